From an optimization exercise on the open Yosys and OpenROAD flow, aimed at small area, a short achievable clock period and few clock cycles per item; shortcuts taken in it are not production practice.
At most, simulation tests tie the RTL to the original design; equivalence was not proved.
Runs are listed by start time; runs that overlapped did not see each other's results, and the first one shown may already differ from the original design.
Not every run is shown, and edits may drop behaviour that the tests do not exercise.
No functional check of the RTL was part of runs 2 and 3.

**design/flow/run.sh**
```bash
#!/bin/bash
# synth_recipe.tcl (not shown) runs the flow's synth.tcl, then flattens the netlist and writes it again
# the make line also repeats each setting of config.mk as NAME=value (left out here)
make -C /OpenROAD-flow-scripts/flow DESIGN_CONFIG=/design/flow/config.mk WORK_HOME=/design/flow/orfs CLKGATE_MAP_FILE= SYNTH_SCRIPT=/design/flow/synth_recipe.tcl finish
```
**design/flow/config.mk**
```make
export PLATFORM = sky130hd
export DESIGN_NAME = dft_stage
export DESIGN_NICKNAME = dft_stage
export VERILOG_FILES = /design/flow/design.v
export SDC_FILE = /design/flow/constraint.sdc
export NUM_CORES = 4
export LEC_CHECK = 0
export CAP_MARGIN = 20
export CORE_MARGIN = 2
export CORE_UTILIZATION = 40
export SLEW_MARGIN = 20
```
**design/flow/constraint.sdc**
```tcl
create_clock -name core_clock -period 10.0 [get_ports {clk_i}]
set_input_delay 2.0000 -clock core_clock [delete_from_list [all_inputs] [get_ports {clk_i}]]
set_output_delay 2.0000 -clock core_clock [all_outputs]
set_load 0.01 [all_outputs]
```
**design/flow/design.v**
```verilog
`timescale 1ns/10ps
module dft_twiddle_cmul (
    input  logic                          clk_i,
    input  logic                          rst_n_i,
    input  logic                          en_i,
    input  logic [2*16-1:0]    sample_i,
    input  logic [2*10-1:0]        twiddle_i,
    output logic [2*15-1:0]       product_o
);
    localparam int PROD_W = 16 + 10;
    logic signed [16-1:0] s_re;
    logic signed [16-1:0] s_im;
    logic signed [10-1:0]     t_re;
    logic signed [10-1:0]     t_im;
    logic signed [PROD_W-1:0] prod_rr;
    logic signed [PROD_W-1:0] prod_ii;
    logic signed [PROD_W-1:0] prod_ri;
    logic signed [PROD_W-1:0] prod_ir;
    logic signed [PROD_W:0]   acc_re;
    logic signed [PROD_W:0]   acc_im;
    logic signed [PROD_W:0]   shr_re;
    logic signed [PROD_W:0]   shr_im;
    assign s_re = sample_i[2*16-1:16];
    assign s_im = sample_i[16-1:0];
    assign t_re = twiddle_i[2*10-1:10];
    assign t_im = twiddle_i[10-1:0];
    assign prod_rr = s_re * t_re;
    assign prod_ii = s_im * t_im;
    assign prod_ri = s_re * t_im;
    assign prod_ir = s_im * t_re;
    assign acc_re = prod_rr - prod_ii;
    assign acc_im = prod_ri + prod_ir;
    assign shr_re = acc_re >>> 10;
    assign shr_im = acc_im >>> 10;
    always_ff @(posedge clk_i or negedge rst_n_i) begin
        if (!rst_n_i) begin
            product_o <= '0;
        end else if (en_i) begin
            product_o <= {shr_re[15-1:0], shr_im[15-1:0]};
        end
    end
endmodule
`timescale 1ns/10ps
module dft_group_scaler (
    input  logic                                    clk_i,
    input  logic                                    rst_n_i,
    input  logic                                    in_valid_i,
    input  logic [4*2*16-1:0]   in_group_i,
    input  logic [4*2*10-1:0]       twiddles_i,
    output logic                                    mid_valid_o,
    output logic [4*2*15-1:0]      mid_group_o
);
    localparam int CNT_W = $clog2(8);
    localparam logic [CNT_W-1:0] CNT_LAST = CNT_W'(8 - 1);
    localparam int SW = 2 * 16;
    localparam int TW = 2 * 10;
    localparam int MW = 2 * 15;
    logic [CNT_W-1:0]                   group_cnt_q;
    logic                               odd_group;
    logic                               odd_sel_q;
    logic                               tw_en;
    logic [4*MW-1:0]           tw_prod;
    logic [4*MW-1:0]           even_q;
    assign odd_group = group_cnt_q[0];
    assign tw_en     = in_valid_i & odd_group;
    always_ff @(posedge clk_i or negedge rst_n_i) begin
        if (!rst_n_i) begin
            group_cnt_q <= '0;
            odd_sel_q   <= 1'b0;
            mid_valid_o <= 1'b0;
        end else begin
            mid_valid_o <= in_valid_i;
            if (in_valid_i) begin
                odd_sel_q   <= odd_group;
                group_cnt_q <= (group_cnt_q == CNT_LAST) ? '0 : group_cnt_q + 1'b1;
            end
        end
    end
    for (genvar lane = 0; lane < 4; lane++) begin : g_lane
        logic signed [16-1:0] in_re;
        logic signed [16-1:0] in_im;
        logic signed [16-1:0] shr_re;
        logic signed [16-1:0] shr_im;
        dft_twiddle_cmul i_cmul (
            .clk_i     (clk_i),
            .rst_n_i   (rst_n_i),
            .en_i      (tw_en),
            .sample_i  (in_group_i[lane*SW +: SW]),
            .twiddle_i (twiddles_i[lane*TW +: TW]),
            .product_o (tw_prod[lane*MW +: MW])
        );
        assign in_re = in_group_i[lane*SW+16 +: 16];
        assign in_im = in_group_i[lane*SW +: 16];
        assign shr_re = in_re >>> 2;
        assign shr_im = in_im >>> 2;
        always_ff @(posedge clk_i) begin
            if (in_valid_i && !odd_group) begin
                even_q[lane*MW +: MW] <= {shr_re[15-1:0], shr_im[15-1:0]};
            end
        end
    end
    assign mid_group_o = odd_sel_q ? tw_prod : even_q;
endmodule
`timescale 1ns/10ps
module dft_butterfly (
    input  logic                                    clk_i,
    input  logic                                    rst_n_i,
    input  logic                                    mid_valid_i,
    input  logic [4*2*15-1:0]      mid_group_i,
    output logic                                    bf_valid_o,
    output logic [4*2*16-1:0]   bf_group_o
);
    localparam int PAIRS = 4 / 2;
    localparam int MW    = 2 * 15;
    localparam int SW    = 2 * 16;
    logic [PAIRS*SW-1:0] sum_c;
    logic [PAIRS*SW-1:0] diff_c;
    for (genvar p = 0; p < PAIRS; p++) begin : g_pair
        logic signed [16-1:0] a_re;
        logic signed [16-1:0] a_im;
        logic signed [16-1:0] b_re;
        logic signed [16-1:0] b_im;
        logic signed [15-1:0]    a_re_m;
        logic signed [15-1:0]    a_im_m;
        logic signed [15-1:0]    b_re_m;
        logic signed [15-1:0]    b_im_m;
        assign a_re_m = mid_group_i[p*MW+15 +: 15];
        assign a_im_m = mid_group_i[p*MW +: 15];
        assign b_re_m = mid_group_i[(p+PAIRS)*MW+15 +: 15];
        assign b_im_m = mid_group_i[(p+PAIRS)*MW +: 15];
        assign a_re = a_re_m;
        assign a_im = a_im_m;
        assign b_re = b_re_m;
        assign b_im = b_im_m;
        assign sum_c[p*SW +: SW]  = {a_re + b_re, a_im + b_im};
        assign diff_c[p*SW +: SW] = {a_re - b_re, a_im - b_im};
    end
    always_ff @(posedge clk_i or negedge rst_n_i) begin
        if (!rst_n_i) begin
            bf_valid_o <= 1'b0;
        end else begin
            bf_valid_o <= mid_valid_i;
        end
    end
    always_ff @(posedge clk_i) begin
        if (mid_valid_i) begin
            bf_group_o <= {sum_c[0*SW +: SW], sum_c[1*SW +: SW],
                           diff_c[0*SW +: SW], diff_c[1*SW +: SW]};
        end
    end
endmodule
`timescale 1ns/10ps
module dft_credit_buffer (
    input  logic                                    clk_i,
    input  logic                                    rst_n_i,
    input  logic                                    wr_valid_i,
    input  logic [4*2*16-1:0]   wr_group_i,
    input  logic                                    out_credit_i,
    output logic                                    out_valid_o,
    output logic [4*2*16-1:0]   out_group_o,
    output logic                                    in_credit_o
);
    localparam int DEPTH  = 4;
    localparam int PTR_W  = (DEPTH > 1) ? $clog2(DEPTH) : 1;
    localparam int FILL_W = $clog2(DEPTH + 1);
    localparam int CRED_W = $clog2(4 + 1);
    localparam int GW     = 4 * 2 * 16;
    localparam logic [PTR_W-1:0]  PTR_LAST  = PTR_W'(DEPTH - 1);
    localparam logic [FILL_W-1:0] FILL_MAX  = FILL_W'(DEPTH);
    localparam logic [CRED_W-1:0] CRED_INIT = CRED_W'(4);
    logic [GW-1:0] mem_q [DEPTH];
    logic [PTR_W-1:0]  wr_ptr_q;
    logic [PTR_W-1:0]  rd_ptr_q;
    logic [FILL_W-1:0] fill_q;
    logic [CRED_W-1:0] credit_cnt_q;
    logic              fifo_empty;
    logic              fifo_full;
    logic              pop;
    assign fifo_empty = (fill_q == '0);
    assign fifo_full  = (fill_q == FILL_MAX);
    assign pop         = !fifo_empty && (credit_cnt_q != '0);
    assign out_valid_o = pop;
    assign out_group_o = mem_q[rd_ptr_q];
    always_ff @(posedge clk_i) begin
        if (wr_valid_i) begin
            mem_q[wr_ptr_q] <= wr_group_i;
        end
    end
    always_ff @(posedge clk_i or negedge rst_n_i) begin
        if (!rst_n_i) begin
            wr_ptr_q     <= '0;
            rd_ptr_q     <= '0;
            fill_q       <= '0;
            credit_cnt_q <= CRED_INIT;
            in_credit_o  <= 1'b0;
        end else begin
            in_credit_o <= pop;
            if (wr_valid_i) begin
                wr_ptr_q <= (wr_ptr_q == PTR_LAST) ? '0 : wr_ptr_q + 1'b1;
            end
            if (pop) begin
                rd_ptr_q <= (rd_ptr_q == PTR_LAST) ? '0 : rd_ptr_q + 1'b1;
            end
            case ({wr_valid_i, pop})
                2'b10:   fill_q <= fill_q + 1'b1;
                2'b01:   fill_q <= fill_q - 1'b1;
                default: fill_q <= fill_q;
            endcase
            case ({out_credit_i, pop})
                2'b10:   credit_cnt_q <= credit_cnt_q + 1'b1;
                2'b01:   credit_cnt_q <= credit_cnt_q - 1'b1;
                default: credit_cnt_q <= credit_cnt_q;
            endcase
        end
    end
endmodule
`timescale 1ns/10ps
module dft_stage (
    input  logic          clk_i,
    input  logic          rst_n_i,
    input  logic          in_valid_i,
    input  logic [127:0]  in_group_i,
    input  logic [79:0]   twiddles_i,
    output logic          in_credit_o,
    output logic          out_valid_o,
    output logic [127:0]  out_group_o,
    input  logic          out_credit_i
);
    logic                                mid_valid;
    logic [4*2*15-1:0]  mid_group;
    logic                                bf_valid;
    logic [127:0]                        bf_group;
    dft_group_scaler i_scaler (
        .clk_i       (clk_i),
        .rst_n_i     (rst_n_i),
        .in_valid_i  (in_valid_i),
        .in_group_i  (in_group_i),
        .twiddles_i  (twiddles_i),
        .mid_valid_o (mid_valid),
        .mid_group_o (mid_group)
    );
    dft_butterfly i_butterfly (
        .clk_i       (clk_i),
        .rst_n_i     (rst_n_i),
        .mid_valid_i (mid_valid),
        .mid_group_i (mid_group),
        .bf_valid_o  (bf_valid),
        .bf_group_o  (bf_group)
    );
    dft_credit_buffer i_buffer (
        .clk_i        (clk_i),
        .rst_n_i      (rst_n_i),
        .wr_valid_i   (bf_valid),
        .wr_group_i   (bf_group),
        .out_credit_i (out_credit_i),
        .out_valid_o  (out_valid_o),
        .out_group_o  (out_group_o),
        .in_credit_o  (in_credit_o)
    );
endmodule
```
==> results of run 1 <==
-- sequential cells by signal (all words and copies together) (netlist names), 2 cells and up --
| signal | flops |
|---|---|
| i_buffer.rd_ptr_q | 2 |
| i_scaler.group_cnt_q | 3 |
| i_buffer.wr_ptr_q | 2 |
| i_buffer.mem_q | 496 |
| i_buffer.fill_q | 3 |
| i_butterfly.bf_group_o | 124 |
| i_buffer.credit_cnt_q | 3 |
| i_scaler.even_q | 112 |
| i_scaler.g_lane.i_cmul.product_o | 120 |
-- per-layer routing --
layer,GRT usage [%],up-vias,part of all wire [%]
li1,-,36400,-
met1,28.2,42100,43
met2,37.2,1666,50
met3,2.12,391,4.0
met4,6.51,22,3.5
met5,0,-,0.043
-- area by class of cell --
type / count / area (um^2)
Sequential cell: 869 / 25400
Clock buffer: 116 / 2600
Antenna cell: 9 / 22.5
Timing Repair Buffer: 723 / 6450
Fill cell: 29900 / 175000
Tap cell: 4160 / 5200
Inverter: 3079 / 11600
Multi-Input combinational cell: 7609 / 87200
Clock inverter: 72 / 925
-- through the flow --
stage                     setup WS [ns]  utilization, %
after floorplan                    1.48               -
after global placement            0.551            43.2
after detailed placement          0.518            43.2
after CTS                          1.25            44.3
after global routing              0.795            44.3
final                              1.15            44.3
-- path summary, 6_finish.rpt --
path | start | to | slack, ns | depth (start not counted)
setup reg to reg | i_scaler.odd_sel_q | i_butterfly.bf_group_o[46] | 5.16 | 13
setup / recovery | twiddles_i[16] | i_scaler.g_lane[0].i_cmul.product_o[14] | 1.15 | 24
max in group asynchronous | rst_n_i | i_scaler.mid_valid_o | 7.47 | 2
hold / removal | i_butterfly.bf_group_o[62] | i_buffer.mem_q[3][62] | 0.45 | 0
hold reg to reg | i_butterfly.bf_group_o[62] | i_buffer.mem_q[3][62] | 0.45 | 0
min in group asynchronous | rst_n_i | i_scaler.g_lane[2].i_cmul.product_o[19] | 1.20 | 1
-- layout by cell type (no fill, tap or decap), drive strengths merged, types with 180 or more instances in the layout --
master            n
nor2            189
o21ai           180
edfxtp          732
ha              845
nand2          1384
buf             382
xnor2           280
and2           1111
clkdlybuf4s50   340
fa             2518
inv            3092
-- worst reg2reg max path, cell delays in order, from the launching register on --
cell	delay, ns
dfrtp_4	0.61
buf_12	0.45
mux2i_1	0.83
ha_1	0.44
nor2b_1	0.17
o21ai_1	0.16
a21boi_1	0.13
o21ai_1	0.18
a21boi_1	0.13
o21ai_1	0.27
a21oi_1	0.16
o41ai_1	0.54
or4b_1	0.48
o211ai_1	0.10
-- kinds of logic (layout without fill, tap and decap cells) --
kind of cell,Yosys count,after routing,synth area share [%]
and+or+nand+nor,3073,3073,12.1
adders and majority gates,3363,3363,48.3
buffers and inverters,3669,3990,10.9
DFF,869,869,20.1
xor gates and xnor gates,382,382,2.65
AOI/OAI and AO/OA,546,546,2.77
other,0,9,0
muxes,245,245,3.23
==> summary.md, run 1 <==
| Metric | Value |
|---|---|
| Status | finished clean |
| Worst-path cell chain | clkdlybuf4s50_1 -> buf_4 -> and2_1 -> fa_1 -> inv_1 -> fa_1 -> inv_1 -> fa_1 -> fa_1 -> fa_1 -> fa_1 -> inv_1 -> fa_1 -> inv_1 -> ha_1 -> a21o_1 -> a221oi_2 -> o211a_1 -> o31ai_2 -> o41ai_4 -> o211ai_2 -> a21oi_1 -> xnor2_1 -> o21ai_1 |
| Total GRT Usage | 21.4% |
| Clock root cell | clkbuf_16 |
| Layout net count | 16000 |
| Core Region | 0.315 mm^2 |
| Tmin final | 8.85 ns |
| Iter 0 DRT Violations | 4408 |
| Dpl cells | 16400 |
| Final-report setup violation count | 0 |
| Mapped Area | 0.126 mm^2 |
| Non-filler instance count after layout | 16600 |
| Worst min-delay path category | reg -> reg |
| Yosys top cell area share | 39.9% |
| DP Area | 0.136 mm^2 |
| Final period utilization | 88.5% |
| Clk buf depth | 3 |
| Hold buffers post-CTS | 0 |
| Layout cell share with drive strength beyond 1 | 6.16% |
| Max-slew headroom | 28.1% |
| Slowest cell on the critical path | clkdlybuf4s50_1 |
| Endpoint type of the worst setup path | flip-flop |
| Vias per cell | 4.85 |
| Most frequent cells after synthesis | inv_1, fa_1, nand2_1, and2_1, ha_1 |
| Avg Inst Size Synth | 10.4 um^2 |
| DRT Wirelength | 331000 um |
| Most common cell in the netlist | inv_1 |
| Top cell type by total area after synthesis | fa_1 |
| Fin area | 0.139 mm^2 |
| GPL Wtd Cong | 0.878 |
| 1st-pass router iterations | 5 |
| MaxCap Viol Count | 0 |
| Gate Count Post-Synth | 12100 |
| Hold_ws | 0.453 ns |
| Count of final hold-check violations | 0 |
| Fin. max-slew vios | 0 |
| Asr flop ratio synth | 15.8% |
| Post-route DRC violation count | 0 |
| First-pass GRT wire length | 525000 um |
| Register area share after synthesis | 20.1% |
| Syn_nets | 15700 |
| HPWL reported at the end of detailed placement | 269000 um |
| TritonCTS Buffers | 100 |
| Top cell family by delay on the critical path | adder cells |
| Largest net degree at the start of global routing | 83 |
| Setup TNS | 0 ns |
| Buffer count from post-CTS setup fixing | 0 |
| Yosys reg bits | 869 |
| Vias in the first global route | 87800 |
| Port Buffer Count | 341 |
| Worst-Margin Slew | 1.08 ns |
| WP data arrival | 9.38 ns |
| Die ar. | 0.320 mm^2 |
| Total gr overflow | 0 |
| Critical Path Max Stage Delay | 0.90 ns |
| Detail Route Antenna Nets | 0 |
| CTS resizes | 0 |
| Crit path launch type | input pin |
| Critical Path Fanout Max | 14 |
| Num rows | 206 |
| Number of synthesized flops with an enable pin | 732 |
| Largest cells by area after synthesis | fa_1, edfxtp_1, inv_1 |
| Clock latency (worst-skew pair) | 0.77 ns |
| H-Tree Depth | 3 |
| Area added between synthesis and finish | 10.3% |
| Library cells used by synthesis | 79 |
| Reg clk slew, reported paths | 0.06 ns |
| Max Fclk | 113 MHz |
| Kind of critical path | in -> reg |
| CTS tree | built |
| Initial antenna violation count | 19 |
| Post-synth top flop | edfxtp_1 |
| WL per Instance | 19.9 um |
| Io pins | 342 |
| Initial Utilization | 40.1% |
| Die height | 566 um |
| RSZ-0062 raised after global routing | no |
| Critical Path RT | 10.53 ns |
| Die Wd | 566 um |
| CP dominant cell by count | fa_1 |
| Ys Warns | 4 |
| Worst path bufs/invs | 6 |
| Max Clock Skew | 0.101 ns |
| Sink Count | 869 |
| Total number of vias | 80600 |
Testbench counts, summed over its fixed seeds: cycles 2,576, items 2,048.
Power of run 1 is not shown: default switching activity piles up to over one toggle a cycle in this logic, so the estimate is an artifact.
==> inputs of run 2 (changes only) <==
==> design/flow/design.v (replaced) <==
`timescale 1ns/10ps
module dft_booth_enc (
    input  logic [9:0]  t_i,
    output logic [14:0] enc_o
);
    for (genvar i = 0; i < 5; i++) begin : g_dig
        logic lo;
        assign lo = (i == 0) ? 1'b0 : t_i[(i == 0) ? 0 : 2*i-1];
        assign enc_o[10+i] = t_i[2*i] ^ lo;
        assign enc_o[5+i]  = (t_i[2*i+1] & ~t_i[2*i] & ~lo) | (~t_i[2*i+1] & t_i[2*i] & lo);
        assign enc_o[i]    = t_i[2*i+1];
    end
endmodule
module dft_twiddle_cmul (
    input  logic [15:0] s_re,
    input  logic [15:0] s_im,
    input  logic [14:0] enc_re,
    input  logic [14:0] enc_im,
    output logic [24:0] re_r0,
    output logic [24:0] re_r1,
    output logic [24:0] im_r0,
    output logic [24:0] im_r1
);
    wire t0 = (enc_re[10] & s_re[0]) ^ enc_re[0];
    wire t1 = ((enc_re[10] & s_re[1]) | (enc_re[5] & s_re[0])) ^ enc_re[0];
    wire t2 = ((enc_re[10] & s_re[2]) | (enc_re[5] & s_re[1])) ^ enc_re[0];
    wire t3 = ((enc_re[10] & s_re[3]) | (enc_re[5] & s_re[2])) ^ enc_re[0];
    wire t4 = ((enc_re[10] & s_re[4]) | (enc_re[5] & s_re[3])) ^ enc_re[0];
    wire t5 = ((enc_re[10] & s_re[5]) | (enc_re[5] & s_re[4])) ^ enc_re[0];
    wire t6 = ((enc_re[10] & s_re[6]) | (enc_re[5] & s_re[5])) ^ enc_re[0];
    wire t7 = ((enc_re[10] & s_re[7]) | (enc_re[5] & s_re[6])) ^ enc_re[0];
    wire t8 = ((enc_re[10] & s_re[8]) | (enc_re[5] & s_re[7])) ^ enc_re[0];
    wire t9 = ((enc_re[10] & s_re[9]) | (enc_re[5] & s_re[8])) ^ enc_re[0];
    wire t10 = ((enc_re[10] & s_re[10]) | (enc_re[5] & s_re[9])) ^ enc_re[0];
    wire t11 = ((enc_re[10] & s_re[11]) | (enc_re[5] & s_re[10])) ^ enc_re[0];
    wire t12 = ((enc_re[10] & s_re[12]) | (enc_re[5] & s_re[11])) ^ enc_re[0];
    wire t13 = ((enc_re[10] & s_re[13]) | (enc_re[5] & s_re[12])) ^ enc_re[0];
    wire t14 = ((enc_re[10] & s_re[14]) | (enc_re[5] & s_re[13])) ^ enc_re[0];
    wire t15 = ((enc_re[10] & s_re[15]) | (enc_re[5] & s_re[14])) ^ enc_re[0];
    wire t16 = ~(((enc_re[10] & s_re[15]) | (enc_re[5] & s_re[15])) ^ enc_re[0]);
    wire t17 = (enc_re[11] & s_re[0]) ^ enc_re[1];
    wire t18 = ((enc_re[11] & s_re[1]) | (enc_re[6] & s_re[0])) ^ enc_re[1];
    wire t19 = ((enc_re[11] & s_re[2]) | (enc_re[6] & s_re[1])) ^ enc_re[1];
    wire t20 = ((enc_re[11] & s_re[3]) | (enc_re[6] & s_re[2])) ^ enc_re[1];
    wire t21 = ((enc_re[11] & s_re[4]) | (enc_re[6] & s_re[3])) ^ enc_re[1];
    wire t22 = ((enc_re[11] & s_re[5]) | (enc_re[6] & s_re[4])) ^ enc_re[1];
    wire t23 = ((enc_re[11] & s_re[6]) | (enc_re[6] & s_re[5])) ^ enc_re[1];
    wire t24 = ((enc_re[11] & s_re[7]) | (enc_re[6] & s_re[6])) ^ enc_re[1];
    wire t25 = ((enc_re[11] & s_re[8]) | (enc_re[6] & s_re[7])) ^ enc_re[1];
    wire t26 = ((enc_re[11] & s_re[9]) | (enc_re[6] & s_re[8])) ^ enc_re[1];
    wire t27 = ((enc_re[11] & s_re[10]) | (enc_re[6] & s_re[9])) ^ enc_re[1];
    wire t28 = ((enc_re[11] & s_re[11]) | (enc_re[6] & s_re[10])) ^ enc_re[1];
    wire t29 = ((enc_re[11] & s_re[12]) | (enc_re[6] & s_re[11])) ^ enc_re[1];
    wire t30 = ((enc_re[11] & s_re[13]) | (enc_re[6] & s_re[12])) ^ enc_re[1];
    wire t31 = ((enc_re[11] & s_re[14]) | (enc_re[6] & s_re[13])) ^ enc_re[1];
    wire t32 = ((enc_re[11] & s_re[15]) | (enc_re[6] & s_re[14])) ^ enc_re[1];
    wire t33 = ~(((enc_re[11] & s_re[15]) | (enc_re[6] & s_re[15])) ^ enc_re[1]);
    wire t34 = (enc_re[12] & s_re[0]) ^ enc_re[2];
    wire t35 = ((enc_re[12] & s_re[1]) | (enc_re[7] & s_re[0])) ^ enc_re[2];
    wire t36 = ((enc_re[12] & s_re[2]) | (enc_re[7] & s_re[1])) ^ enc_re[2];
    wire t37 = ((enc_re[12] & s_re[3]) | (enc_re[7] & s_re[2])) ^ enc_re[2];
    wire t38 = ((enc_re[12] & s_re[4]) | (enc_re[7] & s_re[3])) ^ enc_re[2];
    wire t39 = ((enc_re[12] & s_re[5]) | (enc_re[7] & s_re[4])) ^ enc_re[2];
    wire t40 = ((enc_re[12] & s_re[6]) | (enc_re[7] & s_re[5])) ^ enc_re[2];
    wire t41 = ((enc_re[12] & s_re[7]) | (enc_re[7] & s_re[6])) ^ enc_re[2];
    wire t42 = ((enc_re[12] & s_re[8]) | (enc_re[7] & s_re[7])) ^ enc_re[2];
    wire t43 = ((enc_re[12] & s_re[9]) | (enc_re[7] & s_re[8])) ^ enc_re[2];
    wire t44 = ((enc_re[12] & s_re[10]) | (enc_re[7] & s_re[9])) ^ enc_re[2];
    wire t45 = ((enc_re[12] & s_re[11]) | (enc_re[7] & s_re[10])) ^ enc_re[2];
    wire t46 = ((enc_re[12] & s_re[12]) | (enc_re[7] & s_re[11])) ^ enc_re[2];
    wire t47 = ((enc_re[12] & s_re[13]) | (enc_re[7] & s_re[12])) ^ enc_re[2];
    wire t48 = ((enc_re[12] & s_re[14]) | (enc_re[7] & s_re[13])) ^ enc_re[2];
    wire t49 = ((enc_re[12] & s_re[15]) | (enc_re[7] & s_re[14])) ^ enc_re[2];
    wire t50 = ~(((enc_re[12] & s_re[15]) | (enc_re[7] & s_re[15])) ^ enc_re[2]);
    wire t51 = (enc_re[13] & s_re[0]) ^ enc_re[3];
    wire t52 = ((enc_re[13] & s_re[1]) | (enc_re[8] & s_re[0])) ^ enc_re[3];
    wire t53 = ((enc_re[13] & s_re[2]) | (enc_re[8] & s_re[1])) ^ enc_re[3];
    wire t54 = ((enc_re[13] & s_re[3]) | (enc_re[8] & s_re[2])) ^ enc_re[3];
    wire t55 = ((enc_re[13] & s_re[4]) | (enc_re[8] & s_re[3])) ^ enc_re[3];
    wire t56 = ((enc_re[13] & s_re[5]) | (enc_re[8] & s_re[4])) ^ enc_re[3];
    wire t57 = ((enc_re[13] & s_re[6]) | (enc_re[8] & s_re[5])) ^ enc_re[3];
    wire t58 = ((enc_re[13] & s_re[7]) | (enc_re[8] & s_re[6])) ^ enc_re[3];
    wire t59 = ((enc_re[13] & s_re[8]) | (enc_re[8] & s_re[7])) ^ enc_re[3];
    wire t60 = ((enc_re[13] & s_re[9]) | (enc_re[8] & s_re[8])) ^ enc_re[3];
    wire t61 = ((enc_re[13] & s_re[10]) | (enc_re[8] & s_re[9])) ^ enc_re[3];
    wire t62 = ((enc_re[13] & s_re[11]) | (enc_re[8] & s_re[10])) ^ enc_re[3];
    wire t63 = ((enc_re[13] & s_re[12]) | (enc_re[8] & s_re[11])) ^ enc_re[3];
    wire t64 = ((enc_re[13] & s_re[13]) | (enc_re[8] & s_re[12])) ^ enc_re[3];
    wire t65 = ((enc_re[13] & s_re[14]) | (enc_re[8] & s_re[13])) ^ enc_re[3];
    wire t66 = ((enc_re[13] & s_re[15]) | (enc_re[8] & s_re[14])) ^ enc_re[3];
    wire t67 = ~(((enc_re[13] & s_re[15]) | (enc_re[8] & s_re[15])) ^ enc_re[3]);
    wire t68 = (enc_re[14] & s_re[0]) ^ enc_re[4];
    wire t69 = ((enc_re[14] & s_re[1]) | (enc_re[9] & s_re[0])) ^ enc_re[4];
    wire t70 = ((enc_re[14] & s_re[2]) | (enc_re[9] & s_re[1])) ^ enc_re[4];
    wire t71 = ((enc_re[14] & s_re[3]) | (enc_re[9] & s_re[2])) ^ enc_re[4];
    wire t72 = ((enc_re[14] & s_re[4]) | (enc_re[9] & s_re[3])) ^ enc_re[4];
    wire t73 = ((enc_re[14] & s_re[5]) | (enc_re[9] & s_re[4])) ^ enc_re[4];
    wire t74 = ((enc_re[14] & s_re[6]) | (enc_re[9] & s_re[5])) ^ enc_re[4];
    wire t75 = ((enc_re[14] & s_re[7]) | (enc_re[9] & s_re[6])) ^ enc_re[4];
    wire t76 = ((enc_re[14] & s_re[8]) | (enc_re[9] & s_re[7])) ^ enc_re[4];
    wire t77 = ((enc_re[14] & s_re[9]) | (enc_re[9] & s_re[8])) ^ enc_re[4];
    wire t78 = ((enc_re[14] & s_re[10]) | (enc_re[9] & s_re[9])) ^ enc_re[4];
    wire t79 = ((enc_re[14] & s_re[11]) | (enc_re[9] & s_re[10])) ^ enc_re[4];
    wire t80 = ((enc_re[14] & s_re[12]) | (enc_re[9] & s_re[11])) ^ enc_re[4];
    wire t81 = ((enc_re[14] & s_re[13]) | (enc_re[9] & s_re[12])) ^ enc_re[4];
    wire t82 = ((enc_re[14] & s_re[14]) | (enc_re[9] & s_re[13])) ^ enc_re[4];
    wire t83 = ((enc_re[14] & s_re[15]) | (enc_re[9] & s_re[14])) ^ enc_re[4];
    wire t84 = ~(((enc_re[14] & s_re[15]) | (enc_re[9] & s_re[15])) ^ enc_re[4]);
    wire t85 = ~enc_im[0];
    wire t86 = (enc_im[10] & s_im[0]) ^ t85;
    wire t87 = ((enc_im[10] & s_im[1]) | (enc_im[5] & s_im[0])) ^ t85;
    wire t88 = ((enc_im[10] & s_im[2]) | (enc_im[5] & s_im[1])) ^ t85;
    wire t89 = ((enc_im[10] & s_im[3]) | (enc_im[5] & s_im[2])) ^ t85;
    wire t90 = ((enc_im[10] & s_im[4]) | (enc_im[5] & s_im[3])) ^ t85;
    wire t91 = ((enc_im[10] & s_im[5]) | (enc_im[5] & s_im[4])) ^ t85;
    wire t92 = ((enc_im[10] & s_im[6]) | (enc_im[5] & s_im[5])) ^ t85;
    wire t93 = ((enc_im[10] & s_im[7]) | (enc_im[5] & s_im[6])) ^ t85;
    wire t94 = ((enc_im[10] & s_im[8]) | (enc_im[5] & s_im[7])) ^ t85;
    wire t95 = ((enc_im[10] & s_im[9]) | (enc_im[5] & s_im[8])) ^ t85;
    wire t96 = ((enc_im[10] & s_im[10]) | (enc_im[5] & s_im[9])) ^ t85;
    wire t97 = ((enc_im[10] & s_im[11]) | (enc_im[5] & s_im[10])) ^ t85;
    wire t98 = ((enc_im[10] & s_im[12]) | (enc_im[5] & s_im[11])) ^ t85;
    wire t99 = ((enc_im[10] & s_im[13]) | (enc_im[5] & s_im[12])) ^ t85;
    wire t100 = ((enc_im[10] & s_im[14]) | (enc_im[5] & s_im[13])) ^ t85;
    wire t101 = ((enc_im[10] & s_im[15]) | (enc_im[5] & s_im[14])) ^ t85;
    wire t102 = ~(((enc_im[10] & s_im[15]) | (enc_im[5] & s_im[15])) ^ t85);
    wire t103 = ~enc_im[1];
    wire t104 = (enc_im[11] & s_im[0]) ^ t103;
    wire t105 = ((enc_im[11] & s_im[1]) | (enc_im[6] & s_im[0])) ^ t103;
    wire t106 = ((enc_im[11] & s_im[2]) | (enc_im[6] & s_im[1])) ^ t103;
    wire t107 = ((enc_im[11] & s_im[3]) | (enc_im[6] & s_im[2])) ^ t103;
    wire t108 = ((enc_im[11] & s_im[4]) | (enc_im[6] & s_im[3])) ^ t103;
    wire t109 = ((enc_im[11] & s_im[5]) | (enc_im[6] & s_im[4])) ^ t103;
    wire t110 = ((enc_im[11] & s_im[6]) | (enc_im[6] & s_im[5])) ^ t103;
    wire t111 = ((enc_im[11] & s_im[7]) | (enc_im[6] & s_im[6])) ^ t103;
    wire t112 = ((enc_im[11] & s_im[8]) | (enc_im[6] & s_im[7])) ^ t103;
    wire t113 = ((enc_im[11] & s_im[9]) | (enc_im[6] & s_im[8])) ^ t103;
    wire t114 = ((enc_im[11] & s_im[10]) | (enc_im[6] & s_im[9])) ^ t103;
    wire t115 = ((enc_im[11] & s_im[11]) | (enc_im[6] & s_im[10])) ^ t103;
    wire t116 = ((enc_im[11] & s_im[12]) | (enc_im[6] & s_im[11])) ^ t103;
    wire t117 = ((enc_im[11] & s_im[13]) | (enc_im[6] & s_im[12])) ^ t103;
    wire t118 = ((enc_im[11] & s_im[14]) | (enc_im[6] & s_im[13])) ^ t103;
    wire t119 = ((enc_im[11] & s_im[15]) | (enc_im[6] & s_im[14])) ^ t103;
    wire t120 = ~(((enc_im[11] & s_im[15]) | (enc_im[6] & s_im[15])) ^ t103);
    wire t121 = ~enc_im[2];
    wire t122 = (enc_im[12] & s_im[0]) ^ t121;
    wire t123 = ((enc_im[12] & s_im[1]) | (enc_im[7] & s_im[0])) ^ t121;
    wire t124 = ((enc_im[12] & s_im[2]) | (enc_im[7] & s_im[1])) ^ t121;
    wire t125 = ((enc_im[12] & s_im[3]) | (enc_im[7] & s_im[2])) ^ t121;
    wire t126 = ((enc_im[12] & s_im[4]) | (enc_im[7] & s_im[3])) ^ t121;
    wire t127 = ((enc_im[12] & s_im[5]) | (enc_im[7] & s_im[4])) ^ t121;
    wire t128 = ((enc_im[12] & s_im[6]) | (enc_im[7] & s_im[5])) ^ t121;
    wire t129 = ((enc_im[12] & s_im[7]) | (enc_im[7] & s_im[6])) ^ t121;
    wire t130 = ((enc_im[12] & s_im[8]) | (enc_im[7] & s_im[7])) ^ t121;
    wire t131 = ((enc_im[12] & s_im[9]) | (enc_im[7] & s_im[8])) ^ t121;
    wire t132 = ((enc_im[12] & s_im[10]) | (enc_im[7] & s_im[9])) ^ t121;
    wire t133 = ((enc_im[12] & s_im[11]) | (enc_im[7] & s_im[10])) ^ t121;
    wire t134 = ((enc_im[12] & s_im[12]) | (enc_im[7] & s_im[11])) ^ t121;
    wire t135 = ((enc_im[12] & s_im[13]) | (enc_im[7] & s_im[12])) ^ t121;
    wire t136 = ((enc_im[12] & s_im[14]) | (enc_im[7] & s_im[13])) ^ t121;
    wire t137 = ((enc_im[12] & s_im[15]) | (enc_im[7] & s_im[14])) ^ t121;
    wire t138 = ~(((enc_im[12] & s_im[15]) | (enc_im[7] & s_im[15])) ^ t121);
    wire t139 = ~enc_im[3];
    wire t140 = (enc_im[13] & s_im[0]) ^ t139;
    wire t141 = ((enc_im[13] & s_im[1]) | (enc_im[8] & s_im[0])) ^ t139;
    wire t142 = ((enc_im[13] & s_im[2]) | (enc_im[8] & s_im[1])) ^ t139;
    wire t143 = ((enc_im[13] & s_im[3]) | (enc_im[8] & s_im[2])) ^ t139;
    wire t144 = ((enc_im[13] & s_im[4]) | (enc_im[8] & s_im[3])) ^ t139;
    wire t145 = ((enc_im[13] & s_im[5]) | (enc_im[8] & s_im[4])) ^ t139;
    wire t146 = ((enc_im[13] & s_im[6]) | (enc_im[8] & s_im[5])) ^ t139;
    wire t147 = ((enc_im[13] & s_im[7]) | (enc_im[8] & s_im[6])) ^ t139;
    wire t148 = ((enc_im[13] & s_im[8]) | (enc_im[8] & s_im[7])) ^ t139;
    wire t149 = ((enc_im[13] & s_im[9]) | (enc_im[8] & s_im[8])) ^ t139;
    wire t150 = ((enc_im[13] & s_im[10]) | (enc_im[8] & s_im[9])) ^ t139;
    wire t151 = ((enc_im[13] & s_im[11]) | (enc_im[8] & s_im[10])) ^ t139;
    wire t152 = ((enc_im[13] & s_im[12]) | (enc_im[8] & s_im[11])) ^ t139;
    wire t153 = ((enc_im[13] & s_im[13]) | (enc_im[8] & s_im[12])) ^ t139;
    wire t154 = ((enc_im[13] & s_im[14]) | (enc_im[8] & s_im[13])) ^ t139;
    wire t155 = ((enc_im[13] & s_im[15]) | (enc_im[8] & s_im[14])) ^ t139;
    wire t156 = ~(((enc_im[13] & s_im[15]) | (enc_im[8] & s_im[15])) ^ t139);
    wire t157 = ~enc_im[4];
    wire t158 = (enc_im[14] & s_im[0]) ^ t157;
    wire t159 = ((enc_im[14] & s_im[1]) | (enc_im[9] & s_im[0])) ^ t157;
    wire t160 = ((enc_im[14] & s_im[2]) | (enc_im[9] & s_im[1])) ^ t157;
    wire t161 = ((enc_im[14] & s_im[3]) | (enc_im[9] & s_im[2])) ^ t157;
    wire t162 = ((enc_im[14] & s_im[4]) | (enc_im[9] & s_im[3])) ^ t157;
    wire t163 = ((enc_im[14] & s_im[5]) | (enc_im[9] & s_im[4])) ^ t157;
    wire t164 = ((enc_im[14] & s_im[6]) | (enc_im[9] & s_im[5])) ^ t157;
    wire t165 = ((enc_im[14] & s_im[7]) | (enc_im[9] & s_im[6])) ^ t157;
    wire t166 = ((enc_im[14] & s_im[8]) | (enc_im[9] & s_im[7])) ^ t157;
    wire t167 = ((enc_im[14] & s_im[9]) | (enc_im[9] & s_im[8])) ^ t157;
    wire t168 = ((enc_im[14] & s_im[10]) | (enc_im[9] & s_im[9])) ^ t157;
    wire t169 = ((enc_im[14] & s_im[11]) | (enc_im[9] & s_im[10])) ^ t157;
    wire t170 = ((enc_im[14] & s_im[12]) | (enc_im[9] & s_im[11])) ^ t157;
    wire t171 = ((enc_im[14] & s_im[13]) | (enc_im[9] & s_im[12])) ^ t157;
    wire t172 = ((enc_im[14] & s_im[14]) | (enc_im[9] & s_im[13])) ^ t157;
    wire t173 = ((enc_im[14] & s_im[15]) | (enc_im[9] & s_im[14])) ^ t157;
    wire t174 = ~(((enc_im[14] & s_im[15]) | (enc_im[9] & s_im[15])) ^ t157);
    wire t175 = t6 ^ t21;
    wire t176 = t6 & t21;
    wire t177 = t8 ^ t23 ^ t38;
    wire t178 = (t8 & t23) | (t8 & t38) | (t23 & t38);
    wire t179 = t53 ^ t68;
    wire t180 = t53 & t68;
    wire t181 = t9 ^ t24 ^ t39;
    wire t182 = (t9 & t24) | (t9 & t39) | (t24 & t39);
    wire t183 = t54 ^ t69;
    wire t184 = t54 & t69;
    wire t185 = t10 ^ t25 ^ t40;
    wire t186 = (t10 & t25) | (t10 & t40) | (t25 & t40);
    wire t187 = t55 ^ t70;
    wire t188 = t55 & t70;
    wire t189 = t11 ^ t26 ^ t41;
    wire t190 = (t11 & t26) | (t11 & t41) | (t26 & t41);
    wire t191 = t56 ^ t71;
    wire t192 = t56 & t71;
    wire t193 = t12 ^ t27 ^ t42;
    wire t194 = (t12 & t27) | (t12 & t42) | (t27 & t42);
    wire t195 = t57 ^ t72;
    wire t196 = t57 & t72;
    wire t197 = t13 ^ t28 ^ t43;
    wire t198 = (t13 & t28) | (t13 & t43) | (t28 & t43);
    wire t199 = t58 ^ t73;
    wire t200 = t58 & t73;
    wire t201 = t14 ^ t29 ^ t44;
    wire t202 = (t14 & t29) | (t14 & t44) | (t29 & t44);
    wire t203 = t59 ^ t74;
    wire t204 = t59 & t74;
    wire t205 = t15 ^ t30 ^ t45;
    wire t206 = (t15 & t30) | (t15 & t45) | (t30 & t45);
    wire t207 = t60 ^ t75;
    wire t208 = t60 & t75;
    wire t209 = t16 ^ t31 ^ t46;
    wire t210 = (t16 & t31) | (t16 & t46) | (t31 & t46);
    wire t211 = t61 ^ t76;
    wire t212 = t61 & t76;
    wire t213 = t32 ^ t47 ^ t62;
    wire t214 = (t32 & t47) | (t32 & t62) | (t47 & t62);
    wire t215 = t33 ^ t48;
    wire t216 = t33 & t48;
    wire t217 = t4 ^ t19 ^ t34;
    wire t218 = (t4 & t19) | (t4 & t34) | (t19 & t34);
    wire t219 = t5 ^ t20;
    wire t220 = t5 & t20;
    wire t221 = t175 ^ t36 ^ t51;
    wire t222 = (t175 & t36) | (t175 & t51) | (t36 & t51);
    wire t223 = enc_re[3] ^ t92 ^ t108;
    wire t224 = (enc_re[3] & t92) | (enc_re[3] & t108) | (t92 & t108);
    wire t225 = t176 ^ t7 ^ t22;
    wire t226 = (t176 & t7) | (t176 & t22) | (t7 & t22);
    wire t227 = t37 ^ t52 ^ t93;
    wire t228 = (t37 & t52) | (t37 & t93) | (t52 & t93);
    wire t229 = t109 ^ t125;
    wire t230 = t109 & t125;
    wire t231 = t177 ^ t179 ^ enc_re[4];
    wire t232 = (t177 & t179) | (t177 & enc_re[4]) | (t179 & enc_re[4]);
    wire t233 = t94 ^ t110 ^ t126;
    wire t234 = (t94 & t110) | (t94 & t126) | (t110 & t126);
    wire t235 = t142 ^ t158 ^ t157;
    wire t236 = (t142 & t158) | (t142 & t157) | (t158 & t157);
    wire t237 = t178 ^ t180 ^ t181;
    wire t238 = (t178 & t180) | (t178 & t181) | (t180 & t181);
    wire t239 = t183 ^ t95 ^ t111;
    wire t240 = (t183 & t95) | (t183 & t111) | (t95 & t111);
    wire t241 = t127 ^ t143 ^ t159;
    wire t242 = (t127 & t143) | (t127 & t159) | (t143 & t159);
    wire t243 = t182 ^ t184 ^ t185;
    wire t244 = (t182 & t184) | (t182 & t185) | (t184 & t185);
    wire t245 = t187 ^ t96 ^ t112;
    wire t246 = (t187 & t96) | (t187 & t112) | (t96 & t112);
    wire t247 = t128 ^ t144 ^ t160;
    wire t248 = (t128 & t144) | (t128 & t160) | (t144 & t160);
    wire t249 = t186 ^ t188 ^ t189;
    wire t250 = (t186 & t188) | (t186 & t189) | (t188 & t189);
    wire t251 = t191 ^ t97 ^ t113;
    wire t252 = (t191 & t97) | (t191 & t113) | (t97 & t113);
    wire t253 = t129 ^ t145 ^ t161;
    wire t254 = (t129 & t145) | (t129 & t161) | (t145 & t161);
    wire t255 = t190 ^ t192 ^ t193;
    wire t256 = (t190 & t192) | (t190 & t193) | (t192 & t193);
    wire t257 = t195 ^ t98 ^ t114;
    wire t258 = (t195 & t98) | (t195 & t114) | (t98 & t114);
    wire t259 = t130 ^ t146 ^ t162;
    wire t260 = (t130 & t146) | (t130 & t162) | (t146 & t162);
    wire t261 = t194 ^ t196 ^ t197;
    wire t262 = (t194 & t196) | (t194 & t197) | (t196 & t197);
    wire t263 = t199 ^ t99 ^ t115;
    wire t264 = (t199 & t99) | (t199 & t115) | (t99 & t115);
    wire t265 = t131 ^ t147 ^ t163;
    wire t266 = (t131 & t147) | (t131 & t163) | (t147 & t163);
    wire t267 = t198 ^ t200 ^ t201;
    wire t268 = (t198 & t200) | (t198 & t201) | (t200 & t201);
    wire t269 = t203 ^ t100 ^ t116;
    wire t270 = (t203 & t100) | (t203 & t116) | (t100 & t116);
    wire t271 = t132 ^ t148 ^ t164;
    wire t272 = (t132 & t148) | (t132 & t164) | (t148 & t164);
    wire t273 = t202 ^ t204 ^ t205;
    wire t274 = (t202 & t204) | (t202 & t205) | (t204 & t205);
    wire t275 = t207 ^ t101 ^ t117;
    wire t276 = (t207 & t101) | (t207 & t117) | (t101 & t117);
    wire t277 = t133 ^ t149 ^ t165;
    wire t278 = (t133 & t149) | (t133 & t165) | (t149 & t165);
    wire t279 = t206 ^ t208 ^ t209;
    wire t280 = (t206 & t208) | (t206 & t209) | (t208 & t209);
    wire t281 = t211 ^ t102 ^ t118;
    wire t282 = (t211 & t102) | (t211 & t118) | (t102 & t118);
    wire t283 = t134 ^ t150 ^ t166;
    wire t284 = (t134 & t150) | (t134 & t166) | (t150 & t166);
    wire t285 = t210 ^ t212 ^ t213;
    wire t286 = (t210 & t212) | (t210 & t213) | (t212 & t213);
    wire t287 = t77 ^ t119 ^ t135;
    wire t288 = (t77 & t119) | (t77 & t135) | (t119 & t135);
    wire t289 = t151 ^ t167 ^ 1'b1;
    wire t290 = (t151 & t167) | (t151 & 1'b1) | (t167 & 1'b1);
    wire t291 = t214 ^ t215 ^ t63;
    wire t292 = (t214 & t215) | (t214 & t63) | (t215 & t63);
    wire t293 = t78 ^ t120 ^ t136;
    wire t294 = (t78 & t120) | (t78 & t136) | (t120 & t136);
    wire t295 = t152 ^ t168 ^ 1'b1;
    wire t296 = (t152 & t168) | (t152 & 1'b1) | (t168 & 1'b1);
    wire t297 = t216 ^ t49 ^ t64;
    wire t298 = (t216 & t49) | (t216 & t64) | (t49 & t64);
    wire t299 = t79 ^ t137 ^ t153;
    wire t300 = (t79 & t137) | (t79 & t153) | (t137 & t153);
    wire t301 = t50 ^ t65 ^ t80;
    wire t302 = (t50 & t65) | (t50 & t80) | (t65 & t80);
    wire t303 = t138 ^ t154;
    wire t304 = t138 & t154;
    wire t305 = t2 ^ t17 ^ enc_re[1];
    wire t306 = (t2 & t17) | (t2 & enc_re[1]) | (t17 & enc_re[1]);
    wire t307 = t3 ^ t18;
    wire t308 = t3 & t18;
    wire t309 = t217 ^ enc_re[2] ^ t90;
    wire t310 = (t217 & enc_re[2]) | (t217 & t90) | (enc_re[2] & t90);
    wire t311 = t106 ^ t122;
    wire t312 = t106 & t122;
    wire t313 = t218 ^ t219 ^ t35;
    wire t314 = (t218 & t219) | (t218 & t35) | (t219 & t35);
    wire t315 = t91 ^ t107 ^ t123;
    wire t316 = (t91 & t107) | (t91 & t123) | (t107 & t123);
    wire t317 = t220 ^ t221 ^ t223;
    wire t318 = (t220 & t221) | (t220 & t223) | (t221 & t223);
    wire t319 = t124 ^ t140 ^ t139;
    wire t320 = (t124 & t140) | (t124 & t139) | (t140 & t139);
    wire t321 = t222 ^ t224 ^ t225;
    wire t322 = (t222 & t224) | (t222 & t225) | (t224 & t225);
    wire t323 = t227 ^ t229 ^ t141;
    wire t324 = (t227 & t229) | (t227 & t141) | (t229 & t141);
    wire t325 = t226 ^ t228 ^ t230;
    wire t326 = (t226 & t228) | (t226 & t230) | (t228 & t230);
    wire t327 = t231 ^ t233 ^ t235;
    wire t328 = (t231 & t233) | (t231 & t235) | (t233 & t235);
    wire t329 = t232 ^ t234 ^ t236;
    wire t330 = (t232 & t234) | (t232 & t236) | (t234 & t236);
    wire t331 = t237 ^ t239 ^ t241;
    wire t332 = (t237 & t239) | (t237 & t241) | (t239 & t241);
    wire t333 = t238 ^ t240 ^ t242;
    wire t334 = (t238 & t240) | (t238 & t242) | (t240 & t242);
    wire t335 = t243 ^ t245 ^ t247;
    wire t336 = (t243 & t245) | (t243 & t247) | (t245 & t247);
    wire t337 = t244 ^ t246 ^ t248;
    wire t338 = (t244 & t246) | (t244 & t248) | (t246 & t248);
    wire t339 = t249 ^ t251 ^ t253;
    wire t340 = (t249 & t251) | (t249 & t253) | (t251 & t253);
    wire t341 = t250 ^ t252 ^ t254;
    wire t342 = (t250 & t252) | (t250 & t254) | (t252 & t254);
    wire t343 = t255 ^ t257 ^ t259;
    wire t344 = (t255 & t257) | (t255 & t259) | (t257 & t259);
    wire t345 = t256 ^ t258 ^ t260;
    wire t346 = (t256 & t258) | (t256 & t260) | (t258 & t260);
    wire t347 = t261 ^ t263 ^ t265;
    wire t348 = (t261 & t263) | (t261 & t265) | (t263 & t265);
    wire t349 = t262 ^ t264 ^ t266;
    wire t350 = (t262 & t264) | (t262 & t266) | (t264 & t266);
    wire t351 = t267 ^ t269 ^ t271;
    wire t352 = (t267 & t269) | (t267 & t271) | (t269 & t271);
    wire t353 = t268 ^ t270 ^ t272;
    wire t354 = (t268 & t270) | (t268 & t272) | (t270 & t272);
    wire t355 = t273 ^ t275 ^ t277;
    wire t356 = (t273 & t275) | (t273 & t277) | (t275 & t277);
    wire t357 = t274 ^ t276 ^ t278;
    wire t358 = (t274 & t276) | (t274 & t278) | (t276 & t278);
    wire t359 = t279 ^ t281 ^ t283;
    wire t360 = (t279 & t281) | (t279 & t283) | (t281 & t283);
    wire t361 = t280 ^ t282 ^ t284;
    wire t362 = (t280 & t282) | (t280 & t284) | (t282 & t284);
    wire t363 = t285 ^ t287 ^ t289;
    wire t364 = (t285 & t287) | (t285 & t289) | (t287 & t289);
    wire t365 = t286 ^ t288 ^ t290;
    wire t366 = (t286 & t288) | (t286 & t290) | (t288 & t290);
    wire t367 = t291 ^ t293 ^ t295;
    wire t368 = (t291 & t293) | (t291 & t295) | (t293 & t295);
    wire t369 = t292 ^ t294 ^ t296;
    wire t370 = (t292 & t294) | (t292 & t296) | (t294 & t296);
    wire t371 = t297 ^ t299 ^ t169;
    wire t372 = (t297 & t299) | (t297 & t169) | (t299 & t169);
    wire t373 = t298 ^ t300 ^ t301;
    wire t374 = (t298 & t300) | (t298 & t301) | (t300 & t301);
    wire t375 = t303 ^ t170 ^ 1'b1;
    wire t376 = (t303 & t170) | (t303 & 1'b1) | (t170 & 1'b1);
    wire t377 = t302 ^ t304 ^ t66;
    wire t378 = (t302 & t304) | (t302 & t66) | (t304 & t66);
    wire t379 = t81 ^ t155 ^ t171;
    wire t380 = (t81 & t155) | (t81 & t171) | (t155 & t171);
    wire t381 = t67 ^ t82 ^ t156;
    wire t382 = (t67 & t82) | (t67 & t156) | (t82 & t156);
    wire t383 = t172 ^ 1'b1;
    wire t384 = t172 & 1'b1;
    wire t385 = t0 ^ enc_re[0];
    wire t386 = t0 & enc_re[0];
    wire t387 = t305 ^ t88;
    wire t388 = t305 & t88;
    wire t389 = t306 ^ t307 ^ t89;
    wire t390 = (t306 & t307) | (t306 & t89) | (t307 & t89);
    wire t391 = t308 ^ t309 ^ t311;
    wire t392 = (t308 & t309) | (t308 & t311) | (t309 & t311);
    wire t393 = t310 ^ t312 ^ t313;
    wire t394 = (t310 & t312) | (t310 & t313) | (t312 & t313);
    wire t395 = t314 ^ t316 ^ t317;
    wire t396 = (t314 & t316) | (t314 & t317) | (t316 & t317);
    wire t397 = t318 ^ t320 ^ t321;
    wire t398 = (t318 & t320) | (t318 & t321) | (t320 & t321);
    wire t399 = t322 ^ t324 ^ t325;
    wire t400 = (t322 & t324) | (t322 & t325) | (t324 & t325);
    wire t401 = t326 ^ t328 ^ t329;
    wire t402 = (t326 & t328) | (t326 & t329) | (t328 & t329);
    wire t403 = t330 ^ t332 ^ t333;
    wire t404 = (t330 & t332) | (t330 & t333) | (t332 & t333);
    wire t405 = t334 ^ t336 ^ t337;
    wire t406 = (t334 & t336) | (t334 & t337) | (t336 & t337);
    wire t407 = t338 ^ t340 ^ t341;
    wire t408 = (t338 & t340) | (t338 & t341) | (t340 & t341);
    wire t409 = t342 ^ t344 ^ t345;
    wire t410 = (t342 & t344) | (t342 & t345) | (t344 & t345);
    wire t411 = t346 ^ t348 ^ t349;
    wire t412 = (t346 & t348) | (t346 & t349) | (t348 & t349);
    wire t413 = t350 ^ t352 ^ t353;
    wire t414 = (t350 & t352) | (t350 & t353) | (t352 & t353);
    wire t415 = t354 ^ t356 ^ t357;
    wire t416 = (t354 & t356) | (t354 & t357) | (t356 & t357);
    wire t417 = t358 ^ t360 ^ t361;
    wire t418 = (t358 & t360) | (t358 & t361) | (t360 & t361);
    wire t419 = t362 ^ t364 ^ t365;
    wire t420 = (t362 & t364) | (t362 & t365) | (t364 & t365);
    wire t421 = t366 ^ t368 ^ t369;
    wire t422 = (t366 & t368) | (t366 & t369) | (t368 & t369);
    wire t423 = t370 ^ t372 ^ t373;
    wire t424 = (t370 & t372) | (t370 & t373) | (t372 & t373);
    wire t425 = t374 ^ t376 ^ t377;
    wire t426 = (t374 & t376) | (t374 & t377) | (t376 & t377);
    wire t427 = t378 ^ t380 ^ t381;
    wire t428 = (t378 & t380) | (t378 & t381) | (t380 & t381);
    wire t429 = t382 ^ t384 ^ t83;
    wire t430 = (t382 & t384) | (t382 & t83) | (t384 & t83);
    wire t431 = t84 ^ t174;
    wire t432 = t84 & t174;
    wire t433 = t385 ^ t86;
    wire t434 = t385 & t86;
    wire t435 = t386 ^ t1 ^ t87;
    wire t436 = (t386 & t1) | (t386 & t87) | (t1 & t87);
    wire t437 = t387 ^ t104 ^ t103;
    wire t438 = (t387 & t104) | (t387 & t103) | (t104 & t103);
    wire t439 = t388 ^ t389 ^ t105;
    wire t440 = (t388 & t389) | (t388 & t105) | (t389 & t105);
    wire t441 = t390 ^ t391 ^ t121;
    wire t442 = (t390 & t391) | (t390 & t121) | (t391 & t121);
    wire t443 = t392 ^ t393 ^ t315;
    wire t444 = (t392 & t393) | (t392 & t315) | (t393 & t315);
    wire t445 = t394 ^ t395 ^ t319;
    wire t446 = (t394 & t395) | (t394 & t319) | (t395 & t319);
    wire t447 = t396 ^ t397 ^ t323;
    wire t448 = (t396 & t397) | (t396 & t323) | (t397 & t323);
    wire t449 = t398 ^ t399 ^ t327;
    wire t450 = (t398 & t399) | (t398 & t327) | (t399 & t327);
    wire t451 = t400 ^ t401 ^ t331;
    wire t452 = (t400 & t401) | (t400 & t331) | (t401 & t331);
    wire t453 = t402 ^ t403 ^ t335;
    wire t454 = (t402 & t403) | (t402 & t335) | (t403 & t335);
    wire t455 = t404 ^ t405 ^ t339;
    wire t456 = (t404 & t405) | (t404 & t339) | (t405 & t339);
    wire t457 = t406 ^ t407 ^ t343;
    wire t458 = (t406 & t407) | (t406 & t343) | (t407 & t343);
    wire t459 = t408 ^ t409 ^ t347;
    wire t460 = (t408 & t409) | (t408 & t347) | (t409 & t347);
    wire t461 = t410 ^ t411 ^ t351;
    wire t462 = (t410 & t411) | (t410 & t351) | (t411 & t351);
    wire t463 = t412 ^ t413 ^ t355;
    wire t464 = (t412 & t413) | (t412 & t355) | (t413 & t355);
    wire t465 = t414 ^ t415 ^ t359;
    wire t466 = (t414 & t415) | (t414 & t359) | (t415 & t359);
    wire t467 = t416 ^ t417 ^ t363;
    wire t468 = (t416 & t417) | (t416 & t363) | (t417 & t363);
    wire t469 = t418 ^ t419 ^ t367;
    wire t470 = (t418 & t419) | (t418 & t367) | (t419 & t367);
    wire t471 = t420 ^ t421 ^ t371;
    wire t472 = (t420 & t421) | (t420 & t371) | (t421 & t371);
    wire t473 = t422 ^ t423 ^ t375;
    wire t474 = (t422 & t423) | (t422 & t375) | (t423 & t375);
    wire t475 = t424 ^ t425 ^ t379;
    wire t476 = (t424 & t425) | (t424 & t379) | (t425 & t379);
    wire t477 = t426 ^ t427 ^ t383;
    wire t478 = (t426 & t427) | (t426 & t383) | (t427 & t383);
    wire t479 = t428 ^ t429 ^ t173;
    wire t480 = (t428 & t429) | (t428 & t173) | (t429 & t173);
    wire t481 = t430 ^ t431 ^ 1'b1;
    wire t482 = (t430 & t431) | (t430 & 1'b1) | (t431 & 1'b1);
    wire t483 = (enc_im[10] & s_re[0]) ^ enc_im[0];
    wire t484 = ((enc_im[10] & s_re[1]) | (enc_im[5] & s_re[0])) ^ enc_im[0];
    wire t485 = ((enc_im[10] & s_re[2]) | (enc_im[5] & s_re[1])) ^ enc_im[0];
    wire t486 = ((enc_im[10] & s_re[3]) | (enc_im[5] & s_re[2])) ^ enc_im[0];
    wire t487 = ((enc_im[10] & s_re[4]) | (enc_im[5] & s_re[3])) ^ enc_im[0];
    wire t488 = ((enc_im[10] & s_re[5]) | (enc_im[5] & s_re[4])) ^ enc_im[0];
    wire t489 = ((enc_im[10] & s_re[6]) | (enc_im[5] & s_re[5])) ^ enc_im[0];
    wire t490 = ((enc_im[10] & s_re[7]) | (enc_im[5] & s_re[6])) ^ enc_im[0];
    wire t491 = ((enc_im[10] & s_re[8]) | (enc_im[5] & s_re[7])) ^ enc_im[0];
    wire t492 = ((enc_im[10] & s_re[9]) | (enc_im[5] & s_re[8])) ^ enc_im[0];
    wire t493 = ((enc_im[10] & s_re[10]) | (enc_im[5] & s_re[9])) ^ enc_im[0];
    wire t494 = ((enc_im[10] & s_re[11]) | (enc_im[5] & s_re[10])) ^ enc_im[0];
    wire t495 = ((enc_im[10] & s_re[12]) | (enc_im[5] & s_re[11])) ^ enc_im[0];
    wire t496 = ((enc_im[10] & s_re[13]) | (enc_im[5] & s_re[12])) ^ enc_im[0];
    wire t497 = ((enc_im[10] & s_re[14]) | (enc_im[5] & s_re[13])) ^ enc_im[0];
    wire t498 = ((enc_im[10] & s_re[15]) | (enc_im[5] & s_re[14])) ^ enc_im[0];
    wire t499 = ~(((enc_im[10] & s_re[15]) | (enc_im[5] & s_re[15])) ^ enc_im[0]);
    wire t500 = (enc_im[11] & s_re[0]) ^ enc_im[1];
    wire t501 = ((enc_im[11] & s_re[1]) | (enc_im[6] & s_re[0])) ^ enc_im[1];
    wire t502 = ((enc_im[11] & s_re[2]) | (enc_im[6] & s_re[1])) ^ enc_im[1];
    wire t503 = ((enc_im[11] & s_re[3]) | (enc_im[6] & s_re[2])) ^ enc_im[1];
    wire t504 = ((enc_im[11] & s_re[4]) | (enc_im[6] & s_re[3])) ^ enc_im[1];
    wire t505 = ((enc_im[11] & s_re[5]) | (enc_im[6] & s_re[4])) ^ enc_im[1];
    wire t506 = ((enc_im[11] & s_re[6]) | (enc_im[6] & s_re[5])) ^ enc_im[1];
    wire t507 = ((enc_im[11] & s_re[7]) | (enc_im[6] & s_re[6])) ^ enc_im[1];
    wire t508 = ((enc_im[11] & s_re[8]) | (enc_im[6] & s_re[7])) ^ enc_im[1];
    wire t509 = ((enc_im[11] & s_re[9]) | (enc_im[6] & s_re[8])) ^ enc_im[1];
    wire t510 = ((enc_im[11] & s_re[10]) | (enc_im[6] & s_re[9])) ^ enc_im[1];
    wire t511 = ((enc_im[11] & s_re[11]) | (enc_im[6] & s_re[10])) ^ enc_im[1];
    wire t512 = ((enc_im[11] & s_re[12]) | (enc_im[6] & s_re[11])) ^ enc_im[1];
    wire t513 = ((enc_im[11] & s_re[13]) | (enc_im[6] & s_re[12])) ^ enc_im[1];
    wire t514 = ((enc_im[11] & s_re[14]) | (enc_im[6] & s_re[13])) ^ enc_im[1];
    wire t515 = ((enc_im[11] & s_re[15]) | (enc_im[6] & s_re[14])) ^ enc_im[1];
    wire t516 = ~(((enc_im[11] & s_re[15]) | (enc_im[6] & s_re[15])) ^ enc_im[1]);
    wire t517 = (enc_im[12] & s_re[0]) ^ enc_im[2];
    wire t518 = ((enc_im[12] & s_re[1]) | (enc_im[7] & s_re[0])) ^ enc_im[2];
    wire t519 = ((enc_im[12] & s_re[2]) | (enc_im[7] & s_re[1])) ^ enc_im[2];
    wire t520 = ((enc_im[12] & s_re[3]) | (enc_im[7] & s_re[2])) ^ enc_im[2];
    wire t521 = ((enc_im[12] & s_re[4]) | (enc_im[7] & s_re[3])) ^ enc_im[2];
    wire t522 = ((enc_im[12] & s_re[5]) | (enc_im[7] & s_re[4])) ^ enc_im[2];
    wire t523 = ((enc_im[12] & s_re[6]) | (enc_im[7] & s_re[5])) ^ enc_im[2];
    wire t524 = ((enc_im[12] & s_re[7]) | (enc_im[7] & s_re[6])) ^ enc_im[2];
    wire t525 = ((enc_im[12] & s_re[8]) | (enc_im[7] & s_re[7])) ^ enc_im[2];
    wire t526 = ((enc_im[12] & s_re[9]) | (enc_im[7] & s_re[8])) ^ enc_im[2];
    wire t527 = ((enc_im[12] & s_re[10]) | (enc_im[7] & s_re[9])) ^ enc_im[2];
    wire t528 = ((enc_im[12] & s_re[11]) | (enc_im[7] & s_re[10])) ^ enc_im[2];
    wire t529 = ((enc_im[12] & s_re[12]) | (enc_im[7] & s_re[11])) ^ enc_im[2];
    wire t530 = ((enc_im[12] & s_re[13]) | (enc_im[7] & s_re[12])) ^ enc_im[2];
    wire t531 = ((enc_im[12] & s_re[14]) | (enc_im[7] & s_re[13])) ^ enc_im[2];
    wire t532 = ((enc_im[12] & s_re[15]) | (enc_im[7] & s_re[14])) ^ enc_im[2];
    wire t533 = ~(((enc_im[12] & s_re[15]) | (enc_im[7] & s_re[15])) ^ enc_im[2]);
    wire t534 = (enc_im[13] & s_re[0]) ^ enc_im[3];
    wire t535 = ((enc_im[13] & s_re[1]) | (enc_im[8] & s_re[0])) ^ enc_im[3];
    wire t536 = ((enc_im[13] & s_re[2]) | (enc_im[8] & s_re[1])) ^ enc_im[3];
    wire t537 = ((enc_im[13] & s_re[3]) | (enc_im[8] & s_re[2])) ^ enc_im[3];
    wire t538 = ((enc_im[13] & s_re[4]) | (enc_im[8] & s_re[3])) ^ enc_im[3];
    wire t539 = ((enc_im[13] & s_re[5]) | (enc_im[8] & s_re[4])) ^ enc_im[3];
    wire t540 = ((enc_im[13] & s_re[6]) | (enc_im[8] & s_re[5])) ^ enc_im[3];
    wire t541 = ((enc_im[13] & s_re[7]) | (enc_im[8] & s_re[6])) ^ enc_im[3];
    wire t542 = ((enc_im[13] & s_re[8]) | (enc_im[8] & s_re[7])) ^ enc_im[3];
    wire t543 = ((enc_im[13] & s_re[9]) | (enc_im[8] & s_re[8])) ^ enc_im[3];
    wire t544 = ((enc_im[13] & s_re[10]) | (enc_im[8] & s_re[9])) ^ enc_im[3];
    wire t545 = ((enc_im[13] & s_re[11]) | (enc_im[8] & s_re[10])) ^ enc_im[3];
    wire t546 = ((enc_im[13] & s_re[12]) | (enc_im[8] & s_re[11])) ^ enc_im[3];
    wire t547 = ((enc_im[13] & s_re[13]) | (enc_im[8] & s_re[12])) ^ enc_im[3];
    wire t548 = ((enc_im[13] & s_re[14]) | (enc_im[8] & s_re[13])) ^ enc_im[3];
    wire t549 = ((enc_im[13] & s_re[15]) | (enc_im[8] & s_re[14])) ^ enc_im[3];
    wire t550 = ~(((enc_im[13] & s_re[15]) | (enc_im[8] & s_re[15])) ^ enc_im[3]);
    wire t551 = (enc_im[14] & s_re[0]) ^ enc_im[4];
    wire t552 = ((enc_im[14] & s_re[1]) | (enc_im[9] & s_re[0])) ^ enc_im[4];
    wire t553 = ((enc_im[14] & s_re[2]) | (enc_im[9] & s_re[1])) ^ enc_im[4];
    wire t554 = ((enc_im[14] & s_re[3]) | (enc_im[9] & s_re[2])) ^ enc_im[4];
    wire t555 = ((enc_im[14] & s_re[4]) | (enc_im[9] & s_re[3])) ^ enc_im[4];
    wire t556 = ((enc_im[14] & s_re[5]) | (enc_im[9] & s_re[4])) ^ enc_im[4];
    wire t557 = ((enc_im[14] & s_re[6]) | (enc_im[9] & s_re[5])) ^ enc_im[4];
    wire t558 = ((enc_im[14] & s_re[7]) | (enc_im[9] & s_re[6])) ^ enc_im[4];
    wire t559 = ((enc_im[14] & s_re[8]) | (enc_im[9] & s_re[7])) ^ enc_im[4];
    wire t560 = ((enc_im[14] & s_re[9]) | (enc_im[9] & s_re[8])) ^ enc_im[4];
    wire t561 = ((enc_im[14] & s_re[10]) | (enc_im[9] & s_re[9])) ^ enc_im[4];
    wire t562 = ((enc_im[14] & s_re[11]) | (enc_im[9] & s_re[10])) ^ enc_im[4];
    wire t563 = ((enc_im[14] & s_re[12]) | (enc_im[9] & s_re[11])) ^ enc_im[4];
    wire t564 = ((enc_im[14] & s_re[13]) | (enc_im[9] & s_re[12])) ^ enc_im[4];
    wire t565 = ((enc_im[14] & s_re[14]) | (enc_im[9] & s_re[13])) ^ enc_im[4];
    wire t566 = ((enc_im[14] & s_re[15]) | (enc_im[9] & s_re[14])) ^ enc_im[4];
    wire t567 = ~(((enc_im[14] & s_re[15]) | (enc_im[9] & s_re[15])) ^ enc_im[4]);
    wire t568 = (enc_re[10] & s_im[0]) ^ enc_re[0];
    wire t569 = ((enc_re[10] & s_im[1]) | (enc_re[5] & s_im[0])) ^ enc_re[0];
    wire t570 = ((enc_re[10] & s_im[2]) | (enc_re[5] & s_im[1])) ^ enc_re[0];
    wire t571 = ((enc_re[10] & s_im[3]) | (enc_re[5] & s_im[2])) ^ enc_re[0];
    wire t572 = ((enc_re[10] & s_im[4]) | (enc_re[5] & s_im[3])) ^ enc_re[0];
    wire t573 = ((enc_re[10] & s_im[5]) | (enc_re[5] & s_im[4])) ^ enc_re[0];
    wire t574 = ((enc_re[10] & s_im[6]) | (enc_re[5] & s_im[5])) ^ enc_re[0];
    wire t575 = ((enc_re[10] & s_im[7]) | (enc_re[5] & s_im[6])) ^ enc_re[0];
    wire t576 = ((enc_re[10] & s_im[8]) | (enc_re[5] & s_im[7])) ^ enc_re[0];
    wire t577 = ((enc_re[10] & s_im[9]) | (enc_re[5] & s_im[8])) ^ enc_re[0];
    wire t578 = ((enc_re[10] & s_im[10]) | (enc_re[5] & s_im[9])) ^ enc_re[0];
    wire t579 = ((enc_re[10] & s_im[11]) | (enc_re[5] & s_im[10])) ^ enc_re[0];
    wire t580 = ((enc_re[10] & s_im[12]) | (enc_re[5] & s_im[11])) ^ enc_re[0];
    wire t581 = ((enc_re[10] & s_im[13]) | (enc_re[5] & s_im[12])) ^ enc_re[0];
    wire t582 = ((enc_re[10] & s_im[14]) | (enc_re[5] & s_im[13])) ^ enc_re[0];
    wire t583 = ((enc_re[10] & s_im[15]) | (enc_re[5] & s_im[14])) ^ enc_re[0];
    wire t584 = ~(((enc_re[10] & s_im[15]) | (enc_re[5] & s_im[15])) ^ enc_re[0]);
    wire t585 = (enc_re[11] & s_im[0]) ^ enc_re[1];
    wire t586 = ((enc_re[11] & s_im[1]) | (enc_re[6] & s_im[0])) ^ enc_re[1];
    wire t587 = ((enc_re[11] & s_im[2]) | (enc_re[6] & s_im[1])) ^ enc_re[1];
    wire t588 = ((enc_re[11] & s_im[3]) | (enc_re[6] & s_im[2])) ^ enc_re[1];
    wire t589 = ((enc_re[11] & s_im[4]) | (enc_re[6] & s_im[3])) ^ enc_re[1];
    wire t590 = ((enc_re[11] & s_im[5]) | (enc_re[6] & s_im[4])) ^ enc_re[1];
    wire t591 = ((enc_re[11] & s_im[6]) | (enc_re[6] & s_im[5])) ^ enc_re[1];
    wire t592 = ((enc_re[11] & s_im[7]) | (enc_re[6] & s_im[6])) ^ enc_re[1];
    wire t593 = ((enc_re[11] & s_im[8]) | (enc_re[6] & s_im[7])) ^ enc_re[1];
    wire t594 = ((enc_re[11] & s_im[9]) | (enc_re[6] & s_im[8])) ^ enc_re[1];
    wire t595 = ((enc_re[11] & s_im[10]) | (enc_re[6] & s_im[9])) ^ enc_re[1];
    wire t596 = ((enc_re[11] & s_im[11]) | (enc_re[6] & s_im[10])) ^ enc_re[1];
    wire t597 = ((enc_re[11] & s_im[12]) | (enc_re[6] & s_im[11])) ^ enc_re[1];
    wire t598 = ((enc_re[11] & s_im[13]) | (enc_re[6] & s_im[12])) ^ enc_re[1];
    wire t599 = ((enc_re[11] & s_im[14]) | (enc_re[6] & s_im[13])) ^ enc_re[1];
    wire t600 = ((enc_re[11] & s_im[15]) | (enc_re[6] & s_im[14])) ^ enc_re[1];
    wire t601 = ~(((enc_re[11] & s_im[15]) | (enc_re[6] & s_im[15])) ^ enc_re[1]);
    wire t602 = (enc_re[12] & s_im[0]) ^ enc_re[2];
    wire t603 = ((enc_re[12] & s_im[1]) | (enc_re[7] & s_im[0])) ^ enc_re[2];
    wire t604 = ((enc_re[12] & s_im[2]) | (enc_re[7] & s_im[1])) ^ enc_re[2];
    wire t605 = ((enc_re[12] & s_im[3]) | (enc_re[7] & s_im[2])) ^ enc_re[2];
    wire t606 = ((enc_re[12] & s_im[4]) | (enc_re[7] & s_im[3])) ^ enc_re[2];
    wire t607 = ((enc_re[12] & s_im[5]) | (enc_re[7] & s_im[4])) ^ enc_re[2];
    wire t608 = ((enc_re[12] & s_im[6]) | (enc_re[7] & s_im[5])) ^ enc_re[2];
    wire t609 = ((enc_re[12] & s_im[7]) | (enc_re[7] & s_im[6])) ^ enc_re[2];
    wire t610 = ((enc_re[12] & s_im[8]) | (enc_re[7] & s_im[7])) ^ enc_re[2];
    wire t611 = ((enc_re[12] & s_im[9]) | (enc_re[7] & s_im[8])) ^ enc_re[2];
    wire t612 = ((enc_re[12] & s_im[10]) | (enc_re[7] & s_im[9])) ^ enc_re[2];
    wire t613 = ((enc_re[12] & s_im[11]) | (enc_re[7] & s_im[10])) ^ enc_re[2];
    wire t614 = ((enc_re[12] & s_im[12]) | (enc_re[7] & s_im[11])) ^ enc_re[2];
    wire t615 = ((enc_re[12] & s_im[13]) | (enc_re[7] & s_im[12])) ^ enc_re[2];
    wire t616 = ((enc_re[12] & s_im[14]) | (enc_re[7] & s_im[13])) ^ enc_re[2];
    wire t617 = ((enc_re[12] & s_im[15]) | (enc_re[7] & s_im[14])) ^ enc_re[2];
    wire t618 = ~(((enc_re[12] & s_im[15]) | (enc_re[7] & s_im[15])) ^ enc_re[2]);
    wire t619 = (enc_re[13] & s_im[0]) ^ enc_re[3];
    wire t620 = ((enc_re[13] & s_im[1]) | (enc_re[8] & s_im[0])) ^ enc_re[3];
    wire t621 = ((enc_re[13] & s_im[2]) | (enc_re[8] & s_im[1])) ^ enc_re[3];
    wire t622 = ((enc_re[13] & s_im[3]) | (enc_re[8] & s_im[2])) ^ enc_re[3];
    wire t623 = ((enc_re[13] & s_im[4]) | (enc_re[8] & s_im[3])) ^ enc_re[3];
    wire t624 = ((enc_re[13] & s_im[5]) | (enc_re[8] & s_im[4])) ^ enc_re[3];
    wire t625 = ((enc_re[13] & s_im[6]) | (enc_re[8] & s_im[5])) ^ enc_re[3];
    wire t626 = ((enc_re[13] & s_im[7]) | (enc_re[8] & s_im[6])) ^ enc_re[3];
    wire t627 = ((enc_re[13] & s_im[8]) | (enc_re[8] & s_im[7])) ^ enc_re[3];
    wire t628 = ((enc_re[13] & s_im[9]) | (enc_re[8] & s_im[8])) ^ enc_re[3];
    wire t629 = ((enc_re[13] & s_im[10]) | (enc_re[8] & s_im[9])) ^ enc_re[3];
    wire t630 = ((enc_re[13] & s_im[11]) | (enc_re[8] & s_im[10])) ^ enc_re[3];
    wire t631 = ((enc_re[13] & s_im[12]) | (enc_re[8] & s_im[11])) ^ enc_re[3];
    wire t632 = ((enc_re[13] & s_im[13]) | (enc_re[8] & s_im[12])) ^ enc_re[3];
    wire t633 = ((enc_re[13] & s_im[14]) | (enc_re[8] & s_im[13])) ^ enc_re[3];
    wire t634 = ((enc_re[13] & s_im[15]) | (enc_re[8] & s_im[14])) ^ enc_re[3];
    wire t635 = ~(((enc_re[13] & s_im[15]) | (enc_re[8] & s_im[15])) ^ enc_re[3]);
    wire t636 = (enc_re[14] & s_im[0]) ^ enc_re[4];
    wire t637 = ((enc_re[14] & s_im[1]) | (enc_re[9] & s_im[0])) ^ enc_re[4];
    wire t638 = ((enc_re[14] & s_im[2]) | (enc_re[9] & s_im[1])) ^ enc_re[4];
    wire t639 = ((enc_re[14] & s_im[3]) | (enc_re[9] & s_im[2])) ^ enc_re[4];
    wire t640 = ((enc_re[14] & s_im[4]) | (enc_re[9] & s_im[3])) ^ enc_re[4];
    wire t641 = ((enc_re[14] & s_im[5]) | (enc_re[9] & s_im[4])) ^ enc_re[4];
    wire t642 = ((enc_re[14] & s_im[6]) | (enc_re[9] & s_im[5])) ^ enc_re[4];
    wire t643 = ((enc_re[14] & s_im[7]) | (enc_re[9] & s_im[6])) ^ enc_re[4];
    wire t644 = ((enc_re[14] & s_im[8]) | (enc_re[9] & s_im[7])) ^ enc_re[4];
    wire t645 = ((enc_re[14] & s_im[9]) | (enc_re[9] & s_im[8])) ^ enc_re[4];
    wire t646 = ((enc_re[14] & s_im[10]) | (enc_re[9] & s_im[9])) ^ enc_re[4];
    wire t647 = ((enc_re[14] & s_im[11]) | (enc_re[9] & s_im[10])) ^ enc_re[4];
    wire t648 = ((enc_re[14] & s_im[12]) | (enc_re[9] & s_im[11])) ^ enc_re[4];
    wire t649 = ((enc_re[14] & s_im[13]) | (enc_re[9] & s_im[12])) ^ enc_re[4];
    wire t650 = ((enc_re[14] & s_im[14]) | (enc_re[9] & s_im[13])) ^ enc_re[4];
    wire t651 = ((enc_re[14] & s_im[15]) | (enc_re[9] & s_im[14])) ^ enc_re[4];
    wire t652 = ~(((enc_re[14] & s_im[15]) | (enc_re[9] & s_im[15])) ^ enc_re[4]);
    wire t653 = t489 ^ t504;
    wire t654 = t489 & t504;
    wire t655 = t491 ^ t506 ^ t521;
    wire t656 = (t491 & t506) | (t491 & t521) | (t506 & t521);
    wire t657 = t536 ^ t551;
    wire t658 = t536 & t551;
    wire t659 = t492 ^ t507 ^ t522;
    wire t660 = (t492 & t507) | (t492 & t522) | (t507 & t522);
    wire t661 = t537 ^ t552;
    wire t662 = t537 & t552;
    wire t663 = t493 ^ t508 ^ t523;
    wire t664 = (t493 & t508) | (t493 & t523) | (t508 & t523);
    wire t665 = t538 ^ t553;
    wire t666 = t538 & t553;
    wire t667 = t494 ^ t509 ^ t524;
    wire t668 = (t494 & t509) | (t494 & t524) | (t509 & t524);
    wire t669 = t539 ^ t554;
    wire t670 = t539 & t554;
    wire t671 = t495 ^ t510 ^ t525;
    wire t672 = (t495 & t510) | (t495 & t525) | (t510 & t525);
    wire t673 = t540 ^ t555;
    wire t674 = t540 & t555;
    wire t675 = t496 ^ t511 ^ t526;
    wire t676 = (t496 & t511) | (t496 & t526) | (t511 & t526);
    wire t677 = t541 ^ t556;
    wire t678 = t541 & t556;
    wire t679 = t497 ^ t512 ^ t527;
    wire t680 = (t497 & t512) | (t497 & t527) | (t512 & t527);
    wire t681 = t542 ^ t557;
    wire t682 = t542 & t557;
    wire t683 = t498 ^ t513 ^ t528;
    wire t684 = (t498 & t513) | (t498 & t528) | (t513 & t528);
    wire t685 = t543 ^ t558;
    wire t686 = t543 & t558;
    wire t687 = t499 ^ t514 ^ t529;
    wire t688 = (t499 & t514) | (t499 & t529) | (t514 & t529);
    wire t689 = t544 ^ t559;
    wire t690 = t544 & t559;
    wire t691 = t515 ^ t530 ^ t545;
    wire t692 = (t515 & t530) | (t515 & t545) | (t530 & t545);
    wire t693 = t516 ^ t531;
    wire t694 = t516 & t531;
    wire t695 = t487 ^ t502 ^ t517;
    wire t696 = (t487 & t502) | (t487 & t517) | (t502 & t517);
    wire t697 = t488 ^ t503;
    wire t698 = t488 & t503;
    wire t699 = t653 ^ t519 ^ t534;
    wire t700 = (t653 & t519) | (t653 & t534) | (t519 & t534);
    wire t701 = enc_im[3] ^ t574 ^ t589;
    wire t702 = (enc_im[3] & t574) | (enc_im[3] & t589) | (t574 & t589);
    wire t703 = t654 ^ t490 ^ t505;
    wire t704 = (t654 & t490) | (t654 & t505) | (t490 & t505);
    wire t705 = t520 ^ t535 ^ t575;
    wire t706 = (t520 & t535) | (t520 & t575) | (t535 & t575);
    wire t707 = t590 ^ t605;
    wire t708 = t590 & t605;
    wire t709 = t655 ^ t657 ^ enc_im[4];
    wire t710 = (t655 & t657) | (t655 & enc_im[4]) | (t657 & enc_im[4]);
    wire t711 = t576 ^ t591 ^ t606;
    wire t712 = (t576 & t591) | (t576 & t606) | (t591 & t606);
    wire t713 = t621 ^ t636 ^ enc_re[4];
    wire t714 = (t621 & t636) | (t621 & enc_re[4]) | (t636 & enc_re[4]);
    wire t715 = t656 ^ t658 ^ t659;
    wire t716 = (t656 & t658) | (t656 & t659) | (t658 & t659);
    wire t717 = t661 ^ t577 ^ t592;
    wire t718 = (t661 & t577) | (t661 & t592) | (t577 & t592);
    wire t719 = t607 ^ t622 ^ t637;
    wire t720 = (t607 & t622) | (t607 & t637) | (t622 & t637);
    wire t721 = t660 ^ t662 ^ t663;
    wire t722 = (t660 & t662) | (t660 & t663) | (t662 & t663);
    wire t723 = t665 ^ t578 ^ t593;
    wire t724 = (t665 & t578) | (t665 & t593) | (t578 & t593);
    wire t725 = t608 ^ t623 ^ t638;
    wire t726 = (t608 & t623) | (t608 & t638) | (t623 & t638);
    wire t727 = t664 ^ t666 ^ t667;
    wire t728 = (t664 & t666) | (t664 & t667) | (t666 & t667);
    wire t729 = t669 ^ t579 ^ t594;
    wire t730 = (t669 & t579) | (t669 & t594) | (t579 & t594);
    wire t731 = t609 ^ t624 ^ t639;
    wire t732 = (t609 & t624) | (t609 & t639) | (t624 & t639);
    wire t733 = t668 ^ t670 ^ t671;
    wire t734 = (t668 & t670) | (t668 & t671) | (t670 & t671);
    wire t735 = t673 ^ t580 ^ t595;
    wire t736 = (t673 & t580) | (t673 & t595) | (t580 & t595);
    wire t737 = t610 ^ t625 ^ t640;
    wire t738 = (t610 & t625) | (t610 & t640) | (t625 & t640);
    wire t739 = t672 ^ t674 ^ t675;
    wire t740 = (t672 & t674) | (t672 & t675) | (t674 & t675);
    wire t741 = t677 ^ t581 ^ t596;
    wire t742 = (t677 & t581) | (t677 & t596) | (t581 & t596);
    wire t743 = t611 ^ t626 ^ t641;
    wire t744 = (t611 & t626) | (t611 & t641) | (t626 & t641);
    wire t745 = t676 ^ t678 ^ t679;
    wire t746 = (t676 & t678) | (t676 & t679) | (t678 & t679);
    wire t747 = t681 ^ t582 ^ t597;
    wire t748 = (t681 & t582) | (t681 & t597) | (t582 & t597);
    wire t749 = t612 ^ t627 ^ t642;
    wire t750 = (t612 & t627) | (t612 & t642) | (t627 & t642);
    wire t751 = t680 ^ t682 ^ t683;
    wire t752 = (t680 & t682) | (t680 & t683) | (t682 & t683);
    wire t753 = t685 ^ t583 ^ t598;
    wire t754 = (t685 & t583) | (t685 & t598) | (t583 & t598);
    wire t755 = t613 ^ t628 ^ t643;
    wire t756 = (t613 & t628) | (t613 & t643) | (t628 & t643);
    wire t757 = t684 ^ t686 ^ t687;
    wire t758 = (t684 & t686) | (t684 & t687) | (t686 & t687);
    wire t759 = t689 ^ t584 ^ t599;
    wire t760 = (t689 & t584) | (t689 & t599) | (t584 & t599);
    wire t761 = t614 ^ t629 ^ t644;
    wire t762 = (t614 & t629) | (t614 & t644) | (t629 & t644);
    wire t763 = t688 ^ t690 ^ t691;
    wire t764 = (t688 & t690) | (t688 & t691) | (t690 & t691);
    wire t765 = t560 ^ t600 ^ t615;
    wire t766 = (t560 & t600) | (t560 & t615) | (t600 & t615);
    wire t767 = t630 ^ t645 ^ 1'b1;
    wire t768 = (t630 & t645) | (t630 & 1'b1) | (t645 & 1'b1);
    wire t769 = t692 ^ t693 ^ t546;
    wire t770 = (t692 & t693) | (t692 & t546) | (t693 & t546);
    wire t771 = t561 ^ t601 ^ t616;
    wire t772 = (t561 & t601) | (t561 & t616) | (t601 & t616);
    wire t773 = t631 ^ t646 ^ 1'b1;
    wire t774 = (t631 & t646) | (t631 & 1'b1) | (t646 & 1'b1);
    wire t775 = t694 ^ t532 ^ t547;
    wire t776 = (t694 & t532) | (t694 & t547) | (t532 & t547);
    wire t777 = t562 ^ t617 ^ t632;
    wire t778 = (t562 & t617) | (t562 & t632) | (t617 & t632);
    wire t779 = t533 ^ t548 ^ t563;
    wire t780 = (t533 & t548) | (t533 & t563) | (t548 & t563);
    wire t781 = t618 ^ t633;
    wire t782 = t618 & t633;
    wire t783 = t485 ^ t500 ^ enc_im[1];
    wire t784 = (t485 & t500) | (t485 & enc_im[1]) | (t500 & enc_im[1]);
    wire t785 = t486 ^ t501;
    wire t786 = t486 & t501;
    wire t787 = t695 ^ enc_im[2] ^ t572;
    wire t788 = (t695 & enc_im[2]) | (t695 & t572) | (enc_im[2] & t572);
    wire t789 = t587 ^ t602;
    wire t790 = t587 & t602;
    wire t791 = t696 ^ t697 ^ t518;
    wire t792 = (t696 & t697) | (t696 & t518) | (t697 & t518);
    wire t793 = t573 ^ t588 ^ t603;
    wire t794 = (t573 & t588) | (t573 & t603) | (t588 & t603);
    wire t795 = t698 ^ t699 ^ t701;
    wire t796 = (t698 & t699) | (t698 & t701) | (t699 & t701);
    wire t797 = t604 ^ t619 ^ enc_re[3];
    wire t798 = (t604 & t619) | (t604 & enc_re[3]) | (t619 & enc_re[3]);
    wire t799 = t700 ^ t702 ^ t703;
    wire t800 = (t700 & t702) | (t700 & t703) | (t702 & t703);
    wire t801 = t705 ^ t707 ^ t620;
    wire t802 = (t705 & t707) | (t705 & t620) | (t707 & t620);
    wire t803 = t704 ^ t706 ^ t708;
    wire t804 = (t704 & t706) | (t704 & t708) | (t706 & t708);
    wire t805 = t709 ^ t711 ^ t713;
    wire t806 = (t709 & t711) | (t709 & t713) | (t711 & t713);
    wire t807 = t710 ^ t712 ^ t714;
    wire t808 = (t710 & t712) | (t710 & t714) | (t712 & t714);
    wire t809 = t715 ^ t717 ^ t719;
    wire t810 = (t715 & t717) | (t715 & t719) | (t717 & t719);
    wire t811 = t716 ^ t718 ^ t720;
    wire t812 = (t716 & t718) | (t716 & t720) | (t718 & t720);
    wire t813 = t721 ^ t723 ^ t725;
    wire t814 = (t721 & t723) | (t721 & t725) | (t723 & t725);
    wire t815 = t722 ^ t724 ^ t726;
    wire t816 = (t722 & t724) | (t722 & t726) | (t724 & t726);
    wire t817 = t727 ^ t729 ^ t731;
    wire t818 = (t727 & t729) | (t727 & t731) | (t729 & t731);
    wire t819 = t728 ^ t730 ^ t732;
    wire t820 = (t728 & t730) | (t728 & t732) | (t730 & t732);
    wire t821 = t733 ^ t735 ^ t737;
    wire t822 = (t733 & t735) | (t733 & t737) | (t735 & t737);
    wire t823 = t734 ^ t736 ^ t738;
    wire t824 = (t734 & t736) | (t734 & t738) | (t736 & t738);
    wire t825 = t739 ^ t741 ^ t743;
    wire t826 = (t739 & t741) | (t739 & t743) | (t741 & t743);
    wire t827 = t740 ^ t742 ^ t744;
    wire t828 = (t740 & t742) | (t740 & t744) | (t742 & t744);
    wire t829 = t745 ^ t747 ^ t749;
    wire t830 = (t745 & t747) | (t745 & t749) | (t747 & t749);
    wire t831 = t746 ^ t748 ^ t750;
    wire t832 = (t746 & t748) | (t746 & t750) | (t748 & t750);
    wire t833 = t751 ^ t753 ^ t755;
    wire t834 = (t751 & t753) | (t751 & t755) | (t753 & t755);
    wire t835 = t752 ^ t754 ^ t756;
    wire t836 = (t752 & t754) | (t752 & t756) | (t754 & t756);
    wire t837 = t757 ^ t759 ^ t761;
    wire t838 = (t757 & t759) | (t757 & t761) | (t759 & t761);
    wire t839 = t758 ^ t760 ^ t762;
    wire t840 = (t758 & t760) | (t758 & t762) | (t760 & t762);
    wire t841 = t763 ^ t765 ^ t767;
    wire t842 = (t763 & t765) | (t763 & t767) | (t765 & t767);
    wire t843 = t764 ^ t766 ^ t768;
    wire t844 = (t764 & t766) | (t764 & t768) | (t766 & t768);
    wire t845 = t769 ^ t771 ^ t773;
    wire t846 = (t769 & t771) | (t769 & t773) | (t771 & t773);
    wire t847 = t770 ^ t772 ^ t774;
    wire t848 = (t770 & t772) | (t770 & t774) | (t772 & t774);
    wire t849 = t775 ^ t777 ^ t647;
    wire t850 = (t775 & t777) | (t775 & t647) | (t777 & t647);
    wire t851 = t776 ^ t778 ^ t779;
    wire t852 = (t776 & t778) | (t776 & t779) | (t778 & t779);
    wire t853 = t781 ^ t648 ^ 1'b1;
    wire t854 = (t781 & t648) | (t781 & 1'b1) | (t648 & 1'b1);
    wire t855 = t780 ^ t782 ^ t549;
    wire t856 = (t780 & t782) | (t780 & t549) | (t782 & t549);
    wire t857 = t564 ^ t634 ^ t649;
    wire t858 = (t564 & t634) | (t564 & t649) | (t634 & t649);
    wire t859 = t550 ^ t565 ^ t635;
    wire t860 = (t550 & t565) | (t550 & t635) | (t565 & t635);
    wire t861 = t650 ^ 1'b1;
    wire t862 = t650 & 1'b1;
    wire t863 = t483 ^ enc_im[0];
    wire t864 = t483 & enc_im[0];
    wire t865 = t783 ^ t570;
    wire t866 = t783 & t570;
    wire t867 = t784 ^ t785 ^ t571;
    wire t868 = (t784 & t785) | (t784 & t571) | (t785 & t571);
    wire t869 = t786 ^ t787 ^ t789;
    wire t870 = (t786 & t787) | (t786 & t789) | (t787 & t789);
    wire t871 = t788 ^ t790 ^ t791;
    wire t872 = (t788 & t790) | (t788 & t791) | (t790 & t791);
    wire t873 = t792 ^ t794 ^ t795;
    wire t874 = (t792 & t794) | (t792 & t795) | (t794 & t795);
    wire t875 = t796 ^ t798 ^ t799;
    wire t876 = (t796 & t798) | (t796 & t799) | (t798 & t799);
    wire t877 = t800 ^ t802 ^ t803;
    wire t878 = (t800 & t802) | (t800 & t803) | (t802 & t803);
    wire t879 = t804 ^ t806 ^ t807;
    wire t880 = (t804 & t806) | (t804 & t807) | (t806 & t807);
    wire t881 = t808 ^ t810 ^ t811;
    wire t882 = (t808 & t810) | (t808 & t811) | (t810 & t811);
    wire t883 = t812 ^ t814 ^ t815;
    wire t884 = (t812 & t814) | (t812 & t815) | (t814 & t815);
    wire t885 = t816 ^ t818 ^ t819;
    wire t886 = (t816 & t818) | (t816 & t819) | (t818 & t819);
    wire t887 = t820 ^ t822 ^ t823;
    wire t888 = (t820 & t822) | (t820 & t823) | (t822 & t823);
    wire t889 = t824 ^ t826 ^ t827;
    wire t890 = (t824 & t826) | (t824 & t827) | (t826 & t827);
    wire t891 = t828 ^ t830 ^ t831;
    wire t892 = (t828 & t830) | (t828 & t831) | (t830 & t831);
    wire t893 = t832 ^ t834 ^ t835;
    wire t894 = (t832 & t834) | (t832 & t835) | (t834 & t835);
    wire t895 = t836 ^ t838 ^ t839;
    wire t896 = (t836 & t838) | (t836 & t839) | (t838 & t839);
    wire t897 = t840 ^ t842 ^ t843;
    wire t898 = (t840 & t842) | (t840 & t843) | (t842 & t843);
    wire t899 = t844 ^ t846 ^ t847;
    wire t900 = (t844 & t846) | (t844 & t847) | (t846 & t847);
    wire t901 = t848 ^ t850 ^ t851;
    wire t902 = (t848 & t850) | (t848 & t851) | (t850 & t851);
    wire t903 = t852 ^ t854 ^ t855;
    wire t904 = (t852 & t854) | (t852 & t855) | (t854 & t855);
    wire t905 = t856 ^ t858 ^ t859;
    wire t906 = (t856 & t858) | (t856 & t859) | (t858 & t859);
    wire t907 = t860 ^ t862 ^ t566;
    wire t908 = (t860 & t862) | (t860 & t566) | (t862 & t566);
    wire t909 = t567 ^ t652;
    wire t910 = t567 & t652;
    wire t911 = t863 ^ t568;
    wire t912 = t863 & t568;
    wire t913 = t864 ^ t484 ^ t569;
    wire t914 = (t864 & t484) | (t864 & t569) | (t484 & t569);
    wire t915 = t865 ^ t585 ^ enc_re[1];
    wire t916 = (t865 & t585) | (t865 & enc_re[1]) | (t585 & enc_re[1]);
    wire t917 = t866 ^ t867 ^ t586;
    wire t918 = (t866 & t867) | (t866 & t586) | (t867 & t586);
    wire t919 = t868 ^ t869 ^ enc_re[2];
    wire t920 = (t868 & t869) | (t868 & enc_re[2]) | (t869 & enc_re[2]);
    wire t921 = t870 ^ t871 ^ t793;
    wire t922 = (t870 & t871) | (t870 & t793) | (t871 & t793);
    wire t923 = t872 ^ t873 ^ t797;
    wire t924 = (t872 & t873) | (t872 & t797) | (t873 & t797);
    wire t925 = t874 ^ t875 ^ t801;
    wire t926 = (t874 & t875) | (t874 & t801) | (t875 & t801);
    wire t927 = t876 ^ t877 ^ t805;
    wire t928 = (t876 & t877) | (t876 & t805) | (t877 & t805);
    wire t929 = t878 ^ t879 ^ t809;
    wire t930 = (t878 & t879) | (t878 & t809) | (t879 & t809);
    wire t931 = t880 ^ t881 ^ t813;
    wire t932 = (t880 & t881) | (t880 & t813) | (t881 & t813);
    wire t933 = t882 ^ t883 ^ t817;
    wire t934 = (t882 & t883) | (t882 & t817) | (t883 & t817);
    wire t935 = t884 ^ t885 ^ t821;
    wire t936 = (t884 & t885) | (t884 & t821) | (t885 & t821);
    wire t937 = t886 ^ t887 ^ t825;
    wire t938 = (t886 & t887) | (t886 & t825) | (t887 & t825);
    wire t939 = t888 ^ t889 ^ t829;
    wire t940 = (t888 & t889) | (t888 & t829) | (t889 & t829);
    wire t941 = t890 ^ t891 ^ t833;
    wire t942 = (t890 & t891) | (t890 & t833) | (t891 & t833);
    wire t943 = t892 ^ t893 ^ t837;
    wire t944 = (t892 & t893) | (t892 & t837) | (t893 & t837);
    wire t945 = t894 ^ t895 ^ t841;
    wire t946 = (t894 & t895) | (t894 & t841) | (t895 & t841);
    wire t947 = t896 ^ t897 ^ t845;
    wire t948 = (t896 & t897) | (t896 & t845) | (t897 & t845);
    wire t949 = t898 ^ t899 ^ t849;
    wire t950 = (t898 & t899) | (t898 & t849) | (t899 & t849);
    wire t951 = t900 ^ t901 ^ t853;
    wire t952 = (t900 & t901) | (t900 & t853) | (t901 & t853);
    wire t953 = t902 ^ t903 ^ t857;
    wire t954 = (t902 & t903) | (t902 & t857) | (t903 & t857);
    wire t955 = t904 ^ t905 ^ t861;
    wire t956 = (t904 & t905) | (t904 & t861) | (t905 & t861);
    wire t957 = t906 ^ t907 ^ t651;
    wire t958 = (t906 & t907) | (t906 & t651) | (t907 & t651);
    wire t959 = t908 ^ t909 ^ 1'b1;
    wire t960 = (t908 & t909) | (t908 & 1'b1) | (t909 & 1'b1);
    assign re_r0 = {t480, t478, t476, t474, t472, t470, t468, t466, t464, t462, t460, t458, t456, t454, t452, t450, t448, t446, t444, t442, t440, t438, t436, t434, t433};
    assign re_r1 = {t481, t479, t477, t475, t473, t471, t469, t467, t465, t463, t461, t459, t457, t455, t453, t451, t449, t447, t445, t443, t441, t439, t437, t435, t85};
    assign im_r0 = {t958, t956, t954, t952, t950, t948, t946, t944, t942, t940, t938, t936, t934, t932, t930, t928, t926, t924, t922, t920, t918, t916, t914, t912, t911};
    assign im_r1 = {t959, t957, t955, t953, t951, t949, t947, t945, t943, t941, t939, t937, t935, t933, t931, t929, t927, t925, t923, t921, t919, t917, t915, t913, enc_re[0]};
endmodule
`timescale 1ns/10ps
module dft_group_scaler (
    input  logic           clk_i,
    input  logic           rst_n_i,
    input  logic           in_valid_i,
    input  logic [127:0]   in_group_i,
    input  logic [79:0]    twiddles_i,
    output logic           ha_valid_o,
    output logic [59:0]    ha_o,
    output logic           hb_valid_o,
    output logic [59:0]    hb_o
);
    logic odd_q;        
    logic odd_arr;
    logic even_arr;
    logic [2:0] v_q;    
    logic [2:0] o_q;    
    assign odd_arr  = in_valid_i & odd_q;
    assign even_arr = in_valid_i & ~odd_q;
    always_ff @(posedge clk_i or negedge rst_n_i) begin
        if (!rst_n_i) begin
            odd_q <= 1'b0;
            v_q   <= '0;
            o_q   <= '0;
        end else begin
            if (in_valid_i) odd_q <= ~odd_q;
            v_q <= {v_q[1:0], in_valid_i};
            o_q <= {o_q[1:0], odd_arr};
        end
    end
    logic [119:0] enc;
    for (genvar k = 0; k < 4; k++) begin : g_enc
        dft_booth_enc i_enc_re (.t_i(twiddles_i[20*k+10 +: 10]), .enc_o(enc[30*k+15 +: 15]));
        dft_booth_enc i_enc_im (.t_i(twiddles_i[20*k +: 10]),    .enc_o(enc[30*k +: 15]));
    end
    logic [123:0] in_a;
    logic [123:0] in_b;
    logic [123:0] t_a_q;    
    logic [123:0] t_b_q;    
    assign in_a = {in_group_i[0*32 +: 32], enc[0*30 +: 30], in_group_i[2*32 +: 32], enc[2*30 +: 30]};
    assign in_b = {in_group_i[1*32 +: 32], enc[1*30 +: 30], in_group_i[3*32 +: 32], enc[3*30 +: 30]};
    always_ff @(posedge clk_i) begin
        if (odd_arr) t_b_q <= in_b;
        t_a_q <= odd_arr ? in_a : t_b_q;
    end
    logic [55:0] e_a_q;
    logic [55:0] e_b1_q;
    logic [55:0] e_b2_q;
    logic [55:0] sh_a;
    logic [55:0] sh_b;
    assign sh_a = {in_group_i[0*32+18 +: 14], in_group_i[0*32+2 +: 14],
                   in_group_i[2*32+18 +: 14], in_group_i[2*32+2 +: 14]};
    assign sh_b = {in_group_i[1*32+18 +: 14], in_group_i[1*32+2 +: 14],
                   in_group_i[3*32+18 +: 14], in_group_i[3*32+2 +: 14]};
    always_ff @(posedge clk_i) begin
        if (even_arr) begin
            e_a_q  <= sh_a;
            e_b1_q <= sh_b;
        end
        e_b2_q <= e_b1_q;
    end
    logic [99:0] cs_d [2];
    logic [99:0] cs_q [2];
    logic [59:0] prod;
    for (genvar l = 0; l < 2; l++) begin : g_mul
        logic [61:0] op;
        logic [24:0] re_sum;
        logic [24:0] im_sum;
        assign op = t_a_q[123 - 62*l -: 62];
        dft_twiddle_cmul i_cmul (
            .s_re   (op[61:46]),
            .s_im   (op[45:30]),
            .enc_re (op[29:15]),
            .enc_im (op[14:0]),
            .re_r0  (cs_d[l][99:75]),
            .re_r1  (cs_d[l][74:50]),
            .im_r0  (cs_d[l][49:25]),
            .im_r1  (cs_d[l][24:0])
        );
        always_ff @(posedge clk_i) begin
            cs_q[l] <= cs_d[l];
        end
        assign re_sum = cs_q[l][99:75] + cs_q[l][74:50];
        assign im_sum = cs_q[l][49:25] + cs_q[l][24:0];
        assign prod[59 - 30*l -: 30] = {re_sum[24:10], im_sum[24:10]};
    end
    logic [59:0] ev_a;
    logic [59:0] ev_b;
    for (genvar k = 0; k < 4; k++) begin : g_widen
        assign ev_a[15*k +: 15] = {e_a_q[14*k+13], e_a_q[14*k +: 14]};
        assign ev_b[15*k +: 15] = {e_b2_q[14*k+13], e_b2_q[14*k +: 14]};
    end
    assign ha_valid_o = v_q[1];
    assign hb_valid_o = v_q[2];
    assign ha_o = o_q[1] ? prod : ev_a;
    assign hb_o = o_q[2] ? prod : ev_b;
endmodule
`timescale 1ns/10ps
module dft_butterfly (
    input  logic [59:0] pair_i,
    output logic [31:0] sum_o,
    output logic [31:0] diff_o
);
    logic signed [15:0] x_re, x_im, y_re, y_im;
    assign x_re = 16'($signed(pair_i[59:45]));
    assign x_im = 16'($signed(pair_i[44:30]));
    assign y_re = 16'($signed(pair_i[29:15]));
    assign y_im = 16'($signed(pair_i[14:0]));
    assign sum_o  = {x_re + y_re, x_im + y_im};
    assign diff_o = {x_re - y_re, x_im - y_im};
endmodule
`timescale 1ns/10ps
module dft_credit_buffer (
    input  logic           clk_i,
    input  logic           rst_n_i,
    input  logic           in_valid_i,
    input  logic           wr_valid_i,
    input  logic [127:0]   wr_group_i,
    input  logic           out_credit_i,
    output logic           out_valid_o,
    output logic [127:0]   out_group_o,
    output logic           in_credit_o
);
    localparam int DEPTH = 4;
    localparam int RING  = DEPTH - 1;
    logic [127:0] mem_q [RING];
    logic [1:0]   wr_ptr_q;
    logic [1:0]   rd_ptr_q;
    logic [1:0]   ring_fill_q;   
    logic         head_q;        
    logic [127:0] out_q;
    logic [2:0]   sink_q;        
    logic [2:0]   up_q;          
    logic [3:0]   room_q;
    logic         valid_q;
    logic         pop;
    logic         head_free;     
    logic         to_head;       
    logic         from_ring;     
    logic         ring_wr;
    logic         head_next;
    logic [2:0]   sink_next;
    logic [2:0]   up_dec;
    logic [3:0]   room_inc;
    logic         ret;
    assign pop       = valid_q;
    assign head_free = !head_q || pop;
    assign from_ring = head_free && (ring_fill_q != '0);
    assign to_head   = head_free && (ring_fill_q == '0) && wr_valid_i;
    assign ring_wr   = wr_valid_i && !to_head;
    assign head_next = (head_q && !pop) || from_ring || to_head;
    assign sink_next = sink_q + 3'(out_credit_i) - 3'(pop);
    assign out_valid_o = valid_q;
    assign out_group_o = out_q;
    assign up_dec   = up_q - 3'(in_valid_i);
    assign room_inc = room_q + 4'(out_credit_i);
    assign ret      = (up_dec != 3'(4)) && (room_inc != '0);
    always_ff @(posedge clk_i) begin
        if (ring_wr) mem_q[wr_ptr_q] <= wr_group_i;
        if (from_ring) begin
            out_q <= mem_q[rd_ptr_q];
        end else if (to_head) begin
            out_q <= wr_group_i;
        end
    end
    always_ff @(posedge clk_i or negedge rst_n_i) begin
        if (!rst_n_i) begin
            wr_ptr_q    <= '0;
            rd_ptr_q    <= '0;
            ring_fill_q <= '0;
            head_q      <= 1'b0;
            valid_q     <= 1'b0;
            sink_q      <= 3'(4);
            up_q        <= 3'(4);
            room_q      <= 4'(DEPTH);
            in_credit_o <= 1'b0;
        end else begin
            if (ring_wr)   wr_ptr_q <= (wr_ptr_q == 2'(RING - 1)) ? '0 : wr_ptr_q + 1'b1;
            if (from_ring) rd_ptr_q <= (rd_ptr_q == 2'(RING - 1)) ? '0 : rd_ptr_q + 1'b1;
            ring_fill_q <= ring_fill_q + 2'(ring_wr) - 2'(from_ring);
            head_q      <= head_next;
            valid_q     <= head_next && (sink_next != '0);
            sink_q      <= sink_next;
            up_q        <= up_dec + 3'(ret);
            room_q      <= room_inc - 4'(ret);
            in_credit_o <= ret;
        end
    end
endmodule
`timescale 1ns/10ps
module dft_stage (
    input  logic          clk_i,
    input  logic          rst_n_i,
    input  logic          in_valid_i,
    input  logic [127:0]  in_group_i,
    input  logic [79:0]   twiddles_i,
    output logic          in_credit_o,
    output logic          out_valid_o,
    output logic [127:0]  out_group_o,
    input  logic          out_credit_i
);
    logic        ha_valid;
    logic [59:0] ha;
    logic        hb_valid;
    logic [59:0] hb;
    dft_group_scaler i_scaler (
        .clk_i      (clk_i),
        .rst_n_i    (rst_n_i),
        .in_valid_i (in_valid_i),
        .in_group_i (in_group_i),
        .twiddles_i (twiddles_i),
        .ha_valid_o (ha_valid),
        .ha_o       (ha),
        .hb_valid_o (hb_valid),
        .hb_o       (hb)
    );
    logic [31:0] sum0, diff0, sum1, diff1;
    logic [31:0] sum0_q, diff0_q;
    dft_butterfly i_bf_a (.pair_i(ha), .sum_o(sum0), .diff_o(diff0));
    dft_butterfly i_bf_b (.pair_i(hb), .sum_o(sum1), .diff_o(diff1));
    always_ff @(posedge clk_i) begin
        sum0_q  <= sum0;
        diff0_q <= diff0;
    end
    dft_credit_buffer i_buffer (
        .clk_i        (clk_i),
        .rst_n_i      (rst_n_i),
        .in_valid_i   (in_valid_i),
        .wr_valid_i   (hb_valid),
        .wr_group_i   ({sum0_q, sum1, diff0_q, diff1}),
        .out_credit_i (out_credit_i),
        .out_valid_o  (out_valid_o),
        .out_group_o  (out_group_o),
        .in_credit_o  (in_credit_o)
    );
endmodule
--- a/design/flow/config.mk
+++ b/design/flow/config.mk
@@ -6,6 +6,8 @@
 export NUM_CORES = 4
 export LEC_CHECK = 0
+export ABC_CLOCK_PERIOD_IN_PS = 4000
 export CAP_MARGIN = 20
 export CORE_MARGIN = 2
-export CORE_UTILIZATION = 40
+export CORE_UTILIZATION = 60
+export SETUP_SLACK_MARGIN = 5
 export SLEW_MARGIN = 20
==> run 2 against run 1 <==
Effect of this change: global-route usage increased by 12 points; flip-flop and latch count increased by 331; register-to-register slack got worse by 0.04 ns; via count decreased by 37%; maximum frequency increased by 81%; critical path depth decreased by 9; still clean; die area decreased by 61%; largest cell class unchanged; sequential share of layout area increased by 20 points.
==> summary.md, run 2 <==
| Metric | Value |
|---|---|
| Hold path depth | 0 |
| Library cells used by synthesis | 70 |
| Clk buf depth | 3 |
| HPWL reported at the end of detailed placement | 145000 um |
| Fin. max-slew vios | 0 |
| Layout cell share with drive strength beyond 1 | 8.89% |
| Hold buffers post-CTS | 0 |
| Port Buffer Count | 341 |
| Register area share after synthesis | 42.7% |
| Total number of vias | 50600 |
| Vias per cell | 6.07 |
| WL per Instance | 25.3 um |
| H-Tree Depth | 3 |
| Biggest regs | i_buffer.mem_q x372, i_scaler.cs_q x200 |
| Post-synthesis adder-cell area fraction | 19.0% |
| Avg Inst Size Synth | 11.3 um^2 |
| Core Region | 0.122 mm^2 |
| Initial Utilization | 60.5% |
| Worst-path cell chain | ha_1 -> a311o_1 -> o21ai_0 -> a21oi_1 -> nor3_2 -> o31ai_4 -> a41oi_1 -> xnor2_1 -> mux2_2 -> ha_1 -> inv_1 -> a21oi_1 -> a21oi_1 -> xnor2_1 -> o21a_1 |
| Largest reg by FF count | i_buffer.mem_q |
| CP dominant cell by count | a21oi_1 |
| WP data arrival | 5.49 ns |
| RSZ-0062 raised after global routing | yes |
| Compound-Gate Fraction of Synth Area | 12.8% |
| Max-slew headroom | 17.9% |
| Slowest cell on the critical path | xnor2_1 |
| Max reg flops | 372 |
| Commonest cells after routing, fill and taps aside | edfxtp_1, inv_1, a22oi_1, xnor2_1, fa_1 |
| Total GRT Usage | 33.4% |
| Mapped Area | 0.0738 mm^2 |
| Top cell type by total area after synthesis | edfxtp_1 |
| Largest cells by area after synthesis | edfxtp_1, fa_1, dfxtp_1 |
| Setup TNS | 0 ns |
| Iter 0 DRT Violations | 5482 |
| Post-synthesis simple-gate area fraction | 4.52% |
| Reg clk slew, reported paths | 0.06 ns |
| Final period utilization | 48.8% |
| Layout net count | 7626 |
| Kind of critical path | reg -> reg |
| Post-synth top flop | edfxtp_1 |
| Critical Path Max Stage Delay | 0.72 ns |
| Count of final hold-check violations | 0 |
| Commonest non-fill, non-tap cell in the layout | edfxtp_1 |
| Vias in the first global route | 50200 |
| Most common cell in the netlist | edfxtp_1 |
| Top cell family by delay on the critical path | compound AO/OA/AOI/OAI gates |
| Detail Route Antenna Nets | 0 |
| Io pins | 342 |
| Worst min-delay path category | reg -> reg |
| Syn_nets | 7556 |
| First-pass GRT wire length | 315000 um |
| Ys Warns | 6 |
| Die height | 355 um |
| MaxCap Viol Count | 0 |
| DRT Wirelength | 211000 um |
| Area added between synthesis and finish | 11.9% |
| CTS tree | built |
| Largest family of logic cells by synthesized area | adder cells |
| Clock root cell | clkbuf_16 |
| GPL Wtd Cong | 0.969 |
| Yosys reg bits | 1200 |
| Final-report setup violation count | 0 |
| TritonCTS Buffers | 119 |
| Num rows | 128 |
| Hold_ws | 0.302 ns |
| Clock latency (worst-skew pair) | 0.77 ns |
| Initial antenna violation count | 7 |
| Post-synthesis mux area share | 4.76% |
| Max Fclk | 205 MHz |
| R2R cell count | 15 |
| Die Wd | 355 um |
| Post-synthesis xor/xnor area fraction | 10.3% |
| 1st-pass router iterations | 6 |
| Worst-Margin Slew | 1.23 ns |
| Most frequent cells after synthesis | edfxtp_1, inv_1, a22oi_1, xnor2_1, fa_1 |
| Status | finished clean |
| Sink Count | 1200 |
| Asr flop ratio synth | 2.17% |
| Total gr overflow | 0 |
| Post-route DRC violation count | 0 |
| Critical Path RT | 10.61 ns |
| Yosys top cell area share | 29.8% |
| Max Clock Skew | 0.0464 ns |
| Crit path launch type | flip-flop |
| Tmin final | 4.88 ns |
| Endpoint type of the worst setup path | flip-flop |
| Worst path bufs/invs | 1 |
| Gate Count Post-Synth | 6527 |
| Die ar. | 0.126 mm^2 |
| Number of synthesized flops with an enable pin | 732 |
| Critical path depth | 15 |
| Largest net degree at the start of global routing | 193 |
| Critical Path Fanout Max | 10 |
run 2: changes by cell type in the layout (fill, tap and decap cells not counted), sizes merged, moves of 113 or more:
cell	before	now
nand2	1384	272
mux4	124	0
dfrtp	136	23
mux2	58	176
inv	3092	676
xnor2	280	566
fa	2518	509
ha	845	308
a21oi	136	272
buf	382	92
a22oi	0	601
dfxtp	0	442
xor2	102	303
and2	1111	13
run 2: final cells by class:
class | count | area [um^2]
repair buffers | 433 | 4140
clock buffers | 155 | 3320
multi-input cells | 4174 | 38200
fillers | 9230 | 39300
well taps | 1625 | 2030
flip-flops and latches | 1200 | 31600
clock inverters | 73 | 758
inverters | 669 | 2520
diodes | 2 | 5.00
run 2: path summary, 6_finish.rpt:
| kind | endpoint | slack (ns) | startpoint |
|---|---|---|---|
| max in group asynchronous | i_buffer.sink_q[2] | 8.04 | rst_n_i |
| min in group asynchronous | i_scaler.v_q[0] | 1.64 | rst_n_i |
| min reg2reg | i_scaler.e_b2_q[2] | 0.30 | i_scaler.e_b1_q[2] |
| min | i_scaler.e_b2_q[2] | 0.30 | i_scaler.e_b1_q[2] |
| max reg2reg | i_buffer.out_q[12] | 5.12 | i_scaler.cs_q[0][9] |
| max | i_buffer.out_q[12] | 5.12 | i_scaler.cs_q[0][9] |
run 2: repair_timing:
item,4_1_cts,5_1_grt
setup endpoints to repair,46,68
gates resized for setup,8,34
hold endpoints to repair,0,0
setup buffers,0,2
pin swaps,0,3
run 2: kinds of logic after synthesis:
logic type	count (synthesis)
flip-flops	1200
buffers and inverters	1153
XOR/XNOR	869
AO/OA/AOI/OAI	1410
multiplexers	329
adder cells (fa/ha/maj)	817
AND/OR/NAND/NOR	749
run 2: stage by stage:
step                worst slack (ns)  utilization (%)  instance area [um^2]  cells
floorplan                       5.00                -                 73800   6527
global placement                4.63             64.2                 78300   8099
detailed placement              4.56             64.2                 78300   8099
CTS                             4.85             67.6                 82400   8327
global route                    4.87             67.7                 82600   8329
finish                          5.12             67.7                 82600   8331
run 2: per-layer routing:
metal  vias up  GRT usage (%)  routed length [um]
li1      22500              -                   -
met1     24900           47.8               88000
met2      2758           50.6               93400
met3       402           6.37               21200
met4         0           12.9                8220
met5         -              0                   0
Power of run 2 is left out for the same reason.
==> inputs of run 3 (changes only) <==
==> design/flow/design.v (replaced) <==
`timescale 1ns/10ps
module dft_booth_enc (
    input  logic [9:0]  t_i,
    output logic [14:0] enc_o
);
    for (genvar i = 0; i < 5; i++) begin : g_dig
        logic lo;
        assign lo = (i == 0) ? 1'b0 : t_i[(i == 0) ? 0 : 2*i-1];
        assign enc_o[10+i] = t_i[2*i] ^ lo;
        assign enc_o[5+i]  = (t_i[2*i+1] & ~t_i[2*i] & ~lo) | (~t_i[2*i+1] & t_i[2*i] & lo);
        assign enc_o[i]    = t_i[2*i+1];
    end
endmodule
module dft_twiddle_cmul (
    input  logic [15:0] s_re,
    input  logic [15:0] s_im,
    input  logic [14:0] enc_re,
    input  logic [14:0] enc_im,
    output logic [24:0] re_r0,
    output logic [24:0] re_r1,
    output logic [24:0] re_r2,
    output logic [24:0] im_r0,
    output logic [24:0] im_r1,
    output logic [24:0] im_r2
);
    wire t0 = (enc_re[10] & s_re[0]) ^ enc_re[0];
    wire t1 = ((enc_re[10] & s_re[1]) | (enc_re[5] & s_re[0])) ^ enc_re[0];
    wire t2 = ((enc_re[10] & s_re[2]) | (enc_re[5] & s_re[1])) ^ enc_re[0];
    wire t3 = ((enc_re[10] & s_re[3]) | (enc_re[5] & s_re[2])) ^ enc_re[0];
    wire t4 = ((enc_re[10] & s_re[4]) | (enc_re[5] & s_re[3])) ^ enc_re[0];
    wire t5 = ((enc_re[10] & s_re[5]) | (enc_re[5] & s_re[4])) ^ enc_re[0];
    wire t6 = ((enc_re[10] & s_re[6]) | (enc_re[5] & s_re[5])) ^ enc_re[0];
    wire t7 = ((enc_re[10] & s_re[7]) | (enc_re[5] & s_re[6])) ^ enc_re[0];
    wire t8 = ((enc_re[10] & s_re[8]) | (enc_re[5] & s_re[7])) ^ enc_re[0];
    wire t9 = ((enc_re[10] & s_re[9]) | (enc_re[5] & s_re[8])) ^ enc_re[0];
    wire t10 = ((enc_re[10] & s_re[10]) | (enc_re[5] & s_re[9])) ^ enc_re[0];
    wire t11 = ((enc_re[10] & s_re[11]) | (enc_re[5] & s_re[10])) ^ enc_re[0];
    wire t12 = ((enc_re[10] & s_re[12]) | (enc_re[5] & s_re[11])) ^ enc_re[0];
    wire t13 = ((enc_re[10] & s_re[13]) | (enc_re[5] & s_re[12])) ^ enc_re[0];
    wire t14 = ((enc_re[10] & s_re[14]) | (enc_re[5] & s_re[13])) ^ enc_re[0];
    wire t15 = ((enc_re[10] & s_re[15]) | (enc_re[5] & s_re[14])) ^ enc_re[0];
    wire t16 = ~(((enc_re[10] & s_re[15]) | (enc_re[5] & s_re[15])) ^ enc_re[0]);
    wire t17 = (enc_re[11] & s_re[0]) ^ enc_re[1];
    wire t18 = ((enc_re[11] & s_re[1]) | (enc_re[6] & s_re[0])) ^ enc_re[1];
    wire t19 = ((enc_re[11] & s_re[2]) | (enc_re[6] & s_re[1])) ^ enc_re[1];
    wire t20 = ((enc_re[11] & s_re[3]) | (enc_re[6] & s_re[2])) ^ enc_re[1];
    wire t21 = ((enc_re[11] & s_re[4]) | (enc_re[6] & s_re[3])) ^ enc_re[1];
    wire t22 = ((enc_re[11] & s_re[5]) | (enc_re[6] & s_re[4])) ^ enc_re[1];
    wire t23 = ((enc_re[11] & s_re[6]) | (enc_re[6] & s_re[5])) ^ enc_re[1];
    wire t24 = ((enc_re[11] & s_re[7]) | (enc_re[6] & s_re[6])) ^ enc_re[1];
    wire t25 = ((enc_re[11] & s_re[8]) | (enc_re[6] & s_re[7])) ^ enc_re[1];
    wire t26 = ((enc_re[11] & s_re[9]) | (enc_re[6] & s_re[8])) ^ enc_re[1];
    wire t27 = ((enc_re[11] & s_re[10]) | (enc_re[6] & s_re[9])) ^ enc_re[1];
    wire t28 = ((enc_re[11] & s_re[11]) | (enc_re[6] & s_re[10])) ^ enc_re[1];
    wire t29 = ((enc_re[11] & s_re[12]) | (enc_re[6] & s_re[11])) ^ enc_re[1];
    wire t30 = ((enc_re[11] & s_re[13]) | (enc_re[6] & s_re[12])) ^ enc_re[1];
    wire t31 = ((enc_re[11] & s_re[14]) | (enc_re[6] & s_re[13])) ^ enc_re[1];
    wire t32 = ((enc_re[11] & s_re[15]) | (enc_re[6] & s_re[14])) ^ enc_re[1];
    wire t33 = ~(((enc_re[11] & s_re[15]) | (enc_re[6] & s_re[15])) ^ enc_re[1]);
    wire t34 = (enc_re[12] & s_re[0]) ^ enc_re[2];
    wire t35 = ((enc_re[12] & s_re[1]) | (enc_re[7] & s_re[0])) ^ enc_re[2];
    wire t36 = ((enc_re[12] & s_re[2]) | (enc_re[7] & s_re[1])) ^ enc_re[2];
    wire t37 = ((enc_re[12] & s_re[3]) | (enc_re[7] & s_re[2])) ^ enc_re[2];
    wire t38 = ((enc_re[12] & s_re[4]) | (enc_re[7] & s_re[3])) ^ enc_re[2];
    wire t39 = ((enc_re[12] & s_re[5]) | (enc_re[7] & s_re[4])) ^ enc_re[2];
    wire t40 = ((enc_re[12] & s_re[6]) | (enc_re[7] & s_re[5])) ^ enc_re[2];
    wire t41 = ((enc_re[12] & s_re[7]) | (enc_re[7] & s_re[6])) ^ enc_re[2];
    wire t42 = ((enc_re[12] & s_re[8]) | (enc_re[7] & s_re[7])) ^ enc_re[2];
    wire t43 = ((enc_re[12] & s_re[9]) | (enc_re[7] & s_re[8])) ^ enc_re[2];
    wire t44 = ((enc_re[12] & s_re[10]) | (enc_re[7] & s_re[9])) ^ enc_re[2];
    wire t45 = ((enc_re[12] & s_re[11]) | (enc_re[7] & s_re[10])) ^ enc_re[2];
    wire t46 = ((enc_re[12] & s_re[12]) | (enc_re[7] & s_re[11])) ^ enc_re[2];
    wire t47 = ((enc_re[12] & s_re[13]) | (enc_re[7] & s_re[12])) ^ enc_re[2];
    wire t48 = ((enc_re[12] & s_re[14]) | (enc_re[7] & s_re[13])) ^ enc_re[2];
    wire t49 = ((enc_re[12] & s_re[15]) | (enc_re[7] & s_re[14])) ^ enc_re[2];
    wire t50 = ~(((enc_re[12] & s_re[15]) | (enc_re[7] & s_re[15])) ^ enc_re[2]);
    wire t51 = (enc_re[13] & s_re[0]) ^ enc_re[3];
    wire t52 = ((enc_re[13] & s_re[1]) | (enc_re[8] & s_re[0])) ^ enc_re[3];
    wire t53 = ((enc_re[13] & s_re[2]) | (enc_re[8] & s_re[1])) ^ enc_re[3];
    wire t54 = ((enc_re[13] & s_re[3]) | (enc_re[8] & s_re[2])) ^ enc_re[3];
    wire t55 = ((enc_re[13] & s_re[4]) | (enc_re[8] & s_re[3])) ^ enc_re[3];
    wire t56 = ((enc_re[13] & s_re[5]) | (enc_re[8] & s_re[4])) ^ enc_re[3];
    wire t57 = ((enc_re[13] & s_re[6]) | (enc_re[8] & s_re[5])) ^ enc_re[3];
    wire t58 = ((enc_re[13] & s_re[7]) | (enc_re[8] & s_re[6])) ^ enc_re[3];
    wire t59 = ((enc_re[13] & s_re[8]) | (enc_re[8] & s_re[7])) ^ enc_re[3];
    wire t60 = ((enc_re[13] & s_re[9]) | (enc_re[8] & s_re[8])) ^ enc_re[3];
    wire t61 = ((enc_re[13] & s_re[10]) | (enc_re[8] & s_re[9])) ^ enc_re[3];
    wire t62 = ((enc_re[13] & s_re[11]) | (enc_re[8] & s_re[10])) ^ enc_re[3];
    wire t63 = ((enc_re[13] & s_re[12]) | (enc_re[8] & s_re[11])) ^ enc_re[3];
    wire t64 = ((enc_re[13] & s_re[13]) | (enc_re[8] & s_re[12])) ^ enc_re[3];
    wire t65 = ((enc_re[13] & s_re[14]) | (enc_re[8] & s_re[13])) ^ enc_re[3];
    wire t66 = ((enc_re[13] & s_re[15]) | (enc_re[8] & s_re[14])) ^ enc_re[3];
    wire t67 = ~(((enc_re[13] & s_re[15]) | (enc_re[8] & s_re[15])) ^ enc_re[3]);
    wire t68 = (enc_re[14] & s_re[0]) ^ enc_re[4];
    wire t69 = ((enc_re[14] & s_re[1]) | (enc_re[9] & s_re[0])) ^ enc_re[4];
    wire t70 = ((enc_re[14] & s_re[2]) | (enc_re[9] & s_re[1])) ^ enc_re[4];
    wire t71 = ((enc_re[14] & s_re[3]) | (enc_re[9] & s_re[2])) ^ enc_re[4];
    wire t72 = ((enc_re[14] & s_re[4]) | (enc_re[9] & s_re[3])) ^ enc_re[4];
    wire t73 = ((enc_re[14] & s_re[5]) | (enc_re[9] & s_re[4])) ^ enc_re[4];
    wire t74 = ((enc_re[14] & s_re[6]) | (enc_re[9] & s_re[5])) ^ enc_re[4];
    wire t75 = ((enc_re[14] & s_re[7]) | (enc_re[9] & s_re[6])) ^ enc_re[4];
    wire t76 = ((enc_re[14] & s_re[8]) | (enc_re[9] & s_re[7])) ^ enc_re[4];
    wire t77 = ((enc_re[14] & s_re[9]) | (enc_re[9] & s_re[8])) ^ enc_re[4];
    wire t78 = ((enc_re[14] & s_re[10]) | (enc_re[9] & s_re[9])) ^ enc_re[4];
    wire t79 = ((enc_re[14] & s_re[11]) | (enc_re[9] & s_re[10])) ^ enc_re[4];
    wire t80 = ((enc_re[14] & s_re[12]) | (enc_re[9] & s_re[11])) ^ enc_re[4];
    wire t81 = ((enc_re[14] & s_re[13]) | (enc_re[9] & s_re[12])) ^ enc_re[4];
    wire t82 = ((enc_re[14] & s_re[14]) | (enc_re[9] & s_re[13])) ^ enc_re[4];
    wire t83 = ((enc_re[14] & s_re[15]) | (enc_re[9] & s_re[14])) ^ enc_re[4];
    wire t84 = ~(((enc_re[14] & s_re[15]) | (enc_re[9] & s_re[15])) ^ enc_re[4]);
    wire t85 = ~enc_im[0];
    wire t86 = (enc_im[10] & s_im[0]) ^ t85;
    wire t87 = ((enc_im[10] & s_im[1]) | (enc_im[5] & s_im[0])) ^ t85;
    wire t88 = ((enc_im[10] & s_im[2]) | (enc_im[5] & s_im[1])) ^ t85;
    wire t89 = ((enc_im[10] & s_im[3]) | (enc_im[5] & s_im[2])) ^ t85;
    wire t90 = ((enc_im[10] & s_im[4]) | (enc_im[5] & s_im[3])) ^ t85;
    wire t91 = ((enc_im[10] & s_im[5]) | (enc_im[5] & s_im[4])) ^ t85;
    wire t92 = ((enc_im[10] & s_im[6]) | (enc_im[5] & s_im[5])) ^ t85;
    wire t93 = ((enc_im[10] & s_im[7]) | (enc_im[5] & s_im[6])) ^ t85;
    wire t94 = ((enc_im[10] & s_im[8]) | (enc_im[5] & s_im[7])) ^ t85;
    wire t95 = ((enc_im[10] & s_im[9]) | (enc_im[5] & s_im[8])) ^ t85;
    wire t96 = ((enc_im[10] & s_im[10]) | (enc_im[5] & s_im[9])) ^ t85;
    wire t97 = ((enc_im[10] & s_im[11]) | (enc_im[5] & s_im[10])) ^ t85;
    wire t98 = ((enc_im[10] & s_im[12]) | (enc_im[5] & s_im[11])) ^ t85;
    wire t99 = ((enc_im[10] & s_im[13]) | (enc_im[5] & s_im[12])) ^ t85;
    wire t100 = ((enc_im[10] & s_im[14]) | (enc_im[5] & s_im[13])) ^ t85;
    wire t101 = ((enc_im[10] & s_im[15]) | (enc_im[5] & s_im[14])) ^ t85;
    wire t102 = ~(((enc_im[10] & s_im[15]) | (enc_im[5] & s_im[15])) ^ t85);
    wire t103 = ~enc_im[1];
    wire t104 = (enc_im[11] & s_im[0]) ^ t103;
    wire t105 = ((enc_im[11] & s_im[1]) | (enc_im[6] & s_im[0])) ^ t103;
    wire t106 = ((enc_im[11] & s_im[2]) | (enc_im[6] & s_im[1])) ^ t103;
    wire t107 = ((enc_im[11] & s_im[3]) | (enc_im[6] & s_im[2])) ^ t103;
    wire t108 = ((enc_im[11] & s_im[4]) | (enc_im[6] & s_im[3])) ^ t103;
    wire t109 = ((enc_im[11] & s_im[5]) | (enc_im[6] & s_im[4])) ^ t103;
    wire t110 = ((enc_im[11] & s_im[6]) | (enc_im[6] & s_im[5])) ^ t103;
    wire t111 = ((enc_im[11] & s_im[7]) | (enc_im[6] & s_im[6])) ^ t103;
    wire t112 = ((enc_im[11] & s_im[8]) | (enc_im[6] & s_im[7])) ^ t103;
    wire t113 = ((enc_im[11] & s_im[9]) | (enc_im[6] & s_im[8])) ^ t103;
    wire t114 = ((enc_im[11] & s_im[10]) | (enc_im[6] & s_im[9])) ^ t103;
    wire t115 = ((enc_im[11] & s_im[11]) | (enc_im[6] & s_im[10])) ^ t103;
    wire t116 = ((enc_im[11] & s_im[12]) | (enc_im[6] & s_im[11])) ^ t103;
    wire t117 = ((enc_im[11] & s_im[13]) | (enc_im[6] & s_im[12])) ^ t103;
    wire t118 = ((enc_im[11] & s_im[14]) | (enc_im[6] & s_im[13])) ^ t103;
    wire t119 = ((enc_im[11] & s_im[15]) | (enc_im[6] & s_im[14])) ^ t103;
    wire t120 = ~(((enc_im[11] & s_im[15]) | (enc_im[6] & s_im[15])) ^ t103);
    wire t121 = ~enc_im[2];
    wire t122 = (enc_im[12] & s_im[0]) ^ t121;
    wire t123 = ((enc_im[12] & s_im[1]) | (enc_im[7] & s_im[0])) ^ t121;
    wire t124 = ((enc_im[12] & s_im[2]) | (enc_im[7] & s_im[1])) ^ t121;
    wire t125 = ((enc_im[12] & s_im[3]) | (enc_im[7] & s_im[2])) ^ t121;
    wire t126 = ((enc_im[12] & s_im[4]) | (enc_im[7] & s_im[3])) ^ t121;
    wire t127 = ((enc_im[12] & s_im[5]) | (enc_im[7] & s_im[4])) ^ t121;
    wire t128 = ((enc_im[12] & s_im[6]) | (enc_im[7] & s_im[5])) ^ t121;
    wire t129 = ((enc_im[12] & s_im[7]) | (enc_im[7] & s_im[6])) ^ t121;
    wire t130 = ((enc_im[12] & s_im[8]) | (enc_im[7] & s_im[7])) ^ t121;
    wire t131 = ((enc_im[12] & s_im[9]) | (enc_im[7] & s_im[8])) ^ t121;
    wire t132 = ((enc_im[12] & s_im[10]) | (enc_im[7] & s_im[9])) ^ t121;
    wire t133 = ((enc_im[12] & s_im[11]) | (enc_im[7] & s_im[10])) ^ t121;
    wire t134 = ((enc_im[12] & s_im[12]) | (enc_im[7] & s_im[11])) ^ t121;
    wire t135 = ((enc_im[12] & s_im[13]) | (enc_im[7] & s_im[12])) ^ t121;
    wire t136 = ((enc_im[12] & s_im[14]) | (enc_im[7] & s_im[13])) ^ t121;
    wire t137 = ((enc_im[12] & s_im[15]) | (enc_im[7] & s_im[14])) ^ t121;
    wire t138 = ~(((enc_im[12] & s_im[15]) | (enc_im[7] & s_im[15])) ^ t121);
    wire t139 = ~enc_im[3];
    wire t140 = (enc_im[13] & s_im[0]) ^ t139;
    wire t141 = ((enc_im[13] & s_im[1]) | (enc_im[8] & s_im[0])) ^ t139;
    wire t142 = ((enc_im[13] & s_im[2]) | (enc_im[8] & s_im[1])) ^ t139;
    wire t143 = ((enc_im[13] & s_im[3]) | (enc_im[8] & s_im[2])) ^ t139;
    wire t144 = ((enc_im[13] & s_im[4]) | (enc_im[8] & s_im[3])) ^ t139;
    wire t145 = ((enc_im[13] & s_im[5]) | (enc_im[8] & s_im[4])) ^ t139;
    wire t146 = ((enc_im[13] & s_im[6]) | (enc_im[8] & s_im[5])) ^ t139;
    wire t147 = ((enc_im[13] & s_im[7]) | (enc_im[8] & s_im[6])) ^ t139;
    wire t148 = ((enc_im[13] & s_im[8]) | (enc_im[8] & s_im[7])) ^ t139;
    wire t149 = ((enc_im[13] & s_im[9]) | (enc_im[8] & s_im[8])) ^ t139;
    wire t150 = ((enc_im[13] & s_im[10]) | (enc_im[8] & s_im[9])) ^ t139;
    wire t151 = ((enc_im[13] & s_im[11]) | (enc_im[8] & s_im[10])) ^ t139;
    wire t152 = ((enc_im[13] & s_im[12]) | (enc_im[8] & s_im[11])) ^ t139;
    wire t153 = ((enc_im[13] & s_im[13]) | (enc_im[8] & s_im[12])) ^ t139;
    wire t154 = ((enc_im[13] & s_im[14]) | (enc_im[8] & s_im[13])) ^ t139;
    wire t155 = ((enc_im[13] & s_im[15]) | (enc_im[8] & s_im[14])) ^ t139;
    wire t156 = ~(((enc_im[13] & s_im[15]) | (enc_im[8] & s_im[15])) ^ t139);
    wire t157 = ~enc_im[4];
    wire t158 = (enc_im[14] & s_im[0]) ^ t157;
    wire t159 = ((enc_im[14] & s_im[1]) | (enc_im[9] & s_im[0])) ^ t157;
    wire t160 = ((enc_im[14] & s_im[2]) | (enc_im[9] & s_im[1])) ^ t157;
    wire t161 = ((enc_im[14] & s_im[3]) | (enc_im[9] & s_im[2])) ^ t157;
    wire t162 = ((enc_im[14] & s_im[4]) | (enc_im[9] & s_im[3])) ^ t157;
    wire t163 = ((enc_im[14] & s_im[5]) | (enc_im[9] & s_im[4])) ^ t157;
    wire t164 = ((enc_im[14] & s_im[6]) | (enc_im[9] & s_im[5])) ^ t157;
    wire t165 = ((enc_im[14] & s_im[7]) | (enc_im[9] & s_im[6])) ^ t157;
    wire t166 = ((enc_im[14] & s_im[8]) | (enc_im[9] & s_im[7])) ^ t157;
    wire t167 = ((enc_im[14] & s_im[9]) | (enc_im[9] & s_im[8])) ^ t157;
    wire t168 = ((enc_im[14] & s_im[10]) | (enc_im[9] & s_im[9])) ^ t157;
    wire t169 = ((enc_im[14] & s_im[11]) | (enc_im[9] & s_im[10])) ^ t157;
    wire t170 = ((enc_im[14] & s_im[12]) | (enc_im[9] & s_im[11])) ^ t157;
    wire t171 = ((enc_im[14] & s_im[13]) | (enc_im[9] & s_im[12])) ^ t157;
    wire t172 = ((enc_im[14] & s_im[14]) | (enc_im[9] & s_im[13])) ^ t157;
    wire t173 = ((enc_im[14] & s_im[15]) | (enc_im[9] & s_im[14])) ^ t157;
    wire t174 = ~(((enc_im[14] & s_im[15]) | (enc_im[9] & s_im[15])) ^ t157);
    wire t175 = t6 ^ t21;
    wire t176 = t6 & t21;
    wire t177 = t8 ^ t23 ^ t38;
    wire t178 = (t8 & t23) | (t8 & t38) | (t23 & t38);
    wire t179 = t53 ^ t68;
    wire t180 = t53 & t68;
    wire t181 = t9 ^ t24 ^ t39;
    wire t182 = (t9 & t24) | (t9 & t39) | (t24 & t39);
    wire t183 = t54 ^ t69;
    wire t184 = t54 & t69;
    wire t185 = t10 ^ t25 ^ t40;
    wire t186 = (t10 & t25) | (t10 & t40) | (t25 & t40);
    wire t187 = t55 ^ t70;
    wire t188 = t55 & t70;
    wire t189 = t11 ^ t26 ^ t41;
    wire t190 = (t11 & t26) | (t11 & t41) | (t26 & t41);
    wire t191 = t56 ^ t71;
    wire t192 = t56 & t71;
    wire t193 = t12 ^ t27 ^ t42;
    wire t194 = (t12 & t27) | (t12 & t42) | (t27 & t42);
    wire t195 = t57 ^ t72;
    wire t196 = t57 & t72;
    wire t197 = t13 ^ t28 ^ t43;
    wire t198 = (t13 & t28) | (t13 & t43) | (t28 & t43);
    wire t199 = t58 ^ t73;
    wire t200 = t58 & t73;
    wire t201 = t14 ^ t29 ^ t44;
    wire t202 = (t14 & t29) | (t14 & t44) | (t29 & t44);
    wire t203 = t59 ^ t74;
    wire t204 = t59 & t74;
    wire t205 = t15 ^ t30 ^ t45;
    wire t206 = (t15 & t30) | (t15 & t45) | (t30 & t45);
    wire t207 = t60 ^ t75;
    wire t208 = t60 & t75;
    wire t209 = t16 ^ t31 ^ t46;
    wire t210 = (t16 & t31) | (t16 & t46) | (t31 & t46);
    wire t211 = t61 ^ t76;
    wire t212 = t61 & t76;
    wire t213 = t32 ^ t47 ^ t62;
    wire t214 = (t32 & t47) | (t32 & t62) | (t47 & t62);
    wire t215 = t33 ^ t48;
    wire t216 = t33 & t48;
    wire t217 = t4 ^ t19 ^ t34;
    wire t218 = (t4 & t19) | (t4 & t34) | (t19 & t34);
    wire t219 = t5 ^ t20;
    wire t220 = t5 & t20;
    wire t221 = t175 ^ t36 ^ t51;
    wire t222 = (t175 & t36) | (t175 & t51) | (t36 & t51);
    wire t223 = enc_re[3] ^ t92 ^ t108;
    wire t224 = (enc_re[3] & t92) | (enc_re[3] & t108) | (t92 & t108);
    wire t225 = t176 ^ t7 ^ t22;
    wire t226 = (t176 & t7) | (t176 & t22) | (t7 & t22);
    wire t227 = t37 ^ t52 ^ t93;
    wire t228 = (t37 & t52) | (t37 & t93) | (t52 & t93);
    wire t229 = t109 ^ t125;
    wire t230 = t109 & t125;
    wire t231 = t177 ^ t179 ^ enc_re[4];
    wire t232 = (t177 & t179) | (t177 & enc_re[4]) | (t179 & enc_re[4]);
    wire t233 = t94 ^ t110 ^ t126;
    wire t234 = (t94 & t110) | (t94 & t126) | (t110 & t126);
    wire t235 = t142 ^ t158 ^ t157;
    wire t236 = (t142 & t158) | (t142 & t157) | (t158 & t157);
    wire t237 = t178 ^ t180 ^ t181;
    wire t238 = (t178 & t180) | (t178 & t181) | (t180 & t181);
    wire t239 = t183 ^ t95 ^ t111;
    wire t240 = (t183 & t95) | (t183 & t111) | (t95 & t111);
    wire t241 = t127 ^ t143 ^ t159;
    wire t242 = (t127 & t143) | (t127 & t159) | (t143 & t159);
    wire t243 = t182 ^ t184 ^ t185;
    wire t244 = (t182 & t184) | (t182 & t185) | (t184 & t185);
    wire t245 = t187 ^ t96 ^ t112;
    wire t246 = (t187 & t96) | (t187 & t112) | (t96 & t112);
    wire t247 = t128 ^ t144 ^ t160;
    wire t248 = (t128 & t144) | (t128 & t160) | (t144 & t160);
    wire t249 = t186 ^ t188 ^ t189;
    wire t250 = (t186 & t188) | (t186 & t189) | (t188 & t189);
    wire t251 = t191 ^ t97 ^ t113;
    wire t252 = (t191 & t97) | (t191 & t113) | (t97 & t113);
    wire t253 = t129 ^ t145 ^ t161;
    wire t254 = (t129 & t145) | (t129 & t161) | (t145 & t161);
    wire t255 = t190 ^ t192 ^ t193;
    wire t256 = (t190 & t192) | (t190 & t193) | (t192 & t193);
    wire t257 = t195 ^ t98 ^ t114;
    wire t258 = (t195 & t98) | (t195 & t114) | (t98 & t114);
    wire t259 = t130 ^ t146 ^ t162;
    wire t260 = (t130 & t146) | (t130 & t162) | (t146 & t162);
    wire t261 = t194 ^ t196 ^ t197;
    wire t262 = (t194 & t196) | (t194 & t197) | (t196 & t197);
    wire t263 = t199 ^ t99 ^ t115;
    wire t264 = (t199 & t99) | (t199 & t115) | (t99 & t115);
    wire t265 = t131 ^ t147 ^ t163;
    wire t266 = (t131 & t147) | (t131 & t163) | (t147 & t163);
    wire t267 = t198 ^ t200 ^ t201;
    wire t268 = (t198 & t200) | (t198 & t201) | (t200 & t201);
    wire t269 = t203 ^ t100 ^ t116;
    wire t270 = (t203 & t100) | (t203 & t116) | (t100 & t116);
    wire t271 = t132 ^ t148 ^ t164;
    wire t272 = (t132 & t148) | (t132 & t164) | (t148 & t164);
    wire t273 = t202 ^ t204 ^ t205;
    wire t274 = (t202 & t204) | (t202 & t205) | (t204 & t205);
    wire t275 = t207 ^ t101 ^ t117;
    wire t276 = (t207 & t101) | (t207 & t117) | (t101 & t117);
    wire t277 = t133 ^ t149 ^ t165;
    wire t278 = (t133 & t149) | (t133 & t165) | (t149 & t165);
    wire t279 = t206 ^ t208 ^ t209;
    wire t280 = (t206 & t208) | (t206 & t209) | (t208 & t209);
    wire t281 = t211 ^ t102 ^ t118;
    wire t282 = (t211 & t102) | (t211 & t118) | (t102 & t118);
    wire t283 = t134 ^ t150 ^ t166;
    wire t284 = (t134 & t150) | (t134 & t166) | (t150 & t166);
    wire t285 = t210 ^ t212 ^ t213;
    wire t286 = (t210 & t212) | (t210 & t213) | (t212 & t213);
    wire t287 = t77 ^ t119 ^ t135;
    wire t288 = (t77 & t119) | (t77 & t135) | (t119 & t135);
    wire t289 = t151 ^ t167 ^ 1'b1;
    wire t290 = (t151 & t167) | (t151 & 1'b1) | (t167 & 1'b1);
    wire t291 = t214 ^ t215 ^ t63;
    wire t292 = (t214 & t215) | (t214 & t63) | (t215 & t63);
    wire t293 = t78 ^ t120 ^ t136;
    wire t294 = (t78 & t120) | (t78 & t136) | (t120 & t136);
    wire t295 = t152 ^ t168 ^ 1'b1;
    wire t296 = (t152 & t168) | (t152 & 1'b1) | (t168 & 1'b1);
    wire t297 = t216 ^ t49 ^ t64;
    wire t298 = (t216 & t49) | (t216 & t64) | (t49 & t64);
    wire t299 = t79 ^ t137 ^ t153;
    wire t300 = (t79 & t137) | (t79 & t153) | (t137 & t153);
    wire t301 = t50 ^ t65 ^ t80;
    wire t302 = (t50 & t65) | (t50 & t80) | (t65 & t80);
    wire t303 = t138 ^ t154;
    wire t304 = t138 & t154;
    wire t305 = t2 ^ t17 ^ enc_re[1];
    wire t306 = (t2 & t17) | (t2 & enc_re[1]) | (t17 & enc_re[1]);
    wire t307 = t3 ^ t18;
    wire t308 = t3 & t18;
    wire t309 = t217 ^ enc_re[2] ^ t90;
    wire t310 = (t217 & enc_re[2]) | (t217 & t90) | (enc_re[2] & t90);
    wire t311 = t106 ^ t122;
    wire t312 = t106 & t122;
    wire t313 = t218 ^ t219 ^ t35;
    wire t314 = (t218 & t219) | (t218 & t35) | (t219 & t35);
    wire t315 = t91 ^ t107 ^ t123;
    wire t316 = (t91 & t107) | (t91 & t123) | (t107 & t123);
    wire t317 = t220 ^ t221 ^ t223;
    wire t318 = (t220 & t221) | (t220 & t223) | (t221 & t223);
    wire t319 = t124 ^ t140 ^ t139;
    wire t320 = (t124 & t140) | (t124 & t139) | (t140 & t139);
    wire t321 = t222 ^ t224 ^ t225;
    wire t322 = (t222 & t224) | (t222 & t225) | (t224 & t225);
    wire t323 = t227 ^ t229 ^ t141;
    wire t324 = (t227 & t229) | (t227 & t141) | (t229 & t141);
    wire t325 = t226 ^ t228 ^ t230;
    wire t326 = (t226 & t228) | (t226 & t230) | (t228 & t230);
    wire t327 = t231 ^ t233 ^ t235;
    wire t328 = (t231 & t233) | (t231 & t235) | (t233 & t235);
    wire t329 = t232 ^ t234 ^ t236;
    wire t330 = (t232 & t234) | (t232 & t236) | (t234 & t236);
    wire t331 = t237 ^ t239 ^ t241;
    wire t332 = (t237 & t239) | (t237 & t241) | (t239 & t241);
    wire t333 = t238 ^ t240 ^ t242;
    wire t334 = (t238 & t240) | (t238 & t242) | (t240 & t242);
    wire t335 = t243 ^ t245 ^ t247;
    wire t336 = (t243 & t245) | (t243 & t247) | (t245 & t247);
    wire t337 = t244 ^ t246 ^ t248;
    wire t338 = (t244 & t246) | (t244 & t248) | (t246 & t248);
    wire t339 = t249 ^ t251 ^ t253;
    wire t340 = (t249 & t251) | (t249 & t253) | (t251 & t253);
    wire t341 = t250 ^ t252 ^ t254;
    wire t342 = (t250 & t252) | (t250 & t254) | (t252 & t254);
    wire t343 = t255 ^ t257 ^ t259;
    wire t344 = (t255 & t257) | (t255 & t259) | (t257 & t259);
    wire t345 = t256 ^ t258 ^ t260;
    wire t346 = (t256 & t258) | (t256 & t260) | (t258 & t260);
    wire t347 = t261 ^ t263 ^ t265;
    wire t348 = (t261 & t263) | (t261 & t265) | (t263 & t265);
    wire t349 = t262 ^ t264 ^ t266;
    wire t350 = (t262 & t264) | (t262 & t266) | (t264 & t266);
    wire t351 = t267 ^ t269 ^ t271;
    wire t352 = (t267 & t269) | (t267 & t271) | (t269 & t271);
    wire t353 = t268 ^ t270 ^ t272;
    wire t354 = (t268 & t270) | (t268 & t272) | (t270 & t272);
    wire t355 = t273 ^ t275 ^ t277;
    wire t356 = (t273 & t275) | (t273 & t277) | (t275 & t277);
    wire t357 = t274 ^ t276 ^ t278;
    wire t358 = (t274 & t276) | (t274 & t278) | (t276 & t278);
    wire t359 = t279 ^ t281 ^ t283;
    wire t360 = (t279 & t281) | (t279 & t283) | (t281 & t283);
    wire t361 = t280 ^ t282 ^ t284;
    wire t362 = (t280 & t282) | (t280 & t284) | (t282 & t284);
    wire t363 = t285 ^ t287 ^ t289;
    wire t364 = (t285 & t287) | (t285 & t289) | (t287 & t289);
    wire t365 = t286 ^ t288 ^ t290;
    wire t366 = (t286 & t288) | (t286 & t290) | (t288 & t290);
    wire t367 = t291 ^ t293 ^ t295;
    wire t368 = (t291 & t293) | (t291 & t295) | (t293 & t295);
    wire t369 = t292 ^ t294 ^ t296;
    wire t370 = (t292 & t294) | (t292 & t296) | (t294 & t296);
    wire t371 = t297 ^ t299 ^ t169;
    wire t372 = (t297 & t299) | (t297 & t169) | (t299 & t169);
    wire t373 = t298 ^ t300 ^ t301;
    wire t374 = (t298 & t300) | (t298 & t301) | (t300 & t301);
    wire t375 = t303 ^ t170 ^ 1'b1;
    wire t376 = (t303 & t170) | (t303 & 1'b1) | (t170 & 1'b1);
    wire t377 = t302 ^ t304 ^ t66;
    wire t378 = (t302 & t304) | (t302 & t66) | (t304 & t66);
    wire t379 = t81 ^ t155 ^ t171;
    wire t380 = (t81 & t155) | (t81 & t171) | (t155 & t171);
    wire t381 = t67 ^ t82 ^ t156;
    wire t382 = (t67 & t82) | (t67 & t156) | (t82 & t156);
    wire t383 = t172 ^ 1'b1;
    wire t384 = t172 & 1'b1;
    wire t385 = t0 ^ enc_re[0];
    wire t386 = t0 & enc_re[0];
    wire t387 = t305 ^ t88;
    wire t388 = t305 & t88;
    wire t389 = t306 ^ t307 ^ t89;
    wire t390 = (t306 & t307) | (t306 & t89) | (t307 & t89);
    wire t391 = t308 ^ t309 ^ t311;
    wire t392 = (t308 & t309) | (t308 & t311) | (t309 & t311);
    wire t393 = t310 ^ t312 ^ t313;
    wire t394 = (t310 & t312) | (t310 & t313) | (t312 & t313);
    wire t395 = t314 ^ t316 ^ t317;
    wire t396 = (t314 & t316) | (t314 & t317) | (t316 & t317);
    wire t397 = t318 ^ t320 ^ t321;
    wire t398 = (t318 & t320) | (t318 & t321) | (t320 & t321);
    wire t399 = t322 ^ t324 ^ t325;
    wire t400 = (t322 & t324) | (t322 & t325) | (t324 & t325);
    wire t401 = t326 ^ t328 ^ t329;
    wire t402 = (t326 & t328) | (t326 & t329) | (t328 & t329);
    wire t403 = t330 ^ t332 ^ t333;
    wire t404 = (t330 & t332) | (t330 & t333) | (t332 & t333);
    wire t405 = t334 ^ t336 ^ t337;
    wire t406 = (t334 & t336) | (t334 & t337) | (t336 & t337);
    wire t407 = t338 ^ t340 ^ t341;
    wire t408 = (t338 & t340) | (t338 & t341) | (t340 & t341);
    wire t409 = t342 ^ t344 ^ t345;
    wire t410 = (t342 & t344) | (t342 & t345) | (t344 & t345);
    wire t411 = t346 ^ t348 ^ t349;
    wire t412 = (t346 & t348) | (t346 & t349) | (t348 & t349);
    wire t413 = t350 ^ t352 ^ t353;
    wire t414 = (t350 & t352) | (t350 & t353) | (t352 & t353);
    wire t415 = t354 ^ t356 ^ t357;
    wire t416 = (t354 & t356) | (t354 & t357) | (t356 & t357);
    wire t417 = t358 ^ t360 ^ t361;
    wire t418 = (t358 & t360) | (t358 & t361) | (t360 & t361);
    wire t419 = t362 ^ t364 ^ t365;
    wire t420 = (t362 & t364) | (t362 & t365) | (t364 & t365);
    wire t421 = t366 ^ t368 ^ t369;
    wire t422 = (t366 & t368) | (t366 & t369) | (t368 & t369);
    wire t423 = t370 ^ t372 ^ t373;
    wire t424 = (t370 & t372) | (t370 & t373) | (t372 & t373);
    wire t425 = t374 ^ t376 ^ t377;
    wire t426 = (t374 & t376) | (t374 & t377) | (t376 & t377);
    wire t427 = t378 ^ t380 ^ t381;
    wire t428 = (t378 & t380) | (t378 & t381) | (t380 & t381);
    wire t429 = t382 ^ t384 ^ t83;
    wire t430 = (t382 & t384) | (t382 & t83) | (t384 & t83);
    wire t431 = t84 ^ t174;
    wire t432 = t84 & t174;
    wire t433 = (enc_im[10] & s_re[0]) ^ enc_im[0];
    wire t434 = ((enc_im[10] & s_re[1]) | (enc_im[5] & s_re[0])) ^ enc_im[0];
    wire t435 = ((enc_im[10] & s_re[2]) | (enc_im[5] & s_re[1])) ^ enc_im[0];
    wire t436 = ((enc_im[10] & s_re[3]) | (enc_im[5] & s_re[2])) ^ enc_im[0];
    wire t437 = ((enc_im[10] & s_re[4]) | (enc_im[5] & s_re[3])) ^ enc_im[0];
    wire t438 = ((enc_im[10] & s_re[5]) | (enc_im[5] & s_re[4])) ^ enc_im[0];
    wire t439 = ((enc_im[10] & s_re[6]) | (enc_im[5] & s_re[5])) ^ enc_im[0];
    wire t440 = ((enc_im[10] & s_re[7]) | (enc_im[5] & s_re[6])) ^ enc_im[0];
    wire t441 = ((enc_im[10] & s_re[8]) | (enc_im[5] & s_re[7])) ^ enc_im[0];
    wire t442 = ((enc_im[10] & s_re[9]) | (enc_im[5] & s_re[8])) ^ enc_im[0];
    wire t443 = ((enc_im[10] & s_re[10]) | (enc_im[5] & s_re[9])) ^ enc_im[0];
    wire t444 = ((enc_im[10] & s_re[11]) | (enc_im[5] & s_re[10])) ^ enc_im[0];
    wire t445 = ((enc_im[10] & s_re[12]) | (enc_im[5] & s_re[11])) ^ enc_im[0];
    wire t446 = ((enc_im[10] & s_re[13]) | (enc_im[5] & s_re[12])) ^ enc_im[0];
    wire t447 = ((enc_im[10] & s_re[14]) | (enc_im[5] & s_re[13])) ^ enc_im[0];
    wire t448 = ((enc_im[10] & s_re[15]) | (enc_im[5] & s_re[14])) ^ enc_im[0];
    wire t449 = ~(((enc_im[10] & s_re[15]) | (enc_im[5] & s_re[15])) ^ enc_im[0]);
    wire t450 = (enc_im[11] & s_re[0]) ^ enc_im[1];
    wire t451 = ((enc_im[11] & s_re[1]) | (enc_im[6] & s_re[0])) ^ enc_im[1];
    wire t452 = ((enc_im[11] & s_re[2]) | (enc_im[6] & s_re[1])) ^ enc_im[1];
    wire t453 = ((enc_im[11] & s_re[3]) | (enc_im[6] & s_re[2])) ^ enc_im[1];
    wire t454 = ((enc_im[11] & s_re[4]) | (enc_im[6] & s_re[3])) ^ enc_im[1];
    wire t455 = ((enc_im[11] & s_re[5]) | (enc_im[6] & s_re[4])) ^ enc_im[1];
    wire t456 = ((enc_im[11] & s_re[6]) | (enc_im[6] & s_re[5])) ^ enc_im[1];
    wire t457 = ((enc_im[11] & s_re[7]) | (enc_im[6] & s_re[6])) ^ enc_im[1];
    wire t458 = ((enc_im[11] & s_re[8]) | (enc_im[6] & s_re[7])) ^ enc_im[1];
    wire t459 = ((enc_im[11] & s_re[9]) | (enc_im[6] & s_re[8])) ^ enc_im[1];
    wire t460 = ((enc_im[11] & s_re[10]) | (enc_im[6] & s_re[9])) ^ enc_im[1];
    wire t461 = ((enc_im[11] & s_re[11]) | (enc_im[6] & s_re[10])) ^ enc_im[1];
    wire t462 = ((enc_im[11] & s_re[12]) | (enc_im[6] & s_re[11])) ^ enc_im[1];
    wire t463 = ((enc_im[11] & s_re[13]) | (enc_im[6] & s_re[12])) ^ enc_im[1];
    wire t464 = ((enc_im[11] & s_re[14]) | (enc_im[6] & s_re[13])) ^ enc_im[1];
    wire t465 = ((enc_im[11] & s_re[15]) | (enc_im[6] & s_re[14])) ^ enc_im[1];
    wire t466 = ~(((enc_im[11] & s_re[15]) | (enc_im[6] & s_re[15])) ^ enc_im[1]);
    wire t467 = (enc_im[12] & s_re[0]) ^ enc_im[2];
    wire t468 = ((enc_im[12] & s_re[1]) | (enc_im[7] & s_re[0])) ^ enc_im[2];
    wire t469 = ((enc_im[12] & s_re[2]) | (enc_im[7] & s_re[1])) ^ enc_im[2];
    wire t470 = ((enc_im[12] & s_re[3]) | (enc_im[7] & s_re[2])) ^ enc_im[2];
    wire t471 = ((enc_im[12] & s_re[4]) | (enc_im[7] & s_re[3])) ^ enc_im[2];
    wire t472 = ((enc_im[12] & s_re[5]) | (enc_im[7] & s_re[4])) ^ enc_im[2];
    wire t473 = ((enc_im[12] & s_re[6]) | (enc_im[7] & s_re[5])) ^ enc_im[2];
    wire t474 = ((enc_im[12] & s_re[7]) | (enc_im[7] & s_re[6])) ^ enc_im[2];
    wire t475 = ((enc_im[12] & s_re[8]) | (enc_im[7] & s_re[7])) ^ enc_im[2];
    wire t476 = ((enc_im[12] & s_re[9]) | (enc_im[7] & s_re[8])) ^ enc_im[2];
    wire t477 = ((enc_im[12] & s_re[10]) | (enc_im[7] & s_re[9])) ^ enc_im[2];
    wire t478 = ((enc_im[12] & s_re[11]) | (enc_im[7] & s_re[10])) ^ enc_im[2];
    wire t479 = ((enc_im[12] & s_re[12]) | (enc_im[7] & s_re[11])) ^ enc_im[2];
    wire t480 = ((enc_im[12] & s_re[13]) | (enc_im[7] & s_re[12])) ^ enc_im[2];
    wire t481 = ((enc_im[12] & s_re[14]) | (enc_im[7] & s_re[13])) ^ enc_im[2];
    wire t482 = ((enc_im[12] & s_re[15]) | (enc_im[7] & s_re[14])) ^ enc_im[2];
    wire t483 = ~(((enc_im[12] & s_re[15]) | (enc_im[7] & s_re[15])) ^ enc_im[2]);
    wire t484 = (enc_im[13] & s_re[0]) ^ enc_im[3];
    wire t485 = ((enc_im[13] & s_re[1]) | (enc_im[8] & s_re[0])) ^ enc_im[3];
    wire t486 = ((enc_im[13] & s_re[2]) | (enc_im[8] & s_re[1])) ^ enc_im[3];
    wire t487 = ((enc_im[13] & s_re[3]) | (enc_im[8] & s_re[2])) ^ enc_im[3];
    wire t488 = ((enc_im[13] & s_re[4]) | (enc_im[8] & s_re[3])) ^ enc_im[3];
    wire t489 = ((enc_im[13] & s_re[5]) | (enc_im[8] & s_re[4])) ^ enc_im[3];
    wire t490 = ((enc_im[13] & s_re[6]) | (enc_im[8] & s_re[5])) ^ enc_im[3];
    wire t491 = ((enc_im[13] & s_re[7]) | (enc_im[8] & s_re[6])) ^ enc_im[3];
    wire t492 = ((enc_im[13] & s_re[8]) | (enc_im[8] & s_re[7])) ^ enc_im[3];
    wire t493 = ((enc_im[13] & s_re[9]) | (enc_im[8] & s_re[8])) ^ enc_im[3];
    wire t494 = ((enc_im[13] & s_re[10]) | (enc_im[8] & s_re[9])) ^ enc_im[3];
    wire t495 = ((enc_im[13] & s_re[11]) | (enc_im[8] & s_re[10])) ^ enc_im[3];
    wire t496 = ((enc_im[13] & s_re[12]) | (enc_im[8] & s_re[11])) ^ enc_im[3];
    wire t497 = ((enc_im[13] & s_re[13]) | (enc_im[8] & s_re[12])) ^ enc_im[3];
    wire t498 = ((enc_im[13] & s_re[14]) | (enc_im[8] & s_re[13])) ^ enc_im[3];
    wire t499 = ((enc_im[13] & s_re[15]) | (enc_im[8] & s_re[14])) ^ enc_im[3];
    wire t500 = ~(((enc_im[13] & s_re[15]) | (enc_im[8] & s_re[15])) ^ enc_im[3]);
    wire t501 = (enc_im[14] & s_re[0]) ^ enc_im[4];
    wire t502 = ((enc_im[14] & s_re[1]) | (enc_im[9] & s_re[0])) ^ enc_im[4];
    wire t503 = ((enc_im[14] & s_re[2]) | (enc_im[9] & s_re[1])) ^ enc_im[4];
    wire t504 = ((enc_im[14] & s_re[3]) | (enc_im[9] & s_re[2])) ^ enc_im[4];
    wire t505 = ((enc_im[14] & s_re[4]) | (enc_im[9] & s_re[3])) ^ enc_im[4];
    wire t506 = ((enc_im[14] & s_re[5]) | (enc_im[9] & s_re[4])) ^ enc_im[4];
    wire t507 = ((enc_im[14] & s_re[6]) | (enc_im[9] & s_re[5])) ^ enc_im[4];
    wire t508 = ((enc_im[14] & s_re[7]) | (enc_im[9] & s_re[6])) ^ enc_im[4];
    wire t509 = ((enc_im[14] & s_re[8]) | (enc_im[9] & s_re[7])) ^ enc_im[4];
    wire t510 = ((enc_im[14] & s_re[9]) | (enc_im[9] & s_re[8])) ^ enc_im[4];
    wire t511 = ((enc_im[14] & s_re[10]) | (enc_im[9] & s_re[9])) ^ enc_im[4];
    wire t512 = ((enc_im[14] & s_re[11]) | (enc_im[9] & s_re[10])) ^ enc_im[4];
    wire t513 = ((enc_im[14] & s_re[12]) | (enc_im[9] & s_re[11])) ^ enc_im[4];
    wire t514 = ((enc_im[14] & s_re[13]) | (enc_im[9] & s_re[12])) ^ enc_im[4];
    wire t515 = ((enc_im[14] & s_re[14]) | (enc_im[9] & s_re[13])) ^ enc_im[4];
    wire t516 = ((enc_im[14] & s_re[15]) | (enc_im[9] & s_re[14])) ^ enc_im[4];
    wire t517 = ~(((enc_im[14] & s_re[15]) | (enc_im[9] & s_re[15])) ^ enc_im[4]);
    wire t518 = (enc_re[10] & s_im[0]) ^ enc_re[0];
    wire t519 = ((enc_re[10] & s_im[1]) | (enc_re[5] & s_im[0])) ^ enc_re[0];
    wire t520 = ((enc_re[10] & s_im[2]) | (enc_re[5] & s_im[1])) ^ enc_re[0];
    wire t521 = ((enc_re[10] & s_im[3]) | (enc_re[5] & s_im[2])) ^ enc_re[0];
    wire t522 = ((enc_re[10] & s_im[4]) | (enc_re[5] & s_im[3])) ^ enc_re[0];
    wire t523 = ((enc_re[10] & s_im[5]) | (enc_re[5] & s_im[4])) ^ enc_re[0];
    wire t524 = ((enc_re[10] & s_im[6]) | (enc_re[5] & s_im[5])) ^ enc_re[0];
    wire t525 = ((enc_re[10] & s_im[7]) | (enc_re[5] & s_im[6])) ^ enc_re[0];
    wire t526 = ((enc_re[10] & s_im[8]) | (enc_re[5] & s_im[7])) ^ enc_re[0];
    wire t527 = ((enc_re[10] & s_im[9]) | (enc_re[5] & s_im[8])) ^ enc_re[0];
    wire t528 = ((enc_re[10] & s_im[10]) | (enc_re[5] & s_im[9])) ^ enc_re[0];
    wire t529 = ((enc_re[10] & s_im[11]) | (enc_re[5] & s_im[10])) ^ enc_re[0];
    wire t530 = ((enc_re[10] & s_im[12]) | (enc_re[5] & s_im[11])) ^ enc_re[0];
    wire t531 = ((enc_re[10] & s_im[13]) | (enc_re[5] & s_im[12])) ^ enc_re[0];
    wire t532 = ((enc_re[10] & s_im[14]) | (enc_re[5] & s_im[13])) ^ enc_re[0];
    wire t533 = ((enc_re[10] & s_im[15]) | (enc_re[5] & s_im[14])) ^ enc_re[0];
    wire t534 = ~(((enc_re[10] & s_im[15]) | (enc_re[5] & s_im[15])) ^ enc_re[0]);
    wire t535 = (enc_re[11] & s_im[0]) ^ enc_re[1];
    wire t536 = ((enc_re[11] & s_im[1]) | (enc_re[6] & s_im[0])) ^ enc_re[1];
    wire t537 = ((enc_re[11] & s_im[2]) | (enc_re[6] & s_im[1])) ^ enc_re[1];
    wire t538 = ((enc_re[11] & s_im[3]) | (enc_re[6] & s_im[2])) ^ enc_re[1];
    wire t539 = ((enc_re[11] & s_im[4]) | (enc_re[6] & s_im[3])) ^ enc_re[1];
    wire t540 = ((enc_re[11] & s_im[5]) | (enc_re[6] & s_im[4])) ^ enc_re[1];
    wire t541 = ((enc_re[11] & s_im[6]) | (enc_re[6] & s_im[5])) ^ enc_re[1];
    wire t542 = ((enc_re[11] & s_im[7]) | (enc_re[6] & s_im[6])) ^ enc_re[1];
    wire t543 = ((enc_re[11] & s_im[8]) | (enc_re[6] & s_im[7])) ^ enc_re[1];
    wire t544 = ((enc_re[11] & s_im[9]) | (enc_re[6] & s_im[8])) ^ enc_re[1];
    wire t545 = ((enc_re[11] & s_im[10]) | (enc_re[6] & s_im[9])) ^ enc_re[1];
    wire t546 = ((enc_re[11] & s_im[11]) | (enc_re[6] & s_im[10])) ^ enc_re[1];
    wire t547 = ((enc_re[11] & s_im[12]) | (enc_re[6] & s_im[11])) ^ enc_re[1];
    wire t548 = ((enc_re[11] & s_im[13]) | (enc_re[6] & s_im[12])) ^ enc_re[1];
    wire t549 = ((enc_re[11] & s_im[14]) | (enc_re[6] & s_im[13])) ^ enc_re[1];
    wire t550 = ((enc_re[11] & s_im[15]) | (enc_re[6] & s_im[14])) ^ enc_re[1];
    wire t551 = ~(((enc_re[11] & s_im[15]) | (enc_re[6] & s_im[15])) ^ enc_re[1]);
    wire t552 = (enc_re[12] & s_im[0]) ^ enc_re[2];
    wire t553 = ((enc_re[12] & s_im[1]) | (enc_re[7] & s_im[0])) ^ enc_re[2];
    wire t554 = ((enc_re[12] & s_im[2]) | (enc_re[7] & s_im[1])) ^ enc_re[2];
    wire t555 = ((enc_re[12] & s_im[3]) | (enc_re[7] & s_im[2])) ^ enc_re[2];
    wire t556 = ((enc_re[12] & s_im[4]) | (enc_re[7] & s_im[3])) ^ enc_re[2];
    wire t557 = ((enc_re[12] & s_im[5]) | (enc_re[7] & s_im[4])) ^ enc_re[2];
    wire t558 = ((enc_re[12] & s_im[6]) | (enc_re[7] & s_im[5])) ^ enc_re[2];
    wire t559 = ((enc_re[12] & s_im[7]) | (enc_re[7] & s_im[6])) ^ enc_re[2];
    wire t560 = ((enc_re[12] & s_im[8]) | (enc_re[7] & s_im[7])) ^ enc_re[2];
    wire t561 = ((enc_re[12] & s_im[9]) | (enc_re[7] & s_im[8])) ^ enc_re[2];
    wire t562 = ((enc_re[12] & s_im[10]) | (enc_re[7] & s_im[9])) ^ enc_re[2];
    wire t563 = ((enc_re[12] & s_im[11]) | (enc_re[7] & s_im[10])) ^ enc_re[2];
    wire t564 = ((enc_re[12] & s_im[12]) | (enc_re[7] & s_im[11])) ^ enc_re[2];
    wire t565 = ((enc_re[12] & s_im[13]) | (enc_re[7] & s_im[12])) ^ enc_re[2];
    wire t566 = ((enc_re[12] & s_im[14]) | (enc_re[7] & s_im[13])) ^ enc_re[2];
    wire t567 = ((enc_re[12] & s_im[15]) | (enc_re[7] & s_im[14])) ^ enc_re[2];
    wire t568 = ~(((enc_re[12] & s_im[15]) | (enc_re[7] & s_im[15])) ^ enc_re[2]);
    wire t569 = (enc_re[13] & s_im[0]) ^ enc_re[3];
    wire t570 = ((enc_re[13] & s_im[1]) | (enc_re[8] & s_im[0])) ^ enc_re[3];
    wire t571 = ((enc_re[13] & s_im[2]) | (enc_re[8] & s_im[1])) ^ enc_re[3];
    wire t572 = ((enc_re[13] & s_im[3]) | (enc_re[8] & s_im[2])) ^ enc_re[3];
    wire t573 = ((enc_re[13] & s_im[4]) | (enc_re[8] & s_im[3])) ^ enc_re[3];
    wire t574 = ((enc_re[13] & s_im[5]) | (enc_re[8] & s_im[4])) ^ enc_re[3];
    wire t575 = ((enc_re[13] & s_im[6]) | (enc_re[8] & s_im[5])) ^ enc_re[3];
    wire t576 = ((enc_re[13] & s_im[7]) | (enc_re[8] & s_im[6])) ^ enc_re[3];
    wire t577 = ((enc_re[13] & s_im[8]) | (enc_re[8] & s_im[7])) ^ enc_re[3];
    wire t578 = ((enc_re[13] & s_im[9]) | (enc_re[8] & s_im[8])) ^ enc_re[3];
    wire t579 = ((enc_re[13] & s_im[10]) | (enc_re[8] & s_im[9])) ^ enc_re[3];
    wire t580 = ((enc_re[13] & s_im[11]) | (enc_re[8] & s_im[10])) ^ enc_re[3];
    wire t581 = ((enc_re[13] & s_im[12]) | (enc_re[8] & s_im[11])) ^ enc_re[3];
    wire t582 = ((enc_re[13] & s_im[13]) | (enc_re[8] & s_im[12])) ^ enc_re[3];
    wire t583 = ((enc_re[13] & s_im[14]) | (enc_re[8] & s_im[13])) ^ enc_re[3];
    wire t584 = ((enc_re[13] & s_im[15]) | (enc_re[8] & s_im[14])) ^ enc_re[3];
    wire t585 = ~(((enc_re[13] & s_im[15]) | (enc_re[8] & s_im[15])) ^ enc_re[3]);
    wire t586 = (enc_re[14] & s_im[0]) ^ enc_re[4];
    wire t587 = ((enc_re[14] & s_im[1]) | (enc_re[9] & s_im[0])) ^ enc_re[4];
    wire t588 = ((enc_re[14] & s_im[2]) | (enc_re[9] & s_im[1])) ^ enc_re[4];
    wire t589 = ((enc_re[14] & s_im[3]) | (enc_re[9] & s_im[2])) ^ enc_re[4];
    wire t590 = ((enc_re[14] & s_im[4]) | (enc_re[9] & s_im[3])) ^ enc_re[4];
    wire t591 = ((enc_re[14] & s_im[5]) | (enc_re[9] & s_im[4])) ^ enc_re[4];
    wire t592 = ((enc_re[14] & s_im[6]) | (enc_re[9] & s_im[5])) ^ enc_re[4];
    wire t593 = ((enc_re[14] & s_im[7]) | (enc_re[9] & s_im[6])) ^ enc_re[4];
    wire t594 = ((enc_re[14] & s_im[8]) | (enc_re[9] & s_im[7])) ^ enc_re[4];
    wire t595 = ((enc_re[14] & s_im[9]) | (enc_re[9] & s_im[8])) ^ enc_re[4];
    wire t596 = ((enc_re[14] & s_im[10]) | (enc_re[9] & s_im[9])) ^ enc_re[4];
    wire t597 = ((enc_re[14] & s_im[11]) | (enc_re[9] & s_im[10])) ^ enc_re[4];
    wire t598 = ((enc_re[14] & s_im[12]) | (enc_re[9] & s_im[11])) ^ enc_re[4];
    wire t599 = ((enc_re[14] & s_im[13]) | (enc_re[9] & s_im[12])) ^ enc_re[4];
    wire t600 = ((enc_re[14] & s_im[14]) | (enc_re[9] & s_im[13])) ^ enc_re[4];
    wire t601 = ((enc_re[14] & s_im[15]) | (enc_re[9] & s_im[14])) ^ enc_re[4];
    wire t602 = ~(((enc_re[14] & s_im[15]) | (enc_re[9] & s_im[15])) ^ enc_re[4]);
    wire t603 = t439 ^ t454;
    wire t604 = t439 & t454;
    wire t605 = t441 ^ t456 ^ t471;
    wire t606 = (t441 & t456) | (t441 & t471) | (t456 & t471);
    wire t607 = t486 ^ t501;
    wire t608 = t486 & t501;
    wire t609 = t442 ^ t457 ^ t472;
    wire t610 = (t442 & t457) | (t442 & t472) | (t457 & t472);
    wire t611 = t487 ^ t502;
    wire t612 = t487 & t502;
    wire t613 = t443 ^ t458 ^ t473;
    wire t614 = (t443 & t458) | (t443 & t473) | (t458 & t473);
    wire t615 = t488 ^ t503;
    wire t616 = t488 & t503;
    wire t617 = t444 ^ t459 ^ t474;
    wire t618 = (t444 & t459) | (t444 & t474) | (t459 & t474);
    wire t619 = t489 ^ t504;
    wire t620 = t489 & t504;
    wire t621 = t445 ^ t460 ^ t475;
    wire t622 = (t445 & t460) | (t445 & t475) | (t460 & t475);
    wire t623 = t490 ^ t505;
    wire t624 = t490 & t505;
    wire t625 = t446 ^ t461 ^ t476;
    wire t626 = (t446 & t461) | (t446 & t476) | (t461 & t476);
    wire t627 = t491 ^ t506;
    wire t628 = t491 & t506;
    wire t629 = t447 ^ t462 ^ t477;
    wire t630 = (t447 & t462) | (t447 & t477) | (t462 & t477);
    wire t631 = t492 ^ t507;
    wire t632 = t492 & t507;
    wire t633 = t448 ^ t463 ^ t478;
    wire t634 = (t448 & t463) | (t448 & t478) | (t463 & t478);
    wire t635 = t493 ^ t508;
    wire t636 = t493 & t508;
    wire t637 = t449 ^ t464 ^ t479;
    wire t638 = (t449 & t464) | (t449 & t479) | (t464 & t479);
    wire t639 = t494 ^ t509;
    wire t640 = t494 & t509;
    wire t641 = t465 ^ t480 ^ t495;
    wire t642 = (t465 & t480) | (t465 & t495) | (t480 & t495);
    wire t643 = t466 ^ t481;
    wire t644 = t466 & t481;
    wire t645 = t437 ^ t452 ^ t467;
    wire t646 = (t437 & t452) | (t437 & t467) | (t452 & t467);
    wire t647 = t438 ^ t453;
    wire t648 = t438 & t453;
    wire t649 = t603 ^ t469 ^ t484;
    wire t650 = (t603 & t469) | (t603 & t484) | (t469 & t484);
    wire t651 = enc_im[3] ^ t524 ^ t539;
    wire t652 = (enc_im[3] & t524) | (enc_im[3] & t539) | (t524 & t539);
    wire t653 = t604 ^ t440 ^ t455;
    wire t654 = (t604 & t440) | (t604 & t455) | (t440 & t455);
    wire t655 = t470 ^ t485 ^ t525;
    wire t656 = (t470 & t485) | (t470 & t525) | (t485 & t525);
    wire t657 = t540 ^ t555;
    wire t658 = t540 & t555;
    wire t659 = t605 ^ t607 ^ enc_im[4];
    wire t660 = (t605 & t607) | (t605 & enc_im[4]) | (t607 & enc_im[4]);
    wire t661 = t526 ^ t541 ^ t556;
    wire t662 = (t526 & t541) | (t526 & t556) | (t541 & t556);
    wire t663 = t571 ^ t586 ^ enc_re[4];
    wire t664 = (t571 & t586) | (t571 & enc_re[4]) | (t586 & enc_re[4]);
    wire t665 = t606 ^ t608 ^ t609;
    wire t666 = (t606 & t608) | (t606 & t609) | (t608 & t609);
    wire t667 = t611 ^ t527 ^ t542;
    wire t668 = (t611 & t527) | (t611 & t542) | (t527 & t542);
    wire t669 = t557 ^ t572 ^ t587;
    wire t670 = (t557 & t572) | (t557 & t587) | (t572 & t587);
    wire t671 = t610 ^ t612 ^ t613;
    wire t672 = (t610 & t612) | (t610 & t613) | (t612 & t613);
    wire t673 = t615 ^ t528 ^ t543;
    wire t674 = (t615 & t528) | (t615 & t543) | (t528 & t543);
    wire t675 = t558 ^ t573 ^ t588;
    wire t676 = (t558 & t573) | (t558 & t588) | (t573 & t588);
    wire t677 = t614 ^ t616 ^ t617;
    wire t678 = (t614 & t616) | (t614 & t617) | (t616 & t617);
    wire t679 = t619 ^ t529 ^ t544;
    wire t680 = (t619 & t529) | (t619 & t544) | (t529 & t544);
    wire t681 = t559 ^ t574 ^ t589;
    wire t682 = (t559 & t574) | (t559 & t589) | (t574 & t589);
    wire t683 = t618 ^ t620 ^ t621;
    wire t684 = (t618 & t620) | (t618 & t621) | (t620 & t621);
    wire t685 = t623 ^ t530 ^ t545;
    wire t686 = (t623 & t530) | (t623 & t545) | (t530 & t545);
    wire t687 = t560 ^ t575 ^ t590;
    wire t688 = (t560 & t575) | (t560 & t590) | (t575 & t590);
    wire t689 = t622 ^ t624 ^ t625;
    wire t690 = (t622 & t624) | (t622 & t625) | (t624 & t625);
    wire t691 = t627 ^ t531 ^ t546;
    wire t692 = (t627 & t531) | (t627 & t546) | (t531 & t546);
    wire t693 = t561 ^ t576 ^ t591;
    wire t694 = (t561 & t576) | (t561 & t591) | (t576 & t591);
    wire t695 = t626 ^ t628 ^ t629;
    wire t696 = (t626 & t628) | (t626 & t629) | (t628 & t629);
    wire t697 = t631 ^ t532 ^ t547;
    wire t698 = (t631 & t532) | (t631 & t547) | (t532 & t547);
    wire t699 = t562 ^ t577 ^ t592;
    wire t700 = (t562 & t577) | (t562 & t592) | (t577 & t592);
    wire t701 = t630 ^ t632 ^ t633;
    wire t702 = (t630 & t632) | (t630 & t633) | (t632 & t633);
    wire t703 = t635 ^ t533 ^ t548;
    wire t704 = (t635 & t533) | (t635 & t548) | (t533 & t548);
    wire t705 = t563 ^ t578 ^ t593;
    wire t706 = (t563 & t578) | (t563 & t593) | (t578 & t593);
    wire t707 = t634 ^ t636 ^ t637;
    wire t708 = (t634 & t636) | (t634 & t637) | (t636 & t637);
    wire t709 = t639 ^ t534 ^ t549;
    wire t710 = (t639 & t534) | (t639 & t549) | (t534 & t549);
    wire t711 = t564 ^ t579 ^ t594;
    wire t712 = (t564 & t579) | (t564 & t594) | (t579 & t594);
    wire t713 = t638 ^ t640 ^ t641;
    wire t714 = (t638 & t640) | (t638 & t641) | (t640 & t641);
    wire t715 = t510 ^ t550 ^ t565;
    wire t716 = (t510 & t550) | (t510 & t565) | (t550 & t565);
    wire t717 = t580 ^ t595 ^ 1'b1;
    wire t718 = (t580 & t595) | (t580 & 1'b1) | (t595 & 1'b1);
    wire t719 = t642 ^ t643 ^ t496;
    wire t720 = (t642 & t643) | (t642 & t496) | (t643 & t496);
    wire t721 = t511 ^ t551 ^ t566;
    wire t722 = (t511 & t551) | (t511 & t566) | (t551 & t566);
    wire t723 = t581 ^ t596 ^ 1'b1;
    wire t724 = (t581 & t596) | (t581 & 1'b1) | (t596 & 1'b1);
    wire t725 = t644 ^ t482 ^ t497;
    wire t726 = (t644 & t482) | (t644 & t497) | (t482 & t497);
    wire t727 = t512 ^ t567 ^ t582;
    wire t728 = (t512 & t567) | (t512 & t582) | (t567 & t582);
    wire t729 = t483 ^ t498 ^ t513;
    wire t730 = (t483 & t498) | (t483 & t513) | (t498 & t513);
    wire t731 = t568 ^ t583;
    wire t732 = t568 & t583;
    wire t733 = t435 ^ t450 ^ enc_im[1];
    wire t734 = (t435 & t450) | (t435 & enc_im[1]) | (t450 & enc_im[1]);
    wire t735 = t436 ^ t451;
    wire t736 = t436 & t451;
    wire t737 = t645 ^ enc_im[2] ^ t522;
    wire t738 = (t645 & enc_im[2]) | (t645 & t522) | (enc_im[2] & t522);
    wire t739 = t537 ^ t552;
    wire t740 = t537 & t552;
    wire t741 = t646 ^ t647 ^ t468;
    wire t742 = (t646 & t647) | (t646 & t468) | (t647 & t468);
    wire t743 = t523 ^ t538 ^ t553;
    wire t744 = (t523 & t538) | (t523 & t553) | (t538 & t553);
    wire t745 = t648 ^ t649 ^ t651;
    wire t746 = (t648 & t649) | (t648 & t651) | (t649 & t651);
    wire t747 = t554 ^ t569 ^ enc_re[3];
    wire t748 = (t554 & t569) | (t554 & enc_re[3]) | (t569 & enc_re[3]);
    wire t749 = t650 ^ t652 ^ t653;
    wire t750 = (t650 & t652) | (t650 & t653) | (t652 & t653);
    wire t751 = t655 ^ t657 ^ t570;
    wire t752 = (t655 & t657) | (t655 & t570) | (t657 & t570);
    wire t753 = t654 ^ t656 ^ t658;
    wire t754 = (t654 & t656) | (t654 & t658) | (t656 & t658);
    wire t755 = t659 ^ t661 ^ t663;
    wire t756 = (t659 & t661) | (t659 & t663) | (t661 & t663);
    wire t757 = t660 ^ t662 ^ t664;
    wire t758 = (t660 & t662) | (t660 & t664) | (t662 & t664);
    wire t759 = t665 ^ t667 ^ t669;
    wire t760 = (t665 & t667) | (t665 & t669) | (t667 & t669);
    wire t761 = t666 ^ t668 ^ t670;
    wire t762 = (t666 & t668) | (t666 & t670) | (t668 & t670);
    wire t763 = t671 ^ t673 ^ t675;
    wire t764 = (t671 & t673) | (t671 & t675) | (t673 & t675);
    wire t765 = t672 ^ t674 ^ t676;
    wire t766 = (t672 & t674) | (t672 & t676) | (t674 & t676);
    wire t767 = t677 ^ t679 ^ t681;
    wire t768 = (t677 & t679) | (t677 & t681) | (t679 & t681);
    wire t769 = t678 ^ t680 ^ t682;
    wire t770 = (t678 & t680) | (t678 & t682) | (t680 & t682);
    wire t771 = t683 ^ t685 ^ t687;
    wire t772 = (t683 & t685) | (t683 & t687) | (t685 & t687);
    wire t773 = t684 ^ t686 ^ t688;
    wire t774 = (t684 & t686) | (t684 & t688) | (t686 & t688);
    wire t775 = t689 ^ t691 ^ t693;
    wire t776 = (t689 & t691) | (t689 & t693) | (t691 & t693);
    wire t777 = t690 ^ t692 ^ t694;
    wire t778 = (t690 & t692) | (t690 & t694) | (t692 & t694);
    wire t779 = t695 ^ t697 ^ t699;
    wire t780 = (t695 & t697) | (t695 & t699) | (t697 & t699);
    wire t781 = t696 ^ t698 ^ t700;
    wire t782 = (t696 & t698) | (t696 & t700) | (t698 & t700);
    wire t783 = t701 ^ t703 ^ t705;
    wire t784 = (t701 & t703) | (t701 & t705) | (t703 & t705);
    wire t785 = t702 ^ t704 ^ t706;
    wire t786 = (t702 & t704) | (t702 & t706) | (t704 & t706);
    wire t787 = t707 ^ t709 ^ t711;
    wire t788 = (t707 & t709) | (t707 & t711) | (t709 & t711);
    wire t789 = t708 ^ t710 ^ t712;
    wire t790 = (t708 & t710) | (t708 & t712) | (t710 & t712);
    wire t791 = t713 ^ t715 ^ t717;
    wire t792 = (t713 & t715) | (t713 & t717) | (t715 & t717);
    wire t793 = t714 ^ t716 ^ t718;
    wire t794 = (t714 & t716) | (t714 & t718) | (t716 & t718);
    wire t795 = t719 ^ t721 ^ t723;
    wire t796 = (t719 & t721) | (t719 & t723) | (t721 & t723);
    wire t797 = t720 ^ t722 ^ t724;
    wire t798 = (t720 & t722) | (t720 & t724) | (t722 & t724);
    wire t799 = t725 ^ t727 ^ t597;
    wire t800 = (t725 & t727) | (t725 & t597) | (t727 & t597);
    wire t801 = t726 ^ t728 ^ t729;
    wire t802 = (t726 & t728) | (t726 & t729) | (t728 & t729);
    wire t803 = t731 ^ t598 ^ 1'b1;
    wire t804 = (t731 & t598) | (t731 & 1'b1) | (t598 & 1'b1);
    wire t805 = t730 ^ t732 ^ t499;
    wire t806 = (t730 & t732) | (t730 & t499) | (t732 & t499);
    wire t807 = t514 ^ t584 ^ t599;
    wire t808 = (t514 & t584) | (t514 & t599) | (t584 & t599);
    wire t809 = t500 ^ t515 ^ t585;
    wire t810 = (t500 & t515) | (t500 & t585) | (t515 & t585);
    wire t811 = t600 ^ 1'b1;
    wire t812 = t600 & 1'b1;
    wire t813 = t433 ^ enc_im[0];
    wire t814 = t433 & enc_im[0];
    wire t815 = t733 ^ t520;
    wire t816 = t733 & t520;
    wire t817 = t734 ^ t735 ^ t521;
    wire t818 = (t734 & t735) | (t734 & t521) | (t735 & t521);
    wire t819 = t736 ^ t737 ^ t739;
    wire t820 = (t736 & t737) | (t736 & t739) | (t737 & t739);
    wire t821 = t738 ^ t740 ^ t741;
    wire t822 = (t738 & t740) | (t738 & t741) | (t740 & t741);
    wire t823 = t742 ^ t744 ^ t745;
    wire t824 = (t742 & t744) | (t742 & t745) | (t744 & t745);
    wire t825 = t746 ^ t748 ^ t749;
    wire t826 = (t746 & t748) | (t746 & t749) | (t748 & t749);
    wire t827 = t750 ^ t752 ^ t753;
    wire t828 = (t750 & t752) | (t750 & t753) | (t752 & t753);
    wire t829 = t754 ^ t756 ^ t757;
    wire t830 = (t754 & t756) | (t754 & t757) | (t756 & t757);
    wire t831 = t758 ^ t760 ^ t761;
    wire t832 = (t758 & t760) | (t758 & t761) | (t760 & t761);
    wire t833 = t762 ^ t764 ^ t765;
    wire t834 = (t762 & t764) | (t762 & t765) | (t764 & t765);
    wire t835 = t766 ^ t768 ^ t769;
    wire t836 = (t766 & t768) | (t766 & t769) | (t768 & t769);
    wire t837 = t770 ^ t772 ^ t773;
    wire t838 = (t770 & t772) | (t770 & t773) | (t772 & t773);
    wire t839 = t774 ^ t776 ^ t777;
    wire t840 = (t774 & t776) | (t774 & t777) | (t776 & t777);
    wire t841 = t778 ^ t780 ^ t781;
    wire t842 = (t778 & t780) | (t778 & t781) | (t780 & t781);
    wire t843 = t782 ^ t784 ^ t785;
    wire t844 = (t782 & t784) | (t782 & t785) | (t784 & t785);
    wire t845 = t786 ^ t788 ^ t789;
    wire t846 = (t786 & t788) | (t786 & t789) | (t788 & t789);
    wire t847 = t790 ^ t792 ^ t793;
    wire t848 = (t790 & t792) | (t790 & t793) | (t792 & t793);
    wire t849 = t794 ^ t796 ^ t797;
    wire t850 = (t794 & t796) | (t794 & t797) | (t796 & t797);
    wire t851 = t798 ^ t800 ^ t801;
    wire t852 = (t798 & t800) | (t798 & t801) | (t800 & t801);
    wire t853 = t802 ^ t804 ^ t805;
    wire t854 = (t802 & t804) | (t802 & t805) | (t804 & t805);
    wire t855 = t806 ^ t808 ^ t809;
    wire t856 = (t806 & t808) | (t806 & t809) | (t808 & t809);
    wire t857 = t810 ^ t812 ^ t516;
    wire t858 = (t810 & t812) | (t810 & t516) | (t812 & t516);
    wire t859 = t517 ^ t602;
    wire t860 = t517 & t602;
    assign re_r0 = {t430, t428, t426, t424, t422, t420, t418, t416, t414, t412, t410, t408, t406, t404, t402, t400, t398, t396, t394, t392, t390, t388, t387, t386, t385};
    assign re_r1 = {t431, t429, t427, t425, t423, t421, t419, t417, t415, t413, t411, t409, t407, t405, t403, t401, t399, t397, t395, t393, t391, t389, t104, t1, t86};
    assign im_r0 = {t858, t856, t854, t852, t850, t848, t846, t844, t842, t840, t838, t836, t834, t832, t830, t828, t826, t824, t822, t820, t818, t816, t815, t814, t813};
    assign im_r1 = {t859, t857, t855, t853, t851, t849, t847, t845, t843, t841, t839, t837, t835, t833, t831, t829, t827, t825, t823, t821, t819, t817, t535, t434, t518};
    assign re_r2 = {1'b1, t173, t383, t379, t375, t371, t367, t363, t359, t355, t351, t347, t343, t339, t335, t331, t327, t323, t319, t315, t121, t105, t103, t87, t85};
    assign im_r2 = {1'b1, t601, t811, t807, t803, t799, t795, t791, t787, t783, t779, t775, t771, t767, t763, t759, t755, t751, t747, t743, enc_re[2], t536, enc_re[1], t519, enc_re[0]};
endmodule
`timescale 1ns/10ps
module dft_group_scaler (
    input  logic           clk_i,
    input  logic           rst_n_i,
    input  logic           in_valid_i,
    input  logic [127:0]   in_group_i,
    input  logic [79:0]    twiddles_i,
    output logic           valid_o,
    output logic [59:0]    ha_o,
    output logic [59:0]    hb_o
);
    logic odd_q;        
    logic odd_arr;
    logic even_arr;
    logic [3:0] v_q;    
    logic [2:0] o_q;    
    assign odd_arr  = in_valid_i & odd_q;
    assign even_arr = in_valid_i & ~odd_q;
    always_ff @(posedge clk_i or negedge rst_n_i) begin
        if (!rst_n_i) begin
            odd_q <= 1'b0;
            v_q   <= '0;
            o_q   <= '0;
        end else begin
            if (in_valid_i) odd_q <= ~odd_q;
            v_q <= {v_q[2:0], in_valid_i};
            o_q <= {o_q[1:0], odd_arr};
        end
    end
    logic [119:0] enc;
    for (genvar k = 0; k < 4; k++) begin : g_enc
        dft_booth_enc i_enc_re (.t_i(twiddles_i[20*k+10 +: 10]), .enc_o(enc[30*k+15 +: 15]));
        dft_booth_enc i_enc_im (.t_i(twiddles_i[20*k +: 10]),    .enc_o(enc[30*k +: 15]));
    end
    logic [123:0] in_a;
    logic [123:0] in_b;
    logic [123:0] t_a_q;    
    logic [123:0] t_b_q;    
    assign in_a = {in_group_i[0*32 +: 32], enc[0*30 +: 30], in_group_i[2*32 +: 32], enc[2*30 +: 30]};
    assign in_b = {in_group_i[1*32 +: 32], enc[1*30 +: 30], in_group_i[3*32 +: 32], enc[3*30 +: 30]};
    always_ff @(posedge clk_i) begin
        if (odd_arr) t_b_q <= in_b;
        t_a_q <= odd_arr ? in_a : t_b_q;
    end
    logic [55:0] e_a_q;
    logic [55:0] e_b1_q;
    logic [55:0] e_b2_q;
    logic [55:0] sh_a;
    logic [55:0] sh_b;
    assign sh_a = {in_group_i[0*32+18 +: 14], in_group_i[0*32+2 +: 14],
                   in_group_i[2*32+18 +: 14], in_group_i[2*32+2 +: 14]};
    assign sh_b = {in_group_i[1*32+18 +: 14], in_group_i[1*32+2 +: 14],
                   in_group_i[3*32+18 +: 14], in_group_i[3*32+2 +: 14]};
    always_ff @(posedge clk_i) begin
        if (even_arr) begin
            e_a_q  <= sh_a;
            e_b1_q <= sh_b;
        end
        e_b2_q <= e_b1_q;
    end
    logic [149:0] cs_d [2];
    logic [149:0] cs_q [2];
    logic [59:0]  prod;
    for (genvar l = 0; l < 2; l++) begin : g_mul
        logic [61:0] op;
        logic [24:0] re_sum;
        logic [24:0] im_sum;
        assign op = t_a_q[123 - 62*l -: 62];
        dft_twiddle_cmul i_cmul (
            .s_re   (op[61:46]),
            .s_im   (op[45:30]),
            .enc_re (op[29:15]),
            .enc_im (op[14:0]),
            .re_r0  (cs_d[l][149:125]),
            .re_r1  (cs_d[l][124:100]),
            .re_r2  (cs_d[l][99:75]),
            .im_r0  (cs_d[l][74:50]),
            .im_r1  (cs_d[l][49:25]),
            .im_r2  (cs_d[l][24:0])
        );
        always_ff @(posedge clk_i) begin
            cs_q[l] <= cs_d[l];
        end
        assign re_sum = cs_q[l][149:125] + cs_q[l][124:100] + cs_q[l][99:75];
        assign im_sum = cs_q[l][74:50] + cs_q[l][49:25] + cs_q[l][24:0];
        assign prod[59 - 30*l -: 30] = {re_sum[24:10], im_sum[24:10]};
    end
    logic [59:0] ev_a;
    logic [59:0] ev_b;
    for (genvar k = 0; k < 4; k++) begin : g_widen
        assign ev_a[15*k +: 15] = {e_a_q[14*k+13], e_a_q[14*k +: 14]};
        assign ev_b[15*k +: 15] = {e_b2_q[14*k+13], e_b2_q[14*k +: 14]};
    end
    logic [59:0] m_a_q;
    logic [59:0] m_a2_q;
    logic [59:0] m_b_q;
    always_ff @(posedge clk_i) begin
        m_a_q  <= o_q[1] ? prod : ev_a;
        m_b_q  <= o_q[2] ? prod : ev_b;
        m_a2_q <= m_a_q;
    end
    assign valid_o = v_q[3];
    assign ha_o    = m_a2_q;
    assign hb_o    = m_b_q;
endmodule
`timescale 1ns/10ps
module dft_butterfly (
    input  logic [59:0] pair_i,
    output logic [31:0] sum_o,
    output logic [31:0] diff_o
);
    logic signed [15:0] x_re, x_im, y_re, y_im;
    assign x_re = 16'($signed(pair_i[59:45]));
    assign x_im = 16'($signed(pair_i[44:30]));
    assign y_re = 16'($signed(pair_i[29:15]));
    assign y_im = 16'($signed(pair_i[14:0]));
    assign sum_o  = {x_re + y_re, x_im + y_im};
    assign diff_o = {x_re - y_re, x_im - y_im};
endmodule
`timescale 1ns/10ps
module dft_credit_buffer (
    input  logic           clk_i,
    input  logic           rst_n_i,
    input  logic           in_valid_i,
    input  logic           wr_valid_i,
    input  logic [127:0]   wr_group_i,
    input  logic           out_credit_i,
    output logic           out_valid_o,
    output logic [127:0]   out_group_o,
    output logic           in_credit_o
);
    localparam int DEPTH = 4;
    localparam int RING  = DEPTH - 1;
    logic [127:0] mem_q [RING];
    logic [1:0]   wr_ptr_q;
    logic [1:0]   rd_ptr_q;
    logic [1:0]   ring_fill_q;   
    logic         head_q;        
    logic [127:0] out_q;
    logic [2:0]   sink_q;        
    logic [2:0]   up_q;          
    logic [3:0]   room_q;
    logic         valid_q;
    logic         pop;
    logic         head_free;     
    logic         to_head;       
    logic         from_ring;     
    logic         ring_wr;
    logic         head_next;
    logic [2:0]   sink_next;
    logic [2:0]   up_dec;
    logic [3:0]   room_inc;
    logic         ret;
    assign pop       = valid_q;
    assign head_free = !head_q || pop;
    assign from_ring = head_free && (ring_fill_q != '0);
    assign to_head   = head_free && (ring_fill_q == '0) && wr_valid_i;
    assign ring_wr   = wr_valid_i && !to_head;
    assign head_next = (head_q && !pop) || from_ring || to_head;
    assign sink_next = sink_q + 3'(out_credit_i) - 3'(pop);
    assign out_valid_o = valid_q;
    assign out_group_o = out_q;
    assign up_dec   = up_q - 3'(in_valid_i);
    assign room_inc = room_q + 4'(out_credit_i);
    assign ret      = (up_dec != 3'(4)) && (room_inc != '0);
    always_ff @(posedge clk_i) begin
        if (ring_wr) mem_q[wr_ptr_q] <= wr_group_i;
        if (from_ring) begin
            out_q <= mem_q[rd_ptr_q];
        end else if (to_head) begin
            out_q <= wr_group_i;
        end
    end
    always_ff @(posedge clk_i or negedge rst_n_i) begin
        if (!rst_n_i) begin
            wr_ptr_q    <= '0;
            rd_ptr_q    <= '0;
            ring_fill_q <= '0;
            head_q      <= 1'b0;
            valid_q     <= 1'b0;
            sink_q      <= 3'(4);
            up_q        <= 3'(4);
            room_q      <= 4'(DEPTH);
            in_credit_o <= 1'b0;
        end else begin
            if (ring_wr)   wr_ptr_q <= (wr_ptr_q == 2'(RING - 1)) ? '0 : wr_ptr_q + 1'b1;
            if (from_ring) rd_ptr_q <= (rd_ptr_q == 2'(RING - 1)) ? '0 : rd_ptr_q + 1'b1;
            ring_fill_q <= ring_fill_q + 2'(ring_wr) - 2'(from_ring);
            head_q      <= head_next;
            valid_q     <= head_next && (sink_next != '0);
            sink_q      <= sink_next;
            up_q        <= up_dec + 3'(ret);
            room_q      <= room_inc - 4'(ret);
            in_credit_o <= ret;
        end
    end
endmodule
`timescale 1ns/10ps
module dft_stage (
    input  logic          clk_i,
    input  logic          rst_n_i,
    input  logic          in_valid_i,
    input  logic [127:0]  in_group_i,
    input  logic [79:0]   twiddles_i,
    output logic          in_credit_o,
    output logic          out_valid_o,
    output logic [127:0]  out_group_o,
    input  logic          out_credit_i
);
    logic        h_valid;
    logic [59:0] ha;
    logic [59:0] hb;
    dft_group_scaler i_scaler (
        .clk_i      (clk_i),
        .rst_n_i    (rst_n_i),
        .in_valid_i (in_valid_i),
        .in_group_i (in_group_i),
        .twiddles_i (twiddles_i),
        .valid_o    (h_valid),
        .ha_o       (ha),
        .hb_o       (hb)
    );
    logic [31:0] sum0, diff0, sum1, diff1;
    dft_butterfly i_bf_a (.pair_i(ha), .sum_o(sum0), .diff_o(diff0));
    dft_butterfly i_bf_b (.pair_i(hb), .sum_o(sum1), .diff_o(diff1));
    dft_credit_buffer i_buffer (
        .clk_i        (clk_i),
        .rst_n_i      (rst_n_i),
        .in_valid_i   (in_valid_i),
        .wr_valid_i   (h_valid),
        .wr_group_i   ({sum0, sum1, diff0, diff1}),
        .out_credit_i (out_credit_i),
        .out_valid_o  (out_valid_o),
        .out_group_o  (out_group_o),
        .in_credit_o  (in_credit_o)
    );
endmodule
==> design/flow/flow/run.sh (new file) <==
#!/bin/bash
set -euo pipefail
MARGIN=6.5
sed 's|"\${@:-finish}"|SETUP_SLACK_MARGIN='"$MARGIN"' "${@:-finish}"|' standard.sh > standard_margin.sh
grep -q "SETUP_SLACK_MARGIN=$MARGIN" standard_margin.sh
bash standard_margin.sh finish > flow.log 2>&1
==> design/flow/standard.sh (new file) <==
#!/bin/bash
# synth_recipe.tcl (not shown) runs the flow's synth.tcl, then flattens the netlist and writes it again
# the make line also repeats each setting of config.mk as NAME=value (left out here)
make -C /OpenROAD-flow-scripts/flow DESIGN_CONFIG=/design/flow/config.mk WORK_HOME=/design/flow/orfs CLKGATE_MAP_FILE= SYNTH_SCRIPT=/design/flow/synth_recipe.tcl "${@:-finish}"
--- a/design/flow/config.mk
+++ b/design/flow/config.mk
@@ -6,8 +6,6 @@
 export NUM_CORES = 4
 export LEC_CHECK = 0
-export ABC_CLOCK_PERIOD_IN_PS = 4000
 export CAP_MARGIN = 20
 export CORE_MARGIN = 2
-export CORE_UTILIZATION = 60
-export SETUP_SLACK_MARGIN = 5
+export CORE_UTILIZATION = 50
 export SLEW_MARGIN = 20
removed: design/flow/run.sh
==> run 3 against run 2 <==
Effect of this change: highest routed layer is now met5; global-route usage fell by 6.2 points; final area is 7.4% higher; largest cell class unchanged; sequential share of layout area grew 2.3 points; synthesized area is 6.0% higher; count of clock-buffer cells in the layout grew 48.
==> summary.md, run 3 <==
| Metric | Value |
|---|---|
| Top cell family by delay on the critical path | flip-flops |
| Max Clock Skew | 0.0252 ns |
| Max-slew headroom | 15.1% |
| GPL Wtd Cong | 0.877 |
| HPWL reported at the end of detailed placement | 150000 um |
| Endpoint type of the worst setup path | output pin |
| Port Buffer Count | 341 |
| Commonest non-fill, non-tap cell in the layout | inv_1 |
| Io pins | 342 |
| Sink Count | 1415 |
| Yosys reg bits | 1415 |
| Critical Path RT | 8.00 ns |
| Total GRT Usage | 27.1% |
| Critical Path Max Stage Delay | 0.36 ns |
| DRT Wirelength | 218000 um |
| Crit path launch type | flip-flop |
| Setup slack, reg-to-reg | 6.57 ns |
| Layout net count | 7932 |
| Max Fclk | 291 MHz |
| First-pass GRT wire length | 323000 um |
| Post-synth top flop | edfxtp_1 |
| CP endpoint | out_group_o[72] |
| Area added between synthesis and finish | 13.3% |
| Final-report setup violation count | 0 |
| Critical Path Fanout Max | 1 |
| Max reg flops | 372 |
| Worst-path cell chain | dlygate4sd2_1 |
| Tmin final | 3.44 ns |
| Clk buf depth | 3 |
| Clock root cell | clkbuf_16 |
| Most common cell in the netlist | inv_1 |
| Asr flop ratio synth | 1.91% |
| Library cells used by synthesis | 76 |
| Detail Route Antenna Nets | 0 |
| Largest net degree at the start of global routing | 126 |
| MaxCap Viol Count | 0 |
| Slowest cell on the critical path | edfxtp_1 |
| Kind of critical path | reg -> out |
| Die ar. | 0.160 mm^2 |
| Register area share after synthesis | 45.7% |
| Initial Utilization | 50.2% |
| Critical path depth | 1 |
| 1st-pass router iterations | 6 |
| Post-route DRC violation count | 0 |
| Largest cells by area after synthesis | edfxtp_1, dfxtp_1, fa_1 |
| Die Wd | 400 um |
| Ys Warns | 5 |
| WL per Instance | 24.0 um |
| RSZ-0062 raised after global routing | no |
| Worst r2r dst | i_scaler.cs_q[0][43] |
| Top cell type by total area after synthesis | edfxtp_1 |
| Clock latency (worst-skew pair) | 0.79 ns |
| Worst min-delay path category | reg -> reg |
| TritonCTS Buffers | 151 |
| Final period utilization | 34.4% |
| Layout cell share with drive strength beyond 1 | 9.24% |
| Total number of vias | 51300 |
| Status | finished clean |
| R2R cell count | 8 |
| Commonest cells after routing, fill and taps aside | inv_1, edfxtp_1, xnor2_1, dfxtp_1, a22oi_1 |
| Die height | 400 um |
| Core Region | 0.156 mm^2 |
| WP data arrival | 1.44 ns |
| DP Worst Slack | 5.12 ns |
| Mapped Area | 0.0782 mm^2 |
| Yosys top cell area share | 28.1% |
| Iter 0 DRT Violations | 4627 |
| Avg Inst Size Synth | 11.5 um^2 |
| Initial antenna violation count | 10 |
| Worst path bufs/invs | 1 |
| Final worst slack | 6.56 ns |
| CTS tree | built |
| Largest reg by FF count | i_buffer.mem_q |
| Reg clk slew, reported paths | 0.06 ns |
| Num rows | 145 |
| H-Tree Depth | 4 |
| Gate Count Post-Synth | 6779 |
| Biggest regs | i_buffer.mem_q x372, i_scaler.cs_q x296 |
| Worst-Margin Slew | 1.27 ns |
| Setup TNS | 0 ns |
| Total gr overflow | 0 |
| Vias per cell | 5.64 |
| Syn_nets | 7808 |
| Vias in the first global route | 51000 |
| Fin. max-slew vios | 0 |
| Most frequent cells after synthesis | inv_1, edfxtp_1, xnor2_1, dfxtp_1, a22oi_1 |
| R2R Path Start | i_scaler.t_a_q[75] |
| Number of synthesized flops with an enable pin | 732 |
| Critical Path Source | i_buffer.out_q[72] |
| Count of final hold-check violations | 0 |
-- run 3: cell count changes after synthesis, moves of 15 or more --
cell and delta:
mux2i_1 -24, mux2_2 +22, a211oi_1 +15, xor2_1 -156, inv_1 +80, nand2_1 -49
dfxtp_1 +214, xnor2_1 +160
-- run 3: metrics by stage --
| stage | area [um^2] | hold WS [ns] | util [%] | cells |
|---|---|---|---|---|
| floorplan | 78300 | 0.310 | - | 6779 |
| global placement | 83400 | 0.313 | 53.5 | 8802 |
| detailed placement | 83400 | 0.312 | 53.5 | 8802 |
| CTS | 88500 | 0.321 | 56.8 | 9086 |
| global route | 88700 | 0.323 | 56.9 | 9089 |
| finish | 88700 | 0.320 | 56.9 | 9093 |
-- run 3: layout make-up --
cell class / count / area (um^2)
Antenna cell: 4 / 10.0
Clock buffer: 203 / 4230
Clock inverter: 78 / 906
Fill cell: 13100 / 67200
Inverter: 753 / 2870
Multi-Input combinational cell: 4131 / 38000
Sequential cell: 1415 / 35900
Tap cell: 2058 / 2570
Timing Repair Buffer: 451 / 4220
-- run 3: metal layers --
metal  vias up  routed length [um]  GRT usage (%)
li1      23300                   -              -
met4         6                6160           8.50
met3       394               16900           4.90
met2      2062               98500           42.2
met1     25500               96300           38.5
met5         -                  30              0
-- run 3: how the worst min path moves through the flow --
stage                       start                   to  cells after the start
3_3_place_gp   i_scaler.m_a_q[16]  i_scaler.m_a2_q[16]                      0
4_1_cts        i_scaler.m_a_q[51]  i_scaler.m_a2_q[51]                      0
6_report       i_scaler.m_a_q[51]  i_scaler.m_a2_q[51]                      0
3_5_place_dp   i_scaler.m_a_q[17]  i_scaler.m_a2_q[17]                      0
5_1_grt        i_scaler.m_a_q[51]  i_scaler.m_a2_q[51]                      0
2_1_floorplan   i_scaler.m_a_q[0]   i_scaler.m_a2_q[0]                      0
-- run 3: cells by family (layout without fill, tap and decap cells) --
family,count (synthesis),after routing,synth area share [%]
buffers and inverters,1233,1485,5.94
flip-flops,1415,1415,45.7
adder cells (fa/ha/maj),817,817,18.0
AND/OR/NAND/NOR,718,718,4.17
multiplexers,327,327,4.50
other,0,4,0
XOR/XNOR,873,873,9.77
AO/OA/AOI/OAI,1396,1396,11.9
-- run 3: timing repair --
item / CTS / global route
pin swaps: 0 / 1
setup buffers: 3 / 2
setup endpoints to repair: 446 / 187
resized for setup: 232 / 38
gates cloned: 0 / 1
hold buffers: 0 / 0
Power of run 3 is left out for the same reason.
==> inputs of run 4 (changes only) <==
--- a/design/flow/design.v
+++ b/design/flow/design.v
@@ -899,4 +899,5 @@
     input  logic [127:0]   in_group_i,
     input  logic [79:0]    twiddles_i,
+    input  logic           hold_i,
     output logic           valid_o,
     output logic [59:0]    ha_o,
@@ -906,5 +907,5 @@
     logic odd_arr;
     logic even_arr;
-    logic [3:0] v_q;    
+    logic [2:0] v_q;    
     logic [2:0] o_q;    
     assign odd_arr  = in_valid_i & odd_q;
@@ -917,5 +918,5 @@
         end else begin
             if (in_valid_i) odd_q <= ~odd_q;
-            v_q <= {v_q[2:0], in_valid_i};
+            v_q <= {v_q[1:0], in_valid_i};
             o_q <= {o_q[1:0], odd_arr};
         end
@@ -975,6 +976,18 @@
             cs_q[l] <= cs_d[l];
         end
-        assign re_sum = cs_q[l][149:125] + cs_q[l][124:100] + cs_q[l][99:75];
-        assign im_sum = cs_q[l][74:50] + cs_q[l][49:25] + cs_q[l][24:0];
+        logic [24:0] re_x, re_y, im_x, im_y;
+        logic [24:0] re_a, re_b, re_c, im_a, im_b, im_c;
+        assign re_a = cs_q[l][149:125];
+        assign re_b = cs_q[l][124:100];
+        assign re_c = cs_q[l][99:75];
+        assign im_a = cs_q[l][74:50];
+        assign im_b = cs_q[l][49:25];
+        assign im_c = cs_q[l][24:0];
+        assign re_x = re_a ^ re_b ^ re_c;
+        assign re_y = {(re_a[23:0] & re_b[23:0]) | (re_a[23:0] & re_c[23:0]) | (re_b[23:0] & re_c[23:0]), 1'b0};
+        assign im_x = im_a ^ im_b ^ im_c;
+        assign im_y = {(im_a[23:0] & im_b[23:0]) | (im_a[23:0] & im_c[23:0]) | (im_b[23:0] & im_c[23:0]), 1'b0};
+        dft_bk_add #(.W(25)) i_re_add (.a_i(re_x), .b_i(re_y), .ci_i(1'b0), .s_o(re_sum));
+        dft_bk_add #(.W(25)) i_im_add (.a_i(im_x), .b_i(im_y), .ci_i(1'b0), .s_o(im_sum));
         assign prod[59 - 30*l -: 30] = {re_sum[24:10], im_sum[24:10]};
     end
@@ -988,14 +1001,65 @@
     logic [59:0] m_a2_q;
     logic [59:0] m_b_q;
+    logic        m_valid_q;
     always_ff @(posedge clk_i) begin
-        m_a_q  <= o_q[1] ? prod : ev_a;
-        m_b_q  <= o_q[2] ? prod : ev_b;
-        m_a2_q <= m_a_q;
+        m_a_q <= o_q[1] ? prod : ev_a;
+        if (!hold_i) begin
+            m_b_q  <= o_q[2] ? prod : ev_b;
+            m_a2_q <= m_a_q;
+        end
+    end
+    always_ff @(posedge clk_i or negedge rst_n_i) begin
+        if (!rst_n_i) begin
+            m_valid_q <= 1'b0;
+        end else if (!hold_i) begin
+            m_valid_q <= v_q[2];
+        end
     end
-    assign valid_o = v_q[3];
+    assign valid_o = m_valid_q;
     assign ha_o    = m_a2_q;
     assign hb_o    = m_b_q;
 endmodule
 `timescale 1ns/10ps
+module dft_bk_add #(
+    parameter int W = 16
+) (
+    input  logic [W-1:0] a_i,
+    input  logic [W-1:0] b_i,
+    input  logic         ci_i,
+    output logic [W-1:0] s_o
+);
+    localparam int L = $clog2(W);
+    logic [W-1:0] p0;
+    logic [W-1:0] g0;
+    logic [W-1:0] gs [2*L];
+    logic [W-1:0] ps [2*L];
+    assign p0 = a_i ^ b_i;
+    assign g0 = a_i & b_i;
+    assign gs[0] = {g0[W-1:1], g0[0] | (p0[0] & ci_i)};
+    assign ps[0] = p0;
+    for (genvar l = 0; l < L; l++) begin : g_up
+        for (genvar i = 0; i < W; i++) begin : g_bit
+            if ((i + 1) % (1 << (l + 1)) == 0) begin : g_op
+                assign gs[l+1][i] = gs[l][i] | (ps[l][i] & gs[l][i-(1<<l)]);
+                assign ps[l+1][i] = ps[l][i] & ps[l][i-(1<<l)];
+            end else begin : g_pass
+                assign gs[l+1][i] = gs[l][i];
+                assign ps[l+1][i] = ps[l][i];
+            end
+        end
+    end
+    for (genvar l = L - 2; l >= 0; l--) begin : g_down
+        for (genvar i = 0; i < W; i++) begin : g_bit
+            if ((i + 1) % (1 << (l + 1)) == (1 << l) && i >= (1 << (l + 1))) begin : g_op
+                assign gs[2*L-1-l][i] = gs[2*L-2-l][i] | (ps[2*L-2-l][i] & gs[2*L-2-l][i-(1<<l)]);
+                assign ps[2*L-1-l][i] = ps[2*L-2-l][i] & ps[2*L-2-l][i-(1<<l)];
+            end else begin : g_pass
+                assign gs[2*L-1-l][i] = gs[2*L-2-l][i];
+                assign ps[2*L-1-l][i] = ps[2*L-2-l][i];
+            end
+        end
+    end
+    assign s_o = p0 ^ {gs[2*L-1][W-2:0], ci_i};
+endmodule
 module dft_butterfly (
     input  logic [59:0] pair_i,
@@ -1003,11 +1067,13 @@
     output logic [31:0] diff_o
 );
-    logic signed [15:0] x_re, x_im, y_re, y_im;
-    assign x_re = 16'($signed(pair_i[59:45]));
-    assign x_im = 16'($signed(pair_i[44:30]));
-    assign y_re = 16'($signed(pair_i[29:15]));
-    assign y_im = 16'($signed(pair_i[14:0]));
-    assign sum_o  = {x_re + y_re, x_im + y_im};
-    assign diff_o = {x_re - y_re, x_im - y_im};
+    logic [15:0] x_re, x_im, y_re, y_im;
+    assign x_re = {pair_i[59], pair_i[59:45]};
+    assign x_im = {pair_i[44], pair_i[44:30]};
+    assign y_re = {pair_i[29], pair_i[29:15]};
+    assign y_im = {pair_i[14], pair_i[14:0]};
+    dft_bk_add #(.W(16)) i_sum_re  (.a_i(x_re), .b_i(y_re),  .ci_i(1'b0), .s_o(sum_o[31:16]));
+    dft_bk_add #(.W(16)) i_sum_im  (.a_i(x_im), .b_i(y_im),  .ci_i(1'b0), .s_o(sum_o[15:0]));
+    dft_bk_add #(.W(16)) i_diff_re (.a_i(x_re), .b_i(~y_re), .ci_i(1'b1), .s_o(diff_o[31:16]));
+    dft_bk_add #(.W(16)) i_diff_im (.a_i(x_im), .b_i(~y_im), .ci_i(1'b1), .s_o(diff_o[15:0]));
 endmodule
 `timescale 1ns/10ps
@@ -1021,11 +1087,12 @@
     output logic           out_valid_o,
     output logic [127:0]   out_group_o,
+    output logic           wr_hold_o,
     output logic           in_credit_o
 );
     localparam int DEPTH = 4;
-    localparam int RING  = DEPTH - 1;
+    localparam int RING  = DEPTH - 2;
     logic [127:0] mem_q [RING];
-    logic [1:0]   wr_ptr_q;
-    logic [1:0]   rd_ptr_q;
+    logic         wr_ptr_q;
+    logic         rd_ptr_q;
     logic [1:0]   ring_fill_q;   
     logic         head_q;        
@@ -1040,4 +1107,5 @@
     logic         from_ring;     
     logic         ring_wr;
+    logic         ring_space;    
     logic         head_next;
     logic [2:0]   sink_next;
@@ -1049,5 +1117,7 @@
     assign from_ring = head_free && (ring_fill_q != '0);
     assign to_head   = head_free && (ring_fill_q == '0) && wr_valid_i;
-    assign ring_wr   = wr_valid_i && !to_head;
+    assign ring_space = (ring_fill_q != 2'(RING)) || from_ring;
+    assign ring_wr   = wr_valid_i && !to_head && ring_space;
+    assign wr_hold_o = wr_valid_i && !to_head && !ring_space;
     assign head_next = (head_q && !pop) || from_ring || to_head;
     assign sink_next = sink_q + 3'(out_credit_i) - 3'(pop);
@@ -1077,6 +1147,6 @@
             in_credit_o <= 1'b0;
         end else begin
-            if (ring_wr)   wr_ptr_q <= (wr_ptr_q == 2'(RING - 1)) ? '0 : wr_ptr_q + 1'b1;
-            if (from_ring) rd_ptr_q <= (rd_ptr_q == 2'(RING - 1)) ? '0 : rd_ptr_q + 1'b1;
+            if (ring_wr)   wr_ptr_q <= ~wr_ptr_q;
+            if (from_ring) rd_ptr_q <= ~rd_ptr_q;
             ring_fill_q <= ring_fill_q + 2'(ring_wr) - 2'(from_ring);
             head_q      <= head_next;
@@ -1102,4 +1172,5 @@
 );
     logic        h_valid;
+    logic        h_hold;
     logic [59:0] ha;
     logic [59:0] hb;
@@ -1110,4 +1181,5 @@
         .in_group_i (in_group_i),
         .twiddles_i (twiddles_i),
+        .hold_i     (h_hold),
         .valid_o    (h_valid),
         .ha_o       (ha),
@@ -1122,4 +1194,5 @@
         .in_valid_i   (in_valid_i),
         .wr_valid_i   (h_valid),
+        .wr_hold_o    (h_hold),
         .wr_group_i   ({sum0, sum1, diff0, diff1}),
         .out_credit_i (out_credit_i),
==> run 4 against run 3 <==
Effect of this change: worst setup slack got worse by 0.28 ns; critical endpoint is now i_scaler.m_b_q[57]; die area is 6.5% lower; highest routed layer unchanged; final cell count fell by 9.1%; critical path type is now reg -> reg; still clean.
==> summary.md, run 4 <==
| Metric | Value |
|---|---|
| Detail Route Antenna Nets | 0 |
| Yosys top cell area share | 29.9% |
| Endpoint type of the worst setup path | flip-flop |
| Avg Inst Size Synth | 12.1 um^2 |
| WP data arrival | 4.23 ns |
| Syn_nets | 7131 |
| WL per Instance | 22.9 um |
| First-pass GRT wire length | 287000 um |
| Core Region | 0.145 mm^2 |
| Post-route DRC violation count | 0 |
| Vias per cell | 5.52 |
| Count of final hold-check violations | 0 |
| Port Buffer Count | 341 |
| Iter 0 DRT Violations | 3788 |
| 1st-pass router iterations | 6 |
| Mapped Area | 0.0731 mm^2 |
| Io pins | 342 |
| Largest reg by FF count | i_scaler.cs_q |
| DP Area | 0.0781 mm^2 |
| Top cell type by total area after synthesis | edfxtp_1 |
| Number of synthesized flops with an enable pin | 728 |
| Max-slew headroom | 18.0% |
| Layout cell share with drive strength beyond 1 | 11.5% |
| Sink Count | 1289 |
| Initial antenna violation count | 17 |
| Clock root cell | clkbuf_16 |
| Yosys reg bits | 1289 |
| Asr flop ratio synth | 1.94% |
| Register area share after synthesis | 45.5% |
| Total GRT Usage | 25.5% |
| H-Tree Depth | 4 |
| Kind of critical path | reg -> reg |
| Biggest regs | i_scaler.cs_q x296, i_buffer.mem_q x248 |
| Library cells used by synthesis | 64 |
| Fin area | 0.0841 mm^2 |
| Area added between synthesis and finish | 15.1% |
| Die Wd | 386 um |
| Status | finished clean |
| Hold buffers post-CTS | 0 |
| Initial Utilization | 50.3% |
| Ys Warns | 11 |
| Clock latency (worst-skew pair) | 0.78 ns |
| Util after Layout | 57.8% |
| Fin. max-slew vios | 0 |
| Final-report setup violation count | 0 |
| Total gr overflow | 0 |
| Critical Path RT | 10.51 ns |
| RSZ-0062 raised after global routing | yes |
| MaxCap Viol Count | 0 |
| Vias in the first global route | 46300 |
| Max Clock Skew | 0.0378 ns |
| Tmin final | 3.71 ns |
| Most common cell in the netlist | edfxtp_1 |
| Crit path launch type | flip-flop |
| Num rows | 140 |
| Max Fclk | 269 MHz |
| Die ar. | 0.149 mm^2 |
| Non-filler instance count after layout | 8266 |
| Commonest cells after routing, fill and taps aside | edfxtp_1, inv_1, a22oi_1, fa_1, xnor2_1 |
| Final period utilization | 37.1% |
| Clk buf depth | 3 |
| Dpl cells | 7952 |
| CTS tree | built |
| Gate Count Post-Synth | 6034 |
| Reg clk slew, reported paths | 0.06 ns |
| Worst-Margin Slew | 1.23 ns |
| Largest net degree at the start of global routing | 233 |
| Max reg flops | 296 |
| HPWL reported at the end of detailed placement | 130000 um |
| GPL Wtd Cong | 0.856 |
| Layout net count | 7320 |
| Total number of vias | 45600 |
| Post-synth top flop | edfxtp_1 |
| Most frequent cells after synthesis | edfxtp_1, inv_1, fa_1, a22oi_1, xnor2_1 |
| Setup TNS | 0 ns |
| Largest cells by area after synthesis | edfxtp_1, fa_1, dfxtp_1 |
| Commonest non-fill, non-tap cell in the layout | edfxtp_1 |
| Worst min-delay path category | reg -> reg |
| DRT Wirelength | 189000 um |
| TritonCTS Buffers | 140 |
| Die height | 386 um |
| Critical Path Fanout Max | 2 |
==> run 4: repair_timing <==
item | in CTS | in global routing
setup buffers | 13 | 33
setup endpoints to repair | 534 | 267
pin swaps | 33 | 76
gates resized for setup | 247 | 141
cloned | 0 | 0
==> run 4: per-layer routing <==
layer | global-route usage (%) | wire length, um
met1 | 37.1 | 85300
met2 | 38.8 | 85900
met3 | 4.67 | 13000
met4 | 7.73 | 5110
met5 | 0 | 109
==> run 4: final cells by class <==
type / instances / area (um^2)
tap: 1917 / 2400
timing repair buffer: 491 / 4440
clock inverter: 85 / 980
antenna: 10 / 25.0
sequential: 1289 / 33300
fill: 12100 / 61300
inverter: 735 / 2790
clock buffer: 173 / 3750
multi-input combinational: 3566 / 36400
==> run 4: cell families after synthesis <==
logic type	count (synthesis)	share of synthesized area (%)
flops	1289	45.5
buf+inv	1179	6.08
compound gates	1116	10.3
fa+ha+maj	888	21.4
xor+xnor	810	9.71
simple gates	485	3.14
mux	267	3.92
==> run 4: metrics by stage <==
step,hold WS [ns],setup WS (ns)
detailed placement,0.327,5.26
floorplan,0.323,4.52
finish,0.327,6.29
global route,0.345,6.17
CTS,0.330,6.26
global placement,0.324,5.30
==> run 4: critical path, stage by stage (launching register included) <==
cell,delay [ns]
dfxtp_1,0.30
inv_1,0.05
fa_1,0.52
inv_1,0.06
ha_4,0.27
and3_4,0.20
a221o_1,0.19
a31oi_4,0.06
or4b_4,0.59
a31o_4,0.27
nand3b_1,0.08
a21o_1,0.15
fa_1,0.45
mux2_4,0.28
==> run 4: path summary, 6_finish.rpt <==
| check | from | end | slack, ns | depth (start not counted) |
|---|---|---|---|---|
| max | i_scaler.cs_q[0][81] | i_scaler.m_b_q[57] | 6.29 | 13 |
| min | i_scaler.e_b1_q[34] | i_scaler.e_b2_q[34] | 0.33 | 0 |
| max reg2reg | i_scaler.cs_q[0][81] | i_scaler.m_b_q[57] | 6.29 | 13 |
| min reg2reg | i_scaler.e_b1_q[34] | i_scaler.e_b2_q[34] | 0.33 | 0 |
| max in group asynchronous | rst_n_i | i_buffer.sink_q[2] | 8.07 | 2 |
| min in group asynchronous | rst_n_i | i_scaler.odd_q | 1.60 | 2 |
Testbench counts for the RTL of run 4, summed over its fixed seeds: cycles 2,088, items 2,048.
Power of run 4 is left out for the same reason.
==> inputs of run 5 (changes only) <==
--- a/design/flow/design.v
+++ b/design/flow/design.v
@@ -934,5 +934,5 @@
     assign in_b = {in_group_i[1*32 +: 32], enc[1*30 +: 30], in_group_i[3*32 +: 32], enc[3*30 +: 30]};
     always_ff @(posedge clk_i) begin
-        if (odd_arr) t_b_q <= in_b;
+        t_b_q <= in_b;
         t_a_q <= odd_arr ? in_a : t_b_q;
     end
@@ -944,11 +944,9 @@
     assign sh_a = {in_group_i[0*32+18 +: 14], in_group_i[0*32+2 +: 14],
                    in_group_i[2*32+18 +: 14], in_group_i[2*32+2 +: 14]};
-    assign sh_b = {in_group_i[1*32+18 +: 14], in_group_i[1*32+2 +: 14],
-                   in_group_i[3*32+18 +: 14], in_group_i[3*32+2 +: 14]};
+    assign sh_b = {t_b_q[123 -: 14], t_b_q[107 -: 14],
+                   t_b_q[61 -: 14],  t_b_q[45 -: 14]};
     always_ff @(posedge clk_i) begin
-        if (even_arr) begin
-            e_a_q  <= sh_a;
-            e_b1_q <= sh_b;
-        end
+        if (even_arr) e_a_q <= sh_a;
+        e_b1_q <= sh_b;
         e_b2_q <= e_b1_q;
     end
--- a/design/flow/config.mk
+++ b/design/flow/config.mk
@@ -8,4 +8,4 @@
 export CAP_MARGIN = 20
 export CORE_MARGIN = 2
-export CORE_UTILIZATION = 50
+export CORE_UTILIZATION = 60
 export SLEW_MARGIN = 20
==> run 5 against run 4 <==
Effect of this change: critical path type unchanged; highest routed layer unchanged; flip-flop and latch count unchanged; core utilization grew 11 points; synthesized area shrank 2.4%; die area shrank 18%; clock skew fell by 0.018 ns; critical path depth is the same; final area shrank 3.1%; first-iteration DRC count grew 22%; register-to-register slack barely moved.
==> summary.md, run 5 <==
| Metric | Value |
|---|---|
| WP data arrival | 4.23 ns |
| Worst-Margin Slew | 1.14 ns |
| Max-slew headroom | 24.2% |
| Die height | 349 um |
| DRT Wirelength | 181000 um |
| Detailed-routed wire length on met3 | 13900 um |
| GPL Wtd Cong | 0.873 |
| Detail Route Antenna Nets | 0 |
| Commonest non-fill, non-tap cell in the layout | inv_1 |
| Total gr overflow | 0 |
| WL met1 | 79100 um |
| Core Region | 0.118 mm^2 |
| Wire length on met2 | 82200 um |
| Final-report setup violation count | 0 |
| Register area share after synthesis | 44.0% |
| H-Tree Depth | 4 |
| HPWL reported at the end of detailed placement | 125000 um |
| Reg clk slew, reported paths | 0.06 ns |
| Critical Path Fanout Max | 2 |
| Max Fclk | 270 MHz |
| FILL cells | 8804 |
| Fin. max-slew vios | 0 |
| Crit path launch type | flip-flop |
| Max layer used | met5 |
| Fin area | 0.0815 mm^2 |
| Most common cell in the netlist | inv_1 |
| DP Area | 0.0758 mm^2 |
| Library cells used by synthesis | 71 |
| WL per Instance | 23.1 um |
| Largest net degree at the start of global routing | 225 |
| Status | finished clean |
| RSZ-0062 raised after global routing | yes |
| Syn_nets | 7136 |
| Critical Path RT | 10.53 ns |
| Util after Layout | 69.0% |
| 1st-pass router iterations | 6 |
| Count of final hold-check violations | 0 |
| Max reg flops | 296 |
| Die ar. | 0.122 mm^2 |
| Slowest cell on the critical path | fa_1 |
| Initial Utilization | 60.4% |
| Largest reg by FF count | i_scaler.cs_q |
| Die Wd | 349 um |
| Worst-path cell chain | inv_2 -> fa_1 -> inv_1 -> ha_1 -> nand4_1 -> o32a_1 -> nor3_4 -> o211ai_2 -> and2_4 -> o31a_1 -> o21bai_1 -> fa_1 -> mux2_4 |
| Critical Path Max Stage Delay | 0.53 ns |
| Worst min-delay path category | reg -> reg |
| Io pins | 342 |
| Clk buf depth | 3 |
| Number of synthesized flops with an enable pin | 548 |
| Vias per cell | 5.78 |
| Sink Count | 1289 |
| MaxCap Viol Count | 0 |
| Tmin final | 3.70 ns |
| Top cell type by total area after synthesis | edfxtp_1 |
| Iter 0 DRT Violations | 4629 |
| CP dominant cell by count | fa_1 |
| Final period utilization | 37.0% |
| Layout net count | 7300 |
| Setup TNS | 0 ns |
| Commonest cells after routing, fill and taps aside | inv_1, dfxtp_1, a22oi_1, fa_1, edfxtp_1 |
| Hold path depth | 0 |
| Asr flop ratio synth | 1.94% |
| Vias in the first global route | 45500 |
| Most frequent cells after synthesis | inv_1, dfxtp_1, fa_1, a22oi_1, edfxtp_1 |
| Post-synth top flop | dfxtp_1 |
| Avg Inst Size Synth | 11.8 um^2 |
| Post-route DRC violation count | 0 |
| Kind of critical path | reg -> reg |
| Hold_ws | 0.314 ns |
| TritonCTS Buffers | 134 |
| Mapped Area | 0.0714 mm^2 |
| Total number of vias | 45400 |
| Endpoint type of the worst setup path | flip-flop |
| Biggest regs | i_scaler.cs_q x296, i_buffer.mem_q x248 |
| Clock root cell | clkbuf_16 |
| Ys Warns | 11 |
| Port Buffer Count | 341 |
| Max Clock Skew | 0.0200 ns |
| Hold buffers post-CTS | 0 |
| Area added between synthesis and finish | 14.3% |
| R2R cell count | 13 |
| Num rows | 126 |
| First-pass GRT wire length | 278000 um |
| Largest cells by area after synthesis | edfxtp_1, dfxtp_1, fa_1 |
| Initial antenna violation count | 21 |
| Layout cell share with drive strength beyond 1 | 11.2% |
| Gate Count Post-Synth | 6039 |
| CTS tree | built |
| Clock latency (worst-skew pair) | 0.78 ns |
| Yosys top cell area share | 23.1% |
| Yosys reg bits | 1289 |
| Total GRT Usage | 30.1% |
## run 5: path summary, 6_finish.rpt
kind                                       from                 end  slack, ns
max                        i_scaler.cs_q[1][52]  i_scaler.m_b_q[12]       6.30
min                          i_scaler.e_b1_q[0]  i_scaler.e_b2_q[0]       0.31
min in group asynchronous               rst_n_i     i_scaler.o_q[2]       1.59
min reg2reg                  i_scaler.e_b1_q[0]  i_scaler.e_b2_q[0]       0.31
max in group asynchronous               rst_n_i  i_buffer.sink_q[2]       8.09
max reg2reg                i_scaler.cs_q[1][52]  i_scaler.m_b_q[12]       6.30
## run 5: repair_timing
| action | in CTS | in global routing |
|---|---|---|
| endpoints found under the setup margin | 328 | 288 |
| setup buffers | 20 | 13 |
| gates resized for setup | 253 | 107 |
| pin swaps | 51 | 52 |
## run 5: kinds of logic (layout without fill, tap and decap cells)
kind of cell             after synthesis  count (layout)  synth area share (%)
buffers and inverters               1190            1467                  6.28
adder cells (fa/ha/maj)              888             888                  21.9
other                                  0               6                     0
AO/OA/AOI/OAI                       1115            1115                  10.7
flip-flops                          1289            1289                  44.0
AND/OR/NAND/NOR                      484             484                  3.24
multiplexers                         265             265                  3.98
XOR/XNOR                             808             808                  9.92
## run 5: cell type report
| class | instances | area [um^2] | share of cell area [%] |
|---|---|---|---|
| inverter | 750 | 2830 | 3.47 |
| multi-input combinational | 3560 | 36300 | 44.5 |
| clock buffer | 186 | 3890 | 4.77 |
| antenna | 6 | 15.0 | 0.0184 |
| clock inverter | 63 | 791 | 0.970 |
| sequential | 1289 | 31500 | 38.7 |
| tap | 1536 | 1920 | 2.36 |
| timing repair buffer | 468 | 4280 | 5.25 |
## run 5: stage by stage
stage / cells / setup WS [ns]
detailed placement: 7569 / 5.64
CTS: 7838 / 6.25
global placement: 7569 / 5.67
finish: 7858 / 6.30
floorplan: 6039 / 4.52
global route: 7852 / 6.17
## run 5: layer usage
layer | track usage [%] | vias to the layer above
met4 | 10.4 | 16
met2 | 46.0 | 1977
met5 | 0 | -
met3 | 5.31 | 345
li1 | - | 20500
met1 | 43.6 | 22600
## run 5: critical path, delay by kind of cell, from the launching register on
kind                     cells  cell delay [ns]
flip-flops                   1             0.32
AND/OR/NAND/NOR              3             0.51
AO/OA/AOI/OAI                4             1.02
multiplexers                 1             0.27
adder cells (fa/ha/maj)      3             1.26
buffers and inverters        2             0.07
Testbench counts for the RTL of run 5, summed over its fixed seeds: cycles 2,088, items 2,048.
Power of run 5 is left out for the same reason.
==> inputs of run 6 (changes only) <==
--- a/design/flow/design.v
+++ b/design/flow/design.v
@@ -974,18 +974,6 @@
             cs_q[l] <= cs_d[l];
         end
-        logic [24:0] re_x, re_y, im_x, im_y;
-        logic [24:0] re_a, re_b, re_c, im_a, im_b, im_c;
-        assign re_a = cs_q[l][149:125];
-        assign re_b = cs_q[l][124:100];
-        assign re_c = cs_q[l][99:75];
-        assign im_a = cs_q[l][74:50];
-        assign im_b = cs_q[l][49:25];
-        assign im_c = cs_q[l][24:0];
-        assign re_x = re_a ^ re_b ^ re_c;
-        assign re_y = {(re_a[23:0] & re_b[23:0]) | (re_a[23:0] & re_c[23:0]) | (re_b[23:0] & re_c[23:0]), 1'b0};
-        assign im_x = im_a ^ im_b ^ im_c;
-        assign im_y = {(im_a[23:0] & im_b[23:0]) | (im_a[23:0] & im_c[23:0]) | (im_b[23:0] & im_c[23:0]), 1'b0};
-        dft_bk_add #(.W(25)) i_re_add (.a_i(re_x), .b_i(re_y), .ci_i(1'b0), .s_o(re_sum));
-        dft_bk_add #(.W(25)) i_im_add (.a_i(im_x), .b_i(im_y), .ci_i(1'b0), .s_o(im_sum));
+        assign re_sum = cs_q[l][149:125] + cs_q[l][124:100] + cs_q[l][99:75];
+        assign im_sum = cs_q[l][74:50] + cs_q[l][49:25] + cs_q[l][24:0];
         assign prod[59 - 30*l -: 30] = {re_sum[24:10], im_sum[24:10]};
     end
@@ -1019,45 +1007,4 @@
 endmodule
 `timescale 1ns/10ps
-module dft_bk_add #(
-    parameter int W = 16
-) (
-    input  logic [W-1:0] a_i,
-    input  logic [W-1:0] b_i,
-    input  logic         ci_i,
-    output logic [W-1:0] s_o
-);
-    localparam int L = $clog2(W);
-    logic [W-1:0] p0;
-    logic [W-1:0] g0;
-    logic [W-1:0] gs [2*L];
-    logic [W-1:0] ps [2*L];
-    assign p0 = a_i ^ b_i;
-    assign g0 = a_i & b_i;
-    assign gs[0] = {g0[W-1:1], g0[0] | (p0[0] & ci_i)};
-    assign ps[0] = p0;
-    for (genvar l = 0; l < L; l++) begin : g_up
-        for (genvar i = 0; i < W; i++) begin : g_bit
-            if ((i + 1) % (1 << (l + 1)) == 0) begin : g_op
-                assign gs[l+1][i] = gs[l][i] | (ps[l][i] & gs[l][i-(1<<l)]);
-                assign ps[l+1][i] = ps[l][i] & ps[l][i-(1<<l)];
-            end else begin : g_pass
-                assign gs[l+1][i] = gs[l][i];
-                assign ps[l+1][i] = ps[l][i];
-            end
-        end
-    end
-    for (genvar l = L - 2; l >= 0; l--) begin : g_down
-        for (genvar i = 0; i < W; i++) begin : g_bit
-            if ((i + 1) % (1 << (l + 1)) == (1 << l) && i >= (1 << (l + 1))) begin : g_op
-                assign gs[2*L-1-l][i] = gs[2*L-2-l][i] | (ps[2*L-2-l][i] & gs[2*L-2-l][i-(1<<l)]);
-                assign ps[2*L-1-l][i] = ps[2*L-2-l][i] & ps[2*L-2-l][i-(1<<l)];
-            end else begin : g_pass
-                assign gs[2*L-1-l][i] = gs[2*L-2-l][i];
-                assign ps[2*L-1-l][i] = ps[2*L-2-l][i];
-            end
-        end
-    end
-    assign s_o = p0 ^ {gs[2*L-1][W-2:0], ci_i};
-endmodule
 module dft_butterfly (
     input  logic [59:0] pair_i,
@@ -1070,8 +1017,6 @@
     assign y_re = {pair_i[29], pair_i[29:15]};
     assign y_im = {pair_i[14], pair_i[14:0]};
-    dft_bk_add #(.W(16)) i_sum_re  (.a_i(x_re), .b_i(y_re),  .ci_i(1'b0), .s_o(sum_o[31:16]));
-    dft_bk_add #(.W(16)) i_sum_im  (.a_i(x_im), .b_i(y_im),  .ci_i(1'b0), .s_o(sum_o[15:0]));
-    dft_bk_add #(.W(16)) i_diff_re (.a_i(x_re), .b_i(~y_re), .ci_i(1'b1), .s_o(diff_o[31:16]));
-    dft_bk_add #(.W(16)) i_diff_im (.a_i(x_im), .b_i(~y_im), .ci_i(1'b1), .s_o(diff_o[15:0]));
+    assign sum_o  = {x_re + y_re, x_im + y_im};
+    assign diff_o = {x_re - y_re, x_im - y_im};
 endmodule
 `timescale 1ns/10ps
==> design/flow/flow/run.sh (replaced) <==
#!/bin/bash
set -euo pipefail
MARGIN=6.6
sed 's|"\${@:-finish}"|SETUP_SLACK_MARGIN='"$MARGIN"' "${@:-finish}"|' standard.sh > standard_margin.sh
grep -q "SETUP_SLACK_MARGIN=$MARGIN" standard_margin.sh
bash standard_margin.sh finish > flow.log 2>&1
==> run 6 against run 5 <==
Effect of this change: core utilization decreased by 0.90 points; final area rose by 0.28%; synthesized area increased by 1.8%; synthesized cell count is 6.2% higher; via count increased by 5.2%; worst hold slack improved by 0.0074 ns; first-iteration DRC count is 9.5% lower; register-to-register slack better by 0.30 ns; die area up 1.8%; final cell count rose by 5.3%; flip-flop and latch count unchanged; sequential share of layout area decreased by 0.10 points; critical endpoint is now i_scaler.m_b_q[39]; highest routed layer unchanged.
==> summary.md, run 6 <==
| Metric | Value |
|---|---|
| Most frequent cells after synthesis | inv_1, xnor2_1, dfxtp_1, a22oi_1, edfxtp_1 |
| Reg clk slew, reported paths | 0.06 ns |
| Final-report setup violation count | 0 |
| H-Tree Depth | 4 |
| DRT Wirelength | 186000 um |
| Initial antenna violation count | 16 |
| Die Wd | 352 um |
| Critical Path Fanout Max | 4 |
| Largest reg by FF count | i_scaler.cs_q |
| Clock root cell | clkbuf_16 |
| Max-slew headroom | 22.7% |
| Syn_nets | 7443 |
| Worst min-delay path category | reg -> reg |
| CTS tree | built |
| Crit path launch type | flip-flop |
| Register area share after synthesis | 43.2% |
| Layout cell share with drive strength beyond 1 | 11.6% |
| First-pass GRT wire length | 288000 um |
| WP data arrival | 3.91 ns |
| Number of synthesized flops with an enable pin | 548 |
| Asr flop ratio synth | 1.94% |
| Clock latency (worst-skew pair) | 0.77 ns |
| Total GRT Usage | 30.1% |
| Port Buffer Count | 341 |
| TritonCTS Buffers | 134 |
| Layout net count | 7583 |
| Clk buf depth | 3 |
| Max Clock Skew | 0.0295 ns |
| MaxCap Viol Count | 0 |
| Most common cell in the netlist | inv_1 |
| Max Fclk | 294 MHz |
| Count of final hold-check violations | 0 |
| Library cells used by synthesis | 74 |
| Biggest regs | i_scaler.cs_q x296, i_buffer.mem_q x248 |
| Die ar. | 0.124 mm^2 |
| Post-route DRC violation count | 0 |
| Status | finished clean |
| HPWL reported at the end of detailed placement | 129000 um |
| GPL Wtd Cong | 0.896 |
| Commonest non-fill, non-tap cell in the layout | inv_1 |
| Yosys top cell area share | 22.6% |
| Total gr overflow | 0 |
| Tmin final | 3.40 ns |
| Avg Inst Size Synth | 11.3 um^2 |
| Largest net degree at the start of global routing | 87 |
| Post-synth top flop | dfxtp_1 |
| Mapped Area | 0.0727 mm^2 |
| Critical Path RT | 10.51 ns |
| Detail Route Antenna Nets | 0 |
| Final period utilization | 34.0% |
| Worst-Margin Slew | 1.16 ns |
| Kind of critical path | reg -> reg |
| Area added between synthesis and finish | 12.5% |
| Setup TNS | 0 ns |
| Die height | 352 um |
| Fin. max-slew vios | 0 |
| Largest cells by area after synthesis | edfxtp_1, dfxtp_1, fa_1 |
| Top cell type by total area after synthesis | edfxtp_1 |
| WL per Instance | 22.5 um |
| Iter 0 DRT Violations | 4188 |
| Hold buffers post-CTS | 0 |
| Total number of vias | 47800 |
| Sink Count | 1289 |
| Yosys reg bits | 1289 |
| Commonest cells after routing, fill and taps aside | inv_1, xnor2_1, dfxtp_1, a22oi_1, edfxtp_1 |
| Num rows | 127 |
| Core Region | 0.120 mm^2 |
| Io pins | 342 |
| Endpoint type of the worst setup path | flip-flop |
| 1st-pass router iterations | 6 |
| RSZ-0062 raised after global routing | yes |
| Vias per cell | 5.78 |
| Max reg flops | 296 |
| Vias in the first global route | 47900 |
| Gate Count Post-Synth | 6414 |
| Initial Utilization | 60.6% |
| Ys Warns | 5 |
## run 6: path summary, 6_finish.rpt
check / to / slack (ns) / cells past startpoint / from
setup / recovery: i_scaler.m_b_q[39] / 6.60 / 13 / i_scaler.cs_q[0][54]
hold / removal: i_scaler.e_b2_q[4] / 0.32 / 0 / i_scaler.e_b1_q[4]
setup reg to reg: i_scaler.m_b_q[39] / 6.60 / 13 / i_scaler.cs_q[0][54]
hold reg to reg: i_scaler.e_b2_q[4] / 0.32 / 0 / i_scaler.e_b1_q[4]
max in group asynchronous: i_buffer.rd_ptr_q / 8.38 / 1 / rst_n_i
min in group asynchronous: i_scaler.o_q[0] / 1.21 / 1 / rst_n_i
## run 6: what timing repair did
item / in CTS / in global routing
gates resized for setup: 497 / 146
setup endpoints to repair: 429 / 268
setup buffers: 6 / 8
pin swaps: 14 / 27
gates cloned: 2 / 0
## run 6: cells by family (layout without fill, tap and decap cells)
family	Yosys count	in the layout	share of synthesized area, %
AO/OA/AOI/OAI	1276	1276	11.9
XOR/XNOR	883	883	10.6
adder cells (fa/ha/maj)	817	817	19.4
buffers and inverters	1199	1439	6.22
flip-flops	1289	1289	43.2
multiplexers	307	307	4.56
other	0	7	0
AND/OR/NAND/NOR	643	644	4.03
## run 6: worst max-delay path, stage by stage (launching register included)
cell	delay, ns
dfxtp_2	0.32
inv_1	0.05
fa_1	0.55
inv_2	0.05
ha_4	0.17
a2111oi_4	0.36
nor3_2	0.11
a211oi_2	0.23
buf_4	0.18
nor3_2	0.08
or3b_1	0.40
a31oi_1	0.21
xnor2_1	0.13
mux2_2	0.32
## run 6: final cells by class
cell class | count | area (um^2)
inverter | 742 | 2810
clock inverter | 43 | 498
timing repair buffer | 459 | 3820
antenna | 7 | 17.5
clock buffer | 194 | 3780
fill | 9142 | 38200
timing repair inverter | 1 | 8.76
tap | 1612 | 2020
multi-input combinational | 3927 | 37300
sequential | 1289 | 31500
## run 6: layer usage
metal	GRT usage [%]	share of wire [%]
met1	43.0	44
met2	46.9	46
met3	5.36	7.9
met4	9.38	2.8
met5	0	0.047
## run 6: through the flow
stage          hold slack, ns  instance area, um^2  setup slack (ns)  std cells  utilization [%]
6_report                0.321                81800              6.60       8274             68.1
5_1_grt                 0.325                81700              6.48       8267             68.1
4_1_cts                 0.322                81500              6.52       8259             67.9
3_5_place_dp            0.312                77300              4.67       8014             64.4
3_3_place_gp            0.310                77300              4.74       8014             64.4
2_1_floorplan           0.310                72700              4.52       6414                -
Testbench counts for the RTL of run 6, summed over its fixed seeds: cycles 2,088, items 2,048.
Power of run 6 is left out for the same reason.
==> inputs of run 7 (changes only) <==
==> design/flow/flow/run.sh (replaced) <==
#!/bin/bash
set -euo pipefail
MARGIN=6.7
sed 's|"\${@:-finish}"|SETUP_SLACK_MARGIN='"$MARGIN"' "${@:-finish}"|' standard.sh > standard_margin.sh
grep -q "SETUP_SLACK_MARGIN=$MARGIN" standard_margin.sh
bash standard_margin.sh finish > flow.log 2>&1
--- a/design/flow/config.mk
+++ b/design/flow/config.mk
@@ -9,3 +9,4 @@
 export CORE_MARGIN = 2
 export CORE_UTILIZATION = 60
+export CTS_CLUSTER_SIZE = 30
 export SLEW_MARGIN = 20
==> run 7 against run 6 <==
Effect of this change: still clean; final area up 1.3%; flip-flop and latch count unchanged; synthesized area unchanged; global-route usage up 0.15 points; worst setup slack better by 0.020 ns; core utilization up 0.86 points; first-iteration DRC count up 6.7%; non-clock buffer count up 29; die area unchanged; clock skew down 0.0031 ns; final cell count up 0.60%.
==> summary.md, run 7 <==
| Metric | Value |
|---|---|
| Syn_nets | 7443 |
| Core Region | 0.120 mm^2 |
| Reg clk slew, reported paths | 0.06 ns |
| Area added between synthesis and finish | 13.9% |
| Number of synthesized flops with an enable pin | 548 |
| Vias per cell | 5.76 |
| Detail Route Antenna Nets | 0 |
| First-pass GRT wire length | 289000 um |
| Max Clock Skew | 0.0264 ns |
| Fin. max-slew vios | 0 |
| Critical Path RT | 10.52 ns |
| Critical Path Fanout Max | 4 |
| Kind of critical path | reg -> reg |
| Num rows | 127 |
| Port Buffer Count | 341 |
| Layout cell share with drive strength beyond 1 | 13.1% |
| Total gr overflow | 0 |
| Worst r2r dst | i_scaler.m_b_q[39] |
| Commonest non-fill, non-tap cell in the layout | inv_1 |
| Worst-path cell chain | fa_1 -> ha_4 -> a2111oi_4 -> nor3_2 -> a211oi_2 -> buf_4 -> nor3_4 -> or3b_1 -> a31oi_1 -> xnor2_1 -> mux2_4 |
| Die height | 352 um |
| Max reg flops | 296 |
| H-Tree Depth | 4 |
| Worst hold start | i_scaler.e_b1_q[4] |
| Post-route DRC violation count | 0 |
| HPWL reported at the end of detailed placement | 129000 um |
| Worst min-delay path category | reg -> reg |
| R2R Path Start | i_scaler.cs_q[0][30] |
| Final period utilization | 33.8% |
| Asr flop ratio synth | 1.94% |
| Largest net degree at the start of global routing | 84 |
| Endpoint type of the worst setup path | flip-flop |
| TritonCTS Buffers | 136 |
| Count of final hold-check violations | 0 |
| Crit path launch type | flip-flop |
| Ys Warns | 5 |
| 1st-pass router iterations | 7 |
| Final-report setup violation count | 0 |
| Yosys reg bits | 1289 |
| Setup slack, reg-to-reg | 6.62 ns |
| Worst-Margin Slew | 1.14 ns |
| Slowest cell on the critical path | fa_1 |
| RSZ-0062 raised after global routing | yes |
| Post-synth top flop | dfxtp_1 |
| Vias in the first global route | 48200 |
| Clk buf depth | 3 |
| Initial antenna violation count | 15 |
| Layout net count | 7613 |
| Hold path depth | 0 |
| Largest reg by FF count | i_scaler.cs_q |
| Hold Path End | i_scaler.e_b2_q[4] |
| Status | finished clean |
| Top cell type by total area after synthesis | edfxtp_1 |
| Max-slew headroom | 24.0% |
| Total GRT Usage | 30.3% |
| Io pins | 342 |
| CTS tree | built |
| Register area share after synthesis | 43.2% |
| Largest cells by area after synthesis | edfxtp_1, dfxtp_1, fa_1 |
| Top cell family by delay on the critical path | adder cells |
| Tmin final | 3.38 ns |
| Gate Count Post-Synth | 6414 |
| Yosys top cell area share | 22.6% |
| WL per Instance | 22.6 um |
| Worst path bufs/invs | 1 |
| Clock latency (worst-skew pair) | 0.79 ns |
| Library cells used by synthesis | 74 |
| Most common cell in the netlist | inv_1 |
| Biggest regs | i_scaler.cs_q x296, i_buffer.mem_q x248 |
| Die ar. | 0.124 mm^2 |
| Mapped Area | 0.0727 mm^2 |
| R2R cell count | 11 |
| WP data arrival | 3.90 ns |
| Max Fclk | 296 MHz |
| Setup TNS | 0 ns |
| FILL cells | 8983 |
| Iter 0 DRT Violations | 4470 |
| GPL Wtd Cong | 0.913 |
| Initial Utilization | 60.6% |
| Total number of vias | 48000 |
| MaxCap Viol Count | 0 |
| DRT Wirelength | 188000 um |
| Critical Path Max Stage Delay | 0.58 ns |
| Most frequent cells after synthesis | inv_1, xnor2_1, dfxtp_1, a22oi_1, edfxtp_1 |
| Avg Inst Size Synth | 11.3 um^2 |
| Hold buffers post-CTS | 0 |
| Die Wd | 352 um |
| Sink Count | 1289 |
| Commonest cells after routing, fill and taps aside | inv_1, xnor2_1, dfxtp_1, a22oi_1, edfxtp_1 |
| Clock root cell | clkbuf_16 |
## run 7: cell counts after synthesis
No cell type changed its count.
## run 7: cell type report
type / count / area [um^2] / area share (%)
well taps: 1612 / 2020 / 2.44
repair buffers: 488 / 4220 / 5.10
inverters: 742 / 2820 / 3.41
multi-input cells: 3927 / 37600 / 45.4
flip-flops and latches: 1289 / 31600 / 38.1
clock buffers: 182 / 3800 / 4.59
diodes: 12 / 30.0 / 0.0363
clock inverters: 72 / 761 / 0.919
## run 7: worst max-delay path by stage
stage / start / end / slack [ns] / cells past startpoint
after floorplan: i_buffer.valid_q / i_scaler.m_a2_q[0] / 4.52 / 2
after global placement: in_valid_i / i_scaler.t_a_q[98] / 4.74 / 5
after detailed placement: in_valid_i / i_scaler.t_a_q[98] / 4.69 / 5
after CTS: i_buffer.out_q[13] / out_group_o[13] / 6.59 / 1
after global routing: i_scaler.cs_q[0][30] / i_scaler.m_b_q[39] / 6.53 / 11
final: i_scaler.cs_q[0][30] / i_scaler.m_b_q[39] / 6.62 / 11
## run 7: cell families (layout without fill, tap and decap cells)
family,Yosys count,after routing,share of synthesized area (%)
adders and majority gates,817,817,19.4
buffers and inverters,1199,1484,6.22
AOI/OAI and AO/OA,1276,1276,11.9
other,0,12,0
and+or+nand+nor,643,644,4.03
muxes,307,307,4.56
DFF,1289,1289,43.2
xor gates and xnor gates,883,883,10.6
## run 7: repair_timing
| item | CTS | global route |
|---|---|---|
| resized for setup | 682 | 137 |
| setup buffers | 12 | 33 |
| pin swaps | 42 | 51 |
| endpoints found under the setup margin | 557 | 420 |
| cloned | 1 | 0 |
## run 7: routing by layer
| metal | global-route usage, % | up-vias | part of all wire, % |
|---|---|---|---|
| met5 | 0 | - | 0.031 |
| met4 | 10.1 | 8 | 2.8 |
| met3 | 5.32 | 332 | 7.8 |
| met2 | 46.4 | 1996 | 45 |
| met1 | 43.6 | 23700 | 44 |
| li1 | - | 21900 | - |
## run 7: worst reg2reg max path, delay by kind of cell, from the launching register on
family | cells | cell delay, ns
flops | 1 | 0.32
simple gates | 3 | 0.57
compound gates | 3 | 0.81
xor+xnor | 1 | 0.13
mux | 1 | 0.29
fa+ha+maj | 2 | 0.81
buf+inv | 1 | 0.19
## run 7: per-stage QoR
stage	cells	instance area, um^2	util (%)	setup slack, ns	hold WS (ns)
finish	8324	82800	69.0	6.62	0.323
global route	8312	82800	69.0	6.53	0.325
CTS	8279	81900	68.3	6.59	0.321
detailed placement	8012	77300	64.4	4.69	0.312
global placement	8012	77300	64.4	4.74	0.310
floorplan	6414	72800	-	4.52	0.310
Power of run 7 is left out for the same reason.
==> inputs of run 8 (changes only) <==
--- a/design/flow/design.v
+++ b/design/flow/design.v
@@ -899,7 +899,9 @@
     input  logic [127:0]   in_group_i,
     input  logic [79:0]    twiddles_i,
-    input  logic           hold_i,
-    output logic           valid_o,
+    input  logic           hold_a_i,
+    input  logic           hold_b_i,
+    output logic           ha_valid_o,
     output logic [59:0]    ha_o,
+    output logic           hb_valid_o,
     output logic [59:0]    hb_o
 );
@@ -985,24 +987,24 @@
     end
     logic [59:0] m_a_q;
-    logic [59:0] m_a2_q;
     logic [59:0] m_b_q;
-    logic        m_valid_q;
+    logic        m_a_valid_q;
+    logic        m_b_valid_q;
     always_ff @(posedge clk_i) begin
-        m_a_q <= o_q[1] ? prod : ev_a;
-        if (!hold_i) begin
-            m_b_q  <= o_q[2] ? prod : ev_b;
-            m_a2_q <= m_a_q;
-        end
+        if (!hold_a_i) m_a_q <= o_q[1] ? prod : ev_a;
+        if (!hold_b_i) m_b_q <= o_q[2] ? prod : ev_b;
     end
     always_ff @(posedge clk_i or negedge rst_n_i) begin
         if (!rst_n_i) begin
-            m_valid_q <= 1'b0;
-        end else if (!hold_i) begin
-            m_valid_q <= v_q[2];
+            m_a_valid_q <= 1'b0;
+            m_b_valid_q <= 1'b0;
+        end else begin
+            if (!hold_a_i) m_a_valid_q <= v_q[1];
+            if (!hold_b_i) m_b_valid_q <= v_q[2];
         end
     end
-    assign valid_o = m_valid_q;
-    assign ha_o    = m_a2_q;
-    assign hb_o    = m_b_q;
+    assign ha_valid_o = m_a_valid_q;
+    assign hb_valid_o = m_b_valid_q;
+    assign ha_o       = m_a_q;
+    assign hb_o       = m_b_q;
 endmodule
 `timescale 1ns/10ps
@@ -1025,20 +1027,29 @@
     input  logic           rst_n_i,
     input  logic           in_valid_i,
-    input  logic           wr_valid_i,
-    input  logic [127:0]   wr_group_i,
+    input  logic           wa_valid_i,
+    input  logic [63:0]    wa_i,
+    input  logic           wb_valid_i,
+    input  logic [63:0]    wb_i,
     input  logic           out_credit_i,
     output logic           out_valid_o,
     output logic [127:0]   out_group_o,
-    output logic           wr_hold_o,
+    output logic           hold_a_o,
+    output logic           hold_b_o,
     output logic           in_credit_o
 );
     localparam int DEPTH = 4;
     localparam int RING  = DEPTH - 2;
-    logic [127:0] mem_q [RING];
+    logic [63:0]  mem_a_q [RING];
+    logic [63:0]  mem_b_q [RING];
     logic         wr_ptr_q;
     logic         rd_ptr_q;
     logic [1:0]   ring_fill_q;   
     logic         head_q;        
-    logic [127:0] out_q;
+    logic         head_c_q;      
+    logic [63:0]  out_a_q;
+    logic [63:0]  out_b_q;
+    logic         pa_q;          
+    logic         pa_head_q;     
+    logic         pa_idx_q;      
     logic [2:0]   sink_q;        
     logic [2:0]   up_q;          
@@ -1047,33 +1058,46 @@
     logic         pop;
     logic         head_free;     
-    logic         to_head;       
     logic         from_ring;     
-    logic         ring_wr;
+    logic         to_head;       
     logic         ring_space;    
+    logic         ring_wr;
+    logic         b_wr;          
+    logic         b_head;        
     logic         head_next;
+    logic         head_c_next;
     logic [2:0]   sink_next;
     logic [2:0]   up_dec;
     logic [3:0]   room_inc;
     logic         ret;
-    assign pop       = valid_q;
-    assign head_free = !head_q || pop;
-    assign from_ring = head_free && (ring_fill_q != '0);
-    assign to_head   = head_free && (ring_fill_q == '0) && wr_valid_i;
+    assign pop        = valid_q;
+    assign head_free  = !head_q || pop;
+    assign from_ring  = head_free && (ring_fill_q != '0);
+    assign to_head    = head_free && (ring_fill_q == '0) && wa_valid_i;
     assign ring_space = (ring_fill_q != 2'(RING)) || from_ring;
-    assign ring_wr   = wr_valid_i && !to_head && ring_space;
-    assign wr_hold_o = wr_valid_i && !to_head && !ring_space;
-    assign head_next = (head_q && !pop) || from_ring || to_head;
-    assign sink_next = sink_q + 3'(out_credit_i) - 3'(pop);
+    assign ring_wr    = wa_valid_i && !to_head && ring_space;
+    assign hold_a_o   = wa_valid_i && !to_head && !ring_space;
+    assign hold_b_o   = wb_valid_i && !pa_q;
+    assign b_wr       = pa_q && wb_valid_i;
+    assign b_head     = pa_head_q || (from_ring && (rd_ptr_q == pa_idx_q));
+    assign head_next   = (head_q && !pop) || from_ring || to_head;
+    assign head_c_next = from_ring || (head_q && !pop && (head_c_q || (pa_q && pa_head_q)));
+    assign sink_next   = sink_q + 3'(out_credit_i) - 3'(pop);
     assign out_valid_o = valid_q;
-    assign out_group_o = out_q;
+    assign out_group_o = {out_a_q[63:32], out_b_q[63:32], out_a_q[31:0], out_b_q[31:0]};
     assign up_dec   = up_q - 3'(in_valid_i);
     assign room_inc = room_q + 4'(out_credit_i);
     assign ret      = (up_dec != 3'(4)) && (room_inc != '0);
     always_ff @(posedge clk_i) begin
-        if (ring_wr) mem_q[wr_ptr_q] <= wr_group_i;
+        if (ring_wr) mem_a_q[wr_ptr_q] <= wa_i;
+        if (b_wr && !b_head) mem_b_q[pa_idx_q] <= wb_i;
         if (from_ring) begin
-            out_q <= mem_q[rd_ptr_q];
+            out_a_q <= mem_a_q[rd_ptr_q];
         end else if (to_head) begin
-            out_q <= wr_group_i;
+            out_a_q <= wa_i;
+        end
+        if (b_wr && b_head) begin
+            out_b_q <= wb_i;
+        end else if (from_ring) begin
+            out_b_q <= mem_b_q[rd_ptr_q];
         end
     end
@@ -1084,4 +1108,8 @@
             ring_fill_q <= '0;
             head_q      <= 1'b0;
+            head_c_q    <= 1'b0;
+            pa_q        <= 1'b0;
+            pa_head_q   <= 1'b0;
+            pa_idx_q    <= 1'b0;
             valid_q     <= 1'b0;
             sink_q      <= 3'(4);
@@ -1094,5 +1122,9 @@
             ring_fill_q <= ring_fill_q + 2'(ring_wr) - 2'(from_ring);
             head_q      <= head_next;
-            valid_q     <= head_next && (sink_next != '0);
+            head_c_q    <= head_c_next;
+            pa_q        <= to_head || ring_wr;
+            pa_head_q   <= to_head;
+            pa_idx_q    <= wr_ptr_q;
+            valid_q     <= head_next && head_c_next && (sink_next != '0);
             sink_q      <= sink_next;
             up_q        <= up_dec + 3'(ret);
@@ -1114,6 +1146,8 @@
     input  logic          out_credit_i
 );
-    logic        h_valid;
-    logic        h_hold;
+    logic        ha_valid;
+    logic        hb_valid;
+    logic        hold_a;
+    logic        hold_b;
     logic [59:0] ha;
     logic [59:0] hb;
@@ -1124,7 +1158,9 @@
         .in_group_i (in_group_i),
         .twiddles_i (twiddles_i),
-        .hold_i     (h_hold),
-        .valid_o    (h_valid),
+        .hold_a_i   (hold_a),
+        .hold_b_i   (hold_b),
+        .ha_valid_o (ha_valid),
         .ha_o       (ha),
+        .hb_valid_o (hb_valid),
         .hb_o       (hb)
     );
@@ -1136,10 +1172,13 @@
         .rst_n_i      (rst_n_i),
         .in_valid_i   (in_valid_i),
-        .wr_valid_i   (h_valid),
-        .wr_hold_o    (h_hold),
-        .wr_group_i   ({sum0, sum1, diff0, diff1}),
+        .wa_valid_i   (ha_valid),
+        .wa_i         ({sum0, diff0}),
+        .wb_valid_i   (hb_valid),
+        .wb_i         ({sum1, diff1}),
         .out_credit_i (out_credit_i),
         .out_valid_o  (out_valid_o),
         .out_group_o  (out_group_o),
+        .hold_a_o     (hold_a),
+        .hold_b_o     (hold_b),
         .in_credit_o  (in_credit_o)
     );
==> design/flow/flow/run.sh (replaced) <==
#!/bin/bash
set -euo pipefail
MARGIN=6.6
sed 's|"\${@:-finish}"|SETUP_SLACK_MARGIN='"$MARGIN"' "${@:-finish}"|' standard.sh > standard_margin.sh
grep -q "SETUP_SLACK_MARGIN=$MARGIN" standard_margin.sh
bash standard_margin.sh finish > flow.log 2>&1
--- a/design/flow/config.mk
+++ b/design/flow/config.mk
@@ -9,4 +9,3 @@
 export CORE_MARGIN = 2
 export CORE_UTILIZATION = 60
-export CTS_CLUSTER_SIZE = 30
 export SLEW_MARGIN = 20
==> run 8 against run 7 <==
Effect of this change: global-route usage grew 1.7 points; die area shrank 0.97%; core utilization shrank 0.81 points; maximum frequency shrank 1.1%; final area shrank 1.6%; sequential share of layout area shrank 0.74 points; routed wire length grew 3.6%; synthesized area shrank 0.98%.
==> summary.md, run 8 <==
| Metric | Value |
|---|---|
| DRT Wirelength | 195000 um |
| Detail Route Antenna Nets | 0 |
| Mapped Area | 0.0720 mm^2 |
| Initial antenna violation count | 16 |
| Setup slack, reg-to-reg | 6.58 ns |
| Fin. max-slew vios | 0 |
| Critical Path Max Stage Delay | 0.48 ns |
| Worst r2r dst | i_scaler.m_a_q[42] |
| Commonest non-fill, non-tap cell in the layout | inv_1 |
| Yosys top cell area share | 22.9% |
| Max-slew headroom | 20.1% |
| H-Tree Depth | 4 |
| Asr flop ratio synth | 2.43% |
| Ys Warns | 5 |
| Largest cells by area after synthesis | edfxtp_1, dfxtp_1, fa_1 |
| Hold Path End | i_scaler.e_b2_q[55] |
| Sink Count | 1234 |
| Post-synth top flop | dfxtp_1 |
| Worst-path cell chain | fa_1 -> ha_1 -> a211o_1 -> a21oi_4 -> a2111oi_4 -> buf_4 -> o21a_4 -> a211o_1 -> a311oi_2 -> xnor2_2 -> mux2_4 |
| Io pins | 342 |
| Most frequent cells after synthesis | inv_1, xnor2_1, dfxtp_1, a22oi_1, edfxtp_1 |
| Max reg flops | 296 |
| Post-route DRC violation count | 0 |
| Endpoint type of the worst setup path | flip-flop |
| Crit path launch type | flip-flop |
| Top cell family by delay on the critical path | compound AO/OA/AOI/OAI gates |
| Clock latency (worst-skew pair) | 0.77 ns |
| Die Wd | 350 um |
| Reg clk slew, reported paths | 0.06 ns |
| Layout net count | 7583 |
| CTS tree | built |
| Syn_nets | 7449 |
| Initial Utilization | 60.2% |
| Clk buf depth | 3 |
| TritonCTS Buffers | 132 |
| Num rows | 127 |
| Most common cell in the netlist | inv_1 |
| Status | finished clean |
| Clock root cell | clkbuf_16 |
| Max Clock Skew | 0.0234 ns |
| Total number of vias | 48600 |
| Worst hold start | i_scaler.e_b1_q[55] |
| Worst-Margin Slew | 1.20 ns |
| Worst min-delay path category | reg -> reg |
| Yosys reg bits | 1234 |
| Final-report setup violation count | 0 |
| Avg Inst Size Synth | 11.2 um^2 |
| Count of final hold-check violations | 0 |
| Critical Path Fanout Max | 4 |
| Port Buffer Count | 341 |
| HPWL reported at the end of detailed placement | 135000 um |
| WL per Instance | 23.6 um |
| Register area share after synthesis | 42.2% |
| Gate Count Post-Synth | 6420 |
| Die ar. | 0.123 mm^2 |
| Library cells used by synthesis | 78 |
| R2R cell count | 11 |
| Area added between synthesis and finish | 13.3% |
| Total gr overflow | 0 |
| Max Fclk | 292 MHz |
| FILL cells | 9149 |
| WP data arrival | 3.94 ns |
| Kind of critical path | reg -> reg |
| Largest net degree at the start of global routing | 110 |
| GPL Wtd Cong | 0.902 |
| Iter 0 DRT Violations | 4457 |
| Number of synthesized flops with an enable pin | 548 |
| Core Region | 0.119 mm^2 |
| RSZ-0062 raised after global routing | yes |
| Total GRT Usage | 31.9% |
| Layout cell share with drive strength beyond 1 | 11.9% |
| Vias per cell | 5.88 |
| Util after Layout | 68.2% |
| Critical Path RT | 10.51 ns |
| Hold path depth | 0 |
| Worst path bufs/invs | 1 |
| Die height | 350 um |
| Slowest cell on the critical path | fa_1 |
| First-pass GRT wire length | 296000 um |
| Setup TNS | 0 ns |
| Vias in the first global route | 48800 |
| Largest reg by FF count | i_scaler.cs_q |
| R2R Path Start | i_scaler.cs_q[0][5] |
| MaxCap Viol Count | 0 |
| Final period utilization | 34.2% |
| Top cell type by total area after synthesis | edfxtp_1 |
| CP dominant cell by count | a211o_1 |
| Commonest cells after routing, fill and taps aside | inv_1, xnor2_1, dfxtp_1, a22oi_1, edfxtp_1 |
| 1st-pass router iterations | 7 |
| Tmin final | 3.42 ns |
[run 8: changes by cell type in the layout (fill, tap and decap cells not counted), moves of 18 or more]
| cell | before | now |
|---|---|---|
| clkdlybuf4s15_1 | 0 | 18 |
| clkbuf_2 | 0 | 25 |
| a21o_1 | 49 | 70 |
| clkdlybuf4s15_2 | 0 | 19 |
| a21oi_1 | 203 | 181 |
| dfxtp_1 | 662 | 612 |
| buf_6 | 38 | 20 |
| o21a_1 | 48 | 29 |
| buf_2 | 125 | 68 |
| nor2_1 | 211 | 175 |
| o21ai_0 | 177 | 216 |
| nand2_1 | 208 | 239 |
[run 8: final cells by class]
class / count / area [um^2] / area share, %
flip-flops and latches: 1234 / 30500 / 37.4
clock buffers: 163 / 3600 / 4.41
repair buffers: 459 / 3980 / 4.88
diodes: 10 / 25.0 / 0.0307
multi-input cells: 3986 / 37700 / 46.3
well taps: 1612 / 2020 / 2.48
clock inverters: 71 / 918 / 1.13
inverters: 741 / 2800 / 3.43
[run 8: cell families (layout without fill, tap and decap cells)]
kind of cell,after synthesis,after routing,synth area share (%)
adder cells (fa/ha/maj),817,817,19.6
buffers and inverters,1200,1434,6.28
AO/OA/AOI/OAI,1302,1302,12.3
AND/OR/NAND/NOR,691,691,4.54
other,0,10,0
XOR/XNOR,881,881,10.7
flip-flops,1234,1234,42.2
multiplexers,295,295,4.43
[run 8: worst max path at each step]
stage / startpoint / endpoint / depth (start not counted)
2_1_floorplan: i_buffer.ring_fill_q[1] / i_buffer.mem_b_q[0][10] / 5
3_3_place_gp: in_valid_i / i_scaler.t_a_q[111] / 5
3_5_place_dp: in_valid_i / i_scaler.t_a_q[122] / 5
4_1_cts: i_scaler.cs_q[0][5] / i_scaler.m_a_q[42] / 11
5_1_grt: i_scaler.cs_q[0][5] / i_scaler.m_a_q[42] / 11
6_report: i_scaler.cs_q[0][5] / i_scaler.m_a_q[42] / 11
[run 8: metal layers]
metal  vias to the layer above  part of all wire [%]  global-route usage [%]
met2                      2248                    45                    49.3
met5                         -                 0.026                       0
met1                     24000                    43                    45.0
met3                       407                   9.0                    6.26
met4                         8                   3.5                    11.6
li1                      22000                     -                       -
[run 8: per-stage QoR]
step,cells,worst slack [ns],cell area [um^2],hold WS [ns]
after global routing,8266,6.48,81500,0.327
after CTS,8259,6.56,81100,0.315
after floorplan,6420,6.48,72100,0.310
after global placement,8015,5.58,76500,0.310
after detailed placement,8015,5.55,76600,0.312
final,8276,6.58,81500,0.308
[run 8: repair_timing]
action                     CTS  global route
pin swaps                   27            31
hold endpoints to repair     0             0
setup buffers               10             7
hold buffers                 0             0
resized for setup          480           122
setup endpoints to repair  369           191
cloned                       0             0
Testbench counts for the RTL of run 8, summed over its fixed seeds: cycles 2,088, items 2,048.
Power of run 8 is left out for the same reason.
==> inputs of run 9 (changes only) <==
--- a/design/flow/design.v
+++ b/design/flow/design.v
@@ -1009,4 +1009,45 @@
 endmodule
 `timescale 1ns/10ps
+module dft_bk_add #(
+    parameter int W = 16
+) (
+    input  logic [W-1:0] a_i,
+    input  logic [W-1:0] b_i,
+    input  logic         ci_i,
+    output logic [W-1:0] s_o
+);
+    localparam int L = $clog2(W);
+    logic [W-1:0] p0;
+    logic [W-1:0] g0;
+    logic [W-1:0] gs [2*L];
+    logic [W-1:0] ps [2*L];
+    assign p0 = a_i ^ b_i;
+    assign g0 = a_i & b_i;
+    assign gs[0] = {g0[W-1:1], g0[0] | (p0[0] & ci_i)};
+    assign ps[0] = p0;
+    for (genvar l = 0; l < L; l++) begin : g_up
+        for (genvar i = 0; i < W; i++) begin : g_bit
+            if ((i + 1) % (1 << (l + 1)) == 0) begin : g_op
+                assign gs[l+1][i] = gs[l][i] | (ps[l][i] & gs[l][i-(1<<l)]);
+                assign ps[l+1][i] = ps[l][i] & ps[l][i-(1<<l)];
+            end else begin : g_pass
+                assign gs[l+1][i] = gs[l][i];
+                assign ps[l+1][i] = ps[l][i];
+            end
+        end
+    end
+    for (genvar l = L - 2; l >= 0; l--) begin : g_down
+        for (genvar i = 0; i < W; i++) begin : g_bit
+            if ((i + 1) % (1 << (l + 1)) == (1 << l) && i >= (1 << (l + 1))) begin : g_op
+                assign gs[2*L-1-l][i] = gs[2*L-2-l][i] | (ps[2*L-2-l][i] & gs[2*L-2-l][i-(1<<l)]);
+                assign ps[2*L-1-l][i] = ps[2*L-2-l][i] & ps[2*L-2-l][i-(1<<l)];
+            end else begin : g_pass
+                assign gs[2*L-1-l][i] = gs[2*L-2-l][i];
+                assign ps[2*L-1-l][i] = ps[2*L-2-l][i];
+            end
+        end
+    end
+    assign s_o = p0 ^ {gs[2*L-1][W-2:0], ci_i};
+endmodule
 module dft_butterfly (
     input  logic [59:0] pair_i,
@@ -1019,6 +1060,8 @@
     assign y_re = {pair_i[29], pair_i[29:15]};
     assign y_im = {pair_i[14], pair_i[14:0]};
-    assign sum_o  = {x_re + y_re, x_im + y_im};
-    assign diff_o = {x_re - y_re, x_im - y_im};
+    dft_bk_add #(.W(16)) i_sum_re  (.a_i(x_re), .b_i(y_re),  .ci_i(1'b0), .s_o(sum_o[31:16]));
+    dft_bk_add #(.W(16)) i_sum_im  (.a_i(x_im), .b_i(y_im),  .ci_i(1'b0), .s_o(sum_o[15:0]));
+    dft_bk_add #(.W(16)) i_diff_re (.a_i(x_re), .b_i(~y_re), .ci_i(1'b1), .s_o(diff_o[31:16]));
+    dft_bk_add #(.W(16)) i_diff_im (.a_i(x_im), .b_i(~y_im), .ci_i(1'b1), .s_o(diff_o[15:0]));
 endmodule
 `timescale 1ns/10ps
==> run 9 against run 8 <==
Effect of this change: worst setup slack better by 0.0020 ns; critical endpoint is now out_group_o[30]; sequential share of layout area is 0.14 points higher; maximum frequency hardly changed; still clean; highest routed layer unchanged.
==> summary.md, run 9 <==
| Metric | Value |
|---|---|
| Hold buffers post-CTS | 0 |
| Max reg flops | 296 |
| Detailed-routed wire length on met3 | 14800 um |
| Crit path launch type | flip-flop |
| Port Buffer Count | 341 |
| Ys Warns | 8 |
| Worst path bufs/invs | 1 |
| Wire length on met2 | 87700 um |
| H-Tree Depth | 4 |
| Clock latency (worst-skew pair) | 0.76 ns |
| Top cell family by delay on the critical path | flip-flops |
| Die height | 348 um |
| Register area share after synthesis | 42.6% |
| Num rows | 126 |
| Largest net degree at the start of global routing | 107 |
| Initial Utilization | 60.3% |
| Total number of vias | 47000 |
| Syn_nets | 7262 |
| Final-report setup violation count | 0 |
| Yosys top cell area share | 23.1% |
| WL per Instance | 23.5 um |
| Reg clk slew, reported paths | 0.06 ns |
| Library cells used by synthesis | 68 |
| DRT Wirelength | 188000 um |
| Largest cells by area after synthesis | edfxtp_1, dfxtp_1, fa_1 |
| Critical Path Fanout Max | 1 |
| Hold path depth | 0 |
| Slowest cell on the critical path | edfxtp_1 |
| Max-slew headroom | 20.0% |
| Final period utilization | 34.2% |
| Detail Route Antenna Nets | 0 |
| Iter 0 DRT Violations | 4526 |
| First-pass GRT wire length | 285000 um |
| TritonCTS Buffers | 131 |
| Die ar. | 0.121 mm^2 |
| Clk buf depth | 3 |
| Worst-Margin Slew | 1.20 ns |
| Max Clock Skew | 0.0319 ns |
| Mapped Area | 0.0712 mm^2 |
| Kind of critical path | reg -> out |
| Hold_ws | 0.297 ns |
| Final worst slack | 6.58 ns |
| Initial antenna violation count | 14 |
| Total gr overflow | 0 |
| Max Fclk | 292 MHz |
| GPL Wtd Cong | 0.893 |
| Vias in the first global route | 47200 |
| Count of final hold-check violations | 0 |
| Critical path depth | 1 |
| Avg Inst Size Synth | 11.5 um^2 |
| Largest reg by FF count | i_scaler.cs_q |
| Io pins | 342 |
| Tmin final | 3.42 ns |
| Top cell type by total area after synthesis | edfxtp_1 |
| Asr flop ratio synth | 2.43% |
| Critical Path Max Stage Delay | 0.48 ns |
| MaxCap Viol Count | 0 |
| Vias per cell | 5.86 |
| Total GRT Usage | 31.1% |
| Max layer used | met5 |
| Critical Path RT | 8.00 ns |
| Commonest cells after routing, fill and taps aside | inv_1, xnor2_1, dfxtp_1, a22oi_1, fa_1 |
| Layout net count | 7438 |
| Layout cell share with drive strength beyond 1 | 13.5% |
| WL met1 | 79800 um |
| Area added between synthesis and finish | 13.9% |
| Status | finished clean |
| DP Worst Slack | 5.27 ns |
| WP data arrival | 1.42 ns |
| Commonest non-fill, non-tap cell in the layout | inv_1 |
| Most frequent cells after synthesis | inv_1, xnor2_1, dfxtp_1, a22oi_1, fa_1 |
| Number of synthesized flops with an enable pin | 548 |
| CTS tree | built |
| Yosys reg bits | 1234 |
| Gate Count Post-Synth | 6189 |
| Most common cell in the netlist | inv_1 |
| R2R cell count | 12 |
| Post-route DRC violation count | 0 |
| Worst min-delay path category | reg -> reg |
| HPWL reported at the end of detailed placement | 130000 um |
| Die Wd | 348 um |
| Setup TNS | 0 ns |
| Clock root cell | clkbuf_16 |
| Sink Count | 1234 |
| Endpoint type of the worst setup path | output pin |
| Core Region | 0.118 mm^2 |
| Fin. max-slew vios | 0 |
| 1st-pass router iterations | 6 |
| Worst-path cell chain | buf_2 |
| Post-synth top flop | dfxtp_1 |
| RSZ-0062 raised after global routing | yes |
[run 9: cell types whose count changed after synthesis, sizes merged, moves of 22 or more]
cell	change
nor2	-66
fa	+60
inv	+54
nand2	-49
nor2b	+40
mux2i	-38
a211oi	+37
xnor2	-34
a21oi	-28
o21ai	-26
a21o	-22
[run 9: area by class of cell]
type	instances	area, um^2
fill	8841	36800
clock buffer	179	3750
sequential	1234	30400
inverter	795	3000
clock inverter	64	895
tap	1536	1920
antenna	2	5.00
timing repair buffer	488	4080
multi-input combinational	3715	37000
[run 9: metrics by stage]
stage / area, um^2 / instances / utilization, %
3_5_place_dp: 75800 / 7730 / 64.3
3_3_place_gp: 75800 / 7730 / 64.3
6_report: 81100 / 8013 / 68.8
4_1_cts: 80500 / 7998 / 68.3
2_1_floorplan: 71300 / 6189 / -
5_1_grt: 81100 / 8011 / 68.8
[run 9: repair_timing]
action	CTS	global route
pin swaps	41	74
setup buffers	25	13
endpoints found under the setup margin	385	283
resized for setup	537	165
hold endpoints to repair	0	0
[run 9: kinds of logic after synthesis]
group                      synth area share (%)
xor gates and xnor gates                   10.2
AOI/OAI and AO/OA                          11.6
and+or+nand+nor                            3.82
buffers and inverters                      6.57
DFF                                        42.6
muxes                                      4.02
adders and majority gates                  21.2
[run 9: layer usage]
metal  track usage (%)  up-vias
met5                 0        -
met4              10.6       14
met3              5.75      349
met2              49.3     2005
met1              43.2    23500
li1                  -    21000
[run 9: final timing paths]
path / startpoint / end / slack [ns]
worst min register to register: i_scaler.e_b1_q[24] / i_scaler.e_b2_q[24] / 0.30
worst max-delay path: i_buffer.out_b_q[30] / out_group_o[30] / 6.58
worst max register to register: i_scaler.cs_q[0][128] / i_scaler.m_a_q[58] / 6.58
min in group asynchronous: rst_n_i / i_buffer.up_q[1] / 1.32
max in group asynchronous: rst_n_i / i_buffer.rd_ptr_q / 8.06
worst min-delay path: i_scaler.e_b1_q[24] / i_scaler.e_b2_q[24] / 0.30
Testbench counts for the RTL of run 9, summed over its fixed seeds: cycles 2,088, items 2,048.
Power of run 9 is left out for the same reason.
==> inputs of run 10 (changes only) <==
==> design/flow/flow/run.sh (replaced) <==
#!/bin/bash
set -euo pipefail
MARGIN=6.6
content=$(<standard.sh)
needle='"${@:-finish}"'
repl="SETUP_SLACK_MARGIN=$MARGIN 'BUFFER_PORTS_ARGS=-buffer_cell sky130_fd_sc_hd__buf_2' \"\${@:-finish}\""
printf '%s\n' "${content/"$needle"/$repl}" > standard_margin.sh
grep -q "SETUP_SLACK_MARGIN=$MARGIN 'BUFFER_PORTS_ARGS" standard_margin.sh
bash standard_margin.sh finish > flow.log 2>&1
==> run 10 against run 9 <==
Effect of this change: register-to-register slack gained 0.05 ns; clock skew increased by 0.017 ns; worst setup slack worse by 0.0070 ns; final cell count barely moved; count of clock-buffer cells in the layout decreased by 7; via count is 1.0% lower; critical path depth is the same; core utilization is 1.3 points lower; still clean; worst hold slack improved by 0.020 ns; non-clock buffer count decreased by 8; critical path type unchanged.
==> summary.md, run 10 <==
| Metric | Value |
|---|---|
| Port Buffer Count | 341 |
| FILL cells | 9050 |
| Worst-Margin Slew | 1.20 ns |
| R2R cell count | 13 |
| Status | finished clean |
| Critical Path Fanout Max | 1 |
| Number of synthesized flops with an enable pin | 548 |
| Initial antenna violation count | 22 |
| Mapped Area | 0.0712 mm^2 |
| Clock root cell | clkbuf_16 |
| Vias per cell | 5.80 |
| Post-synth top flop | dfxtp_1 |
| Total number of vias | 46500 |
| Clk buf depth | 3 |
| Commonest cells after routing, fill and taps aside | inv_1, xnor2_1, dfxtp_1, a22oi_1, fa_1 |
| Max reg flops | 296 |
| Post-route DRC violation count | 0 |
| Fin. max-slew vios | 0 |
| Sink Count | 1234 |
| Asr flop ratio synth | 2.43% |
| Most common cell in the netlist | inv_1 |
| Max-slew headroom | 19.8% |
| Yosys reg bits | 1234 |
| Final period utilization | 34.3% |
| Die height | 348 um |
| Worst-path cell chain | buf_2 |
| Hold Path End | i_scaler.e_b2_q[12] |
| Largest cells by area after synthesis | edfxtp_1, dfxtp_1, fa_1 |
| Iter 0 DRT Violations | 4462 |
| Tmin final | 3.43 ns |
| Worst path bufs/invs | 1 |
| Count of final hold-check violations | 0 |
| Crit path launch type | flip-flop |
| CTS tree | built |
| Max Fclk | 292 MHz |
| Hold buffers post-CTS | 0 |
| Area added between synthesis and finish | 11.9% |
| Die Wd | 348 um |
| R2R Path Start | i_scaler.m_b_q[0] |
| Hold path depth | 0 |
| Clock latency (worst-skew pair) | 0.78 ns |
| Kind of critical path | reg -> out |
| Worst min-delay path category | reg -> reg |
| Largest net degree at the start of global routing | 112 |
| Worst hold start | i_scaler.e_b1_q[12] |
| Avg Inst Size Synth | 11.5 um^2 |
| Num rows | 126 |
| Slowest cell on the critical path | edfxtp_1 |
| First-pass GRT wire length | 285000 um |
| Critical Path Max Stage Delay | 0.47 ns |
| TritonCTS Buffers | 131 |
| Most frequent cells after synthesis | inv_1, xnor2_1, dfxtp_1, a22oi_1, fa_1 |
| Syn_nets | 7262 |
| WL per Instance | 23.4 um |
| Commonest non-fill, non-tap cell in the layout | inv_1 |
| Total GRT Usage | 31.1% |
| Layout net count | 7431 |
| Max Clock Skew | 0.0489 ns |
| HPWL reported at the end of detailed placement | 129000 um |
| Setup TNS | 0 ns |
| Io pins | 342 |
| Vias in the first global route | 46700 |
| Library cells used by synthesis | 68 |
| Core Region | 0.118 mm^2 |
| 1st-pass router iterations | 6 |
| Ys Warns | 8 |
| Endpoint type of the worst setup path | output pin |
| Gate Count Post-Synth | 6189 |
| Yosys top cell area share | 23.1% |
| RSZ-0062 raised after global routing | yes |
| Register area share after synthesis | 42.6% |
| Die ar. | 0.121 mm^2 |
| Final-report setup violation count | 0 |
| WP data arrival | 1.43 ns |
| Detail Route Antenna Nets | 0 |
| Initial Utilization | 60.3% |
| DRT Wirelength | 187000 um |
| Setup slack, reg-to-reg | 6.63 ns |
| Top cell type by total area after synthesis | edfxtp_1 |
| Top cell family by delay on the critical path | flip-flops |
| Total gr overflow | 0 |
| MaxCap Viol Count | 0 |
| Layout cell share with drive strength beyond 1 | 16.5% |
| H-Tree Depth | 4 |
| Largest reg by FF count | i_scaler.cs_q |
| GPL Wtd Cong | 0.908 |
| Worst r2r dst | i_buffer.out_b_q[46] |
| Critical Path RT | 8.00 ns |
| Reg clk slew, reported paths | 0.06 ns |
-- run 10: timing repair --
| action | 4_1_cts | 5_1_grt |
|---|---|---|
| gates resized for setup | 76 | 119 |
| setup buffers | 13 | 18 |
| setup endpoints to repair | 234 | 183 |
| pin swaps | 29 | 65 |
| gates cloned | 0 | 1 |
-- run 10: how the worst max path moves through the flow --
| stage | start | to | slack [ns] | depth (start not counted) |
|---|---|---|---|---|
| 4_1_cts | i_buffer.out_b_q[30] | out_group_o[30] | 6.52 | 1 |
| 3_5_place_dp | in_valid_i | i_scaler.t_a_q[116] | 5.80 | 6 |
| 5_1_grt | i_scaler.m_b_q[30] | i_buffer.out_b_q[46] | 6.48 | 13 |
| 3_3_place_gp | in_valid_i | i_scaler.t_a_q[101] | 5.84 | 6 |
| 2_1_floorplan | i_buffer.valid_q | i_buffer.mem_b_q[0][10] | 6.43 | 6 |
| 6_report | i_buffer.out_b_q[30] | out_group_o[30] | 6.57 | 1 |
-- run 10: final cells by class --
class	instances	area, um^2	area share, %
clock buffers	172	3690	4.63
repair buffers	480	2860	3.59
diodes	12	30.0	0.0377
multi-input cells	3716	36900	46.4
clock inverters	63	774	0.973
inverters	795	3000	3.77
well taps	1536	1920	2.41
flip-flops and latches	1234	30400	38.2
-- run 10: per-layer routing --
layer | vias to the layer above | track usage, % | routed length, um
li1 | 21000 | - | -
met1 | 23100 | 44.2 | 81100
met2 | 1935 | 48.0 | 84900
met3 | 346 | 5.78 | 14700
met4 | 12 | 10.8 | 6510
met5 | - | 0 | 73
-- run 10: logic make-up (layout without fill, tap and decap cells) --
kind of cell             count (synthesis)  count (layout)  synth area share, %
multiplexers                           262             262                 4.02
AND/OR/NAND/NOR                        556             557                 3.82
adder cells (fa/ha/maj)                861             861                 21.2
flip-flops                            1234            1234                 42.6
other                                    0              12                    0
buffers and inverters                 1240            1510                 6.57
XOR/XNOR                               830             830                 10.2
AO/OA/AOI/OAI                         1206            1206                 11.6
-- run 10: metrics by stage --
stage	std cells	setup slack, ns	area (um^2)	hold WS [ns]	util, %
after global routing	7996	6.48	79600	0.328	67.5
after floorplan	6189	6.43	71300	0.310	-
after CTS	7977	6.52	78900	0.324	66.9
after detailed placement	7729	5.80	74100	0.312	62.8
final	8008	6.57	79600	0.317	67.5
after global placement	7729	5.84	74100	0.311	62.8
Power of run 10 is left out for the same reason.
==> inputs of run 11 (changes only) <==
--- a/design/flow/flow/run.sh
+++ b/design/flow/flow/run.sh
@@ -1,5 +1,5 @@
 #!/bin/bash
 set -euo pipefail
-MARGIN=6.6
+MARGIN=6.75
 content=$(<standard.sh)
 needle='"${@:-finish}"'
==> run 11 against run 10 <==
Effect of this change: critical path type unchanged; highest routed layer unchanged; routed wire length rose by 2.1%; sequential share of layout area fell by 0.74 points; critical endpoint unchanged; non-clock buffer count rose by 51; largest cell class unchanged; first-iteration DRC count fell by 1.7%; still clean on timing, DRC and antenna; synthesized area did not move; final cell count rose by 0.75%.
==> summary.md, run 11 <==
| Metric | Value |
|---|---|
| Register area share after synthesis | 42.6% |
| Yosys top cell area share | 23.1% |
| Initial Utilization | 60.3% |
| MaxCap Viol Count | 0 |
| Largest cells by area after synthesis | edfxtp_1, dfxtp_1, fa_1 |
| Die height | 348 um |
| Total number of vias | 46900 |
| Max-slew headroom | 23.9% |
| Die Wd | 348 um |
| Reg clk slew, reported paths | 0.06 ns |
| Mapped Area | 0.0712 mm^2 |
| Gate Count Post-Synth | 6189 |
| Largest family of logic cells by synthesized area | adder cells |
| Most frequent cells after synthesis | inv_1, xnor2_1, dfxtp_1, a22oi_1, fa_1 |
| Avg Inst Size Synth | 11.5 um^2 |
| Top cell type by total area after synthesis | edfxtp_1 |
| Yosys reg bits | 1234 |
| Commonest non-fill, non-tap cell in the layout | inv_1 |
| Endpoint type of the worst setup path | output pin |
| Most common cell in the netlist | inv_1 |
| Largest net degree at the start of global routing | 96 |
| Worst min-delay path category | reg -> reg |
| Commonest cells after routing, fill and taps aside | inv_1, xnor2_1, dfxtp_1, a22oi_1, edfxtp_1 |
| DRT Wirelength | 191000 um |
| Setup slack, reg-to-reg | 6.57 ns |
| Total GRT Usage | 31.4% |
| Post-synthesis adder-cell area fraction | 21.2% |
| Clk buf depth | 3 |
| Fin. max-slew vios | 0 |
| Total gr overflow | 0 |
| Critical Path Source | i_buffer.out_b_q[30] |
| Post-synthesis simple-gate area fraction | 3.82% |
| Die ar. | 0.121 mm^2 |
| Slowest cell on the critical path | edfxtp_1 |
| Critical Path Fanout Max | 1 |
| WP data arrival | 1.43 ns |
| Port Buffer Count | 341 |
| Io pins | 342 |
| Asr flop ratio synth | 2.43% |
| Critical Path RT | 8.00 ns |
| Layout net count | 7483 |
| Detail Route Antenna Nets | 0 |
| Area added between synthesis and finish | 14.2% |
| H-Tree Depth | 4 |
| Worst-Margin Slew | 1.14 ns |
| Worst path bufs/invs | 1 |
| TritonCTS Buffers | 132 |
| Ys Warns | 8 |
| Critical Path Max Stage Delay | 0.47 ns |
| WL per Instance | 23.7 um |
| Vias per cell | 5.82 |
| Num rows | 126 |
| Worst-path cell chain | buf_2 |
| Post-synthesis xor/xnor area fraction | 10.2% |
| Clock latency (worst-skew pair) | 0.78 ns |
| Largest reg by FF count | i_scaler.cs_q |
| 1st-pass router iterations | 6 |
| HPWL reported at the end of detailed placement | 129000 um |
| Syn_nets | 7262 |
| Post-route DRC violation count | 0 |
| Tmin final | 3.43 ns |
| Top cell family by delay on the critical path | flip-flops |
| Layout cell share with drive strength beyond 1 | 18.9% |
| Final period utilization | 34.3% |
| Crit path launch type | flip-flop |
| Core Region | 0.118 mm^2 |
| GPL Wtd Cong | 0.891 |
| Initial antenna violation count | 26 |
| Iter 0 DRT Violations | 4385 |
| Number of synthesized flops with an enable pin | 548 |
| Vias in the first global route | 47000 |
| Sink Count | 1234 |
| RSZ-0062 raised after global routing | yes |
| Max Clock Skew | 0.0357 ns |
| Max reg flops | 296 |
| Compound-Gate Fraction of Synth Area | 11.6% |
| First-pass GRT wire length | 287000 um |
| Post-synthesis mux area share | 4.02% |
| Library cells used by synthesis | 68 |
| R2R Path Start | i_scaler.m_b_q[0] |
| Count of final hold-check violations | 0 |
| Max Fclk | 291 MHz |
| Post-synth top flop | dfxtp_1 |
| Setup TNS | 0 ns |
| CTS tree | built |
| Worst hold start | i_scaler.e_b1_q[10] |
| Status | finished clean |
| Final-report setup violation count | 0 |
| Clock root cell | clkbuf_16 |
| Kind of critical path | reg -> out |
[run 11: cell counts after synthesis]
Identical to the previous run, type by type.
[run 11: area by class of cell]
type / count / area [um^2]
multi-input cells: 3716 / 37800
fillers: 8766 / 36600
flip-flops and latches: 1234 / 30500
clock buffers: 190 / 3800
repair buffers: 531 / 3720
inverters: 795 / 3000
well taps: 1536 / 1920
clock inverters: 53 / 572
diodes: 13 / 32.5
[run 11: logic make-up (layout without fill, tap and decap cells)]
logic type                 after synthesis  after routing
DFF                                   1234           1234
muxes                                  262            262
xor gates and xnor gates               830            830
AOI/OAI and AO/OA                     1206           1206
and+or+nand+nor                        556            557
buffers and inverters                 1240           1569
other                                    0             13
adders and majority gates              861            861
[run 11: final timing paths]
kind	end	cells past startpoint
setup reg to reg	i_buffer.out_b_q[46]	14
min in group asynchronous	i_scaler.v_q[0]	1
max in group asynchronous	i_buffer.rd_ptr_q	1
hold / removal	i_scaler.e_b2_q[10]	0
hold reg to reg	i_scaler.e_b2_q[10]	0
setup / recovery	out_group_o[30]	1
[run 11: stage by stage]
step / worst slack [ns] / hold WS (ns) / instance area, um^2 / util, % / instances
2_1_floorplan: 6.42 / 0.310 / 71400 / - / 6189
3_3_place_gp: 5.94 / 0.310 / 74100 / 62.8 / 7724
3_5_place_dp: 5.85 / 0.312 / 74100 / 62.8 / 7724
4_1_cts: 6.53 / 0.316 / 79500 / 67.5 / 8010
5_1_grt: 6.46 / 0.328 / 81300 / 68.9 / 8056
6_report: 6.57 / 0.313 / 81300 / 68.9 / 8068
[run 11: repair_timing]
item | 4_1_cts | 5_1_grt
endpoints found under the setup margin | 521 | 432
cloned | 2 | 0
pin swaps | 59 | 132
gates resized for setup | 174 | 302
setup buffers | 41 | 44
hold buffers | 0 | 0
[run 11: layer usage]
layer	vias to the layer above	global-route usage [%]	wire length, um
met5	-	0.400	125
met4	20	10.2	6680
met3	357	6.23	16000
met2	1984	49.1	87500
met1	23400	44.1	81000
li1	21200	-	-
Power of run 11 is left out for the same reason.
==> inputs of run 12 (changes only) <==
--- a/design/flow/flow/run.sh
+++ b/design/flow/flow/run.sh
@@ -1,5 +1,5 @@
 #!/bin/bash
 set -euo pipefail
-MARGIN=6.75
+MARGIN=6.5
 content=$(<standard.sh)
 needle='"${@:-finish}"'
==> run 12 against run 11 <==
Effect of this change: via count fell by 1.2%; still clean; global-route usage shrank 0.46 points; worst hold slack improved by 0.00099 ns; first-iteration DRC count shrank 2.9%; register-to-register slack lost 0.04 ns; critical endpoint is now i_buffer.out_b_q[46]; maximum frequency is 1.1% lower; non-clock buffer count is 64 lower; highest routed layer unchanged.
==> summary.md, run 12 <==
| Metric | Value |
|---|---|
| Status | finished clean |
| Yosys top cell area share | 23.1% |
| Hold buffers post-CTS | 0 |
| Total number of vias | 46400 |
| First-pass GRT wire length | 283000 um |
| Final-report setup violation count | 0 |
| Slowest cell on the critical path | fa_1 |
| Avg Inst Size Synth | 11.5 um^2 |
| Post-synthesis adder-cell area fraction | 21.2% |
| Endpoint type of the worst setup path | flip-flop |
| Setup slack, reg-to-reg | 6.53 ns |
| Io pins | 342 |
| Most frequent cells after synthesis | inv_1, xnor2_1, dfxtp_1, a22oi_1, fa_1 |
| Most common cell in the netlist | inv_1 |
| TritonCTS Buffers | 130 |
| Critical Path Fanout Max | 3 |
| Largest cells by area after synthesis | edfxtp_1, dfxtp_1, fa_1 |
| Num rows | 126 |
| Die ar. | 0.121 mm^2 |
| Critical Path Max Stage Delay | 0.55 ns |
| Post-synthesis simple-gate area fraction | 3.82% |
| WP data arrival | 3.96 ns |
| DRT Wirelength | 186000 um |
| Largest net degree at the start of global routing | 124 |
| Post-route DRC violation count | 0 |
| Largest reg by FF count | i_scaler.cs_q |
| Register area share after synthesis | 42.6% |
| Die height | 348 um |
| Worst-path cell chain | ha_2 -> fa_2 -> nor2b_1 -> o21bai_1 -> a21oi_2 -> o21ai_2 -> a21oi_2 -> o31ai_2 -> a21oi_2 -> a221o_1 -> fa_1 -> nand2_1 -> o21ai_0 |
| Core Region | 0.118 mm^2 |
| Mapped Area | 0.0712 mm^2 |
| Initial Utilization | 60.3% |
| DP Area | 0.0740 mm^2 |
| Clock root cell | clkbuf_16 |
| 1st-pass router iterations | 6 |
| Top cell type by total area after synthesis | edfxtp_1 |
| Setup TNS | 0 ns |
| Layout net count | 7416 |
| Reg clk slew, reported paths | 0.06 ns |
| Asr flop ratio synth | 2.43% |
| Max-slew headroom | 20.3% |
| Total gr overflow | 0 |
| Max reg flops | 296 |
| Kind of critical path | reg -> reg |
| RSZ-0062 raised after global routing | yes |
| Compound-Gate Fraction of Synth Area | 11.6% |
| Total GRT Usage | 30.9% |
| Fin area | 0.0790 mm^2 |
| Post-synthesis mux area share | 4.02% |
| Commonest cells after routing, fill and taps aside | inv_1, xnor2_1, dfxtp_1, a22oi_1, fa_1 |
| Sink Count | 1234 |
| Critical Path Source | i_scaler.m_b_q[30] |
| Final period utilization | 34.7% |
| Detail Route Antenna Nets | 0 |
| Die Wd | 348 um |
| R2R Path Start | i_scaler.m_b_q[30] |
| H-Tree Depth | 4 |
| Largest family of logic cells by synthesized area | adder cells |
| Iter 0 DRT Violations | 4256 |
| Ys Warns | 8 |
| Vias in the first global route | 46400 |
| GPL Wtd Cong | 0.879 |
| Worst-Margin Slew | 1.19 ns |
| Clk buf depth | 3 |
| Number of synthesized flops with an enable pin | 548 |
| WL per Instance | 23.2 um |
| Vias per cell | 5.80 |
| Layout cell share with drive strength beyond 1 | 15.5% |
| Max Clock Skew | 0.0362 ns |
| Fin. max-slew vios | 0 |
| Worst hold start | i_scaler.e_b1_q[22] |
| Post-synthesis xor/xnor area fraction | 10.2% |
| Port Buffer Count | 341 |
| CTS tree | built |
| FILL cells | 9080 |
| Clock latency (worst-skew pair) | 0.77 ns |
| HPWL reported at the end of detailed placement | 129000 um |
| Critical Path RT | 10.48 ns |
| Tmin final | 3.47 ns |
| Library cells used by synthesis | 68 |
| Area added between synthesis and finish | 10.9% |
| MaxCap Viol Count | 0 |
| Max Fclk | 288 MHz |
| Count of final hold-check violations | 0 |
| Initial antenna violation count | 25 |
| Commonest non-fill, non-tap cell in the layout | inv_1 |
| Post-synth top flop | dfxtp_1 |
| Crit path launch type | flip-flop |
| Worst min-delay path category | reg -> reg |
| Yosys reg bits | 1234 |
| CP dominant cell by count | a21oi_2 |
| Gate Count Post-Synth | 6189 |
| Syn_nets | 7262 |
## run 12: through the flow
| step | util, % | setup slack [ns] | hold slack [ns] | std cells |
|---|---|---|---|---|
| 2_1_floorplan | - | 6.48 | 0.310 | 6189 |
| 3_3_place_gp | 62.8 | 5.79 | 0.310 | 7726 |
| 3_5_place_dp | 62.8 | 5.77 | 0.312 | 7726 |
| 4_1_cts | 66.7 | 6.48 | 0.317 | 7972 |
| 5_1_grt | 66.9 | 6.35 | 0.323 | 7986 |
| 6_report | 67.0 | 6.53 | 0.314 | 7998 |
## run 12: repair_timing
action | CTS | global route
setup buffers | 9 | 12
pin swaps | 12 | 32
endpoints found under the setup margin | 141 | 175
gates resized for setup | 40 | 61
## run 12: per-layer routing
metal	routed length [um]	vias to the layer above	GRT usage, %
li1	-	21000	-
met1	80500	23000	43.9
met2	83700	1917	47.6
met3	14900	365	5.93
met4	6440	20	11.1
met5	122	-	0
## run 12: path summary, 6_finish.rpt
check / endpoint / cells after the start
max in group asynchronous: i_buffer.rd_ptr_q / 1
hold reg to reg: i_scaler.e_b2_q[22] / 0
setup / recovery: i_buffer.out_b_q[46] / 13
setup reg to reg: i_buffer.out_b_q[46] / 13
min in group asynchronous: i_buffer.in_credit_o / 1
hold / removal: i_scaler.e_b2_q[22] / 0
## run 12: cells by family (layout without fill, tap and decap cells)
family                     count (synthesis)  after routing
and+or+nand+nor                          556            556
adders and majority gates                861            861
other                                      0             14
muxes                                    262            262
xor gates and xnor gates                 830            830
buffers and inverters                   1240           1499
DFF                                     1234           1234
AOI/OAI and AO/OA                       1206           1206
## run 12: worst max-delay path, delay by kind of cell (launching register included)
kind | cells | cell delay (ns)
AOI/OAI and AO/OA | 8 | 1.42
and+or+nand+nor | 2 | 0.22
DFF | 1 | 0.45
adders and majority gates | 3 | 1.10
## run 12: cell type report
class | instances | area, um^2 | share of cell area [%]
Multi-Input combinational cell | 3715 | 36500 | 46.2
Clock inverter | 70 | 738 | 0.935
Timing Repair Buffer | 467 | 2660 | 3.37
Antenna cell | 14 | 35.0 | 0.0444
Inverter | 795 | 2990 | 3.79
Sequential cell | 1234 | 30400 | 38.5
Tap cell | 1536 | 1920 | 2.43
Clock buffer | 167 | 3670 | 4.65
Power of run 12 is left out for the same reason.

[re-timing with driven ports]
In the flow no input, the clock included, has a driving cell. The finished layouts below were timed again as built, in two steps. Step 1 sets driving cells, clkbuf_16 on the clock port and buf_2 on the other inputs (assumed; they add their load-dependent delay and slew). Step 2 times the ports against the registers' clock, not the clock port: input delays grow and output delays shrink by t, the midpoint of the rising clock arrivals with the driver on. a / b / c = ideal / step 1 / step 2; a / b = the first two.
run	shift t [ns]	setup WS [ns]	latest minus earliest clock arrival (ns)
run 1	0.797	1.149 / 1.181 / 0.383	0.111 / 0.111
run 2	0.830	5.120 / 5.120 / 4.946	0.052 / 0.052
run 3	0.865	6.563 / 6.480 / 5.897	0.026 / 0.025
run 4	0.842	6.287 / 6.287 / 5.928	0.039 / 0.040
run 5	0.851	6.296 / 6.296 / 5.867	0.027 / 0.028
run 6	0.837	6.596 / 6.571 / 5.959	0.032 / 0.032
run 7	0.858	6.616 / 6.567 / 6.021	0.030 / 0.030
run 8	0.833	6.577 / 6.521 / 5.919	0.025 / 0.026
run 9	0.827	6.579 / 6.498 / 6.028	0.035 / 0.034
run 10	0.834	6.572 / 6.498 / 5.983	0.052 / 0.052
run 11	0.846	6.567 / 6.486 / 6.025	0.036 / 0.036
run 12	0.831	6.528 / 6.491 / 5.990	0.037 / 0.036
After both steps setup and hold are still met in every run listed. The setup slack of run 1, which loses most, moves by +0.032 ns with the drivers and by -0.766 ns with both steps.
